From an optimization exercise on the open Yosys and OpenROAD flow, aimed at small area, a short achievable clock period and few clock cycles per item; shortcuts taken in it are not production practice.
RTL that was checked went through simulation tests only; none was proved equivalent to the original.
The runs stand in the order in which they began. Some may have run side by side, so a run need not build on the results above it, and the first need not be the original design.
The series may have gaps, and a smaller design here may also do less where the tests do not look.
For runs 1 to 3, 8, 10 to 13 and 22, only the layout was checked, not whether the RTL still works.

==> design.v <==
package conv_pkg;
    typedef enum logic [1:0] {
        EMPTY = 2'd0,
        LOAD  = 2'd1,
        RUN   = 2'd2
    } state_t;
    function automatic integer clog2(input integer v);
        clog2 = $clog2(v);
    endfunction
    function automatic integer prod_w(input integer data_w);
        prod_w = 2 * data_w;
    endfunction
    function automatic integer sum_w(input integer data_w, input integer taps);
        sum_w = prod_w(data_w) + clog2(taps);
    endfunction
endpackage
module conv_fa (
    input  logic a,
    input  logic b,
    input  logic c,
    output logic s,
    output logic co
);
    assign s  = a ^ b ^ c;
    assign co = (a & b) | (a & c) | (b & c);
endmodule
module conv_ha (
    input  logic a,
    input  logic b,
    output logic s,
    output logic co
);
    assign s  = a ^ b;
    assign co = a & b;
endmodule
module conv_stream_mac
#(
    parameter int DATA_W = 8,
    parameter int KSIZE  = 4,
    parameter int OUT_W  = 16
) (
    input  logic                          clk,
    input  logic                          rst,
    input  logic                          k_valid,
    output logic                          k_ready,
    input  logic [DATA_W-1:0]             k_data,
    input  logic                          in_valid,
    output logic                          in_ready,
    input  logic [KSIZE*KSIZE*DATA_W-1:0] in_window,
    input  logic                          relu_en,
    output logic                          out_valid,
    input  logic                          out_ready,
    output logic [OUT_W-1:0]              out_data,
    output logic                          out_neg,
    output logic                          kernel_ok
);
    logic [3:0]   cnt;
    logic [10:0]  kneg;
    logic [127:0] kern;
    logic         k_fire, in_fire, deliver;
    logic [2:0]   pending;
    logic         full;
    logic         kpend;
    logic [287:0] cs1;
    logic [69:0] cs2;
    logic [32:0] cs3;
    logic [3:1] pv;
    assign deliver  = out_valid && out_ready;
    assign k_ready  = !kernel_ok || kpend;
    assign in_ready = kernel_ok && !kpend && !full;
    assign k_fire   = k_valid && k_ready;
    assign in_fire  = in_valid && in_ready;
    always_ff @(posedge clk or posedge rst) begin
        if (rst) begin
            kpend <= 1'b0;
        end else begin
            kpend <= k_valid && kernel_ok && !kpend;
        end
    end
    always_ff @(posedge clk or posedge rst) begin
        if (rst) begin
            cnt       <= '0;
            kernel_ok <= 1'b0;
        end else if (k_fire) begin
            cnt       <= cnt + 1'b1;
            kernel_ok <= (cnt == 4'd15);
        end
    end
    always_ff @(posedge clk) begin
        if (k_fire) begin
            kern <= {k_data, kern[127:8]};
            kneg <= ((cnt == 4'd0) ? 11'd0 : kneg) +
                    {4'd0, k_data[7], 1'b0, k_data[5], 1'b0, k_data[3], 1'b0, k_data[1]};
        end
    end
    always_ff @(posedge clk or posedge rst) begin
        if (rst) begin
            pending <= '0;
            full    <= 1'b0;
        end else if (in_fire != deliver) begin
            pending <= in_fire ? pending + 1'b1 : pending - 1'b1;
            full    <= in_fire ? (pending == 3'd4) : 1'b0;
        end
    end
    always_ff @(posedge clk or posedge rst) begin
        if (rst) begin
            pv <= '0;
        end else begin
            pv <= {pv[2:1], in_fire};
        end
    end
    wire one0_0 = kern[0] ^ 1'b0;
    wire two0_0 = (kern[1] & ~kern[0] & ~1'b0) | (~kern[1] & kern[0] & 1'b0);
    wire [8:0] pp0_0 = (({9{one0_0}} & {in_window[7], in_window[7:0]}) | ({9{two0_0}} & {in_window[7:0], 1'b0})) ^ {9{kern[1]}};
    wire one0_1 = kern[2] ^ kern[1];
    wire two0_1 = (kern[3] & ~kern[2] & ~kern[1]) | (~kern[3] & kern[2] & kern[1]);
    wire [8:0] pp0_1 = (({9{one0_1}} & {in_window[7], in_window[7:0]}) | ({9{two0_1}} & {in_window[7:0], 1'b0})) ^ {9{kern[3]}};
    wire one0_2 = kern[4] ^ kern[3];
    wire two0_2 = (kern[5] & ~kern[4] & ~kern[3]) | (~kern[5] & kern[4] & kern[3]);
    wire [8:0] pp0_2 = (({9{one0_2}} & {in_window[7], in_window[7:0]}) | ({9{two0_2}} & {in_window[7:0], 1'b0})) ^ {9{kern[5]}};
    wire one0_3 = kern[6] ^ kern[5];
    wire two0_3 = (kern[7] & ~kern[6] & ~kern[5]) | (~kern[7] & kern[6] & kern[5]);
    wire [8:0] pp0_3 = (({9{one0_3}} & {in_window[7], in_window[7:0]}) | ({9{two0_3}} & {in_window[7:0], 1'b0})) ^ {9{kern[7]}};
    wire one1_0 = kern[8] ^ 1'b0;
    wire two1_0 = (kern[9] & ~kern[8] & ~1'b0) | (~kern[9] & kern[8] & 1'b0);
    wire [8:0] pp1_0 = (({9{one1_0}} & {in_window[15], in_window[15:8]}) | ({9{two1_0}} & {in_window[15:8], 1'b0})) ^ {9{kern[9]}};
    wire one1_1 = kern[10] ^ kern[9];
    wire two1_1 = (kern[11] & ~kern[10] & ~kern[9]) | (~kern[11] & kern[10] & kern[9]);
    wire [8:0] pp1_1 = (({9{one1_1}} & {in_window[15], in_window[15:8]}) | ({9{two1_1}} & {in_window[15:8], 1'b0})) ^ {9{kern[11]}};
    wire one1_2 = kern[12] ^ kern[11];
    wire two1_2 = (kern[13] & ~kern[12] & ~kern[11]) | (~kern[13] & kern[12] & kern[11]);
    wire [8:0] pp1_2 = (({9{one1_2}} & {in_window[15], in_window[15:8]}) | ({9{two1_2}} & {in_window[15:8], 1'b0})) ^ {9{kern[13]}};
    wire one1_3 = kern[14] ^ kern[13];
    wire two1_3 = (kern[15] & ~kern[14] & ~kern[13]) | (~kern[15] & kern[14] & kern[13]);
    wire [8:0] pp1_3 = (({9{one1_3}} & {in_window[15], in_window[15:8]}) | ({9{two1_3}} & {in_window[15:8], 1'b0})) ^ {9{kern[15]}};
    wire one2_0 = kern[16] ^ 1'b0;
    wire two2_0 = (kern[17] & ~kern[16] & ~1'b0) | (~kern[17] & kern[16] & 1'b0);
    wire [8:0] pp2_0 = (({9{one2_0}} & {in_window[23], in_window[23:16]}) | ({9{two2_0}} & {in_window[23:16], 1'b0})) ^ {9{kern[17]}};
    wire one2_1 = kern[18] ^ kern[17];
    wire two2_1 = (kern[19] & ~kern[18] & ~kern[17]) | (~kern[19] & kern[18] & kern[17]);
    wire [8:0] pp2_1 = (({9{one2_1}} & {in_window[23], in_window[23:16]}) | ({9{two2_1}} & {in_window[23:16], 1'b0})) ^ {9{kern[19]}};
    wire one2_2 = kern[20] ^ kern[19];
    wire two2_2 = (kern[21] & ~kern[20] & ~kern[19]) | (~kern[21] & kern[20] & kern[19]);
    wire [8:0] pp2_2 = (({9{one2_2}} & {in_window[23], in_window[23:16]}) | ({9{two2_2}} & {in_window[23:16], 1'b0})) ^ {9{kern[21]}};
    wire one2_3 = kern[22] ^ kern[21];
    wire two2_3 = (kern[23] & ~kern[22] & ~kern[21]) | (~kern[23] & kern[22] & kern[21]);
    wire [8:0] pp2_3 = (({9{one2_3}} & {in_window[23], in_window[23:16]}) | ({9{two2_3}} & {in_window[23:16], 1'b0})) ^ {9{kern[23]}};
    wire one3_0 = kern[24] ^ 1'b0;
    wire two3_0 = (kern[25] & ~kern[24] & ~1'b0) | (~kern[25] & kern[24] & 1'b0);
    wire [8:0] pp3_0 = (({9{one3_0}} & {in_window[31], in_window[31:24]}) | ({9{two3_0}} & {in_window[31:24], 1'b0})) ^ {9{kern[25]}};
    wire one3_1 = kern[26] ^ kern[25];
    wire two3_1 = (kern[27] & ~kern[26] & ~kern[25]) | (~kern[27] & kern[26] & kern[25]);
    wire [8:0] pp3_1 = (({9{one3_1}} & {in_window[31], in_window[31:24]}) | ({9{two3_1}} & {in_window[31:24], 1'b0})) ^ {9{kern[27]}};
    wire one3_2 = kern[28] ^ kern[27];
    wire two3_2 = (kern[29] & ~kern[28] & ~kern[27]) | (~kern[29] & kern[28] & kern[27]);
    wire [8:0] pp3_2 = (({9{one3_2}} & {in_window[31], in_window[31:24]}) | ({9{two3_2}} & {in_window[31:24], 1'b0})) ^ {9{kern[29]}};
    wire one3_3 = kern[30] ^ kern[29];
    wire two3_3 = (kern[31] & ~kern[30] & ~kern[29]) | (~kern[31] & kern[30] & kern[29]);
    wire [8:0] pp3_3 = (({9{one3_3}} & {in_window[31], in_window[31:24]}) | ({9{two3_3}} & {in_window[31:24], 1'b0})) ^ {9{kern[31]}};
    wire one4_0 = kern[32] ^ 1'b0;
    wire two4_0 = (kern[33] & ~kern[32] & ~1'b0) | (~kern[33] & kern[32] & 1'b0);
    wire [8:0] pp4_0 = (({9{one4_0}} & {in_window[39], in_window[39:32]}) | ({9{two4_0}} & {in_window[39:32], 1'b0})) ^ {9{kern[33]}};
    wire one4_1 = kern[34] ^ kern[33];
    wire two4_1 = (kern[35] & ~kern[34] & ~kern[33]) | (~kern[35] & kern[34] & kern[33]);
    wire [8:0] pp4_1 = (({9{one4_1}} & {in_window[39], in_window[39:32]}) | ({9{two4_1}} & {in_window[39:32], 1'b0})) ^ {9{kern[35]}};
    wire one4_2 = kern[36] ^ kern[35];
    wire two4_2 = (kern[37] & ~kern[36] & ~kern[35]) | (~kern[37] & kern[36] & kern[35]);
    wire [8:0] pp4_2 = (({9{one4_2}} & {in_window[39], in_window[39:32]}) | ({9{two4_2}} & {in_window[39:32], 1'b0})) ^ {9{kern[37]}};
    wire one4_3 = kern[38] ^ kern[37];
    wire two4_3 = (kern[39] & ~kern[38] & ~kern[37]) | (~kern[39] & kern[38] & kern[37]);
    wire [8:0] pp4_3 = (({9{one4_3}} & {in_window[39], in_window[39:32]}) | ({9{two4_3}} & {in_window[39:32], 1'b0})) ^ {9{kern[39]}};
    wire one5_0 = kern[40] ^ 1'b0;
    wire two5_0 = (kern[41] & ~kern[40] & ~1'b0) | (~kern[41] & kern[40] & 1'b0);
    wire [8:0] pp5_0 = (({9{one5_0}} & {in_window[47], in_window[47:40]}) | ({9{two5_0}} & {in_window[47:40], 1'b0})) ^ {9{kern[41]}};
    wire one5_1 = kern[42] ^ kern[41];
    wire two5_1 = (kern[43] & ~kern[42] & ~kern[41]) | (~kern[43] & kern[42] & kern[41]);
    wire [8:0] pp5_1 = (({9{one5_1}} & {in_window[47], in_window[47:40]}) | ({9{two5_1}} & {in_window[47:40], 1'b0})) ^ {9{kern[43]}};
    wire one5_2 = kern[44] ^ kern[43];
    wire two5_2 = (kern[45] & ~kern[44] & ~kern[43]) | (~kern[45] & kern[44] & kern[43]);
    wire [8:0] pp5_2 = (({9{one5_2}} & {in_window[47], in_window[47:40]}) | ({9{two5_2}} & {in_window[47:40], 1'b0})) ^ {9{kern[45]}};
    wire one5_3 = kern[46] ^ kern[45];
    wire two5_3 = (kern[47] & ~kern[46] & ~kern[45]) | (~kern[47] & kern[46] & kern[45]);
    wire [8:0] pp5_3 = (({9{one5_3}} & {in_window[47], in_window[47:40]}) | ({9{two5_3}} & {in_window[47:40], 1'b0})) ^ {9{kern[47]}};
    wire one6_0 = kern[48] ^ 1'b0;
    wire two6_0 = (kern[49] & ~kern[48] & ~1'b0) | (~kern[49] & kern[48] & 1'b0);
    wire [8:0] pp6_0 = (({9{one6_0}} & {in_window[55], in_window[55:48]}) | ({9{two6_0}} & {in_window[55:48], 1'b0})) ^ {9{kern[49]}};
    wire one6_1 = kern[50] ^ kern[49];
    wire two6_1 = (kern[51] & ~kern[50] & ~kern[49]) | (~kern[51] & kern[50] & kern[49]);
    wire [8:0] pp6_1 = (({9{one6_1}} & {in_window[55], in_window[55:48]}) | ({9{two6_1}} & {in_window[55:48], 1'b0})) ^ {9{kern[51]}};
    wire one6_2 = kern[52] ^ kern[51];
    wire two6_2 = (kern[53] & ~kern[52] & ~kern[51]) | (~kern[53] & kern[52] & kern[51]);
    wire [8:0] pp6_2 = (({9{one6_2}} & {in_window[55], in_window[55:48]}) | ({9{two6_2}} & {in_window[55:48], 1'b0})) ^ {9{kern[53]}};
    wire one6_3 = kern[54] ^ kern[53];
    wire two6_3 = (kern[55] & ~kern[54] & ~kern[53]) | (~kern[55] & kern[54] & kern[53]);
    wire [8:0] pp6_3 = (({9{one6_3}} & {in_window[55], in_window[55:48]}) | ({9{two6_3}} & {in_window[55:48], 1'b0})) ^ {9{kern[55]}};
    wire one7_0 = kern[56] ^ 1'b0;
    wire two7_0 = (kern[57] & ~kern[56] & ~1'b0) | (~kern[57] & kern[56] & 1'b0);
    wire [8:0] pp7_0 = (({9{one7_0}} & {in_window[63], in_window[63:56]}) | ({9{two7_0}} & {in_window[63:56], 1'b0})) ^ {9{kern[57]}};
    wire one7_1 = kern[58] ^ kern[57];
    wire two7_1 = (kern[59] & ~kern[58] & ~kern[57]) | (~kern[59] & kern[58] & kern[57]);
    wire [8:0] pp7_1 = (({9{one7_1}} & {in_window[63], in_window[63:56]}) | ({9{two7_1}} & {in_window[63:56], 1'b0})) ^ {9{kern[59]}};
    wire one7_2 = kern[60] ^ kern[59];
    wire two7_2 = (kern[61] & ~kern[60] & ~kern[59]) | (~kern[61] & kern[60] & kern[59]);
    wire [8:0] pp7_2 = (({9{one7_2}} & {in_window[63], in_window[63:56]}) | ({9{two7_2}} & {in_window[63:56], 1'b0})) ^ {9{kern[61]}};
    wire one7_3 = kern[62] ^ kern[61];
    wire two7_3 = (kern[63] & ~kern[62] & ~kern[61]) | (~kern[63] & kern[62] & kern[61]);
    wire [8:0] pp7_3 = (({9{one7_3}} & {in_window[63], in_window[63:56]}) | ({9{two7_3}} & {in_window[63:56], 1'b0})) ^ {9{kern[63]}};
    wire one8_0 = kern[64] ^ 1'b0;
    wire two8_0 = (kern[65] & ~kern[64] & ~1'b0) | (~kern[65] & kern[64] & 1'b0);
    wire [8:0] pp8_0 = (({9{one8_0}} & {in_window[71], in_window[71:64]}) | ({9{two8_0}} & {in_window[71:64], 1'b0})) ^ {9{kern[65]}};
    wire one8_1 = kern[66] ^ kern[65];
    wire two8_1 = (kern[67] & ~kern[66] & ~kern[65]) | (~kern[67] & kern[66] & kern[65]);
    wire [8:0] pp8_1 = (({9{one8_1}} & {in_window[71], in_window[71:64]}) | ({9{two8_1}} & {in_window[71:64], 1'b0})) ^ {9{kern[67]}};
    wire one8_2 = kern[68] ^ kern[67];
    wire two8_2 = (kern[69] & ~kern[68] & ~kern[67]) | (~kern[69] & kern[68] & kern[67]);
    wire [8:0] pp8_2 = (({9{one8_2}} & {in_window[71], in_window[71:64]}) | ({9{two8_2}} & {in_window[71:64], 1'b0})) ^ {9{kern[69]}};
    wire one8_3 = kern[70] ^ kern[69];
    wire two8_3 = (kern[71] & ~kern[70] & ~kern[69]) | (~kern[71] & kern[70] & kern[69]);
    wire [8:0] pp8_3 = (({9{one8_3}} & {in_window[71], in_window[71:64]}) | ({9{two8_3}} & {in_window[71:64], 1'b0})) ^ {9{kern[71]}};
    wire one9_0 = kern[72] ^ 1'b0;
    wire two9_0 = (kern[73] & ~kern[72] & ~1'b0) | (~kern[73] & kern[72] & 1'b0);
    wire [8:0] pp9_0 = (({9{one9_0}} & {in_window[79], in_window[79:72]}) | ({9{two9_0}} & {in_window[79:72], 1'b0})) ^ {9{kern[73]}};
    wire one9_1 = kern[74] ^ kern[73];
    wire two9_1 = (kern[75] & ~kern[74] & ~kern[73]) | (~kern[75] & kern[74] & kern[73]);
    wire [8:0] pp9_1 = (({9{one9_1}} & {in_window[79], in_window[79:72]}) | ({9{two9_1}} & {in_window[79:72], 1'b0})) ^ {9{kern[75]}};
    wire one9_2 = kern[76] ^ kern[75];
    wire two9_2 = (kern[77] & ~kern[76] & ~kern[75]) | (~kern[77] & kern[76] & kern[75]);
    wire [8:0] pp9_2 = (({9{one9_2}} & {in_window[79], in_window[79:72]}) | ({9{two9_2}} & {in_window[79:72], 1'b0})) ^ {9{kern[77]}};
    wire one9_3 = kern[78] ^ kern[77];
    wire two9_3 = (kern[79] & ~kern[78] & ~kern[77]) | (~kern[79] & kern[78] & kern[77]);
    wire [8:0] pp9_3 = (({9{one9_3}} & {in_window[79], in_window[79:72]}) | ({9{two9_3}} & {in_window[79:72], 1'b0})) ^ {9{kern[79]}};
    wire one10_0 = kern[80] ^ 1'b0;
    wire two10_0 = (kern[81] & ~kern[80] & ~1'b0) | (~kern[81] & kern[80] & 1'b0);
    wire [8:0] pp10_0 = (({9{one10_0}} & {in_window[87], in_window[87:80]}) | ({9{two10_0}} & {in_window[87:80], 1'b0})) ^ {9{kern[81]}};
    wire one10_1 = kern[82] ^ kern[81];
    wire two10_1 = (kern[83] & ~kern[82] & ~kern[81]) | (~kern[83] & kern[82] & kern[81]);
    wire [8:0] pp10_1 = (({9{one10_1}} & {in_window[87], in_window[87:80]}) | ({9{two10_1}} & {in_window[87:80], 1'b0})) ^ {9{kern[83]}};
    wire one10_2 = kern[84] ^ kern[83];
    wire two10_2 = (kern[85] & ~kern[84] & ~kern[83]) | (~kern[85] & kern[84] & kern[83]);
    wire [8:0] pp10_2 = (({9{one10_2}} & {in_window[87], in_window[87:80]}) | ({9{two10_2}} & {in_window[87:80], 1'b0})) ^ {9{kern[85]}};
    wire one10_3 = kern[86] ^ kern[85];
    wire two10_3 = (kern[87] & ~kern[86] & ~kern[85]) | (~kern[87] & kern[86] & kern[85]);
    wire [8:0] pp10_3 = (({9{one10_3}} & {in_window[87], in_window[87:80]}) | ({9{two10_3}} & {in_window[87:80], 1'b0})) ^ {9{kern[87]}};
    wire one11_0 = kern[88] ^ 1'b0;
    wire two11_0 = (kern[89] & ~kern[88] & ~1'b0) | (~kern[89] & kern[88] & 1'b0);
    wire [8:0] pp11_0 = (({9{one11_0}} & {in_window[95], in_window[95:88]}) | ({9{two11_0}} & {in_window[95:88], 1'b0})) ^ {9{kern[89]}};
    wire one11_1 = kern[90] ^ kern[89];
    wire two11_1 = (kern[91] & ~kern[90] & ~kern[89]) | (~kern[91] & kern[90] & kern[89]);
    wire [8:0] pp11_1 = (({9{one11_1}} & {in_window[95], in_window[95:88]}) | ({9{two11_1}} & {in_window[95:88], 1'b0})) ^ {9{kern[91]}};
    wire one11_2 = kern[92] ^ kern[91];
    wire two11_2 = (kern[93] & ~kern[92] & ~kern[91]) | (~kern[93] & kern[92] & kern[91]);
    wire [8:0] pp11_2 = (({9{one11_2}} & {in_window[95], in_window[95:88]}) | ({9{two11_2}} & {in_window[95:88], 1'b0})) ^ {9{kern[93]}};
    wire one11_3 = kern[94] ^ kern[93];
    wire two11_3 = (kern[95] & ~kern[94] & ~kern[93]) | (~kern[95] & kern[94] & kern[93]);
    wire [8:0] pp11_3 = (({9{one11_3}} & {in_window[95], in_window[95:88]}) | ({9{two11_3}} & {in_window[95:88], 1'b0})) ^ {9{kern[95]}};
    wire one12_0 = kern[96] ^ 1'b0;
    wire two12_0 = (kern[97] & ~kern[96] & ~1'b0) | (~kern[97] & kern[96] & 1'b0);
    wire [8:0] pp12_0 = (({9{one12_0}} & {in_window[103], in_window[103:96]}) | ({9{two12_0}} & {in_window[103:96], 1'b0})) ^ {9{kern[97]}};
    wire one12_1 = kern[98] ^ kern[97];
    wire two12_1 = (kern[99] & ~kern[98] & ~kern[97]) | (~kern[99] & kern[98] & kern[97]);
    wire [8:0] pp12_1 = (({9{one12_1}} & {in_window[103], in_window[103:96]}) | ({9{two12_1}} & {in_window[103:96], 1'b0})) ^ {9{kern[99]}};
    wire one12_2 = kern[100] ^ kern[99];
    wire two12_2 = (kern[101] & ~kern[100] & ~kern[99]) | (~kern[101] & kern[100] & kern[99]);
    wire [8:0] pp12_2 = (({9{one12_2}} & {in_window[103], in_window[103:96]}) | ({9{two12_2}} & {in_window[103:96], 1'b0})) ^ {9{kern[101]}};
    wire one12_3 = kern[102] ^ kern[101];
    wire two12_3 = (kern[103] & ~kern[102] & ~kern[101]) | (~kern[103] & kern[102] & kern[101]);
    wire [8:0] pp12_3 = (({9{one12_3}} & {in_window[103], in_window[103:96]}) | ({9{two12_3}} & {in_window[103:96], 1'b0})) ^ {9{kern[103]}};
    wire one13_0 = kern[104] ^ 1'b0;
    wire two13_0 = (kern[105] & ~kern[104] & ~1'b0) | (~kern[105] & kern[104] & 1'b0);
    wire [8:0] pp13_0 = (({9{one13_0}} & {in_window[111], in_window[111:104]}) | ({9{two13_0}} & {in_window[111:104], 1'b0})) ^ {9{kern[105]}};
    wire one13_1 = kern[106] ^ kern[105];
    wire two13_1 = (kern[107] & ~kern[106] & ~kern[105]) | (~kern[107] & kern[106] & kern[105]);
    wire [8:0] pp13_1 = (({9{one13_1}} & {in_window[111], in_window[111:104]}) | ({9{two13_1}} & {in_window[111:104], 1'b0})) ^ {9{kern[107]}};
    wire one13_2 = kern[108] ^ kern[107];
    wire two13_2 = (kern[109] & ~kern[108] & ~kern[107]) | (~kern[109] & kern[108] & kern[107]);
    wire [8:0] pp13_2 = (({9{one13_2}} & {in_window[111], in_window[111:104]}) | ({9{two13_2}} & {in_window[111:104], 1'b0})) ^ {9{kern[109]}};
    wire one13_3 = kern[110] ^ kern[109];
    wire two13_3 = (kern[111] & ~kern[110] & ~kern[109]) | (~kern[111] & kern[110] & kern[109]);
    wire [8:0] pp13_3 = (({9{one13_3}} & {in_window[111], in_window[111:104]}) | ({9{two13_3}} & {in_window[111:104], 1'b0})) ^ {9{kern[111]}};
    wire one14_0 = kern[112] ^ 1'b0;
    wire two14_0 = (kern[113] & ~kern[112] & ~1'b0) | (~kern[113] & kern[112] & 1'b0);
    wire [8:0] pp14_0 = (({9{one14_0}} & {in_window[119], in_window[119:112]}) | ({9{two14_0}} & {in_window[119:112], 1'b0})) ^ {9{kern[113]}};
    wire one14_1 = kern[114] ^ kern[113];
    wire two14_1 = (kern[115] & ~kern[114] & ~kern[113]) | (~kern[115] & kern[114] & kern[113]);
    wire [8:0] pp14_1 = (({9{one14_1}} & {in_window[119], in_window[119:112]}) | ({9{two14_1}} & {in_window[119:112], 1'b0})) ^ {9{kern[115]}};
    wire one14_2 = kern[116] ^ kern[115];
    wire two14_2 = (kern[117] & ~kern[116] & ~kern[115]) | (~kern[117] & kern[116] & kern[115]);
    wire [8:0] pp14_2 = (({9{one14_2}} & {in_window[119], in_window[119:112]}) | ({9{two14_2}} & {in_window[119:112], 1'b0})) ^ {9{kern[117]}};
    wire one14_3 = kern[118] ^ kern[117];
    wire two14_3 = (kern[119] & ~kern[118] & ~kern[117]) | (~kern[119] & kern[118] & kern[117]);
    wire [8:0] pp14_3 = (({9{one14_3}} & {in_window[119], in_window[119:112]}) | ({9{two14_3}} & {in_window[119:112], 1'b0})) ^ {9{kern[119]}};
    wire one15_0 = kern[120] ^ 1'b0;
    wire two15_0 = (kern[121] & ~kern[120] & ~1'b0) | (~kern[121] & kern[120] & 1'b0);
    wire [8:0] pp15_0 = (({9{one15_0}} & {in_window[127], in_window[127:120]}) | ({9{two15_0}} & {in_window[127:120], 1'b0})) ^ {9{kern[121]}};
    wire one15_1 = kern[122] ^ kern[121];
    wire two15_1 = (kern[123] & ~kern[122] & ~kern[121]) | (~kern[123] & kern[122] & kern[121]);
    wire [8:0] pp15_1 = (({9{one15_1}} & {in_window[127], in_window[127:120]}) | ({9{two15_1}} & {in_window[127:120], 1'b0})) ^ {9{kern[123]}};
    wire one15_2 = kern[124] ^ kern[123];
    wire two15_2 = (kern[125] & ~kern[124] & ~kern[123]) | (~kern[125] & kern[124] & kern[123]);
    wire [8:0] pp15_2 = (({9{one15_2}} & {in_window[127], in_window[127:120]}) | ({9{two15_2}} & {in_window[127:120], 1'b0})) ^ {9{kern[125]}};
    wire one15_3 = kern[126] ^ kern[125];
    wire two15_3 = (kern[127] & ~kern[126] & ~kern[125]) | (~kern[127] & kern[126] & kern[125]);
    wire [8:0] pp15_3 = (({9{one15_3}} & {in_window[127], in_window[127:120]}) | ({9{two15_3}} & {in_window[127:120], 1'b0})) ^ {9{kern[127]}};
    wire l0w0f0s, l0w0f0c;
    conv_fa u_l0w0f0 (.a(kneg[0]), .b(pp0_0[0]), .c(pp1_0[0]), .s(l0w0f0s), .co(l0w0f0c));
    wire l0w0f1s, l0w0f1c;
    conv_fa u_l0w0f1 (.a(pp2_0[0]), .b(pp3_0[0]), .c(pp4_0[0]), .s(l0w0f1s), .co(l0w0f1c));
    wire l0w0f2s, l0w0f2c;
    conv_fa u_l0w0f2 (.a(pp5_0[0]), .b(pp6_0[0]), .c(pp7_0[0]), .s(l0w0f2s), .co(l0w0f2c));
    wire l0w0f3s, l0w0f3c;
    conv_fa u_l0w0f3 (.a(pp8_0[0]), .b(pp9_0[0]), .c(pp10_0[0]), .s(l0w0f3s), .co(l0w0f3c));
    wire l0w0f4s, l0w0f4c;
    conv_fa u_l0w0f4 (.a(pp11_0[0]), .b(pp12_0[0]), .c(pp13_0[0]), .s(l0w0f4s), .co(l0w0f4c));
    wire l0w1f0s, l0w1f0c;
    conv_fa u_l0w1f0 (.a(kneg[1]), .b(pp0_0[1]), .c(pp1_0[1]), .s(l0w1f0s), .co(l0w1f0c));
    wire l0w1f1s, l0w1f1c;
    conv_fa u_l0w1f1 (.a(pp2_0[1]), .b(pp3_0[1]), .c(pp4_0[1]), .s(l0w1f1s), .co(l0w1f1c));
    wire l0w1f2s, l0w1f2c;
    conv_fa u_l0w1f2 (.a(pp5_0[1]), .b(pp6_0[1]), .c(pp7_0[1]), .s(l0w1f2s), .co(l0w1f2c));
    wire l0w1f3s, l0w1f3c;
    conv_fa u_l0w1f3 (.a(pp8_0[1]), .b(pp9_0[1]), .c(pp10_0[1]), .s(l0w1f3s), .co(l0w1f3c));
    wire l0w1f4s, l0w1f4c;
    conv_fa u_l0w1f4 (.a(pp11_0[1]), .b(pp12_0[1]), .c(pp13_0[1]), .s(l0w1f4s), .co(l0w1f4c));
    wire l0w2f0s, l0w2f0c;
    conv_fa u_l0w2f0 (.a(kneg[2]), .b(pp0_0[2]), .c(pp0_1[0]), .s(l0w2f0s), .co(l0w2f0c));
    wire l0w2f1s, l0w2f1c;
    conv_fa u_l0w2f1 (.a(pp1_0[2]), .b(pp1_1[0]), .c(pp2_0[2]), .s(l0w2f1s), .co(l0w2f1c));
    wire l0w2f2s, l0w2f2c;
    conv_fa u_l0w2f2 (.a(pp2_1[0]), .b(pp3_0[2]), .c(pp3_1[0]), .s(l0w2f2s), .co(l0w2f2c));
    wire l0w2f3s, l0w2f3c;
    conv_fa u_l0w2f3 (.a(pp4_0[2]), .b(pp4_1[0]), .c(pp5_0[2]), .s(l0w2f3s), .co(l0w2f3c));
    wire l0w2f4s, l0w2f4c;
    conv_fa u_l0w2f4 (.a(pp5_1[0]), .b(pp6_0[2]), .c(pp6_1[0]), .s(l0w2f4s), .co(l0w2f4c));
    wire l0w2f5s, l0w2f5c;
    conv_fa u_l0w2f5 (.a(pp7_0[2]), .b(pp7_1[0]), .c(pp8_0[2]), .s(l0w2f5s), .co(l0w2f5c));
    wire l0w2f6s, l0w2f6c;
    conv_fa u_l0w2f6 (.a(pp8_1[0]), .b(pp9_0[2]), .c(pp9_1[0]), .s(l0w2f6s), .co(l0w2f6c));
    wire l0w2f7s, l0w2f7c;
    conv_fa u_l0w2f7 (.a(pp10_0[2]), .b(pp10_1[0]), .c(pp11_0[2]), .s(l0w2f7s), .co(l0w2f7c));
    wire l0w2f8s, l0w2f8c;
    conv_fa u_l0w2f8 (.a(pp11_1[0]), .b(pp12_0[2]), .c(pp12_1[0]), .s(l0w2f8s), .co(l0w2f8c));
    wire l0w2f9s, l0w2f9c;
    conv_fa u_l0w2f9 (.a(pp13_0[2]), .b(pp13_1[0]), .c(pp14_0[2]), .s(l0w2f9s), .co(l0w2f9c));
    wire l0w2f10s, l0w2f10c;
    conv_fa u_l0w2f10 (.a(pp14_1[0]), .b(pp15_0[2]), .c(pp15_1[0]), .s(l0w2f10s), .co(l0w2f10c));
    wire l0w3f0s, l0w3f0c;
    conv_fa u_l0w3f0 (.a(kneg[3]), .b(pp0_0[3]), .c(pp0_1[1]), .s(l0w3f0s), .co(l0w3f0c));
    wire l0w3f1s, l0w3f1c;
    conv_fa u_l0w3f1 (.a(pp1_0[3]), .b(pp1_1[1]), .c(pp2_0[3]), .s(l0w3f1s), .co(l0w3f1c));
    wire l0w3f2s, l0w3f2c;
    conv_fa u_l0w3f2 (.a(pp2_1[1]), .b(pp3_0[3]), .c(pp3_1[1]), .s(l0w3f2s), .co(l0w3f2c));
    wire l0w3f3s, l0w3f3c;
    conv_fa u_l0w3f3 (.a(pp4_0[3]), .b(pp4_1[1]), .c(pp5_0[3]), .s(l0w3f3s), .co(l0w3f3c));
    wire l0w3f4s, l0w3f4c;
    conv_fa u_l0w3f4 (.a(pp5_1[1]), .b(pp6_0[3]), .c(pp6_1[1]), .s(l0w3f4s), .co(l0w3f4c));
    wire l0w3f5s, l0w3f5c;
    conv_fa u_l0w3f5 (.a(pp7_0[3]), .b(pp7_1[1]), .c(pp8_0[3]), .s(l0w3f5s), .co(l0w3f5c));
    wire l0w3f6s, l0w3f6c;
    conv_fa u_l0w3f6 (.a(pp8_1[1]), .b(pp9_0[3]), .c(pp9_1[1]), .s(l0w3f6s), .co(l0w3f6c));
    wire l0w3f7s, l0w3f7c;
    conv_fa u_l0w3f7 (.a(pp10_0[3]), .b(pp10_1[1]), .c(pp11_0[3]), .s(l0w3f7s), .co(l0w3f7c));
    wire l0w3f8s, l0w3f8c;
    conv_fa u_l0w3f8 (.a(pp11_1[1]), .b(pp12_0[3]), .c(pp12_1[1]), .s(l0w3f8s), .co(l0w3f8c));
    wire l0w3f9s, l0w3f9c;
    conv_fa u_l0w3f9 (.a(pp13_0[3]), .b(pp13_1[1]), .c(pp14_0[3]), .s(l0w3f9s), .co(l0w3f9c));
    wire l0w3f10s, l0w3f10c;
    conv_fa u_l0w3f10 (.a(pp14_1[1]), .b(pp15_0[3]), .c(pp15_1[1]), .s(l0w3f10s), .co(l0w3f10c));
    wire l0w4f0s, l0w4f0c;
    conv_fa u_l0w4f0 (.a(kneg[4]), .b(pp0_0[4]), .c(pp0_1[2]), .s(l0w4f0s), .co(l0w4f0c));
    wire l0w4f1s, l0w4f1c;
    conv_fa u_l0w4f1 (.a(pp0_2[0]), .b(pp1_0[4]), .c(pp1_1[2]), .s(l0w4f1s), .co(l0w4f1c));
    wire l0w4f2s, l0w4f2c;
    conv_fa u_l0w4f2 (.a(pp1_2[0]), .b(pp2_0[4]), .c(pp2_1[2]), .s(l0w4f2s), .co(l0w4f2c));
    wire l0w4f3s, l0w4f3c;
    conv_fa u_l0w4f3 (.a(pp2_2[0]), .b(pp3_0[4]), .c(pp3_1[2]), .s(l0w4f3s), .co(l0w4f3c));
    wire l0w4f4s, l0w4f4c;
    conv_fa u_l0w4f4 (.a(pp3_2[0]), .b(pp4_0[4]), .c(pp4_1[2]), .s(l0w4f4s), .co(l0w4f4c));
    wire l0w4f5s, l0w4f5c;
    conv_fa u_l0w4f5 (.a(pp4_2[0]), .b(pp5_0[4]), .c(pp5_1[2]), .s(l0w4f5s), .co(l0w4f5c));
    wire l0w4f6s, l0w4f6c;
    conv_fa u_l0w4f6 (.a(pp5_2[0]), .b(pp6_0[4]), .c(pp6_1[2]), .s(l0w4f6s), .co(l0w4f6c));
    wire l0w4f7s, l0w4f7c;
    conv_fa u_l0w4f7 (.a(pp6_2[0]), .b(pp7_0[4]), .c(pp7_1[2]), .s(l0w4f7s), .co(l0w4f7c));
    wire l0w4f8s, l0w4f8c;
    conv_fa u_l0w4f8 (.a(pp7_2[0]), .b(pp8_0[4]), .c(pp8_1[2]), .s(l0w4f8s), .co(l0w4f8c));
    wire l0w4f9s, l0w4f9c;
    conv_fa u_l0w4f9 (.a(pp8_2[0]), .b(pp9_0[4]), .c(pp9_1[2]), .s(l0w4f9s), .co(l0w4f9c));
    wire l0w4f10s, l0w4f10c;
    conv_fa u_l0w4f10 (.a(pp9_2[0]), .b(pp10_0[4]), .c(pp10_1[2]), .s(l0w4f10s), .co(l0w4f10c));
    wire l0w4f11s, l0w4f11c;
    conv_fa u_l0w4f11 (.a(pp10_2[0]), .b(pp11_0[4]), .c(pp11_1[2]), .s(l0w4f11s), .co(l0w4f11c));
    wire l0w4f12s, l0w4f12c;
    conv_fa u_l0w4f12 (.a(pp11_2[0]), .b(pp12_0[4]), .c(pp12_1[2]), .s(l0w4f12s), .co(l0w4f12c));
    wire l0w4f13s, l0w4f13c;
    conv_fa u_l0w4f13 (.a(pp12_2[0]), .b(pp13_0[4]), .c(pp13_1[2]), .s(l0w4f13s), .co(l0w4f13c));
    wire l0w4f14s, l0w4f14c;
    conv_fa u_l0w4f14 (.a(pp13_2[0]), .b(pp14_0[4]), .c(pp14_1[2]), .s(l0w4f14s), .co(l0w4f14c));
    wire l0w5f0s, l0w5f0c;
    conv_fa u_l0w5f0 (.a(kneg[5]), .b(pp0_0[5]), .c(pp0_1[3]), .s(l0w5f0s), .co(l0w5f0c));
    wire l0w5f1s, l0w5f1c;
    conv_fa u_l0w5f1 (.a(pp0_2[1]), .b(pp1_0[5]), .c(pp1_1[3]), .s(l0w5f1s), .co(l0w5f1c));
    wire l0w5f2s, l0w5f2c;
    conv_fa u_l0w5f2 (.a(pp1_2[1]), .b(pp2_0[5]), .c(pp2_1[3]), .s(l0w5f2s), .co(l0w5f2c));
    wire l0w5f3s, l0w5f3c;
    conv_fa u_l0w5f3 (.a(pp2_2[1]), .b(pp3_0[5]), .c(pp3_1[3]), .s(l0w5f3s), .co(l0w5f3c));
    wire l0w5f4s, l0w5f4c;
    conv_fa u_l0w5f4 (.a(pp3_2[1]), .b(pp4_0[5]), .c(pp4_1[3]), .s(l0w5f4s), .co(l0w5f4c));
    wire l0w5f5s, l0w5f5c;
    conv_fa u_l0w5f5 (.a(pp4_2[1]), .b(pp5_0[5]), .c(pp5_1[3]), .s(l0w5f5s), .co(l0w5f5c));
    wire l0w5f6s, l0w5f6c;
    conv_fa u_l0w5f6 (.a(pp5_2[1]), .b(pp6_0[5]), .c(pp6_1[3]), .s(l0w5f6s), .co(l0w5f6c));
    wire l0w5f7s, l0w5f7c;
    conv_fa u_l0w5f7 (.a(pp6_2[1]), .b(pp7_0[5]), .c(pp7_1[3]), .s(l0w5f7s), .co(l0w5f7c));
    wire l0w5f8s, l0w5f8c;
    conv_fa u_l0w5f8 (.a(pp7_2[1]), .b(pp8_0[5]), .c(pp8_1[3]), .s(l0w5f8s), .co(l0w5f8c));
    wire l0w5f9s, l0w5f9c;
    conv_fa u_l0w5f9 (.a(pp8_2[1]), .b(pp9_0[5]), .c(pp9_1[3]), .s(l0w5f9s), .co(l0w5f9c));
    wire l0w5f10s, l0w5f10c;
    conv_fa u_l0w5f10 (.a(pp9_2[1]), .b(pp10_0[5]), .c(pp10_1[3]), .s(l0w5f10s), .co(l0w5f10c));
    wire l0w6f0s, l0w6f0c;
    conv_fa u_l0w6f0 (.a(kneg[6]), .b(pp0_0[6]), .c(pp0_1[4]), .s(l0w6f0s), .co(l0w6f0c));
    wire l0w6f1s, l0w6f1c;
    conv_fa u_l0w6f1 (.a(pp0_2[2]), .b(pp0_3[0]), .c(pp1_0[6]), .s(l0w6f1s), .co(l0w6f1c));
    wire l0w6f2s, l0w6f2c;
    conv_fa u_l0w6f2 (.a(pp1_1[4]), .b(pp1_2[2]), .c(pp1_3[0]), .s(l0w6f2s), .co(l0w6f2c));
    wire l0w6f3s, l0w6f3c;
    conv_fa u_l0w6f3 (.a(pp2_0[6]), .b(pp2_1[4]), .c(pp2_2[2]), .s(l0w6f3s), .co(l0w6f3c));
    wire l0w6f4s, l0w6f4c;
    conv_fa u_l0w6f4 (.a(pp2_3[0]), .b(pp3_0[6]), .c(pp3_1[4]), .s(l0w6f4s), .co(l0w6f4c));
    wire l0w6f5s, l0w6f5c;
    conv_fa u_l0w6f5 (.a(pp3_2[2]), .b(pp3_3[0]), .c(pp4_0[6]), .s(l0w6f5s), .co(l0w6f5c));
    wire l0w6f6s, l0w6f6c;
    conv_fa u_l0w6f6 (.a(pp4_1[4]), .b(pp4_2[2]), .c(pp4_3[0]), .s(l0w6f6s), .co(l0w6f6c));
    wire l0w6f7s, l0w6f7c;
    conv_fa u_l0w6f7 (.a(pp5_0[6]), .b(pp5_1[4]), .c(pp5_2[2]), .s(l0w6f7s), .co(l0w6f7c));
    wire l0w6f8s, l0w6f8c;
    conv_fa u_l0w6f8 (.a(pp5_3[0]), .b(pp6_0[6]), .c(pp6_1[4]), .s(l0w6f8s), .co(l0w6f8c));
    wire l0w6f9s, l0w6f9c;
    conv_fa u_l0w6f9 (.a(pp6_2[2]), .b(pp6_3[0]), .c(pp7_0[6]), .s(l0w6f9s), .co(l0w6f9c));
    wire l0w6f10s, l0w6f10c;
    conv_fa u_l0w6f10 (.a(pp7_1[4]), .b(pp7_2[2]), .c(pp7_3[0]), .s(l0w6f10s), .co(l0w6f10c));
    wire l0w6f11s, l0w6f11c;
    conv_fa u_l0w6f11 (.a(pp8_0[6]), .b(pp8_1[4]), .c(pp8_2[2]), .s(l0w6f11s), .co(l0w6f11c));
    wire l0w6f12s, l0w6f12c;
    conv_fa u_l0w6f12 (.a(pp8_3[0]), .b(pp9_0[6]), .c(pp9_1[4]), .s(l0w6f12s), .co(l0w6f12c));
    wire l0w6f13s, l0w6f13c;
    conv_fa u_l0w6f13 (.a(pp9_2[2]), .b(pp9_3[0]), .c(pp10_0[6]), .s(l0w6f13s), .co(l0w6f13c));
    wire l0w6f14s, l0w6f14c;
    conv_fa u_l0w6f14 (.a(pp10_1[4]), .b(pp10_2[2]), .c(pp10_3[0]), .s(l0w6f14s), .co(l0w6f14c));
    wire l0w6f15s, l0w6f15c;
    conv_fa u_l0w6f15 (.a(pp11_0[6]), .b(pp11_1[4]), .c(pp11_2[2]), .s(l0w6f15s), .co(l0w6f15c));
    wire l0w6f16s, l0w6f16c;
    conv_fa u_l0w6f16 (.a(pp11_3[0]), .b(pp12_0[6]), .c(pp12_1[4]), .s(l0w6f16s), .co(l0w6f16c));
    wire l0w7f0s, l0w7f0c;
    conv_fa u_l0w7f0 (.a(kneg[7]), .b(pp0_0[7]), .c(pp0_1[5]), .s(l0w7f0s), .co(l0w7f0c));
    wire l0w7f1s, l0w7f1c;
    conv_fa u_l0w7f1 (.a(pp0_2[3]), .b(pp0_3[1]), .c(pp1_0[7]), .s(l0w7f1s), .co(l0w7f1c));
    wire l0w7f2s, l0w7f2c;
    conv_fa u_l0w7f2 (.a(pp1_1[5]), .b(pp1_2[3]), .c(pp1_3[1]), .s(l0w7f2s), .co(l0w7f2c));
    wire l0w7f3s, l0w7f3c;
    conv_fa u_l0w7f3 (.a(pp2_0[7]), .b(pp2_1[5]), .c(pp2_2[3]), .s(l0w7f3s), .co(l0w7f3c));
    wire l0w7f4s, l0w7f4c;
    conv_fa u_l0w7f4 (.a(pp2_3[1]), .b(pp3_0[7]), .c(pp3_1[5]), .s(l0w7f4s), .co(l0w7f4c));
    wire l0w7f5s, l0w7f5c;
    conv_fa u_l0w7f5 (.a(pp3_2[3]), .b(pp3_3[1]), .c(pp4_0[7]), .s(l0w7f5s), .co(l0w7f5c));
    wire l0w7f6s, l0w7f6c;
    conv_fa u_l0w7f6 (.a(pp4_1[5]), .b(pp4_2[3]), .c(pp4_3[1]), .s(l0w7f6s), .co(l0w7f6c));
    wire l0w7f7s, l0w7f7c;
    conv_fa u_l0w7f7 (.a(pp5_0[7]), .b(pp5_1[5]), .c(pp5_2[3]), .s(l0w7f7s), .co(l0w7f7c));
    wire l0w7f8s, l0w7f8c;
    conv_fa u_l0w7f8 (.a(pp5_3[1]), .b(pp6_0[7]), .c(pp6_1[5]), .s(l0w7f8s), .co(l0w7f8c));
    wire l0w7f9s, l0w7f9c;
    conv_fa u_l0w7f9 (.a(pp6_2[3]), .b(pp6_3[1]), .c(pp7_0[7]), .s(l0w7f9s), .co(l0w7f9c));
    wire l0w7f10s, l0w7f10c;
    conv_fa u_l0w7f10 (.a(pp7_1[5]), .b(pp7_2[3]), .c(pp7_3[1]), .s(l0w7f10s), .co(l0w7f10c));
    wire l0w7f11s, l0w7f11c;
    conv_fa u_l0w7f11 (.a(pp8_0[7]), .b(pp8_1[5]), .c(pp8_2[3]), .s(l0w7f11s), .co(l0w7f11c));
    wire l0w7f12s, l0w7f12c;
    conv_fa u_l0w7f12 (.a(pp8_3[1]), .b(pp9_0[7]), .c(pp9_1[5]), .s(l0w7f12s), .co(l0w7f12c));
    wire l0w7f13s, l0w7f13c;
    conv_fa u_l0w7f13 (.a(pp9_2[3]), .b(pp9_3[1]), .c(pp10_0[7]), .s(l0w7f13s), .co(l0w7f13c));
    wire l0w7f14s, l0w7f14c;
    conv_fa u_l0w7f14 (.a(pp10_1[5]), .b(pp10_2[3]), .c(pp10_3[1]), .s(l0w7f14s), .co(l0w7f14c));
    wire l0w7f15s, l0w7f15c;
    conv_fa u_l0w7f15 (.a(pp11_0[7]), .b(pp11_1[5]), .c(pp11_2[3]), .s(l0w7f15s), .co(l0w7f15c));
    wire l0w7f16s, l0w7f16c;
    conv_fa u_l0w7f16 (.a(pp11_3[1]), .b(pp12_0[7]), .c(pp12_1[5]), .s(l0w7f16s), .co(l0w7f16c));
    wire l0w7f17s, l0w7f17c;
    conv_fa u_l0w7f17 (.a(pp12_2[3]), .b(pp12_3[1]), .c(pp13_0[7]), .s(l0w7f17s), .co(l0w7f17c));
    wire l0w7f18s, l0w7f18c;
    conv_fa u_l0w7f18 (.a(pp13_1[5]), .b(pp13_2[3]), .c(pp13_3[1]), .s(l0w7f18s), .co(l0w7f18c));
    wire l0w7f19s, l0w7f19c;
    conv_fa u_l0w7f19 (.a(pp14_0[7]), .b(pp14_1[5]), .c(pp14_2[3]), .s(l0w7f19s), .co(l0w7f19c));
    wire l0w8f0s, l0w8f0c;
    conv_fa u_l0w8f0 (.a(kneg[8]), .b(~pp0_0[8]), .c(pp0_1[6]), .s(l0w8f0s), .co(l0w8f0c));
    wire l0w8f1s, l0w8f1c;
    conv_fa u_l0w8f1 (.a(pp0_2[4]), .b(pp0_3[2]), .c(~pp1_0[8]), .s(l0w8f1s), .co(l0w8f1c));
    wire l0w8f2s, l0w8f2c;
    conv_fa u_l0w8f2 (.a(pp1_1[6]), .b(pp1_2[4]), .c(pp1_3[2]), .s(l0w8f2s), .co(l0w8f2c));
    wire l0w8f3s, l0w8f3c;
    conv_fa u_l0w8f3 (.a(~pp2_0[8]), .b(pp2_1[6]), .c(pp2_2[4]), .s(l0w8f3s), .co(l0w8f3c));
    wire l0w8f4s, l0w8f4c;
    conv_fa u_l0w8f4 (.a(pp2_3[2]), .b(~pp3_0[8]), .c(pp3_1[6]), .s(l0w8f4s), .co(l0w8f4c));
    wire l0w8f5s, l0w8f5c;
    conv_fa u_l0w8f5 (.a(pp3_2[4]), .b(pp3_3[2]), .c(~pp4_0[8]), .s(l0w8f5s), .co(l0w8f5c));
    wire l0w8f6s, l0w8f6c;
    conv_fa u_l0w8f6 (.a(pp4_1[6]), .b(pp4_2[4]), .c(pp4_3[2]), .s(l0w8f6s), .co(l0w8f6c));
    wire l0w8f7s, l0w8f7c;
    conv_fa u_l0w8f7 (.a(~pp5_0[8]), .b(pp5_1[6]), .c(pp5_2[4]), .s(l0w8f7s), .co(l0w8f7c));
    wire l0w8f8s, l0w8f8c;
    conv_fa u_l0w8f8 (.a(pp5_3[2]), .b(~pp6_0[8]), .c(pp6_1[6]), .s(l0w8f8s), .co(l0w8f8c));
    wire l0w8f9s, l0w8f9c;
    conv_fa u_l0w8f9 (.a(pp6_2[4]), .b(pp6_3[2]), .c(~pp7_0[8]), .s(l0w8f9s), .co(l0w8f9c));
    wire l0w8f10s, l0w8f10c;
    conv_fa u_l0w8f10 (.a(pp7_1[6]), .b(pp7_2[4]), .c(pp7_3[2]), .s(l0w8f10s), .co(l0w8f10c));
    wire l0w8f11s, l0w8f11c;
    conv_fa u_l0w8f11 (.a(~pp8_0[8]), .b(pp8_1[6]), .c(pp8_2[4]), .s(l0w8f11s), .co(l0w8f11c));
    wire l0w8f12s, l0w8f12c;
    conv_fa u_l0w8f12 (.a(pp8_3[2]), .b(~pp9_0[8]), .c(pp9_1[6]), .s(l0w8f12s), .co(l0w8f12c));
    wire l0w8f13s, l0w8f13c;
    conv_fa u_l0w8f13 (.a(pp9_2[4]), .b(pp9_3[2]), .c(~pp10_0[8]), .s(l0w8f13s), .co(l0w8f13c));
    wire l0w8f14s, l0w8f14c;
    conv_fa u_l0w8f14 (.a(pp10_1[6]), .b(pp10_2[4]), .c(pp10_3[2]), .s(l0w8f14s), .co(l0w8f14c));
    wire l0w8f15s, l0w8f15c;
    conv_fa u_l0w8f15 (.a(~pp11_0[8]), .b(pp11_1[6]), .c(pp11_2[4]), .s(l0w8f15s), .co(l0w8f15c));
    wire l0w8f16s, l0w8f16c;
    conv_fa u_l0w8f16 (.a(pp11_3[2]), .b(~pp12_0[8]), .c(pp12_1[6]), .s(l0w8f16s), .co(l0w8f16c));
    wire l0w8f17s, l0w8f17c;
    conv_fa u_l0w8f17 (.a(pp12_2[4]), .b(pp12_3[2]), .c(~pp13_0[8]), .s(l0w8f17s), .co(l0w8f17c));
    wire l0w8f18s, l0w8f18c;
    conv_fa u_l0w8f18 (.a(pp13_1[6]), .b(pp13_2[4]), .c(pp13_3[2]), .s(l0w8f18s), .co(l0w8f18c));
    wire l0w8f19s, l0w8f19c;
    conv_fa u_l0w8f19 (.a(~pp14_0[8]), .b(pp14_1[6]), .c(pp14_2[4]), .s(l0w8f19s), .co(l0w8f19c));
    wire l0w8f20s, l0w8f20c;
    conv_fa u_l0w8f20 (.a(pp14_3[2]), .b(~pp15_0[8]), .c(pp15_1[6]), .s(l0w8f20s), .co(l0w8f20c));
    wire l0w9f0s, l0w9f0c;
    conv_fa u_l0w9f0 (.a(kneg[9]), .b(pp0_1[7]), .c(pp0_2[5]), .s(l0w9f0s), .co(l0w9f0c));
    wire l0w9f1s, l0w9f1c;
    conv_fa u_l0w9f1 (.a(pp0_3[3]), .b(pp1_1[7]), .c(pp1_2[5]), .s(l0w9f1s), .co(l0w9f1c));
    wire l0w9f2s, l0w9f2c;
    conv_fa u_l0w9f2 (.a(pp1_3[3]), .b(pp2_1[7]), .c(pp2_2[5]), .s(l0w9f2s), .co(l0w9f2c));
    wire l0w9f3s, l0w9f3c;
    conv_fa u_l0w9f3 (.a(pp2_3[3]), .b(pp3_1[7]), .c(pp3_2[5]), .s(l0w9f3s), .co(l0w9f3c));
    wire l0w9f4s, l0w9f4c;
    conv_fa u_l0w9f4 (.a(pp3_3[3]), .b(pp4_1[7]), .c(pp4_2[5]), .s(l0w9f4s), .co(l0w9f4c));
    wire l0w9f5s, l0w9f5c;
    conv_fa u_l0w9f5 (.a(pp4_3[3]), .b(pp5_1[7]), .c(pp5_2[5]), .s(l0w9f5s), .co(l0w9f5c));
    wire l0w9f6s, l0w9f6c;
    conv_fa u_l0w9f6 (.a(pp5_3[3]), .b(pp6_1[7]), .c(pp6_2[5]), .s(l0w9f6s), .co(l0w9f6c));
    wire l0w9f7s, l0w9f7c;
    conv_fa u_l0w9f7 (.a(pp6_3[3]), .b(pp7_1[7]), .c(pp7_2[5]), .s(l0w9f7s), .co(l0w9f7c));
    wire l0w9f8s, l0w9f8c;
    conv_fa u_l0w9f8 (.a(pp7_3[3]), .b(pp8_1[7]), .c(pp8_2[5]), .s(l0w9f8s), .co(l0w9f8c));
    wire l0w9f9s, l0w9f9c;
    conv_fa u_l0w9f9 (.a(pp8_3[3]), .b(pp9_1[7]), .c(pp9_2[5]), .s(l0w9f9s), .co(l0w9f9c));
    wire l0w9f10s, l0w9f10c;
    conv_fa u_l0w9f10 (.a(pp9_3[3]), .b(pp10_1[7]), .c(pp10_2[5]), .s(l0w9f10s), .co(l0w9f10c));
    wire l0w9f11s, l0w9f11c;
    conv_fa u_l0w9f11 (.a(pp10_3[3]), .b(pp11_1[7]), .c(pp11_2[5]), .s(l0w9f11s), .co(l0w9f11c));
    wire l0w9f12s, l0w9f12c;
    conv_fa u_l0w9f12 (.a(pp11_3[3]), .b(pp12_1[7]), .c(pp12_2[5]), .s(l0w9f12s), .co(l0w9f12c));
    wire l0w9f13s, l0w9f13c;
    conv_fa u_l0w9f13 (.a(pp12_3[3]), .b(pp13_1[7]), .c(pp13_2[5]), .s(l0w9f13s), .co(l0w9f13c));
    wire l0w9f14s, l0w9f14c;
    conv_fa u_l0w9f14 (.a(pp13_3[3]), .b(pp14_1[7]), .c(pp14_2[5]), .s(l0w9f14s), .co(l0w9f14c));
    wire l0w9f15s, l0w9f15c;
    conv_fa u_l0w9f15 (.a(pp14_3[3]), .b(pp15_1[7]), .c(pp15_2[5]), .s(l0w9f15s), .co(l0w9f15c));
    wire l0w10f0s, l0w10f0c;
    conv_fa u_l0w10f0 (.a(kneg[10]), .b(~pp0_1[8]), .c(pp0_2[6]), .s(l0w10f0s), .co(l0w10f0c));
    wire l0w10f1s, l0w10f1c;
    conv_fa u_l0w10f1 (.a(pp0_3[4]), .b(~pp1_1[8]), .c(pp1_2[6]), .s(l0w10f1s), .co(l0w10f1c));
    wire l0w10f2s, l0w10f2c;
    conv_fa u_l0w10f2 (.a(pp1_3[4]), .b(~pp2_1[8]), .c(pp2_2[6]), .s(l0w10f2s), .co(l0w10f2c));
    wire l0w10f3s, l0w10f3c;
    conv_fa u_l0w10f3 (.a(pp2_3[4]), .b(~pp3_1[8]), .c(pp3_2[6]), .s(l0w10f3s), .co(l0w10f3c));
    wire l0w10f4s, l0w10f4c;
    conv_fa u_l0w10f4 (.a(pp3_3[4]), .b(~pp4_1[8]), .c(pp4_2[6]), .s(l0w10f4s), .co(l0w10f4c));
    wire l0w10f5s, l0w10f5c;
    conv_fa u_l0w10f5 (.a(pp4_3[4]), .b(~pp5_1[8]), .c(pp5_2[6]), .s(l0w10f5s), .co(l0w10f5c));
    wire l0w10f6s, l0w10f6c;
    conv_fa u_l0w10f6 (.a(pp5_3[4]), .b(~pp6_1[8]), .c(pp6_2[6]), .s(l0w10f6s), .co(l0w10f6c));
    wire l0w10f7s, l0w10f7c;
    conv_fa u_l0w10f7 (.a(pp6_3[4]), .b(~pp7_1[8]), .c(pp7_2[6]), .s(l0w10f7s), .co(l0w10f7c));
    wire l0w10f8s, l0w10f8c;
    conv_fa u_l0w10f8 (.a(pp7_3[4]), .b(~pp8_1[8]), .c(pp8_2[6]), .s(l0w10f8s), .co(l0w10f8c));
    wire l0w10f9s, l0w10f9c;
    conv_fa u_l0w10f9 (.a(pp8_3[4]), .b(~pp9_1[8]), .c(pp9_2[6]), .s(l0w10f9s), .co(l0w10f9c));
    wire l0w10f10s, l0w10f10c;
    conv_fa u_l0w10f10 (.a(pp9_3[4]), .b(~pp10_1[8]), .c(pp10_2[6]), .s(l0w10f10s), .co(l0w10f10c));
    wire l0w10f11s, l0w10f11c;
    conv_fa u_l0w10f11 (.a(pp10_3[4]), .b(~pp11_1[8]), .c(pp11_2[6]), .s(l0w10f11s), .co(l0w10f11c));
    wire l0w10f12s, l0w10f12c;
    conv_fa u_l0w10f12 (.a(pp11_3[4]), .b(~pp12_1[8]), .c(pp12_2[6]), .s(l0w10f12s), .co(l0w10f12c));
    wire l0w10f13s, l0w10f13c;
    conv_fa u_l0w10f13 (.a(pp12_3[4]), .b(~pp13_1[8]), .c(pp13_2[6]), .s(l0w10f13s), .co(l0w10f13c));
    wire l0w10f14s, l0w10f14c;
    conv_fa u_l0w10f14 (.a(pp13_3[4]), .b(~pp14_1[8]), .c(pp14_2[6]), .s(l0w10f14s), .co(l0w10f14c));
    wire l0w10f15s, l0w10f15c;
    conv_fa u_l0w10f15 (.a(pp14_3[4]), .b(~pp15_1[8]), .c(pp15_2[6]), .s(l0w10f15s), .co(l0w10f15c));
    wire l0w11f0s, l0w11f0c;
    conv_fa u_l0w11f0 (.a(pp0_2[7]), .b(pp0_3[5]), .c(pp1_2[7]), .s(l0w11f0s), .co(l0w11f0c));
    wire l0w11f1s, l0w11f1c;
    conv_fa u_l0w11f1 (.a(pp1_3[5]), .b(pp2_2[7]), .c(pp2_3[5]), .s(l0w11f1s), .co(l0w11f1c));
    wire l0w11f2s, l0w11f2c;
    conv_fa u_l0w11f2 (.a(pp3_2[7]), .b(pp3_3[5]), .c(pp4_2[7]), .s(l0w11f2s), .co(l0w11f2c));
    wire l0w11f3s, l0w11f3c;
    conv_fa u_l0w11f3 (.a(pp4_3[5]), .b(pp5_2[7]), .c(pp5_3[5]), .s(l0w11f3s), .co(l0w11f3c));
    wire l0w11f4s, l0w11f4c;
    conv_fa u_l0w11f4 (.a(pp6_2[7]), .b(pp6_3[5]), .c(pp7_2[7]), .s(l0w11f4s), .co(l0w11f4c));
    wire l0w11f5s, l0w11f5c;
    conv_fa u_l0w11f5 (.a(pp7_3[5]), .b(pp8_2[7]), .c(pp8_3[5]), .s(l0w11f5s), .co(l0w11f5c));
    wire l0w11f6s, l0w11f6c;
    conv_fa u_l0w11f6 (.a(pp9_2[7]), .b(pp9_3[5]), .c(pp10_2[7]), .s(l0w11f6s), .co(l0w11f6c));
    wire l0w11f7s, l0w11f7c;
    conv_fa u_l0w11f7 (.a(pp10_3[5]), .b(pp11_2[7]), .c(pp11_3[5]), .s(l0w11f7s), .co(l0w11f7c));
    wire l0w11f8s, l0w11f8c;
    conv_fa u_l0w11f8 (.a(pp12_2[7]), .b(pp12_3[5]), .c(pp13_2[7]), .s(l0w11f8s), .co(l0w11f8c));
    wire l0w11f9s, l0w11f9c;
    conv_fa u_l0w11f9 (.a(pp13_3[5]), .b(pp14_2[7]), .c(pp14_3[5]), .s(l0w11f9s), .co(l0w11f9c));
    wire l0w12f0s, l0w12f0c;
    conv_fa u_l0w12f0 (.a(1'b1), .b(~pp0_2[8]), .c(pp0_3[6]), .s(l0w12f0s), .co(l0w12f0c));
    wire l0w12f1s, l0w12f1c;
    conv_fa u_l0w12f1 (.a(~pp1_2[8]), .b(pp1_3[6]), .c(~pp2_2[8]), .s(l0w12f1s), .co(l0w12f1c));
    wire l0w12f2s, l0w12f2c;
    conv_fa u_l0w12f2 (.a(pp2_3[6]), .b(~pp3_2[8]), .c(pp3_3[6]), .s(l0w12f2s), .co(l0w12f2c));
    wire l0w12f3s, l0w12f3c;
    conv_fa u_l0w12f3 (.a(~pp4_2[8]), .b(pp4_3[6]), .c(~pp5_2[8]), .s(l0w12f3s), .co(l0w12f3c));
    wire l0w12f4s, l0w12f4c;
    conv_fa u_l0w12f4 (.a(pp5_3[6]), .b(~pp6_2[8]), .c(pp6_3[6]), .s(l0w12f4s), .co(l0w12f4c));
    wire l0w12f5s, l0w12f5c;
    conv_fa u_l0w12f5 (.a(~pp7_2[8]), .b(pp7_3[6]), .c(~pp8_2[8]), .s(l0w12f5s), .co(l0w12f5c));
    wire l0w12f6s, l0w12f6c;
    conv_fa u_l0w12f6 (.a(pp8_3[6]), .b(~pp9_2[8]), .c(pp9_3[6]), .s(l0w12f6s), .co(l0w12f6c));
    wire l0w12f7s, l0w12f7c;
    conv_fa u_l0w12f7 (.a(~pp10_2[8]), .b(pp10_3[6]), .c(~pp11_2[8]), .s(l0w12f7s), .co(l0w12f7c));
    wire l0w12f8s, l0w12f8c;
    conv_fa u_l0w12f8 (.a(pp11_3[6]), .b(~pp12_2[8]), .c(pp12_3[6]), .s(l0w12f8s), .co(l0w12f8c));
    wire l0w12f9s, l0w12f9c;
    conv_fa u_l0w12f9 (.a(~pp13_2[8]), .b(pp13_3[6]), .c(~pp14_2[8]), .s(l0w12f9s), .co(l0w12f9c));
    wire l0w12f10s, l0w12f10c;
    conv_fa u_l0w12f10 (.a(pp14_3[6]), .b(~pp15_2[8]), .c(pp15_3[6]), .s(l0w12f10s), .co(l0w12f10c));
    wire l0w13f0s, l0w13f0c;
    conv_fa u_l0w13f0 (.a(1'b1), .b(pp0_3[7]), .c(pp1_3[7]), .s(l0w13f0s), .co(l0w13f0c));
    wire l0w13f1s, l0w13f1c;
    conv_fa u_l0w13f1 (.a(pp2_3[7]), .b(pp3_3[7]), .c(pp4_3[7]), .s(l0w13f1s), .co(l0w13f1c));
    wire l0w13f2s, l0w13f2c;
    conv_fa u_l0w13f2 (.a(pp5_3[7]), .b(pp6_3[7]), .c(pp7_3[7]), .s(l0w13f2s), .co(l0w13f2c));
    wire l0w13f3s, l0w13f3c;
    conv_fa u_l0w13f3 (.a(pp8_3[7]), .b(pp9_3[7]), .c(pp10_3[7]), .s(l0w13f3s), .co(l0w13f3c));
    wire l0w13f4s, l0w13f4c;
    conv_fa u_l0w13f4 (.a(pp11_3[7]), .b(pp12_3[7]), .c(pp13_3[7]), .s(l0w13f4s), .co(l0w13f4c));
    wire l0w14f0s, l0w14f0c;
    conv_fa u_l0w14f0 (.a(~pp0_3[8]), .b(~pp1_3[8]), .c(~pp2_3[8]), .s(l0w14f0s), .co(l0w14f0c));
    wire l0w14f1s, l0w14f1c;
    conv_fa u_l0w14f1 (.a(~pp3_3[8]), .b(~pp4_3[8]), .c(~pp5_3[8]), .s(l0w14f1s), .co(l0w14f1c));
    wire l0w14f2s, l0w14f2c;
    conv_fa u_l0w14f2 (.a(~pp6_3[8]), .b(~pp7_3[8]), .c(~pp8_3[8]), .s(l0w14f2s), .co(l0w14f2c));
    wire l0w14f3s, l0w14f3c;
    conv_fa u_l0w14f3 (.a(~pp9_3[8]), .b(~pp10_3[8]), .c(~pp11_3[8]), .s(l0w14f3s), .co(l0w14f3c));
    wire l0w14f4s, l0w14f4c;
    conv_fa u_l0w14f4 (.a(~pp12_3[8]), .b(~pp13_3[8]), .c(~pp14_3[8]), .s(l0w14f4s), .co(l0w14f4c));
    wire l1w0f0s, l1w0f0c;
    conv_fa u_l1w0f0 (.a(pp14_0[0]), .b(pp15_0[0]), .c(l0w0f0s), .s(l1w0f0s), .co(l1w0f0c));
    wire l1w0f1s, l1w0f1c;
    conv_fa u_l1w0f1 (.a(l0w0f1s), .b(l0w0f2s), .c(l0w0f3s), .s(l1w0f1s), .co(l1w0f1c));
    wire l1w1f0s, l1w1f0c;
    conv_fa u_l1w1f0 (.a(pp14_0[1]), .b(pp15_0[1]), .c(l0w1f0s), .s(l1w1f0s), .co(l1w1f0c));
    wire l1w1f1s, l1w1f1c;
    conv_fa u_l1w1f1 (.a(l0w1f1s), .b(l0w1f2s), .c(l0w1f3s), .s(l1w1f1s), .co(l1w1f1c));
    wire l1w1f2s, l1w1f2c;
    conv_fa u_l1w1f2 (.a(l0w1f4s), .b(l0w0f0c), .c(l0w0f1c), .s(l1w1f2s), .co(l1w1f2c));
    wire l1w1f3s, l1w1f3c;
    conv_fa u_l1w1f3 (.a(l0w0f2c), .b(l0w0f3c), .c(l0w0f4c), .s(l1w1f3s), .co(l1w1f3c));
    wire l1w2f0s, l1w2f0c;
    conv_fa u_l1w2f0 (.a(l0w2f0s), .b(l0w2f1s), .c(l0w2f2s), .s(l1w2f0s), .co(l1w2f0c));
    wire l1w2f1s, l1w2f1c;
    conv_fa u_l1w2f1 (.a(l0w2f3s), .b(l0w2f4s), .c(l0w2f5s), .s(l1w2f1s), .co(l1w2f1c));
    wire l1w2f2s, l1w2f2c;
    conv_fa u_l1w2f2 (.a(l0w2f6s), .b(l0w2f7s), .c(l0w2f8s), .s(l1w2f2s), .co(l1w2f2c));
    wire l1w2f3s, l1w2f3c;
    conv_fa u_l1w2f3 (.a(l0w2f9s), .b(l0w2f10s), .c(l0w1f0c), .s(l1w2f3s), .co(l1w2f3c));
    wire l1w2f4s, l1w2f4c;
    conv_fa u_l1w2f4 (.a(l0w1f1c), .b(l0w1f2c), .c(l0w1f3c), .s(l1w2f4s), .co(l1w2f4c));
    wire l1w3f0s, l1w3f0c;
    conv_fa u_l1w3f0 (.a(l0w3f0s), .b(l0w3f1s), .c(l0w3f2s), .s(l1w3f0s), .co(l1w3f0c));
    wire l1w3f1s, l1w3f1c;
    conv_fa u_l1w3f1 (.a(l0w3f3s), .b(l0w3f4s), .c(l0w3f5s), .s(l1w3f1s), .co(l1w3f1c));
    wire l1w3f2s, l1w3f2c;
    conv_fa u_l1w3f2 (.a(l0w3f6s), .b(l0w3f7s), .c(l0w3f8s), .s(l1w3f2s), .co(l1w3f2c));
    wire l1w3f3s, l1w3f3c;
    conv_fa u_l1w3f3 (.a(l0w3f9s), .b(l0w3f10s), .c(l0w2f0c), .s(l1w3f3s), .co(l1w3f3c));
    wire l1w3f4s, l1w3f4c;
    conv_fa u_l1w3f4 (.a(l0w2f1c), .b(l0w2f2c), .c(l0w2f3c), .s(l1w3f4s), .co(l1w3f4c));
    wire l1w3f5s, l1w3f5c;
    conv_fa u_l1w3f5 (.a(l0w2f4c), .b(l0w2f5c), .c(l0w2f6c), .s(l1w3f5s), .co(l1w3f5c));
    wire l1w3f6s, l1w3f6c;
    conv_fa u_l1w3f6 (.a(l0w2f7c), .b(l0w2f8c), .c(l0w2f9c), .s(l1w3f6s), .co(l1w3f6c));
    wire l1w4f0s, l1w4f0c;
    conv_fa u_l1w4f0 (.a(pp14_2[0]), .b(pp15_0[4]), .c(pp15_1[2]), .s(l1w4f0s), .co(l1w4f0c));
    wire l1w4f1s, l1w4f1c;
    conv_fa u_l1w4f1 (.a(pp15_2[0]), .b(l0w4f0s), .c(l0w4f1s), .s(l1w4f1s), .co(l1w4f1c));
    wire l1w4f2s, l1w4f2c;
    conv_fa u_l1w4f2 (.a(l0w4f2s), .b(l0w4f3s), .c(l0w4f4s), .s(l1w4f2s), .co(l1w4f2c));
    wire l1w4f3s, l1w4f3c;
    conv_fa u_l1w4f3 (.a(l0w4f5s), .b(l0w4f6s), .c(l0w4f7s), .s(l1w4f3s), .co(l1w4f3c));
    wire l1w4f4s, l1w4f4c;
    conv_fa u_l1w4f4 (.a(l0w4f8s), .b(l0w4f9s), .c(l0w4f10s), .s(l1w4f4s), .co(l1w4f4c));
    wire l1w4f5s, l1w4f5c;
    conv_fa u_l1w4f5 (.a(l0w4f11s), .b(l0w4f12s), .c(l0w4f13s), .s(l1w4f5s), .co(l1w4f5c));
    wire l1w5f0s, l1w5f0c;
    conv_fa u_l1w5f0 (.a(pp10_2[1]), .b(pp11_0[5]), .c(pp11_1[3]), .s(l1w5f0s), .co(l1w5f0c));
    wire l1w5f1s, l1w5f1c;
    conv_fa u_l1w5f1 (.a(pp11_2[1]), .b(pp12_0[5]), .c(pp12_1[3]), .s(l1w5f1s), .co(l1w5f1c));
    wire l1w5f2s, l1w5f2c;
    conv_fa u_l1w5f2 (.a(pp12_2[1]), .b(pp13_0[5]), .c(pp13_1[3]), .s(l1w5f2s), .co(l1w5f2c));
    wire l1w5f3s, l1w5f3c;
    conv_fa u_l1w5f3 (.a(pp13_2[1]), .b(pp14_0[5]), .c(pp14_1[3]), .s(l1w5f3s), .co(l1w5f3c));
    wire l1w5f4s, l1w5f4c;
    conv_fa u_l1w5f4 (.a(pp14_2[1]), .b(pp15_0[5]), .c(pp15_1[3]), .s(l1w5f4s), .co(l1w5f4c));
    wire l1w5f5s, l1w5f5c;
    conv_fa u_l1w5f5 (.a(pp15_2[1]), .b(l0w5f0s), .c(l0w5f1s), .s(l1w5f5s), .co(l1w5f5c));
    wire l1w5f6s, l1w5f6c;
    conv_fa u_l1w5f6 (.a(l0w5f2s), .b(l0w5f3s), .c(l0w5f4s), .s(l1w5f6s), .co(l1w5f6c));
    wire l1w5f7s, l1w5f7c;
    conv_fa u_l1w5f7 (.a(l0w5f5s), .b(l0w5f6s), .c(l0w5f7s), .s(l1w5f7s), .co(l1w5f7c));
    wire l1w5f8s, l1w5f8c;
    conv_fa u_l1w5f8 (.a(l0w5f8s), .b(l0w5f9s), .c(l0w5f10s), .s(l1w5f8s), .co(l1w5f8c));
    wire l1w5f9s, l1w5f9c;
    conv_fa u_l1w5f9 (.a(l0w4f0c), .b(l0w4f1c), .c(l0w4f2c), .s(l1w5f9s), .co(l1w5f9c));
    wire l1w6f0s, l1w6f0c;
    conv_fa u_l1w6f0 (.a(pp12_2[2]), .b(pp12_3[0]), .c(pp13_0[6]), .s(l1w6f0s), .co(l1w6f0c));
    wire l1w6f1s, l1w6f1c;
    conv_fa u_l1w6f1 (.a(pp13_1[4]), .b(pp13_2[2]), .c(pp13_3[0]), .s(l1w6f1s), .co(l1w6f1c));
    wire l1w6f2s, l1w6f2c;
    conv_fa u_l1w6f2 (.a(pp14_0[6]), .b(pp14_1[4]), .c(pp14_2[2]), .s(l1w6f2s), .co(l1w6f2c));
    wire l1w6f3s, l1w6f3c;
    conv_fa u_l1w6f3 (.a(pp14_3[0]), .b(pp15_0[6]), .c(pp15_1[4]), .s(l1w6f3s), .co(l1w6f3c));
    wire l1w6f4s, l1w6f4c;
    conv_fa u_l1w6f4 (.a(pp15_2[2]), .b(pp15_3[0]), .c(l0w6f0s), .s(l1w6f4s), .co(l1w6f4c));
    wire l1w6f5s, l1w6f5c;
    conv_fa u_l1w6f5 (.a(l0w6f1s), .b(l0w6f2s), .c(l0w6f3s), .s(l1w6f5s), .co(l1w6f5c));
    wire l1w6f6s, l1w6f6c;
    conv_fa u_l1w6f6 (.a(l0w6f4s), .b(l0w6f5s), .c(l0w6f6s), .s(l1w6f6s), .co(l1w6f6c));
    wire l1w6f7s, l1w6f7c;
    conv_fa u_l1w6f7 (.a(l0w6f7s), .b(l0w6f8s), .c(l0w6f9s), .s(l1w6f7s), .co(l1w6f7c));
    wire l1w6f8s, l1w6f8c;
    conv_fa u_l1w6f8 (.a(l0w6f10s), .b(l0w6f11s), .c(l0w6f12s), .s(l1w6f8s), .co(l1w6f8c));
    wire l1w6f9s, l1w6f9c;
    conv_fa u_l1w6f9 (.a(l0w6f13s), .b(l0w6f14s), .c(l0w6f15s), .s(l1w6f9s), .co(l1w6f9c));
    wire l1w6f10s, l1w6f10c;
    conv_fa u_l1w6f10 (.a(l0w6f16s), .b(l0w5f0c), .c(l0w5f1c), .s(l1w6f10s), .co(l1w6f10c));
    wire l1w6f11s, l1w6f11c;
    conv_fa u_l1w6f11 (.a(l0w5f2c), .b(l0w5f3c), .c(l0w5f4c), .s(l1w6f11s), .co(l1w6f11c));
    wire l1w7f0s, l1w7f0c;
    conv_fa u_l1w7f0 (.a(pp14_3[1]), .b(pp15_0[7]), .c(pp15_1[5]), .s(l1w7f0s), .co(l1w7f0c));
    wire l1w7f1s, l1w7f1c;
    conv_fa u_l1w7f1 (.a(pp15_2[3]), .b(pp15_3[1]), .c(l0w7f0s), .s(l1w7f1s), .co(l1w7f1c));
    wire l1w7f2s, l1w7f2c;
    conv_fa u_l1w7f2 (.a(l0w7f1s), .b(l0w7f2s), .c(l0w7f3s), .s(l1w7f2s), .co(l1w7f2c));
    wire l1w7f3s, l1w7f3c;
    conv_fa u_l1w7f3 (.a(l0w7f4s), .b(l0w7f5s), .c(l0w7f6s), .s(l1w7f3s), .co(l1w7f3c));
    wire l1w7f4s, l1w7f4c;
    conv_fa u_l1w7f4 (.a(l0w7f7s), .b(l0w7f8s), .c(l0w7f9s), .s(l1w7f4s), .co(l1w7f4c));
    wire l1w7f5s, l1w7f5c;
    conv_fa u_l1w7f5 (.a(l0w7f10s), .b(l0w7f11s), .c(l0w7f12s), .s(l1w7f5s), .co(l1w7f5c));
    wire l1w7f6s, l1w7f6c;
    conv_fa u_l1w7f6 (.a(l0w7f13s), .b(l0w7f14s), .c(l0w7f15s), .s(l1w7f6s), .co(l1w7f6c));
    wire l1w7f7s, l1w7f7c;
    conv_fa u_l1w7f7 (.a(l0w7f16s), .b(l0w7f17s), .c(l0w7f18s), .s(l1w7f7s), .co(l1w7f7c));
    wire l1w7f8s, l1w7f8c;
    conv_fa u_l1w7f8 (.a(l0w7f19s), .b(l0w6f0c), .c(l0w6f1c), .s(l1w7f8s), .co(l1w7f8c));
    wire l1w7f9s, l1w7f9c;
    conv_fa u_l1w7f9 (.a(l0w6f2c), .b(l0w6f3c), .c(l0w6f4c), .s(l1w7f9s), .co(l1w7f9c));
    wire l1w7f10s, l1w7f10c;
    conv_fa u_l1w7f10 (.a(l0w6f5c), .b(l0w6f6c), .c(l0w6f7c), .s(l1w7f10s), .co(l1w7f10c));
    wire l1w7f11s, l1w7f11c;
    conv_fa u_l1w7f11 (.a(l0w6f8c), .b(l0w6f9c), .c(l0w6f10c), .s(l1w7f11s), .co(l1w7f11c));
    wire l1w7f12s, l1w7f12c;
    conv_fa u_l1w7f12 (.a(l0w6f11c), .b(l0w6f12c), .c(l0w6f13c), .s(l1w7f12s), .co(l1w7f12c));
    wire l1w8f0s, l1w8f0c;
    conv_fa u_l1w8f0 (.a(pp15_2[4]), .b(pp15_3[2]), .c(l0w8f0s), .s(l1w8f0s), .co(l1w8f0c));
    wire l1w8f1s, l1w8f1c;
    conv_fa u_l1w8f1 (.a(l0w8f1s), .b(l0w8f2s), .c(l0w8f3s), .s(l1w8f1s), .co(l1w8f1c));
    wire l1w8f2s, l1w8f2c;
    conv_fa u_l1w8f2 (.a(l0w8f4s), .b(l0w8f5s), .c(l0w8f6s), .s(l1w8f2s), .co(l1w8f2c));
    wire l1w8f3s, l1w8f3c;
    conv_fa u_l1w8f3 (.a(l0w8f7s), .b(l0w8f8s), .c(l0w8f9s), .s(l1w8f3s), .co(l1w8f3c));
    wire l1w8f4s, l1w8f4c;
    conv_fa u_l1w8f4 (.a(l0w8f10s), .b(l0w8f11s), .c(l0w8f12s), .s(l1w8f4s), .co(l1w8f4c));
    wire l1w8f5s, l1w8f5c;
    conv_fa u_l1w8f5 (.a(l0w8f13s), .b(l0w8f14s), .c(l0w8f15s), .s(l1w8f5s), .co(l1w8f5c));
    wire l1w8f6s, l1w8f6c;
    conv_fa u_l1w8f6 (.a(l0w8f16s), .b(l0w8f17s), .c(l0w8f18s), .s(l1w8f6s), .co(l1w8f6c));
    wire l1w8f7s, l1w8f7c;
    conv_fa u_l1w8f7 (.a(l0w8f19s), .b(l0w8f20s), .c(l0w7f0c), .s(l1w8f7s), .co(l1w8f7c));
    wire l1w8f8s, l1w8f8c;
    conv_fa u_l1w8f8 (.a(l0w7f1c), .b(l0w7f2c), .c(l0w7f3c), .s(l1w8f8s), .co(l1w8f8c));
    wire l1w8f9s, l1w8f9c;
    conv_fa u_l1w8f9 (.a(l0w7f4c), .b(l0w7f5c), .c(l0w7f6c), .s(l1w8f9s), .co(l1w8f9c));
    wire l1w8f10s, l1w8f10c;
    conv_fa u_l1w8f10 (.a(l0w7f7c), .b(l0w7f8c), .c(l0w7f9c), .s(l1w8f10s), .co(l1w8f10c));
    wire l1w8f11s, l1w8f11c;
    conv_fa u_l1w8f11 (.a(l0w7f10c), .b(l0w7f11c), .c(l0w7f12c), .s(l1w8f11s), .co(l1w8f11c));
    wire l1w8f12s, l1w8f12c;
    conv_fa u_l1w8f12 (.a(l0w7f13c), .b(l0w7f14c), .c(l0w7f15c), .s(l1w8f12s), .co(l1w8f12c));
    wire l1w8f13s, l1w8f13c;
    conv_fa u_l1w8f13 (.a(l0w7f16c), .b(l0w7f17c), .c(l0w7f18c), .s(l1w8f13s), .co(l1w8f13c));
    wire l1w9f0s, l1w9f0c;
    conv_fa u_l1w9f0 (.a(pp15_3[3]), .b(l0w9f0s), .c(l0w9f1s), .s(l1w9f0s), .co(l1w9f0c));
    wire l1w9f1s, l1w9f1c;
    conv_fa u_l1w9f1 (.a(l0w9f2s), .b(l0w9f3s), .c(l0w9f4s), .s(l1w9f1s), .co(l1w9f1c));
    wire l1w9f2s, l1w9f2c;
    conv_fa u_l1w9f2 (.a(l0w9f5s), .b(l0w9f6s), .c(l0w9f7s), .s(l1w9f2s), .co(l1w9f2c));
    wire l1w9f3s, l1w9f3c;
    conv_fa u_l1w9f3 (.a(l0w9f8s), .b(l0w9f9s), .c(l0w9f10s), .s(l1w9f3s), .co(l1w9f3c));
    wire l1w9f4s, l1w9f4c;
    conv_fa u_l1w9f4 (.a(l0w9f11s), .b(l0w9f12s), .c(l0w9f13s), .s(l1w9f4s), .co(l1w9f4c));
    wire l1w9f5s, l1w9f5c;
    conv_fa u_l1w9f5 (.a(l0w9f14s), .b(l0w9f15s), .c(l0w8f0c), .s(l1w9f5s), .co(l1w9f5c));
    wire l1w9f6s, l1w9f6c;
    conv_fa u_l1w9f6 (.a(l0w8f1c), .b(l0w8f2c), .c(l0w8f3c), .s(l1w9f6s), .co(l1w9f6c));
    wire l1w9f7s, l1w9f7c;
    conv_fa u_l1w9f7 (.a(l0w8f4c), .b(l0w8f5c), .c(l0w8f6c), .s(l1w9f7s), .co(l1w9f7c));
    wire l1w9f8s, l1w9f8c;
    conv_fa u_l1w9f8 (.a(l0w8f7c), .b(l0w8f8c), .c(l0w8f9c), .s(l1w9f8s), .co(l1w9f8c));
    wire l1w9f9s, l1w9f9c;
    conv_fa u_l1w9f9 (.a(l0w8f10c), .b(l0w8f11c), .c(l0w8f12c), .s(l1w9f9s), .co(l1w9f9c));
    wire l1w9f10s, l1w9f10c;
    conv_fa u_l1w9f10 (.a(l0w8f13c), .b(l0w8f14c), .c(l0w8f15c), .s(l1w9f10s), .co(l1w9f10c));
    wire l1w9f11s, l1w9f11c;
    conv_fa u_l1w9f11 (.a(l0w8f16c), .b(l0w8f17c), .c(l0w8f18c), .s(l1w9f11s), .co(l1w9f11c));
    wire l1w10f0s, l1w10f0c;
    conv_fa u_l1w10f0 (.a(pp15_3[4]), .b(l0w10f0s), .c(l0w10f1s), .s(l1w10f0s), .co(l1w10f0c));
    wire l1w10f1s, l1w10f1c;
    conv_fa u_l1w10f1 (.a(l0w10f2s), .b(l0w10f3s), .c(l0w10f4s), .s(l1w10f1s), .co(l1w10f1c));
    wire l1w10f2s, l1w10f2c;
    conv_fa u_l1w10f2 (.a(l0w10f5s), .b(l0w10f6s), .c(l0w10f7s), .s(l1w10f2s), .co(l1w10f2c));
    wire l1w10f3s, l1w10f3c;
    conv_fa u_l1w10f3 (.a(l0w10f8s), .b(l0w10f9s), .c(l0w10f10s), .s(l1w10f3s), .co(l1w10f3c));
    wire l1w10f4s, l1w10f4c;
    conv_fa u_l1w10f4 (.a(l0w10f11s), .b(l0w10f12s), .c(l0w10f13s), .s(l1w10f4s), .co(l1w10f4c));
    wire l1w10f5s, l1w10f5c;
    conv_fa u_l1w10f5 (.a(l0w10f14s), .b(l0w10f15s), .c(l0w9f0c), .s(l1w10f5s), .co(l1w10f5c));
    wire l1w10f6s, l1w10f6c;
    conv_fa u_l1w10f6 (.a(l0w9f1c), .b(l0w9f2c), .c(l0w9f3c), .s(l1w10f6s), .co(l1w10f6c));
    wire l1w10f7s, l1w10f7c;
    conv_fa u_l1w10f7 (.a(l0w9f4c), .b(l0w9f5c), .c(l0w9f6c), .s(l1w10f7s), .co(l1w10f7c));
    wire l1w10f8s, l1w10f8c;
    conv_fa u_l1w10f8 (.a(l0w9f7c), .b(l0w9f8c), .c(l0w9f9c), .s(l1w10f8s), .co(l1w10f8c));
    wire l1w10f9s, l1w10f9c;
    conv_fa u_l1w10f9 (.a(l0w9f10c), .b(l0w9f11c), .c(l0w9f12c), .s(l1w10f9s), .co(l1w10f9c));
    wire l1w10f10s, l1w10f10c;
    conv_fa u_l1w10f10 (.a(l0w9f13c), .b(l0w9f14c), .c(l0w9f15c), .s(l1w10f10s), .co(l1w10f10c));
    wire l1w11f0s, l1w11f0c;
    conv_fa u_l1w11f0 (.a(pp15_2[7]), .b(pp15_3[5]), .c(l0w11f0s), .s(l1w11f0s), .co(l1w11f0c));
    wire l1w11f1s, l1w11f1c;
    conv_fa u_l1w11f1 (.a(l0w11f1s), .b(l0w11f2s), .c(l0w11f3s), .s(l1w11f1s), .co(l1w11f1c));
    wire l1w11f2s, l1w11f2c;
    conv_fa u_l1w11f2 (.a(l0w11f4s), .b(l0w11f5s), .c(l0w11f6s), .s(l1w11f2s), .co(l1w11f2c));
    wire l1w11f3s, l1w11f3c;
    conv_fa u_l1w11f3 (.a(l0w11f7s), .b(l0w11f8s), .c(l0w11f9s), .s(l1w11f3s), .co(l1w11f3c));
    wire l1w11f4s, l1w11f4c;
    conv_fa u_l1w11f4 (.a(l0w10f0c), .b(l0w10f1c), .c(l0w10f2c), .s(l1w11f4s), .co(l1w11f4c));
    wire l1w11f5s, l1w11f5c;
    conv_fa u_l1w11f5 (.a(l0w10f3c), .b(l0w10f4c), .c(l0w10f5c), .s(l1w11f5s), .co(l1w11f5c));
    wire l1w11f6s, l1w11f6c;
    conv_fa u_l1w11f6 (.a(l0w10f6c), .b(l0w10f7c), .c(l0w10f8c), .s(l1w11f6s), .co(l1w11f6c));
    wire l1w11f7s, l1w11f7c;
    conv_fa u_l1w11f7 (.a(l0w10f9c), .b(l0w10f10c), .c(l0w10f11c), .s(l1w11f7s), .co(l1w11f7c));
    wire l1w11f8s, l1w11f8c;
    conv_fa u_l1w11f8 (.a(l0w10f12c), .b(l0w10f13c), .c(l0w10f14c), .s(l1w11f8s), .co(l1w11f8c));
    wire l1w12f0s, l1w12f0c;
    conv_fa u_l1w12f0 (.a(l0w12f0s), .b(l0w12f1s), .c(l0w12f2s), .s(l1w12f0s), .co(l1w12f0c));
    wire l1w12f1s, l1w12f1c;
    conv_fa u_l1w12f1 (.a(l0w12f3s), .b(l0w12f4s), .c(l0w12f5s), .s(l1w12f1s), .co(l1w12f1c));
    wire l1w12f2s, l1w12f2c;
    conv_fa u_l1w12f2 (.a(l0w12f6s), .b(l0w12f7s), .c(l0w12f8s), .s(l1w12f2s), .co(l1w12f2c));
    wire l1w12f3s, l1w12f3c;
    conv_fa u_l1w12f3 (.a(l0w12f9s), .b(l0w12f10s), .c(l0w11f0c), .s(l1w12f3s), .co(l1w12f3c));
    wire l1w12f4s, l1w12f4c;
    conv_fa u_l1w12f4 (.a(l0w11f1c), .b(l0w11f2c), .c(l0w11f3c), .s(l1w12f4s), .co(l1w12f4c));
    wire l1w12f5s, l1w12f5c;
    conv_fa u_l1w12f5 (.a(l0w11f4c), .b(l0w11f5c), .c(l0w11f6c), .s(l1w12f5s), .co(l1w12f5c));
    wire l1w12f6s, l1w12f6c;
    conv_fa u_l1w12f6 (.a(l0w11f7c), .b(l0w11f8c), .c(l0w11f9c), .s(l1w12f6s), .co(l1w12f6c));
    wire l1w13f0s, l1w13f0c;
    conv_fa u_l1w13f0 (.a(pp14_3[7]), .b(pp15_3[7]), .c(l0w13f0s), .s(l1w13f0s), .co(l1w13f0c));
    wire l1w13f1s, l1w13f1c;
    conv_fa u_l1w13f1 (.a(l0w13f1s), .b(l0w13f2s), .c(l0w13f3s), .s(l1w13f1s), .co(l1w13f1c));
    wire l1w13f2s, l1w13f2c;
    conv_fa u_l1w13f2 (.a(l0w13f4s), .b(l0w12f0c), .c(l0w12f1c), .s(l1w13f2s), .co(l1w13f2c));
    wire l1w13f3s, l1w13f3c;
    conv_fa u_l1w13f3 (.a(l0w12f2c), .b(l0w12f3c), .c(l0w12f4c), .s(l1w13f3s), .co(l1w13f3c));
    wire l1w13f4s, l1w13f4c;
    conv_fa u_l1w13f4 (.a(l0w12f5c), .b(l0w12f6c), .c(l0w12f7c), .s(l1w13f4s), .co(l1w13f4c));
    wire l1w13f5s, l1w13f5c;
    conv_fa u_l1w13f5 (.a(l0w12f8c), .b(l0w12f9c), .c(l0w12f10c), .s(l1w13f5s), .co(l1w13f5c));
    wire l1w14f0s, l1w14f0c;
    conv_fa u_l1w14f0 (.a(~pp15_3[8]), .b(l0w14f0s), .c(l0w14f1s), .s(l1w14f0s), .co(l1w14f0c));
    wire l1w14f1s, l1w14f1c;
    conv_fa u_l1w14f1 (.a(l0w14f2s), .b(l0w14f3s), .c(l0w14f4s), .s(l1w14f1s), .co(l1w14f1c));
    wire l1w14f2s, l1w14f2c;
    conv_fa u_l1w14f2 (.a(l0w13f0c), .b(l0w13f1c), .c(l0w13f2c), .s(l1w14f2s), .co(l1w14f2c));
    wire l1w15f0s, l1w15f0c;
    conv_fa u_l1w15f0 (.a(1'b1), .b(l0w14f0c), .c(l0w14f1c), .s(l1w15f0s), .co(l1w15f0c));
    wire l1w15f1s, l1w15f1c;
    conv_fa u_l1w15f1 (.a(l0w14f2c), .b(l0w14f3c), .c(l0w14f4c), .s(l1w15f1s), .co(l1w15f1c));
    always_ff @(posedge clk) begin
        cs1[0] <= l1w0f0s;
        cs1[1] <= l1w0f1s;
        cs1[2] <= l0w0f4s;
        cs1[3] <= l1w1f0s;
        cs1[4] <= l1w1f1s;
        cs1[5] <= l1w1f2s;
        cs1[6] <= l1w1f3s;
        cs1[7] <= l1w0f0c;
        cs1[8] <= l1w0f1c;
        cs1[9] <= l1w2f0s;
        cs1[10] <= l1w2f1s;
        cs1[11] <= l1w2f2s;
        cs1[12] <= l1w2f3s;
        cs1[13] <= l1w2f4s;
        cs1[14] <= l0w1f4c;
        cs1[15] <= l1w1f0c;
        cs1[16] <= l1w1f1c;
        cs1[17] <= l1w1f2c;
        cs1[18] <= l1w1f3c;
        cs1[19] <= l1w3f0s;
        cs1[20] <= l1w3f1s;
        cs1[21] <= l1w3f2s;
        cs1[22] <= l1w3f3s;
        cs1[23] <= l1w3f4s;
        cs1[24] <= l1w3f5s;
        cs1[25] <= l1w3f6s;
        cs1[26] <= l0w2f10c;
        cs1[27] <= l1w2f0c;
        cs1[28] <= l1w2f1c;
        cs1[29] <= l1w2f2c;
        cs1[30] <= l1w2f3c;
        cs1[31] <= l1w2f4c;
        cs1[32] <= l1w4f0s;
        cs1[33] <= l1w4f1s;
        cs1[34] <= l1w4f2s;
        cs1[35] <= l1w4f3s;
        cs1[36] <= l1w4f4s;
        cs1[37] <= l1w4f5s;
        cs1[38] <= l0w4f14s;
        cs1[39] <= l0w3f0c;
        cs1[40] <= l0w3f1c;
        cs1[41] <= l0w3f2c;
        cs1[42] <= l0w3f3c;
        cs1[43] <= l0w3f4c;
        cs1[44] <= l0w3f5c;
        cs1[45] <= l0w3f6c;
        cs1[46] <= l0w3f7c;
        cs1[47] <= l0w3f8c;
        cs1[48] <= l0w3f9c;
        cs1[49] <= l0w3f10c;
        cs1[50] <= l1w3f0c;
        cs1[51] <= l1w3f1c;
        cs1[52] <= l1w3f2c;
        cs1[53] <= l1w3f3c;
        cs1[54] <= l1w3f4c;
        cs1[55] <= l1w3f5c;
        cs1[56] <= l1w3f6c;
        cs1[57] <= l1w5f0s;
        cs1[58] <= l1w5f1s;
        cs1[59] <= l1w5f2s;
        cs1[60] <= l1w5f3s;
        cs1[61] <= l1w5f4s;
        cs1[62] <= l1w5f5s;
        cs1[63] <= l1w5f6s;
        cs1[64] <= l1w5f7s;
        cs1[65] <= l1w5f8s;
        cs1[66] <= l1w5f9s;
        cs1[67] <= l0w4f3c;
        cs1[68] <= l0w4f4c;
        cs1[69] <= l0w4f5c;
        cs1[70] <= l0w4f6c;
        cs1[71] <= l0w4f7c;
        cs1[72] <= l0w4f8c;
        cs1[73] <= l0w4f9c;
        cs1[74] <= l0w4f10c;
        cs1[75] <= l0w4f11c;
        cs1[76] <= l0w4f12c;
        cs1[77] <= l0w4f13c;
        cs1[78] <= l0w4f14c;
        cs1[79] <= l1w4f0c;
        cs1[80] <= l1w4f1c;
        cs1[81] <= l1w4f2c;
        cs1[82] <= l1w4f3c;
        cs1[83] <= l1w4f4c;
        cs1[84] <= l1w4f5c;
        cs1[85] <= l1w6f0s;
        cs1[86] <= l1w6f1s;
        cs1[87] <= l1w6f2s;
        cs1[88] <= l1w6f3s;
        cs1[89] <= l1w6f4s;
        cs1[90] <= l1w6f5s;
        cs1[91] <= l1w6f6s;
        cs1[92] <= l1w6f7s;
        cs1[93] <= l1w6f8s;
        cs1[94] <= l1w6f9s;
        cs1[95] <= l1w6f10s;
        cs1[96] <= l1w6f11s;
        cs1[97] <= l0w5f5c;
        cs1[98] <= l0w5f6c;
        cs1[99] <= l0w5f7c;
        cs1[100] <= l0w5f8c;
        cs1[101] <= l0w5f9c;
        cs1[102] <= l0w5f10c;
        cs1[103] <= l1w5f0c;
        cs1[104] <= l1w5f1c;
        cs1[105] <= l1w5f2c;
        cs1[106] <= l1w5f3c;
        cs1[107] <= l1w5f4c;
        cs1[108] <= l1w5f5c;
        cs1[109] <= l1w5f6c;
        cs1[110] <= l1w5f7c;
        cs1[111] <= l1w5f8c;
        cs1[112] <= l1w5f9c;
        cs1[113] <= l1w7f0s;
        cs1[114] <= l1w7f1s;
        cs1[115] <= l1w7f2s;
        cs1[116] <= l1w7f3s;
        cs1[117] <= l1w7f4s;
        cs1[118] <= l1w7f5s;
        cs1[119] <= l1w7f6s;
        cs1[120] <= l1w7f7s;
        cs1[121] <= l1w7f8s;
        cs1[122] <= l1w7f9s;
        cs1[123] <= l1w7f10s;
        cs1[124] <= l1w7f11s;
        cs1[125] <= l1w7f12s;
        cs1[126] <= l0w6f14c;
        cs1[127] <= l0w6f15c;
        cs1[128] <= l0w6f16c;
        cs1[129] <= l1w6f0c;
        cs1[130] <= l1w6f1c;
        cs1[131] <= l1w6f2c;
        cs1[132] <= l1w6f3c;
        cs1[133] <= l1w6f4c;
        cs1[134] <= l1w6f5c;
        cs1[135] <= l1w6f6c;
        cs1[136] <= l1w6f7c;
        cs1[137] <= l1w6f8c;
        cs1[138] <= l1w6f9c;
        cs1[139] <= l1w6f10c;
        cs1[140] <= l1w6f11c;
        cs1[141] <= l1w8f0s;
        cs1[142] <= l1w8f1s;
        cs1[143] <= l1w8f2s;
        cs1[144] <= l1w8f3s;
        cs1[145] <= l1w8f4s;
        cs1[146] <= l1w8f5s;
        cs1[147] <= l1w8f6s;
        cs1[148] <= l1w8f7s;
        cs1[149] <= l1w8f8s;
        cs1[150] <= l1w8f9s;
        cs1[151] <= l1w8f10s;
        cs1[152] <= l1w8f11s;
        cs1[153] <= l1w8f12s;
        cs1[154] <= l1w8f13s;
        cs1[155] <= l0w7f19c;
        cs1[156] <= l1w7f0c;
        cs1[157] <= l1w7f1c;
        cs1[158] <= l1w7f2c;
        cs1[159] <= l1w7f3c;
        cs1[160] <= l1w7f4c;
        cs1[161] <= l1w7f5c;
        cs1[162] <= l1w7f6c;
        cs1[163] <= l1w7f7c;
        cs1[164] <= l1w7f8c;
        cs1[165] <= l1w7f9c;
        cs1[166] <= l1w7f10c;
        cs1[167] <= l1w7f11c;
        cs1[168] <= l1w7f12c;
        cs1[169] <= l1w9f0s;
        cs1[170] <= l1w9f1s;
        cs1[171] <= l1w9f2s;
        cs1[172] <= l1w9f3s;
        cs1[173] <= l1w9f4s;
        cs1[174] <= l1w9f5s;
        cs1[175] <= l1w9f6s;
        cs1[176] <= l1w9f7s;
        cs1[177] <= l1w9f8s;
        cs1[178] <= l1w9f9s;
        cs1[179] <= l1w9f10s;
        cs1[180] <= l1w9f11s;
        cs1[181] <= l0w8f19c;
        cs1[182] <= l0w8f20c;
        cs1[183] <= l1w8f0c;
        cs1[184] <= l1w8f1c;
        cs1[185] <= l1w8f2c;
        cs1[186] <= l1w8f3c;
        cs1[187] <= l1w8f4c;
        cs1[188] <= l1w8f5c;
        cs1[189] <= l1w8f6c;
        cs1[190] <= l1w8f7c;
        cs1[191] <= l1w8f8c;
        cs1[192] <= l1w8f9c;
        cs1[193] <= l1w8f10c;
        cs1[194] <= l1w8f11c;
        cs1[195] <= l1w8f12c;
        cs1[196] <= l1w8f13c;
        cs1[197] <= l1w10f0s;
        cs1[198] <= l1w10f1s;
        cs1[199] <= l1w10f2s;
        cs1[200] <= l1w10f3s;
        cs1[201] <= l1w10f4s;
        cs1[202] <= l1w10f5s;
        cs1[203] <= l1w10f6s;
        cs1[204] <= l1w10f7s;
        cs1[205] <= l1w10f8s;
        cs1[206] <= l1w10f9s;
        cs1[207] <= l1w10f10s;
        cs1[208] <= l1w9f0c;
        cs1[209] <= l1w9f1c;
        cs1[210] <= l1w9f2c;
        cs1[211] <= l1w9f3c;
        cs1[212] <= l1w9f4c;
        cs1[213] <= l1w9f5c;
        cs1[214] <= l1w9f6c;
        cs1[215] <= l1w9f7c;
        cs1[216] <= l1w9f8c;
        cs1[217] <= l1w9f9c;
        cs1[218] <= l1w9f10c;
        cs1[219] <= l1w9f11c;
        cs1[220] <= l1w11f0s;
        cs1[221] <= l1w11f1s;
        cs1[222] <= l1w11f2s;
        cs1[223] <= l1w11f3s;
        cs1[224] <= l1w11f4s;
        cs1[225] <= l1w11f5s;
        cs1[226] <= l1w11f6s;
        cs1[227] <= l1w11f7s;
        cs1[228] <= l1w11f8s;
        cs1[229] <= l0w10f15c;
        cs1[230] <= l1w10f0c;
        cs1[231] <= l1w10f1c;
        cs1[232] <= l1w10f2c;
        cs1[233] <= l1w10f3c;
        cs1[234] <= l1w10f4c;
        cs1[235] <= l1w10f5c;
        cs1[236] <= l1w10f6c;
        cs1[237] <= l1w10f7c;
        cs1[238] <= l1w10f8c;
        cs1[239] <= l1w10f9c;
        cs1[240] <= l1w10f10c;
        cs1[241] <= l1w12f0s;
        cs1[242] <= l1w12f1s;
        cs1[243] <= l1w12f2s;
        cs1[244] <= l1w12f3s;
        cs1[245] <= l1w12f4s;
        cs1[246] <= l1w12f5s;
        cs1[247] <= l1w12f6s;
        cs1[248] <= l1w11f0c;
        cs1[249] <= l1w11f1c;
        cs1[250] <= l1w11f2c;
        cs1[251] <= l1w11f3c;
        cs1[252] <= l1w11f4c;
        cs1[253] <= l1w11f5c;
        cs1[254] <= l1w11f6c;
        cs1[255] <= l1w11f7c;
        cs1[256] <= l1w11f8c;
        cs1[257] <= l1w13f0s;
        cs1[258] <= l1w13f1s;
        cs1[259] <= l1w13f2s;
        cs1[260] <= l1w13f3s;
        cs1[261] <= l1w13f4s;
        cs1[262] <= l1w13f5s;
        cs1[263] <= l1w12f0c;
        cs1[264] <= l1w12f1c;
        cs1[265] <= l1w12f2c;
        cs1[266] <= l1w12f3c;
        cs1[267] <= l1w12f4c;
        cs1[268] <= l1w12f5c;
        cs1[269] <= l1w12f6c;
        cs1[270] <= l1w14f0s;
        cs1[271] <= l1w14f1s;
        cs1[272] <= l1w14f2s;
        cs1[273] <= l0w13f3c;
        cs1[274] <= l0w13f4c;
        cs1[275] <= l1w13f0c;
        cs1[276] <= l1w13f1c;
        cs1[277] <= l1w13f2c;
        cs1[278] <= l1w13f3c;
        cs1[279] <= l1w13f4c;
        cs1[280] <= l1w13f5c;
        cs1[281] <= l1w15f0s;
        cs1[282] <= l1w15f1s;
        cs1[283] <= l1w14f0c;
        cs1[284] <= l1w14f1c;
        cs1[285] <= l1w14f2c;
        cs1[286] <= l1w15f0c;
        cs1[287] <= l1w15f1c;
    end
    wire l2w0f0s, l2w0f0c;
    conv_fa u_l2w0f0 (.a(cs1[0]), .b(cs1[1]), .c(cs1[2]), .s(l2w0f0s), .co(l2w0f0c));
    wire l2w1f0s, l2w1f0c;
    conv_fa u_l2w1f0 (.a(cs1[3]), .b(cs1[4]), .c(cs1[5]), .s(l2w1f0s), .co(l2w1f0c));
    wire l2w1f1s, l2w1f1c;
    conv_fa u_l2w1f1 (.a(cs1[6]), .b(cs1[7]), .c(cs1[8]), .s(l2w1f1s), .co(l2w1f1c));
    wire l2w2f0s, l2w2f0c;
    conv_fa u_l2w2f0 (.a(cs1[9]), .b(cs1[10]), .c(cs1[11]), .s(l2w2f0s), .co(l2w2f0c));
    wire l2w2f1s, l2w2f1c;
    conv_fa u_l2w2f1 (.a(cs1[12]), .b(cs1[13]), .c(cs1[14]), .s(l2w2f1s), .co(l2w2f1c));
    wire l2w2f2s, l2w2f2c;
    conv_fa u_l2w2f2 (.a(cs1[15]), .b(cs1[16]), .c(cs1[17]), .s(l2w2f2s), .co(l2w2f2c));
    wire l2w3f0s, l2w3f0c;
    conv_fa u_l2w3f0 (.a(cs1[19]), .b(cs1[20]), .c(cs1[21]), .s(l2w3f0s), .co(l2w3f0c));
    wire l2w3f1s, l2w3f1c;
    conv_fa u_l2w3f1 (.a(cs1[22]), .b(cs1[23]), .c(cs1[24]), .s(l2w3f1s), .co(l2w3f1c));
    wire l2w3f2s, l2w3f2c;
    conv_fa u_l2w3f2 (.a(cs1[25]), .b(cs1[26]), .c(cs1[27]), .s(l2w3f2s), .co(l2w3f2c));
    wire l2w3f3s, l2w3f3c;
    conv_fa u_l2w3f3 (.a(cs1[28]), .b(cs1[29]), .c(cs1[30]), .s(l2w3f3s), .co(l2w3f3c));
    wire l2w4f0s, l2w4f0c;
    conv_fa u_l2w4f0 (.a(cs1[32]), .b(cs1[33]), .c(cs1[34]), .s(l2w4f0s), .co(l2w4f0c));
    wire l2w4f1s, l2w4f1c;
    conv_fa u_l2w4f1 (.a(cs1[35]), .b(cs1[36]), .c(cs1[37]), .s(l2w4f1s), .co(l2w4f1c));
    wire l2w4f2s, l2w4f2c;
    conv_fa u_l2w4f2 (.a(cs1[38]), .b(cs1[39]), .c(cs1[40]), .s(l2w4f2s), .co(l2w4f2c));
    wire l2w4f3s, l2w4f3c;
    conv_fa u_l2w4f3 (.a(cs1[41]), .b(cs1[42]), .c(cs1[43]), .s(l2w4f3s), .co(l2w4f3c));
    wire l2w4f4s, l2w4f4c;
    conv_fa u_l2w4f4 (.a(cs1[44]), .b(cs1[45]), .c(cs1[46]), .s(l2w4f4s), .co(l2w4f4c));
    wire l2w4f5s, l2w4f5c;
    conv_fa u_l2w4f5 (.a(cs1[47]), .b(cs1[48]), .c(cs1[49]), .s(l2w4f5s), .co(l2w4f5c));
    wire l2w4f6s, l2w4f6c;
    conv_fa u_l2w4f6 (.a(cs1[50]), .b(cs1[51]), .c(cs1[52]), .s(l2w4f6s), .co(l2w4f6c));
    wire l2w4f7s, l2w4f7c;
    conv_fa u_l2w4f7 (.a(cs1[53]), .b(cs1[54]), .c(cs1[55]), .s(l2w4f7s), .co(l2w4f7c));
    wire l2w5f0s, l2w5f0c;
    conv_fa u_l2w5f0 (.a(cs1[57]), .b(cs1[58]), .c(cs1[59]), .s(l2w5f0s), .co(l2w5f0c));
    wire l2w5f1s, l2w5f1c;
    conv_fa u_l2w5f1 (.a(cs1[60]), .b(cs1[61]), .c(cs1[62]), .s(l2w5f1s), .co(l2w5f1c));
    wire l2w5f2s, l2w5f2c;
    conv_fa u_l2w5f2 (.a(cs1[63]), .b(cs1[64]), .c(cs1[65]), .s(l2w5f2s), .co(l2w5f2c));
    wire l2w5f3s, l2w5f3c;
    conv_fa u_l2w5f3 (.a(cs1[66]), .b(cs1[67]), .c(cs1[68]), .s(l2w5f3s), .co(l2w5f3c));
    wire l2w5f4s, l2w5f4c;
    conv_fa u_l2w5f4 (.a(cs1[69]), .b(cs1[70]), .c(cs1[71]), .s(l2w5f4s), .co(l2w5f4c));
    wire l2w5f5s, l2w5f5c;
    conv_fa u_l2w5f5 (.a(cs1[72]), .b(cs1[73]), .c(cs1[74]), .s(l2w5f5s), .co(l2w5f5c));
    wire l2w5f6s, l2w5f6c;
    conv_fa u_l2w5f6 (.a(cs1[75]), .b(cs1[76]), .c(cs1[77]), .s(l2w5f6s), .co(l2w5f6c));
    wire l2w5f7s, l2w5f7c;
    conv_fa u_l2w5f7 (.a(cs1[78]), .b(cs1[79]), .c(cs1[80]), .s(l2w5f7s), .co(l2w5f7c));
    wire l2w5f8s, l2w5f8c;
    conv_fa u_l2w5f8 (.a(cs1[81]), .b(cs1[82]), .c(cs1[83]), .s(l2w5f8s), .co(l2w5f8c));
    wire l2w6f0s, l2w6f0c;
    conv_fa u_l2w6f0 (.a(cs1[85]), .b(cs1[86]), .c(cs1[87]), .s(l2w6f0s), .co(l2w6f0c));
    wire l2w6f1s, l2w6f1c;
    conv_fa u_l2w6f1 (.a(cs1[88]), .b(cs1[89]), .c(cs1[90]), .s(l2w6f1s), .co(l2w6f1c));
    wire l2w6f2s, l2w6f2c;
    conv_fa u_l2w6f2 (.a(cs1[91]), .b(cs1[92]), .c(cs1[93]), .s(l2w6f2s), .co(l2w6f2c));
    wire l2w6f3s, l2w6f3c;
    conv_fa u_l2w6f3 (.a(cs1[94]), .b(cs1[95]), .c(cs1[96]), .s(l2w6f3s), .co(l2w6f3c));
    wire l2w6f4s, l2w6f4c;
    conv_fa u_l2w6f4 (.a(cs1[97]), .b(cs1[98]), .c(cs1[99]), .s(l2w6f4s), .co(l2w6f4c));
    wire l2w6f5s, l2w6f5c;
    conv_fa u_l2w6f5 (.a(cs1[100]), .b(cs1[101]), .c(cs1[102]), .s(l2w6f5s), .co(l2w6f5c));
    wire l2w6f6s, l2w6f6c;
    conv_fa u_l2w6f6 (.a(cs1[103]), .b(cs1[104]), .c(cs1[105]), .s(l2w6f6s), .co(l2w6f6c));
    wire l2w6f7s, l2w6f7c;
    conv_fa u_l2w6f7 (.a(cs1[106]), .b(cs1[107]), .c(cs1[108]), .s(l2w6f7s), .co(l2w6f7c));
    wire l2w6f8s, l2w6f8c;
    conv_fa u_l2w6f8 (.a(cs1[109]), .b(cs1[110]), .c(cs1[111]), .s(l2w6f8s), .co(l2w6f8c));
    wire l2w7f0s, l2w7f0c;
    conv_fa u_l2w7f0 (.a(cs1[113]), .b(cs1[114]), .c(cs1[115]), .s(l2w7f0s), .co(l2w7f0c));
    wire l2w7f1s, l2w7f1c;
    conv_fa u_l2w7f1 (.a(cs1[116]), .b(cs1[117]), .c(cs1[118]), .s(l2w7f1s), .co(l2w7f1c));
    wire l2w7f2s, l2w7f2c;
    conv_fa u_l2w7f2 (.a(cs1[119]), .b(cs1[120]), .c(cs1[121]), .s(l2w7f2s), .co(l2w7f2c));
    wire l2w7f3s, l2w7f3c;
    conv_fa u_l2w7f3 (.a(cs1[122]), .b(cs1[123]), .c(cs1[124]), .s(l2w7f3s), .co(l2w7f3c));
    wire l2w7f4s, l2w7f4c;
    conv_fa u_l2w7f4 (.a(cs1[125]), .b(cs1[126]), .c(cs1[127]), .s(l2w7f4s), .co(l2w7f4c));
    wire l2w7f5s, l2w7f5c;
    conv_fa u_l2w7f5 (.a(cs1[128]), .b(cs1[129]), .c(cs1[130]), .s(l2w7f5s), .co(l2w7f5c));
    wire l2w7f6s, l2w7f6c;
    conv_fa u_l2w7f6 (.a(cs1[131]), .b(cs1[132]), .c(cs1[133]), .s(l2w7f6s), .co(l2w7f6c));
    wire l2w7f7s, l2w7f7c;
    conv_fa u_l2w7f7 (.a(cs1[134]), .b(cs1[135]), .c(cs1[136]), .s(l2w7f7s), .co(l2w7f7c));
    wire l2w7f8s, l2w7f8c;
    conv_fa u_l2w7f8 (.a(cs1[137]), .b(cs1[138]), .c(cs1[139]), .s(l2w7f8s), .co(l2w7f8c));
    wire l2w8f0s, l2w8f0c;
    conv_fa u_l2w8f0 (.a(cs1[141]), .b(cs1[142]), .c(cs1[143]), .s(l2w8f0s), .co(l2w8f0c));
    wire l2w8f1s, l2w8f1c;
    conv_fa u_l2w8f1 (.a(cs1[144]), .b(cs1[145]), .c(cs1[146]), .s(l2w8f1s), .co(l2w8f1c));
    wire l2w8f2s, l2w8f2c;
    conv_fa u_l2w8f2 (.a(cs1[147]), .b(cs1[148]), .c(cs1[149]), .s(l2w8f2s), .co(l2w8f2c));
    wire l2w8f3s, l2w8f3c;
    conv_fa u_l2w8f3 (.a(cs1[150]), .b(cs1[151]), .c(cs1[152]), .s(l2w8f3s), .co(l2w8f3c));
    wire l2w8f4s, l2w8f4c;
    conv_fa u_l2w8f4 (.a(cs1[153]), .b(cs1[154]), .c(cs1[155]), .s(l2w8f4s), .co(l2w8f4c));
    wire l2w8f5s, l2w8f5c;
    conv_fa u_l2w8f5 (.a(cs1[156]), .b(cs1[157]), .c(cs1[158]), .s(l2w8f5s), .co(l2w8f5c));
    wire l2w8f6s, l2w8f6c;
    conv_fa u_l2w8f6 (.a(cs1[159]), .b(cs1[160]), .c(cs1[161]), .s(l2w8f6s), .co(l2w8f6c));
    wire l2w8f7s, l2w8f7c;
    conv_fa u_l2w8f7 (.a(cs1[162]), .b(cs1[163]), .c(cs1[164]), .s(l2w8f7s), .co(l2w8f7c));
    wire l2w8f8s, l2w8f8c;
    conv_fa u_l2w8f8 (.a(cs1[165]), .b(cs1[166]), .c(cs1[167]), .s(l2w8f8s), .co(l2w8f8c));
    wire l2w9f0s, l2w9f0c;
    conv_fa u_l2w9f0 (.a(cs1[169]), .b(cs1[170]), .c(cs1[171]), .s(l2w9f0s), .co(l2w9f0c));
    wire l2w9f1s, l2w9f1c;
    conv_fa u_l2w9f1 (.a(cs1[172]), .b(cs1[173]), .c(cs1[174]), .s(l2w9f1s), .co(l2w9f1c));
    wire l2w9f2s, l2w9f2c;
    conv_fa u_l2w9f2 (.a(cs1[175]), .b(cs1[176]), .c(cs1[177]), .s(l2w9f2s), .co(l2w9f2c));
    wire l2w9f3s, l2w9f3c;
    conv_fa u_l2w9f3 (.a(cs1[178]), .b(cs1[179]), .c(cs1[180]), .s(l2w9f3s), .co(l2w9f3c));
    wire l2w9f4s, l2w9f4c;
    conv_fa u_l2w9f4 (.a(cs1[181]), .b(cs1[182]), .c(cs1[183]), .s(l2w9f4s), .co(l2w9f4c));
    wire l2w9f5s, l2w9f5c;
    conv_fa u_l2w9f5 (.a(cs1[184]), .b(cs1[185]), .c(cs1[186]), .s(l2w9f5s), .co(l2w9f5c));
    wire l2w9f6s, l2w9f6c;
    conv_fa u_l2w9f6 (.a(cs1[187]), .b(cs1[188]), .c(cs1[189]), .s(l2w9f6s), .co(l2w9f6c));
    wire l2w9f7s, l2w9f7c;
    conv_fa u_l2w9f7 (.a(cs1[190]), .b(cs1[191]), .c(cs1[192]), .s(l2w9f7s), .co(l2w9f7c));
    wire l2w9f8s, l2w9f8c;
    conv_fa u_l2w9f8 (.a(cs1[193]), .b(cs1[194]), .c(cs1[195]), .s(l2w9f8s), .co(l2w9f8c));
    wire l2w10f0s, l2w10f0c;
    conv_fa u_l2w10f0 (.a(cs1[197]), .b(cs1[198]), .c(cs1[199]), .s(l2w10f0s), .co(l2w10f0c));
    wire l2w10f1s, l2w10f1c;
    conv_fa u_l2w10f1 (.a(cs1[200]), .b(cs1[201]), .c(cs1[202]), .s(l2w10f1s), .co(l2w10f1c));
    wire l2w10f2s, l2w10f2c;
    conv_fa u_l2w10f2 (.a(cs1[203]), .b(cs1[204]), .c(cs1[205]), .s(l2w10f2s), .co(l2w10f2c));
    wire l2w10f3s, l2w10f3c;
    conv_fa u_l2w10f3 (.a(cs1[206]), .b(cs1[207]), .c(cs1[208]), .s(l2w10f3s), .co(l2w10f3c));
    wire l2w10f4s, l2w10f4c;
    conv_fa u_l2w10f4 (.a(cs1[209]), .b(cs1[210]), .c(cs1[211]), .s(l2w10f4s), .co(l2w10f4c));
    wire l2w10f5s, l2w10f5c;
    conv_fa u_l2w10f5 (.a(cs1[212]), .b(cs1[213]), .c(cs1[214]), .s(l2w10f5s), .co(l2w10f5c));
    wire l2w10f6s, l2w10f6c;
    conv_fa u_l2w10f6 (.a(cs1[215]), .b(cs1[216]), .c(cs1[217]), .s(l2w10f6s), .co(l2w10f6c));
    wire l2w11f0s, l2w11f0c;
    conv_fa u_l2w11f0 (.a(cs1[220]), .b(cs1[221]), .c(cs1[222]), .s(l2w11f0s), .co(l2w11f0c));
    wire l2w11f1s, l2w11f1c;
    conv_fa u_l2w11f1 (.a(cs1[223]), .b(cs1[224]), .c(cs1[225]), .s(l2w11f1s), .co(l2w11f1c));
    wire l2w11f2s, l2w11f2c;
    conv_fa u_l2w11f2 (.a(cs1[226]), .b(cs1[227]), .c(cs1[228]), .s(l2w11f2s), .co(l2w11f2c));
    wire l2w11f3s, l2w11f3c;
    conv_fa u_l2w11f3 (.a(cs1[229]), .b(cs1[230]), .c(cs1[231]), .s(l2w11f3s), .co(l2w11f3c));
    wire l2w11f4s, l2w11f4c;
    conv_fa u_l2w11f4 (.a(cs1[232]), .b(cs1[233]), .c(cs1[234]), .s(l2w11f4s), .co(l2w11f4c));
    wire l2w11f5s, l2w11f5c;
    conv_fa u_l2w11f5 (.a(cs1[235]), .b(cs1[236]), .c(cs1[237]), .s(l2w11f5s), .co(l2w11f5c));
    wire l2w11f6s, l2w11f6c;
    conv_fa u_l2w11f6 (.a(cs1[238]), .b(cs1[239]), .c(cs1[240]), .s(l2w11f6s), .co(l2w11f6c));
    wire l2w12f0s, l2w12f0c;
    conv_fa u_l2w12f0 (.a(cs1[241]), .b(cs1[242]), .c(cs1[243]), .s(l2w12f0s), .co(l2w12f0c));
    wire l2w12f1s, l2w12f1c;
    conv_fa u_l2w12f1 (.a(cs1[244]), .b(cs1[245]), .c(cs1[246]), .s(l2w12f1s), .co(l2w12f1c));
    wire l2w12f2s, l2w12f2c;
    conv_fa u_l2w12f2 (.a(cs1[247]), .b(cs1[248]), .c(cs1[249]), .s(l2w12f2s), .co(l2w12f2c));
    wire l2w12f3s, l2w12f3c;
    conv_fa u_l2w12f3 (.a(cs1[250]), .b(cs1[251]), .c(cs1[252]), .s(l2w12f3s), .co(l2w12f3c));
    wire l2w12f4s, l2w12f4c;
    conv_fa u_l2w12f4 (.a(cs1[253]), .b(cs1[254]), .c(cs1[255]), .s(l2w12f4s), .co(l2w12f4c));
    wire l2w13f0s, l2w13f0c;
    conv_fa u_l2w13f0 (.a(cs1[257]), .b(cs1[258]), .c(cs1[259]), .s(l2w13f0s), .co(l2w13f0c));
    wire l2w13f1s, l2w13f1c;
    conv_fa u_l2w13f1 (.a(cs1[260]), .b(cs1[261]), .c(cs1[262]), .s(l2w13f1s), .co(l2w13f1c));
    wire l2w13f2s, l2w13f2c;
    conv_fa u_l2w13f2 (.a(cs1[263]), .b(cs1[264]), .c(cs1[265]), .s(l2w13f2s), .co(l2w13f2c));
    wire l2w13f3s, l2w13f3c;
    conv_fa u_l2w13f3 (.a(cs1[266]), .b(cs1[267]), .c(cs1[268]), .s(l2w13f3s), .co(l2w13f3c));
    wire l2w14f0s, l2w14f0c;
    conv_fa u_l2w14f0 (.a(cs1[270]), .b(cs1[271]), .c(cs1[272]), .s(l2w14f0s), .co(l2w14f0c));
    wire l2w14f1s, l2w14f1c;
    conv_fa u_l2w14f1 (.a(cs1[273]), .b(cs1[274]), .c(cs1[275]), .s(l2w14f1s), .co(l2w14f1c));
    wire l2w14f2s, l2w14f2c;
    conv_fa u_l2w14f2 (.a(cs1[276]), .b(cs1[277]), .c(cs1[278]), .s(l2w14f2s), .co(l2w14f2c));
    wire l2w15f0s, l2w15f0c;
    conv_fa u_l2w15f0 (.a(cs1[281]), .b(cs1[282]), .c(cs1[283]), .s(l2w15f0s), .co(l2w15f0c));
    wire l3w1f0s, l3w1f0c;
    conv_fa u_l3w1f0 (.a(l2w1f0s), .b(l2w1f1s), .c(l2w0f0c), .s(l3w1f0s), .co(l3w1f0c));
    wire l3w2f0s, l3w2f0c;
    conv_fa u_l3w2f0 (.a(cs1[18]), .b(l2w2f0s), .c(l2w2f1s), .s(l3w2f0s), .co(l3w2f0c));
    wire l3w2f1s, l3w2f1c;
    conv_fa u_l3w2f1 (.a(l2w2f2s), .b(l2w1f0c), .c(l2w1f1c), .s(l3w2f1s), .co(l3w2f1c));
    wire l3w3f0s, l3w3f0c;
    conv_fa u_l3w3f0 (.a(cs1[31]), .b(l2w3f0s), .c(l2w3f1s), .s(l3w3f0s), .co(l3w3f0c));
    wire l3w3f1s, l3w3f1c;
    conv_fa u_l3w3f1 (.a(l2w3f2s), .b(l2w3f3s), .c(l2w2f0c), .s(l3w3f1s), .co(l3w3f1c));
    wire l3w4f0s, l3w4f0c;
    conv_fa u_l3w4f0 (.a(cs1[56]), .b(l2w4f0s), .c(l2w4f1s), .s(l3w4f0s), .co(l3w4f0c));
    wire l3w4f1s, l3w4f1c;
    conv_fa u_l3w4f1 (.a(l2w4f2s), .b(l2w4f3s), .c(l2w4f4s), .s(l3w4f1s), .co(l3w4f1c));
    wire l3w4f2s, l3w4f2c;
    conv_fa u_l3w4f2 (.a(l2w4f5s), .b(l2w4f6s), .c(l2w4f7s), .s(l3w4f2s), .co(l3w4f2c));
    wire l3w4f3s, l3w4f3c;
    conv_fa u_l3w4f3 (.a(l2w3f0c), .b(l2w3f1c), .c(l2w3f2c), .s(l3w4f3s), .co(l3w4f3c));
    wire l3w5f0s, l3w5f0c;
    conv_fa u_l3w5f0 (.a(cs1[84]), .b(l2w5f0s), .c(l2w5f1s), .s(l3w5f0s), .co(l3w5f0c));
    wire l3w5f1s, l3w5f1c;
    conv_fa u_l3w5f1 (.a(l2w5f2s), .b(l2w5f3s), .c(l2w5f4s), .s(l3w5f1s), .co(l3w5f1c));
    wire l3w5f2s, l3w5f2c;
    conv_fa u_l3w5f2 (.a(l2w5f5s), .b(l2w5f6s), .c(l2w5f7s), .s(l3w5f2s), .co(l3w5f2c));
    wire l3w5f3s, l3w5f3c;
    conv_fa u_l3w5f3 (.a(l2w5f8s), .b(l2w4f0c), .c(l2w4f1c), .s(l3w5f3s), .co(l3w5f3c));
    wire l3w5f4s, l3w5f4c;
    conv_fa u_l3w5f4 (.a(l2w4f2c), .b(l2w4f3c), .c(l2w4f4c), .s(l3w5f4s), .co(l3w5f4c));
    wire l3w5f5s, l3w5f5c;
    conv_fa u_l3w5f5 (.a(l2w4f5c), .b(l2w4f6c), .c(l2w4f7c), .s(l3w5f5s), .co(l3w5f5c));
    wire l3w6f0s, l3w6f0c;
    conv_fa u_l3w6f0 (.a(cs1[112]), .b(l2w6f0s), .c(l2w6f1s), .s(l3w6f0s), .co(l3w6f0c));
    wire l3w6f1s, l3w6f1c;
    conv_fa u_l3w6f1 (.a(l2w6f2s), .b(l2w6f3s), .c(l2w6f4s), .s(l3w6f1s), .co(l3w6f1c));
    wire l3w6f2s, l3w6f2c;
    conv_fa u_l3w6f2 (.a(l2w6f5s), .b(l2w6f6s), .c(l2w6f7s), .s(l3w6f2s), .co(l3w6f2c));
    wire l3w6f3s, l3w6f3c;
    conv_fa u_l3w6f3 (.a(l2w6f8s), .b(l2w5f0c), .c(l2w5f1c), .s(l3w6f3s), .co(l3w6f3c));
    wire l3w6f4s, l3w6f4c;
    conv_fa u_l3w6f4 (.a(l2w5f2c), .b(l2w5f3c), .c(l2w5f4c), .s(l3w6f4s), .co(l3w6f4c));
    wire l3w6f5s, l3w6f5c;
    conv_fa u_l3w6f5 (.a(l2w5f5c), .b(l2w5f6c), .c(l2w5f7c), .s(l3w6f5s), .co(l3w6f5c));
    wire l3w7f0s, l3w7f0c;
    conv_fa u_l3w7f0 (.a(cs1[140]), .b(l2w7f0s), .c(l2w7f1s), .s(l3w7f0s), .co(l3w7f0c));
    wire l3w7f1s, l3w7f1c;
    conv_fa u_l3w7f1 (.a(l2w7f2s), .b(l2w7f3s), .c(l2w7f4s), .s(l3w7f1s), .co(l3w7f1c));
    wire l3w7f2s, l3w7f2c;
    conv_fa u_l3w7f2 (.a(l2w7f5s), .b(l2w7f6s), .c(l2w7f7s), .s(l3w7f2s), .co(l3w7f2c));
    wire l3w7f3s, l3w7f3c;
    conv_fa u_l3w7f3 (.a(l2w7f8s), .b(l2w6f0c), .c(l2w6f1c), .s(l3w7f3s), .co(l3w7f3c));
    wire l3w7f4s, l3w7f4c;
    conv_fa u_l3w7f4 (.a(l2w6f2c), .b(l2w6f3c), .c(l2w6f4c), .s(l3w7f4s), .co(l3w7f4c));
    wire l3w7f5s, l3w7f5c;
    conv_fa u_l3w7f5 (.a(l2w6f5c), .b(l2w6f6c), .c(l2w6f7c), .s(l3w7f5s), .co(l3w7f5c));
    wire l3w8f0s, l3w8f0c;
    conv_fa u_l3w8f0 (.a(cs1[168]), .b(l2w8f0s), .c(l2w8f1s), .s(l3w8f0s), .co(l3w8f0c));
    wire l3w8f1s, l3w8f1c;
    conv_fa u_l3w8f1 (.a(l2w8f2s), .b(l2w8f3s), .c(l2w8f4s), .s(l3w8f1s), .co(l3w8f1c));
    wire l3w8f2s, l3w8f2c;
    conv_fa u_l3w8f2 (.a(l2w8f5s), .b(l2w8f6s), .c(l2w8f7s), .s(l3w8f2s), .co(l3w8f2c));
    wire l3w8f3s, l3w8f3c;
    conv_fa u_l3w8f3 (.a(l2w8f8s), .b(l2w7f0c), .c(l2w7f1c), .s(l3w8f3s), .co(l3w8f3c));
    wire l3w8f4s, l3w8f4c;
    conv_fa u_l3w8f4 (.a(l2w7f2c), .b(l2w7f3c), .c(l2w7f4c), .s(l3w8f4s), .co(l3w8f4c));
    wire l3w8f5s, l3w8f5c;
    conv_fa u_l3w8f5 (.a(l2w7f5c), .b(l2w7f6c), .c(l2w7f7c), .s(l3w8f5s), .co(l3w8f5c));
    wire l3w9f0s, l3w9f0c;
    conv_fa u_l3w9f0 (.a(cs1[196]), .b(l2w9f0s), .c(l2w9f1s), .s(l3w9f0s), .co(l3w9f0c));
    wire l3w9f1s, l3w9f1c;
    conv_fa u_l3w9f1 (.a(l2w9f2s), .b(l2w9f3s), .c(l2w9f4s), .s(l3w9f1s), .co(l3w9f1c));
    wire l3w9f2s, l3w9f2c;
    conv_fa u_l3w9f2 (.a(l2w9f5s), .b(l2w9f6s), .c(l2w9f7s), .s(l3w9f2s), .co(l3w9f2c));
    wire l3w9f3s, l3w9f3c;
    conv_fa u_l3w9f3 (.a(l2w9f8s), .b(l2w8f0c), .c(l2w8f1c), .s(l3w9f3s), .co(l3w9f3c));
    wire l3w9f4s, l3w9f4c;
    conv_fa u_l3w9f4 (.a(l2w8f2c), .b(l2w8f3c), .c(l2w8f4c), .s(l3w9f4s), .co(l3w9f4c));
    wire l3w9f5s, l3w9f5c;
    conv_fa u_l3w9f5 (.a(l2w8f5c), .b(l2w8f6c), .c(l2w8f7c), .s(l3w9f5s), .co(l3w9f5c));
    wire l3w10f0s, l3w10f0c;
    conv_fa u_l3w10f0 (.a(cs1[218]), .b(cs1[219]), .c(l2w10f0s), .s(l3w10f0s), .co(l3w10f0c));
    wire l3w10f1s, l3w10f1c;
    conv_fa u_l3w10f1 (.a(l2w10f1s), .b(l2w10f2s), .c(l2w10f3s), .s(l3w10f1s), .co(l3w10f1c));
    wire l3w10f2s, l3w10f2c;
    conv_fa u_l3w10f2 (.a(l2w10f4s), .b(l2w10f5s), .c(l2w10f6s), .s(l3w10f2s), .co(l3w10f2c));
    wire l3w10f3s, l3w10f3c;
    conv_fa u_l3w10f3 (.a(l2w9f0c), .b(l2w9f1c), .c(l2w9f2c), .s(l3w10f3s), .co(l3w10f3c));
    wire l3w10f4s, l3w10f4c;
    conv_fa u_l3w10f4 (.a(l2w9f3c), .b(l2w9f4c), .c(l2w9f5c), .s(l3w10f4s), .co(l3w10f4c));
    wire l3w10f5s, l3w10f5c;
    conv_fa u_l3w10f5 (.a(l2w9f6c), .b(l2w9f7c), .c(l2w9f8c), .s(l3w10f5s), .co(l3w10f5c));
    wire l3w11f0s, l3w11f0c;
    conv_fa u_l3w11f0 (.a(l2w11f0s), .b(l2w11f1s), .c(l2w11f2s), .s(l3w11f0s), .co(l3w11f0c));
    wire l3w11f1s, l3w11f1c;
    conv_fa u_l3w11f1 (.a(l2w11f3s), .b(l2w11f4s), .c(l2w11f5s), .s(l3w11f1s), .co(l3w11f1c));
    wire l3w11f2s, l3w11f2c;
    conv_fa u_l3w11f2 (.a(l2w11f6s), .b(l2w10f0c), .c(l2w10f1c), .s(l3w11f2s), .co(l3w11f2c));
    wire l3w11f3s, l3w11f3c;
    conv_fa u_l3w11f3 (.a(l2w10f2c), .b(l2w10f3c), .c(l2w10f4c), .s(l3w11f3s), .co(l3w11f3c));
    wire l3w12f0s, l3w12f0c;
    conv_fa u_l3w12f0 (.a(cs1[256]), .b(l2w12f0s), .c(l2w12f1s), .s(l3w12f0s), .co(l3w12f0c));
    wire l3w12f1s, l3w12f1c;
    conv_fa u_l3w12f1 (.a(l2w12f2s), .b(l2w12f3s), .c(l2w12f4s), .s(l3w12f1s), .co(l3w12f1c));
    wire l3w12f2s, l3w12f2c;
    conv_fa u_l3w12f2 (.a(l2w11f0c), .b(l2w11f1c), .c(l2w11f2c), .s(l3w12f2s), .co(l3w12f2c));
    wire l3w12f3s, l3w12f3c;
    conv_fa u_l3w12f3 (.a(l2w11f3c), .b(l2w11f4c), .c(l2w11f5c), .s(l3w12f3s), .co(l3w12f3c));
    wire l3w13f0s, l3w13f0c;
    conv_fa u_l3w13f0 (.a(cs1[269]), .b(l2w13f0s), .c(l2w13f1s), .s(l3w13f0s), .co(l3w13f0c));
    wire l3w13f1s, l3w13f1c;
    conv_fa u_l3w13f1 (.a(l2w13f2s), .b(l2w13f3s), .c(l2w12f0c), .s(l3w13f1s), .co(l3w13f1c));
    wire l3w13f2s, l3w13f2c;
    conv_fa u_l3w13f2 (.a(l2w12f1c), .b(l2w12f2c), .c(l2w12f3c), .s(l3w13f2s), .co(l3w13f2c));
    wire l3w14f0s, l3w14f0c;
    conv_fa u_l3w14f0 (.a(cs1[279]), .b(cs1[280]), .c(l2w14f0s), .s(l3w14f0s), .co(l3w14f0c));
    wire l3w14f1s, l3w14f1c;
    conv_fa u_l3w14f1 (.a(l2w14f1s), .b(l2w14f2s), .c(l2w13f0c), .s(l3w14f1s), .co(l3w14f1c));
    wire l3w14f2s, l3w14f2c;
    conv_fa u_l3w14f2 (.a(l2w13f1c), .b(l2w13f2c), .c(l2w13f3c), .s(l3w14f2s), .co(l3w14f2c));
    wire l3w15f0s, l3w15f0c;
    conv_fa u_l3w15f0 (.a(cs1[284]), .b(cs1[285]), .c(l2w15f0s), .s(l3w15f0s), .co(l3w15f0c));
    wire l3w15f1s, l3w15f1c;
    conv_fa u_l3w15f1 (.a(l2w14f0c), .b(l2w14f1c), .c(l2w14f2c), .s(l3w15f1s), .co(l3w15f1c));
    wire l3w16f0s, l3w16f0c;
    conv_fa u_l3w16f0 (.a(cs1[286]), .b(cs1[287]), .c(l2w15f0c), .s(l3w16f0s), .co(l3w16f0c));
    wire l4w2f0s, l4w2f0c;
    conv_fa u_l4w2f0 (.a(l3w2f0s), .b(l3w2f1s), .c(l3w1f0c), .s(l4w2f0s), .co(l4w2f0c));
    wire l4w3f0s, l4w3f0c;
    conv_fa u_l4w3f0 (.a(l2w2f1c), .b(l2w2f2c), .c(l3w3f0s), .s(l4w3f0s), .co(l4w3f0c));
    wire l4w3f1s, l4w3f1c;
    conv_fa u_l4w3f1 (.a(l3w3f1s), .b(l3w2f0c), .c(l3w2f1c), .s(l4w3f1s), .co(l4w3f1c));
    wire l4w4f0s, l4w4f0c;
    conv_fa u_l4w4f0 (.a(l2w3f3c), .b(l3w4f0s), .c(l3w4f1s), .s(l4w4f0s), .co(l4w4f0c));
    wire l4w4f1s, l4w4f1c;
    conv_fa u_l4w4f1 (.a(l3w4f2s), .b(l3w4f3s), .c(l3w3f0c), .s(l4w4f1s), .co(l4w4f1c));
    wire l4w5f0s, l4w5f0c;
    conv_fa u_l4w5f0 (.a(l3w5f0s), .b(l3w5f1s), .c(l3w5f2s), .s(l4w5f0s), .co(l4w5f0c));
    wire l4w5f1s, l4w5f1c;
    conv_fa u_l4w5f1 (.a(l3w5f3s), .b(l3w5f4s), .c(l3w5f5s), .s(l4w5f1s), .co(l4w5f1c));
    wire l4w5f2s, l4w5f2c;
    conv_fa u_l4w5f2 (.a(l3w4f0c), .b(l3w4f1c), .c(l3w4f2c), .s(l4w5f2s), .co(l4w5f2c));
    wire l4w6f0s, l4w6f0c;
    conv_fa u_l4w6f0 (.a(l2w5f8c), .b(l3w6f0s), .c(l3w6f1s), .s(l4w6f0s), .co(l4w6f0c));
    wire l4w6f1s, l4w6f1c;
    conv_fa u_l4w6f1 (.a(l3w6f2s), .b(l3w6f3s), .c(l3w6f4s), .s(l4w6f1s), .co(l4w6f1c));
    wire l4w6f2s, l4w6f2c;
    conv_fa u_l4w6f2 (.a(l3w6f5s), .b(l3w5f0c), .c(l3w5f1c), .s(l4w6f2s), .co(l4w6f2c));
    wire l4w6f3s, l4w6f3c;
    conv_fa u_l4w6f3 (.a(l3w5f2c), .b(l3w5f3c), .c(l3w5f4c), .s(l4w6f3s), .co(l4w6f3c));
    wire l4w7f0s, l4w7f0c;
    conv_fa u_l4w7f0 (.a(l2w6f8c), .b(l3w7f0s), .c(l3w7f1s), .s(l4w7f0s), .co(l4w7f0c));
    wire l4w7f1s, l4w7f1c;
    conv_fa u_l4w7f1 (.a(l3w7f2s), .b(l3w7f3s), .c(l3w7f4s), .s(l4w7f1s), .co(l4w7f1c));
    wire l4w7f2s, l4w7f2c;
    conv_fa u_l4w7f2 (.a(l3w7f5s), .b(l3w6f0c), .c(l3w6f1c), .s(l4w7f2s), .co(l4w7f2c));
    wire l4w7f3s, l4w7f3c;
    conv_fa u_l4w7f3 (.a(l3w6f2c), .b(l3w6f3c), .c(l3w6f4c), .s(l4w7f3s), .co(l4w7f3c));
    wire l4w8f0s, l4w8f0c;
    conv_fa u_l4w8f0 (.a(l2w7f8c), .b(l3w8f0s), .c(l3w8f1s), .s(l4w8f0s), .co(l4w8f0c));
    wire l4w8f1s, l4w8f1c;
    conv_fa u_l4w8f1 (.a(l3w8f2s), .b(l3w8f3s), .c(l3w8f4s), .s(l4w8f1s), .co(l4w8f1c));
    wire l4w8f2s, l4w8f2c;
    conv_fa u_l4w8f2 (.a(l3w8f5s), .b(l3w7f0c), .c(l3w7f1c), .s(l4w8f2s), .co(l4w8f2c));
    wire l4w8f3s, l4w8f3c;
    conv_fa u_l4w8f3 (.a(l3w7f2c), .b(l3w7f3c), .c(l3w7f4c), .s(l4w8f3s), .co(l4w8f3c));
    wire l4w9f0s, l4w9f0c;
    conv_fa u_l4w9f0 (.a(l2w8f8c), .b(l3w9f0s), .c(l3w9f1s), .s(l4w9f0s), .co(l4w9f0c));
    wire l4w9f1s, l4w9f1c;
    conv_fa u_l4w9f1 (.a(l3w9f2s), .b(l3w9f3s), .c(l3w9f4s), .s(l4w9f1s), .co(l4w9f1c));
    wire l4w9f2s, l4w9f2c;
    conv_fa u_l4w9f2 (.a(l3w9f5s), .b(l3w8f0c), .c(l3w8f1c), .s(l4w9f2s), .co(l4w9f2c));
    wire l4w9f3s, l4w9f3c;
    conv_fa u_l4w9f3 (.a(l3w8f2c), .b(l3w8f3c), .c(l3w8f4c), .s(l4w9f3s), .co(l4w9f3c));
    wire l4w10f0s, l4w10f0c;
    conv_fa u_l4w10f0 (.a(l3w10f0s), .b(l3w10f1s), .c(l3w10f2s), .s(l4w10f0s), .co(l4w10f0c));
    wire l4w10f1s, l4w10f1c;
    conv_fa u_l4w10f1 (.a(l3w10f3s), .b(l3w10f4s), .c(l3w10f5s), .s(l4w10f1s), .co(l4w10f1c));
    wire l4w10f2s, l4w10f2c;
    conv_fa u_l4w10f2 (.a(l3w9f0c), .b(l3w9f1c), .c(l3w9f2c), .s(l4w10f2s), .co(l4w10f2c));
    wire l4w10f3s, l4w10f3c;
    conv_fa u_l4w10f3 (.a(l3w9f3c), .b(l3w9f4c), .c(l3w9f5c), .s(l4w10f3s), .co(l4w10f3c));
    wire l4w11f0s, l4w11f0c;
    conv_fa u_l4w11f0 (.a(l2w10f5c), .b(l2w10f6c), .c(l3w11f0s), .s(l4w11f0s), .co(l4w11f0c));
    wire l4w11f1s, l4w11f1c;
    conv_fa u_l4w11f1 (.a(l3w11f1s), .b(l3w11f2s), .c(l3w11f3s), .s(l4w11f1s), .co(l4w11f1c));
    wire l4w11f2s, l4w11f2c;
    conv_fa u_l4w11f2 (.a(l3w10f0c), .b(l3w10f1c), .c(l3w10f2c), .s(l4w11f2s), .co(l4w11f2c));
    wire l4w11f3s, l4w11f3c;
    conv_fa u_l4w11f3 (.a(l3w10f3c), .b(l3w10f4c), .c(l3w10f5c), .s(l4w11f3s), .co(l4w11f3c));
    wire l4w12f0s, l4w12f0c;
    conv_fa u_l4w12f0 (.a(l2w11f6c), .b(l3w12f0s), .c(l3w12f1s), .s(l4w12f0s), .co(l4w12f0c));
    wire l4w12f1s, l4w12f1c;
    conv_fa u_l4w12f1 (.a(l3w12f2s), .b(l3w12f3s), .c(l3w11f0c), .s(l4w12f1s), .co(l4w12f1c));
    wire l4w12f2s, l4w12f2c;
    conv_fa u_l4w12f2 (.a(l3w11f1c), .b(l3w11f2c), .c(l3w11f3c), .s(l4w12f2s), .co(l4w12f2c));
    wire l4w13f0s, l4w13f0c;
    conv_fa u_l4w13f0 (.a(l2w12f4c), .b(l3w13f0s), .c(l3w13f1s), .s(l4w13f0s), .co(l4w13f0c));
    wire l4w13f1s, l4w13f1c;
    conv_fa u_l4w13f1 (.a(l3w13f2s), .b(l3w12f0c), .c(l3w12f1c), .s(l4w13f1s), .co(l4w13f1c));
    wire l4w14f0s, l4w14f0c;
    conv_fa u_l4w14f0 (.a(l3w14f0s), .b(l3w14f1s), .c(l3w14f2s), .s(l4w14f0s), .co(l4w14f0c));
    wire l4w14f1s, l4w14f1c;
    conv_fa u_l4w14f1 (.a(l3w13f0c), .b(l3w13f1c), .c(l3w13f2c), .s(l4w14f1s), .co(l4w14f1c));
    wire l4w15f0s, l4w15f0c;
    conv_fa u_l4w15f0 (.a(l3w15f0s), .b(l3w15f1s), .c(l3w14f0c), .s(l4w15f0s), .co(l4w15f0c));
    wire l4w16f0s, l4w16f0c;
    conv_fa u_l4w16f0 (.a(l3w16f0s), .b(l3w15f0c), .c(l3w15f1c), .s(l4w16f0s), .co(l4w16f0c));
    wire l5w3f0s, l5w3f0c;
    conv_fa u_l5w3f0 (.a(l4w3f0s), .b(l4w3f1s), .c(l4w2f0c), .s(l5w3f0s), .co(l5w3f0c));
    wire l5w4f0s, l5w4f0c;
    conv_fa u_l5w4f0 (.a(l3w3f1c), .b(l4w4f0s), .c(l4w4f1s), .s(l5w4f0s), .co(l5w4f0c));
    wire l5w5f0s, l5w5f0c;
    conv_fa u_l5w5f0 (.a(l3w4f3c), .b(l4w5f0s), .c(l4w5f1s), .s(l5w5f0s), .co(l5w5f0c));
    wire l5w5f1s, l5w5f1c;
    conv_fa u_l5w5f1 (.a(l4w5f2s), .b(l4w4f0c), .c(l4w4f1c), .s(l5w5f1s), .co(l5w5f1c));
    wire l5w6f0s, l5w6f0c;
    conv_fa u_l5w6f0 (.a(l3w5f5c), .b(l4w6f0s), .c(l4w6f1s), .s(l5w6f0s), .co(l5w6f0c));
    wire l5w6f1s, l5w6f1c;
    conv_fa u_l5w6f1 (.a(l4w6f2s), .b(l4w6f3s), .c(l4w5f0c), .s(l5w6f1s), .co(l5w6f1c));
    wire l5w7f0s, l5w7f0c;
    conv_fa u_l5w7f0 (.a(l3w6f5c), .b(l4w7f0s), .c(l4w7f1s), .s(l5w7f0s), .co(l5w7f0c));
    wire l5w7f1s, l5w7f1c;
    conv_fa u_l5w7f1 (.a(l4w7f2s), .b(l4w7f3s), .c(l4w6f0c), .s(l5w7f1s), .co(l5w7f1c));
    wire l5w7f2s, l5w7f2c;
    conv_fa u_l5w7f2 (.a(l4w6f1c), .b(l4w6f2c), .c(l4w6f3c), .s(l5w7f2s), .co(l5w7f2c));
    wire l5w8f0s, l5w8f0c;
    conv_fa u_l5w8f0 (.a(l3w7f5c), .b(l4w8f0s), .c(l4w8f1s), .s(l5w8f0s), .co(l5w8f0c));
    wire l5w8f1s, l5w8f1c;
    conv_fa u_l5w8f1 (.a(l4w8f2s), .b(l4w8f3s), .c(l4w7f0c), .s(l5w8f1s), .co(l5w8f1c));
    wire l5w8f2s, l5w8f2c;
    conv_fa u_l5w8f2 (.a(l4w7f1c), .b(l4w7f2c), .c(l4w7f3c), .s(l5w8f2s), .co(l5w8f2c));
    wire l5w9f0s, l5w9f0c;
    conv_fa u_l5w9f0 (.a(l3w8f5c), .b(l4w9f0s), .c(l4w9f1s), .s(l5w9f0s), .co(l5w9f0c));
    wire l5w9f1s, l5w9f1c;
    conv_fa u_l5w9f1 (.a(l4w9f2s), .b(l4w9f3s), .c(l4w8f0c), .s(l5w9f1s), .co(l5w9f1c));
    wire l5w9f2s, l5w9f2c;
    conv_fa u_l5w9f2 (.a(l4w8f1c), .b(l4w8f2c), .c(l4w8f3c), .s(l5w9f2s), .co(l5w9f2c));
    wire l5w10f0s, l5w10f0c;
    conv_fa u_l5w10f0 (.a(l4w10f0s), .b(l4w10f1s), .c(l4w10f2s), .s(l5w10f0s), .co(l5w10f0c));
    wire l5w10f1s, l5w10f1c;
    conv_fa u_l5w10f1 (.a(l4w10f3s), .b(l4w9f0c), .c(l4w9f1c), .s(l5w10f1s), .co(l5w10f1c));
    wire l5w10h0s, l5w10h0c;
    conv_ha u_l5w10h0 (.a(l4w9f2c), .b(l4w9f3c), .s(l5w10h0s), .co(l5w10h0c));
    wire l5w11f0s, l5w11f0c;
    conv_fa u_l5w11f0 (.a(l4w11f0s), .b(l4w11f1s), .c(l4w11f2s), .s(l5w11f0s), .co(l5w11f0c));
    wire l5w11f1s, l5w11f1c;
    conv_fa u_l5w11f1 (.a(l4w11f3s), .b(l4w10f0c), .c(l4w10f1c), .s(l5w11f1s), .co(l5w11f1c));
    wire l5w11h0s, l5w11h0c;
    conv_ha u_l5w11h0 (.a(l4w10f2c), .b(l4w10f3c), .s(l5w11h0s), .co(l5w11h0c));
    wire l5w12f0s, l5w12f0c;
    conv_fa u_l5w12f0 (.a(l4w12f0s), .b(l4w12f1s), .c(l4w12f2s), .s(l5w12f0s), .co(l5w12f0c));
    wire l5w12f1s, l5w12f1c;
    conv_fa u_l5w12f1 (.a(l4w11f0c), .b(l4w11f1c), .c(l4w11f2c), .s(l5w12f1s), .co(l5w12f1c));
    wire l5w13f0s, l5w13f0c;
    conv_fa u_l5w13f0 (.a(l3w12f2c), .b(l3w12f3c), .c(l4w13f0s), .s(l5w13f0s), .co(l5w13f0c));
    wire l5w13f1s, l5w13f1c;
    conv_fa u_l5w13f1 (.a(l4w13f1s), .b(l4w12f0c), .c(l4w12f1c), .s(l5w13f1s), .co(l5w13f1c));
    wire l5w14f0s, l5w14f0c;
    conv_fa u_l5w14f0 (.a(l4w14f0s), .b(l4w14f1s), .c(l4w13f0c), .s(l5w14f0s), .co(l5w14f0c));
    wire l5w15f0s, l5w15f0c;
    conv_fa u_l5w15f0 (.a(l3w14f1c), .b(l3w14f2c), .c(l4w15f0s), .s(l5w15f0s), .co(l5w15f0c));
    wire l5w17f0s, l5w17f0c;
    conv_fa u_l5w17f0 (.a(1'b1), .b(l3w16f0c), .c(l4w16f0c), .s(l5w17f0s), .co(l5w17f0c));
    always_ff @(posedge clk) begin
        cs2[0] <= l2w0f0s;
        cs2[1] <= l3w1f0s;
        cs2[2] <= l4w2f0s;
        cs2[3] <= l5w3f0s;
        cs2[4] <= l5w4f0s;
        cs2[5] <= l4w3f0c;
        cs2[6] <= l4w3f1c;
        cs2[7] <= l5w3f0c;
        cs2[8] <= l5w5f0s;
        cs2[9] <= l5w5f1s;
        cs2[10] <= l5w4f0c;
        cs2[11] <= l5w6f0s;
        cs2[12] <= l5w6f1s;
        cs2[13] <= l4w5f1c;
        cs2[14] <= l4w5f2c;
        cs2[15] <= l5w5f0c;
        cs2[16] <= l5w5f1c;
        cs2[17] <= l5w7f0s;
        cs2[18] <= l5w7f1s;
        cs2[19] <= l5w7f2s;
        cs2[20] <= l5w6f0c;
        cs2[21] <= l5w6f1c;
        cs2[22] <= l5w8f0s;
        cs2[23] <= l5w8f1s;
        cs2[24] <= l5w8f2s;
        cs2[25] <= l5w7f0c;
        cs2[26] <= l5w7f1c;
        cs2[27] <= l5w7f2c;
        cs2[28] <= l5w9f0s;
        cs2[29] <= l5w9f1s;
        cs2[30] <= l5w9f2s;
        cs2[31] <= l5w8f0c;
        cs2[32] <= l5w8f1c;
        cs2[33] <= l5w8f2c;
        cs2[34] <= l5w10f0s;
        cs2[35] <= l5w10f1s;
        cs2[36] <= l5w10h0s;
        cs2[37] <= l5w9f0c;
        cs2[38] <= l5w9f1c;
        cs2[39] <= l5w9f2c;
        cs2[40] <= l5w11f0s;
        cs2[41] <= l5w11f1s;
        cs2[42] <= l5w11h0s;
        cs2[43] <= l5w10f0c;
        cs2[44] <= l5w10f1c;
        cs2[45] <= l5w10h0c;
        cs2[46] <= l5w12f0s;
        cs2[47] <= l5w12f1s;
        cs2[48] <= l4w11f3c;
        cs2[49] <= l5w11f0c;
        cs2[50] <= l5w11f1c;
        cs2[51] <= l5w11h0c;
        cs2[52] <= l5w13f0s;
        cs2[53] <= l5w13f1s;
        cs2[54] <= l4w12f2c;
        cs2[55] <= l5w12f0c;
        cs2[56] <= l5w12f1c;
        cs2[57] <= l5w14f0s;
        cs2[58] <= l4w13f1c;
        cs2[59] <= l5w13f0c;
        cs2[60] <= l5w13f1c;
        cs2[61] <= l5w15f0s;
        cs2[62] <= l4w14f0c;
        cs2[63] <= l4w14f1c;
        cs2[64] <= l5w14f0c;
        cs2[65] <= l4w16f0s;
        cs2[66] <= l4w15f0c;
        cs2[67] <= l5w15f0c;
        cs2[68] <= l5w17f0s;
        cs2[69] <= l5w17f0c;
    end
    wire l6w4f0s, l6w4f0c;
    conv_fa u_l6w4f0 (.a(cs2[4]), .b(cs2[5]), .c(cs2[6]), .s(l6w4f0s), .co(l6w4f0c));
    wire l6w5f0s, l6w5f0c;
    conv_fa u_l6w5f0 (.a(cs2[8]), .b(cs2[9]), .c(cs2[10]), .s(l6w5f0s), .co(l6w5f0c));
    wire l6w6f0s, l6w6f0c;
    conv_fa u_l6w6f0 (.a(cs2[11]), .b(cs2[12]), .c(cs2[13]), .s(l6w6f0s), .co(l6w6f0c));
    wire l6w6f1s, l6w6f1c;
    conv_fa u_l6w6f1 (.a(cs2[14]), .b(cs2[15]), .c(cs2[16]), .s(l6w6f1s), .co(l6w6f1c));
    wire l6w7f0s, l6w7f0c;
    conv_fa u_l6w7f0 (.a(cs2[17]), .b(cs2[18]), .c(cs2[19]), .s(l6w7f0s), .co(l6w7f0c));
    wire l6w8f0s, l6w8f0c;
    conv_fa u_l6w8f0 (.a(cs2[22]), .b(cs2[23]), .c(cs2[24]), .s(l6w8f0s), .co(l6w8f0c));
    wire l6w8f1s, l6w8f1c;
    conv_fa u_l6w8f1 (.a(cs2[25]), .b(cs2[26]), .c(cs2[27]), .s(l6w8f1s), .co(l6w8f1c));
    wire l6w9f0s, l6w9f0c;
    conv_fa u_l6w9f0 (.a(cs2[28]), .b(cs2[29]), .c(cs2[30]), .s(l6w9f0s), .co(l6w9f0c));
    wire l6w9f1s, l6w9f1c;
    conv_fa u_l6w9f1 (.a(cs2[31]), .b(cs2[32]), .c(cs2[33]), .s(l6w9f1s), .co(l6w9f1c));
    wire l6w10f0s, l6w10f0c;
    conv_fa u_l6w10f0 (.a(cs2[34]), .b(cs2[35]), .c(cs2[36]), .s(l6w10f0s), .co(l6w10f0c));
    wire l6w10f1s, l6w10f1c;
    conv_fa u_l6w10f1 (.a(cs2[37]), .b(cs2[38]), .c(cs2[39]), .s(l6w10f1s), .co(l6w10f1c));
    wire l6w11f0s, l6w11f0c;
    conv_fa u_l6w11f0 (.a(cs2[40]), .b(cs2[41]), .c(cs2[42]), .s(l6w11f0s), .co(l6w11f0c));
    wire l6w11f1s, l6w11f1c;
    conv_fa u_l6w11f1 (.a(cs2[43]), .b(cs2[44]), .c(cs2[45]), .s(l6w11f1s), .co(l6w11f1c));
    wire l6w12f0s, l6w12f0c;
    conv_fa u_l6w12f0 (.a(cs2[46]), .b(cs2[47]), .c(cs2[48]), .s(l6w12f0s), .co(l6w12f0c));
    wire l6w12f1s, l6w12f1c;
    conv_fa u_l6w12f1 (.a(cs2[49]), .b(cs2[50]), .c(cs2[51]), .s(l6w12f1s), .co(l6w12f1c));
    wire l6w13f0s, l6w13f0c;
    conv_fa u_l6w13f0 (.a(cs2[52]), .b(cs2[53]), .c(cs2[54]), .s(l6w13f0s), .co(l6w13f0c));
    wire l6w13h0s, l6w13h0c;
    conv_ha u_l6w13h0 (.a(cs2[55]), .b(cs2[56]), .s(l6w13h0s), .co(l6w13h0c));
    wire l6w14f0s, l6w14f0c;
    conv_fa u_l6w14f0 (.a(cs2[57]), .b(cs2[58]), .c(cs2[59]), .s(l6w14f0s), .co(l6w14f0c));
    wire l6w15f0s, l6w15f0c;
    conv_fa u_l6w15f0 (.a(cs2[61]), .b(cs2[62]), .c(cs2[63]), .s(l6w15f0s), .co(l6w15f0c));
    wire l6w16f0s, l6w16f0c;
    conv_fa u_l6w16f0 (.a(cs2[65]), .b(cs2[66]), .c(cs2[67]), .s(l6w16f0s), .co(l6w16f0c));
    wire l7w6f0s, l7w6f0c;
    conv_fa u_l7w6f0 (.a(l6w6f0s), .b(l6w6f1s), .c(l6w5f0c), .s(l7w6f0s), .co(l7w6f0c));
    wire l7w7f0s, l7w7f0c;
    conv_fa u_l7w7f0 (.a(cs2[20]), .b(cs2[21]), .c(l6w7f0s), .s(l7w7f0s), .co(l7w7f0c));
    wire l7w8f0s, l7w8f0c;
    conv_fa u_l7w8f0 (.a(l6w8f0s), .b(l6w8f1s), .c(l6w7f0c), .s(l7w8f0s), .co(l7w8f0c));
    wire l7w9f0s, l7w9f0c;
    conv_fa u_l7w9f0 (.a(l6w9f0s), .b(l6w9f1s), .c(l6w8f0c), .s(l7w9f0s), .co(l7w9f0c));
    wire l7w10f0s, l7w10f0c;
    conv_fa u_l7w10f0 (.a(l6w10f0s), .b(l6w10f1s), .c(l6w9f0c), .s(l7w10f0s), .co(l7w10f0c));
    wire l7w11f0s, l7w11f0c;
    conv_fa u_l7w11f0 (.a(l6w11f0s), .b(l6w11f1s), .c(l6w10f0c), .s(l7w11f0s), .co(l7w11f0c));
    wire l7w12f0s, l7w12f0c;
    conv_fa u_l7w12f0 (.a(l6w12f0s), .b(l6w12f1s), .c(l6w11f0c), .s(l7w12f0s), .co(l7w12f0c));
    wire l7w13f0s, l7w13f0c;
    conv_fa u_l7w13f0 (.a(l6w13f0s), .b(l6w13h0s), .c(l6w12f0c), .s(l7w13f0s), .co(l7w13f0c));
    wire l7w14f0s, l7w14f0c;
    conv_fa u_l7w14f0 (.a(cs2[60]), .b(l6w14f0s), .c(l6w13f0c), .s(l7w14f0s), .co(l7w14f0c));
    wire l7w15f0s, l7w15f0c;
    conv_fa u_l7w15f0 (.a(cs2[64]), .b(l6w15f0s), .c(l6w14f0c), .s(l7w15f0s), .co(l7w15f0c));
    wire l8w7f0s, l8w7f0c;
    conv_fa u_l8w7f0 (.a(l6w6f0c), .b(l6w6f1c), .c(l7w7f0s), .s(l8w7f0s), .co(l8w7f0c));
    wire l8w8h0s, l8w8h0c;
    conv_ha u_l8w8h0 (.a(l7w8f0s), .b(l7w7f0c), .s(l8w8h0s), .co(l8w8h0c));
    wire l8w9f0s, l8w9f0c;
    conv_fa u_l8w9f0 (.a(l6w8f1c), .b(l7w9f0s), .c(l7w8f0c), .s(l8w9f0s), .co(l8w9f0c));
    wire l8w10f0s, l8w10f0c;
    conv_fa u_l8w10f0 (.a(l6w9f1c), .b(l7w10f0s), .c(l7w9f0c), .s(l8w10f0s), .co(l8w10f0c));
    wire l8w11f0s, l8w11f0c;
    conv_fa u_l8w11f0 (.a(l6w10f1c), .b(l7w11f0s), .c(l7w10f0c), .s(l8w11f0s), .co(l8w11f0c));
    wire l8w12f0s, l8w12f0c;
    conv_fa u_l8w12f0 (.a(l6w11f1c), .b(l7w12f0s), .c(l7w11f0c), .s(l8w12f0s), .co(l8w12f0c));
    wire l8w13f0s, l8w13f0c;
    conv_fa u_l8w13f0 (.a(l6w12f1c), .b(l7w13f0s), .c(l7w12f0c), .s(l8w13f0s), .co(l8w13f0c));
    wire l8w14f0s, l8w14f0c;
    conv_fa u_l8w14f0 (.a(l6w13h0c), .b(l7w14f0s), .c(l7w13f0c), .s(l8w14f0s), .co(l8w14f0c));
    wire l8w15h0s, l8w15h0c;
    conv_ha u_l8w15h0 (.a(l7w15f0s), .b(l7w14f0c), .s(l8w15h0s), .co(l8w15h0c));
    wire l8w16f0s, l8w16f0c;
    conv_fa u_l8w16f0 (.a(l6w16f0s), .b(l6w15f0c), .c(l7w15f0c), .s(l8w16f0s), .co(l8w16f0c));
    wire l8w17h0s, l8w17h0c;
    conv_ha u_l8w17h0 (.a(cs2[68]), .b(l6w16f0c), .s(l8w17h0s), .co(l8w17h0c));
    always_ff @(posedge clk) begin
        cs3[0] <= cs2[0];
        cs3[1] <= cs2[1];
        cs3[2] <= cs2[2];
        cs3[3] <= cs2[3];
        cs3[4] <= cs2[7];
        cs3[5] <= l6w4f0s;
        cs3[6] <= l6w5f0s;
        cs3[7] <= l6w4f0c;
        cs3[8] <= l7w6f0s;
        cs3[9] <= l8w7f0s;
        cs3[10] <= l7w6f0c;
        cs3[11] <= l8w8h0s;
        cs3[12] <= l8w7f0c;
        cs3[13] <= l8w9f0s;
        cs3[14] <= l8w8h0c;
        cs3[15] <= l8w10f0s;
        cs3[16] <= l8w9f0c;
        cs3[17] <= l8w11f0s;
        cs3[18] <= l8w10f0c;
        cs3[19] <= l8w12f0s;
        cs3[20] <= l8w11f0c;
        cs3[21] <= l8w13f0s;
        cs3[22] <= l8w12f0c;
        cs3[23] <= l8w14f0s;
        cs3[24] <= l8w13f0c;
        cs3[25] <= l8w15h0s;
        cs3[26] <= l8w14f0c;
        cs3[27] <= l8w16f0s;
        cs3[28] <= l8w15h0c;
        cs3[29] <= l8w17h0s;
        cs3[30] <= l8w16f0c;
        cs3[31] <= cs2[69];
        cs3[32] <= l8w17h0c;
    end
    logic [19:0] row_a, row_b, sum;
    logic        ovf, neg;
    logic [15:0] res;
    assign row_a = {1'b1, cs3[31], cs3[29], cs3[27], cs3[25], cs3[23], cs3[21], cs3[19], cs3[17], cs3[15], cs3[13], cs3[11], cs3[9], cs3[8], cs3[6], cs3[4], cs3[3], cs3[2], cs3[1], cs3[0]};
    assign row_b = {1'b0, cs3[32], cs3[30], cs3[28], cs3[26], cs3[24], cs3[22], cs3[20], cs3[18], cs3[16], cs3[14], cs3[12], cs3[10], 1'b0, cs3[7], cs3[5], 1'b0, 1'b0, 1'b0, 1'b0};
    assign sum   = row_a + row_b;
    assign neg   = sum[19];
    assign ovf   = !((&sum[19:15]) || !(|sum[19:15]));
    assign res   = (relu_en && neg) ? 16'h0000 :
                   ovf ? (neg ? 16'h8000 : 16'h7fff) : sum[15:0];
    logic [4:0] qv;
    logic [16:0] q1;
    logic [16:0] q2;
    logic [16:0] q3;
    logic [16:0] q4;
    assign out_valid = qv[0];
    always_ff @(posedge clk or posedge rst) begin
        if (rst) begin
            qv <= '0;
        end else if (deliver) begin
            qv <= {1'b0, qv[4:1]} | ({qv[4:1], 1'b1} & ~{1'b1, qv[4:1]} & {5{pv[3]}});
        end else begin
            qv <= qv | ({qv[3:0], 1'b1} & ~qv & {5{pv[3]}});
        end
    end
    always_ff @(posedge clk) begin
        if (deliver) begin
            if (qv[1]) {out_neg, out_data} <= q1;
            else if (qv[0] && pv[3]) {out_neg, out_data} <= {neg, res};
            if (qv[2]) q1 <= q2;
            else if (qv[1] && pv[3]) q1 <= {neg, res};
            if (qv[3]) q2 <= q3;
            else if (qv[2] && pv[3]) q2 <= {neg, res};
            if (qv[4]) q3 <= q4;
            else if (qv[3] && pv[3]) q3 <= {neg, res};
            if (qv[4] && pv[3]) q4 <= {neg, res};
        end else begin
            if (!qv[0] && 1'b1 && pv[3]) {out_neg, out_data} <= {neg, res};
            if (!qv[1] && qv[0] && pv[3]) q1 <= {neg, res};
            if (!qv[2] && qv[1] && pv[3]) q2 <= {neg, res};
            if (!qv[3] && qv[2] && pv[3]) q3 <= {neg, res};
            if (!qv[4] && qv[3] && pv[3]) q4 <= {neg, res};
        end
    end
endmodule
==> run.sh <==
#!/bin/bash
# synth_recipe.tcl (not shown) runs the flow's synth.tcl, then flattens the netlist and writes it again
# the make line also repeats each setting of config.mk as NAME=value (left out here)
make -C /OpenROAD-flow-scripts/flow DESIGN_CONFIG=/design/flow/config.mk WORK_HOME=/design/flow/orfs CLKGATE_MAP_FILE= SYNTH_SCRIPT=/design/flow/synth_recipe.tcl finish
==> config.mk <==
export PLATFORM = sky130hd
export DESIGN_NAME = conv_stream_mac
export DESIGN_NICKNAME = conv_stream_mac
export VERILOG_FILES = /design/flow/design.v
export SDC_FILE = /design/flow/constraint.sdc
export NUM_CORES = 4
export LEC_CHECK = 0
export ABC_AREA = 1
export CAP_MARGIN = 20
export CORE_MARGIN = 2
export CORE_UTILIZATION = 40
export SETUP_SLACK_MARGIN = 2.6
export SLEW_MARGIN = 20
export SYNTH_HIERARCHICAL = 1
==> constraint.sdc <==
create_clock -name core_clock -period 5.5 [get_ports {clk}]
set_input_delay 1.1000 -clock core_clock [delete_from_list [all_inputs] [get_ports {clk}]]
set_output_delay 1.1000 -clock core_clock [all_outputs]
set_load 0.01 [all_outputs]
==> results of run 1 <==
==> worst reg2reg max path, cell delays in order (launching register included) <==
cell and delay (ps):
edfxtp_1 570, nor2_1 330, nor2_1 110, inv_1 250
o22ai_1 140, xor2_1 180, fa_1 650, fa_1 450
==> modules after synthesis, one instance, submodules excluded <==
module | times used | flip-flops and latches | cells inside | cell area (um^2)
conv_stream_mac | 1 | 633 | 3146 | 29000
conv_ha | 6 | 0 | 1 | 12.5
conv_fa | 558 | 0 | 1 | 20.0
==> sequential cells by signal, indices dropped and copies added, names as in the netlist, 16 cells and up <==
signal    cells
cs1         288
q2           17
q3           17
cs2          70
out_data     16
q1           17
q4           17
kern        128
cs3          33
==> timing repair <==
action / in CTS / in global routing
endpoints found under the setup margin: 53 / 162
gates resized for setup: 13 / 36
pin swaps: 0 / 4
gates cloned: 0 / 4
setup buffers: 36 / 109
endpoints found under the hold margin: 0 / 0
==> final timing paths <==
kind                                       to          startpoint  slack [ps]
max                          cs1[257]$_DFF_P_       in_window[15]        2630
min                            cs3[2]$_DFF_P_      cs2[2]$_DFF_P_         330
min reg2reg                    cs3[2]$_DFF_P_      cs2[2]$_DFF_P_         330
max in group asynchronous     qv[1]$_DFF_PP0_                 rst        4190
max reg2reg                   cs1[19]$_DFF_P_  kern[17]$_DFFE_PP_        2720
min in group asynchronous  cnt[2]$_DFFE_PP0P_                 rst         880
==> routing by layer <==
| metal | wire, um | track usage, % | share of wire [%] |
|---|---|---|---|
| met1 | 54200 | 33.2 | 43 |
| met2 | 60600 | 40.4 | 48 |
| met3 | 7140 | 2.96 | 5.7 |
| met4 | 3820 | 7.23 | 3.0 |
| met5 | 0 | 0 | 0 |
==> final cells by class <==
| type | count | area, um^2 | area share (%) |
|---|---|---|---|
| Antenna cell | 1 | 2.50 | 0.00532 |
| Clock buffer | 109 | 2280 | 4.85 |
| Clock inverter | 28 | 288 | 0.612 |
| Inverter | 390 | 1530 | 3.26 |
| Multi-Input combinational cell | 2597 | 23400 | 49.8 |
| Sequential cell | 633 | 15000 | 31.9 |
| Tap cell | 1298 | 1620 | 3.45 |
| Timing Repair Buffer | 315 | 2830 | 6.03 |
| Timing Repair inverter | 3 | 17.5 | 0.0373 |
==> logic make-up after synthesis <==
group	after synthesis
XOR/XNOR	422
AND/OR/NAND/NOR	783
flip-flops	633
adder cells (fa/ha/maj)	587
other	1
buffers and inverters	484
AO/OA/AOI/OAI	798
multiplexers	2
==> cell usage after synthesis <==
master	instances	area (um^2)
a211oi_1	48	360
a21boi_0	16	120
a21oi_1	164	821
a21oi_2	42	368
a21oi_4	2	32.5
a31oi_1	4	25.0
a32o_1	1	10.0
buf_2	51	255
buf_6	2	22.5
clkbuf_1	41	154
clkinv_1	32	120
conb_1	1	3.75
dfrtp_1	18	450
dfxtp_1	391	7830
edfxtp_1	224	6730
fa_1	560	11200
ha_1	27	338
inv_1	352	1320
inv_12	1	16.3
inv_2	5	18.8
mux2_2	2	22.5
nand2_1	407	1530
nand2_2	16	100
nand2_4	15	169
nand3_1	42	210
nand3_2	3	30.0
nand4_1	6	37.5
nand4_2	1	12.5
nor2_1	264	991
nor2_2	6	37.5
nor3_1	2	10.0
nor3_2	1	10.0
o21ai_0	135	676
o21ai_1	48	240
o21ai_2	1	8.76
o21bai_1	1	7.51
o22ai_1	336	2100
or2_2	20	125
xnor2_1	7	61.3
xor2_1	415	3630
==> through the flow <==
stage / hold slack (ps) / area [um^2] / util [%] / std cells / setup WS [ps]
after CTS: 326 / 46000 / 46.1 / 5259 / 2490
after detailed placement: 312 / 43100 / 43.2 / 5086 / 1860
after floorplan: 310 / 40200 / - / 3713 / 1870
final: 326 / 47000 / 47.1 / 5374 / 2630
after global placement: 312 / 43100 / 43.2 / 5086 / 1810
after global routing: 338 / 47000 / 47.1 / 5373 / 2570
==> summary.txt, run 1 <==
Antenna-violating nets left = 0
Critical path class = input pin to flip-flop
Maxcap violations = 0
Root buf cell = clkbuf_16
Share of layout cells above drive strength 1 = 10.7%
Yosys Warn Count = 7
Final Hold Vio Count = 0
Mux share of post-synthesis cell area = 0.0560%
Final Max Slew Viols = 0
Most frequent cells in the layout = 558 x fa_1, 414 x xor2_1, 404 x nand2_1, 391 x dfxtp_1, 347 x inv_1
GRT Overall Usage = 24.3%
Largest family of logic cells by synthesized area = adder cells
Setup Viol. Count Final = 0
Initial Util = 40.3%
Core area = 0.0999 mm^2
Final Wtd Congestion = 0.958
CP Capture Type = flip-flop
Crit path max-delay family = adder cells
Wire per inst = 23.4 um
Bufs and invs on worst path = 2
Slowest CP cell = clkdlybuf4s50_1
DIE WIDTH = 321 um
GRT overflow = 0
Initial DRC Count = 2768
Pin count of the biggest net entering global routing = 65
Xor/xnor share of the synthesized area = 9.19%
Hold depth = 0
# nets final = 4744
Num rows = 116
Req. time, crit path = 6000 ps
First-pass GRT wire length = 183000 um
Outcome = no timing/DRC/antenna violations
CP Cell Sequence = clkdlybuf4s50_1, clkinvlp_4, o22ai_1, xor2_1, fa_1, fa_1
Seq cells post-synth = 633
Most frequent CP cell = fa_1
WL final = 126000 um
Total CTS buffers = 75
Worst hold path class = flip-flop to flip-flop
Die Y = 321 um
Drt drc = 0
Rel. slew slack = 54.4%
Critical path peak fanout = 10
Levels on crit path = 6
Netlist cell types = 40
CP Launch Type = input pin
H-tree depth = 3
TritonCTS clock tree = built
Clock buffer depth = 3
Register area share after synthesis = 37.3%
Final Critical Period = 2870 ps
Detail Placement HPWL = 100000 um
I/O Buffers = 162
TritonRoute pass-1 iters = 6
Critical Path Max Stage Delay = 540 ps
Clock Skew = 49.8 ps
Mean post-synth cell area = 10.8 um^2
Synthesized-area fraction occupied by adder cells = 28.7%
Post-Syn Instances = 3710
Most common cell after layout, fill and taps aside = fa_1
Cells on worst reg2reg path = 7
Netlist Area Pre-Place = 0.0402 mm^2
# IOs = 163
Worst Path Arrival = 3370 ps
P&R area growth vs syn = 16.9%
Die area = 0.103 mm^2
Clk Latency, worst-skew pair = 660 ps
Initial antenna violation count = 0
CTS Sinks = 633
Clock slew at reported path FFs = 60 ps
Slew @ Worst Pin = 684 ps
Vias in the first global route = 27800
FMAX = 0.348 GHz
CTS Hold Bufs = 0
Final worst path period share = 52.3%
RSZ-0062 raised after global routing = yes
Fillers = 9117
Complex-gate fraction of the synthesized area = 11.9%
Vias = 28300
Vias per Instance = 5.27
Fin Setup TNS = 0 ps
Simple-gate area share of the yosys netlist = 8.11%
Power of run 1 is not shown: the default activity estimate is doubtful for this run.
==> run 2, diff against run 1 <==
--- a/config.mk
+++ b/config.mk
@@ -11,3 +11,2 @@
 export CORE_UTILIZATION = 40
-export SETUP_SLACK_MARGIN = 2.6
 export SLEW_MARGIN = 20
==> run 2 against run 1 <==
Against the previous run: critical path type unchanged; still clean; synthesized cell count unchanged; setup slack worse by 330 ps; worst hold slack about the same; non-clock buffer count down 143; wire length down 2.0%; utilization down 1.3 points; register-to-register slack worse by 290 ps; final cell count down 2.8%; clock-buffer cell count down 12; design area down 2.7%; sequential cell count unchanged; die area unchanged.
==> summary.txt, run 2 <==
Slew @ Worst Pin = 972 ps (+288 ps)
Antenna-violating nets left = 0 (unchanged)
Slowest CP cell = clkinv_1
Rel. slew slack = 34.8% (-20 points)
Final instance area = 0.0458 mm^2 (-2.7%)
Fin Setup TNS = 0 ps (unchanged)
Detail Placement HPWL = 100000 um (-0.30%)
Core area = 0.0999 mm^2 (unchanged)
Worst Path Arrival = 3600 ps (+230 ps)
GRT overflow = 0 (unchanged)
Worst flop-to-flop path startpoint = kern[19]$_DFFE_PP_
Bufs and invs on worst path = 3 (+1)
GRT Overall Usage = 24.2% (-0.047 points)
Initial DRC Count = 2845 (+2.8%)
H-tree depth = 3 (unchanged)
Netlist cell types = 40 (unchanged)
Synth Flop Type = dfxtp_1
WL final = 123000 um (-2.0%)
Most frequent cell after synthesis = fa_1
Drt drc = 0 (unchanged)
Vias in the first global route = 27700 (-0.21%)
DIE WIDTH = 321 um (unchanged)
# nets final = 4595 (-3.1%)
Worst hold path class = flip-flop to flip-flop
Final Max Slew Viols = 0 (unchanged)
R2R setup slack = 2430 ps (-290 ps)
TritonCTS clock tree = built
Maxcap violations = 0 (unchanged)
Total CTS buffers = 73 (-2.7%)
Share of layout cells above drive strength 1 = 6.29% (-4.4 points)
Post-Place Cell Area = 0.0431 mm^2 (about the same)
CP Launch Type = input pin
Critical path class = input pin to flip-flop
# IOs = 163 (unchanged)
Final Hold Vio Count = 0 (unchanged)
P&R area growth vs syn = 13.8%
Num rows = 116 (unchanged)
Die area = 0.103 mm^2 (unchanged)
CP Launch Point = out_ready
Netlist Area Pre-Place = 0.0402 mm^2 (unchanged)
CTS Sinks = 633 (unchanged)
Req. time, crit path = 5900 ps (-100 ps)
I/O Buffers = 162 (unchanged)
N_diodes = 0 (-1)
Critical Path Max Stage Delay = 790 ps (+250 ps)
Die Y = 321 um (unchanged)
Post-synth top area cell = fa_1
Clock buffer depth = 3 (unchanged)
Post-CTS sizing = 0 (-13)
Final setup margin = 2300 ps (-326 ps)
FMAX = 0.312 GHz (-10%)
Register area share after synthesis = 37.3% (unchanged)
Post-synth ARST share = 2.84% (unchanged)
Layout Utilization = 45.8% (-1.3 points)
Yosys Warn Count = 7 (unchanged)
Clock slew at reported path FFs = 60 ps (about the same)
Clk Latency, worst-skew pair = 650 ps (about the same)
CP Capture Type = flip-flop
EDFF count, synth = 224 (unchanged)
Post-Syn Instances = 3710 (unchanged)
Final Critical Period = 3200 ps (+326 ps)
CP Cell Sequence = clkdlybuf4s50_1, nand2_1, nor2_1, clkinv_1, or2_2, nand2_1, inv_1
Pin count of the biggest net entering global routing = 76 (+17%)
Largest regs = cs1 x288, kern x128, cs2 x70
Wire per inst = 23.6 um (+0.85%)
Most common cell after layout, fill and taps aside = fa_1
Critical path peak fanout = 32 (+22)
Seq cells post-synth = 633 (unchanged)
Crit path max-delay family = buffers and inverters
CTS Hold Bufs = 0 (unchanged)
Initial antenna violation count = 2 (+2)
TritonRoute pass-1 iters = 5 (-1)
Initial Util = 40.3% (unchanged)
Commonest cells in the netlist = 560 x fa_1, 415 x xor2_1, 407 x nand2_1
Most frequent CP cell = nand2_1
Mean post-synth cell area = 10.8 um^2 (unchanged)
Vias = 27600 (-2.5%)
Most frequent cells in the layout = 560 x fa_1, 415 x xor2_1, 407 x nand2_1, 391 x dfxtp_1, 348 x inv_1
Max FFs per register = 288 (unchanged)
Final worst path period share = 58.2% (+5.9 points)
Clock Skew = 28.4 ps (-21.4 ps)
Outcome = no timing/DRC/antenna violations
Share of the synthesized area in the top cell type = 27.9% (unchanged)
Synth top area cells = fa_1 28%, dfxtp_1 19%, edfxtp_1 17%
Final Wtd Congestion = 0.939 (-1.9%)
RSZ-0062 raised after global routing = no
Post-CTS Setup Inserts = 0 (-100%)
Vias per Instance = 5.28 (+0.27%)
Most flops, register = cs1
Setup Viol. Count Final = 0 (unchanged)
First-pass GRT wire length = 182000 um (-0.22%)
Min-delay src = cs2[69]$_DFF_P_
Pre-CTS setup slack = 1860 ps (+7.62 ps)
Root buf cell = clkbuf_16
## run 2: changes by cell type in the layout (fill, tap and decap cells not counted), sizes merged, moves of 2 or more
cell / before / now
clkbuf: 109 / 98
clkdlybuf4s50: 157 / 162
inv: 364 / 362
dlymetal6s2s: 3 / 0
bufinv: 3 / 6
buf: 153 / 9
clkinvlp: 17 / 4
dlygate4sd2: 2 / 0
clkinv: 37 / 56
## run 2: Yosys stat by module (local to each module, per instance)
module           area, um^2  flops+latches  copies in the design  cells inside
conv_fa                20.0              0                   558             1
conv_ha                12.5              0                     6             1
conv_stream_mac       29000            633                     1          3146
## run 2: final cells by class
| type | instances | area, um^2 |
|---|---|---|
| clock inverters | 38 | 467 |
| fillers | 9263 | 54100 |
| inverters | 390 | 1480 |
| multi-input cells | 2596 | 23300 |
| well taps | 1298 | 1620 |
| flip-flops and latches | 633 | 15000 |
| repair buffers | 172 | 1750 |
| clock buffers | 97 | 2130 |
## run 2: path summary, 6_finish.rpt
kind / to / cells after the start
worst max-delay path: q1[14]$_DFFE_PP_ / 7
worst min-delay path: cs3[31]$_DFF_P_ / 0
worst max register to register: cs1[90]$_DFF_P_ / 6
worst min register to register: cs3[31]$_DFF_P_ / 0
max in group asynchronous: qv[2]$_DFF_PP0_ / 2
min in group asynchronous: cnt[2]$_DFFE_PP0P_ / 2
## run 2: per-layer routing
metal,track usage [%],vias to the layer above,share of wire (%)
met5,0,-,0
met4,6.59,0,2.9
met3,3.41,151,5.8
met2,40.0,979,48
met1,33.4,13800,43
li1,-,12600,-
## run 2: through the flow
stage	std cells	hold WS (ps)
floorplan	3713	310
detailed placement	5087	312
finish	5224	326
CTS	5222	326
global route	5224	333
global placement	5087	312
## run 2: cell families after synthesis
| family | count (synthesis) | share of synthesized area (%) |
|---|---|---|
| flops | 633 | 37.3 |
| compound gates | 798 | 11.9 |
| xor+xnor | 422 | 9.19 |
| fa+ha+maj | 587 | 28.7 |
| buf+inv | 484 | 4.74 |
| other cells | 1 | 0.00932 |
| simple gates | 783 | 8.11 |
| mux | 2 | 0.0560 |
Power of run 2 is not shown: the default activity estimate is doubtful for this run.
==> run 3, diff against run 2 <==
==> flow/run.sh (new file) <==
#!/bin/bash
# Standard layout, but the port buffers are buf_2 cells instead of the
# default choice (a slow delay buffer), so inputs and outputs are not slowed.
set -euo pipefail
export BUFFER_PORTS_ARGS="-buffer_cell sky130_fd_sc_hd__buf_2"
bash standard.sh > standard_flow.log 2>&1
==> standard.sh (new file) <==
#!/bin/bash
# synth_recipe.tcl (not shown) runs the flow's synth.tcl, then flattens the netlist and writes it again
# the make line also repeats each setting of config.mk as NAME=value (left out here)
make -C /OpenROAD-flow-scripts/flow DESIGN_CONFIG=/design/flow/config.mk WORK_HOME=/design/flow/orfs CLKGATE_MAP_FILE= SYNTH_SCRIPT=/design/flow/synth_recipe.tcl "${@:-finish}"
--- a/config.mk
+++ b/config.mk
@@ -11,2 +11,3 @@
 export CORE_UTILIZATION = 40
+export SETUP_SLACK_MARGIN = 2.9
 export SLEW_MARGIN = 20
removed: run.sh
==> run 3 against run 2 <==
Against the previous run: non-clock buffer count increased by 185; design area increased by 4.8%; register-to-register slack improved by 450 ps; synthesized cell count unchanged; worst hold slack hardly changed; maximum frequency increased by 22%; critical endpoint is now cs2[4]$_DFF_P_; via count grew 3.6%; critical path depth down 3; sequential cell count is the same.
==> summary.txt, run 3 <==
Synth Flop Type = dfxtp_1
Most frequent CP cell = fa_1
H-tree depth = 3 (unchanged)
Post-synth top area cell = fa_1
GRT overflow = 0 (unchanged)
R2R setup slack = 2880 ps (+450 ps)
Req. time, crit path = 6010 ps (+110 ps)
Slew @ Worst Pin = 1000 ps (+28.6 ps)
Fin Setup TNS = 0 ps (unchanged)
Critical Path Max Stage Delay = 610 ps (-180 ps)
WL final = 127000 um (+2.8%)
Final Critical Period = 2620 ps (-585 ps)
Outcome = no timing/DRC/antenna violations
Die Y = 321 um (unchanged)
Netlist Area Pre-Place = 0.0402 mm^2 (unchanged)
Total CTS buffers = 74 (+1.4%)
Clock buffer depth = 3 (unchanged)
Initial antenna violation count = 3 (+1)
# nets final = 4783 (+4.1%)
Worst flop-to-flop path startpoint = cs1[44]$_DFF_P_
Final worst path period share = 47.6% (-11 points)
Clock Skew = 27.4 ps (-0.955 ps)
Initial DRC Count = 2798 (-1.7%)
Die area = 0.103 mm^2 (unchanged)
Post-Syn Instances = 3710 (unchanged)
Detail Placement HPWL = 99900 um (-0.25%)
# IOs = 163 (unchanged)
First-pass GRT wire length = 184000 um (+1.1%)
CP Cell Sequence = fa_2, fa_1, fa_1, fa_1
Pin count of the biggest net entering global routing = 59 (-22%)
Hold EP = cs3[0]$_DFF_P_
Vias = 28600 (+3.6%)
Most frequent cells in the layout = 518 x fa_1, 395 x xor2_1, 387 x nand2_1, 353 x dfxtp_1, 288 x inv_1
Vias in the first global route = 28300 (+1.9%)
EDFF count, synth = 224 (unchanged)
Crit Reg-Reg Endpoint = cs2[4]$_DFF_P_
Mean post-synth cell area = 10.8 um^2 (unchanged)
Final Max Slew Viols = 0 (unchanged)
Post-Route Hold Slack = 326 ps (-0.135 ps)
I/O Buffers = 162 (unchanged)
TritonRoute pass-1 iters = 7 (+2)
Synth top area cells = fa_1 28%, dfxtp_1 19%, edfxtp_1 17%
Register area share after synthesis = 37.3% (unchanged)
Bufs and invs on worst path = 0 (-3)
Slowest CP cell = fa_1
Share of layout cells above drive strength 1 = 24.7% (+18 points)
Placed Cells incl. Taps = 5083 (-0.079%)
Worst hold path class = flip-flop to flip-flop
Cells on worst reg2reg path = 4 (-2)
Post-synth ARST share = 2.84% (unchanged)
Max FFs per register = 288 (unchanged)
Clock slew at reported path FFs = 60 ps (about the same)
RSZ-0062 raised after global routing = yes
Maxcap violations = 0 (unchanged)
Most common cell after layout, fill and taps aside = fa_1
Worst Path Arrival = 3120 ps (-480 ps)
Final Non-Filler Cells = 5415 (+3.7%)
Rel. slew slack = 33.3% (-1.5 points)
Yosys Warn Count = 7 (unchanged)
DIE WIDTH = 321 um (unchanged)
Crit path max-delay family = adder cells
CP Capture Type = flip-flop
Largest regs = cs1 x288, kern x128, cs2 x70
Hold depth = 0 (unchanged)
Pre-CTS setup slack = 2410 ps (+545 ps)
Clk Latency, worst-skew pair = 650 ps (about the same)
Root buf cell = clkbuf_16
Drt drc = 0 (unchanged)
Seq cells post-synth = 633 (unchanged)
CP Launch Type = flip-flop
Final Hold Vio Count = 0 (unchanged)
Core area = 0.0999 mm^2 (unchanged)
Min-delay src = cs2[0]$_DFF_P_
Critical path peak fanout = 1 (-97%)
FMAX = 0.382 GHz (+22%)
Setup Viol. Count Final = 0 (unchanged)
Most flops, register = cs1
Commonest cells in the netlist = 560 x fa_1, 415 x xor2_1, 407 x nand2_1
Final Wtd Congestion = 0.952 (+1.4%)
P&R area growth vs syn = 19.2%
Share of the synthesized area in the top cell type = 27.9% (unchanged)
Vias per Instance = 5.28 (about the same)
Final setup margin = 2880 ps (+585 ps)
Netlist cell types = 40 (unchanged)
Antenna-violating nets left = 0 (unchanged)
Wire per inst = 23.4 um (-0.81%)
Num rows = 116 (unchanged)
CTS Sinks = 633 (unchanged)
GRT Overall Usage = 24.4% (+0.21 points)
TritonCTS clock tree = built
Initial Util = 40.3% (unchanged)
Critical path class = flip-flop to flip-flop
Most frequent cell after synthesis = fa_1
-- run 3: cell counts after synthesis --
No cell type changed its count.
-- run 3: kinds of logic (layout without fill, tap and decap cells) --
kind of cell             after synthesis  after routing  share of synthesized area [%]
buffers and inverters                484            886                           4.74
adder cells (fa/ha/maj)              587            587                           28.7
AO/OA/AOI/OAI                        798            798                           11.9
other                                  1              5                        0.00932
XOR/XNOR                             422            422                           9.19
flip-flops                           633            633                           37.3
AND/OR/NAND/NOR                      783            784                           8.11
multiplexers                           2              2                         0.0560
-- run 3: metrics by stage --
step,area (um^2),utilization (%)
finish,47900,48.0
global route,47900,48.0
CTS,46400,46.5
detailed placement,42600,42.7
global placement,42600,42.7
floorplan,40600,-
-- run 3: how the worst max path moves through the flow --
stage,to,startpoint,cells after the start
global placement,cs1[276]$_DFF_P_,in_window[22],6
global route,cs1[221]$_DFF_P_,kern[27]$_DFFE_PP_,9
floorplan,kern[0]$_DFFE_PP_,k_valid,2
CTS,cs1[266]$_DFF_P_,kern[118]$_DFFE_PP_,6
detailed placement,cs1[258]$_DFF_P_,in_window[22],6
finish,cs2[4]$_DFF_P_,cs1[44]$_DFF_P_,4
-- run 3: modules after synthesis, one instance, submodules excluded --
| module | cell area (um^2) | times used |
|---|---|---|
| conv_ha | 12.5 | 6 |
| conv_fa | 20.0 | 558 |
| conv_stream_mac | 29000 | 1 |
-- run 3: cell type report --
class                      count  area [um^2]
antenna                        1         2.50
clock inverter                46          512
inverter                     390         1590
timing repair inverter         1         7.51
sequential                   633        15100
clock buffer                  92         2130
multi-input combinational   2597        24700
timing repair buffer         357         2310
tap                         1298         1620
fill                        9066        51900
-- run 3: per-layer routing --
metal / wire length [um] / track usage (%)
met5: 22 / 0
met4: 4260 / 7.21
met3: 6790 / 3.12
met2: 62100 / 41.0
met1: 53500 / 33.1
-- run 3: worst reg2reg max path, delay by kind of cell (launching register included) --
kind                     cells  cell delay, ps
flip-flops                   1             390
adder cells (fa/ha/maj)      4            2100
-- run 3: repair_timing --
action / 4_1_cts / 5_1_grt
resized for setup: 83 / 279
cloned: 1 / 1
hold buffers: 0 / 0
pin swaps: 26 / 172
setup buffers: 120 / 69
setup endpoints to repair: 242 / 231
Power of run 3 is not shown: the default activity estimate is doubtful for this run.
==> run 4, diff against run 3 <==
--- a/design.v
+++ b/design.v
@@ -58,3 +58,3 @@
     logic [10:0]  kneg;
-    logic [127:0] kern;
+    logic [191:0] kern;
     logic         k_fire, in_fire, deliver;
@@ -90,3 +90,3 @@
         if (k_fire) begin
-            kern <= {k_data, kern[127:8]};
+            kern <= {k_data[7], ((k_data[7] & ~k_data[6] & ~k_data[5]) | (~k_data[7] & k_data[6] & k_data[5])), (k_data[6] ^ k_data[5]), k_data[5], ((k_data[5] & ~k_data[4] & ~k_data[3]) | (~k_data[5] & k_data[4] & k_data[3])), (k_data[4] ^ k_data[3]), k_data[3], ((k_data[3] & ~k_data[2] & ~k_data[1]) | (~k_data[3] & k_data[2] & k_data[1])), (k_data[2] ^ k_data[1]), k_data[1], ((k_data[1] & ~k_data[0] & ~1'b0) | (~k_data[1] & k_data[0] & 1'b0)), (k_data[0] ^ 1'b0), kern[191:12]};
             kneg <= ((cnt == 4'd0) ? 11'd0 : kneg) +
@@ -111,194 +111,194 @@
     end
-    wire one0_0 = kern[0] ^ 1'b0;
-    wire two0_0 = (kern[1] & ~kern[0] & ~1'b0) | (~kern[1] & kern[0] & 1'b0);
-    wire [8:0] pp0_0 = (({9{one0_0}} & {in_window[7], in_window[7:0]}) | ({9{two0_0}} & {in_window[7:0], 1'b0})) ^ {9{kern[1]}};
-    wire one0_1 = kern[2] ^ kern[1];
-    wire two0_1 = (kern[3] & ~kern[2] & ~kern[1]) | (~kern[3] & kern[2] & kern[1]);
-    wire [8:0] pp0_1 = (({9{one0_1}} & {in_window[7], in_window[7:0]}) | ({9{two0_1}} & {in_window[7:0], 1'b0})) ^ {9{kern[3]}};
-    wire one0_2 = kern[4] ^ kern[3];
-    wire two0_2 = (kern[5] & ~kern[4] & ~kern[3]) | (~kern[5] & kern[4] & kern[3]);
-    wire [8:0] pp0_2 = (({9{one0_2}} & {in_window[7], in_window[7:0]}) | ({9{two0_2}} & {in_window[7:0], 1'b0})) ^ {9{kern[5]}};
-    wire one0_3 = kern[6] ^ kern[5];
-    wire two0_3 = (kern[7] & ~kern[6] & ~kern[5]) | (~kern[7] & kern[6] & kern[5]);
-    wire [8:0] pp0_3 = (({9{one0_3}} & {in_window[7], in_window[7:0]}) | ({9{two0_3}} & {in_window[7:0], 1'b0})) ^ {9{kern[7]}};
-    wire one1_0 = kern[8] ^ 1'b0;
-    wire two1_0 = (kern[9] & ~kern[8] & ~1'b0) | (~kern[9] & kern[8] & 1'b0);
-    wire [8:0] pp1_0 = (({9{one1_0}} & {in_window[15], in_window[15:8]}) | ({9{two1_0}} & {in_window[15:8], 1'b0})) ^ {9{kern[9]}};
-    wire one1_1 = kern[10] ^ kern[9];
-    wire two1_1 = (kern[11] & ~kern[10] & ~kern[9]) | (~kern[11] & kern[10] & kern[9]);
-    wire [8:0] pp1_1 = (({9{one1_1}} & {in_window[15], in_window[15:8]}) | ({9{two1_1}} & {in_window[15:8], 1'b0})) ^ {9{kern[11]}};
-    wire one1_2 = kern[12] ^ kern[11];
-    wire two1_2 = (kern[13] & ~kern[12] & ~kern[11]) | (~kern[13] & kern[12] & kern[11]);
-    wire [8:0] pp1_2 = (({9{one1_2}} & {in_window[15], in_window[15:8]}) | ({9{two1_2}} & {in_window[15:8], 1'b0})) ^ {9{kern[13]}};
-    wire one1_3 = kern[14] ^ kern[13];
-    wire two1_3 = (kern[15] & ~kern[14] & ~kern[13]) | (~kern[15] & kern[14] & kern[13]);
-    wire [8:0] pp1_3 = (({9{one1_3}} & {in_window[15], in_window[15:8]}) | ({9{two1_3}} & {in_window[15:8], 1'b0})) ^ {9{kern[15]}};
-    wire one2_0 = kern[16] ^ 1'b0;
-    wire two2_0 = (kern[17] & ~kern[16] & ~1'b0) | (~kern[17] & kern[16] & 1'b0);
-    wire [8:0] pp2_0 = (({9{one2_0}} & {in_window[23], in_window[23:16]}) | ({9{two2_0}} & {in_window[23:16], 1'b0})) ^ {9{kern[17]}};
-    wire one2_1 = kern[18] ^ kern[17];
-    wire two2_1 = (kern[19] & ~kern[18] & ~kern[17]) | (~kern[19] & kern[18] & kern[17]);
-    wire [8:0] pp2_1 = (({9{one2_1}} & {in_window[23], in_window[23:16]}) | ({9{two2_1}} & {in_window[23:16], 1'b0})) ^ {9{kern[19]}};
-    wire one2_2 = kern[20] ^ kern[19];
-    wire two2_2 = (kern[21] & ~kern[20] & ~kern[19]) | (~kern[21] & kern[20] & kern[19]);
-    wire [8:0] pp2_2 = (({9{one2_2}} & {in_window[23], in_window[23:16]}) | ({9{two2_2}} & {in_window[23:16], 1'b0})) ^ {9{kern[21]}};
-    wire one2_3 = kern[22] ^ kern[21];
-    wire two2_3 = (kern[23] & ~kern[22] & ~kern[21]) | (~kern[23] & kern[22] & kern[21]);
-    wire [8:0] pp2_3 = (({9{one2_3}} & {in_window[23], in_window[23:16]}) | ({9{two2_3}} & {in_window[23:16], 1'b0})) ^ {9{kern[23]}};
-    wire one3_0 = kern[24] ^ 1'b0;
-    wire two3_0 = (kern[25] & ~kern[24] & ~1'b0) | (~kern[25] & kern[24] & 1'b0);
-    wire [8:0] pp3_0 = (({9{one3_0}} & {in_window[31], in_window[31:24]}) | ({9{two3_0}} & {in_window[31:24], 1'b0})) ^ {9{kern[25]}};
-    wire one3_1 = kern[26] ^ kern[25];
-    wire two3_1 = (kern[27] & ~kern[26] & ~kern[25]) | (~kern[27] & kern[26] & kern[25]);
-    wire [8:0] pp3_1 = (({9{one3_1}} & {in_window[31], in_window[31:24]}) | ({9{two3_1}} & {in_window[31:24], 1'b0})) ^ {9{kern[27]}};
-    wire one3_2 = kern[28] ^ kern[27];
-    wire two3_2 = (kern[29] & ~kern[28] & ~kern[27]) | (~kern[29] & kern[28] & kern[27]);
-    wire [8:0] pp3_2 = (({9{one3_2}} & {in_window[31], in_window[31:24]}) | ({9{two3_2}} & {in_window[31:24], 1'b0})) ^ {9{kern[29]}};
-    wire one3_3 = kern[30] ^ kern[29];
-    wire two3_3 = (kern[31] & ~kern[30] & ~kern[29]) | (~kern[31] & kern[30] & kern[29]);
-    wire [8:0] pp3_3 = (({9{one3_3}} & {in_window[31], in_window[31:24]}) | ({9{two3_3}} & {in_window[31:24], 1'b0})) ^ {9{kern[31]}};
-    wire one4_0 = kern[32] ^ 1'b0;
-    wire two4_0 = (kern[33] & ~kern[32] & ~1'b0) | (~kern[33] & kern[32] & 1'b0);
-    wire [8:0] pp4_0 = (({9{one4_0}} & {in_window[39], in_window[39:32]}) | ({9{two4_0}} & {in_window[39:32], 1'b0})) ^ {9{kern[33]}};
-    wire one4_1 = kern[34] ^ kern[33];
-    wire two4_1 = (kern[35] & ~kern[34] & ~kern[33]) | (~kern[35] & kern[34] & kern[33]);
-    wire [8:0] pp4_1 = (({9{one4_1}} & {in_window[39], in_window[39:32]}) | ({9{two4_1}} & {in_window[39:32], 1'b0})) ^ {9{kern[35]}};
-    wire one4_2 = kern[36] ^ kern[35];
-    wire two4_2 = (kern[37] & ~kern[36] & ~kern[35]) | (~kern[37] & kern[36] & kern[35]);
-    wire [8:0] pp4_2 = (({9{one4_2}} & {in_window[39], in_window[39:32]}) | ({9{two4_2}} & {in_window[39:32], 1'b0})) ^ {9{kern[37]}};
-    wire one4_3 = kern[38] ^ kern[37];
-    wire two4_3 = (kern[39] & ~kern[38] & ~kern[37]) | (~kern[39] & kern[38] & kern[37]);
-    wire [8:0] pp4_3 = (({9{one4_3}} & {in_window[39], in_window[39:32]}) | ({9{two4_3}} & {in_window[39:32], 1'b0})) ^ {9{kern[39]}};
-    wire one5_0 = kern[40] ^ 1'b0;
-    wire two5_0 = (kern[41] & ~kern[40] & ~1'b0) | (~kern[41] & kern[40] & 1'b0);
-    wire [8:0] pp5_0 = (({9{one5_0}} & {in_window[47], in_window[47:40]}) | ({9{two5_0}} & {in_window[47:40], 1'b0})) ^ {9{kern[41]}};
-    wire one5_1 = kern[42] ^ kern[41];
-    wire two5_1 = (kern[43] & ~kern[42] & ~kern[41]) | (~kern[43] & kern[42] & kern[41]);
-    wire [8:0] pp5_1 = (({9{one5_1}} & {in_window[47], in_window[47:40]}) | ({9{two5_1}} & {in_window[47:40], 1'b0})) ^ {9{kern[43]}};
-    wire one5_2 = kern[44] ^ kern[43];
-    wire two5_2 = (kern[45] & ~kern[44] & ~kern[43]) | (~kern[45] & kern[44] & kern[43]);
-    wire [8:0] pp5_2 = (({9{one5_2}} & {in_window[47], in_window[47:40]}) | ({9{two5_2}} & {in_window[47:40], 1'b0})) ^ {9{kern[45]}};
-    wire one5_3 = kern[46] ^ kern[45];
-    wire two5_3 = (kern[47] & ~kern[46] & ~kern[45]) | (~kern[47] & kern[46] & kern[45]);
-    wire [8:0] pp5_3 = (({9{one5_3}} & {in_window[47], in_window[47:40]}) | ({9{two5_3}} & {in_window[47:40], 1'b0})) ^ {9{kern[47]}};
-    wire one6_0 = kern[48] ^ 1'b0;
-    wire two6_0 = (kern[49] & ~kern[48] & ~1'b0) | (~kern[49] & kern[48] & 1'b0);
-    wire [8:0] pp6_0 = (({9{one6_0}} & {in_window[55], in_window[55:48]}) | ({9{two6_0}} & {in_window[55:48], 1'b0})) ^ {9{kern[49]}};
-    wire one6_1 = kern[50] ^ kern[49];
-    wire two6_1 = (kern[51] & ~kern[50] & ~kern[49]) | (~kern[51] & kern[50] & kern[49]);
-    wire [8:0] pp6_1 = (({9{one6_1}} & {in_window[55], in_window[55:48]}) | ({9{two6_1}} & {in_window[55:48], 1'b0})) ^ {9{kern[51]}};
-    wire one6_2 = kern[52] ^ kern[51];
-    wire two6_2 = (kern[53] & ~kern[52] & ~kern[51]) | (~kern[53] & kern[52] & kern[51]);
-    wire [8:0] pp6_2 = (({9{one6_2}} & {in_window[55], in_window[55:48]}) | ({9{two6_2}} & {in_window[55:48], 1'b0})) ^ {9{kern[53]}};
-    wire one6_3 = kern[54] ^ kern[53];
-    wire two6_3 = (kern[55] & ~kern[54] & ~kern[53]) | (~kern[55] & kern[54] & kern[53]);
-    wire [8:0] pp6_3 = (({9{one6_3}} & {in_window[55], in_window[55:48]}) | ({9{two6_3}} & {in_window[55:48], 1'b0})) ^ {9{kern[55]}};
-    wire one7_0 = kern[56] ^ 1'b0;
-    wire two7_0 = (kern[57] & ~kern[56] & ~1'b0) | (~kern[57] & kern[56] & 1'b0);
-    wire [8:0] pp7_0 = (({9{one7_0}} & {in_window[63], in_window[63:56]}) | ({9{two7_0}} & {in_window[63:56], 1'b0})) ^ {9{kern[57]}};
-    wire one7_1 = kern[58] ^ kern[57];
-    wire two7_1 = (kern[59] & ~kern[58] & ~kern[57]) | (~kern[59] & kern[58] & kern[57]);
-    wire [8:0] pp7_1 = (({9{one7_1}} & {in_window[63], in_window[63:56]}) | ({9{two7_1}} & {in_window[63:56], 1'b0})) ^ {9{kern[59]}};
-    wire one7_2 = kern[60] ^ kern[59];
-    wire two7_2 = (kern[61] & ~kern[60] & ~kern[59]) | (~kern[61] & kern[60] & kern[59]);
-    wire [8:0] pp7_2 = (({9{one7_2}} & {in_window[63], in_window[63:56]}) | ({9{two7_2}} & {in_window[63:56], 1'b0})) ^ {9{kern[61]}};
-    wire one7_3 = kern[62] ^ kern[61];
-    wire two7_3 = (kern[63] & ~kern[62] & ~kern[61]) | (~kern[63] & kern[62] & kern[61]);
-    wire [8:0] pp7_3 = (({9{one7_3}} & {in_window[63], in_window[63:56]}) | ({9{two7_3}} & {in_window[63:56], 1'b0})) ^ {9{kern[63]}};
-    wire one8_0 = kern[64] ^ 1'b0;
-    wire two8_0 = (kern[65] & ~kern[64] & ~1'b0) | (~kern[65] & kern[64] & 1'b0);
-    wire [8:0] pp8_0 = (({9{one8_0}} & {in_window[71], in_window[71:64]}) | ({9{two8_0}} & {in_window[71:64], 1'b0})) ^ {9{kern[65]}};
-    wire one8_1 = kern[66] ^ kern[65];
-    wire two8_1 = (kern[67] & ~kern[66] & ~kern[65]) | (~kern[67] & kern[66] & kern[65]);
-    wire [8:0] pp8_1 = (({9{one8_1}} & {in_window[71], in_window[71:64]}) | ({9{two8_1}} & {in_window[71:64], 1'b0})) ^ {9{kern[67]}};
-    wire one8_2 = kern[68] ^ kern[67];
-    wire two8_2 = (kern[69] & ~kern[68] & ~kern[67]) | (~kern[69] & kern[68] & kern[67]);
-    wire [8:0] pp8_2 = (({9{one8_2}} & {in_window[71], in_window[71:64]}) | ({9{two8_2}} & {in_window[71:64], 1'b0})) ^ {9{kern[69]}};
-    wire one8_3 = kern[70] ^ kern[69];
-    wire two8_3 = (kern[71] & ~kern[70] & ~kern[69]) | (~kern[71] & kern[70] & kern[69]);
-    wire [8:0] pp8_3 = (({9{one8_3}} & {in_window[71], in_window[71:64]}) | ({9{two8_3}} & {in_window[71:64], 1'b0})) ^ {9{kern[71]}};
-    wire one9_0 = kern[72] ^ 1'b0;
-    wire two9_0 = (kern[73] & ~kern[72] & ~1'b0) | (~kern[73] & kern[72] & 1'b0);
-    wire [8:0] pp9_0 = (({9{one9_0}} & {in_window[79], in_window[79:72]}) | ({9{two9_0}} & {in_window[79:72], 1'b0})) ^ {9{kern[73]}};
-    wire one9_1 = kern[74] ^ kern[73];
-    wire two9_1 = (kern[75] & ~kern[74] & ~kern[73]) | (~kern[75] & kern[74] & kern[73]);
-    wire [8:0] pp9_1 = (({9{one9_1}} & {in_window[79], in_window[79:72]}) | ({9{two9_1}} & {in_window[79:72], 1'b0})) ^ {9{kern[75]}};
-    wire one9_2 = kern[76] ^ kern[75];
-    wire two9_2 = (kern[77] & ~kern[76] & ~kern[75]) | (~kern[77] & kern[76] & kern[75]);
-    wire [8:0] pp9_2 = (({9{one9_2}} & {in_window[79], in_window[79:72]}) | ({9{two9_2}} & {in_window[79:72], 1'b0})) ^ {9{kern[77]}};
-    wire one9_3 = kern[78] ^ kern[77];
-    wire two9_3 = (kern[79] & ~kern[78] & ~kern[77]) | (~kern[79] & kern[78] & kern[77]);
-    wire [8:0] pp9_3 = (({9{one9_3}} & {in_window[79], in_window[79:72]}) | ({9{two9_3}} & {in_window[79:72], 1'b0})) ^ {9{kern[79]}};
-    wire one10_0 = kern[80] ^ 1'b0;
-    wire two10_0 = (kern[81] & ~kern[80] & ~1'b0) | (~kern[81] & kern[80] & 1'b0);
-    wire [8:0] pp10_0 = (({9{one10_0}} & {in_window[87], in_window[87:80]}) | ({9{two10_0}} & {in_window[87:80], 1'b0})) ^ {9{kern[81]}};
-    wire one10_1 = kern[82] ^ kern[81];
-    wire two10_1 = (kern[83] & ~kern[82] & ~kern[81]) | (~kern[83] & kern[82] & kern[81]);
-    wire [8:0] pp10_1 = (({9{one10_1}} & {in_window[87], in_window[87:80]}) | ({9{two10_1}} & {in_window[87:80], 1'b0})) ^ {9{kern[83]}};
-    wire one10_2 = kern[84] ^ kern[83];
-    wire two10_2 = (kern[85] & ~kern[84] & ~kern[83]) | (~kern[85] & kern[84] & kern[83]);
-    wire [8:0] pp10_2 = (({9{one10_2}} & {in_window[87], in_window[87:80]}) | ({9{two10_2}} & {in_window[87:80], 1'b0})) ^ {9{kern[85]}};
-    wire one10_3 = kern[86] ^ kern[85];
-    wire two10_3 = (kern[87] & ~kern[86] & ~kern[85]) | (~kern[87] & kern[86] & kern[85]);
-    wire [8:0] pp10_3 = (({9{one10_3}} & {in_window[87], in_window[87:80]}) | ({9{two10_3}} & {in_window[87:80], 1'b0})) ^ {9{kern[87]}};
-    wire one11_0 = kern[88] ^ 1'b0;
-    wire two11_0 = (kern[89] & ~kern[88] & ~1'b0) | (~kern[89] & kern[88] & 1'b0);
-    wire [8:0] pp11_0 = (({9{one11_0}} & {in_window[95], in_window[95:88]}) | ({9{two11_0}} & {in_window[95:88], 1'b0})) ^ {9{kern[89]}};
-    wire one11_1 = kern[90] ^ kern[89];
-    wire two11_1 = (kern[91] & ~kern[90] & ~kern[89]) | (~kern[91] & kern[90] & kern[89]);
-    wire [8:0] pp11_1 = (({9{one11_1}} & {in_window[95], in_window[95:88]}) | ({9{two11_1}} & {in_window[95:88], 1'b0})) ^ {9{kern[91]}};
-    wire one11_2 = kern[92] ^ kern[91];
-    wire two11_2 = (kern[93] & ~kern[92] & ~kern[91]) | (~kern[93] & kern[92] & kern[91]);
-    wire [8:0] pp11_2 = (({9{one11_2}} & {in_window[95], in_window[95:88]}) | ({9{two11_2}} & {in_window[95:88], 1'b0})) ^ {9{kern[93]}};
-    wire one11_3 = kern[94] ^ kern[93];
-    wire two11_3 = (kern[95] & ~kern[94] & ~kern[93]) | (~kern[95] & kern[94] & kern[93]);
-    wire [8:0] pp11_3 = (({9{one11_3}} & {in_window[95], in_window[95:88]}) | ({9{two11_3}} & {in_window[95:88], 1'b0})) ^ {9{kern[95]}};
-    wire one12_0 = kern[96] ^ 1'b0;
-    wire two12_0 = (kern[97] & ~kern[96] & ~1'b0) | (~kern[97] & kern[96] & 1'b0);
-    wire [8:0] pp12_0 = (({9{one12_0}} & {in_window[103], in_window[103:96]}) | ({9{two12_0}} & {in_window[103:96], 1'b0})) ^ {9{kern[97]}};
-    wire one12_1 = kern[98] ^ kern[97];
-    wire two12_1 = (kern[99] & ~kern[98] & ~kern[97]) | (~kern[99] & kern[98] & kern[97]);
-    wire [8:0] pp12_1 = (({9{one12_1}} & {in_window[103], in_window[103:96]}) | ({9{two12_1}} & {in_window[103:96], 1'b0})) ^ {9{kern[99]}};
-    wire one12_2 = kern[100] ^ kern[99];
-    wire two12_2 = (kern[101] & ~kern[100] & ~kern[99]) | (~kern[101] & kern[100] & kern[99]);
-    wire [8:0] pp12_2 = (({9{one12_2}} & {in_window[103], in_window[103:96]}) | ({9{two12_2}} & {in_window[103:96], 1'b0})) ^ {9{kern[101]}};
-    wire one12_3 = kern[102] ^ kern[101];
-    wire two12_3 = (kern[103] & ~kern[102] & ~kern[101]) | (~kern[103] & kern[102] & kern[101]);
-    wire [8:0] pp12_3 = (({9{one12_3}} & {in_window[103], in_window[103:96]}) | ({9{two12_3}} & {in_window[103:96], 1'b0})) ^ {9{kern[103]}};
-    wire one13_0 = kern[104] ^ 1'b0;
-    wire two13_0 = (kern[105] & ~kern[104] & ~1'b0) | (~kern[105] & kern[104] & 1'b0);
-    wire [8:0] pp13_0 = (({9{one13_0}} & {in_window[111], in_window[111:104]}) | ({9{two13_0}} & {in_window[111:104], 1'b0})) ^ {9{kern[105]}};
-    wire one13_1 = kern[106] ^ kern[105];
-    wire two13_1 = (kern[107] & ~kern[106] & ~kern[105]) | (~kern[107] & kern[106] & kern[105]);
-    wire [8:0] pp13_1 = (({9{one13_1}} & {in_window[111], in_window[111:104]}) | ({9{two13_1}} & {in_window[111:104], 1'b0})) ^ {9{kern[107]}};
-    wire one13_2 = kern[108] ^ kern[107];
-    wire two13_2 = (kern[109] & ~kern[108] & ~kern[107]) | (~kern[109] & kern[108] & kern[107]);
-    wire [8:0] pp13_2 = (({9{one13_2}} & {in_window[111], in_window[111:104]}) | ({9{two13_2}} & {in_window[111:104], 1'b0})) ^ {9{kern[109]}};
-    wire one13_3 = kern[110] ^ kern[109];
-    wire two13_3 = (kern[111] & ~kern[110] & ~kern[109]) | (~kern[111] & kern[110] & kern[109]);
-    wire [8:0] pp13_3 = (({9{one13_3}} & {in_window[111], in_window[111:104]}) | ({9{two13_3}} & {in_window[111:104], 1'b0})) ^ {9{kern[111]}};
-    wire one14_0 = kern[112] ^ 1'b0;
-    wire two14_0 = (kern[113] & ~kern[112] & ~1'b0) | (~kern[113] & kern[112] & 1'b0);
-    wire [8:0] pp14_0 = (({9{one14_0}} & {in_window[119], in_window[119:112]}) | ({9{two14_0}} & {in_window[119:112], 1'b0})) ^ {9{kern[113]}};
-    wire one14_1 = kern[114] ^ kern[113];
-    wire two14_1 = (kern[115] & ~kern[114] & ~kern[113]) | (~kern[115] & kern[114] & kern[113]);
-    wire [8:0] pp14_1 = (({9{one14_1}} & {in_window[119], in_window[119:112]}) | ({9{two14_1}} & {in_window[119:112], 1'b0})) ^ {9{kern[115]}};
-    wire one14_2 = kern[116] ^ kern[115];
-    wire two14_2 = (kern[117] & ~kern[116] & ~kern[115]) | (~kern[117] & kern[116] & kern[115]);
-    wire [8:0] pp14_2 = (({9{one14_2}} & {in_window[119], in_window[119:112]}) | ({9{two14_2}} & {in_window[119:112], 1'b0})) ^ {9{kern[117]}};
-    wire one14_3 = kern[118] ^ kern[117];
-    wire two14_3 = (kern[119] & ~kern[118] & ~kern[117]) | (~kern[119] & kern[118] & kern[117]);
-    wire [8:0] pp14_3 = (({9{one14_3}} & {in_window[119], in_window[119:112]}) | ({9{two14_3}} & {in_window[119:112], 1'b0})) ^ {9{kern[119]}};
-    wire one15_0 = kern[120] ^ 1'b0;
-    wire two15_0 = (kern[121] & ~kern[120] & ~1'b0) | (~kern[121] & kern[120] & 1'b0);
-    wire [8:0] pp15_0 = (({9{one15_0}} & {in_window[127], in_window[127:120]}) | ({9{two15_0}} & {in_window[127:120], 1'b0})) ^ {9{kern[121]}};
-    wire one15_1 = kern[122] ^ kern[121];
-    wire two15_1 = (kern[123] & ~kern[122] & ~kern[121]) | (~kern[123] & kern[122] & kern[121]);
-    wire [8:0] pp15_1 = (({9{one15_1}} & {in_window[127], in_window[127:120]}) | ({9{two15_1}} & {in_window[127:120], 1'b0})) ^ {9{kern[123]}};
-    wire one15_2 = kern[124] ^ kern[123];
-    wire two15_2 = (kern[125] & ~kern[124] & ~kern[123]) | (~kern[125] & kern[124] & kern[123]);
-    wire [8:0] pp15_2 = (({9{one15_2}} & {in_window[127], in_window[127:120]}) | ({9{two15_2}} & {in_window[127:120], 1'b0})) ^ {9{kern[125]}};
-    wire one15_3 = kern[126] ^ kern[125];
-    wire two15_3 = (kern[127] & ~kern[126] & ~kern[125]) | (~kern[127] & kern[126] & kern[125]);
-    wire [8:0] pp15_3 = (({9{one15_3}} & {in_window[127], in_window[127:120]}) | ({9{two15_3}} & {in_window[127:120], 1'b0})) ^ {9{kern[127]}};
+    wire one0_0 = kern[0];
+    wire two0_0 = kern[1];
+    wire [8:0] pp0_0 = (({9{one0_0}} & {in_window[7], in_window[7:0]}) | ({9{two0_0}} & {in_window[7:0], 1'b0})) ^ {9{kern[2]}};
+    wire one0_1 = kern[3];
+    wire two0_1 = kern[4];
+    wire [8:0] pp0_1 = (({9{one0_1}} & {in_window[7], in_window[7:0]}) | ({9{two0_1}} & {in_window[7:0], 1'b0})) ^ {9{kern[5]}};
+    wire one0_2 = kern[6];
+    wire two0_2 = kern[7];
+    wire [8:0] pp0_2 = (({9{one0_2}} & {in_window[7], in_window[7:0]}) | ({9{two0_2}} & {in_window[7:0], 1'b0})) ^ {9{kern[8]}};
+    wire one0_3 = kern[9];
+    wire two0_3 = kern[10];
+    wire [8:0] pp0_3 = (({9{one0_3}} & {in_window[7], in_window[7:0]}) | ({9{two0_3}} & {in_window[7:0], 1'b0})) ^ {9{kern[11]}};
+    wire one1_0 = kern[12];
+    wire two1_0 = kern[13];
+    wire [8:0] pp1_0 = (({9{one1_0}} & {in_window[15], in_window[15:8]}) | ({9{two1_0}} & {in_window[15:8], 1'b0})) ^ {9{kern[14]}};
+    wire one1_1 = kern[15];
+    wire two1_1 = kern[16];
+    wire [8:0] pp1_1 = (({9{one1_1}} & {in_window[15], in_window[15:8]}) | ({9{two1_1}} & {in_window[15:8], 1'b0})) ^ {9{kern[17]}};
+    wire one1_2 = kern[18];
+    wire two1_2 = kern[19];
+    wire [8:0] pp1_2 = (({9{one1_2}} & {in_window[15], in_window[15:8]}) | ({9{two1_2}} & {in_window[15:8], 1'b0})) ^ {9{kern[20]}};
+    wire one1_3 = kern[21];
+    wire two1_3 = kern[22];
+    wire [8:0] pp1_3 = (({9{one1_3}} & {in_window[15], in_window[15:8]}) | ({9{two1_3}} & {in_window[15:8], 1'b0})) ^ {9{kern[23]}};
+    wire one2_0 = kern[24];
+    wire two2_0 = kern[25];
+    wire [8:0] pp2_0 = (({9{one2_0}} & {in_window[23], in_window[23:16]}) | ({9{two2_0}} & {in_window[23:16], 1'b0})) ^ {9{kern[26]}};
+    wire one2_1 = kern[27];
+    wire two2_1 = kern[28];
+    wire [8:0] pp2_1 = (({9{one2_1}} & {in_window[23], in_window[23:16]}) | ({9{two2_1}} & {in_window[23:16], 1'b0})) ^ {9{kern[29]}};
+    wire one2_2 = kern[30];
+    wire two2_2 = kern[31];
+    wire [8:0] pp2_2 = (({9{one2_2}} & {in_window[23], in_window[23:16]}) | ({9{two2_2}} & {in_window[23:16], 1'b0})) ^ {9{kern[32]}};
+    wire one2_3 = kern[33];
+    wire two2_3 = kern[34];
+    wire [8:0] pp2_3 = (({9{one2_3}} & {in_window[23], in_window[23:16]}) | ({9{two2_3}} & {in_window[23:16], 1'b0})) ^ {9{kern[35]}};
+    wire one3_0 = kern[36];
+    wire two3_0 = kern[37];
+    wire [8:0] pp3_0 = (({9{one3_0}} & {in_window[31], in_window[31:24]}) | ({9{two3_0}} & {in_window[31:24], 1'b0})) ^ {9{kern[38]}};
+    wire one3_1 = kern[39];
+    wire two3_1 = kern[40];
+    wire [8:0] pp3_1 = (({9{one3_1}} & {in_window[31], in_window[31:24]}) | ({9{two3_1}} & {in_window[31:24], 1'b0})) ^ {9{kern[41]}};
+    wire one3_2 = kern[42];
+    wire two3_2 = kern[43];
+    wire [8:0] pp3_2 = (({9{one3_2}} & {in_window[31], in_window[31:24]}) | ({9{two3_2}} & {in_window[31:24], 1'b0})) ^ {9{kern[44]}};
+    wire one3_3 = kern[45];
+    wire two3_3 = kern[46];
+    wire [8:0] pp3_3 = (({9{one3_3}} & {in_window[31], in_window[31:24]}) | ({9{two3_3}} & {in_window[31:24], 1'b0})) ^ {9{kern[47]}};
+    wire one4_0 = kern[48];
+    wire two4_0 = kern[49];
+    wire [8:0] pp4_0 = (({9{one4_0}} & {in_window[39], in_window[39:32]}) | ({9{two4_0}} & {in_window[39:32], 1'b0})) ^ {9{kern[50]}};
+    wire one4_1 = kern[51];
+    wire two4_1 = kern[52];
+    wire [8:0] pp4_1 = (({9{one4_1}} & {in_window[39], in_window[39:32]}) | ({9{two4_1}} & {in_window[39:32], 1'b0})) ^ {9{kern[53]}};
+    wire one4_2 = kern[54];
+    wire two4_2 = kern[55];
+    wire [8:0] pp4_2 = (({9{one4_2}} & {in_window[39], in_window[39:32]}) | ({9{two4_2}} & {in_window[39:32], 1'b0})) ^ {9{kern[56]}};
+    wire one4_3 = kern[57];
+    wire two4_3 = kern[58];
+    wire [8:0] pp4_3 = (({9{one4_3}} & {in_window[39], in_window[39:32]}) | ({9{two4_3}} & {in_window[39:32], 1'b0})) ^ {9{kern[59]}};
+    wire one5_0 = kern[60];
+    wire two5_0 = kern[61];
+    wire [8:0] pp5_0 = (({9{one5_0}} & {in_window[47], in_window[47:40]}) | ({9{two5_0}} & {in_window[47:40], 1'b0})) ^ {9{kern[62]}};
+    wire one5_1 = kern[63];
+    wire two5_1 = kern[64];
+    wire [8:0] pp5_1 = (({9{one5_1}} & {in_window[47], in_window[47:40]}) | ({9{two5_1}} & {in_window[47:40], 1'b0})) ^ {9{kern[65]}};
+    wire one5_2 = kern[66];
+    wire two5_2 = kern[67];
+    wire [8:0] pp5_2 = (({9{one5_2}} & {in_window[47], in_window[47:40]}) | ({9{two5_2}} & {in_window[47:40], 1'b0})) ^ {9{kern[68]}};
+    wire one5_3 = kern[69];
+    wire two5_3 = kern[70];
+    wire [8:0] pp5_3 = (({9{one5_3}} & {in_window[47], in_window[47:40]}) | ({9{two5_3}} & {in_window[47:40], 1'b0})) ^ {9{kern[71]}};
+    wire one6_0 = kern[72];
+    wire two6_0 = kern[73];
+    wire [8:0] pp6_0 = (({9{one6_0}} & {in_window[55], in_window[55:48]}) | ({9{two6_0}} & {in_window[55:48], 1'b0})) ^ {9{kern[74]}};
+    wire one6_1 = kern[75];
+    wire two6_1 = kern[76];
+    wire [8:0] pp6_1 = (({9{one6_1}} & {in_window[55], in_window[55:48]}) | ({9{two6_1}} & {in_window[55:48], 1'b0})) ^ {9{kern[77]}};
+    wire one6_2 = kern[78];
+    wire two6_2 = kern[79];
+    wire [8:0] pp6_2 = (({9{one6_2}} & {in_window[55], in_window[55:48]}) | ({9{two6_2}} & {in_window[55:48], 1'b0})) ^ {9{kern[80]}};
+    wire one6_3 = kern[81];
+    wire two6_3 = kern[82];
+    wire [8:0] pp6_3 = (({9{one6_3}} & {in_window[55], in_window[55:48]}) | ({9{two6_3}} & {in_window[55:48], 1'b0})) ^ {9{kern[83]}};
+    wire one7_0 = kern[84];
+    wire two7_0 = kern[85];
+    wire [8:0] pp7_0 = (({9{one7_0}} & {in_window[63], in_window[63:56]}) | ({9{two7_0}} & {in_window[63:56], 1'b0})) ^ {9{kern[86]}};
+    wire one7_1 = kern[87];
+    wire two7_1 = kern[88];
+    wire [8:0] pp7_1 = (({9{one7_1}} & {in_window[63], in_window[63:56]}) | ({9{two7_1}} & {in_window[63:56], 1'b0})) ^ {9{kern[89]}};
+    wire one7_2 = kern[90];
+    wire two7_2 = kern[91];
+    wire [8:0] pp7_2 = (({9{one7_2}} & {in_window[63], in_window[63:56]}) | ({9{two7_2}} & {in_window[63:56], 1'b0})) ^ {9{kern[92]}};
+    wire one7_3 = kern[93];
+    wire two7_3 = kern[94];
+    wire [8:0] pp7_3 = (({9{one7_3}} & {in_window[63], in_window[63:56]}) | ({9{two7_3}} & {in_window[63:56], 1'b0})) ^ {9{kern[95]}};
+    wire one8_0 = kern[96];
+    wire two8_0 = kern[97];
+    wire [8:0] pp8_0 = (({9{one8_0}} & {in_window[71], in_window[71:64]}) | ({9{two8_0}} & {in_window[71:64], 1'b0})) ^ {9{kern[98]}};
+    wire one8_1 = kern[99];
+    wire two8_1 = kern[100];
+    wire [8:0] pp8_1 = (({9{one8_1}} & {in_window[71], in_window[71:64]}) | ({9{two8_1}} & {in_window[71:64], 1'b0})) ^ {9{kern[101]}};
+    wire one8_2 = kern[102];
+    wire two8_2 = kern[103];
+    wire [8:0] pp8_2 = (({9{one8_2}} & {in_window[71], in_window[71:64]}) | ({9{two8_2}} & {in_window[71:64], 1'b0})) ^ {9{kern[104]}};
+    wire one8_3 = kern[105];
+    wire two8_3 = kern[106];
+    wire [8:0] pp8_3 = (({9{one8_3}} & {in_window[71], in_window[71:64]}) | ({9{two8_3}} & {in_window[71:64], 1'b0})) ^ {9{kern[107]}};
+    wire one9_0 = kern[108];
+    wire two9_0 = kern[109];
+    wire [8:0] pp9_0 = (({9{one9_0}} & {in_window[79], in_window[79:72]}) | ({9{two9_0}} & {in_window[79:72], 1'b0})) ^ {9{kern[110]}};
+    wire one9_1 = kern[111];
+    wire two9_1 = kern[112];
+    wire [8:0] pp9_1 = (({9{one9_1}} & {in_window[79], in_window[79:72]}) | ({9{two9_1}} & {in_window[79:72], 1'b0})) ^ {9{kern[113]}};
+    wire one9_2 = kern[114];
+    wire two9_2 = kern[115];
+    wire [8:0] pp9_2 = (({9{one9_2}} & {in_window[79], in_window[79:72]}) | ({9{two9_2}} & {in_window[79:72], 1'b0})) ^ {9{kern[116]}};
+    wire one9_3 = kern[117];
+    wire two9_3 = kern[118];
+    wire [8:0] pp9_3 = (({9{one9_3}} & {in_window[79], in_window[79:72]}) | ({9{two9_3}} & {in_window[79:72], 1'b0})) ^ {9{kern[119]}};
+    wire one10_0 = kern[120];
+    wire two10_0 = kern[121];
+    wire [8:0] pp10_0 = (({9{one10_0}} & {in_window[87], in_window[87:80]}) | ({9{two10_0}} & {in_window[87:80], 1'b0})) ^ {9{kern[122]}};
+    wire one10_1 = kern[123];
+    wire two10_1 = kern[124];
+    wire [8:0] pp10_1 = (({9{one10_1}} & {in_window[87], in_window[87:80]}) | ({9{two10_1}} & {in_window[87:80], 1'b0})) ^ {9{kern[125]}};
+    wire one10_2 = kern[126];
+    wire two10_2 = kern[127];
+    wire [8:0] pp10_2 = (({9{one10_2}} & {in_window[87], in_window[87:80]}) | ({9{two10_2}} & {in_window[87:80], 1'b0})) ^ {9{kern[128]}};
+    wire one10_3 = kern[129];
+    wire two10_3 = kern[130];
+    wire [8:0] pp10_3 = (({9{one10_3}} & {in_window[87], in_window[87:80]}) | ({9{two10_3}} & {in_window[87:80], 1'b0})) ^ {9{kern[131]}};
+    wire one11_0 = kern[132];
+    wire two11_0 = kern[133];
+    wire [8:0] pp11_0 = (({9{one11_0}} & {in_window[95], in_window[95:88]}) | ({9{two11_0}} & {in_window[95:88], 1'b0})) ^ {9{kern[134]}};
+    wire one11_1 = kern[135];
+    wire two11_1 = kern[136];
+    wire [8:0] pp11_1 = (({9{one11_1}} & {in_window[95], in_window[95:88]}) | ({9{two11_1}} & {in_window[95:88], 1'b0})) ^ {9{kern[137]}};
+    wire one11_2 = kern[138];
+    wire two11_2 = kern[139];
+    wire [8:0] pp11_2 = (({9{one11_2}} & {in_window[95], in_window[95:88]}) | ({9{two11_2}} & {in_window[95:88], 1'b0})) ^ {9{kern[140]}};
+    wire one11_3 = kern[141];
+    wire two11_3 = kern[142];
+    wire [8:0] pp11_3 = (({9{one11_3}} & {in_window[95], in_window[95:88]}) | ({9{two11_3}} & {in_window[95:88], 1'b0})) ^ {9{kern[143]}};
+    wire one12_0 = kern[144];
+    wire two12_0 = kern[145];
+    wire [8:0] pp12_0 = (({9{one12_0}} & {in_window[103], in_window[103:96]}) | ({9{two12_0}} & {in_window[103:96], 1'b0})) ^ {9{kern[146]}};
+    wire one12_1 = kern[147];
+    wire two12_1 = kern[148];
+    wire [8:0] pp12_1 = (({9{one12_1}} & {in_window[103], in_window[103:96]}) | ({9{two12_1}} & {in_window[103:96], 1'b0})) ^ {9{kern[149]}};
+    wire one12_2 = kern[150];
+    wire two12_2 = kern[151];
+    wire [8:0] pp12_2 = (({9{one12_2}} & {in_window[103], in_window[103:96]}) | ({9{two12_2}} & {in_window[103:96], 1'b0})) ^ {9{kern[152]}};
+    wire one12_3 = kern[153];
+    wire two12_3 = kern[154];
+    wire [8:0] pp12_3 = (({9{one12_3}} & {in_window[103], in_window[103:96]}) | ({9{two12_3}} & {in_window[103:96], 1'b0})) ^ {9{kern[155]}};
+    wire one13_0 = kern[156];
+    wire two13_0 = kern[157];
+    wire [8:0] pp13_0 = (({9{one13_0}} & {in_window[111], in_window[111:104]}) | ({9{two13_0}} & {in_window[111:104], 1'b0})) ^ {9{kern[158]}};
+    wire one13_1 = kern[159];
+    wire two13_1 = kern[160];
+    wire [8:0] pp13_1 = (({9{one13_1}} & {in_window[111], in_window[111:104]}) | ({9{two13_1}} & {in_window[111:104], 1'b0})) ^ {9{kern[161]}};
+    wire one13_2 = kern[162];
+    wire two13_2 = kern[163];
+    wire [8:0] pp13_2 = (({9{one13_2}} & {in_window[111], in_window[111:104]}) | ({9{two13_2}} & {in_window[111:104], 1'b0})) ^ {9{kern[164]}};
+    wire one13_3 = kern[165];
+    wire two13_3 = kern[166];
+    wire [8:0] pp13_3 = (({9{one13_3}} & {in_window[111], in_window[111:104]}) | ({9{two13_3}} & {in_window[111:104], 1'b0})) ^ {9{kern[167]}};
+    wire one14_0 = kern[168];
+    wire two14_0 = kern[169];
+    wire [8:0] pp14_0 = (({9{one14_0}} & {in_window[119], in_window[119:112]}) | ({9{two14_0}} & {in_window[119:112], 1'b0})) ^ {9{kern[170]}};
+    wire one14_1 = kern[171];
+    wire two14_1 = kern[172];
+    wire [8:0] pp14_1 = (({9{one14_1}} & {in_window[119], in_window[119:112]}) | ({9{two14_1}} & {in_window[119:112], 1'b0})) ^ {9{kern[173]}};
+    wire one14_2 = kern[174];
+    wire two14_2 = kern[175];
+    wire [8:0] pp14_2 = (({9{one14_2}} & {in_window[119], in_window[119:112]}) | ({9{two14_2}} & {in_window[119:112], 1'b0})) ^ {9{kern[176]}};
+    wire one14_3 = kern[177];
+    wire two14_3 = kern[178];
+    wire [8:0] pp14_3 = (({9{one14_3}} & {in_window[119], in_window[119:112]}) | ({9{two14_3}} & {in_window[119:112], 1'b0})) ^ {9{kern[179]}};
+    wire one15_0 = kern[180];
+    wire two15_0 = kern[181];
+    wire [8:0] pp15_0 = (({9{one15_0}} & {in_window[127], in_window[127:120]}) | ({9{two15_0}} & {in_window[127:120], 1'b0})) ^ {9{kern[182]}};
+    wire one15_1 = kern[183];
+    wire two15_1 = kern[184];
+    wire [8:0] pp15_1 = (({9{one15_1}} & {in_window[127], in_window[127:120]}) | ({9{two15_1}} & {in_window[127:120], 1'b0})) ^ {9{kern[185]}};
+    wire one15_2 = kern[186];
+    wire two15_2 = kern[187];
+    wire [8:0] pp15_2 = (({9{one15_2}} & {in_window[127], in_window[127:120]}) | ({9{two15_2}} & {in_window[127:120], 1'b0})) ^ {9{kern[188]}};
+    wire one15_3 = kern[189];
+    wire two15_3 = kern[190];
+    wire [8:0] pp15_3 = (({9{one15_3}} & {in_window[127], in_window[127:120]}) | ({9{two15_3}} & {in_window[127:120], 1'b0})) ^ {9{kern[191]}};
     wire l0w0f0s, l0w0f0c;
==> run.sh (new file) <==
#!/bin/bash
# synth_recipe.tcl (not shown) runs the flow's synth.tcl, then flattens the netlist and writes it again
# the make line also repeats each setting of config.mk as NAME=value (left out here)
make -C /OpenROAD-flow-scripts/flow DESIGN_CONFIG=/design/flow/config.mk WORK_HOME=/design/flow/orfs CLKGATE_MAP_FILE= SYNTH_SCRIPT=/design/flow/synth_recipe.tcl finish
--- a/config.mk
+++ b/config.mk
@@ -11,3 +11,3 @@
 export CORE_UTILIZATION = 40
-export SETUP_SLACK_MARGIN = 2.9
+export SETUP_SLACK_MARGIN = 2.6
 export SLEW_MARGIN = 20
removed: flow/run.sh
removed: standard.sh
==> run 4 against run 3 <==
Against the previous run: synthesized cell count down 12%; first-iteration DRC count down 9.1%; sequential cell count up 64; register-to-register slack worse by 60 ps; via count down 11%; design area down 2.8%; die area up 1.1%; clock-buffer cell count up 17; critical path depth up 2; wire length down 4.0%; global-route usage down 0.72 points; setup slack worse by 270 ps; critical endpoint is now cs1[258]$_DFF_P_.
==> summary.txt, run 4 <==
Outcome = no timing/DRC/antenna violations
Drt drc = 0 (unchanged)
I/O Buffers = 162 (unchanged)
Wire per inst = 25.0 um (+6.9%)
First-pass GRT wire length = 178000 um (-3.4%)
Seq cells post-synth = 697 (+10%)
Post-synth ARST share = 2.58% (-0.26 points)
TritonCTS clock tree = built
Synth top area cells = fa_1 28%, edfxtp_1 21%, dfxtp_1 19%
WL final = 122000 um (-4.0%)
Req. time, crit path = 6020 ps (about the same)
Max FFs per register = 288 (unchanged)
# IOs = 163 (unchanged)
Netlist cell types = 35 (-13%)
Pin count of the biggest net entering global routing = 138 (+130%)
Worst hold path class = flip-flop to flip-flop
Num rows = 116 (unchanged)
Pre-CTS setup slack = 1680 ps (-730 ps)
Share of the synthesized area in the top cell type = 27.6% (-0.30 points)
Slowest CP cell = fa_2
Clk Latency, worst-skew pair = 650 ps (about the same)
Clock slew at reported path FFs = 60 ps (about the same)
CP Launch Type = input pin
Post-Syn Instances = 3267 (-12%)
Die Y = 323 um (+0.53%)
Detail Placement HPWL = 98800 um (-1.1%)
Final instance area = 0.0466 mm^2 (-2.8%)
CP Capture Type = flip-flop
P&R area growth vs syn = 14.6%
Maxcap violations = 0 (unchanged)
Final Max Slew Viols = 0 (unchanged)
Vias = 25500 (-11%)
EDFF count, synth = 288 (+29%)
Final Critical Period = 2880 ps (+267 ps)
CTS Sinks = 697 (+10%)
Post-Place Cell Area = 0.0437 mm^2 (+2.6%)
CP Cell Sequence = clkdlybuf4s50_1, inv_1, o22ai_1, xor2_2, fa_2, fa_1
Final Wtd Congestion = 0.979 (+2.9%)
Critical path class = input pin to flip-flop
Rel. slew slack = 29.3% (-4.0 points)
Final Hold Vio Count = 0 (unchanged)
CTS Hold Bufs = 0 (unchanged)
Netlist Area Pre-Place = 0.0406 mm^2 (+1.1%)
Clock Skew = 28.6 ps (+1.11 ps)
Most frequent cell after synthesis = fa_1
Final worst path period share = 52.4% (+4.9 points)
Share of layout cells above drive strength 1 = 6.62% (-18 points)
Setup Viol. Count Final = 0 (unchanged)
Clock buffer depth = 3 (unchanged)
TritonRoute pass-1 iters = 7 (unchanged)
Initial antenna violation count = 1 (-2)
Yosys Warn Count = 7 (unchanged)
Largest regs = cs1 x288, kern x192, cs2 x70
Final setup margin = 2620 ps (-267 ps)
Post-synth top area cell = fa_1
Core area = 0.100 mm^2 (+0.58%)
Die area = 0.104 mm^2 (+1.1%)
Critical Path Max Stage Delay = 570 ps (-40 ps)
GRT Overall Usage = 23.7% (-0.72 points)
H-tree depth = 3 (unchanged)
Vias per Instance = 5.24 (-0.80%)
Most flops, register = cs1
Fin Setup TNS = 0 ps (unchanged)
Vias in the first global route = 26300 (-6.8%)
DIE WIDTH = 323 um (+0.53%)
Register area share after synthesis = 41.6% (+4.3 points)
Total CTS buffers = 78 (+5.4%)
Initial DRC Count = 2542 (-9.1%)
Commonest cells in the netlist = 560 x fa_1, 526 x xor2_1, 448 x o22ai_1
Mean post-synth cell area = 12.4 um^2 (+15%)
Bufs and invs on worst path = 2 (+2)
Crit path max-delay family = adder cells
Critical path peak fanout = 5 (+4)
# nets final = 4171 (-13%)
Synth Flop Type = dfxtp_1
GRT overflow = 0 (unchanged)
Most frequent cells in the layout = 556 x fa_1, 524 x xor2_1, 448 x o22ai_1, 391 x dfxtp_1, 346 x inv_1
Root buf cell = clkbuf_16
Worst Path Arrival = 3400 ps (+280 ps)
Initial Util = 40.5% (+0.20 points)
Most common cell after layout, fill and taps aside = fa_1
RSZ-0062 raised after global routing = no
Antenna-violating nets left = 0 (unchanged)
Post-Route Hold Slack = 327 ps (+1.35 ps)
Slew @ Worst Pin = 1060 ps (+59.3 ps)
FMAX = 0.347 GHz (-9.3%)
==> run 4: cell count changes after synthesis, moves of 33 or more <==
cell,delta
edfxtp_1,+64
o21ai_0,-62
a21oi_1,-119
nor2_1,-165
nand2_1,-229
o22ai_1,+112
xor2_1,+111
xnor2_1,+63
a211oi_1,-48
clkbuf_1,+33
o21ai_1,-48
buf_2,-50
==> run 4: logic make-up (layout without fill, tap and decap cells) <==
group                    after synthesis  after routing  synth area share (%)
XOR/XNOR                             596            596                  12.8
buffers and inverters                432            667                  4.03
flip-flops                           697            697                  41.6
AND/OR/NAND/NOR                      330            330                  3.45
multiplexers                           5              5                 0.139
AO/OA/AOI/OAI                        619            619                  9.47
adder cells (fa/ha/maj)              587            587                  28.4
other                                  1              5               0.00923
==> run 4: routing by layer <==
layer	vias to the layer above	routed length (um)	part of all wire [%]	GRT usage (%)
met3	205	6880	5.7	3.31
met5	-	0	0	0
met4	0	4520	3.7	7.89
met1	12900	51100	42	31.8
met2	1058	59200	49	39.6
li1	11300	-	-	-
==> run 4: worst paths after layout <==
check                                 startpoint                     to  slack (ps)  depth (start not counted)
max in group asynchronous                    rst  kernel_ok$_DFFE_PP0P_        4090                          2
worst max register to register  cs1[229]$_DFF_P_        cs2[40]$_DFF_P_        2820                          4
worst min-delay path             cs2[69]$_DFF_P_        cs3[31]$_DFF_P_         330                          0
worst max-delay path               in_window[23]       cs1[258]$_DFF_P_        2620                          6
worst min register to register   cs2[69]$_DFF_P_        cs3[31]$_DFF_P_         330                          0
min in group asynchronous                    rst     cnt[0]$_DFFE_PP0P_         900                          2
==> run 4: Yosys stat by module (local to each module, per instance) <==
| module | times used | cells | area [um^2] | flops+latches |
|---|---|---|---|---|
| conv_ha | 6 | 1 | 12.5 | 0 |
| conv_stream_mac | 1 | 2703 | 29400 | 697 |
| conv_fa | 558 | 1 | 20.0 | 0 |
==> run 4: final cells by class <==
| class | count | area, um^2 |
|---|---|---|
| Sequential cell | 697 | 16900 |
| Antenna cell | 1 | 2.50 |
| Tap cell | 1357 | 1700 |
| Inverter | 353 | 1340 |
| Fill cell | 9168 | 53800 |
| Clock buffer | 109 | 2310 |
| Clock inverter | 34 | 422 |
| Multi-Input combinational cell | 2141 | 22200 |
| Timing Repair Buffer | 171 | 1720 |
==> run 4: per-stage QoR <==
| step | utilization, % | instances |
|---|---|---|
| after floorplan | - | 3270 |
| after global placement | 43.6 | 4717 |
| after detailed placement | 43.6 | 4717 |
| after CTS | 46.3 | 4861 |
| after global routing | 46.4 | 4862 |
| final | 46.4 | 4863 |
==> run 4: what timing repair did <==
action                                 4_1_cts  5_1_grt
endpoints found under the hold margin        0        0
setup buffers                                1        0
pin swaps                                    1        2
resized for setup                            6       21
setup endpoints to repair                   74      134
Testbench counts for the RTL of run 4, summed over its fixed seeds: cycles 7,632, items 7,200.
Power of run 4 is not shown: the default activity estimate is doubtful for this run.
==> run 5, diff against run 4 <==
==> flow/run.sh (new file) <==
#!/bin/bash
# Standard layout, but the port buffers are buf_2 cells instead of the
# default choice (a slow delay buffer), so inputs and outputs are not slowed.
set -euo pipefail
export BUFFER_PORTS_ARGS="-buffer_cell sky130_fd_sc_hd__buf_2"
bash standard.sh > standard_flow.log 2>&1
==> standard.sh (new file) <==
#!/bin/bash
# synth_recipe.tcl (not shown) runs the flow's synth.tcl, then flattens the netlist and writes it again
# the make line also repeats each setting of config.mk as NAME=value (left out here)
make -C /OpenROAD-flow-scripts/flow DESIGN_CONFIG=/design/flow/config.mk WORK_HOME=/design/flow/orfs CLKGATE_MAP_FILE= SYNTH_SCRIPT=/design/flow/synth_recipe.tcl "${@:-finish}"
--- a/config.mk
+++ b/config.mk
@@ -11,3 +11,3 @@
 export CORE_UTILIZATION = 40
-export SETUP_SLACK_MARGIN = 2.6
+export SETUP_SLACK_MARGIN = 3.1
 export SLEW_MARGIN = 20
removed: run.sh
==> run 5 against run 4 <==
Against the previous run: utilization rose by 4.4 points; highest routed layer unchanged; critical endpoint is now cs2[8]$_DFF_P_; critical path depth decreased by 2; clock-buffer cell count grew 1; die area is the same; clock skew rose by 2.3 ps; setup slack better by 290 ps; design area up 9.4%; sequential share of layout area shrank 2.7 points; still clean.
==> summary.txt, run 5 <==
WL final = 127000 um (+4.1%)
# nets final = 4288 (+2.8%)
Rel. slew slack = 26.7% (-2.5 points)
Maxcap violations = 0 (unchanged)
Final setup margin = 2910 ps (+294 ps)
Mean post-synth cell area = 12.4 um^2 (unchanged)
Num rows = 116 (unchanged)
Yosys Warn Count = 7 (unchanged)
Post-synth ARST share = 2.58% (unchanged)
Die Y = 323 um (unchanged)
Share of the synthesized area in the top cell type = 27.6% (unchanged)
FMAX = 0.386 GHz (+11%)
# IOs = 163 (unchanged)
Wire per inst = 25.4 um (+1.6%)
Final Hold Vio Count = 0 (unchanged)
Slowest CP cell = fa_2
Total CTS buffers = 79 (+1.3%)
Critical path peak fanout = 1 (-4)
Worst hold path class = flip-flop to flip-flop
I/O Buffers = 162 (unchanged)
Synth Flop Type = dfxtp_1
First-pass GRT wire length = 181000 um (+1.8%)
Most frequent cell after synthesis = fa_1
GRT Overall Usage = 24.2% (+0.52 points)
Setup Viol. Count Final = 0 (unchanged)
Final worst path period share = 47.1% (-5.3 points)
CP Capture Type = flip-flop
Clock slew at reported path FFs = 70 ps (about the same)
Largest regs = cs1 x288, kern x192, cs2 x70
N_diodes = 0 (-1)
Clock Skew = 30.8 ps (+2.26 ps)
Most flops, register = cs1
Multi-input logic area = 0.0256 mm^2 (+16%)
Slew @ Worst Pin = 1090 ps (+33.4 ps)
Met3 global-route usage = 4.38% (+1.1 points)
CP Cell Sequence = fa_2, fa_2, fa_2, fa_2
Vias per Instance = 5.21 (-0.53%)
Critical Path Max Stage Delay = 660 ps (+90 ps)
Met1 usage = 33.0% (+1.2 points)
TritonRoute pass-1 iters = 5 (-2)
Share of layout cells above drive strength 1 = 36.4% (+30 points)
Critical path class = flip-flop to flip-flop
DIE WIDTH = 323 um (unchanged)
Global Route met2 Usage = 39.6% (about the same)
RSZ-0062 raised after global routing = yes
Commonest cells in the netlist = 560 x fa_1, 526 x xor2_1, 448 x o22ai_1
Initial antenna violation count = 4 (+3)
Worst Path Arrival = 3190 ps (-210 ps)
Most frequent CP cell = fa_2
Fin Setup TNS = 0 ps (unchanged)
Detail Placement HPWL = 100000 um (+1.6%)
Initial Util = 40.5% (unchanged)
Req. time, crit path = 6100 ps (+80 ps)
Fillers = 8751 (-4.5%)
Netlist cell types = 35 (unchanged)
Most common cell after layout, fill and taps aside = xor2_1
Antenna-violating nets left = 0 (unchanged)
Register area share after synthesis = 41.6% (unchanged)
Post-synth top area cell = fa_1
Global route hottest layer = met2
TritonCTS clock tree = built
Root buf cell = clkbuf_16
Synth top area cells = fa_1 28%, edfxtp_1 21%, dfxtp_1 19%
Clock buffer depth = 3 (unchanged)
Outcome = no timing/DRC/antenna violations
Most frequent cells in the layout = 456 x xor2_1, 402 x fa_1, 288 x edfxtp_1, 268 x dfxtp_1, 246 x o22ai_2
H-tree depth = 3 (unchanged)
Core area = 0.100 mm^2 (unchanged)
Initial DRC Count = 2263 (-11%)
Vias = 26000 (+1.9%)
Netlist Area Pre-Place = 0.0406 mm^2 (unchanged)
Clk Latency, worst-skew pair = 650 ps (about the same)
EDFF count, synth = 288 (unchanged)
CTS Sinks = 697 (unchanged)
Seq cells post-synth = 697 (unchanged)
Drt drc = 0 (unchanged)
CP Launch Type = flip-flop
FF/Latch Area = 0.0171 mm^2 (+1.2%)
Pin count of the biggest net entering global routing = 75 (-46%)
P&R area growth vs syn = 25.4%
Die area = 0.104 mm^2 (unchanged)
Post-Syn Instances = 3267 (unchanged)
Vias in the first global route = 26500 (+0.60%)
Max FFs per register = 288 (unchanged)
Final Wtd Congestion = 0.984 (+0.48%)
GRT overflow = 0 (unchanged)
Final Max Slew Viols = 0 (unchanged)
Final Critical Period = 2590 ps (-294 ps)
Pre-CTS setup slack = 2340 ps (+659 ps)
==> run 5: cell types whose count changed in the layout (fill, tap and decap cells not counted), sizes merged <==
cell / previous run / this run
clkinvlp: 3 / 104
clkinv: 19 / 24
dlygate4sd2: 1 / 0
buf: 9 / 283
nand2: 198 / 199
inv: 358 / 261
dlymetal6s2s: 2 / 0
clkbuf: 109 / 110
clkdlybuf4s50: 159 / 0
diode: 1 / 0
bufinv: 7 / 3
==> run 5: layout make-up <==
cell class / instances / area share, %
well taps: 1357 / 3.33
clock inverters: 36 / 0.646
clock buffers: 110 / 4.56
multi-input cells: 2142 / 50.3
flip-flops and latches: 697 / 33.6
repair buffers: 283 / 4.10
repair inverters: 3 / 0.0565
inverters: 353 / 3.39
==> run 5: kinds of logic (layout without fill, tap and decap cells) <==
family	Yosys count	after routing	synth area share [%]
flip-flops	697	697	41.6
AO/OA/AOI/OAI	619	619	9.47
XOR/XNOR	596	596	12.8
adder cells (fa/ha/maj)	587	587	28.4
buffers and inverters	432	785	4.03
AND/OR/NAND/NOR	330	331	3.45
multiplexers	5	5	0.139
other	1	4	0.00923
==> run 5: worst paths after layout <==
| check | startpoint | end | slack [ps] | cells after the start |
|---|---|---|---|---|
| min in group asynchronous | rst | cnt[3]$_DFFE_PP0P_ | 550 | 2 |
| worst min register to register | cs2[3]$_DFF_P_ | cs3[3]$_DFF_P_ | 330 | 0 |
| max in group asynchronous | rst | qv[1]$_DFF_PP0_ | 4510 | 2 |
| worst max-delay path | cs1[66]$_DFF_P_ | cs2[8]$_DFF_P_ | 2910 | 4 |
| worst min-delay path | cs2[3]$_DFF_P_ | cs3[3]$_DFF_P_ | 330 | 0 |
| worst max register to register | cs1[66]$_DFF_P_ | cs2[8]$_DFF_P_ | 2910 | 4 |
==> run 5: stage by stage <==
step | hold slack (ps) | utilization (%) | area [um^2] | instances
detailed placement | 312 | 44.6 | 44800 | 4717
global placement | 312 | 44.6 | 44800 | 4717
global route | 329 | 50.7 | 51000 | 4981
CTS | 325 | 48.3 | 48500 | 4895
floorplan | 310 | - | 42600 | 3270
finish | 325 | 50.7 | 51000 | 4981
==> run 5: timing repair <==
action,in CTS,in global routing
resized for setup,261,348
setup buffers,29,83
setup endpoints to repair,162,194
pin swaps,127,150
hold buffers,0,0
cloned,3,1
==> run 5: per-module statistics from Yosys (local to each module, per instance) <==
module / area, um^2 / cells / flip-flops and latches / times used
conv_stream_mac: 29400 / 2703 / 697 / 1
conv_fa: 20.0 / 1 / 0 / 558
conv_ha: 12.5 / 1 / 0 / 6
==> run 5: per-layer routing <==
layer	wire [um]	vias to the layer above
met5	0	-
met4	3680	0
met3	7830	151
met2	61500	863
met1	53600	13500
li1	-	11500
==> run 5: critical path: cells and delay by family, from the launching register on <==
kind / cells / cell delay (ps)
adder cells (fa/ha/maj): 4 / 2150
flip-flops: 1 / 380
Power of run 5 is not shown: the default activity estimate is doubtful for this run.
==> run 6, diff against run 5 <==
--- a/config.mk
+++ b/config.mk
@@ -11,3 +11,3 @@
 export CORE_UTILIZATION = 40
-export SETUP_SLACK_MARGIN = 3.1
+export SETUP_SLACK_MARGIN = 2.9
 export SLEW_MARGIN = 20
==> run 6 against run 5 <==
Against the previous run: still clean; clock-buffer cell count increased by 4; synthesized cell count unchanged; global-route usage decreased by 0.45 points; register-to-register slack got worse by 30 ps; critical path type unchanged.
==> summary.txt, run 6 <==
Outcome = no timing/DRC/antenna violations
Maxcap violations = 0 (unchanged)
Post-synth top area cell = fa_1
Initial DRC Count = 2295 (+1.4%)
Max FFs per register = 288 (unchanged)
Critical path class = flip-flop to flip-flop
Yosys Warn Count = 7 (unchanged)
FMAX = 0.381 GHz (-1.3%)
GRT Overall Usage = 23.8% (-0.45 points)
Post-synth ARST share = 2.58% (unchanged)
Clock slew at reported path FFs = 60 ps (about the same)
Final Wtd Congestion = 0.972 (-1.2%)
Clock Skew = 37.5 ps (+6.66 ps)
Worst Path Arrival = 3150 ps (-40 ps)
CTS Sinks = 697 (unchanged)
Final worst path period share = 47.7% (+0.60 points)
Netlist cell types = 35 (unchanged)
Fillers = 9111 (+4.1%)
Antenna-violating nets left = 0 (unchanged)
Initial antenna violation count = 1 (-3)
Final Max Slew Viols = 0 (unchanged)
CP Cell Sequence = fa_1, fa_1, fa_1, fa_1
Seq cells post-synth = 697 (unchanged)
Die Y = 323 um (unchanged)
Final Non-Filler Cells = 4884 (-1.9%)
FF/Latch Area = 0.0170 mm^2 (-0.97%)
CP Capture Type = flip-flop
Vias per Instance = 5.22 (+0.23%)
# nets final = 4189 (-2.3%)
EDFF count, synth = 288 (unchanged)
Slew @ Worst Pin = 1020 ps (-72.7 ps)
Clock buffer depth = 3 (unchanged)
# IOs = 163 (unchanged)
Die area = 0.104 mm^2 (unchanged)
Final Hold Vio Count = 0 (unchanged)
Most common cell after layout, fill and taps aside = fa_1
TritonCTS clock tree = built
Final Critical Period = 2620 ps (+33.0 ps)
Clk Latency, worst-skew pair = 670 ps (+20 ps)
Total CTS buffers = 79 (unchanged)
Multi-input logic area = 0.0236 mm^2 (-7.9%)
Largest regs = cs1 x288, kern x192, cs2 x70
Bufs and invs on worst path = 0 (unchanged)
GRT overflow = 0 (unchanged)
Initial Util = 40.5% (unchanged)
RSZ-0062 raised after global routing = yes
N_diodes = 0 (unchanged)
Slowest CP cell = fa_1
Most flops, register = cs1
Critical Path Max Stage Delay = 580 ps (-80 ps)
Most frequent cells in the layout = 541 x fa_1, 526 x xor2_1, 361 x dfxtp_1, 288 x edfxtp_1, 261 x inv_1
First-pass GRT wire length = 179000 um (-1.3%)
Post-Syn Instances = 3267 (unchanged)
Req. time, crit path = 6030 ps (-70 ps)
I/O Buffers = 162 (unchanged)
Vias in the first global route = 26200 (-1.2%)
Netlist Area Pre-Place = 0.0406 mm^2 (unchanged)
Pin count of the biggest net entering global routing = 100 (+33%)
Root buf cell = clkbuf_16
Drt drc = 0 (unchanged)
TritonRoute pass-1 iters = 7 (+2)
P&R area growth vs syn = 17.6%
Num rows = 116 (unchanged)
Mean post-synth cell area = 12.4 um^2 (unchanged)
Setup Viol. Count Final = 0 (unchanged)
DIE WIDTH = 323 um (unchanged)
CP Launch Type = flip-flop
Pre-CTS setup slack = 2260 ps (-76.2 ps)
CTS Hold Bufs = 0 (unchanged)
Commonest cells in the netlist = 560 x fa_1, 526 x xor2_1, 448 x o22ai_1
Fin Setup TNS = 0 ps (unchanged)
H-tree depth = 3 (unchanged)
Crit path max-delay family = adder cells
Most frequent cell after synthesis = fa_1
Register area share after synthesis = 41.6% (unchanged)
Final setup margin = 2880 ps (-33.0 ps)
Post-Route Hold Slack = 331 ps (+6.01 ps)
Placed Cells incl. Taps = 4714 (-0.064%)
Share of layout cells above drive strength 1 = 22.0% (-14 points)
WL final = 123000 um (-3.2%)
Share of the synthesized area in the top cell type = 27.6% (unchanged)
Rel. slew slack = 31.9% (+5.2 points)
Detail Placement HPWL = 99600 um (-0.72%)
Most frequent CP cell = fa_1
Critical path peak fanout = 1 (unchanged)
Core area = 0.100 mm^2 (unchanged)
Wire per inst = 25.1 um (-1.3%)
Vias = 25500 (-1.7%)
Synth Flop Type = dfxtp_1
Worst hold path class = flip-flop to flip-flop
Synth top area cells = fa_1 28%, edfxtp_1 21%, dfxtp_1 19%
-- run 6: cell types whose count changed in the layout (fill, tap and decap cells not counted), moves of 53 or more --
cell,before,now
dfxtp_2,102,29
fa_2,158,19
fa_1,402,541
xor2_1,456,526
o22ai_1,177,255
xor2_2,69,0
o22ai_2,246,193
buf_4,94,21
dfxtp_1,268,361
-- run 6: path summary, 6_finish.rpt --
kind                                 start               endpoint  slack, ps  cells after the start
setup / recovery           cs1[52]$_DFF_P_         cs2[4]$_DFF_P_       2880                      4
hold / removal              cs2[2]$_DFF_P_         cs3[2]$_DFF_P_        330                      0
setup reg to reg           cs1[52]$_DFF_P_         cs2[4]$_DFF_P_       2880                      4
hold reg to reg             cs2[2]$_DFF_P_         cs3[2]$_DFF_P_        330                      0
max in group asynchronous              rst        qv[1]$_DFF_PP0_       4500                      2
min in group asynchronous              rst  kernel_ok$_DFFE_PP0P_        560                      2
-- run 6: cell families (layout without fill, tap and decap cells) --
family                   after synthesis  in the layout  share of synthesized area, %
AND/OR/NAND/NOR                      330            330                          3.45
AO/OA/AOI/OAI                        619            619                          9.47
XOR/XNOR                             596            596                          12.8
other                                  1              4                       0.00923
multiplexers                           5              5                         0.139
adder cells (fa/ha/maj)              587            587                          28.4
buffers and inverters                432            689                          4.03
flip-flops                           697            697                          41.6
-- run 6: final cells by class --
cell class / count / area share, %
timing repair buffer: 187 / 2.20
timing repair inverter: 1 / 0.0340
sequential: 697 / 35.5
clock buffer: 114 / 5.10
tap: 1357 / 3.55
multi-input combinational: 2141 / 49.4
clock inverter: 34 / 0.767
inverter: 353 / 3.45
-- run 6: per-module statistics from Yosys, one instance, submodules excluded --
module	flip-flops and latches	copies in the design
conv_stream_mac	697	1
conv_fa	0	558
conv_ha	0	6
-- run 6: layer usage --
metal	vias to the layer above	GRT usage, %	part of all wire [%]	routed length, um
li1	11300	-	-	-
met1	13200	33.1	43	52700
met2	883	38.5	48	58700
met3	144	3.20	5.7	7010
met4	0	7.75	3.4	4150
met5	-	0	0	0
-- run 6: timing repair --
item,in CTS,in global routing
setup buffers,8,11
setup endpoints to repair,90,90
resized for setup,41,77
pin swaps,11,26
gates cloned,0,1
-- run 6: stage by stage --
step / area [um^2] / utilization, %
after floorplan: 42200 / -
after global placement: 44500 / 44.3
after detailed placement: 44500 / 44.3
after CTS: 47400 / 47.2
after global routing: 47800 / 47.6
final: 47800 / 47.6
Power of run 6 is not shown: the default activity estimate is doubtful for this run.
==> run 7, diff against run 6 <==
--- a/config.mk
+++ b/config.mk
@@ -10,3 +10,3 @@
 export CORE_MARGIN = 2
-export CORE_UTILIZATION = 40
+export CORE_UTILIZATION = 60
 export SETUP_SLACK_MARGIN = 2.9
==> run 7 against run 6 <==
Against the previous run: synthesized area is the same; largest cell class unchanged; critical endpoint is now cs2[40]$_DFF_P_; die area is 33% lower; utilization rose by 23 points; worst hold slack lost 2.4 ps; sequential share of layout area up 0.58 points; synthesized cell count unchanged; setup slack better by 23 ps; maximum frequency rose by 0.90%; still clean; clock skew shrank 21 ps; final cell count down 10%; critical path type unchanged.
==> summary.txt, run 7 <==
Initial antenna violation count = 1 (unchanged)
Netlist Area Pre-Place = 0.0406 mm^2 (unchanged)
Fin Setup TNS = 0 ps (unchanged)
Bufs and invs on worst path = 0 (unchanged)
Crit Reg-Reg Endpoint = cs2[40]$_DFF_P_
Most common cell after layout, fill and taps aside = fa_1
P&R area growth vs syn = 15.8%
Max FFs per register = 288 (unchanged)
Mean post-synth cell area = 12.4 um^2 (unchanged)
Synth top area cells = fa_1 28%, edfxtp_1 21%, dfxtp_1 19%
Worst hold path class = flip-flop to flip-flop
Final Wtd Congestion = 0.996 (+2.4%)
R2R setup slack = 2900 ps (+20 ps)
Cells on worst reg2reg path = 4 (unchanged)
Most frequent cell after synthesis = fa_1
RSZ-0062 raised after global routing = yes
TritonRoute pass-1 iters = 6 (-1)
Final Critical Period = 2600 ps (-23.3 ps)
Worst Path Arrival = 3090 ps (-60 ps)
Critical Path Max Stage Delay = 590 ps (about the same)
Die Y = 264 um (-18%)
DIE WIDTH = 264 um (-18%)
# IOs = 163 (unchanged)
Largest regs = cs1 x288, kern x192, cs2 x70
Outcome = no timing/DRC/antenna violations
Vias = 26600 (+4.3%)
Crit path to = cs2[40]$_DFF_P_
Critical path peak fanout = 1 (unchanged)
Maxcap violations = 0 (unchanged)
Core area = 0.0672 mm^2 (-33%)
Wire per inst = 28.6 um (+14%)
Rel. slew slack = 29.6% (-2.3 points)
Root buf cell = clkbuf_16
Initial Util = 60.5% (+20 points)
CP Launch Type = flip-flop
Post-synth top area cell = fa_1
Share of the synthesized area in the top cell type = 27.6% (unchanged)
Req. time, crit path = 5990 ps (-40 ps)
Final Hold Vio Count = 0 (unchanged)
Seq cells post-synth = 697 (unchanged)
Most flops, register = cs1
H-tree depth = 3 (unchanged)
Post-synth ARST share = 2.58% (unchanged)
Final worst path period share = 47.3% (-0.42 points)
Clock slew at reported path FFs = 60 ps (about the same)
CP Capture Type = flip-flop
Clk Latency, worst-skew pair = 630 ps (-40 ps)
CP Launch Point = cs1[235]$_DFF_P_
WL final = 125000 um (+2.4%)
Final Max Slew Viols = 0 (unchanged)
Worst flop-to-flop path startpoint = cs1[235]$_DFF_P_
Vias per Instance = 6.07 (+16%)
Fillers = 4665 (-49%)
GRT Overall Usage = 36.4% (+13 points)
GRT overflow = 0 (unchanged)
Initial DRC Count = 2830 (+23%)
Yosys Warn Count = 7 (unchanged)
Share of layout cells above drive strength 1 = 22.1% (+0.10 points)
FMAX = 0.385 GHz (+0.90%)
Antenna-violating nets left = 0 (unchanged)
First-pass GRT wire length = 183000 um (+2.4%)
Netlist cell types = 35 (unchanged)
Most frequent CP cell = fa_1
Vias in the first global route = 27500 (+4.9%)
Slew @ Worst Pin = 1050 ps (+34.7 ps)
Die area = 0.0698 mm^2 (-33%)
Most frequent cells in the layout = 539 x fa_1, 523 x xor2_1, 354 x dfxtp_1, 288 x edfxtp_1, 262 x inv_1
Synth Flop Type = dfxtp_1
I/O Buffers = 162 (unchanged)
Commonest cells in the netlist = 560 x fa_1, 526 x xor2_1, 448 x o22ai_1
TritonCTS clock tree = built
Num rows = 95 (-18%)
Clock buffer depth = 3 (unchanged)
CP Cell Sequence = fa_2, fa_1, fa_1, fa_1
Setup Viol. Count Final = 0 (unchanged)
Critical path class = flip-flop to flip-flop
Slowest CP cell = fa_1
Post-Syn Instances = 3267 (unchanged)
Drt drc = 0 (unchanged)
CTS Sinks = 697 (unchanged)
Crit path max-delay family = adder cells
Levels on crit path = 4 (unchanged)
Pin count of the biggest net entering global routing = 104 (+4.0%)
# nets final = 4181 (-0.19%)
Clock Skew = 16.0 ps (-21.5 ps)
Detail Placement HPWL = 99500 um (about the same)
Total CTS buffers = 76 (-3.8%)
EDFF count, synth = 288 (unchanged)
Register area share after synthesis = 41.6% (unchanged)
CTS Hold Bufs = 0 (unchanged)
==> run 7: worst register-to-register path, stage by stage (launching register included) <==
cell and delay (ps):
dfxtp_1 440, fa_2 530, fa_1 480, fa_1 590, fa_1 430
==> run 7: how the worst min path moves through the flow <==
stage | from | end | cells after the start | slack [ps]
floorplan | cs2[0]$_DFF_P_ | cs3[0]$_DFF_P_ | 0 | 310
global placement | cs2[69]$_DFF_P_ | cs3[31]$_DFF_P_ | 0 | 320
detailed placement | cs2[7]$_DFF_P_ | cs3[4]$_DFF_P_ | 0 | 320
CTS | cs2[7]$_DFF_P_ | cs3[4]$_DFF_P_ | 0 | 330
global route | cs2[7]$_DFF_P_ | cs3[4]$_DFF_P_ | 0 | 330
finish | cs2[7]$_DFF_P_ | cs3[4]$_DFF_P_ | 0 | 330
==> run 7: per-module statistics from Yosys (local to each module, per instance) <==
module	times used	cell area, um^2
conv_stream_mac	1	29400
conv_fa	558	20.0
conv_ha	6	12.5
==> run 7: final cells by class <==
class	instances	area [um^2]	area share [%]
repair buffers	181	986	2.09
multi-input cells	2142	23700	50.4
clock inverters	40	409	0.869
well taps	873	1090	2.32
flip-flops and latches	697	17000	36.1
diodes	1	2.50	0.00531
repair inverters	1	11.3	0.0239
clock buffers	101	2230	4.75
inverters	353	1650	3.50
==> run 7: cells by family after synthesis <==
family	count (synthesis)	share of synthesized area, %
flops	697	41.6
buf+inv	432	4.03
other cells	1	0.00923
simple gates	330	3.45
compound gates	619	9.47
fa+ha+maj	587	28.4
xor+xnor	596	12.8
mux	5	0.139
==> run 7: through the flow <==
step	hold slack (ps)	area [um^2]	instances	util (%)	worst slack, ps
final	329	47100	4389	70.1	2900
after global routing	330	47100	4388	70.1	2790
after CTS	330	46700	4374	69.5	2900
after detailed placement	315	43800	4230	65.3	2130
after global placement	317	43800	4230	65.3	2140
after floorplan	310	42200	3270	-	899
==> run 7: repair_timing <==
action	in CTS	in global routing
pin swaps	13	29
endpoints found under the setup margin	94	97
setup buffers	2	12
cloned	1	1
gates resized for setup	53	89
==> run 7: per-layer routing <==
layer | vias to the layer above | global-route usage (%) | part of all wire (%)
li1 | 11300 | - | -
met1 | 13700 | 49.4 | 39
met2 | 1378 | 58.6 | 48
met3 | 263 | 5.41 | 7.6
met4 | 0 | 16.5 | 5.1
met5 | - | 0 | 0
Power of run 7 is not shown: the default activity estimate is doubtful for this run.
==> run 8, diff against run 7 <==
--- a/design.v
+++ b/design.v
@@ -69,3 +69,3 @@
     assign k_ready  = !kernel_ok || kpend;
-    assign in_ready = kernel_ok && !kpend && !full;
+    assign in_ready = kernel_ok && !kpend && (!full || out_ready);
     assign k_fire   = k_valid && k_ready;
@@ -101,3 +101,3 @@
             pending <= in_fire ? pending + 1'b1 : pending - 1'b1;
-            full    <= in_fire ? (pending == 3'd4) : 1'b0;
+            full    <= in_fire ? (pending == 3'd3) : 1'b0;
         end
@@ -1838,3 +1838,3 @@
                    ovf ? (neg ? 16'h8000 : 16'h7fff) : sum[15:0];
-    logic [4:0] qv;
+    logic [3:0] qv;
     logic [16:0] q1;
@@ -1842,3 +1842,2 @@
     logic [16:0] q3;
-    logic [16:0] q4;
     assign out_valid = qv[0];
@@ -1848,5 +1847,5 @@
         end else if (deliver) begin
-            qv <= {1'b0, qv[4:1]} | ({qv[4:1], 1'b1} & ~{1'b1, qv[4:1]} & {5{pv[3]}});
+            qv <= {1'b0, qv[3:1]} | ({qv[3:1], 1'b1} & ~{1'b1, qv[3:1]} & {4{pv[3]}});
         end else begin
-            qv <= qv | ({qv[3:0], 1'b1} & ~qv & {5{pv[3]}});
+            qv <= qv | ({qv[2:0], 1'b1} & ~qv & {4{pv[3]}});
         end
@@ -1861,5 +1860,3 @@
             else if (qv[2] && pv[3]) q2 <= {neg, res};
-            if (qv[4]) q3 <= q4;
-            else if (qv[3] && pv[3]) q3 <= {neg, res};
-            if (qv[4] && pv[3]) q4 <= {neg, res};
+            if (qv[3] && pv[3]) q3 <= {neg, res};
         end else begin
@@ -1869,3 +1866,2 @@
             if (!qv[3] && qv[2] && pv[3]) q3 <= {neg, res};
-            if (!qv[4] && qv[3] && pv[3]) q4 <= {neg, res};
         end
==> run 8 against run 7 <==
Against the previous run: sequential share of layout area down 0.49 points; still clean on timing, DRC and antenna; synthesized area down 2.2%; die area down 2.2%.
==> summary.txt, run 8 <==
Outcome = no timing/DRC/antenna violations
Slew @ Worst Pin = 1060 ps (+3.02 ps)
Detail Placement HPWL = 98400 um (-1.1%)
Placed Cells incl. Taps = 4176 (-1.3%)
Bufs and invs on worst path = 0 (unchanged)
Pre-CTS setup slack = 2170 ps (+45.7 ps)
Layout Utilization = 70.5% (+0.37 points)
Most frequent CP cell = fa_1
Initial antenna violation count = 1 (unchanged)
First-pass GRT wire length = 183000 um (-0.12%)
Clock buffer depth = 3 (unchanged)
Post-synth top area cell = fa_1
GRT overflow = 0 (unchanged)
Crit path max-delay family = adder cells
Critical path class = flip-flop to flip-flop
Pin count of the biggest net entering global routing = 92 (-12%)
Maxcap violations = 0 (unchanged)
Most frequent cell after synthesis = fa_1
Vias = 26700 (+0.32%)
Final Wtd Congestion = 1.00 (+0.79%)
Core area = 0.0656 mm^2 (-2.3%)
Max FFs per register = 288 (unchanged)
Rel. slew slack = 29.4% (-0.20 points)
CP Cell Sequence = fa_2, fa_1, fa_1, fa_1
Fillers = 4481 (-3.9%)
CP Capture Type = flip-flop
Final Max Slew Viols = 0 (unchanged)
Netlist cell types = 31 (-11%)
Most frequent cells in the layout = 546 x fa_1, 523 x xor2_1, 352 x dfxtp_1, 271 x edfxtp_1, 268 x inv_1
Final Non-Filler Cells = 4351 (-0.87%)
Share of the synthesized area in the top cell type = 28.2% (+0.62 points)
WL final = 126000 um (+0.13%)
Most common cell after layout, fill and taps aside = fa_1
CP Launch Type = flip-flop
Antenna-violating nets left = 0 (unchanged)
Synth top area cells = fa_1 28%, edfxtp_1 20%, dfxtp_1 20%
Final Hold Vio Count = 0 (unchanged)
Commonest cells in the netlist = 560 x fa_1, 528 x xor2_1, 449 x o22ai_1
# nets final = 4154 (-0.65%)
TritonCTS clock tree = built
Fin Setup TNS = 0 ps (unchanged)
Drt drc = 0 (unchanged)
Mean post-synth cell area = 12.4 um^2 (-0.73%)
Die area = 0.0683 mm^2 (-2.2%)
Worst Path Arrival = 3100 ps (about the same)
CTS Sinks = 679 (-2.6%)
# IOs = 163 (unchanged)
Wire per inst = 28.9 um (+1.0%)
TritonRoute pass-1 iters = 6 (unchanged)
P&R area growth vs syn = 16.3%
Seq cells post-synth = 679 (-2.6%)
Synth Flop Type = dfxtp_1
Post-Syn Instances = 3219 (-1.5%)
Clock Skew = 24.4 ps (+8.34 ps)
Final Critical Period = 2610 ps (+15.9 ps)
Req. time, crit path = 5980 ps (about the same)
Worst hold path class = flip-flop to flip-flop
Critical Path Max Stage Delay = 630 ps (+40 ps)
Clock slew at reported path FFs = 70 ps (about the same)
Setup Viol. Count Final = 0 (unchanged)
I/O Buffers = 162 (unchanged)
Initial Util = 60.6% (about the same)
Critical path peak fanout = 1 (unchanged)
Clk Latency, worst-skew pair = 630 ps (about the same)
H-tree depth = 3 (unchanged)
FMAX = 0.382 GHz (-0.61%)
Largest regs = cs1 x288, kern x192, cs2 x70
Post-synth ARST share = 2.50% (-0.079 points)
Root buf cell = clkbuf_16
Netlist Area Pre-Place = 0.0398 mm^2 (-2.2%)
N_diodes = 0 (-1)
Die Y = 261 um (-1.1%)
DIE WIDTH = 261 um (-1.1%)
Share of layout cells above drive strength 1 = 21.7% (-0.40 points)
RSZ-0062 raised after global routing = yes
Register area share after synthesis = 41.2% (-0.42 points)
Final worst path period share = 47.5% (+0.29 points)
Most flops, register = cs1
Total CTS buffers = 75 (-1.3%)
EDFF count, synth = 271 (-5.9%)
Initial DRC Count = 3057 (+8.0%)
Vias in the first global route = 27400 (-0.18%)
Final setup margin = 2890 ps (-15.9 ps)
Num rows = 94 (-1.1%)
Slowest CP cell = fa_1
Vias per Instance = 6.14 (+1.2%)
Yosys Warn Count = 7 (unchanged)
GRT Overall Usage = 37.3% (+0.90 points)
run 8: cell types whose count changed after synthesis, sizes merged, moves of 3 or more:
cell / previous run / this run
nand2: 198 / 208
nand3: 18 / 37
inv: 353 / 359
edfxtp: 288 / 271
a31oi: 5 / 2
a21oi: 88 / 51
or2: 0 / 15
nor2: 103 / 69
nand4: 7 / 4
run 8: final timing paths:
kind                                   end        startpoint  cells past startpoint  slack [ps]
max                        cs2[34]$_DFF_P_  cs1[198]$_DFF_P_                      4        2890
min reg2reg                 cs3[2]$_DFF_P_    cs2[2]$_DFF_P_                      0         350
min                         cs3[2]$_DFF_P_    cs2[2]$_DFF_P_                      0         350
max in group asynchronous  qv[1]$_DFF_PP0_               rst                      2        4520
min in group asynchronous  kpend$_DFF_PP0_               rst                      2         560
max reg2reg                cs2[34]$_DFF_P_  cs1[198]$_DFF_P_                      4        2890
run 8: layer usage:
layer  up-vias  share of wire (%)  global-route usage (%)
met5         -              0.010                       0
met1     13800                 40                    52.3
met3       268                8.5                    6.41
met4         2                4.4                    14.6
li1      11200                  -                       -
met2      1493                 47                    58.8
run 8: cell type report:
class | instances | area (um^2) | share of cell area [%]
clock inverters | 42 | 407 | 0.879
repair buffers | 201 | 1200 | 2.59
multi-input cells | 2109 | 23300 | 50.4
clock buffers | 97 | 2160 | 4.66
inverters | 359 | 1670 | 3.60
well taps | 864 | 1080 | 2.34
flip-flops and latches | 679 | 16500 | 35.6
run 8: per-module statistics from Yosys, one instance, submodules excluded:
module | flip-flops and latches | cell area (um^2) | times used
conv_fa | 0 | 20.0 | 558
conv_ha | 0 | 12.5 | 6
conv_stream_mac | 679 | 28500 | 1
run 8: what timing repair did:
action	in CTS	in global routing
hold buffers	0	0
resized for setup	45	78
endpoints found under the hold margin	0	0
setup buffers	13	21
cloned	1	1
pin swaps	16	42
endpoints found under the setup margin	85	79
run 8: worst reg2reg max path: stages (launching register included):
cell and delay (ps):
dfxtp_4 400, fa_2 490, fa_1 630, fa_1 480, fa_1 480
run 8: cell families after synthesis:
logic type,after synthesis,share of synthesized area [%]
compound gates,579,8.78
buf+inv,435,4.12
xor+xnor,598,13.2
mux,5,0.142
other cells,1,0.00943
simple gates,335,3.50
flops,679,41.2
fa+ha+maj,587,29.0
run 8: metrics by stage:
step | cell area [um^2] | hold slack (ps)
CTS | 45800 | 350
detailed placement | 43000 | 333
finish | 46300 | 351
floorplan | 41300 | 310
global route | 46300 | 350
global placement | 43000 | 320
Power of run 8 is not shown: the default activity estimate is doubtful for this run.
==> run 9, diff against run 8 <==
--- a/design.v
+++ b/design.v
@@ -69,3 +69,3 @@
     assign k_ready  = !kernel_ok || kpend;
-    assign in_ready = kernel_ok && !kpend && (!full || out_ready);
+    assign in_ready = kernel_ok && !kpend && !full;
     assign k_fire   = k_valid && k_ready;
@@ -101,3 +101,3 @@
             pending <= in_fire ? pending + 1'b1 : pending - 1'b1;
-            full    <= in_fire ? (pending == 3'd3) : 1'b0;
+            full    <= in_fire ? (pending == 3'd4) : 1'b0;
         end
@@ -1838,3 +1838,3 @@
                    ovf ? (neg ? 16'h8000 : 16'h7fff) : sum[15:0];
-    logic [3:0] qv;
+    logic [4:0] qv;
     logic [16:0] q1;
@@ -1842,2 +1842,3 @@
     logic [16:0] q3;
+    logic [16:0] q4;
     assign out_valid = qv[0];
@@ -1847,5 +1848,5 @@
         end else if (deliver) begin
-            qv <= {1'b0, qv[3:1]} | ({qv[3:1], 1'b1} & ~{1'b1, qv[3:1]} & {4{pv[3]}});
+            qv <= {1'b0, qv[4:1]} | ({qv[4:1], 1'b1} & ~{1'b1, qv[4:1]} & {5{pv[3]}});
         end else begin
-            qv <= qv | ({qv[2:0], 1'b1} & ~qv & {4{pv[3]}});
+            qv <= qv | ({qv[3:0], 1'b1} & ~qv & {5{pv[3]}});
         end
@@ -1860,3 +1861,5 @@
             else if (qv[2] && pv[3]) q2 <= {neg, res};
-            if (qv[3] && pv[3]) q3 <= {neg, res};
+            if (qv[4]) q3 <= q4;
+            else if (qv[3] && pv[3]) q3 <= {neg, res};
+            if (qv[4] && pv[3]) q4 <= {neg, res};
         end else begin
@@ -1866,2 +1869,3 @@
             if (!qv[3] && qv[2] && pv[3]) q3 <= {neg, res};
+            if (!qv[4] && qv[3] && pv[3]) q4 <= {neg, res};
         end
--- a/config.mk
+++ b/config.mk
@@ -11,2 +11,3 @@
 export CORE_UTILIZATION = 60
+export CTS_BUF_LIST = sky130_fd_sc_hd__clkbuf_8
 export SETUP_SLACK_MARGIN = 2.9
==> run 9 against run 8 <==
Against the previous run: final cell count is 2.5% higher; sequential cell count is 18 higher; setup slack better by 12 ps; first-iteration DRC count is 0.82% lower; critical endpoint is now in_ready; largest cell class unchanged.
==> summary.txt, run 9 <==
Final instance area = 0.0469 mm^2 (+1.3%)
Fillers = 4681 (+4.5%)
Crit path to = in_ready
P&R area growth vs syn = 15.3%
Pin count of the biggest net entering global routing = 104 (+13%)
TritonRoute pass-1 iters = 6 (unchanged)
Routed met3 length = 10200 um (-4.2%)
Most frequent cells in the layout = 539 x fa_1, 524 x xor2_1, 349 x dfxtp_1, 296 x inv_1, 288 x edfxtp_1
Yosys Warn Count = 7 (unchanged)
H-tree depth = 3 (unchanged)
Netlist Area Pre-Place = 0.0406 mm^2 (+2.2%)
Clock Skew = 55.8 ps (+31.4 ps)
Maxcap violations = 0 (unchanged)
Largest regs = cs1 x288, kern x192, cs2 x70
CP Launch Point = kpend$_DFF_PP0_
Die area = 0.0698 mm^2 (+2.2%)
Cells on worst reg2reg path = 4 (unchanged)
Post-Syn Instances = 3267 (+1.5%)
Rel. slew slack = 29.2% (-0.23 points)
Placed Cells incl. Taps = 4230 (+1.3%)
Netlist cell types = 35 (+13%)
Share of the synthesized area in the top cell type = 27.6% (-0.62 points)
Setup Viol. Count Final = 0 (unchanged)
Slew @ Worst Pin = 1060 ps (+3.41 ps)
Register area share after synthesis = 41.6% (+0.42 points)
WL final = 125000 um (-0.54%)
Top Metal Used = met4
Most flops, register = cs1
Req. time, crit path = 4400 ps (-1580 ps)
Crit Reg-Reg Endpoint = cs2[24]$_DFF_P_
TritonCTS clock tree = built
Vias per Instance = 6.01 (-2.0%)
Most common cell after layout, fill and taps aside = fa_1
Share of layout cells above drive strength 1 = 23.1% (+1.4 points)
Multi-input logic area = 0.0237 mm^2 (+1.6%)
Die Y = 264 um (+1.1%)
Most frequent cell after synthesis = fa_1
Initial antenna violation count = 4 (+3)
# nets final = 4215 (+1.5%)
Total CTS buffers = 110 (+47%)
Fin Setup TNS = 0 ps (unchanged)
Synth top area cells = fa_1 28%, edfxtp_1 21%, dfxtp_1 19%
Synth Flop Type = dfxtp_1
Seq cells post-synth = 697 (+2.7%)
Post-Place Cell Area = 0.0438 mm^2 (+2.0%)
Vias in the first global route = 27700 (+1.1%)
Wire per inst = 28.0 um (-3.0%)
EDFF count, synth = 288 (+6.3%)
Commonest cells in the netlist = 560 x fa_1, 526 x xor2_1, 448 x o22ai_1
I/O Buffers = 162 (unchanged)
CP Launch Type = flip-flop
Clock slew at reported path FFs = 70 ps (about the same)
Outcome = no timing/DRC/antenna violations
Final Non-Filler Cells = 4460 (+2.5%)
Clock buffer depth = 3 (unchanged)
Initial Util = 60.5% (about the same)
Antenna-violating nets left = 0 (unchanged)
Max FFs per register = 288 (unchanged)
Drt drc = 0 (unchanged)
Critical path peak fanout = 3 (+2)
Vias = 26800 (+0.45%)
Initial DRC Count = 3032 (-0.82%)
Mean post-synth cell area = 12.4 um^2 (+0.74%)
Post-synth top area cell = fa_1
GRT Overall Usage = 36.3% (-1.0 points)
Post-synth ARST share = 2.58% (+0.079 points)
Worst Path Arrival = 1500 ps (-1600 ps)
Min-delay src = cs2[7]$_DFF_P_
Final Wtd Congestion = 0.996 (-0.79%)
CP Capture Type = primary output
Worst flop-to-flop path startpoint = cs1[134]$_DFF_P_
R2R setup slack = 2910 ps (+20 ps)
FF/Latch Area = 0.0170 mm^2 (+3.2%)
Final Critical Period = 2600 ps (-12.0 ps)
CTS Sinks = 697 (+2.7%)
First-pass GRT wire length = 183000 um (about the same)
Final worst path period share = 47.3% (-0.22 points)
# IOs = 163 (unchanged)
Root buf cell = clkbuf_8
DIE WIDTH = 264 um (+1.1%)
Worst hold path class = flip-flop to flip-flop
RSZ-0062 raised after global routing = yes
Metal-1 WL = 49100 um (-2.0%)
Post-Route Hold Slack = 328 ps (-22.5 ps)
Final Max Slew Viols = 0 (unchanged)
Num rows = 95 (+1.1%)
GRT overflow = 0 (unchanged)
Critical path class = flip-flop to primary output
Clk Latency, worst-skew pair = 750 ps (+120 ps)
Met2 WL = 59200 um (about the same)
Final Hold Vio Count = 0 (unchanged)
Core area = 0.0672 mm^2 (+2.3%)
Detail Placement HPWL = 99500 um (+1.1%)
FMAX = 0.384 GHz (+0.46%)
run 9: cell types whose count changed after synthesis, sizes merged, moves of 3 or more:
cell	delta
inv	-6
edfxtp	+17
nand4	+3
a31oi	+3
a21oi	+37
nand2	-10
nor2	+34
or2	-15
nand3	-19
run 9: timing repair:
action,CTS,global route
gates cloned,1,1
setup buffers,4,10
setup endpoints to repair,98,94
gates resized for setup,46,91
hold buffers,0,0
pin swaps,7,32
run 9: routing by layer:
layer,track usage (%),vias to the layer above
met5,0,-
met4,16.0,0
met3,5.81,284
met2,58.0,1409
met1,49.5,13700
li1,-,11400
run 9: cell families (layout without fill, tap and decap cells):
logic type	count (synthesis)	after routing	synth area share (%)
flip-flops	697	697	41.6
AO/OA/AOI/OAI	619	619	9.47
XOR/XNOR	596	596	12.8
adder cells (fa/ha/maj)	587	587	28.4
buffers and inverters	432	745	4.03
AND/OR/NAND/NOR	330	331	3.45
multiplexers	5	5	0.139
other	1	7	0.00923
run 9: Yosys stat by module (local to each module, per instance):
module / flip-flops and latches / cells inside / cell area, um^2 / times used
conv_ha: 0 / 1 / 12.5 / 6
conv_stream_mac: 697 / 2703 / 29400 / 1
conv_fa: 0 / 1 / 20.0 / 558
run 9: final cells by class:
class	count	share of cell area (%)
repair inverters	1	0.0134
repair buffers	181	2.12
inverters	353	3.51
clock buffers	136	4.00
diodes	3	0.0160
well taps	873	2.33
clock inverters	74	1.26
flip-flops and latches	697	36.2
multi-input cells	2142	50.5
run 9: how the worst min path moves through the flow:
stage          slack [ps]  cells after the start         endpoint
2_1_floorplan         310                      0   cs3[0]$_DFF_P_
3_3_place_gp          320                      0  cs3[31]$_DFF_P_
3_5_place_dp          320                      0   cs3[4]$_DFF_P_
4_1_cts               330                      0   cs3[4]$_DFF_P_
5_1_grt               340                      0   cs3[4]$_DFF_P_
6_report              330                      0   cs3[4]$_DFF_P_
run 9: through the flow:
stage          setup slack (ps)  utilization [%]
2_1_floorplan               899                -
4_1_cts                    2830             69.2
3_5_place_dp               2130             65.3
3_3_place_gp               2140             65.3
6_report                   2900             69.8
5_1_grt                    2840             69.8
run 9: critical path, stage by stage (launching register included):
cell	delay [ps]
dfrtp_1	400
inv_2	90
nand2_4	60
nor2_4	100
buf_6	110
Testbench counts for the RTL of run 9, summed over its fixed seeds: cycles 7,632, items 7,200.
Power of run 9 is not shown: the default activity estimate is doubtful for this run.
==> run 10, diff against run 9 <==
--- a/design.v
+++ b/design.v
@@ -58,3 +58,3 @@
     logic [10:0]  kneg;
-    logic [191:0] kern;
+    logic [127:0] kern;
     logic         k_fire, in_fire, deliver;
@@ -69,3 +69,3 @@
     assign k_ready  = !kernel_ok || kpend;
-    assign in_ready = kernel_ok && !kpend && !full;
+    assign in_ready = kernel_ok && !kpend && (!full || out_ready);
     assign k_fire   = k_valid && k_ready;
@@ -90,3 +90,3 @@
         if (k_fire) begin
-            kern <= {k_data[7], ((k_data[7] & ~k_data[6] & ~k_data[5]) | (~k_data[7] & k_data[6] & k_data[5])), (k_data[6] ^ k_data[5]), k_data[5], ((k_data[5] & ~k_data[4] & ~k_data[3]) | (~k_data[5] & k_data[4] & k_data[3])), (k_data[4] ^ k_data[3]), k_data[3], ((k_data[3] & ~k_data[2] & ~k_data[1]) | (~k_data[3] & k_data[2] & k_data[1])), (k_data[2] ^ k_data[1]), k_data[1], ((k_data[1] & ~k_data[0] & ~1'b0) | (~k_data[1] & k_data[0] & 1'b0)), (k_data[0] ^ 1'b0), kern[191:12]};
+            kern <= {k_data, kern[127:8]};
             kneg <= ((cnt == 4'd0) ? 11'd0 : kneg) +
@@ -101,3 +101,3 @@
             pending <= in_fire ? pending + 1'b1 : pending - 1'b1;
-            full    <= in_fire ? (pending == 3'd4) : 1'b0;
+            full    <= in_fire ? (pending == 3'd3) : 1'b0;
         end
@@ -111,194 +111,194 @@
     end
-    wire one0_0 = kern[0];
-    wire two0_0 = kern[1];
-    wire [8:0] pp0_0 = (({9{one0_0}} & {in_window[7], in_window[7:0]}) | ({9{two0_0}} & {in_window[7:0], 1'b0})) ^ {9{kern[2]}};
-    wire one0_1 = kern[3];
-    wire two0_1 = kern[4];
-    wire [8:0] pp0_1 = (({9{one0_1}} & {in_window[7], in_window[7:0]}) | ({9{two0_1}} & {in_window[7:0], 1'b0})) ^ {9{kern[5]}};
-    wire one0_2 = kern[6];
-    wire two0_2 = kern[7];
-    wire [8:0] pp0_2 = (({9{one0_2}} & {in_window[7], in_window[7:0]}) | ({9{two0_2}} & {in_window[7:0], 1'b0})) ^ {9{kern[8]}};
-    wire one0_3 = kern[9];
-    wire two0_3 = kern[10];
-    wire [8:0] pp0_3 = (({9{one0_3}} & {in_window[7], in_window[7:0]}) | ({9{two0_3}} & {in_window[7:0], 1'b0})) ^ {9{kern[11]}};
-    wire one1_0 = kern[12];
-    wire two1_0 = kern[13];
-    wire [8:0] pp1_0 = (({9{one1_0}} & {in_window[15], in_window[15:8]}) | ({9{two1_0}} & {in_window[15:8], 1'b0})) ^ {9{kern[14]}};
-    wire one1_1 = kern[15];
-    wire two1_1 = kern[16];
-    wire [8:0] pp1_1 = (({9{one1_1}} & {in_window[15], in_window[15:8]}) | ({9{two1_1}} & {in_window[15:8], 1'b0})) ^ {9{kern[17]}};
-    wire one1_2 = kern[18];
-    wire two1_2 = kern[19];
-    wire [8:0] pp1_2 = (({9{one1_2}} & {in_window[15], in_window[15:8]}) | ({9{two1_2}} & {in_window[15:8], 1'b0})) ^ {9{kern[20]}};
-    wire one1_3 = kern[21];
-    wire two1_3 = kern[22];
-    wire [8:0] pp1_3 = (({9{one1_3}} & {in_window[15], in_window[15:8]}) | ({9{two1_3}} & {in_window[15:8], 1'b0})) ^ {9{kern[23]}};
-    wire one2_0 = kern[24];
-    wire two2_0 = kern[25];
-    wire [8:0] pp2_0 = (({9{one2_0}} & {in_window[23], in_window[23:16]}) | ({9{two2_0}} & {in_window[23:16], 1'b0})) ^ {9{kern[26]}};
-    wire one2_1 = kern[27];
-    wire two2_1 = kern[28];
-    wire [8:0] pp2_1 = (({9{one2_1}} & {in_window[23], in_window[23:16]}) | ({9{two2_1}} & {in_window[23:16], 1'b0})) ^ {9{kern[29]}};
-    wire one2_2 = kern[30];
-    wire two2_2 = kern[31];
-    wire [8:0] pp2_2 = (({9{one2_2}} & {in_window[23], in_window[23:16]}) | ({9{two2_2}} & {in_window[23:16], 1'b0})) ^ {9{kern[32]}};
-    wire one2_3 = kern[33];
-    wire two2_3 = kern[34];
-    wire [8:0] pp2_3 = (({9{one2_3}} & {in_window[23], in_window[23:16]}) | ({9{two2_3}} & {in_window[23:16], 1'b0})) ^ {9{kern[35]}};
-    wire one3_0 = kern[36];
-    wire two3_0 = kern[37];
-    wire [8:0] pp3_0 = (({9{one3_0}} & {in_window[31], in_window[31:24]}) | ({9{two3_0}} & {in_window[31:24], 1'b0})) ^ {9{kern[38]}};
-    wire one3_1 = kern[39];
-    wire two3_1 = kern[40];
-    wire [8:0] pp3_1 = (({9{one3_1}} & {in_window[31], in_window[31:24]}) | ({9{two3_1}} & {in_window[31:24], 1'b0})) ^ {9{kern[41]}};
-    wire one3_2 = kern[42];
-    wire two3_2 = kern[43];
-    wire [8:0] pp3_2 = (({9{one3_2}} & {in_window[31], in_window[31:24]}) | ({9{two3_2}} & {in_window[31:24], 1'b0})) ^ {9{kern[44]}};
-    wire one3_3 = kern[45];
-    wire two3_3 = kern[46];
-    wire [8:0] pp3_3 = (({9{one3_3}} & {in_window[31], in_window[31:24]}) | ({9{two3_3}} & {in_window[31:24], 1'b0})) ^ {9{kern[47]}};
-    wire one4_0 = kern[48];
-    wire two4_0 = kern[49];
-    wire [8:0] pp4_0 = (({9{one4_0}} & {in_window[39], in_window[39:32]}) | ({9{two4_0}} & {in_window[39:32], 1'b0})) ^ {9{kern[50]}};
-    wire one4_1 = kern[51];
-    wire two4_1 = kern[52];
-    wire [8:0] pp4_1 = (({9{one4_1}} & {in_window[39], in_window[39:32]}) | ({9{two4_1}} & {in_window[39:32], 1'b0})) ^ {9{kern[53]}};
-    wire one4_2 = kern[54];
-    wire two4_2 = kern[55];
-    wire [8:0] pp4_2 = (({9{one4_2}} & {in_window[39], in_window[39:32]}) | ({9{two4_2}} & {in_window[39:32], 1'b0})) ^ {9{kern[56]}};
-    wire one4_3 = kern[57];
-    wire two4_3 = kern[58];
-    wire [8:0] pp4_3 = (({9{one4_3}} & {in_window[39], in_window[39:32]}) | ({9{two4_3}} & {in_window[39:32], 1'b0})) ^ {9{kern[59]}};
-    wire one5_0 = kern[60];
-    wire two5_0 = kern[61];
-    wire [8:0] pp5_0 = (({9{one5_0}} & {in_window[47], in_window[47:40]}) | ({9{two5_0}} & {in_window[47:40], 1'b0})) ^ {9{kern[62]}};
-    wire one5_1 = kern[63];
-    wire two5_1 = kern[64];
-    wire [8:0] pp5_1 = (({9{one5_1}} & {in_window[47], in_window[47:40]}) | ({9{two5_1}} & {in_window[47:40], 1'b0})) ^ {9{kern[65]}};
-    wire one5_2 = kern[66];
-    wire two5_2 = kern[67];
-    wire [8:0] pp5_2 = (({9{one5_2}} & {in_window[47], in_window[47:40]}) | ({9{two5_2}} & {in_window[47:40], 1'b0})) ^ {9{kern[68]}};
-    wire one5_3 = kern[69];
-    wire two5_3 = kern[70];
-    wire [8:0] pp5_3 = (({9{one5_3}} & {in_window[47], in_window[47:40]}) | ({9{two5_3}} & {in_window[47:40], 1'b0})) ^ {9{kern[71]}};
-    wire one6_0 = kern[72];
-    wire two6_0 = kern[73];
-    wire [8:0] pp6_0 = (({9{one6_0}} & {in_window[55], in_window[55:48]}) | ({9{two6_0}} & {in_window[55:48], 1'b0})) ^ {9{kern[74]}};
-    wire one6_1 = kern[75];
-    wire two6_1 = kern[76];
-    wire [8:0] pp6_1 = (({9{one6_1}} & {in_window[55], in_window[55:48]}) | ({9{two6_1}} & {in_window[55:48], 1'b0})) ^ {9{kern[77]}};
-    wire one6_2 = kern[78];
-    wire two6_2 = kern[79];
-    wire [8:0] pp6_2 = (({9{one6_2}} & {in_window[55], in_window[55:48]}) | ({9{two6_2}} & {in_window[55:48], 1'b0})) ^ {9{kern[80]}};
-    wire one6_3 = kern[81];
-    wire two6_3 = kern[82];
-    wire [8:0] pp6_3 = (({9{one6_3}} & {in_window[55], in_window[55:48]}) | ({9{two6_3}} & {in_window[55:48], 1'b0})) ^ {9{kern[83]}};
-    wire one7_0 = kern[84];
-    wire two7_0 = kern[85];
-    wire [8:0] pp7_0 = (({9{one7_0}} & {in_window[63], in_window[63:56]}) | ({9{two7_0}} & {in_window[63:56], 1'b0})) ^ {9{kern[86]}};
-    wire one7_1 = kern[87];
-    wire two7_1 = kern[88];
-    wire [8:0] pp7_1 = (({9{one7_1}} & {in_window[63], in_window[63:56]}) | ({9{two7_1}} & {in_window[63:56], 1'b0})) ^ {9{kern[89]}};
-    wire one7_2 = kern[90];
-    wire two7_2 = kern[91];
-    wire [8:0] pp7_2 = (({9{one7_2}} & {in_window[63], in_window[63:56]}) | ({9{two7_2}} & {in_window[63:56], 1'b0})) ^ {9{kern[92]}};
-    wire one7_3 = kern[93];
-    wire two7_3 = kern[94];
-    wire [8:0] pp7_3 = (({9{one7_3}} & {in_window[63], in_window[63:56]}) | ({9{two7_3}} & {in_window[63:56], 1'b0})) ^ {9{kern[95]}};
-    wire one8_0 = kern[96];
-    wire two8_0 = kern[97];
-    wire [8:0] pp8_0 = (({9{one8_0}} & {in_window[71], in_window[71:64]}) | ({9{two8_0}} & {in_window[71:64], 1'b0})) ^ {9{kern[98]}};
-    wire one8_1 = kern[99];
-    wire two8_1 = kern[100];
-    wire [8:0] pp8_1 = (({9{one8_1}} & {in_window[71], in_window[71:64]}) | ({9{two8_1}} & {in_window[71:64], 1'b0})) ^ {9{kern[101]}};
-    wire one8_2 = kern[102];
-    wire two8_2 = kern[103];
-    wire [8:0] pp8_2 = (({9{one8_2}} & {in_window[71], in_window[71:64]}) | ({9{two8_2}} & {in_window[71:64], 1'b0})) ^ {9{kern[104]}};
-    wire one8_3 = kern[105];
-    wire two8_3 = kern[106];
-    wire [8:0] pp8_3 = (({9{one8_3}} & {in_window[71], in_window[71:64]}) | ({9{two8_3}} & {in_window[71:64], 1'b0})) ^ {9{kern[107]}};
-    wire one9_0 = kern[108];
-    wire two9_0 = kern[109];
-    wire [8:0] pp9_0 = (({9{one9_0}} & {in_window[79], in_window[79:72]}) | ({9{two9_0}} & {in_window[79:72], 1'b0})) ^ {9{kern[110]}};
-    wire one9_1 = kern[111];
-    wire two9_1 = kern[112];
-    wire [8:0] pp9_1 = (({9{one9_1}} & {in_window[79], in_window[79:72]}) | ({9{two9_1}} & {in_window[79:72], 1'b0})) ^ {9{kern[113]}};
-    wire one9_2 = kern[114];
-    wire two9_2 = kern[115];
-    wire [8:0] pp9_2 = (({9{one9_2}} & {in_window[79], in_window[79:72]}) | ({9{two9_2}} & {in_window[79:72], 1'b0})) ^ {9{kern[116]}};
-    wire one9_3 = kern[117];
-    wire two9_3 = kern[118];
-    wire [8:0] pp9_3 = (({9{one9_3}} & {in_window[79], in_window[79:72]}) | ({9{two9_3}} & {in_window[79:72], 1'b0})) ^ {9{kern[119]}};
-    wire one10_0 = kern[120];
-    wire two10_0 = kern[121];
-    wire [8:0] pp10_0 = (({9{one10_0}} & {in_window[87], in_window[87:80]}) | ({9{two10_0}} & {in_window[87:80], 1'b0})) ^ {9{kern[122]}};
-    wire one10_1 = kern[123];
-    wire two10_1 = kern[124];
-    wire [8:0] pp10_1 = (({9{one10_1}} & {in_window[87], in_window[87:80]}) | ({9{two10_1}} & {in_window[87:80], 1'b0})) ^ {9{kern[125]}};
-    wire one10_2 = kern[126];
-    wire two10_2 = kern[127];
-    wire [8:0] pp10_2 = (({9{one10_2}} & {in_window[87], in_window[87:80]}) | ({9{two10_2}} & {in_window[87:80], 1'b0})) ^ {9{kern[128]}};
-    wire one10_3 = kern[129];
-    wire two10_3 = kern[130];
-    wire [8:0] pp10_3 = (({9{one10_3}} & {in_window[87], in_window[87:80]}) | ({9{two10_3}} & {in_window[87:80], 1'b0})) ^ {9{kern[131]}};
-    wire one11_0 = kern[132];
-    wire two11_0 = kern[133];
-    wire [8:0] pp11_0 = (({9{one11_0}} & {in_window[95], in_window[95:88]}) | ({9{two11_0}} & {in_window[95:88], 1'b0})) ^ {9{kern[134]}};
-    wire one11_1 = kern[135];
-    wire two11_1 = kern[136];
-    wire [8:0] pp11_1 = (({9{one11_1}} & {in_window[95], in_window[95:88]}) | ({9{two11_1}} & {in_window[95:88], 1'b0})) ^ {9{kern[137]}};
-    wire one11_2 = kern[138];
-    wire two11_2 = kern[139];
-    wire [8:0] pp11_2 = (({9{one11_2}} & {in_window[95], in_window[95:88]}) | ({9{two11_2}} & {in_window[95:88], 1'b0})) ^ {9{kern[140]}};
-    wire one11_3 = kern[141];
-    wire two11_3 = kern[142];
-    wire [8:0] pp11_3 = (({9{one11_3}} & {in_window[95], in_window[95:88]}) | ({9{two11_3}} & {in_window[95:88], 1'b0})) ^ {9{kern[143]}};
-    wire one12_0 = kern[144];
-    wire two12_0 = kern[145];
-    wire [8:0] pp12_0 = (({9{one12_0}} & {in_window[103], in_window[103:96]}) | ({9{two12_0}} & {in_window[103:96], 1'b0})) ^ {9{kern[146]}};
-    wire one12_1 = kern[147];
-    wire two12_1 = kern[148];
-    wire [8:0] pp12_1 = (({9{one12_1}} & {in_window[103], in_window[103:96]}) | ({9{two12_1}} & {in_window[103:96], 1'b0})) ^ {9{kern[149]}};
-    wire one12_2 = kern[150];
-    wire two12_2 = kern[151];
-    wire [8:0] pp12_2 = (({9{one12_2}} & {in_window[103], in_window[103:96]}) | ({9{two12_2}} & {in_window[103:96], 1'b0})) ^ {9{kern[152]}};
-    wire one12_3 = kern[153];
-    wire two12_3 = kern[154];
-    wire [8:0] pp12_3 = (({9{one12_3}} & {in_window[103], in_window[103:96]}) | ({9{two12_3}} & {in_window[103:96], 1'b0})) ^ {9{kern[155]}};
-    wire one13_0 = kern[156];
-    wire two13_0 = kern[157];
-    wire [8:0] pp13_0 = (({9{one13_0}} & {in_window[111], in_window[111:104]}) | ({9{two13_0}} & {in_window[111:104], 1'b0})) ^ {9{kern[158]}};
-    wire one13_1 = kern[159];
-    wire two13_1 = kern[160];
-    wire [8:0] pp13_1 = (({9{one13_1}} & {in_window[111], in_window[111:104]}) | ({9{two13_1}} & {in_window[111:104], 1'b0})) ^ {9{kern[161]}};
-    wire one13_2 = kern[162];
-    wire two13_2 = kern[163];
-    wire [8:0] pp13_2 = (({9{one13_2}} & {in_window[111], in_window[111:104]}) | ({9{two13_2}} & {in_window[111:104], 1'b0})) ^ {9{kern[164]}};
-    wire one13_3 = kern[165];
-    wire two13_3 = kern[166];
-    wire [8:0] pp13_3 = (({9{one13_3}} & {in_window[111], in_window[111:104]}) | ({9{two13_3}} & {in_window[111:104], 1'b0})) ^ {9{kern[167]}};
-    wire one14_0 = kern[168];
-    wire two14_0 = kern[169];
-    wire [8:0] pp14_0 = (({9{one14_0}} & {in_window[119], in_window[119:112]}) | ({9{two14_0}} & {in_window[119:112], 1'b0})) ^ {9{kern[170]}};
-    wire one14_1 = kern[171];
-    wire two14_1 = kern[172];
-    wire [8:0] pp14_1 = (({9{one14_1}} & {in_window[119], in_window[119:112]}) | ({9{two14_1}} & {in_window[119:112], 1'b0})) ^ {9{kern[173]}};
-    wire one14_2 = kern[174];
-    wire two14_2 = kern[175];
-    wire [8:0] pp14_2 = (({9{one14_2}} & {in_window[119], in_window[119:112]}) | ({9{two14_2}} & {in_window[119:112], 1'b0})) ^ {9{kern[176]}};
-    wire one14_3 = kern[177];
-    wire two14_3 = kern[178];
-    wire [8:0] pp14_3 = (({9{one14_3}} & {in_window[119], in_window[119:112]}) | ({9{two14_3}} & {in_window[119:112], 1'b0})) ^ {9{kern[179]}};
-    wire one15_0 = kern[180];
-    wire two15_0 = kern[181];
-    wire [8:0] pp15_0 = (({9{one15_0}} & {in_window[127], in_window[127:120]}) | ({9{two15_0}} & {in_window[127:120], 1'b0})) ^ {9{kern[182]}};
-    wire one15_1 = kern[183];
-    wire two15_1 = kern[184];
-    wire [8:0] pp15_1 = (({9{one15_1}} & {in_window[127], in_window[127:120]}) | ({9{two15_1}} & {in_window[127:120], 1'b0})) ^ {9{kern[185]}};
-    wire one15_2 = kern[186];
-    wire two15_2 = kern[187];
-    wire [8:0] pp15_2 = (({9{one15_2}} & {in_window[127], in_window[127:120]}) | ({9{two15_2}} & {in_window[127:120], 1'b0})) ^ {9{kern[188]}};
-    wire one15_3 = kern[189];
-    wire two15_3 = kern[190];
-    wire [8:0] pp15_3 = (({9{one15_3}} & {in_window[127], in_window[127:120]}) | ({9{two15_3}} & {in_window[127:120], 1'b0})) ^ {9{kern[191]}};
+    wire one0_0 = kern[0] ^ 1'b0;
+    wire two0_0 = (kern[1] & ~kern[0] & ~1'b0) | (~kern[1] & kern[0] & 1'b0);
+    wire [8:0] pp0_0 = (({9{one0_0}} & {in_window[7], in_window[7:0]}) | ({9{two0_0}} & {in_window[7:0], 1'b0})) ^ {9{kern[1]}};
+    wire one0_1 = kern[2] ^ kern[1];
+    wire two0_1 = (kern[3] & ~kern[2] & ~kern[1]) | (~kern[3] & kern[2] & kern[1]);
+    wire [8:0] pp0_1 = (({9{one0_1}} & {in_window[7], in_window[7:0]}) | ({9{two0_1}} & {in_window[7:0], 1'b0})) ^ {9{kern[3]}};
+    wire one0_2 = kern[4] ^ kern[3];
+    wire two0_2 = (kern[5] & ~kern[4] & ~kern[3]) | (~kern[5] & kern[4] & kern[3]);
+    wire [8:0] pp0_2 = (({9{one0_2}} & {in_window[7], in_window[7:0]}) | ({9{two0_2}} & {in_window[7:0], 1'b0})) ^ {9{kern[5]}};
+    wire one0_3 = kern[6] ^ kern[5];
+    wire two0_3 = (kern[7] & ~kern[6] & ~kern[5]) | (~kern[7] & kern[6] & kern[5]);
+    wire [8:0] pp0_3 = (({9{one0_3}} & {in_window[7], in_window[7:0]}) | ({9{two0_3}} & {in_window[7:0], 1'b0})) ^ {9{kern[7]}};
+    wire one1_0 = kern[8] ^ 1'b0;
+    wire two1_0 = (kern[9] & ~kern[8] & ~1'b0) | (~kern[9] & kern[8] & 1'b0);
+    wire [8:0] pp1_0 = (({9{one1_0}} & {in_window[15], in_window[15:8]}) | ({9{two1_0}} & {in_window[15:8], 1'b0})) ^ {9{kern[9]}};
+    wire one1_1 = kern[10] ^ kern[9];
+    wire two1_1 = (kern[11] & ~kern[10] & ~kern[9]) | (~kern[11] & kern[10] & kern[9]);
+    wire [8:0] pp1_1 = (({9{one1_1}} & {in_window[15], in_window[15:8]}) | ({9{two1_1}} & {in_window[15:8], 1'b0})) ^ {9{kern[11]}};
+    wire one1_2 = kern[12] ^ kern[11];
+    wire two1_2 = (kern[13] & ~kern[12] & ~kern[11]) | (~kern[13] & kern[12] & kern[11]);
+    wire [8:0] pp1_2 = (({9{one1_2}} & {in_window[15], in_window[15:8]}) | ({9{two1_2}} & {in_window[15:8], 1'b0})) ^ {9{kern[13]}};
+    wire one1_3 = kern[14] ^ kern[13];
+    wire two1_3 = (kern[15] & ~kern[14] & ~kern[13]) | (~kern[15] & kern[14] & kern[13]);
+    wire [8:0] pp1_3 = (({9{one1_3}} & {in_window[15], in_window[15:8]}) | ({9{two1_3}} & {in_window[15:8], 1'b0})) ^ {9{kern[15]}};
+    wire one2_0 = kern[16] ^ 1'b0;
+    wire two2_0 = (kern[17] & ~kern[16] & ~1'b0) | (~kern[17] & kern[16] & 1'b0);
+    wire [8:0] pp2_0 = (({9{one2_0}} & {in_window[23], in_window[23:16]}) | ({9{two2_0}} & {in_window[23:16], 1'b0})) ^ {9{kern[17]}};
+    wire one2_1 = kern[18] ^ kern[17];
+    wire two2_1 = (kern[19] & ~kern[18] & ~kern[17]) | (~kern[19] & kern[18] & kern[17]);
+    wire [8:0] pp2_1 = (({9{one2_1}} & {in_window[23], in_window[23:16]}) | ({9{two2_1}} & {in_window[23:16], 1'b0})) ^ {9{kern[19]}};
+    wire one2_2 = kern[20] ^ kern[19];
+    wire two2_2 = (kern[21] & ~kern[20] & ~kern[19]) | (~kern[21] & kern[20] & kern[19]);
+    wire [8:0] pp2_2 = (({9{one2_2}} & {in_window[23], in_window[23:16]}) | ({9{two2_2}} & {in_window[23:16], 1'b0})) ^ {9{kern[21]}};
+    wire one2_3 = kern[22] ^ kern[21];
+    wire two2_3 = (kern[23] & ~kern[22] & ~kern[21]) | (~kern[23] & kern[22] & kern[21]);
+    wire [8:0] pp2_3 = (({9{one2_3}} & {in_window[23], in_window[23:16]}) | ({9{two2_3}} & {in_window[23:16], 1'b0})) ^ {9{kern[23]}};
+    wire one3_0 = kern[24] ^ 1'b0;
+    wire two3_0 = (kern[25] & ~kern[24] & ~1'b0) | (~kern[25] & kern[24] & 1'b0);
+    wire [8:0] pp3_0 = (({9{one3_0}} & {in_window[31], in_window[31:24]}) | ({9{two3_0}} & {in_window[31:24], 1'b0})) ^ {9{kern[25]}};
+    wire one3_1 = kern[26] ^ kern[25];
+    wire two3_1 = (kern[27] & ~kern[26] & ~kern[25]) | (~kern[27] & kern[26] & kern[25]);
+    wire [8:0] pp3_1 = (({9{one3_1}} & {in_window[31], in_window[31:24]}) | ({9{two3_1}} & {in_window[31:24], 1'b0})) ^ {9{kern[27]}};
+    wire one3_2 = kern[28] ^ kern[27];
+    wire two3_2 = (kern[29] & ~kern[28] & ~kern[27]) | (~kern[29] & kern[28] & kern[27]);
+    wire [8:0] pp3_2 = (({9{one3_2}} & {in_window[31], in_window[31:24]}) | ({9{two3_2}} & {in_window[31:24], 1'b0})) ^ {9{kern[29]}};
+    wire one3_3 = kern[30] ^ kern[29];
+    wire two3_3 = (kern[31] & ~kern[30] & ~kern[29]) | (~kern[31] & kern[30] & kern[29]);
+    wire [8:0] pp3_3 = (({9{one3_3}} & {in_window[31], in_window[31:24]}) | ({9{two3_3}} & {in_window[31:24], 1'b0})) ^ {9{kern[31]}};
+    wire one4_0 = kern[32] ^ 1'b0;
+    wire two4_0 = (kern[33] & ~kern[32] & ~1'b0) | (~kern[33] & kern[32] & 1'b0);
+    wire [8:0] pp4_0 = (({9{one4_0}} & {in_window[39], in_window[39:32]}) | ({9{two4_0}} & {in_window[39:32], 1'b0})) ^ {9{kern[33]}};
+    wire one4_1 = kern[34] ^ kern[33];
+    wire two4_1 = (kern[35] & ~kern[34] & ~kern[33]) | (~kern[35] & kern[34] & kern[33]);
+    wire [8:0] pp4_1 = (({9{one4_1}} & {in_window[39], in_window[39:32]}) | ({9{two4_1}} & {in_window[39:32], 1'b0})) ^ {9{kern[35]}};
+    wire one4_2 = kern[36] ^ kern[35];
+    wire two4_2 = (kern[37] & ~kern[36] & ~kern[35]) | (~kern[37] & kern[36] & kern[35]);
+    wire [8:0] pp4_2 = (({9{one4_2}} & {in_window[39], in_window[39:32]}) | ({9{two4_2}} & {in_window[39:32], 1'b0})) ^ {9{kern[37]}};
+    wire one4_3 = kern[38] ^ kern[37];
+    wire two4_3 = (kern[39] & ~kern[38] & ~kern[37]) | (~kern[39] & kern[38] & kern[37]);
+    wire [8:0] pp4_3 = (({9{one4_3}} & {in_window[39], in_window[39:32]}) | ({9{two4_3}} & {in_window[39:32], 1'b0})) ^ {9{kern[39]}};
+    wire one5_0 = kern[40] ^ 1'b0;
+    wire two5_0 = (kern[41] & ~kern[40] & ~1'b0) | (~kern[41] & kern[40] & 1'b0);
+    wire [8:0] pp5_0 = (({9{one5_0}} & {in_window[47], in_window[47:40]}) | ({9{two5_0}} & {in_window[47:40], 1'b0})) ^ {9{kern[41]}};
+    wire one5_1 = kern[42] ^ kern[41];
+    wire two5_1 = (kern[43] & ~kern[42] & ~kern[41]) | (~kern[43] & kern[42] & kern[41]);
+    wire [8:0] pp5_1 = (({9{one5_1}} & {in_window[47], in_window[47:40]}) | ({9{two5_1}} & {in_window[47:40], 1'b0})) ^ {9{kern[43]}};
+    wire one5_2 = kern[44] ^ kern[43];
+    wire two5_2 = (kern[45] & ~kern[44] & ~kern[43]) | (~kern[45] & kern[44] & kern[43]);
+    wire [8:0] pp5_2 = (({9{one5_2}} & {in_window[47], in_window[47:40]}) | ({9{two5_2}} & {in_window[47:40], 1'b0})) ^ {9{kern[45]}};
+    wire one5_3 = kern[46] ^ kern[45];
+    wire two5_3 = (kern[47] & ~kern[46] & ~kern[45]) | (~kern[47] & kern[46] & kern[45]);
+    wire [8:0] pp5_3 = (({9{one5_3}} & {in_window[47], in_window[47:40]}) | ({9{two5_3}} & {in_window[47:40], 1'b0})) ^ {9{kern[47]}};
+    wire one6_0 = kern[48] ^ 1'b0;
+    wire two6_0 = (kern[49] & ~kern[48] & ~1'b0) | (~kern[49] & kern[48] & 1'b0);
+    wire [8:0] pp6_0 = (({9{one6_0}} & {in_window[55], in_window[55:48]}) | ({9{two6_0}} & {in_window[55:48], 1'b0})) ^ {9{kern[49]}};
+    wire one6_1 = kern[50] ^ kern[49];
+    wire two6_1 = (kern[51] & ~kern[50] & ~kern[49]) | (~kern[51] & kern[50] & kern[49]);
+    wire [8:0] pp6_1 = (({9{one6_1}} & {in_window[55], in_window[55:48]}) | ({9{two6_1}} & {in_window[55:48], 1'b0})) ^ {9{kern[51]}};
+    wire one6_2 = kern[52] ^ kern[51];
+    wire two6_2 = (kern[53] & ~kern[52] & ~kern[51]) | (~kern[53] & kern[52] & kern[51]);
+    wire [8:0] pp6_2 = (({9{one6_2}} & {in_window[55], in_window[55:48]}) | ({9{two6_2}} & {in_window[55:48], 1'b0})) ^ {9{kern[53]}};
+    wire one6_3 = kern[54] ^ kern[53];
+    wire two6_3 = (kern[55] & ~kern[54] & ~kern[53]) | (~kern[55] & kern[54] & kern[53]);
+    wire [8:0] pp6_3 = (({9{one6_3}} & {in_window[55], in_window[55:48]}) | ({9{two6_3}} & {in_window[55:48], 1'b0})) ^ {9{kern[55]}};
+    wire one7_0 = kern[56] ^ 1'b0;
+    wire two7_0 = (kern[57] & ~kern[56] & ~1'b0) | (~kern[57] & kern[56] & 1'b0);
+    wire [8:0] pp7_0 = (({9{one7_0}} & {in_window[63], in_window[63:56]}) | ({9{two7_0}} & {in_window[63:56], 1'b0})) ^ {9{kern[57]}};
+    wire one7_1 = kern[58] ^ kern[57];
+    wire two7_1 = (kern[59] & ~kern[58] & ~kern[57]) | (~kern[59] & kern[58] & kern[57]);
+    wire [8:0] pp7_1 = (({9{one7_1}} & {in_window[63], in_window[63:56]}) | ({9{two7_1}} & {in_window[63:56], 1'b0})) ^ {9{kern[59]}};
+    wire one7_2 = kern[60] ^ kern[59];
+    wire two7_2 = (kern[61] & ~kern[60] & ~kern[59]) | (~kern[61] & kern[60] & kern[59]);
+    wire [8:0] pp7_2 = (({9{one7_2}} & {in_window[63], in_window[63:56]}) | ({9{two7_2}} & {in_window[63:56], 1'b0})) ^ {9{kern[61]}};
+    wire one7_3 = kern[62] ^ kern[61];
+    wire two7_3 = (kern[63] & ~kern[62] & ~kern[61]) | (~kern[63] & kern[62] & kern[61]);
+    wire [8:0] pp7_3 = (({9{one7_3}} & {in_window[63], in_window[63:56]}) | ({9{two7_3}} & {in_window[63:56], 1'b0})) ^ {9{kern[63]}};
+    wire one8_0 = kern[64] ^ 1'b0;
+    wire two8_0 = (kern[65] & ~kern[64] & ~1'b0) | (~kern[65] & kern[64] & 1'b0);
+    wire [8:0] pp8_0 = (({9{one8_0}} & {in_window[71], in_window[71:64]}) | ({9{two8_0}} & {in_window[71:64], 1'b0})) ^ {9{kern[65]}};
+    wire one8_1 = kern[66] ^ kern[65];
+    wire two8_1 = (kern[67] & ~kern[66] & ~kern[65]) | (~kern[67] & kern[66] & kern[65]);
+    wire [8:0] pp8_1 = (({9{one8_1}} & {in_window[71], in_window[71:64]}) | ({9{two8_1}} & {in_window[71:64], 1'b0})) ^ {9{kern[67]}};
+    wire one8_2 = kern[68] ^ kern[67];
+    wire two8_2 = (kern[69] & ~kern[68] & ~kern[67]) | (~kern[69] & kern[68] & kern[67]);
+    wire [8:0] pp8_2 = (({9{one8_2}} & {in_window[71], in_window[71:64]}) | ({9{two8_2}} & {in_window[71:64], 1'b0})) ^ {9{kern[69]}};
+    wire one8_3 = kern[70] ^ kern[69];
+    wire two8_3 = (kern[71] & ~kern[70] & ~kern[69]) | (~kern[71] & kern[70] & kern[69]);
+    wire [8:0] pp8_3 = (({9{one8_3}} & {in_window[71], in_window[71:64]}) | ({9{two8_3}} & {in_window[71:64], 1'b0})) ^ {9{kern[71]}};
+    wire one9_0 = kern[72] ^ 1'b0;
+    wire two9_0 = (kern[73] & ~kern[72] & ~1'b0) | (~kern[73] & kern[72] & 1'b0);
+    wire [8:0] pp9_0 = (({9{one9_0}} & {in_window[79], in_window[79:72]}) | ({9{two9_0}} & {in_window[79:72], 1'b0})) ^ {9{kern[73]}};
+    wire one9_1 = kern[74] ^ kern[73];
+    wire two9_1 = (kern[75] & ~kern[74] & ~kern[73]) | (~kern[75] & kern[74] & kern[73]);
+    wire [8:0] pp9_1 = (({9{one9_1}} & {in_window[79], in_window[79:72]}) | ({9{two9_1}} & {in_window[79:72], 1'b0})) ^ {9{kern[75]}};
+    wire one9_2 = kern[76] ^ kern[75];
+    wire two9_2 = (kern[77] & ~kern[76] & ~kern[75]) | (~kern[77] & kern[76] & kern[75]);
+    wire [8:0] pp9_2 = (({9{one9_2}} & {in_window[79], in_window[79:72]}) | ({9{two9_2}} & {in_window[79:72], 1'b0})) ^ {9{kern[77]}};
+    wire one9_3 = kern[78] ^ kern[77];
+    wire two9_3 = (kern[79] & ~kern[78] & ~kern[77]) | (~kern[79] & kern[78] & kern[77]);
+    wire [8:0] pp9_3 = (({9{one9_3}} & {in_window[79], in_window[79:72]}) | ({9{two9_3}} & {in_window[79:72], 1'b0})) ^ {9{kern[79]}};
+    wire one10_0 = kern[80] ^ 1'b0;
+    wire two10_0 = (kern[81] & ~kern[80] & ~1'b0) | (~kern[81] & kern[80] & 1'b0);
+    wire [8:0] pp10_0 = (({9{one10_0}} & {in_window[87], in_window[87:80]}) | ({9{two10_0}} & {in_window[87:80], 1'b0})) ^ {9{kern[81]}};
+    wire one10_1 = kern[82] ^ kern[81];
+    wire two10_1 = (kern[83] & ~kern[82] & ~kern[81]) | (~kern[83] & kern[82] & kern[81]);
+    wire [8:0] pp10_1 = (({9{one10_1}} & {in_window[87], in_window[87:80]}) | ({9{two10_1}} & {in_window[87:80], 1'b0})) ^ {9{kern[83]}};
+    wire one10_2 = kern[84] ^ kern[83];
+    wire two10_2 = (kern[85] & ~kern[84] & ~kern[83]) | (~kern[85] & kern[84] & kern[83]);
+    wire [8:0] pp10_2 = (({9{one10_2}} & {in_window[87], in_window[87:80]}) | ({9{two10_2}} & {in_window[87:80], 1'b0})) ^ {9{kern[85]}};
+    wire one10_3 = kern[86] ^ kern[85];
+    wire two10_3 = (kern[87] & ~kern[86] & ~kern[85]) | (~kern[87] & kern[86] & kern[85]);
+    wire [8:0] pp10_3 = (({9{one10_3}} & {in_window[87], in_window[87:80]}) | ({9{two10_3}} & {in_window[87:80], 1'b0})) ^ {9{kern[87]}};
+    wire one11_0 = kern[88] ^ 1'b0;
+    wire two11_0 = (kern[89] & ~kern[88] & ~1'b0) | (~kern[89] & kern[88] & 1'b0);
+    wire [8:0] pp11_0 = (({9{one11_0}} & {in_window[95], in_window[95:88]}) | ({9{two11_0}} & {in_window[95:88], 1'b0})) ^ {9{kern[89]}};
+    wire one11_1 = kern[90] ^ kern[89];
+    wire two11_1 = (kern[91] & ~kern[90] & ~kern[89]) | (~kern[91] & kern[90] & kern[89]);
+    wire [8:0] pp11_1 = (({9{one11_1}} & {in_window[95], in_window[95:88]}) | ({9{two11_1}} & {in_window[95:88], 1'b0})) ^ {9{kern[91]}};
+    wire one11_2 = kern[92] ^ kern[91];
+    wire two11_2 = (kern[93] & ~kern[92] & ~kern[91]) | (~kern[93] & kern[92] & kern[91]);
+    wire [8:0] pp11_2 = (({9{one11_2}} & {in_window[95], in_window[95:88]}) | ({9{two11_2}} & {in_window[95:88], 1'b0})) ^ {9{kern[93]}};
+    wire one11_3 = kern[94] ^ kern[93];
+    wire two11_3 = (kern[95] & ~kern[94] & ~kern[93]) | (~kern[95] & kern[94] & kern[93]);
+    wire [8:0] pp11_3 = (({9{one11_3}} & {in_window[95], in_window[95:88]}) | ({9{two11_3}} & {in_window[95:88], 1'b0})) ^ {9{kern[95]}};
+    wire one12_0 = kern[96] ^ 1'b0;
+    wire two12_0 = (kern[97] & ~kern[96] & ~1'b0) | (~kern[97] & kern[96] & 1'b0);
+    wire [8:0] pp12_0 = (({9{one12_0}} & {in_window[103], in_window[103:96]}) | ({9{two12_0}} & {in_window[103:96], 1'b0})) ^ {9{kern[97]}};
+    wire one12_1 = kern[98] ^ kern[97];
+    wire two12_1 = (kern[99] & ~kern[98] & ~kern[97]) | (~kern[99] & kern[98] & kern[97]);
+    wire [8:0] pp12_1 = (({9{one12_1}} & {in_window[103], in_window[103:96]}) | ({9{two12_1}} & {in_window[103:96], 1'b0})) ^ {9{kern[99]}};
+    wire one12_2 = kern[100] ^ kern[99];
+    wire two12_2 = (kern[101] & ~kern[100] & ~kern[99]) | (~kern[101] & kern[100] & kern[99]);
+    wire [8:0] pp12_2 = (({9{one12_2}} & {in_window[103], in_window[103:96]}) | ({9{two12_2}} & {in_window[103:96], 1'b0})) ^ {9{kern[101]}};
+    wire one12_3 = kern[102] ^ kern[101];
+    wire two12_3 = (kern[103] & ~kern[102] & ~kern[101]) | (~kern[103] & kern[102] & kern[101]);
+    wire [8:0] pp12_3 = (({9{one12_3}} & {in_window[103], in_window[103:96]}) | ({9{two12_3}} & {in_window[103:96], 1'b0})) ^ {9{kern[103]}};
+    wire one13_0 = kern[104] ^ 1'b0;
+    wire two13_0 = (kern[105] & ~kern[104] & ~1'b0) | (~kern[105] & kern[104] & 1'b0);
+    wire [8:0] pp13_0 = (({9{one13_0}} & {in_window[111], in_window[111:104]}) | ({9{two13_0}} & {in_window[111:104], 1'b0})) ^ {9{kern[105]}};
+    wire one13_1 = kern[106] ^ kern[105];
+    wire two13_1 = (kern[107] & ~kern[106] & ~kern[105]) | (~kern[107] & kern[106] & kern[105]);
+    wire [8:0] pp13_1 = (({9{one13_1}} & {in_window[111], in_window[111:104]}) | ({9{two13_1}} & {in_window[111:104], 1'b0})) ^ {9{kern[107]}};
+    wire one13_2 = kern[108] ^ kern[107];
+    wire two13_2 = (kern[109] & ~kern[108] & ~kern[107]) | (~kern[109] & kern[108] & kern[107]);
+    wire [8:0] pp13_2 = (({9{one13_2}} & {in_window[111], in_window[111:104]}) | ({9{two13_2}} & {in_window[111:104], 1'b0})) ^ {9{kern[109]}};
+    wire one13_3 = kern[110] ^ kern[109];
+    wire two13_3 = (kern[111] & ~kern[110] & ~kern[109]) | (~kern[111] & kern[110] & kern[109]);
+    wire [8:0] pp13_3 = (({9{one13_3}} & {in_window[111], in_window[111:104]}) | ({9{two13_3}} & {in_window[111:104], 1'b0})) ^ {9{kern[111]}};
+    wire one14_0 = kern[112] ^ 1'b0;
+    wire two14_0 = (kern[113] & ~kern[112] & ~1'b0) | (~kern[113] & kern[112] & 1'b0);
+    wire [8:0] pp14_0 = (({9{one14_0}} & {in_window[119], in_window[119:112]}) | ({9{two14_0}} & {in_window[119:112], 1'b0})) ^ {9{kern[113]}};
+    wire one14_1 = kern[114] ^ kern[113];
+    wire two14_1 = (kern[115] & ~kern[114] & ~kern[113]) | (~kern[115] & kern[114] & kern[113]);
+    wire [8:0] pp14_1 = (({9{one14_1}} & {in_window[119], in_window[119:112]}) | ({9{two14_1}} & {in_window[119:112], 1'b0})) ^ {9{kern[115]}};
+    wire one14_2 = kern[116] ^ kern[115];
+    wire two14_2 = (kern[117] & ~kern[116] & ~kern[115]) | (~kern[117] & kern[116] & kern[115]);
+    wire [8:0] pp14_2 = (({9{one14_2}} & {in_window[119], in_window[119:112]}) | ({9{two14_2}} & {in_window[119:112], 1'b0})) ^ {9{kern[117]}};
+    wire one14_3 = kern[118] ^ kern[117];
+    wire two14_3 = (kern[119] & ~kern[118] & ~kern[117]) | (~kern[119] & kern[118] & kern[117]);
+    wire [8:0] pp14_3 = (({9{one14_3}} & {in_window[119], in_window[119:112]}) | ({9{two14_3}} & {in_window[119:112], 1'b0})) ^ {9{kern[119]}};
+    wire one15_0 = kern[120] ^ 1'b0;
+    wire two15_0 = (kern[121] & ~kern[120] & ~1'b0) | (~kern[121] & kern[120] & 1'b0);
+    wire [8:0] pp15_0 = (({9{one15_0}} & {in_window[127], in_window[127:120]}) | ({9{two15_0}} & {in_window[127:120], 1'b0})) ^ {9{kern[121]}};
+    wire one15_1 = kern[122] ^ kern[121];
+    wire two15_1 = (kern[123] & ~kern[122] & ~kern[121]) | (~kern[123] & kern[122] & kern[121]);
+    wire [8:0] pp15_1 = (({9{one15_1}} & {in_window[127], in_window[127:120]}) | ({9{two15_1}} & {in_window[127:120], 1'b0})) ^ {9{kern[123]}};
+    wire one15_2 = kern[124] ^ kern[123];
+    wire two15_2 = (kern[125] & ~kern[124] & ~kern[123]) | (~kern[125] & kern[124] & kern[123]);
+    wire [8:0] pp15_2 = (({9{one15_2}} & {in_window[127], in_window[127:120]}) | ({9{two15_2}} & {in_window[127:120], 1'b0})) ^ {9{kern[125]}};
+    wire one15_3 = kern[126] ^ kern[125];
+    wire two15_3 = (kern[127] & ~kern[126] & ~kern[125]) | (~kern[127] & kern[126] & kern[125]);
+    wire [8:0] pp15_3 = (({9{one15_3}} & {in_window[127], in_window[127:120]}) | ({9{two15_3}} & {in_window[127:120], 1'b0})) ^ {9{kern[127]}};
     wire l0w0f0s, l0w0f0c;
@@ -1838,3 +1838,3 @@
                    ovf ? (neg ? 16'h8000 : 16'h7fff) : sum[15:0];
-    logic [4:0] qv;
+    logic [3:0] qv;
     logic [16:0] q1;
@@ -1842,3 +1842,2 @@
     logic [16:0] q3;
-    logic [16:0] q4;
     assign out_valid = qv[0];
@@ -1848,5 +1847,5 @@
         end else if (deliver) begin
-            qv <= {1'b0, qv[4:1]} | ({qv[4:1], 1'b1} & ~{1'b1, qv[4:1]} & {5{pv[3]}});
+            qv <= {1'b0, qv[3:1]} | ({qv[3:1], 1'b1} & ~{1'b1, qv[3:1]} & {4{pv[3]}});
         end else begin
-            qv <= qv | ({qv[3:0], 1'b1} & ~qv & {5{pv[3]}});
+            qv <= qv | ({qv[2:0], 1'b1} & ~qv & {4{pv[3]}});
         end
@@ -1861,5 +1860,3 @@
             else if (qv[2] && pv[3]) q2 <= {neg, res};
-            if (qv[4]) q3 <= q4;
-            else if (qv[3] && pv[3]) q3 <= {neg, res};
-            if (qv[4] && pv[3]) q4 <= {neg, res};
+            if (qv[3] && pv[3]) q3 <= {neg, res};
         end else begin
@@ -1869,3 +1866,2 @@
             if (!qv[3] && qv[2] && pv[3]) q3 <= {neg, res};
-            if (!qv[4] && qv[3] && pv[3]) q4 <= {neg, res};
         end
--- a/config.mk
+++ b/config.mk
@@ -11,3 +11,2 @@
 export CORE_UTILIZATION = 60
-export CTS_BUF_LIST = sky130_fd_sc_hd__clkbuf_8
 export SETUP_SLACK_MARGIN = 2.9
==> run 10 against run 9 <==
Against the previous run: register-to-register slack got worse by 30 ps; via count rose by 8.6%; sequential cell count fell by 82; maximum frequency fell by 0.81%; critical endpoint is now cs2[8]$_DFF_P_; clock-buffer cell count fell by 42; synthesized cell count rose by 11%; highest routed layer unchanged; sequential share of layout area fell by 5.2 points; die area fell by 3.8%.
==> summary.txt, run 10 <==
Post-Syn Instances = 3633 (+11%)
Die Y = 259 um (-1.9%)
P&R area growth vs syn = 19.6%
Share of the synthesized area in the top cell type = 28.7% (+1.1 points)
Pre-CTS setup slack = 2340 ps (+214 ps)
Critical path peak fanout = 1 (-2)
Worst hold path class = flip-flop to flip-flop
Max FFs per register = 288 (unchanged)
Rel. slew slack = 29.6% (+0.38 points)
H-tree depth = 3 (unchanged)
Yosys Warn Count = 7 (unchanged)
DIE WIDTH = 259 um (-1.9%)
Final Critical Period = 2620 ps (+21.4 ps)
Outcome = no timing/DRC/antenna violations
Detail Placement HPWL = 95800 um (-3.7%)
Num rows = 93 (-2.1%)
Fin Setup TNS = 0 ps (unchanged)
Final Non-Filler Cells = 4877 (+9.3%)
First-pass GRT wire length = 181000 um (-1.0%)
Synth Flop Type = dfxtp_1
FF/Latch Area = 0.0145 mm^2 (-15%)
WL final = 124000 um (-1.0%)
Worst Path Arrival = 3100 ps (+1600 ps)
Layout Utilization = 72.5% (+2.8 points)
TritonRoute pass-1 iters = 6 (unchanged)
N_diodes = 0 (-3)
GRT Overall Usage = 36.8% (+0.51 points)
Drt drc = 0 (unchanged)
Post-synth ARST share = 2.76% (+0.18 points)
Netlist cell types = 39 (+11%)
Clock slew at reported path FFs = 60 ps (about the same)
Root buf cell = clkbuf_16
Multi-input logic area = 0.0249 mm^2 (+5.0%)
Final Hold Vio Count = 0 (unchanged)
Netlist Area Pre-Place = 0.0391 mm^2 (-3.8%)
# nets final = 4696 (+11%)
Critical path class = flip-flop to flip-flop
Slew @ Worst Pin = 1060 ps (-5.66 ps)
GRT overflow = 0 (unchanged)
Bufs and invs on worst path = 0 (-2)
Placed Cells incl. Taps = 4565 (+7.9%)
RSZ-0062 raised after global routing = yes
FMAX = 0.381 GHz (-0.81%)
Most frequent cell after synthesis = fa_1
Final Wtd Congestion = 0.983 (-1.2%)
Clk Latency, worst-skew pair = 630 ps (-120 ps)
Most flops, register = cs1
Clock Skew = 31.7 ps (-24.1 ps)
Mean post-synth cell area = 10.8 um^2 (-14%)
CP Capture Type = flip-flop
Total CTS buffers = 69 (-37%)
Initial Util = 60.6% (+0.10 points)
Fillers = 4438 (-5.2%)
Vias = 29100 (+8.6%)
Antenna-violating nets left = 0 (unchanged)
TritonCTS clock tree = built
Req. time, crit path = 5980 ps (+1580 ps)
Initial DRC Count = 3406 (+12%)
Final setup margin = 2880 ps (-21.4 ps)
Maxcap violations = 0 (unchanged)
Final Max Slew Viols = 0 (unchanged)
Vias per Instance = 5.97 (-0.71%)
# IOs = 163 (unchanged)
Largest regs = cs1 x288, kern x128, cs2 x70
Commonest cells in the netlist = 560 x fa_1, 414 x xor2_1, 407 x nand2_1
Pin count of the biggest net entering global routing = 81 (-22%)
Post-synth top area cell = fa_1
Initial antenna violation count = 1 (-3)
Most frequent cells in the layout = 519 x fa_1, 382 x nand2_1, 380 x xor2_1, 355 x dfxtp_1, 239 x inv_1
I/O Buffers = 162 (unchanged)
Share of layout cells above drive strength 1 = 26.4% (+3.3 points)
Core area = 0.0645 mm^2 (-4.0%)
CTS Sinks = 615 (-12%)
Vias in the first global route = 28700 (+3.6%)
Register area share after synthesis = 37.0% (-4.6 points)
Setup Viol. Count Final = 0 (unchanged)
Synth top area cells = fa_1 29%, dfxtp_1 20%, edfxtp_1 16%
Clock buffer depth = 3 (unchanged)
Die area = 0.0672 mm^2 (-3.8%)
Most common cell after layout, fill and taps aside = fa_1
CP Launch Type = flip-flop
Slowest CP cell = fa_2
Seq cells post-synth = 615 (-12%)
EDFF count, synth = 207 (-28%)
CP Cell Sequence = fa_2, fa_2, fa_1, fa_1
Final worst path period share = 47.7% (+0.39 points)
Critical Path Max Stage Delay = 640 ps (+240 ps)
Wire per inst = 25.3 um (-9.5%)
Crit path max-delay family = adder cells
## run 10: cell types whose count changed in the layout (fill, tap and decap cells not counted), sizes merged, moves of 81 or more
cell    delta
nand2    +224
buf      +168
nor2     +152
o21ai    +114
xor2     -112
o22ai    -111
a21oi    +106
edfxtp    -81
## run 10: cell type report
class	instances	area share [%]
multi-input combinational	2541	53.1
sequential	615	31.0
timing repair buffer	351	4.99
clock buffer	94	4.18
inverter	389	3.72
tap	855	2.29
clock inverter	32	0.637
## run 10: cells by family after synthesis
kind of cell / count (synthesis) / synth area share, %
simple gates: 738 / 7.49
other cells: 1 / 0.00960
mux: 2 / 0.0576
compound gates: 789 / 11.7
xor+xnor: 420 / 9.41
buf+inv: 481 / 4.74
fa+ha+maj: 587 / 29.5
flops: 615 / 37.0
## run 10: per-layer routing
layer / part of all wire, % / vias up / GRT usage [%]
li1: - / 12700 / -
met1: 40 / 14700 / 51.7
met2: 47 / 1506 / 58.5
met3: 8.0 / 240 / 5.70
met4: 4.1 / 0 / 13.6
met5: 0 / - / 0
## run 10: worst paths after layout
kind,to,start,cells past startpoint,slack [ps]
max in group asynchronous,cnt[1]$_DFFE_PP0P_,rst,2,4490
worst max register to register,cs2[8]$_DFF_P_,cs1[68]$_DFF_P_,4,2880
min in group asynchronous,qv[1]$_DFF_PP0_,rst,2,560
worst max-delay path,cs2[8]$_DFF_P_,cs1[68]$_DFF_P_,4,2880
worst min-delay path,cs3[4]$_DFF_P_,cs2[7]$_DFF_P_,0,320
worst min register to register,cs3[4]$_DFF_P_,cs2[7]$_DFF_P_,0,320
## run 10: modules after synthesis, one instance, submodules excluded
| module | copies in the design | flip-flops and latches |
|---|---|---|
| conv_ha | 6 | 0 |
| conv_stream_mac | 1 | 615 |
| conv_fa | 558 | 0 |
## run 10: what timing repair did
action,4_1_cts,5_1_grt
hold buffers,0,0
setup endpoints to repair,266,238
cloned,1,1
setup buffers,114,70
resized for setup,111,271
pin swaps,24,134
endpoints found under the hold margin,0,0
## run 10: metrics by stage
stage / cell area (um^2) / hold WS, ps
4_1_cts: 45200 / 329
6_report: 46800 / 323
3_3_place_gp: 41700 / 311
2_1_floorplan: 40200 / 310
3_5_place_dp: 41700 / 316
5_1_grt: 46800 / 325
Power of run 10 is not shown: the default activity estimate is doubtful for this run.
==> run 11, diff against run 10 <==
==> design.v: back to that of run 8 <==
==> flow/run.sh (replaced) <==
#!/bin/bash
# Standard layout with two changes: the port buffers are buf_2 cells instead
# of the default choice (a slow delay buffer), and clock tree synthesis builds
# the tree from clkbuf_8 cells without dummy loads.
set -euo pipefail
export BUFFER_PORTS_ARGS="-buffer_cell sky130_fd_sc_hd__buf_2"
export CTS_ARGS="-sink_clustering_enable -repair_clock_nets -dont_use_dummy_load -buf_list sky130_fd_sc_hd__clkbuf_8"
bash standard.sh > standard_flow.log 2>&1
==> run 11 against run 10 <==
Against the previous run: sequential cell count rose by 64; via count shrank 9.3%; first-iteration DRC count down 0.70%; final cell count fell by 11%; critical path type is now input pin to primary output; critical endpoint is now in_ready.
==> summary.txt, run 11 <==
Worst Path Arrival = 1560 ps (-1540 ps)
Share of the synthesized area in the top cell type = 28.2% (-0.49 points)
Most frequent cells in the layout = 549 x fa_1, 528 x xor2_1, 356 x dfxtp_1, 271 x edfxtp_1, 266 x inv_1
Die Y = 261 um (+0.85%)
Rel. slew slack = 30.4% (+0.86 points)
Seq cells post-synth = 679 (+10%)
First-pass GRT wire length = 181000 um (+0.11%)
Synth top area cells = fa_1 28%, edfxtp_1 20%, dfxtp_1 20%
Die area = 0.0683 mm^2 (+1.7%)
Final Wtd Congestion = 1.00 (+2.0%)
Post-synth ARST share = 2.50% (-0.26 points)
Drt drc = 0 (unchanged)
Post-Route Hold Slack = 340 ps (+16.2 ps)
Clock buffer depth = 3 (unchanged)
Vias in the first global route = 27300 (-4.8%)
CTS Hold Bufs = 0 (unchanged)
Most common cell after layout, fill and taps aside = fa_1
Final Max Slew Viols = 0 (unchanged)
Hold depth = 0 (unchanged)
H-tree depth = 3 (unchanged)
Vias = 26400 (-9.3%)
Final setup margin = 2840 ps (-31.6 ps)
R2R setup slack = 2860 ps (-20 ps)
GRT Overall Usage = 37.0% (+0.25 points)
CTS Sinks = 679 (+10%)
EDFF count, synth = 271 (+31%)
FMAX = 0.377 GHz (-1.2%)
Worst hold path class = flip-flop to flip-flop
Initial DRC Count = 3382 (-0.70%)
Pre-CTS setup slack = 2170 ps (-168 ps)
Final Critical Period = 2660 ps (+31.6 ps)
GRT overflow = 0 (unchanged)
Setup Viol. Count Final = 0 (unchanged)
Final worst path period share = 48.3% (+0.57 points)
Clock slew at reported path FFs = 60 ps (about the same)
Share of layout cells above drive strength 1 = 20.8% (-5.5 points)
Req. time, crit path = 4400 ps (-1580 ps)
Netlist Area Pre-Place = 0.0398 mm^2 (+1.7%)
Outcome = no timing/DRC/antenna violations
Synth Flop Type = dfxtp_1
Register area share after synthesis = 41.2% (+4.2 points)
Pin count of the biggest net entering global routing = 92 (+14%)
Critical path peak fanout = 5 (+4)
Initial Util = 60.6% (about the same)
Antenna-violating nets left = 0 (unchanged)
Clk Latency, worst-skew pair = 730 ps (+100 ps)
Fillers = 4668 (+5.2%)
Final Hold Vio Count = 0 (unchanged)
Critical path class = input pin to primary output
Post-synth top area cell = fa_1
Num rows = 94 (+1.1%)
Initial antenna violation count = 4 (+3)
Crit Reg-Reg Endpoint = cs2[34]$_DFF_P_
Netlist cell types = 31 (-21%)
WL final = 124000 um (+0.41%)
Root buf cell = clkbuf_8
Most flops, register = cs1
Slew @ Worst Pin = 1040 ps (-12.9 ps)
Wire per inst = 28.7 um (+13%)
RSZ-0062 raised after global routing = yes
Largest regs = cs1 x288, kern x192, cs2 x70
Detail Placement HPWL = 98400 um (+2.7%)
TritonCTS clock tree = built
Vias per Instance = 6.11 (+2.4%)
Fin Setup TNS = 0 ps (unchanged)
Total CTS buffers = 110 (+59%)
Yosys Warn Count = 7 (unchanged)
Commonest cells in the netlist = 560 x fa_1, 528 x xor2_1, 449 x o22ai_1
Max FFs per register = 288 (unchanged)
Clock Skew = 65.0 ps (+33.3 ps)
Post-Syn Instances = 3219 (-11%)
Maxcap violations = 0 (unchanged)
# nets final = 4186 (-11%)
P&R area growth vs syn = 13.5%
Hold EP = cs3[31]$_DFF_P_
CP Launch Type = input pin
I/O Buffers = 162 (unchanged)
CP Capture Type = primary output
DIE WIDTH = 261 um (+0.85%)
Min-delay src = cs2[69]$_DFF_P_
Worst flop-to-flop path startpoint = cs1[208]$_DFF_P_
# IOs = 163 (unchanged)
Most frequent cell after synthesis = fa_1
Core area = 0.0656 mm^2 (+1.8%)
TritonRoute pass-1 iters = 7 (+1)
Mean post-synth cell area = 12.4 um^2 (+15%)
Cells on worst reg2reg path = 4 (unchanged)
==> run 11: worst max-delay path by stage <==
| stage | start | to | slack, ps | cells past startpoint |
|---|---|---|---|---|
| CTS | kpend$_DFF_PP0_ | in_ready | 2860 | 4 |
| global route | cnt[0]$_DFFE_PP0P_ | kneg[10]$_DFFE_PP_ | 2800 | 15 |
| detailed placement | cs3[4]$_DFF_P_ | out_data[6]$_DFFE_PP_ | 2170 | 13 |
| floorplan | k_valid | kern[0]$_DFFE_PP_ | 900 | 2 |
| global placement | in_window[9] | cs1[3]$_DFF_P_ | 2210 | 6 |
| finish | out_ready | in_ready | 2840 | 4 |
==> run 11: what timing repair did <==
| action | CTS | global route |
|---|---|---|
| resized for setup | 38 | 68 |
| setup endpoints to repair | 81 | 70 |
| gates cloned | 1 | 1 |
| pin swaps | 12 | 32 |
| setup buffers | 16 | 15 |
| hold endpoints to repair | 0 | 0 |
==> run 11: cells by family after synthesis <==
logic type / share of synthesized area (%)
other: 0.00943
multiplexers: 0.142
XOR/XNOR: 13.2
AO/OA/AOI/OAI: 8.78
adder cells (fa/ha/maj): 29.0
flip-flops: 41.2
buffers and inverters: 4.12
AND/OR/NAND/NOR: 3.50
==> run 11: final cells by class <==
| class | instances | area (um^2) | share of cell area, % |
|---|---|---|---|
| Antenna cell | 2 | 5.00 | 0.0111 |
| Tap cell | 864 | 1080 | 2.40 |
| Multi-Input combinational cell | 2109 | 23200 | 51.5 |
| Timing Repair Buffer | 198 | 1160 | 2.58 |
| Inverter | 359 | 1660 | 3.69 |
| Sequential cell | 679 | 16400 | 36.5 |
| Clock buffer | 110 | 1510 | 3.36 |
==> run 11: through the flow <==
stage,utilization [%],instance area (um^2),cells
after global placement,65.5,43000,4176
after CTS,68.2,44700,4303
after detailed placement,65.5,43000,4176
after floorplan,-,41300,3222
final,68.7,45100,4321
after global routing,68.7,45100,4320
==> run 11: Yosys stat by module (local to each module, per instance) <==
module           copies in the design  cell area [um^2]  flops+latches  cells
conv_fa                           558              20.0              0      1
conv_stream_mac                     1             28500            679   2655
conv_ha                             6              12.5              0      1
==> run 11: per-layer routing <==
metal,routed length (um),track usage [%],part of all wire [%]
met1,49500,51.8,40
met2,58900,58.6,47
met3,10700,6.46,8.6
met4,4990,14.0,4.0
met5,32,0,0.026
==> run 11: critical path, cell delays in order <==
cell and delay [ps]:
buf_4 110, inv_2 60, a21oi_4 150, buf_6 130
Power of run 11 is not shown: the default activity estimate is doubtful for this run.
==> run 12, diff against run 11 <==
--- a/config.mk
+++ b/config.mk
@@ -8,2 +8,3 @@
 export ABC_AREA = 1
+export ABC_CLOCK_PERIOD_IN_PS = 2600
 export CAP_MARGIN = 20
==> run 12 against run 11 <==
Against the previous run: design area unchanged; sequential share of layout area is the same; sequential cell count unchanged; highest routed layer unchanged; final cell count unchanged; wire length stayed put; global-route usage did not move; critical path depth is the same; utilization is the same; clock skew unchanged; synthesized area unchanged; first-iteration DRC count is the same.
==> summary.txt, run 12 <==
Final Non-Filler Cells = 4321 (unchanged)
Critical Path Max Stage Delay = 150 ps (about the same)
Post-synth ARST share = 2.50% (unchanged)
Largest family of logic cells by synthesized area = adder cells
Clock Skew = 65.0 ps (unchanged)
Final Max Slew Viols = 0 (unchanged)
Fin Setup TNS = 0 ps (unchanged)
Placed Cells incl. Taps = 4176 (unchanged)
First-pass GRT wire length = 181000 um (unchanged)
CP Cell Sequence = buf_4, inv_2, a21oi_4, buf_6
Critical path peak fanout = 5 (unchanged)
Crit path max-delay family = buffers and inverters
Die Y = 261 um (unchanged)
# IOs = 163 (unchanged)
Xor/xnor share of the synthesized area = 13.2% (unchanged)
DIE WIDTH = 261 um (unchanged)
H-tree depth = 3 (unchanged)
Final worst path period share = 48.3% (unchanged)
Wire per inst = 28.7 um (unchanged)
Vias in the first global route = 27300 (unchanged)
Share of layout cells above drive strength 1 = 20.8% (unchanged)
Bufs and invs on worst path = 3 (unchanged)
Initial DRC Count = 3382 (unchanged)
Critical path class = input pin to primary output
Drt drc = 0 (unchanged)
Num rows = 94 (unchanged)
Multi-input logic area = 0.0232 mm^2 (unchanged)
CP Capture Type = primary output
I/O Buffers = 162 (unchanged)
Outcome = no timing/DRC/antenna violations
WL final = 124000 um (unchanged)
Final Wtd Congestion = 1.00 (unchanged)
Rel. slew slack = 30.4% (unchanged)
Worst Path Arrival = 1560 ps (about the same)
Fillers = 4668 (unchanged)
Largest regs = cs1 x288, kern x192, cs2 x70
Mux share of post-synthesis cell area = 0.142% (unchanged)
Post-Route Hold Slack = 340 ps (unchanged)
Vias per Instance = 6.11 (unchanged)
Initial Util = 60.6% (unchanged)
Maxcap violations = 0 (unchanged)
Slew @ Worst Pin = 1040 ps (unchanged)
Root buf cell = clkbuf_8
GRT overflow = 0 (unchanged)
TritonRoute pass-1 iters = 7 (unchanged)
Clock slew at reported path FFs = 60 ps (about the same)
Final Hold Vio Count = 0 (unchanged)
CP Launch Type = input pin
Pin count of the biggest net entering global routing = 92 (unchanged)
Initial antenna violation count = 4 (unchanged)
Seq cells post-synth = 679 (unchanged)
Simple-gate area share of the yosys netlist = 3.50% (unchanged)
Post-Syn Instances = 3219 (unchanged)
Most frequent cells in the layout = 549 x fa_1, 528 x xor2_1, 356 x dfxtp_1, 271 x edfxtp_1, 266 x inv_1
FF/Latch Area = 0.0164 mm^2 (unchanged)
TritonCTS clock tree = built
RSZ-0062 raised after global routing = yes
Req. time, crit path = 4400 ps (about the same)
Complex-gate fraction of the synthesized area = 8.78% (unchanged)
P&R area growth vs syn = 13.5% (unchanged)
Netlist Area Pre-Place = 0.0398 mm^2 (unchanged)
Mean post-synth cell area = 12.4 um^2 (unchanged)
Clk Latency, worst-skew pair = 730 ps (about the same)
Netlist cell types = 31 (unchanged)
CTS Sinks = 679 (unchanged)
Detail Placement HPWL = 98400 um (unchanged)
GRT Overall Usage = 37.0% (unchanged)
Most frequent cell after synthesis = fa_1
Post-synth top area cell = fa_1
Total CTS buffers = 110 (unchanged)
Setup Viol. Count Final = 0 (unchanged)
Yosys Warn Count = 7 (unchanged)
Share of the synthesized area in the top cell type = 28.2% (unchanged)
Register area share after synthesis = 41.2% (unchanged)
# nets final = 4186 (unchanged)
CTS Hold Bufs = 0 (unchanged)
Antenna-violating nets left = 0 (unchanged)
Final Critical Period = 2660 ps (unchanged)
Layout Utilization = 68.7% (unchanged)
Worst hold path class = flip-flop to flip-flop
Synthesized-area fraction occupied by adder cells = 29.0% (unchanged)
Synth Flop Type = dfxtp_1
Die area = 0.0683 mm^2 (unchanged)
FMAX = 0.377 GHz (unchanged)
Commonest cells in the netlist = 560 x fa_1, 528 x xor2_1, 449 x o22ai_1
Clock buffer depth = 3 (unchanged)
Most common cell after layout, fill and taps aside = fa_1
Slowest CP cell = a21oi_4
Max FFs per register = 288 (unchanged)
Most flops, register = cs1
Synth top area cells = fa_1 28%, edfxtp_1 20%, dfxtp_1 20%
EDFF count, synth = 271 (unchanged)
Vias = 26400 (unchanged)
Core area = 0.0656 mm^2 (unchanged)
==> run 12: cell counts after synthesis <==
Identical to the previous run, type by type.
==> run 12: layout make-up <==
type | count | area share, %
tap | 864 | 2.40
multi-input combinational | 2109 | 51.5
clock buffer | 110 | 3.36
antenna | 2 | 0.0111
sequential | 679 | 36.5
timing repair buffer | 198 | 2.58
inverter | 359 | 3.69
==> run 12: path summary, 6_finish.rpt <==
check	from	end	slack, ps	depth (start not counted)
max reg2reg	cs1[208]$_DFF_P_	cs2[34]$_DFF_P_	2860	4
min reg2reg	cs2[69]$_DFF_P_	cs3[31]$_DFF_P_	340	0
min in group asynchronous	rst	pv[3]$_DFF_PP0_	450	2
max in group asynchronous	rst	cnt[0]$_DFFE_PP0P_	4620	2
min	cs2[69]$_DFF_P_	cs3[31]$_DFF_P_	340	0
max	out_ready	in_ready	2840	4
==> run 12: cells by family (layout without fill, tap and decap cells) <==
kind of cell,after synthesis,after routing
AO/OA/AOI/OAI,579,580
XOR/XNOR,598,598
adder cells (fa/ha/maj),587,587
buffers and inverters,435,667
flip-flops,679,679
multiplexers,5,5
other,1,6
AND/OR/NAND/NOR,335,335
==> run 12: layer usage <==
layer	vias to the layer above	GRT usage, %	share of wire [%]
met5	-	0	0.026
met1	13600	51.8	40
met4	6	14.0	4.0
li1	11100	-	-
met3	244	6.46	8.6
met2	1478	58.6	47
==> run 12: stage by stage <==
step	worst slack [ps]	cell area [um^2]
final	2840	45100
after CTS	2860	44700
after global placement	2210	43000
after floorplan	899	41300
after global routing	2800	45100
after detailed placement	2170	43000
==> run 12: per-module statistics from Yosys (local to each module, per instance) <==
module / times used / cell area [um^2] / cells / flip-flops and latches
conv_fa: 558 / 20.0 / 1 / 0
conv_ha: 6 / 12.5 / 1 / 0
conv_stream_mac: 1 / 28500 / 2655 / 679
==> run 12: what timing repair did <==
item                       CTS  global route
setup buffers               16            15
pin swaps                   12            32
setup endpoints to repair   81            70
gates cloned                 1             1
resized for setup           38            68
hold endpoints to repair     0             0
Power of run 12 is not shown: the default activity estimate is doubtful for this run.
==> run 13, diff against run 12 <==
==> flow/run.sh (replaced) <==
#!/bin/bash
# Standard layout with two changes: the port buffers are buf_2 cells instead
# of the default choice (a slow delay buffer), and clock tree synthesis builds
# the tree from clkbuf_4 cells without dummy loads.
set -euo pipefail
export BUFFER_PORTS_ARGS="-buffer_cell sky130_fd_sc_hd__buf_2"
export CTS_ARGS="-sink_clustering_enable -repair_clock_nets -dont_use_dummy_load -buf_list sky130_fd_sc_hd__clkbuf_4"
bash standard.sh > standard_flow.log 2>&1
--- a/config.mk
+++ b/config.mk
@@ -8,3 +8,2 @@
 export ABC_AREA = 1
-export ABC_CLOCK_PERIOD_IN_PS = 2600
 export CAP_MARGIN = 20
==> run 13 against run 12 <==
Against the previous run: still clean; utilization shrank 0.25 points; die area is the same; via count rose by 1.8%; synthesized area did not move; clock skew increased by 55 ps; critical endpoint unchanged; largest cell class unchanged; highest routed layer unchanged.
==> summary.txt, run 13 <==
Clock buffer depth = 3 (unchanged)
Multi-input logic area = 0.0232 mm^2 (about the same)
Rel. slew slack = 33.5% (+3.1 points)
Final Hold Vio Count = 0 (unchanged)
Drt drc = 0 (unchanged)
Most frequent cell after synthesis = fa_1
Outcome = no timing/DRC/antenna violations
Most flops, register = cs1
Vias per Instance = 6.12 (about the same)
Wire per inst = 28.4 um (-1.3%)
CP Capture Type = primary output
Netlist cell types = 31 (unchanged)
Fillers = 4707 (+0.84%)
Clock slew at reported path FFs = 80 ps (+20 ps)
CP Launch Type = flip-flop
Synth Flop Type = dfxtp_1
Setup Viol. Count Final = 0 (unchanged)
Register area share after synthesis = 41.2% (unchanged)
GRT overflow = 0 (unchanged)
Worst Path Arrival = 1880 ps (+320 ps)
Final Critical Period = 2980 ps (+328 ps)
FMAX = 0.335 GHz (-11%)
Total CTS buffers = 179 (+63%)
Vias in the first global route = 27800 (+1.8%)
Post-synth ARST share = 2.50% (unchanged)
DIE WIDTH = 261 um (unchanged)
First-pass GRT wire length = 181000 um (about the same)
Slew @ Worst Pin = 997 ps (-45.7 ps)
Synth top area cells = fa_1 28%, edfxtp_1 20%, dfxtp_1 20%
Share of layout cells above drive strength 1 = 22.4% (+1.6 points)
H-tree depth = 4 (+1)
Yosys Warn Count = 7 (unchanged)
Post-Syn Instances = 3219 (unchanged)
Layout Utilization = 68.5% (-0.25 points)
Seq cells post-synth = 679 (unchanged)
Detail Placement HPWL = 98400 um (unchanged)
Most common cell after layout, fill and taps aside = fa_1
Post-synth top area cell = fa_1
FF/Latch Area = 0.0165 mm^2 (about the same)
Commonest cells in the netlist = 560 x fa_1, 528 x xor2_1, 449 x o22ai_1
Num rows = 94 (unchanged)
Worst hold path class = input pin to asynchronous set/reset pin
Max FFs per register = 288 (unchanged)
Mean post-synth cell area = 12.4 um^2 (unchanged)
I/O Buffers = 162 (unchanged)
Most frequent cells in the layout = 542 x fa_1, 528 x xor2_1, 355 x dfxtp_1, 271 x edfxtp_1, 267 x inv_1
Initial antenna violation count = 5 (+1)
# IOs = 163 (unchanged)
Maxcap violations = 0 (unchanged)
Antenna-violating nets left = 0 (unchanged)
Netlist Area Pre-Place = 0.0398 mm^2 (unchanged)
Share of the synthesized area in the top cell type = 28.2% (unchanged)
CTS Hold Bufs = 0 (unchanged)
Vias = 26900 (+1.8%)
Core area = 0.0656 mm^2 (unchanged)
WL final = 125000 um (+0.40%)
Critical path peak fanout = 3 (-2)
Initial Util = 60.6% (unchanged)
CTS Sinks = 679 (unchanged)
GRT Overall Usage = 37.2% (+0.17 points)
Die Y = 261 um (unchanged)
Req. time, crit path = 4400 ps (about the same)
Die area = 0.0683 mm^2 (unchanged)
Critical path class = flip-flop to primary output
TritonCTS clock tree = built
TritonRoute pass-1 iters = 6 (-1)
P&R area growth vs syn = 13.0%
RSZ-0062 raised after global routing = yes
Final worst path period share = 54.2% (+6.0 points)
Fin Setup TNS = 0 ps (unchanged)
Final Wtd Congestion = 1.00 (unchanged)
Largest regs = cs1 x288, kern x192, cs2 x70
Initial DRC Count = 2999 (-11%)
# nets final = 4255 (+1.6%)
EDFF count, synth = 271 (unchanged)
Final Max Slew Viols = 0 (unchanged)
Clk Latency, worst-skew pair = 1080 ps (+350 ps)
Root buf cell = clkbuf_4
Clock Skew = 120 ps (+55.2 ps)
Pin count of the biggest net entering global routing = 92 (unchanged)
-- run 13: cell families after synthesis --
kind of cell / count (synthesis) / share of synthesized area (%)
AO/OA/AOI/OAI: 579 / 8.78
XOR/XNOR: 598 / 13.2
adder cells (fa/ha/maj): 587 / 29.0
buffers and inverters: 435 / 4.12
flip-flops: 679 / 41.2
multiplexers: 5 / 0.142
other: 1 / 0.00943
AND/OR/NAND/NOR: 335 / 3.50
-- run 13: what timing repair did --
item / in CTS / in global routing
setup buffers: 21 / 10
gates resized for setup: 42 / 66
pin swaps: 19 / 40
cloned: 1 / 1
endpoints found under the setup margin: 101 / 95
endpoints found under the hold margin: 0 / 0
-- run 13: critical path: stages (launching register included) --
cell     delay (ps)
dfrtp_1         390
inv_2            80
nand2_4          70
a21oi_4         130
buf_6           120
-- run 13: per-module statistics from Yosys (local to each module, per instance) --
module           times used  cells  cell area (um^2)  flops+latches
conv_fa                 558      1              20.0              0
conv_ha                   6      1              12.5              0
conv_stream_mac           1   2655             28500            679
-- run 13: stage by stage --
stage	area [um^2]	instances	setup slack (ps)	hold slack, ps
floorplan	41300	3222	899	310
global placement	43000	4176	2210	320
detailed placement	43000	4176	2170	333
CTS	44600	4377	2510	61.3
global route	44900	4392	2420	98.9
finish	44900	4394	2520	75.5
-- run 13: routing by layer --
layer | vias to the layer above | part of all wire, % | track usage [%]
li1 | 11300 | - | -
met3 | 267 | 8.9 | 9.63
met4 | 4 | 4.2 | 14.4
met5 | - | 0.015 | 0
met1 | 13800 | 40 | 50.3
met2 | 1536 | 47 | 58.2
-- run 13: final cells by class --
type	instances	area share [%]
clock buffers	179	2.99
diodes	6	0.0334
flip-flops and latches	679	36.6
repair buffers	198	2.58
well taps	864	2.41
multi-input cells	2109	51.7
inverters	359	3.71
-- run 13: path summary, 6_finish.rpt --
kind	start	end	slack [ps]	cells after the start
max in group asynchronous	rst	cnt[2]$_DFFE_PP0P_	4940	2
worst min register to register	cs2[69]$_DFF_P_	cs3[31]$_DFF_P_	290	0
min in group core_clock	k_data[0]	kern[180]$_DFFE_PP_	220	1
worst max-delay path	kpend$_DFF_PP0_	in_ready	2520	4
worst min-delay path	rst	pv[3]$_DFF_PP0_	80	2
worst max register to register	cs1[198]$_DFF_P_	cs2[34]$_DFF_P_	2890	4
Power of run 13 is not shown: the default activity estimate is doubtful for this run.
==> run 14, diff against run 13 <==
--- a/design.v
+++ b/design.v
@@ -58,3 +58,3 @@
     logic [10:0]  kneg;
-    logic [191:0] kern;
+    logic [175:0] kern;
     logic         k_fire, in_fire, deliver;
@@ -90,3 +90,3 @@
         if (k_fire) begin
-            kern <= {k_data[7], ((k_data[7] & ~k_data[6] & ~k_data[5]) | (~k_data[7] & k_data[6] & k_data[5])), (k_data[6] ^ k_data[5]), k_data[5], ((k_data[5] & ~k_data[4] & ~k_data[3]) | (~k_data[5] & k_data[4] & k_data[3])), (k_data[4] ^ k_data[3]), k_data[3], ((k_data[3] & ~k_data[2] & ~k_data[1]) | (~k_data[3] & k_data[2] & k_data[1])), (k_data[2] ^ k_data[1]), k_data[1], ((k_data[1] & ~k_data[0] & ~1'b0) | (~k_data[1] & k_data[0] & 1'b0)), (k_data[0] ^ 1'b0), kern[191:12]};
+            kern <= {k_data[7], ((k_data[7] & ~k_data[6] & ~k_data[5]) | (~k_data[7] & k_data[6] & k_data[5])), (k_data[6] ^ k_data[5]), k_data[5], ((k_data[5] & ~k_data[4] & ~k_data[3]) | (~k_data[5] & k_data[4] & k_data[3])), (k_data[4] ^ k_data[3]), k_data[3], ((k_data[3] & ~k_data[2] & ~k_data[1]) | (~k_data[3] & k_data[2] & k_data[1])), (k_data[2] ^ k_data[1]), k_data[1], k_data[0], kern[175:11]};
             kneg <= ((cnt == 4'd0) ? 11'd0 : kneg) +
@@ -112,193 +112,193 @@
     wire one0_0 = kern[0];
-    wire two0_0 = kern[1];
-    wire [8:0] pp0_0 = (({9{one0_0}} & {in_window[7], in_window[7:0]}) | ({9{two0_0}} & {in_window[7:0], 1'b0})) ^ {9{kern[2]}};
-    wire one0_1 = kern[3];
-    wire two0_1 = kern[4];
-    wire [8:0] pp0_1 = (({9{one0_1}} & {in_window[7], in_window[7:0]}) | ({9{two0_1}} & {in_window[7:0], 1'b0})) ^ {9{kern[5]}};
-    wire one0_2 = kern[6];
-    wire two0_2 = kern[7];
-    wire [8:0] pp0_2 = (({9{one0_2}} & {in_window[7], in_window[7:0]}) | ({9{two0_2}} & {in_window[7:0], 1'b0})) ^ {9{kern[8]}};
-    wire one0_3 = kern[9];
-    wire two0_3 = kern[10];
-    wire [8:0] pp0_3 = (({9{one0_3}} & {in_window[7], in_window[7:0]}) | ({9{two0_3}} & {in_window[7:0], 1'b0})) ^ {9{kern[11]}};
-    wire one1_0 = kern[12];
-    wire two1_0 = kern[13];
-    wire [8:0] pp1_0 = (({9{one1_0}} & {in_window[15], in_window[15:8]}) | ({9{two1_0}} & {in_window[15:8], 1'b0})) ^ {9{kern[14]}};
-    wire one1_1 = kern[15];
-    wire two1_1 = kern[16];
-    wire [8:0] pp1_1 = (({9{one1_1}} & {in_window[15], in_window[15:8]}) | ({9{two1_1}} & {in_window[15:8], 1'b0})) ^ {9{kern[17]}};
-    wire one1_2 = kern[18];
-    wire two1_2 = kern[19];
-    wire [8:0] pp1_2 = (({9{one1_2}} & {in_window[15], in_window[15:8]}) | ({9{two1_2}} & {in_window[15:8], 1'b0})) ^ {9{kern[20]}};
-    wire one1_3 = kern[21];
-    wire two1_3 = kern[22];
-    wire [8:0] pp1_3 = (({9{one1_3}} & {in_window[15], in_window[15:8]}) | ({9{two1_3}} & {in_window[15:8], 1'b0})) ^ {9{kern[23]}};
-    wire one2_0 = kern[24];
-    wire two2_0 = kern[25];
-    wire [8:0] pp2_0 = (({9{one2_0}} & {in_window[23], in_window[23:16]}) | ({9{two2_0}} & {in_window[23:16], 1'b0})) ^ {9{kern[26]}};
-    wire one2_1 = kern[27];
-    wire two2_1 = kern[28];
-    wire [8:0] pp2_1 = (({9{one2_1}} & {in_window[23], in_window[23:16]}) | ({9{two2_1}} & {in_window[23:16], 1'b0})) ^ {9{kern[29]}};
-    wire one2_2 = kern[30];
-    wire two2_2 = kern[31];
-    wire [8:0] pp2_2 = (({9{one2_2}} & {in_window[23], in_window[23:16]}) | ({9{two2_2}} & {in_window[23:16], 1'b0})) ^ {9{kern[32]}};
-    wire one2_3 = kern[33];
-    wire two2_3 = kern[34];
-    wire [8:0] pp2_3 = (({9{one2_3}} & {in_window[23], in_window[23:16]}) | ({9{two2_3}} & {in_window[23:16], 1'b0})) ^ {9{kern[35]}};
-    wire one3_0 = kern[36];
-    wire two3_0 = kern[37];
-    wire [8:0] pp3_0 = (({9{one3_0}} & {in_window[31], in_window[31:24]}) | ({9{two3_0}} & {in_window[31:24], 1'b0})) ^ {9{kern[38]}};
-    wire one3_1 = kern[39];
-    wire two3_1 = kern[40];
-    wire [8:0] pp3_1 = (({9{one3_1}} & {in_window[31], in_window[31:24]}) | ({9{two3_1}} & {in_window[31:24], 1'b0})) ^ {9{kern[41]}};
-    wire one3_2 = kern[42];
-    wire two3_2 = kern[43];
-    wire [8:0] pp3_2 = (({9{one3_2}} & {in_window[31], in_window[31:24]}) | ({9{two3_2}} & {in_window[31:24], 1'b0})) ^ {9{kern[44]}};
-    wire one3_3 = kern[45];
-    wire two3_3 = kern[46];
-    wire [8:0] pp3_3 = (({9{one3_3}} & {in_window[31], in_window[31:24]}) | ({9{two3_3}} & {in_window[31:24], 1'b0})) ^ {9{kern[47]}};
-    wire one4_0 = kern[48];
-    wire two4_0 = kern[49];
-    wire [8:0] pp4_0 = (({9{one4_0}} & {in_window[39], in_window[39:32]}) | ({9{two4_0}} & {in_window[39:32], 1'b0})) ^ {9{kern[50]}};
-    wire one4_1 = kern[51];
-    wire two4_1 = kern[52];
-    wire [8:0] pp4_1 = (({9{one4_1}} & {in_window[39], in_window[39:32]}) | ({9{two4_1}} & {in_window[39:32], 1'b0})) ^ {9{kern[53]}};
-    wire one4_2 = kern[54];
-    wire two4_2 = kern[55];
-    wire [8:0] pp4_2 = (({9{one4_2}} & {in_window[39], in_window[39:32]}) | ({9{two4_2}} & {in_window[39:32], 1'b0})) ^ {9{kern[56]}};
-    wire one4_3 = kern[57];
-    wire two4_3 = kern[58];
-    wire [8:0] pp4_3 = (({9{one4_3}} & {in_window[39], in_window[39:32]}) | ({9{two4_3}} & {in_window[39:32], 1'b0})) ^ {9{kern[59]}};
-    wire one5_0 = kern[60];
-    wire two5_0 = kern[61];
-    wire [8:0] pp5_0 = (({9{one5_0}} & {in_window[47], in_window[47:40]}) | ({9{two5_0}} & {in_window[47:40], 1'b0})) ^ {9{kern[62]}};
-    wire one5_1 = kern[63];
-    wire two5_1 = kern[64];
-    wire [8:0] pp5_1 = (({9{one5_1}} & {in_window[47], in_window[47:40]}) | ({9{two5_1}} & {in_window[47:40], 1'b0})) ^ {9{kern[65]}};
-    wire one5_2 = kern[66];
-    wire two5_2 = kern[67];
-    wire [8:0] pp5_2 = (({9{one5_2}} & {in_window[47], in_window[47:40]}) | ({9{two5_2}} & {in_window[47:40], 1'b0})) ^ {9{kern[68]}};
-    wire one5_3 = kern[69];
-    wire two5_3 = kern[70];
-    wire [8:0] pp5_3 = (({9{one5_3}} & {in_window[47], in_window[47:40]}) | ({9{two5_3}} & {in_window[47:40], 1'b0})) ^ {9{kern[71]}};
-    wire one6_0 = kern[72];
-    wire two6_0 = kern[73];
-    wire [8:0] pp6_0 = (({9{one6_0}} & {in_window[55], in_window[55:48]}) | ({9{two6_0}} & {in_window[55:48], 1'b0})) ^ {9{kern[74]}};
-    wire one6_1 = kern[75];
-    wire two6_1 = kern[76];
-    wire [8:0] pp6_1 = (({9{one6_1}} & {in_window[55], in_window[55:48]}) | ({9{two6_1}} & {in_window[55:48], 1'b0})) ^ {9{kern[77]}};
-    wire one6_2 = kern[78];
-    wire two6_2 = kern[79];
-    wire [8:0] pp6_2 = (({9{one6_2}} & {in_window[55], in_window[55:48]}) | ({9{two6_2}} & {in_window[55:48], 1'b0})) ^ {9{kern[80]}};
-    wire one6_3 = kern[81];
-    wire two6_3 = kern[82];
-    wire [8:0] pp6_3 = (({9{one6_3}} & {in_window[55], in_window[55:48]}) | ({9{two6_3}} & {in_window[55:48], 1'b0})) ^ {9{kern[83]}};
-    wire one7_0 = kern[84];
-    wire two7_0 = kern[85];
-    wire [8:0] pp7_0 = (({9{one7_0}} & {in_window[63], in_window[63:56]}) | ({9{two7_0}} & {in_window[63:56], 1'b0})) ^ {9{kern[86]}};
-    wire one7_1 = kern[87];
-    wire two7_1 = kern[88];
-    wire [8:0] pp7_1 = (({9{one7_1}} & {in_window[63], in_window[63:56]}) | ({9{two7_1}} & {in_window[63:56], 1'b0})) ^ {9{kern[89]}};
-    wire one7_2 = kern[90];
-    wire two7_2 = kern[91];
-    wire [8:0] pp7_2 = (({9{one7_2}} & {in_window[63], in_window[63:56]}) | ({9{two7_2}} & {in_window[63:56], 1'b0})) ^ {9{kern[92]}};
-    wire one7_3 = kern[93];
-    wire two7_3 = kern[94];
-    wire [8:0] pp7_3 = (({9{one7_3}} & {in_window[63], in_window[63:56]}) | ({9{two7_3}} & {in_window[63:56], 1'b0})) ^ {9{kern[95]}};
-    wire one8_0 = kern[96];
-    wire two8_0 = kern[97];
-    wire [8:0] pp8_0 = (({9{one8_0}} & {in_window[71], in_window[71:64]}) | ({9{two8_0}} & {in_window[71:64], 1'b0})) ^ {9{kern[98]}};
-    wire one8_1 = kern[99];
-    wire two8_1 = kern[100];
-    wire [8:0] pp8_1 = (({9{one8_1}} & {in_window[71], in_window[71:64]}) | ({9{two8_1}} & {in_window[71:64], 1'b0})) ^ {9{kern[101]}};
-    wire one8_2 = kern[102];
-    wire two8_2 = kern[103];
-    wire [8:0] pp8_2 = (({9{one8_2}} & {in_window[71], in_window[71:64]}) | ({9{two8_2}} & {in_window[71:64], 1'b0})) ^ {9{kern[104]}};
-    wire one8_3 = kern[105];
-    wire two8_3 = kern[106];
-    wire [8:0] pp8_3 = (({9{one8_3}} & {in_window[71], in_window[71:64]}) | ({9{two8_3}} & {in_window[71:64], 1'b0})) ^ {9{kern[107]}};
-    wire one9_0 = kern[108];
-    wire two9_0 = kern[109];
-    wire [8:0] pp9_0 = (({9{one9_0}} & {in_window[79], in_window[79:72]}) | ({9{two9_0}} & {in_window[79:72], 1'b0})) ^ {9{kern[110]}};
-    wire one9_1 = kern[111];
-    wire two9_1 = kern[112];
-    wire [8:0] pp9_1 = (({9{one9_1}} & {in_window[79], in_window[79:72]}) | ({9{two9_1}} & {in_window[79:72], 1'b0})) ^ {9{kern[113]}};
-    wire one9_2 = kern[114];
-    wire two9_2 = kern[115];
-    wire [8:0] pp9_2 = (({9{one9_2}} & {in_window[79], in_window[79:72]}) | ({9{two9_2}} & {in_window[79:72], 1'b0})) ^ {9{kern[116]}};
-    wire one9_3 = kern[117];
-    wire two9_3 = kern[118];
-    wire [8:0] pp9_3 = (({9{one9_3}} & {in_window[79], in_window[79:72]}) | ({9{two9_3}} & {in_window[79:72], 1'b0})) ^ {9{kern[119]}};
-    wire one10_0 = kern[120];
-    wire two10_0 = kern[121];
-    wire [8:0] pp10_0 = (({9{one10_0}} & {in_window[87], in_window[87:80]}) | ({9{two10_0}} & {in_window[87:80], 1'b0})) ^ {9{kern[122]}};
-    wire one10_1 = kern[123];
-    wire two10_1 = kern[124];
-    wire [8:0] pp10_1 = (({9{one10_1}} & {in_window[87], in_window[87:80]}) | ({9{two10_1}} & {in_window[87:80], 1'b0})) ^ {9{kern[125]}};
-    wire one10_2 = kern[126];
-    wire two10_2 = kern[127];
-    wire [8:0] pp10_2 = (({9{one10_2}} & {in_window[87], in_window[87:80]}) | ({9{two10_2}} & {in_window[87:80], 1'b0})) ^ {9{kern[128]}};
-    wire one10_3 = kern[129];
-    wire two10_3 = kern[130];
-    wire [8:0] pp10_3 = (({9{one10_3}} & {in_window[87], in_window[87:80]}) | ({9{two10_3}} & {in_window[87:80], 1'b0})) ^ {9{kern[131]}};
-    wire one11_0 = kern[132];
-    wire two11_0 = kern[133];
-    wire [8:0] pp11_0 = (({9{one11_0}} & {in_window[95], in_window[95:88]}) | ({9{two11_0}} & {in_window[95:88], 1'b0})) ^ {9{kern[134]}};
-    wire one11_1 = kern[135];
-    wire two11_1 = kern[136];
-    wire [8:0] pp11_1 = (({9{one11_1}} & {in_window[95], in_window[95:88]}) | ({9{two11_1}} & {in_window[95:88], 1'b0})) ^ {9{kern[137]}};
-    wire one11_2 = kern[138];
-    wire two11_2 = kern[139];
-    wire [8:0] pp11_2 = (({9{one11_2}} & {in_window[95], in_window[95:88]}) | ({9{two11_2}} & {in_window[95:88], 1'b0})) ^ {9{kern[140]}};
-    wire one11_3 = kern[141];
-    wire two11_3 = kern[142];
-    wire [8:0] pp11_3 = (({9{one11_3}} & {in_window[95], in_window[95:88]}) | ({9{two11_3}} & {in_window[95:88], 1'b0})) ^ {9{kern[143]}};
-    wire one12_0 = kern[144];
-    wire two12_0 = kern[145];
-    wire [8:0] pp12_0 = (({9{one12_0}} & {in_window[103], in_window[103:96]}) | ({9{two12_0}} & {in_window[103:96], 1'b0})) ^ {9{kern[146]}};
-    wire one12_1 = kern[147];
-    wire two12_1 = kern[148];
-    wire [8:0] pp12_1 = (({9{one12_1}} & {in_window[103], in_window[103:96]}) | ({9{two12_1}} & {in_window[103:96], 1'b0})) ^ {9{kern[149]}};
-    wire one12_2 = kern[150];
-    wire two12_2 = kern[151];
-    wire [8:0] pp12_2 = (({9{one12_2}} & {in_window[103], in_window[103:96]}) | ({9{two12_2}} & {in_window[103:96], 1'b0})) ^ {9{kern[152]}};
-    wire one12_3 = kern[153];
-    wire two12_3 = kern[154];
-    wire [8:0] pp12_3 = (({9{one12_3}} & {in_window[103], in_window[103:96]}) | ({9{two12_3}} & {in_window[103:96], 1'b0})) ^ {9{kern[155]}};
-    wire one13_0 = kern[156];
-    wire two13_0 = kern[157];
-    wire [8:0] pp13_0 = (({9{one13_0}} & {in_window[111], in_window[111:104]}) | ({9{two13_0}} & {in_window[111:104], 1'b0})) ^ {9{kern[158]}};
-    wire one13_1 = kern[159];
-    wire two13_1 = kern[160];
-    wire [8:0] pp13_1 = (({9{one13_1}} & {in_window[111], in_window[111:104]}) | ({9{two13_1}} & {in_window[111:104], 1'b0})) ^ {9{kern[161]}};
-    wire one13_2 = kern[162];
-    wire two13_2 = kern[163];
-    wire [8:0] pp13_2 = (({9{one13_2}} & {in_window[111], in_window[111:104]}) | ({9{two13_2}} & {in_window[111:104], 1'b0})) ^ {9{kern[164]}};
-    wire one13_3 = kern[165];
-    wire two13_3 = kern[166];
-    wire [8:0] pp13_3 = (({9{one13_3}} & {in_window[111], in_window[111:104]}) | ({9{two13_3}} & {in_window[111:104], 1'b0})) ^ {9{kern[167]}};
-    wire one14_0 = kern[168];
-    wire two14_0 = kern[169];
-    wire [8:0] pp14_0 = (({9{one14_0}} & {in_window[119], in_window[119:112]}) | ({9{two14_0}} & {in_window[119:112], 1'b0})) ^ {9{kern[170]}};
-    wire one14_1 = kern[171];
-    wire two14_1 = kern[172];
-    wire [8:0] pp14_1 = (({9{one14_1}} & {in_window[119], in_window[119:112]}) | ({9{two14_1}} & {in_window[119:112], 1'b0})) ^ {9{kern[173]}};
-    wire one14_2 = kern[174];
-    wire two14_2 = kern[175];
-    wire [8:0] pp14_2 = (({9{one14_2}} & {in_window[119], in_window[119:112]}) | ({9{two14_2}} & {in_window[119:112], 1'b0})) ^ {9{kern[176]}};
-    wire one14_3 = kern[177];
-    wire two14_3 = kern[178];
-    wire [8:0] pp14_3 = (({9{one14_3}} & {in_window[119], in_window[119:112]}) | ({9{two14_3}} & {in_window[119:112], 1'b0})) ^ {9{kern[179]}};
-    wire one15_0 = kern[180];
-    wire two15_0 = kern[181];
-    wire [8:0] pp15_0 = (({9{one15_0}} & {in_window[127], in_window[127:120]}) | ({9{two15_0}} & {in_window[127:120], 1'b0})) ^ {9{kern[182]}};
-    wire one15_1 = kern[183];
-    wire two15_1 = kern[184];
-    wire [8:0] pp15_1 = (({9{one15_1}} & {in_window[127], in_window[127:120]}) | ({9{two15_1}} & {in_window[127:120], 1'b0})) ^ {9{kern[185]}};
-    wire one15_2 = kern[186];
-    wire two15_2 = kern[187];
-    wire [8:0] pp15_2 = (({9{one15_2}} & {in_window[127], in_window[127:120]}) | ({9{two15_2}} & {in_window[127:120], 1'b0})) ^ {9{kern[188]}};
-    wire one15_3 = kern[189];
-    wire two15_3 = kern[190];
-    wire [8:0] pp15_3 = (({9{one15_3}} & {in_window[127], in_window[127:120]}) | ({9{two15_3}} & {in_window[127:120], 1'b0})) ^ {9{kern[191]}};
+    wire two0_0 = kern[1] & ~kern[0];
+    wire [8:0] pp0_0 = (({9{one0_0}} & {in_window[7], in_window[7:0]}) | ({9{two0_0}} & {in_window[7:0], 1'b0})) ^ {9{kern[1]}};
+    wire one0_1 = kern[2];
+    wire two0_1 = kern[3];
+    wire [8:0] pp0_1 = (({9{one0_1}} & {in_window[7], in_window[7:0]}) | ({9{two0_1}} & {in_window[7:0], 1'b0})) ^ {9{kern[4]}};
+    wire one0_2 = kern[5];
+    wire two0_2 = kern[6];
+    wire [8:0] pp0_2 = (({9{one0_2}} & {in_window[7], in_window[7:0]}) | ({9{two0_2}} & {in_window[7:0], 1'b0})) ^ {9{kern[7]}};
+    wire one0_3 = kern[8];
+    wire two0_3 = kern[9];
+    wire [8:0] pp0_3 = (({9{one0_3}} & {in_window[7], in_window[7:0]}) | ({9{two0_3}} & {in_window[7:0], 1'b0})) ^ {9{kern[10]}};
+    wire one1_0 = kern[11];
+    wire two1_0 = kern[12] & ~kern[11];
+    wire [8:0] pp1_0 = (({9{one1_0}} & {in_window[15], in_window[15:8]}) | ({9{two1_0}} & {in_window[15:8], 1'b0})) ^ {9{kern[12]}};
+    wire one1_1 = kern[13];
+    wire two1_1 = kern[14];
+    wire [8:0] pp1_1 = (({9{one1_1}} & {in_window[15], in_window[15:8]}) | ({9{two1_1}} & {in_window[15:8], 1'b0})) ^ {9{kern[15]}};
+    wire one1_2 = kern[16];
+    wire two1_2 = kern[17];
+    wire [8:0] pp1_2 = (({9{one1_2}} & {in_window[15], in_window[15:8]}) | ({9{two1_2}} & {in_window[15:8], 1'b0})) ^ {9{kern[18]}};
+    wire one1_3 = kern[19];
+    wire two1_3 = kern[20];
+    wire [8:0] pp1_3 = (({9{one1_3}} & {in_window[15], in_window[15:8]}) | ({9{two1_3}} & {in_window[15:8], 1'b0})) ^ {9{kern[21]}};
+    wire one2_0 = kern[22];
+    wire two2_0 = kern[23] & ~kern[22];
+    wire [8:0] pp2_0 = (({9{one2_0}} & {in_window[23], in_window[23:16]}) | ({9{two2_0}} & {in_window[23:16], 1'b0})) ^ {9{kern[23]}};
+    wire one2_1 = kern[24];
+    wire two2_1 = kern[25];
+    wire [8:0] pp2_1 = (({9{one2_1}} & {in_window[23], in_window[23:16]}) | ({9{two2_1}} & {in_window[23:16], 1'b0})) ^ {9{kern[26]}};
+    wire one2_2 = kern[27];
+    wire two2_2 = kern[28];
+    wire [8:0] pp2_2 = (({9{one2_2}} & {in_window[23], in_window[23:16]}) | ({9{two2_2}} & {in_window[23:16], 1'b0})) ^ {9{kern[29]}};
+    wire one2_3 = kern[30];
+    wire two2_3 = kern[31];
+    wire [8:0] pp2_3 = (({9{one2_3}} & {in_window[23], in_window[23:16]}) | ({9{two2_3}} & {in_window[23:16], 1'b0})) ^ {9{kern[32]}};
+    wire one3_0 = kern[33];
+    wire two3_0 = kern[34] & ~kern[33];
+    wire [8:0] pp3_0 = (({9{one3_0}} & {in_window[31], in_window[31:24]}) | ({9{two3_0}} & {in_window[31:24], 1'b0})) ^ {9{kern[34]}};
+    wire one3_1 = kern[35];
+    wire two3_1 = kern[36];
+    wire [8:0] pp3_1 = (({9{one3_1}} & {in_window[31], in_window[31:24]}) | ({9{two3_1}} & {in_window[31:24], 1'b0})) ^ {9{kern[37]}};
+    wire one3_2 = kern[38];
+    wire two3_2 = kern[39];
+    wire [8:0] pp3_2 = (({9{one3_2}} & {in_window[31], in_window[31:24]}) | ({9{two3_2}} & {in_window[31:24], 1'b0})) ^ {9{kern[40]}};
+    wire one3_3 = kern[41];
+    wire two3_3 = kern[42];
+    wire [8:0] pp3_3 = (({9{one3_3}} & {in_window[31], in_window[31:24]}) | ({9{two3_3}} & {in_window[31:24], 1'b0})) ^ {9{kern[43]}};
+    wire one4_0 = kern[44];
+    wire two4_0 = kern[45] & ~kern[44];
+    wire [8:0] pp4_0 = (({9{one4_0}} & {in_window[39], in_window[39:32]}) | ({9{two4_0}} & {in_window[39:32], 1'b0})) ^ {9{kern[45]}};
+    wire one4_1 = kern[46];
+    wire two4_1 = kern[47];
+    wire [8:0] pp4_1 = (({9{one4_1}} & {in_window[39], in_window[39:32]}) | ({9{two4_1}} & {in_window[39:32], 1'b0})) ^ {9{kern[48]}};
+    wire one4_2 = kern[49];
+    wire two4_2 = kern[50];
+    wire [8:0] pp4_2 = (({9{one4_2}} & {in_window[39], in_window[39:32]}) | ({9{two4_2}} & {in_window[39:32], 1'b0})) ^ {9{kern[51]}};
+    wire one4_3 = kern[52];
+    wire two4_3 = kern[53];
+    wire [8:0] pp4_3 = (({9{one4_3}} & {in_window[39], in_window[39:32]}) | ({9{two4_3}} & {in_window[39:32], 1'b0})) ^ {9{kern[54]}};
+    wire one5_0 = kern[55];
+    wire two5_0 = kern[56] & ~kern[55];
+    wire [8:0] pp5_0 = (({9{one5_0}} & {in_window[47], in_window[47:40]}) | ({9{two5_0}} & {in_window[47:40], 1'b0})) ^ {9{kern[56]}};
+    wire one5_1 = kern[57];
+    wire two5_1 = kern[58];
+    wire [8:0] pp5_1 = (({9{one5_1}} & {in_window[47], in_window[47:40]}) | ({9{two5_1}} & {in_window[47:40], 1'b0})) ^ {9{kern[59]}};
+    wire one5_2 = kern[60];
+    wire two5_2 = kern[61];
+    wire [8:0] pp5_2 = (({9{one5_2}} & {in_window[47], in_window[47:40]}) | ({9{two5_2}} & {in_window[47:40], 1'b0})) ^ {9{kern[62]}};
+    wire one5_3 = kern[63];
+    wire two5_3 = kern[64];
+    wire [8:0] pp5_3 = (({9{one5_3}} & {in_window[47], in_window[47:40]}) | ({9{two5_3}} & {in_window[47:40], 1'b0})) ^ {9{kern[65]}};
+    wire one6_0 = kern[66];
+    wire two6_0 = kern[67] & ~kern[66];
+    wire [8:0] pp6_0 = (({9{one6_0}} & {in_window[55], in_window[55:48]}) | ({9{two6_0}} & {in_window[55:48], 1'b0})) ^ {9{kern[67]}};
+    wire one6_1 = kern[68];
+    wire two6_1 = kern[69];
+    wire [8:0] pp6_1 = (({9{one6_1}} & {in_window[55], in_window[55:48]}) | ({9{two6_1}} & {in_window[55:48], 1'b0})) ^ {9{kern[70]}};
+    wire one6_2 = kern[71];
+    wire two6_2 = kern[72];
+    wire [8:0] pp6_2 = (({9{one6_2}} & {in_window[55], in_window[55:48]}) | ({9{two6_2}} & {in_window[55:48], 1'b0})) ^ {9{kern[73]}};
+    wire one6_3 = kern[74];
+    wire two6_3 = kern[75];
+    wire [8:0] pp6_3 = (({9{one6_3}} & {in_window[55], in_window[55:48]}) | ({9{two6_3}} & {in_window[55:48], 1'b0})) ^ {9{kern[76]}};
+    wire one7_0 = kern[77];
+    wire two7_0 = kern[78] & ~kern[77];
+    wire [8:0] pp7_0 = (({9{one7_0}} & {in_window[63], in_window[63:56]}) | ({9{two7_0}} & {in_window[63:56], 1'b0})) ^ {9{kern[78]}};
+    wire one7_1 = kern[79];
+    wire two7_1 = kern[80];
+    wire [8:0] pp7_1 = (({9{one7_1}} & {in_window[63], in_window[63:56]}) | ({9{two7_1}} & {in_window[63:56], 1'b0})) ^ {9{kern[81]}};
+    wire one7_2 = kern[82];
+    wire two7_2 = kern[83];
+    wire [8:0] pp7_2 = (({9{one7_2}} & {in_window[63], in_window[63:56]}) | ({9{two7_2}} & {in_window[63:56], 1'b0})) ^ {9{kern[84]}};
+    wire one7_3 = kern[85];
+    wire two7_3 = kern[86];
+    wire [8:0] pp7_3 = (({9{one7_3}} & {in_window[63], in_window[63:56]}) | ({9{two7_3}} & {in_window[63:56], 1'b0})) ^ {9{kern[87]}};
+    wire one8_0 = kern[88];
+    wire two8_0 = kern[89] & ~kern[88];
+    wire [8:0] pp8_0 = (({9{one8_0}} & {in_window[71], in_window[71:64]}) | ({9{two8_0}} & {in_window[71:64], 1'b0})) ^ {9{kern[89]}};
+    wire one8_1 = kern[90];
+    wire two8_1 = kern[91];
+    wire [8:0] pp8_1 = (({9{one8_1}} & {in_window[71], in_window[71:64]}) | ({9{two8_1}} & {in_window[71:64], 1'b0})) ^ {9{kern[92]}};
+    wire one8_2 = kern[93];
+    wire two8_2 = kern[94];
+    wire [8:0] pp8_2 = (({9{one8_2}} & {in_window[71], in_window[71:64]}) | ({9{two8_2}} & {in_window[71:64], 1'b0})) ^ {9{kern[95]}};
+    wire one8_3 = kern[96];
+    wire two8_3 = kern[97];
+    wire [8:0] pp8_3 = (({9{one8_3}} & {in_window[71], in_window[71:64]}) | ({9{two8_3}} & {in_window[71:64], 1'b0})) ^ {9{kern[98]}};
+    wire one9_0 = kern[99];
+    wire two9_0 = kern[100] & ~kern[99];
+    wire [8:0] pp9_0 = (({9{one9_0}} & {in_window[79], in_window[79:72]}) | ({9{two9_0}} & {in_window[79:72], 1'b0})) ^ {9{kern[100]}};
+    wire one9_1 = kern[101];
+    wire two9_1 = kern[102];
+    wire [8:0] pp9_1 = (({9{one9_1}} & {in_window[79], in_window[79:72]}) | ({9{two9_1}} & {in_window[79:72], 1'b0})) ^ {9{kern[103]}};
+    wire one9_2 = kern[104];
+    wire two9_2 = kern[105];
+    wire [8:0] pp9_2 = (({9{one9_2}} & {in_window[79], in_window[79:72]}) | ({9{two9_2}} & {in_window[79:72], 1'b0})) ^ {9{kern[106]}};
+    wire one9_3 = kern[107];
+    wire two9_3 = kern[108];
+    wire [8:0] pp9_3 = (({9{one9_3}} & {in_window[79], in_window[79:72]}) | ({9{two9_3}} & {in_window[79:72], 1'b0})) ^ {9{kern[109]}};
+    wire one10_0 = kern[110];
+    wire two10_0 = kern[111] & ~kern[110];
+    wire [8:0] pp10_0 = (({9{one10_0}} & {in_window[87], in_window[87:80]}) | ({9{two10_0}} & {in_window[87:80], 1'b0})) ^ {9{kern[111]}};
+    wire one10_1 = kern[112];
+    wire two10_1 = kern[113];
+    wire [8:0] pp10_1 = (({9{one10_1}} & {in_window[87], in_window[87:80]}) | ({9{two10_1}} & {in_window[87:80], 1'b0})) ^ {9{kern[114]}};
+    wire one10_2 = kern[115];
+    wire two10_2 = kern[116];
+    wire [8:0] pp10_2 = (({9{one10_2}} & {in_window[87], in_window[87:80]}) | ({9{two10_2}} & {in_window[87:80], 1'b0})) ^ {9{kern[117]}};
+    wire one10_3 = kern[118];
+    wire two10_3 = kern[119];
+    wire [8:0] pp10_3 = (({9{one10_3}} & {in_window[87], in_window[87:80]}) | ({9{two10_3}} & {in_window[87:80], 1'b0})) ^ {9{kern[120]}};
+    wire one11_0 = kern[121];
+    wire two11_0 = kern[122] & ~kern[121];
+    wire [8:0] pp11_0 = (({9{one11_0}} & {in_window[95], in_window[95:88]}) | ({9{two11_0}} & {in_window[95:88], 1'b0})) ^ {9{kern[122]}};
+    wire one11_1 = kern[123];
+    wire two11_1 = kern[124];
+    wire [8:0] pp11_1 = (({9{one11_1}} & {in_window[95], in_window[95:88]}) | ({9{two11_1}} & {in_window[95:88], 1'b0})) ^ {9{kern[125]}};
+    wire one11_2 = kern[126];
+    wire two11_2 = kern[127];
+    wire [8:0] pp11_2 = (({9{one11_2}} & {in_window[95], in_window[95:88]}) | ({9{two11_2}} & {in_window[95:88], 1'b0})) ^ {9{kern[128]}};
+    wire one11_3 = kern[129];
+    wire two11_3 = kern[130];
+    wire [8:0] pp11_3 = (({9{one11_3}} & {in_window[95], in_window[95:88]}) | ({9{two11_3}} & {in_window[95:88], 1'b0})) ^ {9{kern[131]}};
+    wire one12_0 = kern[132];
+    wire two12_0 = kern[133] & ~kern[132];
+    wire [8:0] pp12_0 = (({9{one12_0}} & {in_window[103], in_window[103:96]}) | ({9{two12_0}} & {in_window[103:96], 1'b0})) ^ {9{kern[133]}};
+    wire one12_1 = kern[134];
+    wire two12_1 = kern[135];
+    wire [8:0] pp12_1 = (({9{one12_1}} & {in_window[103], in_window[103:96]}) | ({9{two12_1}} & {in_window[103:96], 1'b0})) ^ {9{kern[136]}};
+    wire one12_2 = kern[137];
+    wire two12_2 = kern[138];
+    wire [8:0] pp12_2 = (({9{one12_2}} & {in_window[103], in_window[103:96]}) | ({9{two12_2}} & {in_window[103:96], 1'b0})) ^ {9{kern[139]}};
+    wire one12_3 = kern[140];
+    wire two12_3 = kern[141];
+    wire [8:0] pp12_3 = (({9{one12_3}} & {in_window[103], in_window[103:96]}) | ({9{two12_3}} & {in_window[103:96], 1'b0})) ^ {9{kern[142]}};
+    wire one13_0 = kern[143];
+    wire two13_0 = kern[144] & ~kern[143];
+    wire [8:0] pp13_0 = (({9{one13_0}} & {in_window[111], in_window[111:104]}) | ({9{two13_0}} & {in_window[111:104], 1'b0})) ^ {9{kern[144]}};
+    wire one13_1 = kern[145];
+    wire two13_1 = kern[146];
+    wire [8:0] pp13_1 = (({9{one13_1}} & {in_window[111], in_window[111:104]}) | ({9{two13_1}} & {in_window[111:104], 1'b0})) ^ {9{kern[147]}};
+    wire one13_2 = kern[148];
+    wire two13_2 = kern[149];
+    wire [8:0] pp13_2 = (({9{one13_2}} & {in_window[111], in_window[111:104]}) | ({9{two13_2}} & {in_window[111:104], 1'b0})) ^ {9{kern[150]}};
+    wire one13_3 = kern[151];
+    wire two13_3 = kern[152];
+    wire [8:0] pp13_3 = (({9{one13_3}} & {in_window[111], in_window[111:104]}) | ({9{two13_3}} & {in_window[111:104], 1'b0})) ^ {9{kern[153]}};
+    wire one14_0 = kern[154];
+    wire two14_0 = kern[155] & ~kern[154];
+    wire [8:0] pp14_0 = (({9{one14_0}} & {in_window[119], in_window[119:112]}) | ({9{two14_0}} & {in_window[119:112], 1'b0})) ^ {9{kern[155]}};
+    wire one14_1 = kern[156];
+    wire two14_1 = kern[157];
+    wire [8:0] pp14_1 = (({9{one14_1}} & {in_window[119], in_window[119:112]}) | ({9{two14_1}} & {in_window[119:112], 1'b0})) ^ {9{kern[158]}};
+    wire one14_2 = kern[159];
+    wire two14_2 = kern[160];
+    wire [8:0] pp14_2 = (({9{one14_2}} & {in_window[119], in_window[119:112]}) | ({9{two14_2}} & {in_window[119:112], 1'b0})) ^ {9{kern[161]}};
+    wire one14_3 = kern[162];
+    wire two14_3 = kern[163];
+    wire [8:0] pp14_3 = (({9{one14_3}} & {in_window[119], in_window[119:112]}) | ({9{two14_3}} & {in_window[119:112], 1'b0})) ^ {9{kern[164]}};
+    wire one15_0 = kern[165];
+    wire two15_0 = kern[166] & ~kern[165];
+    wire [8:0] pp15_0 = (({9{one15_0}} & {in_window[127], in_window[127:120]}) | ({9{two15_0}} & {in_window[127:120], 1'b0})) ^ {9{kern[166]}};
+    wire one15_1 = kern[167];
+    wire two15_1 = kern[168];
+    wire [8:0] pp15_1 = (({9{one15_1}} & {in_window[127], in_window[127:120]}) | ({9{two15_1}} & {in_window[127:120], 1'b0})) ^ {9{kern[169]}};
+    wire one15_2 = kern[170];
+    wire two15_2 = kern[171];
+    wire [8:0] pp15_2 = (({9{one15_2}} & {in_window[127], in_window[127:120]}) | ({9{two15_2}} & {in_window[127:120], 1'b0})) ^ {9{kern[172]}};
+    wire one15_3 = kern[173];
+    wire two15_3 = kern[174];
+    wire [8:0] pp15_3 = (({9{one15_3}} & {in_window[127], in_window[127:120]}) | ({9{two15_3}} & {in_window[127:120], 1'b0})) ^ {9{kern[175]}};
     wire l0w0f0s, l0w0f0c;
==> flow/run.sh (replaced) <==
#!/bin/bash
# Standard layout with two changes: the port buffers are buf_2 cells instead
# of the default choice (a slow delay buffer), and clock tree synthesis builds
# the tree from clkbuf_8 cells without dummy loads.
set -euo pipefail
export BUFFER_PORTS_ARGS="-buffer_cell sky130_fd_sc_hd__buf_2"
export CTS_ARGS="-sink_clustering_enable -repair_clock_nets -dont_use_dummy_load -buf_list sky130_fd_sc_hd__clkbuf_8"
bash standard.sh > standard_flow.log 2>&1
==> run 14 against run 13 <==
Against the previous run: still clean on timing, DRC and antenna; die area is 1.2% lower; maximum frequency is 12% higher; global-route usage is 0.52 points lower; worst hold slack better by 220 ps; critical path depth stayed put; register-to-register slack worse by 20 ps; sequential cell count is 16 lower; clock-buffer cell count is 71 lower; synthesized area is 1.2% lower; setup slack better by 330 ps; critical path type is now input pin to primary output; critical endpoint unchanged; largest cell class unchanged.
==> summary.txt, run 14 <==
Register area share after synthesis = 40.5% (-0.71 points)
Num rows = 93 (-1.1%)
Vias in the first global route = 27400 (-1.5%)
CTS Sinks = 663 (-2.4%)
Slowest CP cell = buf_2
FMAX = 0.377 GHz (+12%)
Yosys Warn Count = 7 (unchanged)
Mean post-synth cell area = 12.2 um^2 (-1.6%)
Die Y = 260 um (-0.60%)
Most flops, register = cs1
Outcome = no timing/DRC/antenna violations
Post-synth ARST share = 2.56% (+0.060 points)
Max FFs per register = 288 (unchanged)
Root buf cell = clkbuf_8
Final setup margin = 2850 ps (+331 ps)
Antenna-violating nets left = 0 (unchanged)
Pin count of the biggest net entering global routing = 98 (+6.5%)
Netlist Area Pre-Place = 0.0393 mm^2 (-1.2%)
Maxcap violations = 0 (unchanged)
Clock slew at reported path FFs = 60 ps (-20 ps)
TritonCTS clock tree = built
# nets final = 4220 (-0.82%)
Netlist cell types = 35 (+13%)
Initial antenna violation count = 0 (-5)
Initial DRC Count = 3172 (+5.8%)
Most common cell after layout, fill and taps aside = fa_1
Most frequent cell after synthesis = fa_1
Total CTS buffers = 108 (-40%)
TritonRoute pass-1 iters = 5 (-1)
Slew @ Worst Pin = 980 ps (-16.6 ps)
Rel. slew slack = 34.6% (+1.1 points)
RSZ-0062 raised after global routing = yes
Initial Util = 60.8% (+0.23 points)
Final worst path period share = 48.2% (-6.0 points)
Req. time, crit path = 4400 ps (about the same)
Worst Path Arrival = 1550 ps (-330 ps)
Post-Syn Instances = 3231 (+0.37%)
Worst hold path class = flip-flop to flip-flop
Share of layout cells above drive strength 1 = 21.0% (-1.4 points)
Synth top area cells = fa_1 29%, dfxtp_1 20%, edfxtp_1 19%
Clk Latency, worst-skew pair = 740 ps (-340 ps)
CP Cell Sequence = buf_4, inv_1, a21oi_2, buf_2
Core area = 0.0646 mm^2 (-1.6%)
Most frequent cells in the layout = 534 x fa_1, 504 x xor2_1, 357 x dfxtp_1, 271 x o22ai_1, 257 x inv_1
I/O Buffers = 162 (unchanged)
WL final = 121000 um (-2.7%)
Clock buffer depth = 3 (unchanged)
P&R area growth vs syn = 13.7%
N_diodes = 0 (-6)
GRT Overall Usage = 36.7% (-0.52 points)
Multi-input logic area = 0.0231 mm^2 (-0.47%)
Fin Setup TNS = 0 ps (unchanged)
Critical path class = input pin to primary output
Final Critical Period = 2650 ps (-331 ps)
Share of the synthesized area in the top cell type = 28.5% (+0.35 points)
Largest regs = cs1 x288, kern x176, cs2 x70
GRT overflow = 0 (unchanged)
H-tree depth = 3 (-1)
Setup Viol. Count Final = 0 (unchanged)
Die area = 0.0675 mm^2 (-1.2%)
Seq cells post-synth = 663 (-2.4%)
Post-Route Hold Slack = 298 ps (+222 ps)
First-pass GRT wire length = 178000 um (-1.4%)
Drt drc = 0 (unchanged)
Final Hold Vio Count = 0 (unchanged)
CP Capture Type = primary output
DIE WIDTH = 260 um (-0.60%)
# IOs = 163 (unchanged)
Fillers = 4538 (-3.6%)
Final Wtd Congestion = 1.01 (+0.17%)
Wire per inst = 27.9 um (-1.5%)
Vias = 26300 (-2.1%)
EDFF count, synth = 255 (-5.9%)
Pre-CTS setup slack = 2240 ps (+64.8 ps)
Vias per Instance = 6.06 (-0.96%)
CP Launch Type = input pin
Detail Placement HPWL = 96900 um (-1.5%)
Critical Path Max Stage Delay = 140 ps (-250 ps)
Critical path peak fanout = 5 (+2)
Final Max Slew Viols = 0 (unchanged)
FF/Latch Area = 0.0160 mm^2 (-3.0%)
Clock Skew = 91.5 ps (-28.7 ps)
Post-synth top area cell = fa_1
Synth Flop Type = dfxtp_1
Commonest cells in the netlist = 560 x fa_1, 512 x xor2_1, 433 x o22ai_1
[run 14: cell type report]
class	count	area share, %
sequential	663	35.8
multi-input combinational	2136	51.8
tap	855	2.40
timing repair buffer	222	3.01
inverter	360	3.72
clock buffer	108	3.33
[run 14: through the flow]
step	utilization [%]	std cells	instance area (um^2)
after floorplan	-	3234	40600
after global placement	65.4	4178	42300
after detailed placement	65.4	4178	42300
after CTS	68.3	4311	44100
after global routing	69.1	4344	44600
final	69.1	4344	44600
[run 14: cell families after synthesis]
family,Yosys count,synth area share [%]
other,1,0.00955
and+or+nand+nor,378,3.97
AOI/OAI and AO/OA,595,9.15
muxes,5,0.143
DFF,663,40.5
adders and majority gates,587,29.4
buffers and inverters,436,4.18
xor gates and xnor gates,566,12.6
[run 14: critical path, delay by kind of cell]
kind | cells | cell delay, ps
compound gates | 1 | 130
buf+inv | 3 | 320
[run 14: Yosys stat by module, one instance, submodules excluded]
module / copies in the design / area [um^2]
conv_stream_mac: 1 / 28000
conv_fa: 558 / 20.0
conv_ha: 6 / 12.5
[run 14: final timing paths]
check	from	endpoint	slack (ps)	cells past startpoint
max reg2reg	cs1[66]$_DFF_P_	cs2[8]$_DFF_P_	2870	4
min	cs2[1]$_DFF_P_	cs3[1]$_DFF_P_	300	0
min in group asynchronous	rst	pending[1]$_DFFE_PP0P_	440	2
max in group asynchronous	rst	qv[1]$_DFF_PP0_	4660	2
max	out_ready	in_ready	2850	4
min reg2reg	cs2[1]$_DFF_P_	cs3[1]$_DFF_P_	300	0
[run 14: routing by layer]
layer  up-vias  track usage, %  wire [um]
li1      11200               -          -
met1     13500            50.3      47700
met2      1414            59.2      58000
met3       235            7.74      11000
met4         0            11.5       4550
met5         -               0          0
[run 14: timing repair]
| action | 4_1_cts | 5_1_grt |
|---|---|---|
| gates resized for setup | 47 | 87 |
| setup buffers | 24 | 32 |
| cloned | 1 | 1 |
| setup endpoints to repair | 106 | 136 |
| hold buffers | 0 | 0 |
| pin swaps | 24 | 44 |
Testbench counts for the RTL of run 14, summed over its fixed seeds: cycles 7,632, items 7,200.
Power of run 14 is not shown: the default activity estimate is doubtful for this run.
==> run 15, diff against run 14 <==
--- a/config.mk
+++ b/config.mk
@@ -11,3 +11,3 @@
 export CORE_UTILIZATION = 60
-export SETUP_SLACK_MARGIN = 2.9
+export SETUP_SLACK_MARGIN = 3.0
 export SLEW_MARGIN = 20
==> run 15 against run 14 <==
Against the previous run: still clean; final cell count is 0.41% higher; die area stayed put; utilization is 1.8 points higher; highest routed layer unchanged.
==> summary.txt, run 15 <==
CP Capture Type = flip-flop
# nets final = 4237 (+0.40%)
Post-synth top area cell = fa_1
Slowest CP cell = fa_2
WL final = 123000 um (+1.2%)
Final Hold Vio Count = 0 (unchanged)
Vias = 26400 (+0.32%)
I/O Buffers = 162 (unchanged)
Final Critical Period = 2580 ps (-70.3 ps)
First-pass GRT wire length = 179000 um (+0.32%)
Worst Path Arrival = 3140 ps (+1590 ps)
Core area = 0.0646 mm^2 (unchanged)
CP Cell Sequence = fa_2, fa_1, fa_2, fa_1
Final Max Slew Viols = 0 (unchanged)
P&R area growth vs syn = 16.6%
CTS Hold Bufs = 0 (unchanged)
Most frequent cells in the layout = 501 x xor2_1, 461 x fa_1, 322 x dfxtp_1, 255 x edfxtp_1
Synth Flop Type = dfxtp_1
Wire per inst = 28.1 um (+0.80%)
Clock Skew = 105 ps (+13.4 ps)
Critical Path Max Stage Delay = 630 ps (+490 ps)
Netlist Area Pre-Place = 0.0393 mm^2 (unchanged)
Clk Latency, worst-skew pair = 760 ps (+20 ps)
Commonest cells in the netlist = 560 x fa_1, 512 x xor2_1, 433 x o22ai_1
Root buf cell = clkbuf_8
Mean post-synth cell area = 12.2 um^2 (unchanged)
Initial DRC Count = 2940 (-7.3%)
Vias per Instance = 6.05 (about the same)
TritonRoute pass-1 iters = 6 (+1)
Initial Util = 60.8% (unchanged)
Rel. slew slack = 24.2% (-10 points)
Worst hold path class = flip-flop to flip-flop
Seq cells post-synth = 663 (unchanged)
Outcome = no timing/DRC/antenna violations
GRT overflow = 0 (unchanged)
GRT Overall Usage = 36.7% (about the same)
CP Launch Type = flip-flop
Fin Setup TNS = 0 ps (unchanged)
Share of the synthesized area in the top cell type = 28.5% (unchanged)
Drt drc = 0 (unchanged)
Total CTS buffers = 105 (-2.8%)
Antenna-violating nets left = 0 (unchanged)
Die Y = 260 um (unchanged)
Slew @ Worst Pin = 1140 ps (+156 ps)
Netlist cell types = 35 (unchanged)
TritonCTS clock tree = built
Most flops, register = cs1
Yosys Warn Count = 7 (unchanged)
DIE WIDTH = 260 um (unchanged)
H-tree depth = 3 (unchanged)
Num rows = 93 (unchanged)
FMAX = 0.387 GHz (+2.7%)
Most frequent cell after synthesis = fa_1
Max FFs per register = 288 (unchanged)
Pin count of the biggest net entering global routing = 177 (+81%)
Detail Placement HPWL = 96500 um (-0.48%)
Maxcap violations = 0 (unchanged)
Share of layout cells above drive strength 1 = 28.6% (+7.5 points)
Register area share after synthesis = 40.5% (unchanged)
Fillers = 4450 (-1.9%)
Setup Viol. Count Final = 0 (unchanged)
Clock slew at reported path FFs = 60 ps (about the same)
Initial antenna violation count = 2 (+2)
Largest regs = cs1 x288, kern x176, cs2 x70
Post-Route Hold Slack = 275 ps (-22.1 ps)
Vias in the first global route = 27500 (+0.16%)
Final worst path period share = 47.0% (-1.3 points)
Final Wtd Congestion = 1.00 (about the same)
Synth top area cells = fa_1 29%, dfxtp_1 20%, edfxtp_1 19%
CTS Sinks = 663 (unchanged)
Critical path class = flip-flop to flip-flop
Critical path peak fanout = 1 (-4)
Req. time, crit path = 6060 ps (+1660 ps)
Post-synth ARST share = 2.56% (unchanged)
# IOs = 163 (unchanged)
Die area = 0.0675 mm^2 (unchanged)
R2R setup slack = 2920 ps (+50 ps)
RSZ-0062 raised after global routing = yes
Clock buffer depth = 3 (unchanged)
EDFF count, synth = 255 (unchanged)
Most common cell after layout, fill and taps aside = xor2_1
Post-Syn Instances = 3231 (unchanged)
==> run 15: cell counts after synthesis <==
Identical to the previous run, type by type.
==> run 15: layout make-up <==
cell class              instances  area [um^2]  area share (%)
multi-input cells            2137        24000            52.5
flip-flops and latches        663        16000            35.0
inverters                     360         1720            3.75
repair buffers                241         1520            3.31
clock buffers                 105         1450            3.16
well taps                     855         1070            2.34
diodes                          1         2.50         0.00546
==> run 15: per-stage QoR <==
step | utilization (%) | area [um^2] | setup WS [ps] | std cells
6_report | 70.9 | 45800 | 2920 | 4362
5_1_grt | 70.9 | 45800 | 2860 | 4362
4_1_cts | 69.5 | 44900 | 2910 | 4315
3_5_place_dp | 66.4 | 42900 | 2140 | 4177
3_3_place_gp | 66.4 | 42900 | 2070 | 4177
2_1_floorplan | - | 41300 | 1140 | 3234
==> run 15: critical path, delay by kind of cell, from the launching register on <==
family     cells  cell delay, ps
fa+ha+maj      4            2050
flops          1             320
==> run 15: metal layers <==
metal  wire [um]  track usage [%]  up-vias
met5           0                0        -
li1            -                -    11200
met1       48800             50.6    13500
met2       57900             58.5     1370
met4        5360             13.8        0
met3       10700             6.60      268
==> run 15: kinds of logic after synthesis <==
group	synth area share (%)
other cells	0.00955
mux	0.143
compound gates	9.15
simple gates	3.97
flops	40.5
xor+xnor	12.6
fa+ha+maj	29.4
buf+inv	4.18
==> run 15: per-module statistics from Yosys, one instance, submodules excluded <==
| module | cells | cell area (um^2) |
|---|---|---|
| conv_fa | 1 | 20.0 |
| conv_ha | 1 | 12.5 |
| conv_stream_mac | 2667 | 28000 |
==> run 15: path summary, 6_finish.rpt <==
kind                             startpoint                    end  depth (start not counted)
max in group asynchronous               rst  kernel_ok$_DFFE_PP0P_                          2
max                        cs1[181]$_DFF_P_        cs2[28]$_DFF_P_                          4
max reg2reg                cs1[181]$_DFF_P_        cs2[28]$_DFF_P_                          4
min                          cs2[7]$_DFF_P_         cs3[4]$_DFF_P_                          0
min in group asynchronous               rst        qv[2]$_DFF_PP0_                          2
min reg2reg                  cs2[7]$_DFF_P_         cs3[4]$_DFF_P_                          0
==> run 15: timing repair <==
action	CTS	global route
pin swaps	69	81
setup endpoints to repair	139	159
cloned	1	2
gates resized for setup	125	139
setup buffers	32	44
Power of run 15 is not shown: the default activity estimate is doubtful for this run.
==> run 16, diff against run 15 <==
--- a/config.mk
+++ b/config.mk
@@ -11,3 +11,3 @@
 export CORE_UTILIZATION = 60
-export SETUP_SLACK_MARGIN = 3.0
+export SETUP_SLACK_MARGIN = 2.5
 export SLEW_MARGIN = 20
==> run 16 against run 15 <==
Against the previous run: non-clock buffer count fell by 73; clock skew is 2.7 ps lower; design area shrank 7.2%; worst hold slack improved by 41 ps; die area unchanged; still clean; wire length is 4.0% lower.
==> summary.txt, run 16 <==
Outcome = no timing/DRC/antenna violations
TritonRoute pass-1 iters = 5 (-1)
Rel. slew slack = 31.5% (+7.3 points)
Num rows = 93 (unchanged)
Initial antenna violation count = 2 (unchanged)
RSZ-0062 raised after global routing = no
H-tree depth = 3 (unchanged)
I/O Buffers = 162 (unchanged)
Die area = 0.0675 mm^2 (unchanged)
P&R area growth vs syn = 8.27%
Initial Util = 60.8% (unchanged)
Most flops, register = cs1
CP Launch Type = flip-flop
Slew @ Worst Pin = 1030 ps (-110 ps)
Post-Syn Instances = 3231 (unchanged)
Core area = 0.0646 mm^2 (unchanged)
Critical Path Max Stage Delay = 370 ps (-260 ps)
Crit path max-delay family = flip-flops
Most frequent cell after synthesis = fa_1
Clock Skew = 102 ps (-2.72 ps)
CTS Sinks = 663 (unchanged)
Clk Latency, worst-skew pair = 760 ps (about the same)
Netlist cell types = 35 (unchanged)
Drt drc = 0 (unchanged)
Largest regs = cs1 x288, kern x176, cs2 x70
Setup Viol. Count Final = 0 (unchanged)
Seq cells post-synth = 663 (unchanged)
Yosys Warn Count = 7 (unchanged)
Initial DRC Count = 2730 (-7.1%)
Final Wtd Congestion = 1.04 (+3.4%)
Pin count of the biggest net entering global routing = 105 (-41%)
Most frequent cells in the layout = 560 x fa_1, 512 x xor2_1, 432 x o22ai_1, 391 x dfxtp_1, 354 x inv_1
Wire per inst = 27.5 um (-2.4%)
Clock buffer depth = 3 (unchanged)
Root buf cell = clkbuf_8
GRT Overall Usage = 35.8% (-0.89 points)
Max FFs per register = 288 (unchanged)
Vias per Instance = 6.01 (-0.76%)
Vias = 25800 (-2.4%)
Register area share after synthesis = 40.5% (unchanged)
Commonest cells in the netlist = 560 x fa_1, 512 x xor2_1, 433 x o22ai_1
Post-synth top area cell = fa_1
Detail Placement HPWL = 95900 um (-0.59%)
First-pass GRT wire length = 173000 um (-3.3%)
Netlist Area Pre-Place = 0.0393 mm^2 (unchanged)
Synth top area cells = fa_1 29%, dfxtp_1 20%, edfxtp_1 19%
Post-synth ARST share = 2.56% (unchanged)
Fillers = 4881 (+9.7%)
Synth Flop Type = dfxtp_1
TritonCTS clock tree = built
Antenna-violating nets left = 0 (unchanged)
CP Cell Sequence = inv_1, nand2_1, a21oi_1, buf_2
Final worst path period share = 51.3% (+4.4 points)
DIE WIDTH = 260 um (unchanged)
Maxcap violations = 0 (unchanged)
EDFF count, synth = 255 (unchanged)
GRT overflow = 0 (unchanged)
Total CTS buffers = 109 (+3.8%)
# nets final = 4167 (-1.7%)
Vias in the first global route = 26500 (-3.7%)
Worst Path Arrival = 1720 ps (-1420 ps)
Slowest CP cell = dfrtp_1
Most common cell after layout, fill and taps aside = fa_1
Share of the synthesized area in the top cell type = 28.5% (unchanged)
R2R setup slack = 2740 ps (-180 ps)
Bufs and invs on worst path = 2 (+2)
Fin Setup TNS = 0 ps (unchanged)
# IOs = 163 (unchanged)
Critical path peak fanout = 3 (+2)
Final Critical Period = 2820 ps (+241 ps)
Worst hold path class = flip-flop to flip-flop
WL final = 118000 um (-4.0%)
Share of layout cells above drive strength 1 = 9.55% (-19 points)
Critical path class = flip-flop to primary output
CTS Hold Bufs = 0 (unchanged)
Mean post-synth cell area = 12.2 um^2 (unchanged)
Final Hold Vio Count = 0 (unchanged)
FMAX = 0.354 GHz (-8.5%)
CP Capture Type = primary output
Die Y = 260 um (unchanged)
Req. time, crit path = 4400 ps (-1660 ps)
Final Max Slew Viols = 0 (unchanged)
Clock slew at reported path FFs = 60 ps (about the same)
==> run 16: final cells by class <==
| class | instances | area [um^2] | area share, % |
|---|---|---|---|
| sequential | 663 | 15900 | 37.4 |
| clock buffer | 109 | 1500 | 3.53 |
| timing repair buffer | 168 | 893 | 2.10 |
| inverter | 360 | 1360 | 3.19 |
| antenna | 1 | 2.50 | 0.00589 |
| multi-input combinational | 2136 | 21800 | 51.2 |
| tap | 855 | 1070 | 2.52 |
==> run 16: cells by family (layout without fill, tap and decap cells) <==
family	Yosys count	after routing	synth area share, %
buf+inv	436	637	4.18
flops	663	663	40.5
compound gates	595	596	9.15
xor+xnor	566	566	12.6
fa+ha+maj	587	587	29.4
other cells	1	5	0.00955
mux	5	5	0.143
simple gates	378	378	3.97
==> run 16: routing by layer <==
metal  routed length (um)  global-route usage (%)  vias to the layer above
li1                     -                       -                    11100
met2                56100                    57.0                     1396
met1                47200                    49.7                    13100
met5                    0                       0                        -
met4                 4460                    12.2                        0
met3                10100                    6.91                      225
==> run 16: per-stage QoR <==
| stage | setup WS (ps) | instances | area (um^2) | utilization [%] | hold WS (ps) |
|---|---|---|---|---|---|
| after detailed placement | 2170 | 4179 | 41000 | 63.4 | 320 |
| after global placement | 2230 | 4179 | 41000 | 63.4 | 316 |
| after floorplan | 1140 | 3234 | 39300 | - | 310 |
| after CTS | 2530 | 4288 | 42500 | 65.7 | 318 |
| final | 2680 | 4292 | 42500 | 65.8 | 317 |
| after global routing | 2530 | 4292 | 42500 | 65.8 | 314 |
==> run 16: modules after synthesis (local to each module, per instance) <==
module / cell area, um^2 / copies in the design / flops+latches
conv_stream_mac: 28000 / 1 / 663
conv_fa: 20.0 / 558 / 0
conv_ha: 12.5 / 6 / 0
==> run 16: worst paths after layout <==
path,from,endpoint,depth (start not counted)
max in group asynchronous,rst,cnt[0]$_DFFE_PP0P_,2
min in group asynchronous,rst,qv[3]$_DFF_PP0_,2
hold / removal,cs2[0]$_DFF_P_,cs3[0]$_DFF_P_,0
setup / recovery,kpend$_DFF_PP0_,in_ready,4
hold reg to reg,cs2[0]$_DFF_P_,cs3[0]$_DFF_P_,0
setup reg to reg,cnt[0]$_DFFE_PP0P_,kneg[9]$_DFFE_PP_,12
==> run 16: timing repair <==
| action | in CTS | in global routing |
|---|---|---|
| setup buffers | 0 | 2 |
| setup endpoints to repair | 0 | 56 |
| resized for setup | 0 | 4 |
Power of run 16 is not shown: the default activity estimate is doubtful for this run.
==> run 17, diff against run 16 <==
--- a/config.mk
+++ b/config.mk
@@ -11,3 +11,3 @@
 export CORE_UTILIZATION = 60
-export SETUP_SLACK_MARGIN = 2.5
+export SETUP_SLACK_MARGIN = 2.6
 export SLEW_MARGIN = 20
==> run 17 against run 16 <==
Against the previous run: worst hold slack is essentially flat; sequential share of layout area is essentially flat; synthesized cell count is the same; non-clock buffer count is the same; sequential cell count is the same; utilization is essentially flat; clock skew shrank 0.81 ps; global-route usage grew 0.065 points; via count grew 0.26%; maximum frequency is essentially flat.
==> summary.txt, run 17 <==
Wire per inst = 27.5 um (about the same)
Clock slew at reported path FFs = 60 ps (about the same)
CP Capture Type = flip-flop
FMAX = 0.354 GHz (about the same)
CP Launch Type = flip-flop
Detail Placement HPWL = 95900 um (unchanged)
Vias per Instance = 6.02 (+0.26%)
Die area = 0.0675 mm^2 (unchanged)
Vias in the first global route = 26500 (+0.098%)
Critical path class = flip-flop to flip-flop
Initial Util = 60.8% (unchanged)
Pin count of the biggest net entering global routing = 105 (unchanged)
Commonest cells in the netlist = 560 x fa_1, 512 x xor2_1, 433 x o22ai_1
Drt drc = 0 (unchanged)
Seq cells post-synth = 663 (unchanged)
Slew @ Worst Pin = 1030 ps (+6.25 ps)
Num rows = 93 (unchanged)
Worst Path Arrival = 3270 ps (+1550 ps)
Most common cell after layout, fill and taps aside = fa_1
Clock buffer depth = 3 (unchanged)
Final Critical Period = 2820 ps (+1.78 ps)
Maxcap violations = 0 (unchanged)
FF/Latch Area = 0.0159 mm^2 (unchanged)
Mean post-synth cell area = 12.2 um^2 (unchanged)
Root buf cell = clkbuf_8
P&R area growth vs syn = 8.29% (about the same)
# IOs = 163 (unchanged)
Antenna-violating nets left = 0 (unchanged)
Clk Latency, worst-skew pair = 750 ps (about the same)
DIE WIDTH = 260 um (unchanged)
GRT overflow = 0 (unchanged)
H-tree depth = 3 (unchanged)
Setup Viol. Count Final = 0 (unchanged)
Initial DRC Count = 2736 (+0.22%)
TritonCTS clock tree = built
Fin Setup TNS = 0 ps (unchanged)
First-pass GRT wire length = 173000 um (+0.15%)
Worst hold path class = flip-flop to flip-flop
Req. time, crit path = 5940 ps (+1540 ps)
Total CTS buffers = 109 (unchanged)
Yosys Warn Count = 7 (unchanged)
# nets final = 4167 (unchanged)
Clock Skew = 101 ps (-0.810 ps)
Initial antenna violation count = 2 (unchanged)
Fillers = 4877 (-0.082%)
Final Hold Vio Count = 0 (unchanged)
Most frequent cells in the layout = 560 x fa_1, 512 x xor2_1, 432 x o22ai_1, 391 x dfxtp_1, 353 x inv_1
Multi-input logic area = 0.0218 mm^2 (about the same)
Final Max Slew Viols = 0 (unchanged)
Register area share after synthesis = 40.5% (unchanged)
Netlist cell types = 35 (unchanged)
Most frequent cell after synthesis = fa_1
Critical path peak fanout = 9 (+6)
Largest regs = cs1 x288, kern x176, cs2 x70
CTS Hold Bufs = 0 (unchanged)
Post-synth top area cell = fa_1
Netlist Area Pre-Place = 0.0393 mm^2 (unchanged)
Post-synth ARST share = 2.56% (unchanged)
Core area = 0.0646 mm^2 (unchanged)
Rel. slew slack = 31.1% (-0.34 points)
Vias = 25800 (+0.26%)
Max FFs per register = 288 (unchanged)
Final worst path period share = 51.4% (about the same)
Most flops, register = cs1
RSZ-0062 raised after global routing = yes
Pre-CTS setup slack = 2170 ps (unchanged)
I/O Buffers = 162 (unchanged)
GRT Overall Usage = 35.8% (+0.065 points)
Layout Utilization = 65.8% (about the same)
Die Y = 260 um (unchanged)
TritonRoute pass-1 iters = 6 (+1)
CTS Sinks = 663 (unchanged)
WL final = 118000 um (about the same)
Share of layout cells above drive strength 1 = 9.55% (unchanged)
Final setup margin = 2680 ps (-1.78 ps)
Synth top area cells = fa_1 29%, dfxtp_1 20%, edfxtp_1 19%
EDFF count, synth = 255 (unchanged)
Outcome = no timing/DRC/antenna violations
Share of the synthesized area in the top cell type = 28.5% (unchanged)
Final Wtd Congestion = 1.04 (unchanged)
Post-Syn Instances = 3231 (unchanged)
Synth Flop Type = dfxtp_1
## run 17: Yosys stat by module, one instance, submodules excluded
module / flip-flops and latches / cells
conv_fa: 0 / 1
conv_ha: 0 / 1
conv_stream_mac: 663 / 2667
## run 17: final cells by class
| type | instances | area share [%] |
|---|---|---|
| diodes | 1 | 0.00588 |
| clock buffers | 109 | 3.53 |
| inverters | 360 | 3.19 |
| multi-input cells | 2136 | 51.2 |
| flip-flops and latches | 663 | 37.4 |
| well taps | 855 | 2.52 |
| repair buffers | 168 | 2.13 |
## run 17: cell families (layout without fill, tap and decap cells)
family | count (synthesis) | after routing | share of synthesized area (%)
other | 1 | 5 | 0.00955
and+or+nand+nor | 378 | 378 | 3.97
adders and majority gates | 587 | 587 | 29.4
buffers and inverters | 436 | 637 | 4.18
AOI/OAI and AO/OA | 595 | 596 | 9.15
xor gates and xnor gates | 566 | 566 | 12.6
DFF | 663 | 663 | 40.5
muxes | 5 | 5 | 0.143
## run 17: timing repair
item / CTS / global route
pin swaps: 1 / 1
setup buffers: 0 / 2
setup endpoints to repair: 25 / 57
gates resized for setup: 2 / 2
cloned: 1 / 0
## run 17: worst paths after layout
kind,endpoint,depth (start not counted),slack (ps),from
max in group asynchronous,cnt[0]$_DFFE_PP0P_,2,4450,rst
min in group asynchronous,full$_DFFE_PP0P_,2,500,rst
worst min register to register,cs3[0]$_DFF_P_,0,320,cs2[0]$_DFF_P_
worst max register to register,kneg[10]$_DFFE_PP_,14,2680,cnt[0]$_DFFE_PP0P_
worst min-delay path,cs3[0]$_DFF_P_,0,320,cs2[0]$_DFF_P_
worst max-delay path,kneg[10]$_DFFE_PP_,14,2680,cnt[0]$_DFFE_PP0P_
## run 17: per-layer routing
| layer | vias to the layer above | wire [um] | track usage (%) |
|---|---|---|---|
| met5 | - | 0 | 0 |
| met2 | 1379 | 56200 | 57.0 |
| met3 | 230 | 9950 | 6.95 |
| li1 | 11100 | - | - |
| met1 | 13100 | 47500 | 49.8 |
| met4 | 0 | 4380 | 12.1 |
## run 17: worst max-delay path, cell delays in order, from the launching register on
cell	delay, ps
dfrtp_1	400
inv_1	100
ha_1	160
nand3_2	240
inv_2	180
nor2_1	60
ha_1	320
nand2_1	60
a21oi_1	240
nand2_1	80
a21oi_1	220
nand2_1	100
a21oi_2	190
nand3_1	110
xor2_1	150
## run 17: through the flow
step / instances / cell area [um^2] / hold WS (ps)
2_1_floorplan: 3234 / 39300 / 310
3_3_place_gp: 4179 / 41000 / 316
3_5_place_dp: 4179 / 41000 / 320
4_1_cts: 4289 / 42500 / 318
5_1_grt: 4292 / 42500 / 314
6_report: 4292 / 42500 / 317
Power of run 17 is not shown: the default activity estimate is doubtful for this run.
==> run 18, diff against run 17 <==
--- a/config.mk
+++ b/config.mk
@@ -11,3 +11,3 @@
 export CORE_UTILIZATION = 60
-export SETUP_SLACK_MARGIN = 2.6
+export SETUP_SLACK_MARGIN = 2.7
 export SLEW_MARGIN = 20
==> run 18 against run 17 <==
Against the previous run: design area rose by 0.16%; first-iteration DRC count fell by 0.40%; synthesized area did not move; utilization rose by 0.11 points; wire length rose by 0.20%; die area did not move; sequential cell count did not move.
==> summary.txt, run 18 <==
DIE WIDTH = 260 um (unchanged)
Register area share after synthesis = 40.5% (unchanged)
Share of layout cells above drive strength 1 = 9.80% (+0.25 points)
Root buf cell = clkbuf_8
Initial antenna violation count = 2 (unchanged)
Synth top area cells = fa_1 29%, dfxtp_1 20%, edfxtp_1 19%
Final Hold Vio Count = 0 (unchanged)
Netlist Area Pre-Place = 0.0393 mm^2 (unchanged)
Share of the synthesized area in the top cell type = 28.5% (unchanged)
Most frequent cell after synthesis = fa_1
Post-synth ARST share = 2.56% (unchanged)
Wire per inst = 27.5 um (+0.13%)
TritonRoute pass-1 iters = 6 (unchanged)
Setup Viol. Count Final = 0 (unchanged)
FMAX = 0.370 GHz (+4.6%)
Fillers = 4874 (-0.062%)
Fin Setup TNS = 0 ps (unchanged)
Total CTS buffers = 109 (unchanged)
Die Y = 260 um (unchanged)
Final Wtd Congestion = 1.04 (unchanged)
Most flops, register = cs1
Final Critical Period = 2700 ps (-125 ps)
Cells on worst reg2reg path = 5 (-9)
Pre-CTS setup slack = 2170 ps (unchanged)
Max FFs per register = 288 (unchanged)
Netlist cell types = 35 (unchanged)
Crit Reg-Reg Endpoint = cs1[51]$_DFF_P_
Post-synth top area cell = fa_1
Core area = 0.0646 mm^2 (unchanged)
GRT Overall Usage = 35.9% (about the same)
H-tree depth = 3 (unchanged)
Clock slew at reported path FFs = 60 ps (about the same)
Die area = 0.0675 mm^2 (unchanged)
First-pass GRT wire length = 173000 um (about the same)
RSZ-0062 raised after global routing = no
Largest regs = cs1 x288, kern x176, cs2 x70
I/O Buffers = 162 (unchanged)
Initial DRC Count = 2725 (-0.40%)
Vias per Instance = 6.04 (+0.28%)
Seq cells post-synth = 663 (unchanged)
Yosys Warn Count = 7 (unchanged)
Detail Placement HPWL = 95900 um (unchanged)
# nets final = 4170 (+0.072%)
Most common cell after layout, fill and taps aside = fa_1
Antenna-violating nets left = 0 (unchanged)
Vias = 25900 (+0.35%)
Final worst path period share = 49.1% (-2.3 points)
CP Cell Sequence = inv_1, nand2_2, a21oi_1, buf_2
Min-delay src = cs2[0]$_DFF_P_
Worst hold path class = flip-flop to flip-flop
Hold EP = cs3[0]$_DFF_P_
Post-Syn Instances = 3231 (unchanged)
EDFF count, synth = 255 (unchanged)
Worst flop-to-flop path startpoint = kern[45]$_DFFE_PP_
Synth Flop Type = dfxtp_1
Final Max Slew Viols = 0 (unchanged)
Post-Route Hold Slack = 317 ps (+0.750 ps)
Num rows = 93 (unchanged)
R2R setup slack = 2830 ps (+150 ps)
Initial Util = 60.8% (unchanged)
Outcome = no timing/DRC/antenna violations
# IOs = 163 (unchanged)
Pin count of the biggest net entering global routing = 105 (unchanged)
Commonest cells in the netlist = 560 x fa_1, 512 x xor2_1, 433 x o22ai_1
WL final = 118000 um (+0.20%)
Slew @ Worst Pin = 1050 ps (+12.8 ps)
Critical Path Max Stage Delay = 370 ps (-30 ps)
Rel. slew slack = 30.2% (-0.93 points)
CTS Sinks = 663 (unchanged)
P&R area growth vs syn = 8.46%
Clk Latency, worst-skew pair = 750 ps (about the same)
Slowest CP cell = dfrtp_1
Critical path peak fanout = 3 (-6)
Mean post-synth cell area = 12.2 um^2 (unchanged)
Drt drc = 0 (unchanged)
Hold depth = 0 (unchanged)
Most frequent cells in the layout = 560 x fa_1, 511 x xor2_1, 432 x o22ai_1, 391 x dfxtp_1, 352 x inv_1
TritonCTS clock tree = built
CP Capture Type = primary output
Clock buffer depth = 3 (unchanged)
Critical path class = flip-flop to primary output
Clock Skew = 102 ps (+0.278 ps)
Final setup margin = 2800 ps (+125 ps)
Vias in the first global route = 26500 (+0.11%)
Worst Path Arrival = 1600 ps (-1670 ps)
GRT overflow = 0 (unchanged)
Maxcap violations = 0 (unchanged)
CP Launch Type = flip-flop
Req. time, crit path = 4400 ps (-1540 ps)
==> run 18: cell families after synthesis <==
family,Yosys count,synth area share (%)
AO/OA/AOI/OAI,595,9.15
XOR/XNOR,566,12.6
adder cells (fa/ha/maj),587,29.4
buffers and inverters,436,4.18
flip-flops,663,40.5
multiplexers,5,0.143
other,1,0.00955
AND/OR/NAND/NOR,378,3.97
==> run 18: final cells by class <==
type	instances	area [um^2]	share of cell area, %
Inverter	360	1360	3.18
Tap cell	855	1070	2.51
Clock buffer	109	1500	3.52
Multi-Input combinational cell	2136	21800	51.2
Antenna cell	1	2.50	0.00587
Timing Repair Buffer	171	932	2.19
Sequential cell	663	15900	37.4
==> run 18: critical path, delay by kind of cell (launching register included) <==
family	cells	cell delay, ps
flops	1	370
simple gates	1	140
buf+inv	2	230
compound gates	1	190
==> run 18: routing by layer <==
layer | track usage (%) | vias up | share of wire [%] | wire [um]
li1 | - | 11100 | - | -
met4 | 12.1 | 0 | 3.8 | 4500
met3 | 6.94 | 250 | 8.2 | 9700
met2 | 57.1 | 1417 | 47 | 56100
met5 | 0 | - | 0 | 0
met1 | 49.8 | 13200 | 41 | 47900
==> run 18: worst max path at each step <==
stage	start	end	slack, ps	depth (start not counted)
after floorplan	k_valid	kern[0]$_DFFE_PP_	1140	2
after global placement	out_ready	q3[9]$_DFFE_PP_	2230	5
after detailed placement	out_ready	q3[4]$_DFFE_PP_	2170	5
after CTS	kpend$_DFF_PP0_	in_ready	2710	4
after global routing	cs3[4]$_DFF_P_	out_data[3]$_DFFE_PP_	2700	15
final	kpend$_DFF_PP0_	in_ready	2800	4
==> run 18: Yosys stat by module (local to each module, per instance) <==
module / cells inside / flops+latches / cell area (um^2)
conv_fa: 1 / 0 / 20.0
conv_ha: 1 / 0 / 12.5
conv_stream_mac: 2667 / 663 / 28000
==> run 18: metrics by stage <==
stage / utilization (%) / cells / area, um^2
2_1_floorplan: - / 3234 / 39300
3_3_place_gp: 63.4 / 4179 / 41000
3_5_place_dp: 63.4 / 4179 / 41000
4_1_cts: 65.8 / 4291 / 42500
5_1_grt: 66.0 / 4295 / 42600
6_report: 66.0 / 4295 / 42600
==> run 18: timing repair <==
action	in CTS	in global routing
cloned	1	0
setup buffers	2	3
setup endpoints to repair	50	53
pin swaps	1	3
resized for setup	3	11
hold buffers	0	0
Power of run 18 is not shown: the default activity estimate is doubtful for this run.
==> run 19, diff against run 18 <==
--- a/config.mk
+++ b/config.mk
@@ -10,3 +10,3 @@
 export CORE_MARGIN = 2
-export CORE_UTILIZATION = 60
+export CORE_UTILIZATION = 70
 export SETUP_SLACK_MARGIN = 2.7
==> run 19 against run 18 <==
Against the previous run: die area decreased by 14%; wire length increased by 0.92%; highest routed layer unchanged; non-clock buffer count increased by 10.
==> summary.txt, run 19 <==
Outcome = no timing/DRC/antenna violations
TritonCTS clock tree = built
Final instance area = 0.0425 mm^2 (-0.27%)
Netlist cell types = 35 (unchanged)
Mean post-synth cell area = 12.2 um^2 (unchanged)
Clock Skew = 47.9 ps (-53.8 ps)
Clock buffer depth = 3 (unchanged)
Vias in the first global route = 27700 (+4.4%)
Crit path max-delay family = adder cells
Fin Setup TNS = 0 ps (unchanged)
# IOs = 163 (unchanged)
DIE WIDTH = 241 um (-7.3%)
Req. time, crit path = 6090 ps (+1690 ps)
GRT overflow = 0 (unchanged)
Maxcap violations = 0 (unchanged)
Share of the synthesized area in the top cell type = 28.5% (unchanged)
Crit Reg-Reg Endpoint = cs1[4]$_DFF_P_
Wire per inst = 28.5 um (+3.4%)
Final Max Slew Viols = 0 (unchanged)
CTS Sinks = 663 (unchanged)
Register area share after synthesis = 40.5% (unchanged)
Num rows = 86 (-7.5%)
Synth Flop Type = dfxtp_1
Final Hold Vio Count = 0 (unchanged)
Post-Place Cell Area = 0.0408 mm^2 (-0.35%)
Critical path peak fanout = 7 (+4)
Most flops, register = cs1
Initial antenna violation count = 3 (+1)
Share of layout cells above drive strength 1 = 10.1% (+0.28 points)
Slowest CP cell = fa_2
Clock slew at reported path FFs = 60 ps (about the same)
Rel. slew slack = 31.4% (+1.2 points)
Slew @ Worst Pin = 1030 ps (-18.0 ps)
Most frequent cell after synthesis = fa_1
Largest regs = cs1 x288, kern x176, cs2 x70
CP Launch Type = flip-flop
Core area = 0.0553 mm^2 (-14%)
Post-synth ARST share = 2.56% (unchanged)
Layout Utilization = 76.8% (+11 points)
P&R area growth vs syn = 8.17%
I/O Buffers = 162 (unchanged)
Vias = 27100 (+4.4%)
Fillers = 3478 (-29%)
Final Wtd Congestion = 1.02 (-1.7%)
WL final = 119000 um (+0.92%)
# nets final = 4175 (+0.12%)
FF/Latch Area = 0.0159 mm^2 (about the same)
Clk Latency, worst-skew pair = 720 ps (-30 ps)
Most common cell after layout, fill and taps aside = fa_1
TritonRoute pass-1 iters = 6 (unchanged)
Netlist Area Pre-Place = 0.0393 mm^2 (unchanged)
FMAX = 0.361 GHz (-2.5%)
GRT Overall Usage = 42.3% (+6.4 points)
Post-synth top area cell = fa_1
CP Capture Type = flip-flop
Worst flop-to-flop path startpoint = kern[22]$_DFFE_PP_
Commonest cells in the netlist = 560 x fa_1, 512 x xor2_1, 433 x o22ai_1
EDFF count, synth = 255 (unchanged)
Seq cells post-synth = 663 (unchanged)
Worst hold path class = flip-flop to flip-flop
Detail Placement HPWL = 94600 um (-1.4%)
Drt drc = 0 (unchanged)
Die area = 0.0580 mm^2 (-14%)
Die Y = 241 um (-7.3%)
Post-Syn Instances = 3231 (unchanged)
Setup Viol. Count Final = 0 (unchanged)
Hold EP = cs3[0]$_DFF_P_
Critical path class = flip-flop to flip-flop
Worst Path Arrival = 3350 ps (+1750 ps)
Critical Path Max Stage Delay = 620 ps (+250 ps)
H-tree depth = 3 (unchanged)
Cells on worst reg2reg path = 6 (+1)
Final worst path period share = 50.3% (+1.2 points)
Initial Util = 71.0% (+10 points)
Root buf cell = clkbuf_8
Hold depth = 0 (unchanged)
Pin count of the biggest net entering global routing = 89 (-15%)
Yosys Warn Count = 7 (unchanged)
Initial DRC Count = 3238 (+19%)
Most frequent cells in the layout = 559 x fa_1, 511 x xor2_1, 432 x o22ai_1, 390 x dfxtp_1, 352 x inv_1
First-pass GRT wire length = 174000 um (+0.64%)
Vias per Instance = 6.45 (+6.9%)
R2R setup slack = 2730 ps (-100 ps)
Final Critical Period = 2770 ps (+68.0 ps)
Min-delay src = cs2[0]$_DFF_P_
Antenna-violating nets left = 0 (unchanged)
Multi-input logic area = 0.0218 mm^2 (about the same)
Total CTS buffers = 104 (-4.6%)
Max FFs per register = 288 (unchanged)
RSZ-0062 raised after global routing = no
Synth top area cells = fa_1 29%, dfxtp_1 20%, edfxtp_1 19%
Bufs and invs on worst path = 1 (-1)
CP Cell Sequence = inv_1, nand2_1, o22ai_1, xor2_1, fa_2, fa_1
run 19: cell counts after synthesis:
Identical to the previous run, type by type.
run 19: logic make-up (layout without fill, tap and decap cells):
| family | after synthesis | count (layout) | share of synthesized area (%) |
|---|---|---|---|
| and+or+nand+nor | 378 | 378 | 3.97 |
| buffers and inverters | 436 | 645 | 4.18 |
| other | 1 | 6 | 0.00955 |
| AOI/OAI and AO/OA | 595 | 596 | 9.15 |
| muxes | 5 | 5 | 0.143 |
| DFF | 663 | 663 | 40.5 |
| adders and majority gates | 587 | 587 | 29.4 |
| xor gates and xnor gates | 566 | 566 | 12.6 |
run 19: how the worst max path moves through the flow:
stage / from / to / slack [ps] / cells past startpoint
final: kern[22]$_DFFE_PP_ / cs1[4]$_DFF_P_ / 2730 / 6
after global routing: cnt[0]$_DFFE_PP0P_ / kneg[10]$_DFFE_PP_ / 2670 / 14
after CTS: cnt[0]$_DFFE_PP0P_ / kneg[10]$_DFFE_PP_ / 2710 / 15
after detailed placement: out_ready / q3[13]$_DFFE_PP_ / 2150 / 5
after global placement: out_ready / q3[13]$_DFFE_PP_ / 2280 / 5
after floorplan: k_valid / kern[0]$_DFFE_PP_ / 1140 / 2
run 19: through the flow:
stage	hold slack (ps)	std cells	setup slack (ps)
2_1_floorplan	310	3234	1140
5_1_grt	302	4194	2670
3_5_place_dp	314	4071	2150
6_report	314	4194	2730
4_1_cts	295	4176	2710
3_3_place_gp	317	4071	2280
run 19: cell type report:
class | count | area share, %
multi-input cells | 2136 | 51.4
flip-flops and latches | 663 | 37.5
clock buffers | 104 | 3.37
inverters | 360 | 3.20
repair buffers | 181 | 2.36
well taps | 748 | 2.20
diodes | 2 | 0.0118
run 19: routing by layer:
metal | track usage, % | share of wire [%]
met1 | 56.4 | 37
met2 | 65.6 | 46
met3 | 9.20 | 11
met4 | 23.4 | 6.6
met5 | 0 | 0
run 19: what timing repair did:
| item | 4_1_cts | 5_1_grt |
|---|---|---|
| setup buffers | 0 | 16 |
| endpoints found under the setup margin | 64 | 68 |
| resized for setup | 6 | 14 |
| cloned | 1 | 0 |
| pin swaps | 1 | 6 |
| hold buffers | 0 | 0 |
| endpoints found under the hold margin | 0 | 0 |
run 19: Yosys stat by module (local to each module, per instance):
| module | cells | area, um^2 | times used | flip-flops and latches |
|---|---|---|---|---|
| conv_stream_mac | 2667 | 28000 | 1 | 663 |
| conv_ha | 1 | 12.5 | 6 | 0 |
| conv_fa | 1 | 20.0 | 558 | 0 |
Power of run 19 is not shown: default switching activity piles up to over one toggle a cycle in this logic, so the estimate is an artifact.
==> run 20, diff against run 19 <==
==> flow/run.sh (replaced) <==
#!/bin/bash
# Standard layout with two changes: the port buffers are buf_2 cells instead
# of the default choice (a slow delay buffer), and clock tree synthesis builds
# the tree from clkbuf_8 cells without dummy loads, up to 14 flip-flops per leaf buffer.
set -euo pipefail
export BUFFER_PORTS_ARGS="-buffer_cell sky130_fd_sc_hd__buf_2"
export CTS_ARGS="-sink_clustering_enable -repair_clock_nets -dont_use_dummy_load -buf_list sky130_fd_sc_hd__clkbuf_8 -sink_clustering_size 14 -sink_clustering_max_diameter 80"
bash standard.sh > standard_flow.log 2>&1
--- a/config.mk
+++ b/config.mk
@@ -10,3 +10,3 @@
 export CORE_MARGIN = 2
-export CORE_UTILIZATION = 70
+export CORE_UTILIZATION = 60
 export SETUP_SLACK_MARGIN = 2.7
==> run 20 against run 19 <==
Against the previous run: non-clock buffer count down 8; utilization is 12 points lower; setup slack better by 63 ps; worst hold slack improved by 25 ps; sequential share of layout area rose by 0.53 points; first-iteration DRC count down 7.3%; critical endpoint is now cs2[11]$_DFF_P_; clock skew increased by 7.0 ps; die area is 16% higher; global-route usage down 6.8 points; still clean; design area shrank 1.4%.
==> summary.txt, run 20 <==
First-pass GRT wire length = 172000 um (-1.5%)
Final Wtd Congestion = 1.04 (+1.7%)
Slew @ Worst Pin = 1030 ps (-2.43 ps)
Post-Route Hold Slack = 339 ps (+25.3 ps)
Maxcap violations = 0 (unchanged)
GRT Overall Usage = 35.5% (-6.8 points)
H-tree depth = 2 (-1)
Post-Syn Instances = 3231 (unchanged)
Synth Flop Type = dfxtp_1
EDFF count, synth = 255 (unchanged)
Final setup margin = 2790 ps (+62.9 ps)
Placed Cells incl. Taps = 4179 (+2.7%)
Clock Skew = 54.9 ps (+7.03 ps)
Setup Viol. Count Final = 0 (unchanged)
Worst hold path class = flip-flop to flip-flop
Final worst path period share = 49.2% (-1.1 points)
Antenna-violating nets left = 0 (unchanged)
Largest regs = cs1 x288, kern x176, cs2 x70
Critical path class = flip-flop to flip-flop
Pin count of the biggest net entering global routing = 105 (+18%)
Drt drc = 0 (unchanged)
Post-synth top area cell = fa_1
DIE WIDTH = 260 um (+7.9%)
Core area = 0.0646 mm^2 (+17%)
Register area share after synthesis = 40.5% (unchanged)
CTS Sinks = 663 (unchanged)
Most frequent cells in the layout = 559 x fa_1, 511 x xor2_1, 432 x o22ai_1, 391 x dfxtp_1, 353 x inv_1
Max FFs per register = 288 (unchanged)
Req. time, crit path = 6080 ps (about the same)
Netlist cell types = 35 (unchanged)
Mean post-synth cell area = 12.2 um^2 (unchanged)
CP Launch Type = flip-flop
FMAX = 0.370 GHz (+2.3%)
Share of layout cells above drive strength 1 = 8.47% (-1.6 points)
Die area = 0.0675 mm^2 (+16%)
Clock buffer depth = 3 (unchanged)
Fin Setup TNS = 0 ps (unchanged)
Clk Latency, worst-skew pair = 720 ps (about the same)
P&R area growth vs syn = 6.67%
Final Hold Vio Count = 0 (unchanged)
GRT overflow = 0 (unchanged)
CP Capture Type = flip-flop
Synth top area cells = fa_1 29%, dfxtp_1 20%, edfxtp_1 19%
Root buf cell = clkbuf_8
Pre-CTS setup slack = 2170 ps (+13.7 ps)
# IOs = 163 (unchanged)
Num rows = 93 (+8.1%)
Seq cells post-synth = 663 (unchanged)
Rel. slew slack = 31.6% (+0.16 points)
Final Max Slew Viols = 0 (unchanged)
Vias per Instance = 6.04 (-6.4%)
Share of the synthesized area in the top cell type = 28.5% (unchanged)
Most frequent cell after synthesis = fa_1
Vias in the first global route = 26100 (-5.6%)
Commonest cells in the netlist = 560 x fa_1, 512 x xor2_1, 433 x o22ai_1
I/O Buffers = 162 (unchanged)
Final Non-Filler Cells = 4244 (+1.2%)
Initial Util = 60.8% (-10 points)
Critical path peak fanout = 1 (-6)
TritonCTS clock tree = built
Worst Path Arrival = 3280 ps (-70 ps)
WL final = 118000 um (-1.5%)
Yosys Warn Count = 7 (unchanged)
Initial DRC Count = 3003 (-7.3%)
RSZ-0062 raised after global routing = no
Post-synth ARST share = 2.56% (unchanged)
Wire per inst = 27.7 um (-2.6%)
Clock slew at reported path FFs = 100 ps (+40 ps)
Final Critical Period = 2710 ps (-62.9 ps)
Die Y = 260 um (+7.9%)
Initial antenna violation count = 1 (-2)
Most flops, register = cs1
# nets final = 4119 (-1.3%)
Detail Placement HPWL = 95900 um (+1.4%)
Outcome = no timing/DRC/antenna violations
Total CTS buffers = 56 (-46%)
TritonRoute pass-1 iters = 6 (unchanged)
Netlist Area Pre-Place = 0.0393 mm^2 (unchanged)
Most common cell after layout, fill and taps aside = fa_1
Vias = 25600 (-5.3%)
CTS Hold Bufs = 0 (unchanged)
run 20: cell counts after synthesis:
Identical to the previous run, type by type.
run 20: cell type report:
type / instances / area (um^2)
Antenna cell: 1 / 2.50
Fill cell: 4925 / 22700
Sequential cell: 663 / 15900
Timing Repair Buffer: 173 / 943
Inverter: 360 / 1360
Multi-Input combinational cell: 2136 / 21800
Clock buffer: 56 / 771
Tap cell: 855 / 1070
run 20: logic make-up (layout without fill, tap and decap cells):
family,after synthesis,after routing,share of synthesized area (%)
buffers and inverters,436,589,4.18
xor gates and xnor gates,566,566,12.6
DFF,663,663,40.5
AOI/OAI and AO/OA,595,596,9.15
and+or+nand+nor,378,378,3.97
adders and majority gates,587,587,29.4
muxes,5,5,0.143
other,1,5,0.00955
run 20: Yosys stat by module, one instance, submodules excluded:
module	cell area (um^2)	cells inside	times used	flip-flops and latches
conv_fa	20.0	1	558	0
conv_ha	12.5	1	6	0
conv_stream_mac	28000	2667	1	663
run 20: final timing paths:
check,cells after the start,endpoint,start,slack (ps)
max,4,cs2[11]$_DFF_P_,cs1[100]$_DFF_P_,2790
min,0,cs3[1]$_DFF_P_,cs2[1]$_DFF_P_,340
max reg2reg,4,cs2[11]$_DFF_P_,cs1[100]$_DFF_P_,2790
min reg2reg,0,cs3[1]$_DFF_P_,cs2[1]$_DFF_P_,340
max in group asynchronous,2,cnt[2]$_DFFE_PP0P_,rst,4500
min in group asynchronous,2,qv[3]$_DFF_PP0_,rst,520
run 20: metrics by stage:
stage	instance area, um^2	utilization [%]
after floorplan	39300	-
after global placement	41000	63.4
after detailed placement	41000	63.4
after CTS	41800	64.7
after global routing	41900	64.9
final	41900	64.9
run 20: what timing repair did:
| item | CTS | global route |
|---|---|---|
| endpoints found under the setup margin | 58 | 66 |
| resized for setup | 5 | 10 |
| cloned | 1 | 0 |
| pin swaps | 1 | 4 |
| setup buffers | 2 | 5 |
run 20: layer usage:
| metal | global-route usage [%] | vias to the layer above | part of all wire [%] | wire length [um] |
|---|---|---|---|---|
| met5 | 0 | - | 0 | 0 |
| met3 | 5.03 | 245 | 7.9 | 9340 |
| met4 | 12.5 | 0 | 4.1 | 4810 |
| met2 | 56.6 | 1393 | 47 | 55700 |
| met1 | 50.4 | 13000 | 41 | 47700 |
| li1 | - | 11000 | - | - |
run 20: worst max-delay path, cell delays in order (launching register included):
cell and delay [ps]:
dfxtp_1 330, fa_1 600, fa_1 600, fa_1 610, fa_1 410
Power of run 20 is not shown: the default activity estimate is doubtful for this run.
==> run 21, diff against run 20 <==
==> flow/run.sh (replaced) <==
#!/bin/bash
# Standard layout with two changes: the port buffers are buf_2 cells instead
# of the default choice (a slow delay buffer), and clock tree synthesis builds
# the tree from clkbuf_8 cells without dummy loads, up to 12 flip-flops per leaf buffer.
set -euo pipefail
export BUFFER_PORTS_ARGS="-buffer_cell sky130_fd_sc_hd__buf_2"
export CTS_ARGS="-sink_clustering_enable -repair_clock_nets -dont_use_dummy_load -buf_list sky130_fd_sc_hd__clkbuf_8 -sink_clustering_size 12 -sink_clustering_max_diameter 70"
bash standard.sh > standard_flow.log 2>&1
==> run 21 against run 20 <==
Against the previous run: global-route usage rose by 0.18 points; clock skew rose by 0.52 ps; sequential share of layout area fell by 0.20 points; die area did not move; final cell count rose by 0.45%; via count rose by 0.18%; worst hold slack got worse by 2.7 ps; first-iteration DRC count fell by 6.5%; setup slack improved by 15 ps; critical path type unchanged.
==> summary.txt, run 21 <==
Most frequent cells in the layout = 560 x fa_1, 511 x xor2_1, 432 x o22ai_1, 391 x dfxtp_1, 353 x inv_1
Critical path peak fanout = 7 (+6)
DIE WIDTH = 260 um (unchanged)
Most frequent cell after synthesis = fa_1
CP Capture Type = flip-flop
GRT overflow = 0 (unchanged)
Clock buffer depth = 3 (unchanged)
Initial Util = 60.8% (unchanged)
Die area = 0.0675 mm^2 (unchanged)
CP Launch Type = flip-flop
Share of the synthesized area in the top cell type = 28.5% (unchanged)
Die Y = 260 um (unchanged)
Drt drc = 0 (unchanged)
Pin count of the biggest net entering global routing = 105 (unchanged)
Critical path class = flip-flop to flip-flop
Clock slew at reported path FFs = 90 ps (about the same)
Clock Skew = 55.4 ps (+0.522 ps)
Vias in the first global route = 26200 (+0.46%)
Netlist cell types = 35 (unchanged)
Routed met3 length = 9780 um (+4.7%)
TritonRoute pass-1 iters = 7 (+1)
Metal-1 WL = 47500 um (-0.42%)
TritonCTS clock tree = built
Slowest CP cell = fa_1
CP Cell Sequence = inv_1, nand2_1, o22ai_1, xor2_2, fa_1, fa_1
Worst Path Arrival = 3220 ps (-60 ps)
First-pass GRT wire length = 172000 um (+0.27%)
Top Metal Used = met5
Most flops, register = cs1
Core area = 0.0646 mm^2 (unchanged)
CTS Hold Bufs = 0 (unchanged)
Commonest cells in the netlist = 560 x fa_1, 512 x xor2_1, 433 x o22ai_1
Crit path max-delay family = adder cells
# nets final = 4137 (+0.44%)
I/O Buffers = 162 (unchanged)
GRT Overall Usage = 35.7% (+0.18 points)
Register area share after synthesis = 40.5% (unchanged)
Num rows = 93 (unchanged)
Yosys Warn Count = 7 (unchanged)
Wire per inst = 27.6 um (-0.23%)
# IOs = 163 (unchanged)
Hold EP = cs3[1]$_DFF_P_
Final worst path period share = 48.9% (-0.28 points)
Root buf cell = clkbuf_8
Post-synth ARST share = 2.56% (unchanged)
Maxcap violations = 0 (unchanged)
Clk Latency, worst-skew pair = 680 ps (-40 ps)
Final Max Slew Viols = 0 (unchanged)
Vias per Instance = 6.02 (-0.26%)
WL final = 118000 um (+0.22%)
Post-Route Hold Slack = 336 ps (-2.68 ps)
RSZ-0062 raised after global routing = no
Max FFs per register = 288 (unchanged)
Seq cells post-synth = 663 (unchanged)
Outcome = no timing/DRC/antenna violations
Req. time, crit path = 6030 ps (-50 ps)
Critical Path Max Stage Delay = 550 ps (-60 ps)
Min-delay src = cs2[1]$_DFF_P_
P&R area growth vs syn = 7.24%
Final Hold Vio Count = 0 (unchanged)
Largest regs = cs1 x288, kern x176, cs2 x70
R2R setup slack = 2810 ps (+20 ps)
Total CTS buffers = 71 (+27%)
Netlist Area Pre-Place = 0.0393 mm^2 (unchanged)
Vias = 25700 (+0.18%)
Most frequent CP cell = fa_1
Final Critical Period = 2690 ps (-15.2 ps)
Bufs and invs on worst path = 1 (+1)
Setup Viol. Count Final = 0 (unchanged)
Initial DRC Count = 2807 (-6.5%)
Slew @ Worst Pin = 1030 ps (+4.08 ps)
Levels on crit path = 6 (+2)
Fin Setup TNS = 0 ps (unchanged)
Cells on worst reg2reg path = 6 (+2)
Share of layout cells above drive strength 1 = 8.93% (+0.45 points)
Initial antenna violation count = 2 (+1)
Crit Reg-Reg Endpoint = cs1[4]$_DFF_P_
FMAX = 0.372 GHz (+0.56%)
Rel. slew slack = 31.3% (-0.27 points)
Antenna-violating nets left = 0 (unchanged)
Synth top area cells = fa_1 29%, dfxtp_1 20%, edfxtp_1 19%
Layout Utilization = 65.2% (+0.35 points)
Synth Flop Type = dfxtp_1
Hold depth = 0 (unchanged)
Met2 WL = 55500 um (-0.39%)
EDFF count, synth = 255 (unchanged)
Post-synth top area cell = fa_1
Worst flop-to-flop path startpoint = kern[22]$_DFFE_PP_
Most common cell after layout, fill and taps aside = fa_1
H-tree depth = 3 (+1)
Post-Syn Instances = 3231 (unchanged)
Worst hold path class = flip-flop to flip-flop
Mean post-synth cell area = 12.2 um^2 (unchanged)
Detail Placement HPWL = 95900 um (unchanged)
CTS Sinks = 663 (unchanged)
Final Wtd Congestion = 1.04 (unchanged)
[run 21: cell counts after synthesis]
Identical to the previous run, type by type.
[run 21: modules after synthesis, one instance, submodules excluded]
module,cells inside,cell area (um^2)
conv_fa,1,20.0
conv_ha,1,12.5
conv_stream_mac,2667,28000
[run 21: worst max-delay path by stage]
| stage | from | end | slack [ps] |
|---|---|---|---|
| final | kern[22]$_DFFE_PP_ | cs1[4]$_DFF_P_ | 2810 |
| after global routing | kern[22]$_DFFE_PP_ | cs1[4]$_DFF_P_ | 2670 |
| after CTS | cs3[4]$_DFF_P_ | q2[0]$_DFFE_PP_ | 2720 |
| after detailed placement | out_ready | q3[4]$_DFFE_PP_ | 2170 |
| after global placement | out_ready | q3[9]$_DFFE_PP_ | 2230 |
| after floorplan | k_valid | kern[0]$_DFFE_PP_ | 1140 |
[run 21: metrics by stage]
| step | setup slack (ps) | cell area (um^2) | std cells |
|---|---|---|---|
| 6_report | 2810 | 42100 | 4263 |
| 5_1_grt | 2670 | 42100 | 4262 |
| 4_1_cts | 2720 | 42000 | 4253 |
| 3_5_place_dp | 2170 | 41000 | 4179 |
| 3_3_place_gp | 2230 | 41000 | 4179 |
| 2_1_floorplan | 1140 | 39300 | 3234 |
[run 21: kinds of logic after synthesis]
kind of cell    Yosys count  synth area share, %
simple gates            378                 3.97
flops                   663                 40.5
compound gates          595                 9.15
fa+ha+maj               587                 29.4
xor+xnor                566                 12.6
other cells               1              0.00955
mux                       5                0.143
buf+inv                 436                 4.18
[run 21: area by class of cell]
class / instances / area [um^2]
fill: 4915 / 22500
antenna: 2 / 5.00
multi-input combinational: 2136 / 21800
clock buffer: 71 / 977
sequential: 663 / 15900
tap: 855 / 1070
inverter: 360 / 1360
timing repair buffer: 176 / 966
[run 21: layer usage]
| metal | vias to the layer above | track usage, % |
|---|---|---|
| li1 | 11000 | - |
| met1 | 13000 | 49.7 |
| met2 | 1378 | 56.4 |
| met3 | 261 | 6.84 |
| met4 | 2 | 12.9 |
| met5 | - | 0 |
[run 21: repair_timing]
action | CTS | global route
pin swaps | 1 | 4
cloned | 1 | 0
setup buffers | 2 | 8
setup endpoints to repair | 57 | 63
gates resized for setup | 4 | 9
Power of run 21 is not shown: the default activity estimate is doubtful for this run.
==> run 22, diff against run 21 <==
==> design.v: back to that of run 10 <==
==> flow/run.sh (replaced) <==
#!/bin/bash
# Standard layout with two changes: the port buffers are buf_2 cells instead
# of the default choice (a slow delay buffer), and clock tree synthesis builds
# the tree from clkbuf_8 cells without dummy loads, up to 14 flip-flops per leaf buffer.
set -euo pipefail
export BUFFER_PORTS_ARGS="-buffer_cell sky130_fd_sc_hd__buf_2"
export CTS_ARGS="-sink_clustering_enable -repair_clock_nets -dont_use_dummy_load -buf_list sky130_fd_sc_hd__clkbuf_8 -sink_clustering_size 14 -sink_clustering_max_diameter 80"
bash standard.sh > standard_flow.log 2>&1
==> run 22 against run 21 <==
Against the previous run: clock-buffer cell count shrank 17; non-clock buffer count rose by 110; synthesized area shrank 0.48%; still clean on timing, DRC and antenna; wire length rose by 5.8%; utilization up 0.76 points; first-iteration DRC count is 33% higher; global-route usage increased by 1.9 points; sequential cell count fell by 48; maximum frequency down 2.5%; setup slack lost 68 ps; largest cell class unchanged; critical path depth fell by 1; via count grew 12%.
==> summary.txt, run 22 <==
Mean post-synth cell area = 10.8 um^2 (-11%)
Crit Reg-Reg Endpoint = cs1[115]$_DFF_P_
Most frequent cells in the layout = 556 x fa_1, 409 x xor2_1, 404 x nand2_1, 388 x dfxtp_1, 348 x inv_1
Initial DRC Count = 3739 (+33%)
Antenna-violating nets left = 0 (unchanged)
CTS Sinks = 615 (-7.2%)
Hold depth = 0 (unchanged)
Share of the synthesized area in the top cell type = 28.7% (+0.14 points)
Vias per Instance = 6.04 (+0.30%)
Final worst path period share = 50.2% (+1.2 points)
Worst Path Arrival = 3340 ps (+120 ps)
Largest regs = cs1 x288, kern x128, cs2 x70
Rel. slew slack = 34.0% (+2.7 points)
Final Critical Period = 2760 ps (+68.2 ps)
Req. time, crit path = 6080 ps (+50 ps)
Critical path class = flip-flop to flip-flop
Vias in the first global route = 28700 (+9.6%)
GRT Overall Usage = 37.6% (+1.9 points)
Post-Syn Instances = 3633 (+12%)
Critical path peak fanout = 11 (+4)
P&R area growth vs syn = 8.81%
H-tree depth = 2 (-1)
Die Y = 259 um (-0.24%)
Wire per inst = 26.3 um (-4.9%)
TritonCTS clock tree = built
CTS Hold Bufs = 0 (unchanged)
Clock buffer depth = 3 (unchanged)
Synth Flop Type = dfxtp_1
Clk Latency, worst-skew pair = 710 ps (+30 ps)
Pin count of the biggest net entering global routing = 65 (-38%)
Yosys Warn Count = 7 (unchanged)
Drt drc = 0 (unchanged)
Max FFs per register = 288 (unchanged)
Slew @ Worst Pin = 988 ps (-41.1 ps)
I/O Buffers = 162 (unchanged)
Most flops, register = cs1
Initial Util = 60.6% (-0.18 points)
Share of layout cells above drive strength 1 = 11.2% (+2.3 points)
CP Launch Type = flip-flop
DIE WIDTH = 259 um (-0.24%)
Die area = 0.0672 mm^2 (-0.47%)
Min-delay src = cs2[7]$_DFF_P_
Synth top area cells = fa_1 29%, dfxtp_1 20%, edfxtp_1 16%
Post-synth ARST share = 2.76% (+0.20 points)
Maxcap violations = 0 (unchanged)
Register area share after synthesis = 37.0% (-3.5 points)
Setup Viol. Count Final = 0 (unchanged)
First-pass GRT wire length = 183000 um (+6.3%)
Layout Utilization = 66.0% (+0.76 points)
Num rows = 93 (unchanged)
Fin Setup TNS = 0 ps (unchanged)
R2R setup slack = 2740 ps (-70 ps)
Post-synth top area cell = fa_1
Detail Placement HPWL = 100000 um (+4.5%)
CP Launch Point = kern[17]$_DFFE_PP_
Final Max Slew Viols = 0 (unchanged)
Clock Skew = 93.6 ps (+38.2 ps)
GRT overflow = 0 (unchanged)
Most frequent cell after synthesis = fa_1
Commonest cells in the netlist = 560 x fa_1, 414 x xor2_1, 407 x nand2_1
TritonRoute pass-1 iters = 9 (+2)
# nets final = 4616 (+12%)
Worst flop-to-flop path startpoint = kern[17]$_DFFE_PP_
Core area = 0.0645 mm^2 (-0.18%)
Netlist cell types = 39 (+11%)
WL final = 125000 um (+5.8%)
RSZ-0062 raised after global routing = yes
Hold EP = cs3[4]$_DFF_P_
Final Wtd Congestion = 0.996 (-4.2%)
Initial antenna violation count = 3 (+1)
CP Capture Type = flip-flop
Vias = 28600 (+12%)
# IOs = 163 (unchanged)
Seq cells post-synth = 615 (-7.2%)
Outcome = no timing/DRC/antenna violations
Root buf cell = clkbuf_8
FMAX = 0.363 GHz (-2.5%)
Netlist Area Pre-Place = 0.0391 mm^2 (-0.48%)
EDFF count, synth = 207 (-19%)
Final Hold Vio Count = 0 (unchanged)
Most common cell after layout, fill and taps aside = fa_1
Cells on worst reg2reg path = 5 (-1)
Clock slew at reported path FFs = 100 ps (about the same)
Total CTS buffers = 54 (-24%)
Worst hold path class = flip-flop to flip-flop
==> run 22: area by class of cell <==
class                      count  area (um^2)
timing repair buffer         286         1780
multi-input combinational   2541        23000
tap                          855         1070
sequential                   615        14500
inverter                     389         1460
clock buffer                  54          743
fill                        5002        21900
antenna                        1         2.50
==> run 22: critical path: stages, from the launching register on <==
cell	delay, ps
edfxtp_1	630
clkinv_1	430
nand2_1	180
a21boi_0	360
fa_1	540
fa_1	500
==> run 22: modules after synthesis (local to each module, per instance) <==
module / times used / cell area (um^2) / flip-flops and latches / cells inside
conv_ha: 6 / 12.5 / 0 / 1
conv_stream_mac: 1 / 27800 / 615 / 3069
conv_fa: 558 / 20.0 / 0 / 1
==> run 22: worst max path at each step <==
stage	endpoint	cells past startpoint
2_1_floorplan	kern[0]$_DFFE_PP_	2
3_3_place_gp	cs1[258]$_DFF_P_	6
3_5_place_dp	q1[6]$_DFFE_PP_	13
4_1_cts	q1[2]$_DFFE_PP_	13
5_1_grt	cs1[37]$_DFF_P_	8
6_report	cs1[115]$_DFF_P_	5
==> run 22: logic make-up after synthesis <==
logic type	share of synthesized area, %
buffers and inverters	4.74
XOR/XNOR	9.41
flip-flops	37.0
AO/OA/AOI/OAI	11.7
adder cells (fa/ha/maj)	29.5
other	0.00960
multiplexers	0.0576
AND/OR/NAND/NOR	7.49
==> run 22: layer usage <==
layer  track usage, %  wire (um)
met2             60.6      59200
met4             16.8       6530
met5                0         11
met1             50.6      48800
met3             6.37      10100
==> run 22: repair_timing <==
item                       4_1_cts  5_1_grt
pin swaps                        1       19
setup buffers                   81       39
gates resized for setup          7       42
hold endpoints to repair         0        0
cloned                           1        0
setup endpoints to repair      226      100
==> run 22: through the flow <==
stage	cells	worst slack, ps	instance area [um^2]	hold slack [ps]
after global routing	4741	2630	42500	338
after CTS	4701	2700	42100	333
final	4741	2740	42500	331
after floorplan	3636	1880	39100	310
after detailed placement	4565	2170	40700	312
after global placement	4565	2180	40700	311
Power of run 22 is not shown: the default activity estimate is doubtful for this run.
==> run 23, diff against run 22 <==
==> design.v: back to that of run 14 <==
--- a/config.mk
+++ b/config.mk
@@ -11,3 +11,3 @@
 export CORE_UTILIZATION = 60
-export SETUP_SLACK_MARGIN = 2.7
+export SETUP_SLACK_MARGIN = 2.6
 export SLEW_MARGIN = 20
==> run 23 against run 22 <==
Against the previous run: wire length shrank 5.9%; die area rose by 0.48%; maximum frequency down 2.8%; critical endpoint is now kneg[10]$_DFFE_PP_; still clean on timing, DRC and antenna.
==> summary.txt, run 23 <==
Core area = 0.0646 mm^2 (+0.18%)
H-tree depth = 2 (unchanged)
Worst flop-to-flop path startpoint = cnt[0]$_DFFE_PP0P_
Most frequent cells in the layout = 560 x fa_1, 512 x xor2_1, 432 x o22ai_1, 391 x dfxtp_1, 353 x inv_1
Num rows = 93 (unchanged)
R2R setup slack = 2660 ps (-80 ps)
Maxcap violations = 0 (unchanged)
Share of the synthesized area in the top cell type = 28.5% (-0.14 points)
CP Capture Type = flip-flop
Final Wtd Congestion = 1.04 (+4.4%)
Fillers = 4938 (-1.3%)
Antenna-violating nets left = 0 (unchanged)
Met1 usage = 50.3% (-0.23 points)
RSZ-0062 raised after global routing = yes
DIE WIDTH = 260 um (+0.24%)
Yosys Warn Count = 7 (unchanged)
Detail Placement HPWL = 95900 um (-4.3%)
Clk Latency, worst-skew pair = 720 ps (about the same)
TritonRoute pass-1 iters = 6 (-3)
Synth top area cells = fa_1 29%, dfxtp_1 20%, edfxtp_1 19%
Final Max Slew Viols = 0 (unchanged)
# nets final = 4115 (-11%)
Register area share after synthesis = 40.5% (+3.5 points)
Initial DRC Count = 2870 (-23%)
First-pass GRT wire length = 172000 um (-6.3%)
Global Route met2 Usage = 56.6% (-4.1 points)
Rel. slew slack = 32.4% (-1.7 points)
CP Launch Type = flip-flop
FMAX = 0.352 GHz (-2.8%)
Clock Skew = 54.4 ps (-39.2 ps)
Most common cell after layout, fill and taps aside = fa_1
Hold EP = cs3[1]$_DFF_P_
Share of layout cells above drive strength 1 = 8.19% (-3.1 points)
Post-Syn Instances = 3231 (-11%)
Cells on worst reg2reg path = 14 (+9)
Worst Path Arrival = 3290 ps (-50 ps)
Initial Util = 60.8% (+0.18 points)
P&R area growth vs syn = 6.45%
EDFF count, synth = 255 (+23%)
Die area = 0.0675 mm^2 (+0.48%)
Clock buffer depth = 3 (unchanged)
Min-delay src = cs2[1]$_DFF_P_
Outcome = no timing/DRC/antenna violations
Crit Reg-Reg Endpoint = kneg[10]$_DFFE_PP_
WL final = 117000 um (-5.9%)
Critical path class = flip-flop to flip-flop
Netlist Area Pre-Place = 0.0393 mm^2 (+0.48%)
# IOs = 163 (unchanged)
Critical path peak fanout = 9 (-2)
Post-synth ARST share = 2.56% (-0.20 points)
Synth Flop Type = dfxtp_1
CTS Sinks = 663 (+7.8%)
Hold depth = 0 (unchanged)
Largest regs = cs1 x288, kern x176, cs2 x70
Slew @ Worst Pin = 1010 ps (+26.4 ps)
Final instance area = 0.0418 mm^2 (-1.7%)
Seq cells post-synth = 663 (+7.8%)
Final Critical Period = 2840 ps (+78.7 ps)
Final worst path period share = 51.6% (+1.4 points)
I/O Buffers = 162 (unchanged)
Vias per Instance = 6.03 (-0.16%)
Pin count of the biggest net entering global routing = 105 (+62%)
Most frequent cell after synthesis = fa_1
Total CTS buffers = 56 (+3.7%)
GRT overflow = 0 (unchanged)
Clock slew at reported path FFs = 90 ps (about the same)
Worst hold path class = flip-flop to flip-flop
Req. time, crit path = 5950 ps (-130 ps)
Global route hottest layer = met2
Netlist cell types = 35 (-10%)
Root buf cell = clkbuf_8
Wire per inst = 27.7 um (+5.2%)
Met3 global-route usage = 5.05% (-1.3 points)
Fin Setup TNS = 0 ps (unchanged)
TritonCTS clock tree = built
GRT Overall Usage = 35.5% (-2.1 points)
Setup Viol. Count Final = 0 (unchanged)
Drt drc = 0 (unchanged)
Most flops, register = cs1
CTS Hold Bufs = 0 (unchanged)
Vias = 25600 (-11%)
Commonest cells in the netlist = 560 x fa_1, 512 x xor2_1, 433 x o22ai_1
Initial antenna violation count = 1 (-2)
Post-synth top area cell = fa_1
Max FFs per register = 288 (unchanged)
Vias in the first global route = 26100 (-9.3%)
Mean post-synth cell area = 12.2 um^2 (+13%)
Post-Place Cell Area = 0.0410 mm^2 (+0.76%)
Die Y = 260 um (+0.24%)
Final Hold Vio Count = 0 (unchanged)
[run 23: layout make-up]
| class | count | area, um^2 | share of cell area, % |
|---|---|---|---|
| Tap cell | 855 | 1070 | 2.56 |
| Multi-Input combinational cell | 2136 | 21800 | 52.1 |
| Timing Repair Buffer | 169 | 913 | 2.18 |
| Sequential cell | 663 | 15900 | 38.1 |
| Antenna cell | 1 | 2.50 | 0.00599 |
| Inverter | 360 | 1360 | 3.24 |
| Clock buffer | 56 | 771 | 1.84 |
[run 23: repair_timing]
item / 4_1_cts / 5_1_grt
setup buffers: 0 / 3
gates resized for setup: 2 / 4
endpoints found under the hold margin: 0 / 0
endpoints found under the setup margin: 32 / 57
gates cloned: 1 / 0
pin swaps: 1 / 2
[run 23: per-layer routing]
| metal | part of all wire (%) | routed length, um | vias up |
|---|---|---|---|
| li1 | - | - | 11000 |
| met1 | 40 | 47400 | 13000 |
| met2 | 47 | 55700 | 1370 |
| met3 | 8.1 | 9530 | 230 |
| met4 | 4.0 | 4700 | 0 |
| met5 | 0 | 0 | - |
[run 23: how the worst max path moves through the flow]
stage / slack [ps] / endpoint / start
2_1_floorplan: 1140 / kern[0]$_DFFE_PP_ / k_valid
3_5_place_dp: 2170 / q3[4]$_DFFE_PP_ / out_ready
3_3_place_gp: 2230 / q3[9]$_DFFE_PP_ / out_ready
6_report: 2660 / kneg[10]$_DFFE_PP_ / cnt[0]$_DFFE_PP0P_
5_1_grt: 2440 / kneg[10]$_DFFE_PP_ / cnt[0]$_DFFE_PP0P_
4_1_cts: 2620 / kneg[10]$_DFFE_PP_ / cnt[0]$_DFFE_PP0P_
[run 23: logic make-up after synthesis]
group / synth area share (%)
fa+ha+maj: 29.4
simple gates: 3.97
other cells: 0.00955
flops: 40.5
buf+inv: 4.18
compound gates: 9.15
xor+xnor: 12.6
mux: 0.143
[run 23: through the flow]
| step | std cells | util (%) | setup slack (ps) | hold slack [ps] |
|---|---|---|---|---|
| after floorplan | 3234 | - | 1140 | 310 |
| after global placement | 4179 | 63.4 | 2230 | 316 |
| after detailed placement | 4179 | 63.4 | 2170 | 320 |
| after CTS | 4236 | 64.6 | 2620 | 340 |
| after global routing | 4240 | 64.7 | 2440 | 352 |
| final | 4240 | 64.7 | 2660 | 338 |
[run 23: critical path: stages, from the launching register on]
cell and delay (ps):
dfrtp_1 410, inv_1 100, ha_1 160, nand3_2 240, inv_2 180, nor2_1 50, ha_1 320, nand2_1 60
a21oi_1 240, nand2_1 80, a21oi_1 210, nand2_1 100, a21oi_2 190, nand3_1 100, xor2_1 150
[run 23: per-module statistics from Yosys (local to each module, per instance)]
module           times used  flops+latches
conv_ha                   6              0
conv_fa                 558              0
conv_stream_mac           1            663
Testbench counts for the RTL of run 23, summed over its fixed seeds: cycles 7,632, items 7,200.
Power of run 23 is not shown: the default activity estimate is doubtful for this run.
==> run 24, diff against run 23 <==
--- a/config.mk
+++ b/config.mk
@@ -11,3 +11,3 @@
 export CORE_UTILIZATION = 60
-export SETUP_SLACK_MARGIN = 2.6
+export SETUP_SLACK_MARGIN = 2.8
 export SLEW_MARGIN = 20
==> run 24 against run 23 <==
Against the previous run: still clean on timing, DRC and antenna; synthesized area stayed put; synthesized cell count unchanged; critical path depth fell by 10; clock skew rose by 22 ps; sequential cell count is the same.
==> summary.txt, run 24 <==
Outcome = no timing/DRC/antenna violations
Crit Reg-Reg Endpoint = cs2[3]$_DFF_P_
Detail Placement HPWL = 96400 um (+0.54%)
Pin count of the biggest net entering global routing = 80 (-24%)
H-tree depth = 2 (unchanged)
Largest regs = cs1 x288, kern x176, cs2 x70
First-pass GRT wire length = 174000 um (+1.1%)
P&R area growth vs syn = 7.63%
Crit path max-delay family = adder cells
CP Capture Type = flip-flop
Worst flop-to-flop path startpoint = cs1[22]$_DFF_P_
GRT overflow = 0 (unchanged)
Commonest cells in the netlist = 560 x fa_1, 512 x xor2_1, 433 x o22ai_1
DIE WIDTH = 260 um (unchanged)
Core area = 0.0646 mm^2 (unchanged)
Drt drc = 0 (unchanged)
Post-synth top area cell = fa_1
Initial antenna violation count = 3 (+2)
Min-delay src = cs2[69]$_DFF_P_
Maxcap violations = 0 (unchanged)
CTS Sinks = 663 (unchanged)
Wire per inst = 27.7 um (about the same)
Req. time, crit path = 6120 ps (+170 ps)
EDFF count, synth = 255 (unchanged)
Final Critical Period = 2700 ps (-137 ps)
Clock Skew = 76.3 ps (+21.9 ps)
FF/Latch Area = 0.0159 mm^2 (about the same)
Rel. slew slack = 35.5% (+3.2 points)
Most frequent cells in the layout = 556 x fa_1, 509 x xor2_1, 431 x o22ai_1, 386 x dfxtp_1, 349 x inv_1
Worst hold path class = flip-flop to flip-flop
Mean post-synth cell area = 12.2 um^2 (unchanged)
Vias = 25800 (+0.91%)
CP Cell Sequence = fa_1, fa_1, fa_1, fa_1
Initial Util = 60.8% (unchanged)
Final worst path period share = 49.1% (-2.5 points)
Final Wtd Congestion = 0.990 (-4.7%)
Bufs and invs on worst path = 0 (-2)
Post-Syn Instances = 3231 (unchanged)
R2R setup slack = 2800 ps (+140 ps)
Most frequent CP cell = fa_1
Share of layout cells above drive strength 1 = 10.1% (+1.9 points)
Clock buffer depth = 3 (unchanged)
Setup Viol. Count Final = 0 (unchanged)
Synth Flop Type = dfxtp_1
GRT Overall Usage = 35.8% (+0.33 points)
Most flops, register = cs1
Register area share after synthesis = 40.5% (unchanged)
TritonRoute pass-1 iters = 6 (unchanged)
Die area = 0.0675 mm^2 (unchanged)
FMAX = 0.370 GHz (+5.1%)
Final Hold Vio Count = 0 (unchanged)
TritonCTS clock tree = built
Critical Path Max Stage Delay = 640 ps (+230 ps)
Most frequent cell after synthesis = fa_1
# nets final = 4157 (+1.0%)
Multi-input logic area = 0.0219 mm^2 (+0.44%)
Vias per Instance = 6.03 (about the same)
Slew @ Worst Pin = 966 ps (-48.7 ps)
Netlist cell types = 35 (unchanged)
Final Max Slew Viols = 0 (unchanged)
Fin Setup TNS = 0 ps (unchanged)
Total CTS buffers = 57 (+1.8%)
CTS Hold Bufs = 0 (unchanged)
Cells on worst reg2reg path = 4 (-10)
CP Launch Type = flip-flop
# IOs = 163 (unchanged)
Share of the synthesized area in the top cell type = 28.5% (unchanged)
Num rows = 93 (unchanged)
WL final = 118000 um (+1.0%)
Max FFs per register = 288 (unchanged)
Worst Path Arrival = 3320 ps (+30 ps)
Clk Latency, worst-skew pair = 720 ps (about the same)
Critical path class = flip-flop to flip-flop
Slowest CP cell = fa_1
Die Y = 260 um (unchanged)
Yosys Warn Count = 7 (unchanged)
Critical path peak fanout = 1 (-8)
Netlist Area Pre-Place = 0.0393 mm^2 (unchanged)
Fillers = 4963 (+0.51%)
RSZ-0062 raised after global routing = no
Clock slew at reported path FFs = 100 ps (about the same)
Antenna-violating nets left = 0 (unchanged)
Initial DRC Count = 3187 (+11%)
Most common cell after layout, fill and taps aside = fa_1
Synth top area cells = fa_1 29%, dfxtp_1 20%, edfxtp_1 19%
Post-synth ARST share = 2.56% (unchanged)
Hold depth = 0 (unchanged)
Root buf cell = clkbuf_8
Hold EP = cs3[31]$_DFF_P_
Seq cells post-synth = 663 (unchanged)
Vias in the first global route = 26200 (+0.41%)
I/O Buffers = 162 (unchanged)
==> run 24: cell count changes in the layout (fill, tap and decap cells not counted), moves of 4 or more <==
cell / delta
buf_4: +38
dfxtp_1: -5
dfxtp_2: +5
a21oi_1: -4
fa_1: -4
fa_2: +4
ha_1: -4
ha_2: +4
inv_1: -4
==> run 24: kinds of logic after synthesis <==
family                     share of synthesized area [%]
DFF                                                 40.5
and+or+nand+nor                                     3.97
AOI/OAI and AO/OA                                   9.15
xor gates and xnor gates                            12.6
muxes                                              0.143
buffers and inverters                               4.18
other                                            0.00955
adders and majority gates                           29.4
==> run 24: what timing repair did <==
item / in CTS / in global routing
pin swaps: 1 / 11
hold endpoints to repair: 0 / 0
endpoints found under the setup margin: 65 / 91
resized for setup: 11 / 27
setup buffers: 4 / 36
gates cloned: 1 / 0
==> run 24: per-module statistics from Yosys, one instance, submodules excluded <==
| module | cell area [um^2] | times used |
|---|---|---|
| conv_fa | 20.0 | 558 |
| conv_ha | 12.5 | 6 |
| conv_stream_mac | 28000 | 1 |
==> run 24: worst max-delay path by stage <==
stage / start / endpoint / slack (ps) / cells past startpoint
after global placement: in_window[23] / cs1[258]$_DFF_P_ / 2210 / 6
after detailed placement: in_window[23] / cs1[258]$_DFF_P_ / 2190 / 6
after global routing: cnt[0]$_DFFE_PP0P_ / kneg[10]$_DFFE_PP_ / 2760 / 14
final: cs1[22]$_DFF_P_ / cs2[3]$_DFF_P_ / 2800 / 4
after CTS: cnt[0]$_DFFE_PP0P_ / kneg[10]$_DFFE_PP_ / 2690 / 15
after floorplan: k_valid / kern[0]$_DFFE_PP_ / 1140 / 2
==> run 24: metal layers <==
layer	part of all wire, %	vias up	wire, um	track usage, %
li1	-	11100	-	-
met1	41	13100	48400	51.0
met2	47	1402	56100	57.1
met3	8.1	195	9660	5.49
met4	3.7	4	4340	11.6
met5	0.019	-	23	0
==> run 24: cell type report <==
type                       count  share of cell area, %
antenna                        1                0.00592
clock buffer                  57                   1.86
timing repair buffer         210                   2.96
tap                          855                   2.53
multi-input combinational   2136                   51.8
inverter                     360                   3.23
sequential                   663                   37.7
==> run 24: through the flow <==
step / cell area [um^2] / hold WS [ps] / setup WS (ps) / cells / util (%)
finish: 42300 / 331 / 2800 / 4282 / 65.5
global route: 42300 / 336 / 2760 / 4282 / 65.5
CTS: 41900 / 332 / 2690 / 4245 / 64.8
detailed placement: 41000 / 316 / 2190 / 4183 / 63.5
global placement: 41000 / 316 / 2210 / 4183 / 63.5
floorplan: 39300 / 310 / 1140 / 3234 / -
Power of run 24 is not shown: the default activity estimate is doubtful for this run.

[what the ideal ports hide]
How much do the figures lean on ideal ports? The routed layouts below were timed once more, with nothing changed but the port constraints. Step 1 assumes that a clkbuf_16 drives the clock port and a buf_2 every other input. Step 2 times the ports against the registers' clock, not the clock port: input delays grow and output delays shrink by t, the midpoint of the rising clock arrivals with the driver on. a / b / c = ideal ports / drivers / drivers and shift; a / b = the first two.
| run | shift t [ns] | slack for setup (ns) | worst register clock-pin slew, ns |
|---|---|---|---|
| run 1 | 0.709 | 2.625 / 2.619 / 1.910 | 0.07 / 0.07 |
| run 2 | 0.714 | 2.299 / 2.349 / 1.635 | 0.07 / 0.07 |
| run 3 | 0.707 | 2.884 / 2.884 / 2.355 | 0.07 / 0.07 |
| run 4 | 0.712 | 2.617 / 2.621 / 1.914 | 0.07 / 0.07 |
| run 5 | 0.707 | 2.911 / 2.911 / 2.328 | 0.07 / 0.07 |
| run 6 | 0.723 | 2.878 / 2.878 / 2.285 | 0.06 / 0.06 |
| run 7 | 0.682 | 2.901 / 2.901 / 2.311 | 0.07 / 0.07 |
| run 8 | 0.686 | 2.885 / 2.833 / 2.238 | 0.07 / 0.07 |
| run 9 | 0.782 | 2.897 / 2.832 / 2.246 | 0.07 / 0.07 |
| run 10 | 0.683 | 2.876 / 2.870 / 2.294 | 0.07 / 0.07 |
| run 11 | 0.769 | 2.844 / 2.797 / 2.215 | 0.07 / 0.07 |
| run 12 | 0.769 | 2.844 / 2.797 / 2.215 | 0.07 / 0.07 |
| run 13 | 1.097 | 2.516 / 2.451 / 2.130 | 0.08 / 0.08 |
| run 14 | 0.756 | 2.847 / 2.808 / 2.167 | 0.07 / 0.07 |
| run 15 | 0.762 | 2.918 / 2.880 / 2.289 | 0.07 / 0.07 |
| run 16 | 0.773 | 2.677 / 2.609 / 2.161 | 0.06 / 0.06 |
| run 17 | 0.770 | 2.675 / 2.675 / 2.160 | 0.06 / 0.06 |
| run 18 | 0.771 | 2.800 / 2.732 / 2.188 | 0.06 / 0.06 |
| run 19 | 0.763 | 2.732 / 2.732 / 2.096 | 0.07 / 0.07 |
| run 20 | 0.748 | 2.795 / 2.749 / 2.242 | 0.11 / 0.11 |
| run 21 | 0.708 | 2.810 / 2.750 / 2.233 | 0.09 / 0.09 |
| run 22 | 0.722 | 2.742 / 2.702 / 2.173 | 0.11 / 0.11 |
| run 23 | 0.749 | 2.663 / 2.663 / 2.166 | 0.11 / 0.11 |
| run 24 | 0.738 | 2.800 / 2.800 / 2.113 | 0.10 / 0.10 |
After both steps every run listed still meets setup and hold. For run 1, which loses most, drivers alone change the setup slack by -0.006 ns; drivers and shift together by -0.715 ns.
